This design comes from an exercise in tuning for small area, a short achievable clock period and few clock cycles on the open sky130 flow, not from production work.
RTL that was checked went through simulation tests only; none was proved equivalent to the original.
Order is by start time. A run may have started before the one above it ended, and the first run may already hold edits.
The series may have gaps, and a smaller design here may also do less where the tests do not look.
Function not checked in runs 2 to 6 and 14 to 18: the RTL went through the layout flow alone.

==> flow/design.v <==
package agg_pkg;
	localparam int NUM_VERTICES = 16;  
	localparam int FEAT_LANES = 4;  
	localparam int ELEM_W = 16;
	localparam int VADDR_W = 4;  
	localparam int COUNT_W = 8;
	localparam int PROD_W = 2 * ELEM_W;  
	localparam int FEAT_W = FEAT_LANES * ELEM_W;  
	localparam int ISSUE_W = 1 + ELEM_W + 1 + 1 + 1 + VADDR_W;
	localparam int ISSUE_DST = 0;  
	localparam int ISSUE_RUN_END = VADDR_W;  
	localparam int ISSUE_LAST = VADDR_W + 1;  
	localparam int ISSUE_FIRST = VADDR_W + 2;  
	localparam int ISSUE_WEIGHT = VADDR_W + 3;  
	localparam int ISSUE_VALID = VADDR_W + 3 + ELEM_W;
endpackage
package link_pkg;
	localparam int CREDITS = 4;  
	localparam int PTR_W = 2;  
	localparam int CNT_W = 3;  
	localparam logic REC_HEADER = 1'b0;
	localparam logic REC_EDGE = 1'b1;
	localparam int REC_W = 1 + 4 + 8 + 16;
	localparam int REC_WEIGHT = 0;  
	localparam int REC_COUNT = 16;  
	localparam int REC_ADDR = 24;  
	localparam int REC_KIND = 28;
endpackage
`timescale 1ns/100ps
module feature_buffer (
	input logic clk,
	input logic we,
	input logic [agg_pkg::VADDR_W-1:0] wr_addr,
	input logic [agg_pkg::FEAT_W-1:0] wr_data,
	input logic [agg_pkg::VADDR_W-1:0] rd_addr,
	output logic [agg_pkg::FEAT_W-1:0] rd_data
);
	logic [agg_pkg::FEAT_W-1:0] mem [agg_pkg::NUM_VERTICES];
	always_ff @(posedge clk) begin
		if (we) begin
			mem[wr_addr] <= wr_data;
		end
	end
	always_ff @(posedge clk) begin
		rd_data <= mem[rd_addr];
	end
endmodule
`timescale 1ns/100ps
module record_ingress (
	input logic clk,
	input logic rst,
	input logic rec_valid,
	input logic [link_pkg::REC_W-1:0] rec,
	input logic pop,
	output logic [link_pkg::REC_W-1:0] head,
	output logic head_valid,
	output logic credit_return
);
	logic [link_pkg::REC_W-1:0] mem [link_pkg::CREDITS];
	logic [link_pkg::PTR_W-1:0] wr_ptr;
	logic [link_pkg::PTR_W-1:0] rd_ptr;
	logic [link_pkg::CNT_W-1:0] count;
	logic do_pop;
	assign head = mem[rd_ptr];
	assign head_valid = (count != '0);
	assign do_pop = pop && head_valid;
	always_ff @(posedge clk) begin
		if (rec_valid) begin
			mem[wr_ptr] <= rec;  
		end
	end
	always_ff @(posedge clk) begin
		if (rst) begin
			wr_ptr <= '0;
			rd_ptr <= '0;
			count <= '0;
			credit_return <= 1'b0;
		end else begin
			credit_return <= do_pop;  
			if (rec_valid) begin
				wr_ptr <= wr_ptr + 1'b1;  
			end
			if (do_pop) begin
				rd_ptr <= rd_ptr + 1'b1;
			end
			case ({rec_valid, do_pop})
				2'b10: count <= count + 1'b1;
				2'b01: count <= count - 1'b1;
				default: count <= count;
			endcase
		end
	end
endmodule
`timescale 1ns/100ps
module aggregate_ctrl (
	input logic clk,
	input logic rst,
	input logic start,
	input logic [agg_pkg::COUNT_W-1:0] num_vertices,
	input logic [link_pkg::REC_W-1:0] head,
	input logic head_valid,
	output logic pop,
	output logic [agg_pkg::VADDR_W-1:0] src_rd_addr,
	output logic [agg_pkg::ISSUE_W-1:0] issue,
	input logic run_done,
	output logic busy
);
	localparam logic [1:0] ST_IDLE = 2'd0;
	localparam logic [1:0] ST_RUN = 2'd1;
	localparam logic [1:0] ST_DRAIN = 2'd2;
	logic [1:0] state;
	logic [agg_pkg::COUNT_W-1:0] vert_left;  
	logic [agg_pkg::COUNT_W-1:0] edges_left;  
	logic [agg_pkg::VADDR_W-1:0] cur_dst;
	logic [agg_pkg::VADDR_W-1:0] head_addr;
	logic [agg_pkg::COUNT_W-1:0] head_count;
	logic [agg_pkg::ELEM_W-1:0] head_weight;
	logic is_header;
	logic take;
	logic term_last;
	logic term_end;
	assign head_addr = head[link_pkg::REC_ADDR +: agg_pkg::VADDR_W];
	assign head_count = head[link_pkg::REC_COUNT +: agg_pkg::COUNT_W];
	assign head_weight = head[link_pkg::REC_WEIGHT +: agg_pkg::ELEM_W];
	assign is_header = (head[link_pkg::REC_KIND] == link_pkg::REC_HEADER);
	assign take = (state == ST_RUN) && head_valid;
	always_comb begin
		if (is_header) begin
			term_last = (head_count == '0);
			term_end = term_last && (vert_left == agg_pkg::COUNT_W'(1));
		end else begin
			term_last = (edges_left == agg_pkg::COUNT_W'(1));
			term_end = term_last && (vert_left == '0);
		end
	end
	assign pop = take;
	assign src_rd_addr = head_addr;  
	assign issue[agg_pkg::ISSUE_VALID] = take;
	assign issue[agg_pkg::ISSUE_FIRST] = is_header;
	assign issue[agg_pkg::ISSUE_LAST] = term_last;
	assign issue[agg_pkg::ISSUE_RUN_END] = term_end;
	assign issue[agg_pkg::ISSUE_WEIGHT +: agg_pkg::ELEM_W] =
		is_header ? agg_pkg::ELEM_W'(1) : head_weight;
	assign issue[agg_pkg::ISSUE_DST +: agg_pkg::VADDR_W] = is_header ? head_addr : cur_dst;
	assign busy = (state == ST_RUN) || ((state == ST_DRAIN) && !run_done);
	always_ff @(posedge clk) begin
		if (rst) begin
			state <= ST_IDLE;
			vert_left <= '0;
			edges_left <= '0;
		end else begin
			case (state)
				ST_IDLE: begin
					if (start) begin
						vert_left <= num_vertices;
						edges_left <= '0;
						state <= ST_RUN;
					end
				end
				ST_RUN: begin
					if (take) begin
						if (is_header) begin
							vert_left <= vert_left - 1'b1;
							edges_left <= head_count;
						end else begin
							edges_left <= edges_left - 1'b1;
						end
						if (term_end) begin
							state <= ST_DRAIN;  
						end
					end
				end
				ST_DRAIN: begin
					if (run_done) begin
						state <= ST_IDLE;
					end
				end
				default: state <= ST_IDLE;
			endcase
		end
	end
	always_ff @(posedge clk) begin
		if (take && is_header) begin
			cur_dst <= head_addr;
		end
	end
endmodule
`timescale 1ns/100ps
module vector_mac (
	input logic clk,
	input logic rst,
	input logic [agg_pkg::ISSUE_W-1:0] issue,
	input logic [agg_pkg::FEAT_W-1:0] src_data,
	output logic dst_we,
	output logic [agg_pkg::VADDR_W-1:0] dst_addr,
	output logic [agg_pkg::FEAT_W-1:0] dst_data,
	output logic run_done
);
	logic [agg_pkg::ISSUE_W-1:0] issue_d;  
	logic d_valid;
	logic d_first;
	logic d_last;
	logic d_run_end;
	logic signed [agg_pkg::ELEM_W-1:0] d_weight;
	logic [agg_pkg::FEAT_W-1:0] acc;
	logic [agg_pkg::FEAT_W-1:0] acc_next;
	assign d_valid = issue_d[agg_pkg::ISSUE_VALID];
	assign d_first = issue_d[agg_pkg::ISSUE_FIRST];
	assign d_last = issue_d[agg_pkg::ISSUE_LAST];
	assign d_run_end = issue_d[agg_pkg::ISSUE_RUN_END];
	assign d_weight = issue_d[agg_pkg::ISSUE_WEIGHT +: agg_pkg::ELEM_W];
	for (genvar i = 0; i < agg_pkg::FEAT_LANES; i++) begin : g_lane
		logic signed [agg_pkg::PROD_W-1:0] prod;
		assign prod = d_weight * $signed(src_data[i*agg_pkg::ELEM_W +: agg_pkg::ELEM_W]);
		assign acc_next[i*agg_pkg::ELEM_W +: agg_pkg::ELEM_W] = d_first
			? prod[agg_pkg::ELEM_W-1:0]
			: acc[i*agg_pkg::ELEM_W +: agg_pkg::ELEM_W] + prod[agg_pkg::ELEM_W-1:0];  
	end
	always_ff @(posedge clk) begin
		if (rst) begin
			issue_d[agg_pkg::ISSUE_VALID] <= 1'b0;
		end else begin
			issue_d <= issue;
		end
	end
	always_ff @(posedge clk) begin
		if (d_valid) begin
			acc <= acc_next;
		end
		if (d_valid && d_last) begin
			dst_data <= acc_next;
			dst_addr <= issue_d[agg_pkg::ISSUE_DST +: agg_pkg::VADDR_W];
		end
	end
	always_ff @(posedge clk) begin
		if (rst) begin
			dst_we <= 1'b0;
			run_done <= 1'b0;
		end else begin
			dst_we <= d_valid && d_last;
			run_done <= d_valid && d_last && d_run_end;
		end
	end
endmodule
`timescale 1ns/100ps
module aggregate_top (
	input logic clk,
	input logic rst,
	input logic start,
	input logic [agg_pkg::COUNT_W-1:0] num_vertices,
	input logic rec_valid,
	input logic [link_pkg::REC_W-1:0] rec,
	output logic credit_return,
	input logic load_we,
	input logic [agg_pkg::VADDR_W-1:0] load_addr,
	input logic [agg_pkg::FEAT_W-1:0] load_data,
	input logic [agg_pkg::VADDR_W-1:0] rd_addr,
	output logic [agg_pkg::FEAT_W-1:0] rd_data,
	output logic busy,
	output logic done
);
	logic [link_pkg::REC_W-1:0] head;
	logic head_valid;
	logic pop;
	logic [agg_pkg::VADDR_W-1:0] src_rd_addr;
	logic [agg_pkg::FEAT_W-1:0] src_data;
	logic [agg_pkg::ISSUE_W-1:0] issue;
	logic dst_we;
	logic [agg_pkg::VADDR_W-1:0] dst_addr;
	logic [agg_pkg::FEAT_W-1:0] dst_data;
	record_ingress ingress_i (
		.clk(clk),
		.rst(rst),
		.rec_valid(rec_valid),
		.rec(rec),
		.pop(pop),
		.head(head),
		.head_valid(head_valid),
		.credit_return(credit_return)
	);
	aggregate_ctrl ctrl_i (
		.clk(clk),
		.rst(rst),
		.start(start),
		.num_vertices(num_vertices),
		.head(head),
		.head_valid(head_valid),
		.pop(pop),
		.src_rd_addr(src_rd_addr),
		.issue(issue),
		.run_done(done),
		.busy(busy)
	);
	feature_buffer src_buf_i (  
		.clk(clk),
		.we(load_we),
		.wr_addr(load_addr),
		.wr_data(load_data),
		.rd_addr(src_rd_addr),
		.rd_data(src_data)
	);
	vector_mac mac_i (
		.clk(clk),
		.rst(rst),
		.issue(issue),
		.src_data(src_data),
		.dst_we(dst_we),
		.dst_addr(dst_addr),
		.dst_data(dst_data),
		.run_done(done)
	);
	feature_buffer dst_buf_i (  
		.clk(clk),
		.we(dst_we),
		.wr_addr(dst_addr),
		.wr_data(dst_data),
		.rd_addr(rd_addr),
		.rd_data(rd_data)
	);
endmodule
==> flow/run.sh <==
#!/bin/bash
# synth_recipe.tcl (not shown) runs the flow's synth.tcl, then flattens the netlist and writes it again
# the make line also repeats each setting of config.mk as NAME=value (left out here)
make -C /OpenROAD-flow-scripts/flow DESIGN_CONFIG=/design/flow/config.mk WORK_HOME=/design/flow/orfs CLKGATE_MAP_FILE= SYNTH_SCRIPT=/design/flow/synth_recipe.tcl finish
==> flow/config.mk <==
export PLATFORM = sky130hd
export DESIGN_NAME = aggregate_top
export DESIGN_NICKNAME = aggregate_top
export VERILOG_FILES = /design/flow/design.v
export SDC_FILE = /design/flow/constraint.sdc
export NUM_CORES = 4
export LEC_CHECK = 0
export CAP_MARGIN = 20
export CORE_MARGIN = 2
export CORE_UTILIZATION = 40
export SLEW_MARGIN = 20
==> flow/constraint.sdc <==
create_clock -name core_clock -period 8.5 [get_ports {clk}]
set_input_delay 1.7000 -clock core_clock [delete_from_list [all_inputs] [get_ports {clk}]]
set_output_delay 1.7000 -clock core_clock [all_outputs]
set_load 0.01 [all_outputs]
==> metrics.cfg, run 1 <==
[synth]
syn_inst = 5989
ys.flop_type = edfxtp_1
synth-async-reset-ratio_pct = 0
yosysSeqAreaShare_pct = 66.37
synth.largest_area_cell = edfxtp_1
synth_warnings = 4
syn_avg_cell_area_um2 = 18.35
synth-seq-cells = 2481
synth_edf_count = 2323
syn_nets = 6741
synthTopCellsByArea = edfxtp_1 63%, mux4_2 14%, fa_1 5.8%
synth_top_area_share_pct = 63.49
ys_types = 63
syn_area_um2 = 109900

[layout]
regArea_um2 = 72920
area_delta_synth_final_pct = 13.66
final_util_pct = 45.68
multiInputGateArea_um2 = 34260
num-nets-final = 7058
nFillCells = 23100
drive_gt1_share_pct = 18.83
layout_commonest_cell = edfxtp_1
final_cell_mix = 2,323 x edfxtp_1, 664 x mux4_2, 514 x inv_1

[sta]
fmax_ghz = 0.1367
skew_ps = 66.68
maxSlewViolCount = 0
fin_crit_sh_pct = 86.06
whs_ps = 413.7
finalHoldViolations = 0
worst_pin_slew_ps = 1026
finalSetupViolCount = 0
tns_ps = 0
relSlewSlack_pct = 31.46
rsz0062_at_grt = false
period_needed_ps = 7315

[global_route]
antenna_found_initial = 47
grt_pass1_vias = 56550
grt_max_degree = 140
grt_overflow_total = 0
grt_pass1_wl_mm = 374.6
grt.total_usage_pct = 18.04

[cts]
clockRootBuffer = clkbuf_16
clk_pin_slew_ps = 60
cts-htree-levels = 5
tritoncts = built
post-cts-setup-buffers = 0
numCtsBuffers = 268
clk_latency_ps = 860
cts_resized = 0
postCtsHoldBufs = 0
cts.path.max_buffers = 4
clock_sinks = 2481

[run]
drv_cap = 0

[worst_setup_path]
worstSetupPathType = reg -> reg
cp_top_family = adder cells
crit_arrival_ps = 7880
r2r_slack_ps = 1190
max_stage_delay_ps = 700
worstReg2RegStart = mac_i.issue_d[14]$_SDFFCE_PN0N_
crit_slowest_cell = edfxtp_1
crit_fanout = 19
reg2reg_to = mac_i.acc[31]$_DFFE_PP_
cp.required_ps = 9060
cp-start-kind = flop
rr_worst_depth = 23
path_cells = and2_1 > fa_1 > inv_1 > fa_1 > fa_1 > fa_1 > inv_1 > fa_1 > inv_1 > fa_1 > inv_1 > ha_1 > nand3_1 > a21oi_1 > a2111oi_1 > xnor2_1 > ha_1 > and3_1 > a211o_1 > a21oi_1 > xor2_1 > nor2_1 > xnor3_1
cp.buffers_inverters = 4
setup.worst_path.end_class = flop
cp_common_cell = fa_1

[hold_path]
hold_start = mac_i.issue_d[3]$_DFFE_PN_
hold_path_depth = 0
min_to = mac_i.dst_addr[3]$_DFFE_PP_
hp-class = reg -> reg

[placed_design]
io_buffers = 180
dp_hpwl_mm = 147.6
gp_congestion = 0.8148

[detailed_routing]
drc = 0
routed_wl_mm = 251.0
drt_iter0_markers = 4206
post_drt_wl_per_cell_um = 24.83
drt_pass1_iterations = 5
dr_total_vias = 53660
antenna_left = 0
viasPerCell = 5.310

[floorplan]
rows = 192
ios = 181
coreArea_um2 = 273400
initial_core_util_pct = 40.19
die_y_um = 528.1
fp.dieW_um = 528.1
die_area_um2 = 278900

[status]
status = finished clean

-- kinds of logic after synthesis --
family                     after synthesis  synth area share (%)
AOI/OAI and AO/OA                      275                 1.592
xor gates and xnor gates               230                 1.846
adders and majority gates              638                 9.459
buffers and inverters                  768                 2.680
DFF                                   2481                 66.37
muxes                                  690                 13.91
and+or+nand+nor                        907                 4.143
-- routing by layer --
layer	GRT usage [%]	share of wire, %	vias to the layer above	wire length [µm]
met5	0	0.13	-	333
li1	-	-	23320	-
met4	4.511	2.3	54	5885
met2	30.88	51	1286	126900
met1	23.85	42	28650	104200
met3	3.131	5.4	352	13670
-- area by class of cell --
class	count	share of cell area (%)
inverters	516	1.552
diodes	11	0.02204
multi-input cells	2740	27.43
repair buffers	299	2.255
clock buffers	367	5.958
flip-flops and latches	2481	58.40
clock inverters	103	0.7905
well taps	3589	3.596
-- Yosys cell counts (all sizes together), types with 18 or more instances --
cell type and n:
dfxtp 158, inv 515, edfxtp 2323, mux2 18, xnor2 171, a211oi 18, fa 321, ha 317
clkbuf 156, buf 96, nor2 112, mux4 668, nand3 21, o21ai 75, nor3 34, a21oi 78
a21o 25, nand2 319, and2 349, xor2 58
-- registers in the layout (all words and copies together), names as in the netlist, 3 cells and up, named ones only --
| signal | count |
|---|---|
| src_buf_i.mem | 1024 |
| mac_i.dst_addr | 4 |
| src_buf_i.rd_data | 64 |
| ingress_i.count | 3 |
| mac_i.issue_d | 23 |
| dst_buf_i.rd_data | 64 |
| mac_i.acc | 64 |
| ctrl_i.edges_left | 8 |
| ctrl_i.vert_left | 8 |
| ingress_i.mem | 116 |
| mac_i.dst_data | 64 |
| ctrl_i.cur_dst | 4 |
| dst_buf_i.mem | 1024 |
-- metrics by stage --
| stage | instances | instance area, µm² | setup WS, ps |
|---|---|---|---|
| finish | 10110 | 124900 | 1185 |
| global route | 10100 | 124900 | 738.9 |
| CTS | 10100 | 124900 | 1131 |
| detailed placement | 9625 | 116400 | 1154 |
| global placement | 9624 | 116400 | 1321 |
| floorplan | 5989 | 109900 | 1371 |
-- worst max path at each step --
stage                     depth (start not counted)                             to                       startpoint  slack [ps]
after global routing                             26        mac_i.acc[31]$_DFFE_PP_  mac_i.issue_d[13]$_SDFFCE_PN0N_         740
after global placement                           23   mac_i.dst_data[31]$_DFFE_PP_  mac_i.issue_d[14]$_SDFFCE_PN0N_        1320
after CTS                                        23        mac_i.acc[31]$_DFFE_PP_  mac_i.issue_d[14]$_SDFFCE_PN0N_        1130
final                                            23        mac_i.acc[31]$_DFFE_PP_  mac_i.issue_d[14]$_SDFFCE_PN0N_        1190
after floorplan                                   2  src_buf_i.mem[0][0]$_DFFE_PP_                     load_addr[2]        1370
after detailed placement                         23        mac_i.acc[31]$_DFFE_PP_  mac_i.issue_d[14]$_SDFFCE_PN0N_        1150
Testbench counts, summed over its fixed seeds: cycles 4,757.
Power of run 1 is not shown: default switching activity piles up to over one toggle a cycle in this logic, so the estimate is an artifact.
==> run 2: changes to the inputs <==
--- a/flow/design.v
+++ b/flow/design.v
@@ -13,6 +13,7 @@
 	localparam int ISSUE_FIRST = VADDR_W + 2;  
 	localparam int ISSUE_WEIGHT = VADDR_W + 3;  
 	localparam int ISSUE_VALID = VADDR_W + 3 + ELEM_W;
+	localparam int MUL_ROWS = 3;  
 endpackage
 package link_pkg;
 	localparam int CREDITS = 4;  
@@ -102,15 +103,13 @@
 	output logic pop,
 	output logic [agg_pkg::VADDR_W-1:0] src_rd_addr,
 	output logic [agg_pkg::ISSUE_W-1:0] issue,
-	input logic run_done,
+	input logic done_next,  
 	output logic busy
 );
-	localparam logic [1:0] ST_IDLE = 2'd0;
-	localparam logic [1:0] ST_RUN = 2'd1;
-	localparam logic [1:0] ST_DRAIN = 2'd2;
-	logic [1:0] state;
+	logic issuing;  
 	logic [agg_pkg::COUNT_W-1:0] vert_left;  
 	logic [agg_pkg::COUNT_W-1:0] edges_left;  
+	logic [agg_pkg::COUNT_W-1:0] vl;
 	logic [agg_pkg::VADDR_W-1:0] cur_dst;
 	logic [agg_pkg::VADDR_W-1:0] head_addr;
 	logic [agg_pkg::COUNT_W-1:0] head_count;
@@ -123,14 +122,15 @@
 	assign head_count = head[link_pkg::REC_COUNT +: agg_pkg::COUNT_W];
 	assign head_weight = head[link_pkg::REC_WEIGHT +: agg_pkg::ELEM_W];
 	assign is_header = (head[link_pkg::REC_KIND] == link_pkg::REC_HEADER);
-	assign take = (state == ST_RUN) && head_valid;
+	assign vl = start ? num_vertices : vert_left;
+	assign take = (issuing || start) && head_valid;
 	always_comb begin
 		if (is_header) begin
 			term_last = (head_count == '0);
-			term_end = term_last && (vert_left == agg_pkg::COUNT_W'(1));
+			term_end = term_last && (vl == agg_pkg::COUNT_W'(1));
 		end else begin
 			term_last = (edges_left == agg_pkg::COUNT_W'(1));
-			term_end = term_last && (vert_left == '0);
+			term_end = term_last && (vl == '0);
 		end
 	end
 	assign pop = take;
@@ -142,41 +142,31 @@
 	assign issue[agg_pkg::ISSUE_WEIGHT +: agg_pkg::ELEM_W] =
 		is_header ? agg_pkg::ELEM_W'(1) : head_weight;
 	assign issue[agg_pkg::ISSUE_DST +: agg_pkg::VADDR_W] = is_header ? head_addr : cur_dst;
-	assign busy = (state == ST_RUN) || ((state == ST_DRAIN) && !run_done);
 	always_ff @(posedge clk) begin
 		if (rst) begin
-			state <= ST_IDLE;
+			issuing <= 1'b0;
+			busy <= 1'b0;
 			vert_left <= '0;
 			edges_left <= '0;
 		end else begin
-			case (state)
-				ST_IDLE: begin
-					if (start) begin
-						vert_left <= num_vertices;
-						edges_left <= '0;
-						state <= ST_RUN;
-					end
-				end
-				ST_RUN: begin
-					if (take) begin
-						if (is_header) begin
-							vert_left <= vert_left - 1'b1;
-							edges_left <= head_count;
-						end else begin
-							edges_left <= edges_left - 1'b1;
-						end
-						if (term_end) begin
-							state <= ST_DRAIN;  
-						end
-					end
-				end
-				ST_DRAIN: begin
-					if (run_done) begin
-						state <= ST_IDLE;
-					end
+			busy <= (busy || start) && !done_next;
+			if (take && term_end) begin
+				issuing <= 1'b0;
+			end else if (start) begin
+				issuing <= 1'b1;
+			end
+			if (take) begin
+				if (is_header) begin
+					vert_left <= vl - 1'b1;
+					edges_left <= head_count;
+				end else begin
+					vert_left <= vl;
+					edges_left <= edges_left - 1'b1;
 				end
-				default: state <= ST_IDLE;
-			endcase
+			end else if (start) begin
+				vert_left <= num_vertices;
+				edges_left <= '0;
+			end
 		end
 	end
 	always_ff @(posedge clk) begin
@@ -194,54 +184,590 @@
 	output logic dst_we,
 	output logic [agg_pkg::VADDR_W-1:0] dst_addr,
 	output logic [agg_pkg::FEAT_W-1:0] dst_data,
+	output logic done_next,
 	output logic run_done
 );
+	localparam int ROWS = agg_pkg::MUL_ROWS;
 	logic [agg_pkg::ISSUE_W-1:0] issue_d;  
-	logic d_valid;
-	logic d_first;
-	logic d_last;
-	logic d_run_end;
-	logic signed [agg_pkg::ELEM_W-1:0] d_weight;
+	logic s1_valid;
+	logic s1_first;
+	logic s1_last;
+	logic s1_end;
+	logic [agg_pkg::VADDR_W-1:0] s1_dst;
+	logic [agg_pkg::ELEM_W-1:0] s1_weight;
+	logic s2_valid;
+	logic s2_first;
+	logic s2_last;
+	logic [agg_pkg::VADDR_W-1:0] s2_dst;
+	logic [agg_pkg::FEAT_LANES*ROWS*agg_pkg::ELEM_W-1:0] s1_rows;
+	logic [agg_pkg::FEAT_LANES*ROWS*agg_pkg::ELEM_W-1:0] s2_rows;
 	logic [agg_pkg::FEAT_W-1:0] acc;
 	logic [agg_pkg::FEAT_W-1:0] acc_next;
-	assign d_valid = issue_d[agg_pkg::ISSUE_VALID];
-	assign d_first = issue_d[agg_pkg::ISSUE_FIRST];
-	assign d_last = issue_d[agg_pkg::ISSUE_LAST];
-	assign d_run_end = issue_d[agg_pkg::ISSUE_RUN_END];
-	assign d_weight = issue_d[agg_pkg::ISSUE_WEIGHT +: agg_pkg::ELEM_W];
+	assign s1_valid = issue_d[agg_pkg::ISSUE_VALID];
+	assign s1_first = issue_d[agg_pkg::ISSUE_FIRST];
+	assign s1_last = issue_d[agg_pkg::ISSUE_LAST];
+	assign s1_end = issue_d[agg_pkg::ISSUE_RUN_END];
+	assign s1_dst = issue_d[agg_pkg::ISSUE_DST +: agg_pkg::VADDR_W];
+	assign s1_weight = issue_d[agg_pkg::ISSUE_WEIGHT +: agg_pkg::ELEM_W];
 	for (genvar i = 0; i < agg_pkg::FEAT_LANES; i++) begin : g_lane
-		logic signed [agg_pkg::PROD_W-1:0] prod;
-		assign prod = d_weight * $signed(src_data[i*agg_pkg::ELEM_W +: agg_pkg::ELEM_W]);
-		assign acc_next[i*agg_pkg::ELEM_W +: agg_pkg::ELEM_W] = d_first
-			? prod[agg_pkg::ELEM_W-1:0]
-			: acc[i*agg_pkg::ELEM_W +: agg_pkg::ELEM_W] + prod[agg_pkg::ELEM_W-1:0];  
+		localparam int RW = ROWS * agg_pkg::ELEM_W;
+		logic [agg_pkg::ELEM_W-1:0] acc_in;
+		mul_lo16_cs mul_i (
+			.a(src_data[i*agg_pkg::ELEM_W +: agg_pkg::ELEM_W]),
+			.b(s1_weight),
+			.rows(s1_rows[i*RW +: RW])
+		);
+		assign acc_in = s2_first ? '0 : acc[i*agg_pkg::ELEM_W +: agg_pkg::ELEM_W];
+		acc_sum_cs sum_i (
+			.acc(acc_in),
+			.rows(s2_rows[i*RW +: RW]),
+			.sum(acc_next[i*agg_pkg::ELEM_W +: agg_pkg::ELEM_W])  
+		);
 	end
 	always_ff @(posedge clk) begin
 		if (rst) begin
 			issue_d[agg_pkg::ISSUE_VALID] <= 1'b0;
+			s2_valid <= 1'b0;
 		end else begin
 			issue_d <= issue;
+			s2_valid <= s1_valid;
 		end
 	end
 	always_ff @(posedge clk) begin
-		if (d_valid) begin
+		s2_first <= s1_first;
+		s2_last <= s1_last;
+		s2_dst <= s1_dst;
+		s2_rows <= s1_rows;
+	end
+	always_ff @(posedge clk) begin
+		if (s2_valid) begin
 			acc <= acc_next;
 		end
-		if (d_valid && d_last) begin
-			dst_data <= acc_next;
-			dst_addr <= issue_d[agg_pkg::ISSUE_DST +: agg_pkg::VADDR_W];
-		end
 	end
+	assign dst_we = s2_valid && s2_last;
+	assign dst_addr = s2_dst;
+	assign dst_data = acc_next;
+	assign done_next = s1_valid && s1_end;
 	always_ff @(posedge clk) begin
 		if (rst) begin
-			dst_we <= 1'b0;
 			run_done <= 1'b0;
 		end else begin
-			dst_we <= d_valid && d_last;
-			run_done <= d_valid && d_last && d_run_end;
+			run_done <= done_next;
 		end
 	end
 endmodule
+module mul_lo16_cs (
+	input logic [15:0] a,
+	input logic [15:0] b,
+	output logic [3*16-1:0] rows
+);
+	logic [15:0] pp [16];
+	for (genvar i = 0; i < 16; i++) begin : g_pp
+		assign pp[i] = b[i] ? a : 16'd0;  
+	end
+	logic m1;
+	logic m2;
+	logic m3;
+	logic m4;
+	logic m5;
+	logic m6;
+	logic m7;
+	logic m8;
+	logic m9;
+	logic m10;
+	logic m11;
+	logic m12;
+	logic m13;
+	logic m14;
+	logic m15;
+	logic m16;
+	logic m17;
+	logic m18;
+	logic m19;
+	logic m20;
+	logic m21;
+	logic m22;
+	logic m23;
+	logic m24;
+	logic m25;
+	logic m26;
+	logic m27;
+	logic m28;
+	logic m29;
+	logic m30;
+	logic m31;
+	logic m32;
+	logic m33;
+	logic m34;
+	logic m35;
+	logic m36;
+	logic m37;
+	logic m38;
+	logic m39;
+	logic m40;
+	logic m41;
+	logic m42;
+	logic m43;
+	logic m44;
+	logic m45;
+	logic m46;
+	logic m47;
+	logic m48;
+	logic m49;
+	logic m50;
+	logic m51;
+	logic m52;
+	logic m53;
+	logic m54;
+	logic m55;
+	logic m56;
+	logic m57;
+	logic m58;
+	logic m59;
+	logic m60;
+	logic m61;
+	logic m62;
+	logic m63;
+	logic m64;
+	logic m65;
+	logic m66;
+	logic m67;
+	logic m68;
+	logic m69;
+	logic m70;
+	logic m71;
+	logic m72;
+	logic m73;
+	logic m74;
+	logic m75;
+	logic m76;
+	logic m77;
+	logic m78;
+	logic m79;
+	logic m80;
+	logic m81;
+	logic m82;
+	logic m83;
+	logic m84;
+	logic m85;
+	logic m86;
+	logic m87;
+	logic m88;
+	logic m89;
+	logic m90;
+	logic m91;
+	logic m92;
+	logic m93;
+	logic m94;
+	logic m95;
+	logic m96;
+	logic m97;
+	logic m98;
+	logic m99;
+	logic m100;
+	logic m101;
+	logic m102;
+	logic m103;
+	logic m104;
+	logic m105;
+	logic m106;
+	logic m107;
+	logic m108;
+	logic m109;
+	logic m110;
+	logic m111;
+	logic m112;
+	logic m113;
+	logic m114;
+	logic m115;
+	logic m116;
+	logic m117;
+	logic m118;
+	logic m119;
+	logic m120;
+	logic m121;
+	logic m122;
+	logic m123;
+	logic m124;
+	logic m125;
+	logic m126;
+	logic m127;
+	logic m128;
+	logic m129;
+	logic m130;
+	logic m131;
+	logic m132;
+	logic m133;
+	logic m134;
+	logic m135;
+	logic m136;
+	logic m137;
+	logic m138;
+	logic m139;
+	logic m140;
+	logic m141;
+	logic m142;
+	logic m143;
+	logic m144;
+	logic m145;
+	logic m146;
+	logic m147;
+	logic m148;
+	logic m149;
+	logic m150;
+	logic m151;
+	logic m152;
+	logic m153;
+	logic m154;
+	logic m155;
+	logic m156;
+	logic m157;
+	logic m158;
+	logic m159;
+	logic m160;
+	logic m161;
+	logic m162;
+	logic m163;
+	logic m164;
+	logic m165;
+	logic m166;
+	logic m167;
+	logic m168;
+	logic m169;
+	logic m170;
+	logic m171;
+	logic m172;
+	logic m173;
+	logic m174;
+	logic m175;
+	logic m176;
+	logic m177;
+	logic m178;
+	logic m179;
+	logic m180;
+	logic m181;
+	logic m182;
+	assign m1 = pp[0][13] ^ pp[1][12];
+	assign m2 = pp[0][13] & pp[1][12];
+	assign m3 = pp[0][14] ^ pp[1][13] ^ pp[2][12];
+	assign m4 = (pp[0][14] & pp[1][13]) | (pp[0][14] & pp[2][12]) | (pp[1][13] & pp[2][12]);
+	assign m5 = pp[3][11] ^ pp[4][10];
+	assign m6 = pp[3][11] & pp[4][10];
+	assign m7 = pp[0][15] ^ pp[1][14] ^ pp[2][13];
+	assign m8 = (pp[0][15] & pp[1][14]) | (pp[0][15] & pp[2][13]) | (pp[1][14] & pp[2][13]);
+	assign m9 = pp[3][12] ^ pp[4][11] ^ pp[5][10];
+	assign m10 = (pp[3][12] & pp[4][11]) | (pp[3][12] & pp[5][10]) | (pp[4][11] & pp[5][10]);
+	assign m11 = pp[6][9] ^ pp[7][8];
+	assign m12 = pp[6][9] & pp[7][8];
+	assign m13 = pp[0][9] ^ pp[1][8];
+	assign m14 = pp[0][9] & pp[1][8];
+	assign m15 = pp[0][10] ^ pp[1][9] ^ pp[2][8];
+	assign m16 = (pp[0][10] & pp[1][9]) | (pp[0][10] & pp[2][8]) | (pp[1][9] & pp[2][8]);
+	assign m17 = pp[3][7] ^ pp[4][6];
+	assign m18 = pp[3][7] & pp[4][6];
+	assign m19 = pp[0][11] ^ pp[1][10] ^ pp[2][9];
+	assign m20 = (pp[0][11] & pp[1][10]) | (pp[0][11] & pp[2][9]) | (pp[1][10] & pp[2][9]);
+	assign m21 = pp[3][8] ^ pp[4][7] ^ pp[5][6];
+	assign m22 = (pp[3][8] & pp[4][7]) | (pp[3][8] & pp[5][6]) | (pp[4][7] & pp[5][6]);
+	assign m23 = pp[6][5] ^ pp[7][4];
+	assign m24 = pp[6][5] & pp[7][4];
+	assign m25 = pp[0][12] ^ pp[1][11] ^ pp[2][10];
+	assign m26 = (pp[0][12] & pp[1][11]) | (pp[0][12] & pp[2][10]) | (pp[1][11] & pp[2][10]);
+	assign m27 = pp[3][9] ^ pp[4][8] ^ pp[5][7];
+	assign m28 = (pp[3][9] & pp[4][8]) | (pp[3][9] & pp[5][7]) | (pp[4][8] & pp[5][7]);
+	assign m29 = pp[6][6] ^ pp[7][5] ^ pp[8][4];
+	assign m30 = (pp[6][6] & pp[7][5]) | (pp[6][6] & pp[8][4]) | (pp[7][5] & pp[8][4]);
+	assign m31 = pp[9][3] ^ pp[10][2];
+	assign m32 = pp[9][3] & pp[10][2];
+	assign m33 = m1 ^ pp[2][11] ^ pp[3][10];
+	assign m34 = (m1 & pp[2][11]) | (m1 & pp[3][10]) | (pp[2][11] & pp[3][10]);
+	assign m35 = pp[4][9] ^ pp[5][8] ^ pp[6][7];
+	assign m36 = (pp[4][9] & pp[5][8]) | (pp[4][9] & pp[6][7]) | (pp[5][8] & pp[6][7]);
+	assign m37 = pp[7][6] ^ pp[8][5] ^ pp[9][4];
+	assign m38 = (pp[7][6] & pp[8][5]) | (pp[7][6] & pp[9][4]) | (pp[8][5] & pp[9][4]);
+	assign m39 = pp[10][3] ^ pp[11][2] ^ pp[12][1];
+	assign m40 = (pp[10][3] & pp[11][2]) | (pp[10][3] & pp[12][1]) | (pp[11][2] & pp[12][1]);
+	assign m41 = m2 ^ m3 ^ m5;
+	assign m42 = (m2 & m3) | (m2 & m5) | (m3 & m5);
+	assign m43 = pp[5][9] ^ pp[6][8] ^ pp[7][7];
+	assign m44 = (pp[5][9] & pp[6][8]) | (pp[5][9] & pp[7][7]) | (pp[6][8] & pp[7][7]);
+	assign m45 = pp[8][6] ^ pp[9][5] ^ pp[10][4];
+	assign m46 = (pp[8][6] & pp[9][5]) | (pp[8][6] & pp[10][4]) | (pp[9][5] & pp[10][4]);
+	assign m47 = pp[11][3] ^ pp[12][2] ^ pp[13][1];
+	assign m48 = (pp[11][3] & pp[12][2]) | (pp[11][3] & pp[13][1]) | (pp[12][2] & pp[13][1]);
+	assign m49 = m4 ^ m6 ^ m7;
+	assign m50 = (m4 & m6) | (m4 & m7) | (m6 & m7);
+	assign m51 = m9 ^ m11 ^ pp[8][7];
+	assign m52 = (m9 & m11) | (m9 & pp[8][7]) | (m11 & pp[8][7]);
+	assign m53 = pp[9][6] ^ pp[10][5] ^ pp[11][4];
+	assign m54 = (pp[9][6] & pp[10][5]) | (pp[9][6] & pp[11][4]) | (pp[10][5] & pp[11][4]);
+	assign m55 = pp[12][3] ^ pp[13][2] ^ pp[14][1];
+	assign m56 = (pp[12][3] & pp[13][2]) | (pp[12][3] & pp[14][1]) | (pp[13][2] & pp[14][1]);
+	assign m57 = pp[0][6] ^ pp[1][5];
+	assign m58 = pp[0][6] & pp[1][5];
+	assign m59 = pp[0][7] ^ pp[1][6] ^ pp[2][5];
+	assign m60 = (pp[0][7] & pp[1][6]) | (pp[0][7] & pp[2][5]) | (pp[1][6] & pp[2][5]);
+	assign m61 = pp[3][4] ^ pp[4][3];
+	assign m62 = pp[3][4] & pp[4][3];
+	assign m63 = pp[0][8] ^ pp[1][7] ^ pp[2][6];
+	assign m64 = (pp[0][8] & pp[1][7]) | (pp[0][8] & pp[2][6]) | (pp[1][7] & pp[2][6]);
+	assign m65 = pp[3][5] ^ pp[4][4] ^ pp[5][3];
+	assign m66 = (pp[3][5] & pp[4][4]) | (pp[3][5] & pp[5][3]) | (pp[4][4] & pp[5][3]);
+	assign m67 = pp[6][2] ^ pp[7][1];
+	assign m68 = pp[6][2] & pp[7][1];
+	assign m69 = m13 ^ pp[2][7] ^ pp[3][6];
+	assign m70 = (m13 & pp[2][7]) | (m13 & pp[3][6]) | (pp[2][7] & pp[3][6]);
+	assign m71 = pp[4][5] ^ pp[5][4] ^ pp[6][3];
+	assign m72 = (pp[4][5] & pp[5][4]) | (pp[4][5] & pp[6][3]) | (pp[5][4] & pp[6][3]);
+	assign m73 = pp[7][2] ^ pp[8][1] ^ pp[9][0];
+	assign m74 = (pp[7][2] & pp[8][1]) | (pp[7][2] & pp[9][0]) | (pp[8][1] & pp[9][0]);
+	assign m75 = m14 ^ m15 ^ m17;
+	assign m76 = (m14 & m15) | (m14 & m17) | (m15 & m17);
+	assign m77 = pp[5][5] ^ pp[6][4] ^ pp[7][3];
+	assign m78 = (pp[5][5] & pp[6][4]) | (pp[5][5] & pp[7][3]) | (pp[6][4] & pp[7][3]);
+	assign m79 = pp[8][2] ^ pp[9][1] ^ pp[10][0];
+	assign m80 = (pp[8][2] & pp[9][1]) | (pp[8][2] & pp[10][0]) | (pp[9][1] & pp[10][0]);
+	assign m81 = m16 ^ m18 ^ m19;
+	assign m82 = (m16 & m18) | (m16 & m19) | (m18 & m19);
+	assign m83 = m21 ^ m23 ^ pp[8][3];
+	assign m84 = (m21 & m23) | (m21 & pp[8][3]) | (m23 & pp[8][3]);
+	assign m85 = pp[9][2] ^ pp[10][1] ^ pp[11][0];
+	assign m86 = (pp[9][2] & pp[10][1]) | (pp[9][2] & pp[11][0]) | (pp[10][1] & pp[11][0]);
+	assign m87 = m20 ^ m22 ^ m24;
+	assign m88 = (m20 & m22) | (m20 & m24) | (m22 & m24);
+	assign m89 = m25 ^ m27 ^ m29;
+	assign m90 = (m25 & m27) | (m25 & m29) | (m27 & m29);
+	assign m91 = m31 ^ pp[11][1] ^ pp[12][0];
+	assign m92 = (m31 & pp[11][1]) | (m31 & pp[12][0]) | (pp[11][1] & pp[12][0]);
+	assign m93 = m26 ^ m28 ^ m30;
+	assign m94 = (m26 & m28) | (m26 & m30) | (m28 & m30);
+	assign m95 = m32 ^ m33 ^ m35;
+	assign m96 = (m32 & m33) | (m32 & m35) | (m33 & m35);
+	assign m97 = m37 ^ m39 ^ pp[13][0];
+	assign m98 = (m37 & m39) | (m37 & pp[13][0]) | (m39 & pp[13][0]);
+	assign m99 = m34 ^ m36 ^ m38;
+	assign m100 = (m34 & m36) | (m34 & m38) | (m36 & m38);
+	assign m101 = m40 ^ m41 ^ m43;
+	assign m102 = (m40 & m41) | (m40 & m43) | (m41 & m43);
+	assign m103 = m45 ^ m47 ^ pp[14][0];
+	assign m104 = (m45 & m47) | (m45 & pp[14][0]) | (m47 & pp[14][0]);
+	assign m105 = m42 ^ m44 ^ m46;
+	assign m106 = (m42 & m44) | (m42 & m46) | (m44 & m46);
+	assign m107 = m48 ^ m49 ^ m51;
+	assign m108 = (m48 & m49) | (m48 & m51) | (m49 & m51);
+	assign m109 = m53 ^ m55 ^ pp[15][0];
+	assign m110 = (m53 & m55) | (m53 & pp[15][0]) | (m55 & pp[15][0]);
+	assign m111 = pp[0][4] ^ pp[1][3];
+	assign m112 = pp[0][4] & pp[1][3];
+	assign m113 = pp[0][5] ^ pp[1][4] ^ pp[2][3];
+	assign m114 = (pp[0][5] & pp[1][4]) | (pp[0][5] & pp[2][3]) | (pp[1][4] & pp[2][3]);
+	assign m115 = pp[3][2] ^ pp[4][1];
+	assign m116 = pp[3][2] & pp[4][1];
+	assign m117 = m57 ^ pp[2][4] ^ pp[3][3];
+	assign m118 = (m57 & pp[2][4]) | (m57 & pp[3][3]) | (pp[2][4] & pp[3][3]);
+	assign m119 = pp[4][2] ^ pp[5][1] ^ pp[6][0];
+	assign m120 = (pp[4][2] & pp[5][1]) | (pp[4][2] & pp[6][0]) | (pp[5][1] & pp[6][0]);
+	assign m121 = m58 ^ m59 ^ m61;
+	assign m122 = (m58 & m59) | (m58 & m61) | (m59 & m61);
+	assign m123 = pp[5][2] ^ pp[6][1] ^ pp[7][0];
+	assign m124 = (pp[5][2] & pp[6][1]) | (pp[5][2] & pp[7][0]) | (pp[6][1] & pp[7][0]);
+	assign m125 = m60 ^ m62 ^ m63;
+	assign m126 = (m60 & m62) | (m60 & m63) | (m62 & m63);
+	assign m127 = m65 ^ m67 ^ pp[8][0];
+	assign m128 = (m65 & m67) | (m65 & pp[8][0]) | (m67 & pp[8][0]);
+	assign m129 = m64 ^ m66 ^ m68;
+	assign m130 = (m64 & m66) | (m64 & m68) | (m66 & m68);
+	assign m131 = m69 ^ m71 ^ m73;
+	assign m132 = (m69 & m71) | (m69 & m73) | (m71 & m73);
+	assign m133 = m70 ^ m72 ^ m74;
+	assign m134 = (m70 & m72) | (m70 & m74) | (m72 & m74);
+	assign m135 = m75 ^ m77 ^ m79;
+	assign m136 = (m75 & m77) | (m75 & m79) | (m77 & m79);
+	assign m137 = m76 ^ m78 ^ m80;
+	assign m138 = (m76 & m78) | (m76 & m80) | (m78 & m80);
+	assign m139 = m81 ^ m83 ^ m85;
+	assign m140 = (m81 & m83) | (m81 & m85) | (m83 & m85);
+	assign m141 = m82 ^ m84 ^ m86;
+	assign m142 = (m82 & m84) | (m82 & m86) | (m84 & m86);
+	assign m143 = m87 ^ m89 ^ m91;
+	assign m144 = (m87 & m89) | (m87 & m91) | (m89 & m91);
+	assign m145 = m88 ^ m90 ^ m92;
+	assign m146 = (m88 & m90) | (m88 & m92) | (m90 & m92);
+	assign m147 = m93 ^ m95 ^ m97;
+	assign m148 = (m93 & m95) | (m93 & m97) | (m95 & m97);
+	assign m149 = m94 ^ m96 ^ m98;
+	assign m150 = (m94 & m96) | (m94 & m98) | (m96 & m98);
+	assign m151 = m99 ^ m101 ^ m103;
+	assign m152 = (m99 & m101) | (m99 & m103) | (m101 & m103);
+	assign m153 = m100 ^ m102 ^ m104;
+	assign m154 = (m100 & m102) | (m100 & m104) | (m102 & m104);
+	assign m155 = m105 ^ m107 ^ m109;
+	assign m156 = (m105 & m107) | (m105 & m109) | (m107 & m109);
+	assign m157 = pp[0][3] ^ pp[1][2];
+	assign m158 = pp[0][3] & pp[1][2];
+	assign m159 = m111 ^ pp[2][2] ^ pp[3][1];
+	assign m160 = (m111 & pp[2][2]) | (m111 & pp[3][1]) | (pp[2][2] & pp[3][1]);
+	assign m161 = m112 ^ m113 ^ m115;
+	assign m162 = (m112 & m113) | (m112 & m115) | (m113 & m115);
+	assign m163 = m114 ^ m116 ^ m117;
+	assign m164 = (m114 & m116) | (m114 & m117) | (m116 & m117);
+	assign m165 = m118 ^ m120 ^ m121;
+	assign m166 = (m118 & m120) | (m118 & m121) | (m120 & m121);
+	assign m167 = m122 ^ m124 ^ m125;
+	assign m168 = (m122 & m124) | (m122 & m125) | (m124 & m125);
+	assign m169 = m126 ^ m128 ^ m129;
+	assign m170 = (m126 & m128) | (m126 & m129) | (m128 & m129);
+	assign m171 = m130 ^ m132 ^ m133;
+	assign m172 = (m130 & m132) | (m130 & m133) | (m132 & m133);
+	assign m173 = m134 ^ m136 ^ m137;
+	assign m174 = (m134 & m136) | (m134 & m137) | (m136 & m137);
+	assign m175 = m138 ^ m140 ^ m141;
+	assign m176 = (m138 & m140) | (m138 & m141) | (m140 & m141);
+	assign m177 = m142 ^ m144 ^ m145;
+	assign m178 = (m142 & m144) | (m142 & m145) | (m144 & m145);
+	assign m179 = m146 ^ m148 ^ m149;
+	assign m180 = (m146 & m148) | (m146 & m149) | (m148 & m149);
+	assign m181 = m150 ^ m152 ^ m153;
+	assign m182 = (m150 & m152) | (m150 & m153) | (m152 & m153);
+	assign rows[0*16 +: 16] = {m180, m178, m176, m174, m172, m170, m168, m166, m164, m162, m160, m158, m157, pp[0][2], pp[0][1], pp[0][0]};
+	assign rows[1*16 +: 16] = {m181, m179, m177, m175, m173, m171, m169, m167, m165, m163, m161, m159, pp[2][1], pp[1][1], pp[1][0], 1'b0};
+	assign rows[2*16 +: 16] = {m155, m151, m147, m143, m139, m135, m131, m127, m123, m119, pp[5][0], pp[4][0], pp[3][0], pp[2][0], 1'b0, 1'b0};
+endmodule
+module acc_sum_cs (
+	input logic [15:0] acc,
+	input logic [3*16-1:0] rows,
+	output logic [15:0] sum
+);
+	logic s1;
+	logic s2;
+	logic s3;
+	logic s4;
+	logic s5;
+	logic s6;
+	logic s7;
+	logic s8;
+	logic s9;
+	logic s10;
+	logic s11;
+	logic s12;
+	logic s13;
+	logic s14;
+	logic s15;
+	logic s16;
+	logic s17;
+	logic s18;
+	logic s19;
+	logic s20;
+	logic s21;
+	logic s22;
+	logic s23;
+	logic s24;
+	logic s25;
+	logic s26;
+	logic s27;
+	logic s28;
+	logic s29;
+	logic s30;
+	logic s31;
+	logic s32;
+	logic s33;
+	logic s34;
+	logic s35;
+	logic s36;
+	logic s37;
+	logic s38;
+	logic s39;
+	logic s40;
+	logic s41;
+	logic s42;
+	logic s43;
+	logic s44;
+	logic s45;
+	logic s46;
+	logic s47;
+	logic s48;
+	logic s49;
+	logic s50;
+	logic s51;
+	logic s52;
+	logic s53;
+	logic s54;
+	logic s55;
+	logic s56;
+	logic s57;
+	logic s58;
+	logic s59;
+	logic s60;
+	logic s61;
+	logic s62;
+	logic s63;
+	logic s64;
+	assign s1 = acc[0] ^ rows[0*16+0];
+	assign s2 = acc[0] & rows[0*16+0];
+	assign s3 = acc[1] ^ rows[0*16+1] ^ rows[1*16+1];
+	assign s4 = (acc[1] & rows[0*16+1]) | (acc[1] & rows[1*16+1]) | (rows[0*16+1] & rows[1*16+1]);
+	assign s5 = acc[2] ^ rows[0*16+2] ^ rows[1*16+2];
+	assign s6 = (acc[2] & rows[0*16+2]) | (acc[2] & rows[1*16+2]) | (rows[0*16+2] & rows[1*16+2]);
+	assign s7 = acc[3] ^ rows[0*16+3] ^ rows[1*16+3];
+	assign s8 = (acc[3] & rows[0*16+3]) | (acc[3] & rows[1*16+3]) | (rows[0*16+3] & rows[1*16+3]);
+	assign s9 = acc[4] ^ rows[0*16+4] ^ rows[1*16+4];
+	assign s10 = (acc[4] & rows[0*16+4]) | (acc[4] & rows[1*16+4]) | (rows[0*16+4] & rows[1*16+4]);
+	assign s11 = acc[5] ^ rows[0*16+5] ^ rows[1*16+5];
+	assign s12 = (acc[5] & rows[0*16+5]) | (acc[5] & rows[1*16+5]) | (rows[0*16+5] & rows[1*16+5]);
+	assign s13 = acc[6] ^ rows[0*16+6] ^ rows[1*16+6];
+	assign s14 = (acc[6] & rows[0*16+6]) | (acc[6] & rows[1*16+6]) | (rows[0*16+6] & rows[1*16+6]);
+	assign s15 = acc[7] ^ rows[0*16+7] ^ rows[1*16+7];
+	assign s16 = (acc[7] & rows[0*16+7]) | (acc[7] & rows[1*16+7]) | (rows[0*16+7] & rows[1*16+7]);
+	assign s17 = acc[8] ^ rows[0*16+8] ^ rows[1*16+8];
+	assign s18 = (acc[8] & rows[0*16+8]) | (acc[8] & rows[1*16+8]) | (rows[0*16+8] & rows[1*16+8]);
+	assign s19 = acc[9] ^ rows[0*16+9] ^ rows[1*16+9];
+	assign s20 = (acc[9] & rows[0*16+9]) | (acc[9] & rows[1*16+9]) | (rows[0*16+9] & rows[1*16+9]);
+	assign s21 = acc[10] ^ rows[0*16+10] ^ rows[1*16+10];
+	assign s22 = (acc[10] & rows[0*16+10]) | (acc[10] & rows[1*16+10]) | (rows[0*16+10] & rows[1*16+10]);
+	assign s23 = acc[11] ^ rows[0*16+11] ^ rows[1*16+11];
+	assign s24 = (acc[11] & rows[0*16+11]) | (acc[11] & rows[1*16+11]) | (rows[0*16+11] & rows[1*16+11]);
+	assign s25 = acc[12] ^ rows[0*16+12] ^ rows[1*16+12];
+	assign s26 = (acc[12] & rows[0*16+12]) | (acc[12] & rows[1*16+12]) | (rows[0*16+12] & rows[1*16+12]);
+	assign s27 = acc[13] ^ rows[0*16+13] ^ rows[1*16+13];
+	assign s28 = (acc[13] & rows[0*16+13]) | (acc[13] & rows[1*16+13]) | (rows[0*16+13] & rows[1*16+13]);
+	assign s29 = acc[14] ^ rows[0*16+14] ^ rows[1*16+14];
+	assign s30 = (acc[14] & rows[0*16+14]) | (acc[14] & rows[1*16+14]) | (rows[0*16+14] & rows[1*16+14]);
+	assign s31 = acc[15] ^ rows[0*16+15] ^ rows[1*16+15];
+	assign s32 = (acc[15] & rows[0*16+15]) | (acc[15] & rows[1*16+15]) | (rows[0*16+15] & rows[1*16+15]);
+	assign s33 = s1 ^ rows[1*16+0];
+	assign s34 = s1 & rows[1*16+0];
+	assign s35 = s2 ^ s3 ^ rows[2*16+1];
+	assign s36 = (s2 & s3) | (s2 & rows[2*16+1]) | (s3 & rows[2*16+1]);
+	assign s37 = s4 ^ s5 ^ rows[2*16+2];
+	assign s38 = (s4 & s5) | (s4 & rows[2*16+2]) | (s5 & rows[2*16+2]);
+	assign s39 = s6 ^ s7 ^ rows[2*16+3];
+	assign s40 = (s6 & s7) | (s6 & rows[2*16+3]) | (s7 & rows[2*16+3]);
+	assign s41 = s8 ^ s9 ^ rows[2*16+4];
+	assign s42 = (s8 & s9) | (s8 & rows[2*16+4]) | (s9 & rows[2*16+4]);
+	assign s43 = s10 ^ s11 ^ rows[2*16+5];
+	assign s44 = (s10 & s11) | (s10 & rows[2*16+5]) | (s11 & rows[2*16+5]);
+	assign s45 = s12 ^ s13 ^ rows[2*16+6];
+	assign s46 = (s12 & s13) | (s12 & rows[2*16+6]) | (s13 & rows[2*16+6]);
+	assign s47 = s14 ^ s15 ^ rows[2*16+7];
+	assign s48 = (s14 & s15) | (s14 & rows[2*16+7]) | (s15 & rows[2*16+7]);
+	assign s49 = s16 ^ s17 ^ rows[2*16+8];
+	assign s50 = (s16 & s17) | (s16 & rows[2*16+8]) | (s17 & rows[2*16+8]);
+	assign s51 = s18 ^ s19 ^ rows[2*16+9];
+	assign s52 = (s18 & s19) | (s18 & rows[2*16+9]) | (s19 & rows[2*16+9]);
+	assign s53 = s20 ^ s21 ^ rows[2*16+10];
+	assign s54 = (s20 & s21) | (s20 & rows[2*16+10]) | (s21 & rows[2*16+10]);
+	assign s55 = s22 ^ s23 ^ rows[2*16+11];
+	assign s56 = (s22 & s23) | (s22 & rows[2*16+11]) | (s23 & rows[2*16+11]);
+	assign s57 = s24 ^ s25 ^ rows[2*16+12];
+	assign s58 = (s24 & s25) | (s24 & rows[2*16+12]) | (s25 & rows[2*16+12]);
+	assign s59 = s26 ^ s27 ^ rows[2*16+13];
+	assign s60 = (s26 & s27) | (s26 & rows[2*16+13]) | (s27 & rows[2*16+13]);
+	assign s61 = s28 ^ s29 ^ rows[2*16+14];
+	assign s62 = (s28 & s29) | (s28 & rows[2*16+14]) | (s29 & rows[2*16+14]);
+	assign s63 = s30 ^ s31 ^ rows[2*16+15];
+	assign s64 = (s30 & s31) | (s30 & rows[2*16+15]) | (s31 & rows[2*16+15]);
+	assign sum = {s62, s60, s58, s56, s54, s52, s50, s48, s46, s44, s42, s40, s38, s36, s34, s33} + {s63, s61, s59, s57, s55, s53, s51, s49, s47, s45, s43, s41, s39, s37, s35, rows[2*16+0]};
+endmodule
 `timescale 1ns/100ps
 module aggregate_top (
 	input logic clk,
@@ -268,6 +794,7 @@
 	logic dst_we;
 	logic [agg_pkg::VADDR_W-1:0] dst_addr;
 	logic [agg_pkg::FEAT_W-1:0] dst_data;
+	logic done_next;
 	record_ingress ingress_i (
 		.clk(clk),
 		.rst(rst),
@@ -288,7 +815,7 @@
 		.pop(pop),
 		.src_rd_addr(src_rd_addr),
 		.issue(issue),
-		.run_done(done),
+		.done_next(done_next),
 		.busy(busy)
 	);
 	feature_buffer src_buf_i (  
@@ -307,6 +834,7 @@
 		.dst_we(dst_we),
 		.dst_addr(dst_addr),
 		.dst_data(dst_data),
+		.done_next(done_next),
 		.run_done(done)
 	);
 	feature_buffer dst_buf_i (  
--- a/flow/config.mk
+++ b/flow/config.mk
@@ -8,4 +8,5 @@
 export CAP_MARGIN = 20
 export CORE_MARGIN = 2
 export CORE_UTILIZATION = 40
+export SETUP_SLACK_MARGIN = 5
 export SLEW_MARGIN = 20
==> run 2 against run 1 <==
- utilization rose by 1.6 points
- first-iteration DRC count is 12% higher
- hold slack worse by 73 ps
- still clean
- synthesized cell count shrank 3.3%
- critical endpoint is now dst_buf_i.mem[0][14]$_DFFE_PP_
- register-to-register slack improved by 3400 ps
- setup slack better by 3400 ps
- cell count down 0.44%
- clock-buffer cell count up 28
- flip-flop and latch count rose by 118
- routed wire length up 3.2%
- sequential share of layout area fell by 0.072 points
==> metrics.cfg, run 2 <==
[status]
status = finished clean  ; unchanged

[worst_setup_path]
cp.required_ps = 9080  ; was 9060 ps
worstReg2RegStart = mac_i.s2_first$_DFF_P_  ; was mac_i.issue_d[14]$_SDFFCE_PN0N_
crit_arrival_ps = 4520  ; was 7880 ps
setup.worst_path.end_class = flop  ; unchanged
worstSetupPathType = reg -> reg  ; unchanged
path_cells = buf_12 > nand2b_4 > fa_1 > inv_1 > fa_1 > ha_2 > inv_2 > fa_2 > nor2b_1 > o21a_1 > o21ai_4 > a311oi_4 > buf_6 > a221o_1 > xor2_4 > buf_12  ; was and2_1 > fa_1 > inv_1 > fa_1 > fa_1 > fa_1 > inv_1 > fa_1 > inv_1 > fa_1 > inv_1 > ha_1 > nand3_1 > a21oi_1 > a2111oi_1 > xnor2_1 > ha_1 > and3_1 > a211o_1 > a21oi_1 > xor2_1 > nor2_1 > xnor3_1
cp-start-kind = flop  ; unchanged
reg2reg_to = dst_buf_i.mem[0][14]$_DFFE_PP_  ; was mac_i.acc[31]$_DFFE_PP_
crit_fanout = 17  ; was 19
crit_slowest_cell = fa_1  ; was edfxtp_1
max_stage_delay_ps = 480  ; was 700 ps
rr_worst_depth = 16  ; was 23
r2r_slack_ps = 4560  ; was 1190 ps

[sta]
period_needed_ps = 3943  ; was 7315 ps
maxSlewViolCount = 0  ; unchanged
relSlewSlack_pct = 18.77  ; was 31.46%
rsz0062_at_grt = true  ; was false
fin_crit_sh_pct = 46.39  ; was 86.06%
fmax_ghz = 0.2536  ; was 0.1367 GHz
worst_pin_slew_ps = 1218  ; was 1026 ps
finalHoldViolations = 0  ; unchanged
finalSetupViolCount = 0  ; unchanged
skew_ps = 34.79  ; was 66.68 ps
tns_ps = 0  ; unchanged

[global_route]
global_route.usage.met1_pct = 25.03  ; was 23.85%
use_met2_pct = 31.06  ; was 30.88%
grt-busiest-layer = met2  ; unchanged
grt_max_degree = 116  ; was 140
grt_pass1_vias = 56310  ; was 56,550
grt_overflow_total = 0  ; unchanged
grt.total_usage_pct = 18.48  ; was 18.04%
grt_pass1_wl_mm = 379.0  ; was 374.6 mm
grt_use_met3_pct = 3.042  ; was 3.131%
antenna_found_initial = 50  ; was 47

[synth]
synth.largest_area_cell = edfxtp_1  ; unchanged
synth-async-reset-ratio_pct = 0  ; unchanged
synth-seq-cells = 2599  ; was 2,481
syn_inst = 5790  ; was 5,989
ys_types = 61  ; was 63
syn_area_um2 = 108800  ; was 109,900 µm²
ys.flop_type = edfxtp_1  ; unchanged
syn_avg_cell_area_um2 = 18.78  ; was 18.35 µm²
synth_top_area_share_pct = 62.26  ; was 63.49%
synth_edf_count = 2255  ; was 2,323
synth_common_cells = 2,255 x edfxtp_1, 605 x mux4_2, 472 x inv_1  ; was 2,323 x edfxtp_1, 668 x mux4_2, 515 x inv_1
synthTopCellsByArea = edfxtp_1 62%, mux4_2 13%, fa_1 6.9%  ; was edfxtp_1 63%, mux4_2 14%, fa_1 5.8%
synth_warnings = 6  ; was 4
synth_most_common_cell = edfxtp_1  ; unchanged
syn_nets = 6398  ; was 6,741
yosysSeqAreaShare_pct = 68.60  ; was 66.37%

[floorplan]
die_y_um = 525.4  ; was 528.1 µm
die_area_um2 = 276100  ; was 278,900 µm²
fp.dieW_um = 525.4  ; was 528.1 µm
coreArea_um2 = 270500  ; was 273,400 µm²
rows = 191  ; was 192
initial_core_util_pct = 40.20  ; was 40.19%
ios = 181  ; unchanged

[hold_path]
hp-class = reg -> reg  ; unchanged
min_to = mac_i.s2_first$_DFF_P_  ; was mac_i.dst_addr[3]$_DFFE_PP_
hold_start = mac_i.issue_d[6]$_DFFE_PN_  ; was mac_i.issue_d[3]$_DFFE_PN_
hold_path_depth = 0  ; unchanged

[placed_design]
dp_hpwl_mm = 138.5  ; was 147.6 mm
gp_congestion = 0.7589  ; was 0.8148
io_buffers = 180  ; unchanged

[cts]
cts-htree-levels = 5  ; unchanged
cts.path.max_buffers = 4  ; unchanged
clock_sinks = 2599  ; was 2,481
numCtsBuffers = 279  ; was 268
clk_pin_slew_ps = 60  ; about the same
clockRootBuffer = clkbuf_16  ; unchanged
tritoncts = built  ; unchanged
clk_latency_ps = 860  ; about the same

[detailed_routing]
antenna_left = 0  ; unchanged
viasPerCell = 5.279  ; was 5.310
drc = 0  ; unchanged
drt_iter0_markers = 4712  ; was 4,206
routed_wl_mm = 259.1  ; was 251.0 mm
post_drt_wl_per_cell_um = 25.75  ; was 24.83 µm
drt_pass1_iterations = 6  ; was 5
dr_total_vias = 53120  ; was 53,660

[layout]
drive_gt1_share_pct = 22.97  ; was 18.83%
final_cell_mix = 2,255 x edfxtp_1, 605 x mux4_2, 468 x inv_1  ; was 2,323 x edfxtp_1, 664 x mux4_2, 514 x inv_1
largest_registers = dst_buf_i.mem x1024, src_buf_i.mem x1024, mac_i.s2_rows x180  ; was dst_buf_i.mem x1024, src_buf_i.mem x1024, ingress_i.mem x116
layout_commonest_cell = edfxtp_1  ; unchanged
num-nets-final = 6872  ; was 7,058
area_delta_synth_final_pct = 17.65  ; was 13.66%

[run]
drv_cap = 0  ; unchanged

[run 2: changes by cell type after synthesis, moves of 53 or more]
cell      change
mux2i_1      +70
nand2b_1     +54
edfxtp_1     -68
o21ai_0      -53
and2_1       +66
o21ai_1      +66
mux4_2       -63
dfxtp_1     +186
nand2_1     -121
fa_1         +56
a22oi_1      +63
ha_1        -200
[run 2: stage by stage]
step | instances | util, % | setup slack (ps) | hold slack, ps | cell area [µm²]
floorplan | 5790 | - | 4332 | 323.3 | 109500
global placement | 9388 | 42.72 | 3489 | 331.5 | 115600
detailed placement | 9391 | 42.74 | 3469 | 326.8 | 115600
CTS | 9985 | 46.79 | 4576 | 342.3 | 126600
global route | 10050 | 47.29 | 4453 | 346.1 | 127900
finish | 10060 | 47.30 | 4557 | 341.1 | 128000
[run 2: worst max-delay path, delay by kind of cell (launching register included)]
kind            cells  cell delay (ps)
buf+inv             5              580
fa+ha+maj           4             1480
simple gates        2              300
flops               1              420
compound gates      4              780
xor+xnor            1              100
[run 2: timing repair]
action	CTS	global route
cloned	24	11
setup endpoints to repair	1404	928
setup buffers	74	53
resized for setup	243	102
hold buffers	0	0
pin swaps	69	56
[run 2: worst max-delay path by stage]
| stage | slack, ps | startpoint | endpoint | cells after the start |
|---|---|---|---|---|
| 2_1_floorplan | 4330 | load_addr[2] | src_buf_i.mem[0][0]$_DFFE_PP_ | 2 |
| 3_3_place_gp | 3490 | load_addr[1] | src_buf_i.mem[11][37]$_DFFE_PP_ | 4 |
| 3_5_place_dp | 3470 | load_addr[1] | src_buf_i.mem[14][20]$_DFFE_PP_ | 5 |
| 4_1_cts | 4580 | mac_i.s2_first$_DFF_P_ | mac_i.acc[30]$_DFFE_PP_ | 16 |
| 5_1_grt | 4450 | mac_i.s2_first$_DFF_P_ | dst_buf_i.mem[4][44]$_DFFE_PP_ | 19 |
| 6_report | 4560 | mac_i.s2_first$_DFF_P_ | dst_buf_i.mem[0][14]$_DFFE_PP_ | 16 |
[run 2: layer usage]
metal	vias to the layer above	wire, µm
li1	22740	-
met1	28510	110000
met2	1400	128800
met3	418	14330
met4	46	5657
met5	-	296
[run 2: logic make-up after synthesis]
logic type	share of synthesized area (%)
AO/OA/AOI/OAI	1.536
adder cells (fa/ha/maj)	8.286
flip-flops	68.60
buffers and inverters	2.766
XOR/XNOR	1.417
AND/OR/NAND/NOR	4.190
multiplexers	13.21
[run 2: layout make-up]
cell class / instances / area, µm²
Antenna cell: 13 / 32.53
Multi-Input combinational cell: 2467 / 33440
Clock inverter: 101 / 773.2
Inverter: 473 / 1775
Clock buffer: 395 / 7786
Timing Repair Buffer: 444 / 5049
Sequential cell: 2599 / 74630
Tap cell: 3570 / 4467
Fill cell: 22490 / 142600
Power of run 2 is not shown: the default activity estimate is doubtful for this run.
==> run 3: changes to the inputs <==
==> flow/design.v (replaced) <==
package agg_pkg;
	localparam int NUM_VERTICES = 16;  
	localparam int FEAT_LANES = 4;  
	localparam int ELEM_W = 16;
	localparam int VADDR_W = 4;  
	localparam int COUNT_W = 8;
	localparam int PROD_W = 2 * ELEM_W;  
	localparam int FEAT_W = FEAT_LANES * ELEM_W;  
	localparam int CODE_W = 24;  
	localparam int ISSUE_W = 1 + CODE_W + 1 + 1 + 1 + VADDR_W;
	localparam int ISSUE_DST = 0;  
	localparam int ISSUE_RUN_END = VADDR_W;  
	localparam int ISSUE_LAST = VADDR_W + 1;  
	localparam int ISSUE_FIRST = VADDR_W + 2;  
	localparam int ISSUE_WEIGHT = VADDR_W + 3;  
	localparam int ISSUE_VALID = VADDR_W + 3 + CODE_W;
	localparam int MUL_ROWS = 2;  
endpackage
package link_pkg;
	localparam int CREDITS = 4;  
	localparam int PTR_W = 2;  
	localparam int CNT_W = 3;  
	localparam logic REC_HEADER = 1'b0;
	localparam logic REC_EDGE = 1'b1;
	localparam int REC_W = 1 + 4 + 8 + 16;
	localparam int REC_WEIGHT = 0;  
	localparam int REC_COUNT = 16;  
	localparam int REC_ADDR = 24;  
	localparam int REC_KIND = 28;
endpackage
`timescale 1ns/100ps
module feature_buffer #(
	parameter bit FWD = 0  
) (
	input logic clk,
	input logic we,
	input logic [agg_pkg::VADDR_W-1:0] wr_addr,
	input logic [agg_pkg::FEAT_W-1:0] wr_data,
	input logic rd_en,
	input logic [agg_pkg::VADDR_W-1:0] rd_addr,
	output logic [agg_pkg::FEAT_W-1:0] rd_data
);
	logic [agg_pkg::FEAT_W-1:0] mem [agg_pkg::NUM_VERTICES];
	always_ff @(posedge clk) begin
		if (we) begin
			mem[wr_addr] <= wr_data;
		end
	end
	always_ff @(posedge clk) begin
		if (FWD && we && wr_addr == rd_addr) begin
			rd_data <= wr_data;
		end else if (rd_en) begin
			rd_data <= mem[rd_addr];
		end
	end
endmodule
`timescale 1ns/100ps
module record_ingress (
	input logic clk,
	input logic rst,
	input logic rec_valid,
	input logic [link_pkg::REC_W-1:0] rec,
	input logic pop,
	output logic [link_pkg::REC_W-1:0] head,
	output logic head_valid,
	output logic credit_return
);
	logic [link_pkg::REC_W-1:0] mem [link_pkg::CREDITS];
	logic [link_pkg::PTR_W-1:0] wr_ptr;
	logic [link_pkg::PTR_W-1:0] rd_ptr;
	logic [link_pkg::CNT_W-1:0] count;
	logic do_pop;
	assign head = mem[rd_ptr];
	assign head_valid = (count != '0);
	assign do_pop = pop && head_valid;
	always_ff @(posedge clk) begin
		if (rec_valid) begin
			mem[wr_ptr] <= rec;  
		end
	end
	always_ff @(posedge clk) begin
		if (rst) begin
			wr_ptr <= '0;
			rd_ptr <= '0;
			count <= '0;
			credit_return <= 1'b0;
		end else begin
			credit_return <= do_pop;  
			if (rec_valid) begin
				wr_ptr <= wr_ptr + 1'b1;  
			end
			if (do_pop) begin
				rd_ptr <= rd_ptr + 1'b1;
			end
			case ({rec_valid, do_pop})
				2'b10: count <= count + 1'b1;
				2'b01: count <= count - 1'b1;
				default: count <= count;
			endcase
		end
	end
endmodule
`timescale 1ns/100ps
module aggregate_ctrl (
	input logic clk,
	input logic rst,
	input logic start,
	input logic [agg_pkg::COUNT_W-1:0] num_vertices,
	input logic [link_pkg::REC_W-1:0] head,
	input logic head_valid,
	input logic load_we,
	output logic pop,
	output logic [agg_pkg::VADDR_W-1:0] src_rd_addr,
	output logic src_rd_en,
	output logic [agg_pkg::ISSUE_W-1:0] issue,
	output logic done,
	output logic busy
);
	logic pf_valid;
	logic pf_stale;  
	logic pf_header;
	logic [agg_pkg::VADDR_W-1:0] pf_addr;
	logic [agg_pkg::COUNT_W-1:0] pf_count;
	logic pf_count0;
	logic [agg_pkg::CODE_W-1:0] pf_code;  
	logic [agg_pkg::CODE_W-1:0] head_code;
	logic issuing;  
	logic in_run;  
	logic done_late;  
	logic [agg_pkg::COUNT_W-1:0] vert_left;  
	logic [agg_pkg::COUNT_W-1:0] edges_left;  
	logic [agg_pkg::VADDR_W-1:0] cur_dst;
	logic [agg_pkg::VADDR_W-1:0] head_addr;
	logic [agg_pkg::COUNT_W-1:0] head_count;
	logic [agg_pkg::ELEM_W-1:0] head_weight;
	logic head_header;
	logic pf_ready;
	logic take;
	logic term_last;
	logic term_end;  
	logic term_end_start;  
	logic done_now;
	assign head_addr = head[link_pkg::REC_ADDR +: agg_pkg::VADDR_W];
	assign head_count = head[link_pkg::REC_COUNT +: agg_pkg::COUNT_W];
	assign head_weight = head[link_pkg::REC_WEIGHT +: agg_pkg::ELEM_W];
	assign head_header = (head[link_pkg::REC_KIND] == link_pkg::REC_HEADER);
	booth_enc enc_i (
		.w(head_header ? agg_pkg::ELEM_W'(1) : head_weight),
		.code(head_code)
	);
	assign pf_ready = pf_valid && !pf_stale;
	assign take = pf_ready && (issuing || start);
	assign pop = head_valid && !load_we && !pf_stale && (!pf_valid || take);
	assign src_rd_addr = pf_stale ? pf_addr : head_addr;
	assign src_rd_en = pop || (pf_stale && !load_we);
	assign term_last = pf_header ? pf_count0 : (edges_left == agg_pkg::COUNT_W'(1));
	assign term_end = term_last && (pf_header ? (vert_left == agg_pkg::COUNT_W'(1)) : (vert_left == '0));
	assign term_end_start = pf_count0 && (num_vertices == agg_pkg::COUNT_W'(1));
	assign done_now = issuing && pf_ready && term_end;
	assign done = done_now || done_late;
	assign busy = in_run && !done;
	assign issue[agg_pkg::ISSUE_VALID] = take;
	assign issue[agg_pkg::ISSUE_FIRST] = pf_header;
	assign issue[agg_pkg::ISSUE_LAST] = term_last;
	assign issue[agg_pkg::ISSUE_RUN_END] = 1'b0;  
	assign issue[agg_pkg::ISSUE_WEIGHT +: agg_pkg::CODE_W] = pf_code;
	assign issue[agg_pkg::ISSUE_DST +: agg_pkg::VADDR_W] = pf_header ? pf_addr : cur_dst;
	always_ff @(posedge clk) begin
		if (rst) begin
			pf_valid <= 1'b0;
			pf_stale <= 1'b0;
			issuing <= 1'b0;
			in_run <= 1'b0;
			done_late <= 1'b0;
			vert_left <= '0;
			edges_left <= '0;
		end else begin
			if (pop) begin
				pf_valid <= 1'b1;
			end else if (take) begin
				pf_valid <= 1'b0;
			end
			if (load_we) begin
				pf_stale <= pf_valid;
			end else begin
				pf_stale <= 1'b0;  
			end
			done_late <= start && take && term_end_start;
			if (start) begin
				in_run <= 1'b1;
			end else if (done) begin
				in_run <= 1'b0;
			end
			if (start) begin
				issuing <= !(take && term_end_start);
			end else if (done_now) begin
				issuing <= 1'b0;
			end
			if (take) begin
				if (pf_header) begin
					vert_left <= (start ? num_vertices : vert_left) - 1'b1;
					edges_left <= pf_count;
				end else begin
					edges_left <= edges_left - 1'b1;
				end
			end else if (start) begin
				vert_left <= num_vertices;
				edges_left <= '0;
			end
		end
	end
	always_ff @(posedge clk) begin
		if (pop) begin
			pf_header <= head_header;
			pf_addr <= head_addr;
			pf_count <= head_count;
			pf_count0 <= (head_count == '0);
			pf_code <= head_code;
		end
		if (take && pf_header) begin
			cur_dst <= pf_addr;
		end
	end
endmodule
`timescale 1ns/100ps
module vector_mac (
	input logic clk,
	input logic rst,
	input logic [agg_pkg::ISSUE_W-1:0] issue,
	input logic [agg_pkg::FEAT_W-1:0] src_data,
	output logic dst_we,
	output logic [agg_pkg::VADDR_W-1:0] dst_addr,
	output logic [agg_pkg::FEAT_W-1:0] dst_data
);
	localparam int ROWS = agg_pkg::MUL_ROWS;
	logic [agg_pkg::CODE_W-1:0] code;
	logic s2_valid;
	logic s2_first;
	logic s2_last;
	logic [agg_pkg::VADDR_W-1:0] s2_dst;
	logic [agg_pkg::FEAT_LANES*ROWS*agg_pkg::ELEM_W-1:0] s1_rows;
	logic [agg_pkg::FEAT_LANES*ROWS*agg_pkg::ELEM_W-1:0] s2_rows;
	logic [agg_pkg::FEAT_W-1:0] acc;
	logic [agg_pkg::FEAT_W-1:0] acc_next;
	assign code = issue[agg_pkg::ISSUE_WEIGHT +: agg_pkg::CODE_W];
	for (genvar i = 0; i < agg_pkg::FEAT_LANES; i++) begin : g_lane
		localparam int RW = ROWS * agg_pkg::ELEM_W;
		logic [agg_pkg::ELEM_W-1:0] acc_in;
		mul_lo16_cs mul_i (
			.a(src_data[i*agg_pkg::ELEM_W +: agg_pkg::ELEM_W]),
			.code(code),
			.rows(s1_rows[i*RW +: RW])
		);
		assign acc_in = s2_first ? '0 : acc[i*agg_pkg::ELEM_W +: agg_pkg::ELEM_W];
		acc_sum_cs sum_i (
			.acc(acc_in),
			.rows(s2_rows[i*RW +: RW]),
			.sum(acc_next[i*agg_pkg::ELEM_W +: agg_pkg::ELEM_W])  
		);
	end
	always_ff @(posedge clk) begin
		if (rst) begin
			s2_valid <= 1'b0;
		end else begin
			s2_valid <= issue[agg_pkg::ISSUE_VALID];
		end
	end
	always_ff @(posedge clk) begin
		s2_first <= issue[agg_pkg::ISSUE_FIRST];
		s2_last <= issue[agg_pkg::ISSUE_LAST];
		s2_dst <= issue[agg_pkg::ISSUE_DST +: agg_pkg::VADDR_W];
		s2_rows <= s1_rows;
	end
	always_ff @(posedge clk) begin
		if (s2_valid) begin
			acc <= acc_next;
		end
	end
	assign dst_we = s2_valid && s2_last;
	assign dst_addr = s2_dst;
	assign dst_data = acc_next;
endmodule
module booth_enc (
	input logic [15:0] w,
	output logic [23:0] code  
);
	logic [16:0] wx;
	assign wx = {w, 1'b0};
	for (genvar j = 0; j < 8; j++) begin : g_digit
		logic b0, b1, b2;  
		assign b0 = wx[2*j];
		assign b1 = wx[2*j+1];
		assign b2 = wx[2*j+2];
		assign code[j] = b1 ^ b0;  
		assign code[8+j] = (b2 & !b1 & !b0) | (!b2 & b1 & b0);  
		assign code[16+j] = b2 & !(b1 & b0);  
	end
endmodule
module mul_lo16_cs (
	input logic [15:0] a,
	input logic [23:0] code,
	output logic [2*16-1:0] rows
);
	logic [7:0] one, two, neg;
	logic [16:0] ax;
	assign {neg, two, one} = code;
	assign ax = {a, 1'b0};
	logic [15:0] pp0;  
	for (genvar k = 0; k < 16; k++) begin : g_pp0
		assign pp0[k] = ((one[0] & ax[k+1]) | (two[0] & ax[k])) ^ neg[0];
	end
	logic [13:0] pp1;  
	for (genvar k = 0; k < 14; k++) begin : g_pp1
		assign pp1[k] = ((one[1] & ax[k+1]) | (two[1] & ax[k])) ^ neg[1];
	end
	logic [11:0] pp2;  
	for (genvar k = 0; k < 12; k++) begin : g_pp2
		assign pp2[k] = ((one[2] & ax[k+1]) | (two[2] & ax[k])) ^ neg[2];
	end
	logic [9:0] pp3;  
	for (genvar k = 0; k < 10; k++) begin : g_pp3
		assign pp3[k] = ((one[3] & ax[k+1]) | (two[3] & ax[k])) ^ neg[3];
	end
	logic [7:0] pp4;  
	for (genvar k = 0; k < 8; k++) begin : g_pp4
		assign pp4[k] = ((one[4] & ax[k+1]) | (two[4] & ax[k])) ^ neg[4];
	end
	logic [5:0] pp5;  
	for (genvar k = 0; k < 6; k++) begin : g_pp5
		assign pp5[k] = ((one[5] & ax[k+1]) | (two[5] & ax[k])) ^ neg[5];
	end
	logic [3:0] pp6;  
	for (genvar k = 0; k < 4; k++) begin : g_pp6
		assign pp6[k] = ((one[6] & ax[k+1]) | (two[6] & ax[k])) ^ neg[6];
	end
	logic [1:0] pp7;  
	for (genvar k = 0; k < 2; k++) begin : g_pp7
		assign pp7[k] = ((one[7] & ax[k+1]) | (two[7] & ax[k])) ^ neg[7];
	end
	logic m1;
	logic m2;
	logic m3;
	logic m4;
	logic m5;
	logic m6;
	logic m7;
	logic m8;
	logic m9;
	logic m10;
	logic m11;
	logic m12;
	logic m13;
	logic m14;
	logic m15;
	logic m16;
	logic m17;
	logic m18;
	logic m19;
	logic m20;
	logic m21;
	logic m22;
	logic m23;
	logic m24;
	logic m25;
	logic m26;
	logic m27;
	logic m28;
	logic m29;
	logic m30;
	logic m31;
	logic m32;
	logic m33;
	logic m34;
	logic m35;
	logic m36;
	logic m37;
	logic m38;
	logic m39;
	logic m40;
	logic m41;
	logic m42;
	logic m43;
	logic m44;
	logic m45;
	logic m46;
	logic m47;
	logic m48;
	logic m49;
	logic m50;
	logic m51;
	logic m52;
	logic m53;
	logic m54;
	logic m55;
	logic m56;
	logic m57;
	logic m58;
	logic m59;
	logic m60;
	logic m61;
	logic m62;
	logic m63;
	logic m64;
	logic m65;
	logic m66;
	logic m67;
	logic m68;
	logic m69;
	logic m70;
	logic m71;
	logic m72;
	logic m73;
	logic m74;
	logic m75;
	logic m76;
	logic m77;
	logic m78;
	logic m79;
	logic m80;
	logic m81;
	logic m82;
	logic m83;
	logic m84;
	logic m85;
	logic m86;
	logic m87;
	logic m88;
	logic m89;
	logic m90;
	logic m91;
	logic m92;
	logic m93;
	logic m94;
	logic m95;
	logic m96;
	logic m97;
	logic m98;
	logic m99;
	logic m100;
	logic m101;
	logic m102;
	logic m103;
	logic m104;
	logic m105;
	logic m106;
	logic m107;
	logic m108;
	logic m109;
	logic m110;
	logic m111;
	logic m112;
	assign m1 = pp0[10] ^ pp1[8];
	assign m2 = pp0[10] & pp1[8];
	assign m3 = pp0[11] ^ pp1[9];
	assign m4 = pp0[11] & pp1[9];
	assign m5 = pp0[12] ^ pp1[10] ^ pp2[8];
	assign m6 = (pp0[12] & pp1[10]) | (pp0[12] & pp2[8]) | (pp1[10] & pp2[8]);
	assign m7 = pp3[6] ^ pp4[4];
	assign m8 = pp3[6] & pp4[4];
	assign m9 = pp0[13] ^ pp1[11] ^ pp2[9];
	assign m10 = (pp0[13] & pp1[11]) | (pp0[13] & pp2[9]) | (pp1[11] & pp2[9]);
	assign m11 = pp3[7] ^ pp4[5];
	assign m12 = pp3[7] & pp4[5];
	assign m13 = pp0[14] ^ pp1[12] ^ pp2[10];
	assign m14 = (pp0[14] & pp1[12]) | (pp0[14] & pp2[10]) | (pp1[12] & pp2[10]);
	assign m15 = pp3[8] ^ pp4[6] ^ pp5[4];
	assign m16 = (pp3[8] & pp4[6]) | (pp3[8] & pp5[4]) | (pp4[6] & pp5[4]);
	assign m17 = pp6[2] ^ pp7[0];
	assign m18 = pp6[2] & pp7[0];
	assign m19 = pp0[15] ^ pp1[13] ^ pp2[11];
	assign m20 = (pp0[15] & pp1[13]) | (pp0[15] & pp2[11]) | (pp1[13] & pp2[11]);
	assign m21 = pp3[9] ^ pp4[7] ^ pp5[5];
	assign m22 = (pp3[9] & pp4[7]) | (pp3[9] & pp5[5]) | (pp4[7] & pp5[5]);
	assign m23 = pp6[3] ^ pp7[1];
	assign m24 = pp6[3] & pp7[1];
	assign m25 = pp0[6] ^ pp1[4];
	assign m26 = pp0[6] & pp1[4];
	assign m27 = pp0[7] ^ pp1[5];
	assign m28 = pp0[7] & pp1[5];
	assign m29 = pp0[8] ^ pp1[6] ^ pp2[4];
	assign m30 = (pp0[8] & pp1[6]) | (pp0[8] & pp2[4]) | (pp1[6] & pp2[4]);
	assign m31 = pp3[2] ^ pp4[0];
	assign m32 = pp3[2] & pp4[0];
	assign m33 = pp0[9] ^ pp1[7] ^ pp2[5];
	assign m34 = (pp0[9] & pp1[7]) | (pp0[9] & pp2[5]) | (pp1[7] & pp2[5]);
	assign m35 = pp3[3] ^ pp4[1];
	assign m36 = pp3[3] & pp4[1];
	assign m37 = m1 ^ pp2[6] ^ pp3[4];
	assign m38 = (m1 & pp2[6]) | (m1 & pp3[4]) | (pp2[6] & pp3[4]);
	assign m39 = pp4[2] ^ pp5[0] ^ neg[5];
	assign m40 = (pp4[2] & pp5[0]) | (pp4[2] & neg[5]) | (pp5[0] & neg[5]);
	assign m41 = m2 ^ m3 ^ pp2[7];
	assign m42 = (m2 & m3) | (m2 & pp2[7]) | (m3 & pp2[7]);
	assign m43 = pp3[5] ^ pp4[3] ^ pp5[1];
	assign m44 = (pp3[5] & pp4[3]) | (pp3[5] & pp5[1]) | (pp4[3] & pp5[1]);
	assign m45 = m4 ^ m5 ^ m7;
	assign m46 = (m4 & m5) | (m4 & m7) | (m5 & m7);
	assign m47 = pp5[2] ^ pp6[0] ^ neg[6];
	assign m48 = (pp5[2] & pp6[0]) | (pp5[2] & neg[6]) | (pp6[0] & neg[6]);
	assign m49 = m6 ^ m8 ^ m9;
	assign m50 = (m6 & m8) | (m6 & m9) | (m8 & m9);
	assign m51 = m11 ^ pp5[3] ^ pp6[1];
	assign m52 = (m11 & pp5[3]) | (m11 & pp6[1]) | (pp5[3] & pp6[1]);
	assign m53 = m10 ^ m12 ^ m13;
	assign m54 = (m10 & m12) | (m10 & m13) | (m12 & m13);
	assign m55 = m15 ^ m17 ^ neg[7];
	assign m56 = (m15 & m17) | (m15 & neg[7]) | (m17 & neg[7]);
	assign m57 = m14 ^ m16 ^ m18;
	assign m58 = (m14 & m16) | (m14 & m18) | (m16 & m18);
	assign m59 = m19 ^ m21 ^ m23;
	assign m60 = (m19 & m21) | (m19 & m23) | (m21 & m23);
	assign m61 = pp0[4] ^ pp1[2];
	assign m62 = pp0[4] & pp1[2];
	assign m63 = pp0[5] ^ pp1[3];
	assign m64 = pp0[5] & pp1[3];
	assign m65 = m25 ^ pp2[2] ^ pp3[0];
	assign m66 = (m25 & pp2[2]) | (m25 & pp3[0]) | (pp2[2] & pp3[0]);
	assign m67 = m26 ^ m27 ^ pp2[3];
	assign m68 = (m26 & m27) | (m26 & pp2[3]) | (m27 & pp2[3]);
	assign m69 = m28 ^ m29 ^ m31;
	assign m70 = (m28 & m29) | (m28 & m31) | (m29 & m31);
	assign m71 = m30 ^ m32 ^ m33;
	assign m72 = (m30 & m32) | (m30 & m33) | (m32 & m33);
	assign m73 = m34 ^ m36 ^ m37;
	assign m74 = (m34 & m36) | (m34 & m37) | (m36 & m37);
	assign m75 = m38 ^ m40 ^ m41;
	assign m76 = (m38 & m40) | (m38 & m41) | (m40 & m41);
	assign m77 = m42 ^ m44 ^ m45;
	assign m78 = (m42 & m44) | (m42 & m45) | (m44 & m45);
	assign m79 = m46 ^ m48 ^ m49;
	assign m80 = (m46 & m48) | (m46 & m49) | (m48 & m49);
	assign m81 = m50 ^ m52 ^ m53;
	assign m82 = (m50 & m52) | (m50 & m53) | (m52 & m53);
	assign m83 = m54 ^ m56 ^ m57;
	assign m84 = (m54 & m56) | (m54 & m57) | (m56 & m57);
	assign m85 = pp0[2] ^ pp1[0];
	assign m86 = pp0[2] & pp1[0];
	assign m87 = pp0[3] ^ pp1[1];
	assign m88 = pp0[3] & pp1[1];
	assign m89 = m61 ^ pp2[0] ^ neg[2];
	assign m90 = (m61 & pp2[0]) | (m61 & neg[2]) | (pp2[0] & neg[2]);
	assign m91 = m62 ^ m63 ^ pp2[1];
	assign m92 = (m62 & m63) | (m62 & pp2[1]) | (m63 & pp2[1]);
	assign m93 = m64 ^ m65 ^ neg[3];
	assign m94 = (m64 & m65) | (m64 & neg[3]) | (m65 & neg[3]);
	assign m95 = m66 ^ m67 ^ pp3[1];
	assign m96 = (m66 & m67) | (m66 & pp3[1]) | (m67 & pp3[1]);
	assign m97 = m68 ^ m69 ^ neg[4];
	assign m98 = (m68 & m69) | (m68 & neg[4]) | (m69 & neg[4]);
	assign m99 = m70 ^ m71 ^ m35;
	assign m100 = (m70 & m71) | (m70 & m35) | (m71 & m35);
	assign m101 = m72 ^ m73 ^ m39;
	assign m102 = (m72 & m73) | (m72 & m39) | (m73 & m39);
	assign m103 = m74 ^ m75 ^ m43;
	assign m104 = (m74 & m75) | (m74 & m43) | (m75 & m43);
	assign m105 = m76 ^ m77 ^ m47;
	assign m106 = (m76 & m77) | (m76 & m47) | (m77 & m47);
	assign m107 = m78 ^ m79 ^ m51;
	assign m108 = (m78 & m79) | (m78 & m51) | (m79 & m51);
	assign m109 = m80 ^ m81 ^ m55;
	assign m110 = (m80 & m81) | (m80 & m55) | (m81 & m55);
	assign m111 = m82 ^ m83 ^ m59;
	assign m112 = (m82 & m83) | (m82 & m59) | (m83 & m59);
	assign rows[0*16 +: 16] = {m110, m108, m106, m104, m102, m100, m98, m96, m94, m92, m90, m88, m86, m85, pp0[1], pp0[0]};
	assign rows[1*16 +: 16] = {m111, m109, m107, m105, m103, m101, m99, m97, m95, m93, m91, m89, m87, neg[1], 1'b0, neg[0]};
endmodule
module acc_sum_cs (
	input logic [15:0] acc,
	input logic [2*16-1:0] rows,
	output logic [15:0] sum
);
	logic s1;
	logic s2;
	logic s3;
	logic s4;
	logic s5;
	logic s6;
	logic s7;
	logic s8;
	logic s9;
	logic s10;
	logic s11;
	logic s12;
	logic s13;
	logic s14;
	logic s15;
	logic s16;
	logic s17;
	logic s18;
	logic s19;
	logic s20;
	logic s21;
	logic s22;
	logic s23;
	logic s24;
	logic s25;
	logic s26;
	logic s27;
	logic s28;
	logic s29;
	logic s30;
	logic s31;
	logic s32;
	assign s1 = acc[0] ^ rows[0*16+0];
	assign s2 = acc[0] & rows[0*16+0];
	assign s3 = acc[1] ^ rows[0*16+1] ^ rows[1*16+1];
	assign s4 = (acc[1] & rows[0*16+1]) | (acc[1] & rows[1*16+1]) | (rows[0*16+1] & rows[1*16+1]);
	assign s5 = acc[2] ^ rows[0*16+2] ^ rows[1*16+2];
	assign s6 = (acc[2] & rows[0*16+2]) | (acc[2] & rows[1*16+2]) | (rows[0*16+2] & rows[1*16+2]);
	assign s7 = acc[3] ^ rows[0*16+3] ^ rows[1*16+3];
	assign s8 = (acc[3] & rows[0*16+3]) | (acc[3] & rows[1*16+3]) | (rows[0*16+3] & rows[1*16+3]);
	assign s9 = acc[4] ^ rows[0*16+4] ^ rows[1*16+4];
	assign s10 = (acc[4] & rows[0*16+4]) | (acc[4] & rows[1*16+4]) | (rows[0*16+4] & rows[1*16+4]);
	assign s11 = acc[5] ^ rows[0*16+5] ^ rows[1*16+5];
	assign s12 = (acc[5] & rows[0*16+5]) | (acc[5] & rows[1*16+5]) | (rows[0*16+5] & rows[1*16+5]);
	assign s13 = acc[6] ^ rows[0*16+6] ^ rows[1*16+6];
	assign s14 = (acc[6] & rows[0*16+6]) | (acc[6] & rows[1*16+6]) | (rows[0*16+6] & rows[1*16+6]);
	assign s15 = acc[7] ^ rows[0*16+7] ^ rows[1*16+7];
	assign s16 = (acc[7] & rows[0*16+7]) | (acc[7] & rows[1*16+7]) | (rows[0*16+7] & rows[1*16+7]);
	assign s17 = acc[8] ^ rows[0*16+8] ^ rows[1*16+8];
	assign s18 = (acc[8] & rows[0*16+8]) | (acc[8] & rows[1*16+8]) | (rows[0*16+8] & rows[1*16+8]);
	assign s19 = acc[9] ^ rows[0*16+9] ^ rows[1*16+9];
	assign s20 = (acc[9] & rows[0*16+9]) | (acc[9] & rows[1*16+9]) | (rows[0*16+9] & rows[1*16+9]);
	assign s21 = acc[10] ^ rows[0*16+10] ^ rows[1*16+10];
	assign s22 = (acc[10] & rows[0*16+10]) | (acc[10] & rows[1*16+10]) | (rows[0*16+10] & rows[1*16+10]);
	assign s23 = acc[11] ^ rows[0*16+11] ^ rows[1*16+11];
	assign s24 = (acc[11] & rows[0*16+11]) | (acc[11] & rows[1*16+11]) | (rows[0*16+11] & rows[1*16+11]);
	assign s25 = acc[12] ^ rows[0*16+12] ^ rows[1*16+12];
	assign s26 = (acc[12] & rows[0*16+12]) | (acc[12] & rows[1*16+12]) | (rows[0*16+12] & rows[1*16+12]);
	assign s27 = acc[13] ^ rows[0*16+13] ^ rows[1*16+13];
	assign s28 = (acc[13] & rows[0*16+13]) | (acc[13] & rows[1*16+13]) | (rows[0*16+13] & rows[1*16+13]);
	assign s29 = acc[14] ^ rows[0*16+14] ^ rows[1*16+14];
	assign s30 = (acc[14] & rows[0*16+14]) | (acc[14] & rows[1*16+14]) | (rows[0*16+14] & rows[1*16+14]);
	assign s31 = acc[15] ^ rows[0*16+15] ^ rows[1*16+15];
	assign s32 = (acc[15] & rows[0*16+15]) | (acc[15] & rows[1*16+15]) | (rows[0*16+15] & rows[1*16+15]);
	assign sum = {s30, s28, s26, s24, s22, s20, s18, s16, s14, s12, s10, s8, s6, s4, s2, s1} + {s31, s29, s27, s25, s23, s21, s19, s17, s15, s13, s11, s9, s7, s5, s3, rows[1*16+0]};
endmodule
`timescale 1ns/100ps
module aggregate_top (
	input logic clk,
	input logic rst,
	input logic start,
	input logic [agg_pkg::COUNT_W-1:0] num_vertices,
	input logic rec_valid,
	input logic [link_pkg::REC_W-1:0] rec,
	output logic credit_return,
	input logic load_we,
	input logic [agg_pkg::VADDR_W-1:0] load_addr,
	input logic [agg_pkg::FEAT_W-1:0] load_data,
	input logic [agg_pkg::VADDR_W-1:0] rd_addr,
	output logic [agg_pkg::FEAT_W-1:0] rd_data,
	output logic busy,
	output logic done
);
	logic [link_pkg::REC_W-1:0] head;
	logic head_valid;
	logic pop;
	logic [agg_pkg::VADDR_W-1:0] src_rd_addr;
	logic src_rd_en;
	logic [agg_pkg::FEAT_W-1:0] src_data;
	logic [agg_pkg::ISSUE_W-1:0] issue;
	logic dst_we;
	logic [agg_pkg::VADDR_W-1:0] dst_addr;
	logic [agg_pkg::FEAT_W-1:0] dst_data;
	record_ingress ingress_i (
		.clk(clk),
		.rst(rst),
		.rec_valid(rec_valid),
		.rec(rec),
		.pop(pop),
		.head(head),
		.head_valid(head_valid),
		.credit_return(credit_return)
	);
	aggregate_ctrl ctrl_i (
		.clk(clk),
		.rst(rst),
		.start(start),
		.num_vertices(num_vertices),
		.head(head),
		.head_valid(head_valid),
		.load_we(load_we),
		.pop(pop),
		.src_rd_addr(src_rd_addr),
		.src_rd_en(src_rd_en),
		.issue(issue),
		.done(done),
		.busy(busy)
	);
	feature_buffer #(.FWD(0)) src_buf_i (  
		.clk(clk),
		.we(load_we),
		.wr_addr(load_addr),
		.wr_data(load_data),
		.rd_en(src_rd_en),
		.rd_addr(src_rd_addr),
		.rd_data(src_data)
	);
	vector_mac mac_i (
		.clk(clk),
		.rst(rst),
		.issue(issue),
		.src_data(src_data),
		.dst_we(dst_we),
		.dst_addr(dst_addr),
		.dst_data(dst_data)
	);
	feature_buffer #(.FWD(1)) dst_buf_i (  
		.clk(clk),
		.we(dst_we),
		.wr_addr(dst_addr),
		.wr_data(dst_data),
		.rd_en(1'b1),
		.rd_addr(rd_addr),
		.rd_data(rd_data)
	);
endmodule
==> run 3 against run 2 <==
- die area grew 1.6%
- area after synthesis grew 1.6%
- utilization grew 0.23 points
- first-iteration DRC count grew 64%
- critical path depth shrank 8
- routed wire length grew 21%
- critical path type is now reg -> out
- critical endpoint is now rd_data[46]
==> metrics.cfg, run 3 <==
[synth]
synth.largest_area_cell = edfxtp_1  ; unchanged
synth_common_cells = 2,334 x edfxtp_1, 588 x a21oi_1, 482 x nand2_1  ; was 2,255 x edfxtp_1, 605 x mux4_2, 472 x inv_1
synth_most_common_cell = edfxtp_1  ; unchanged
synth_warnings = 5  ; was 6
ys_types = 72  ; was 61
yosysSeqAreaShare_pct = 66.32  ; was 68.60%
synth-async-reset-ratio_pct = 0  ; unchanged
syn_avg_cell_area_um2 = 15.19  ; was 18.78 µm²
syn_nets = 7715  ; was 6,398
synthTopCellsByArea = edfxtp_1 63%, mux4_2 7.0%, fa_1 3.4%  ; was edfxtp_1 62%, mux4_2 13%, fa_1 6.9%
ys.flop_type = edfxtp_1  ; unchanged
syn_inst = 7277  ; was 5,790
synth-seq-cells = 2494  ; was 2,599
syn_area_um2 = 110500  ; was 108,800 µm²
synth_top_area_share_pct = 63.42  ; was 62.26%
synth_edf_count = 2334  ; was 2,255

[detailed_routing]
antenna_left = 0  ; unchanged
routed_wl_mm = 312.4  ; was 259.1 mm
dr_total_vias = 67600  ; was 53,120
drt_iter0_markers = 7725  ; was 4,712
drt_pass1_iterations = 6  ; unchanged
post_drt_wl_per_cell_um = 27.19  ; was 25.75 µm
drc = 0  ; unchanged
viasPerCell = 5.883  ; was 5.279

[global_route]
antenna_found_initial = 37  ; was 50
grt_pass1_wl_mm = 451.0  ; was 379.0 mm
grt_max_degree = 175  ; was 116
grt_overflow_total = 0  ; unchanged
grt_pass1_vias = 67970  ; was 56,310
grt.total_usage_pct = 21.60  ; was 18.48%

[worst_setup_path]
crit_arrival_ps = 3130  ; was 4520 ps
cp-start-kind = flop  ; unchanged
crit_fanout = 6  ; was 17
path_cells = buf_16 > buf_16 > buf_12 > buf_12 > buf_16 > mux4_2 > mux4_2 > buf_6  ; was buf_12 > nand2b_4 > fa_1 > inv_1 > fa_1 > ha_2 > inv_2 > fa_2 > nor2b_1 > o21a_1 > o21ai_4 > a311oi_4 > buf_6 > a221o_1 > xor2_4 > buf_12
crit_slowest_cell = mux4_2  ; was fa_1
setup.worst_path.end_class = output port  ; was flop
worstSetupPathType = reg -> out  ; was reg -> reg
max_stage_delay_ps = 530  ; was 480 ps
worstReg2RegStart = ctrl_i.pf_stale$_SDFF_PP0_  ; was mac_i.s2_first$_DFF_P_
cp.required_ps = 6800  ; was 9080 ps
reg2reg_to = src_buf_i.rd_data[11]$_DFFE_PP_  ; was dst_buf_i.mem[0][14]$_DFFE_PP_
rr_worst_depth = 5  ; was 16
r2r_slack_ps = 4940  ; was 4560 ps
cp_common_cell = buf_16
worstSetupEndpoint = rd_data[46]  ; was dst_buf_i.mem[0][14]$_DFFE_PP_

[sta]
fin_crit_sh_pct = 56.84  ; was 46.39%
relSlewSlack_pct = 18.47  ; was 18.77%
period_needed_ps = 4831  ; was 3943 ps
tns_ps = 0  ; unchanged
maxSlewViolCount = 0  ; unchanged
finalSetupViolCount = 0  ; unchanged
skew_ps = 76.34  ; was 34.79 ps
fmax_ghz = 0.2070  ; was 0.2536 GHz
worst_pin_slew_ps = 1223  ; was 1218 ps
finalHoldViolations = 0  ; unchanged
rsz0062_at_grt = true  ; unchanged

[floorplan]
ios = 181  ; unchanged
rows = 192  ; was 191
die_y_um = 529.6  ; was 525.4 µm
die_area_um2 = 280500  ; was 276,100 µm²
initial_core_util_pct = 40.28  ; was 40.20%
coreArea_um2 = 274300  ; was 270,500 µm²
fp.dieW_um = 529.6  ; was 525.4 µm

[cts]
cts.path.max_buffers = 4  ; unchanged
tritoncts = built  ; unchanged
clockRootBuffer = clkbuf_16  ; unchanged
numCtsBuffers = 276  ; was 279
clk_latency_ps = 880  ; was 860 ps
cts-htree-levels = 5  ; unchanged
clock_sinks = 2494  ; was 2,599
clk_pin_slew_ps = 60  ; about the same
postCtsHoldBufs = 0  ; unchanged

[status]
status = finished clean  ; unchanged

[layout]
largest_registers = dst_buf_i.mem x1024, src_buf_i.mem x1024, mac_i.s2_rows x118  ; was dst_buf_i.mem x1024, src_buf_i.mem x1024, mac_i.s2_rows x180
final_cell_mix = 2,334 x edfxtp_1, 566 x a21oi_1, 478 x nand2_1  ; was 2,255 x edfxtp_1, 605 x mux4_2, 468 x inv_1
area_delta_synth_final_pct = 17.99  ; was 17.65%
num-nets-final = 8031  ; was 6,872
final_util_pct = 47.53  ; was 47.30%
layout_commonest_cell = edfxtp_1  ; unchanged
drive_gt1_share_pct = 17.94  ; was 22.97%
layout.cells.non_filler = 11490  ; was 10,060
nFillCells = 23200  ; was 22,490

[placed_design]
io_buffers = 180  ; unchanged
place_inst = 10800  ; was 9,391
dp_hpwl_mm = 159.7  ; was 138.5 mm
gp_congestion = 0.8050  ; was 0.7589

[hold_path]
hp-class = reg -> reg  ; unchanged

[run]
drv_cap = 0  ; unchanged

==> run 3: changes by cell type after synthesis, moves of 79 or more <==
cell,change
fa_1,-188
edfxtp_1,+79
and2_1,-391
a22oi_1,+193
o22ai_1,+193
dfxtp_1,-184
mux4_2,-260
o221ai_1,+244
nor2_1,+219
clkbuf_1,+164
a21oi_1,+544
xnor2_1,+176
nand2_1,+284
==> run 3: critical path: cells and delay by family, from the launching register on <==
kind | cells | cell delay, ps
flops | 1 | 400
mux | 2 | 1020
buf+inv | 6 | 810
==> run 3: routing by layer <==
metal | part of all wire (%) | vias to the layer above | global-route usage, %
met4 | 3.3 | 54 | 7.130
met5 | 0.12 | - | 0
li1 | - | 28820 | -
met2 | 48 | 3061 | 35.81
met3 | 8.3 | 651 | 4.160
met1 | 40 | 35010 | 28.53
==> run 3: what timing repair did <==
action	in CTS	in global routing
gates cloned	54	16
endpoints found under the setup margin	1775	722
pin swaps	37	50
setup buffers	102	28
gates resized for setup	523	209
==> run 3: cell families (layout without fill, tap and decap cells) <==
group | count (synthesis) | count (layout) | synth area share [%]
other cells | 0 | 6 | 0
flops | 2494 | 2494 | 66.32
xor+xnor | 389 | 389 | 3.083
mux | 382 | 383 | 7.394
buf+inv | 947 | 1452 | 3.409
compound gates | 1753 | 1760 | 11.03
fa+ha+maj | 324 | 324 | 4.952
simple gates | 988 | 996 | 3.818
==> run 3: cell type report <==
cell class | count | area [µm²] | area share (%)
Clock inverter | 145 | 1490 | 1.143
Tap cell | 3686 | 4612 | 3.537
Timing Repair Buffer | 528 | 6935 | 5.319
Clock buffer | 338 | 7246 | 5.557
Inverter | 441 | 1675 | 1.285
Antenna cell | 6 | 15.01 | 0.01151
Sequential cell | 2494 | 73320 | 56.23
Multi-Input combinational cell | 3852 | 35110 | 26.92
==> run 3: how the worst min path moves through the flow <==
stage                                       from                                end  depth (start not counted)  slack (ps)
4_1_cts        ctrl_i.edges_left[5]$_SDFFE_PP0P_  ctrl_i.edges_left[5]$_SDFFE_PP0P_                          2         490
2_1_floorplan       ctrl_i.pf_code[16]$_DFFE_PP_         mac_i.s2_rows[112]$_DFF_P_                          0         350
3_3_place_gp   ctrl_i.edges_left[5]$_SDFFE_PP0P_  ctrl_i.edges_left[5]$_SDFFE_PP0P_                          2         470
5_1_grt              ctrl_i.cur_dst[1]$_DFFE_PP_            mac_i.s2_dst[1]$_DFF_P_                          1         530
6_report             ctrl_i.cur_dst[1]$_DFFE_PP_            mac_i.s2_dst[1]$_DFF_P_                          1         500
3_5_place_dp   ctrl_i.edges_left[5]$_SDFFE_PP0P_  ctrl_i.edges_left[5]$_SDFFE_PP0P_                          2         480
==> run 3: per-stage QoR <==
step           hold slack, ps  cell area [µm²]  setup slack, ps
2_1_floorplan           346.2           111000             4332
3_3_place_gp            469.7           116600             2987
3_5_place_dp            484.8           116700             2967
4_1_cts                 494.2           128900             3610
5_1_grt                 534.5           130400             3597
6_report                497.0           130400             3669
Power of run 3 is not shown: the default activity estimate is doubtful for this run.
==> run 4: changes to the inputs <==
--- a/flow/design.v
+++ b/flow/design.v
@@ -40,17 +40,30 @@
 	input logic [agg_pkg::VADDR_W-1:0] rd_addr,
 	output logic [agg_pkg::FEAT_W-1:0] rd_data
 );
-	logic [agg_pkg::FEAT_W-1:0] mem [agg_pkg::NUM_VERTICES];
-	always_ff @(posedge clk) begin
-		if (we) begin
-			mem[wr_addr] <= wr_data;
+	logic [agg_pkg::NUM_VERTICES-1:0][agg_pkg::FEAT_W-1:0] mem;
+	logic [agg_pkg::NUM_VERTICES-1:0] rd_sel;
+	logic fwd_hit;
+	logic [agg_pkg::FEAT_W-1:0] rd_next;
+	for (genvar i = 0; i < agg_pkg::NUM_VERTICES; i++) begin : g_slot
+		always_ff @(posedge clk) begin
+			if (we && wr_addr == agg_pkg::VADDR_W'(i)) begin
+				mem[i] <= wr_data;
+			end
+		end
+	end
+	assign fwd_hit = FWD && we && (wr_addr == rd_addr);
+	for (genvar i = 0; i < agg_pkg::NUM_VERTICES; i++) begin : g_sel
+		assign rd_sel[i] = (rd_addr == agg_pkg::VADDR_W'(i)) && !fwd_hit;
+	end
+	always_comb begin
+		rd_next = {agg_pkg::FEAT_W{fwd_hit}} & wr_data;
+		for (int i = 0; i < agg_pkg::NUM_VERTICES; i++) begin
+			rd_next = rd_next | ({agg_pkg::FEAT_W{rd_sel[i]}} & mem[i]);
 		end
 	end
 	always_ff @(posedge clk) begin
-		if (FWD && we && wr_addr == rd_addr) begin
-			rd_data <= wr_data;
-		end else if (rd_en) begin
-			rd_data <= mem[rd_addr];
+		if (rd_en) begin
+			rd_data <= rd_next;
 		end
 	end
 endmodule
@@ -65,17 +78,24 @@
 	output logic head_valid,
 	output logic credit_return
 );
-	logic [link_pkg::REC_W-1:0] mem [link_pkg::CREDITS];
+	localparam int SLOT_W = 1 + 4 + 16;  
+	logic [SLOT_W-1:0] mem [link_pkg::CREDITS];
+	logic [SLOT_W-1:0] slot_in;
+	logic [SLOT_W-1:0] slot_out;
 	logic [link_pkg::PTR_W-1:0] wr_ptr;
 	logic [link_pkg::PTR_W-1:0] rd_ptr;
 	logic [link_pkg::CNT_W-1:0] count;
 	logic do_pop;
-	assign head = mem[rd_ptr];
+	assign slot_in = {rec[link_pkg::REC_KIND], rec[link_pkg::REC_ADDR +: 4],
+		(rec[link_pkg::REC_KIND] == link_pkg::REC_HEADER)
+			? {8'd0, rec[link_pkg::REC_COUNT +: 8]} : rec[link_pkg::REC_WEIGHT +: 16]};
+	assign slot_out = mem[rd_ptr];
+	assign head = {slot_out[20:16], slot_out[7:0], slot_out[15:0]};
 	assign head_valid = (count != '0);
 	assign do_pop = pop && head_valid;
 	always_ff @(posedge clk) begin
 		if (rec_valid) begin
-			mem[wr_ptr] <= rec;  
+			mem[wr_ptr] <= slot_in;  
 		end
 	end
 	always_ff @(posedge clk) begin
@@ -123,10 +143,8 @@
 	logic [agg_pkg::COUNT_W-1:0] pf_count;
 	logic pf_count0;
 	logic [agg_pkg::CODE_W-1:0] pf_code;  
-	logic [agg_pkg::CODE_W-1:0] head_code;
 	logic issuing;  
 	logic in_run;  
-	logic done_late;  
 	logic [agg_pkg::COUNT_W-1:0] vert_left;  
 	logic [agg_pkg::COUNT_W-1:0] edges_left;  
 	logic [agg_pkg::VADDR_W-1:0] cur_dst;
@@ -134,12 +152,22 @@
 	logic [agg_pkg::COUNT_W-1:0] head_count;
 	logic [agg_pkg::ELEM_W-1:0] head_weight;
 	logic head_header;
+	logic [agg_pkg::CODE_W-1:0] head_code;
+	logic [agg_pkg::COUNT_W-1:0] vl;  
 	logic pf_ready;
 	logic take;
 	logic term_last;
-	logic term_end;  
-	logic term_end_start;  
-	logic done_now;
+	logic term_end;
+	logic pf_valid_n;
+	logic pf_stale_n;
+	logic pf_header_n;
+	logic pf_count0_n;
+	logic issuing_n;
+	logic in_run_n;
+	logic [agg_pkg::COUNT_W-1:0] vert_left_n;
+	logic [agg_pkg::COUNT_W-1:0] edges_left_n;
+	logic term_end_n;
+	logic done_n;
 	assign head_addr = head[link_pkg::REC_ADDR +: agg_pkg::VADDR_W];
 	assign head_count = head[link_pkg::REC_COUNT +: agg_pkg::COUNT_W];
 	assign head_weight = head[link_pkg::REC_WEIGHT +: agg_pkg::ELEM_W];
@@ -148,17 +176,40 @@
 		.w(head_header ? agg_pkg::ELEM_W'(1) : head_weight),
 		.code(head_code)
 	);
+	function automatic logic is_end(input logic header, input logic count0,
+			input logic [agg_pkg::COUNT_W-1:0] vleft, input logic [agg_pkg::COUNT_W-1:0] eleft);
+		is_end = header ? (count0 && (vleft == agg_pkg::COUNT_W'(1)))
+			: ((eleft == agg_pkg::COUNT_W'(1)) && (vleft == '0));
+	endfunction
+	assign vl = start ? num_vertices : vert_left;
 	assign pf_ready = pf_valid && !pf_stale;
 	assign take = pf_ready && (issuing || start);
 	assign pop = head_valid && !load_we && !pf_stale && (!pf_valid || take);
 	assign src_rd_addr = pf_stale ? pf_addr : head_addr;
 	assign src_rd_en = pop || (pf_stale && !load_we);
 	assign term_last = pf_header ? pf_count0 : (edges_left == agg_pkg::COUNT_W'(1));
-	assign term_end = term_last && (pf_header ? (vert_left == agg_pkg::COUNT_W'(1)) : (vert_left == '0));
-	assign term_end_start = pf_count0 && (num_vertices == agg_pkg::COUNT_W'(1));
-	assign done_now = issuing && pf_ready && term_end;
-	assign done = done_now || done_late;
-	assign busy = in_run && !done;
+	assign term_end = is_end(pf_header, pf_count0, vl, edges_left);
+	always_comb begin
+		pf_valid_n = pop || (pf_valid && !take);
+		pf_stale_n = load_we && pf_valid;  
+		pf_header_n = pop ? head_header : pf_header;
+		pf_count0_n = pop ? (head_count == '0) : pf_count0;
+		vert_left_n = vl;
+		edges_left_n = start ? '0 : edges_left;
+		if (take) begin
+			if (pf_header) begin
+				vert_left_n = vl - 1'b1;
+				edges_left_n = pf_count;
+			end else begin
+				edges_left_n = edges_left - 1'b1;
+			end
+		end
+		issuing_n = (issuing || start) && !(take && term_end);
+		in_run_n = (in_run || start) && !done;
+		term_end_n = is_end(pf_header_n, pf_count0_n, vert_left_n, edges_left_n);
+		done_n = (issuing_n && pf_valid_n && !pf_stale_n && term_end_n)
+			|| (start && take && term_end);
+	end
 	assign issue[agg_pkg::ISSUE_VALID] = take;
 	assign issue[agg_pkg::ISSUE_FIRST] = pf_header;
 	assign issue[agg_pkg::ISSUE_LAST] = term_last;
@@ -171,50 +222,27 @@
 			pf_stale <= 1'b0;
 			issuing <= 1'b0;
 			in_run <= 1'b0;
-			done_late <= 1'b0;
+			done <= 1'b0;
+			busy <= 1'b0;
 			vert_left <= '0;
 			edges_left <= '0;
 		end else begin
-			if (pop) begin
-				pf_valid <= 1'b1;
-			end else if (take) begin
-				pf_valid <= 1'b0;
-			end
-			if (load_we) begin
-				pf_stale <= pf_valid;
-			end else begin
-				pf_stale <= 1'b0;  
-			end
-			done_late <= start && take && term_end_start;
-			if (start) begin
-				in_run <= 1'b1;
-			end else if (done) begin
-				in_run <= 1'b0;
-			end
-			if (start) begin
-				issuing <= !(take && term_end_start);
-			end else if (done_now) begin
-				issuing <= 1'b0;
-			end
-			if (take) begin
-				if (pf_header) begin
-					vert_left <= (start ? num_vertices : vert_left) - 1'b1;
-					edges_left <= pf_count;
-				end else begin
-					edges_left <= edges_left - 1'b1;
-				end
-			end else if (start) begin
-				vert_left <= num_vertices;
-				edges_left <= '0;
-			end
+			pf_valid <= pf_valid_n;
+			pf_stale <= pf_stale_n;
+			issuing <= issuing_n;
+			in_run <= in_run_n;
+			done <= done_n;
+			busy <= in_run_n && !done_n;
+			vert_left <= vert_left_n;
+			edges_left <= edges_left_n;
 		end
 	end
 	always_ff @(posedge clk) begin
+		pf_header <= pf_header_n;
+		pf_count0 <= pf_count0_n;
 		if (pop) begin
-			pf_header <= head_header;
 			pf_addr <= head_addr;
 			pf_count <= head_count;
-			pf_count0 <= (head_count == '0);
 			pf_code <= head_code;
 		end
 		if (take && pf_header) begin
==> run 4 against run 3 <==
- largest cell class unchanged
- critical path depth is 9 higher
- utilization is 1.2 points higher
- cell area is 4.2% lower
- cell count is 8.1% lower
- clock skew is 15 ps lower
- sequential share of layout area is 2.7 points higher
- synthesized cell count is 12% lower
- hold slack worse by 57 ps
- via count is 6.6% lower
- highest routed layer unchanged
- routed wire length is 4.1% higher
- global-route usage is 2.4 points higher
- maximum frequency is 31% higher
==> metrics.cfg, run 4 <==
[status]
status = finished clean  ; unchanged

[cts]
tritoncts = built  ; unchanged
clock_sinks = 2523  ; was 2,494
clk_latency_ps = 940  ; was 880 ps
postCtsHoldBufs = 0  ; unchanged
cts-htree-levels = 5  ; unchanged
numCtsBuffers = 280  ; was 276
clockRootBuffer = clkbuf_16  ; unchanged
cts.path.max_buffers = 4  ; unchanged
clk_pin_slew_ps = 60  ; about the same

[layout]
drive_gt1_share_pct = 19.32  ; was 17.94%
final_cell_mix = 2,300 x edfxtp_1, 674 x a22oi_1, 355 x inv_1  ; was 2,334 x edfxtp_1, 566 x a21oi_1, 478 x nand2_1
layout_commonest_cell = edfxtp_1  ; unchanged
largest_registers = dst_buf_i.mem x1024, src_buf_i.mem x1024, mac_i.s2_rows x118  ; unchanged
nFillCells = 21160  ; was 23,200
area_delta_synth_final_pct = 21.60  ; was 17.99%
regArea_um2 = 73580  ; was 73,320 µm²
multiInputGateArea_um2 = 29300  ; was 35,110 µm²
num-nets-final = 7407  ; was 8,031

[floorplan]
ios = 181  ; unchanged
coreArea_um2 = 256200  ; was 274,300 µm²
die_area_um2 = 261000  ; was 280,500 µm²
rows = 186  ; was 192
initial_core_util_pct = 40.10  ; was 40.28%
die_y_um = 510.9  ; was 529.6 µm
fp.dieW_um = 510.9  ; was 529.6 µm

[detailed_routing]
routed_wl_mm = 325.1  ; was 312.4 mm
dr_total_vias = 63130  ; was 67,600
drc = 0  ; unchanged
viasPerCell = 5.980  ; was 5.883
drt_pass1_iterations = 8  ; was 6
antenna_left = 0  ; unchanged
post_drt_wl_per_cell_um = 30.80  ; was 27.19 µm
drt_iter0_markers = 7781  ; was 7,725

[global_route]
grt_pass1_wl_mm = 453.5  ; was 451.0 mm
antenna_found_initial = 54  ; was 37
grt_pass1_vias = 61870  ; was 67,970
grt.total_usage_pct = 23.95  ; was 21.60%
grt_max_degree = 65  ; was 175
grt_overflow_total = 0  ; unchanged

[synth]
synth-async-reset-ratio_pct = 0  ; unchanged
synth-seq-cells = 2523  ; was 2,494
yosysSeqAreaShare_pct = 71.56  ; was 66.32%
ys_types = 81  ; was 72
synth.largest_area_cell = edfxtp_1  ; unchanged
synthTopCellsByArea = edfxtp_1 67%, a22oi_1 5.8%, dfxtp_1 4.3%  ; was edfxtp_1 63%, mux4_2 7.0%, fa_1 3.4%
syn_avg_cell_area_um2 = 16.12  ; was 15.19 µm²
synth_most_common_cell = edfxtp_1  ; unchanged
synth_top_area_share_pct = 67.21  ; was 63.42%
syn_area_um2 = 102800  ; was 110,500 µm²
ys.flop_type = edfxtp_1  ; unchanged
synth_edf_count = 2300  ; was 2,334
syn_nets = 6812  ; was 7,715
syn_inst = 6373  ; was 7,277
synth_common_cells = 2,300 x edfxtp_1, 791 x a22oi_1, 362 x inv_1  ; was 2,334 x edfxtp_1, 588 x a21oi_1, 482 x nand2_1
synth_warnings = 5  ; unchanged

[placed_design]
gp_congestion = 0.7956  ; was 0.8050
dp_hpwl_mm = 164.6  ; was 159.7 mm
io_buffers = 180  ; unchanged

[sta]
maxSlewViolCount = 0  ; unchanged
period_needed_ps = 3698  ; was 4831 ps
rsz0062_at_grt = true  ; unchanged
finalSetupViolCount = 0  ; unchanged
skew_ps = 61.52  ; was 76.34 ps
fin_crit_sh_pct = 43.51  ; was 56.84%
tns_ps = 0  ; unchanged
relSlewSlack_pct = 23.85  ; was 18.47%
fmax_ghz = 0.2704  ; was 0.2070 GHz
finalHoldViolations = 0  ; unchanged
worst_pin_slew_ps = 1141  ; was 1223 ps

[run]
drv_cap = 0  ; unchanged

[worst_setup_path]
r2r_slack_ps = 4800  ; was 4940 ps
cp-start-kind = flop  ; unchanged
path_cells = clkinvlp_4 > buf_6 > buf_6 > buf_6 > fa_1 > inv_2 > ha_4 > a211oi_4 > o211ai_1 > buf_4 > a41oi_4 > o21a_1 > o21ai_4 > a21oi_4 > mux2i_4 > buf_6 > o2111ai_2  ; was buf_16 > buf_16 > buf_12 > buf_12 > buf_16 > mux4_2 > mux4_2 > buf_6
worstSetupPathType = reg -> reg  ; was reg -> out
max_stage_delay_ps = 480  ; was 530 ps
crit_slowest_cell = fa_1  ; was mux4_2
cp.required_ps = 9240  ; was 6800 ps
crit_arrival_ps = 4440  ; was 3130 ps
cp_common_cell = buf_6  ; was buf_16
crit_fanout = 5  ; was 6
setup.worst_path.end_class = flop  ; was output port

[hold_path]
hp-class = reg -> reg  ; unchanged

run 4: layout make-up:
| class | count | share of cell area [%] |
|---|---|---|
| diodes | 13 | 0.02603 |
| clock buffers | 363 | 6.006 |
| clock inverters | 111 | 0.8040 |
| inverters | 366 | 1.109 |
| multi-input cells | 3124 | 23.45 |
| flip-flops and latches | 2523 | 58.88 |
| well taps | 3384 | 3.388 |
| repair buffers | 673 | 6.335 |
run 4: logic make-up (layout without fill, tap and decap cells):
group | Yosys count | after routing | synth area share [%]
mux | 87 | 87 | 1.149
other cells | 0 | 13 | 0
compound gates | 1528 | 1528 | 11.63
flops | 2523 | 2523 | 71.56
buf+inv | 750 | 1513 | 2.928
xor+xnor | 399 | 407 | 3.401
simple gates | 761 | 777 | 3.996
fa+ha+maj | 325 | 325 | 5.338
run 4: final timing paths:
| path | from | endpoint | cells past startpoint |
|---|---|---|---|
| setup reg to reg | mac_i.s2_rows[114]$_DFF_P_ | dst_buf_i.rd_data[31]$_DFF_P_ | 17 |
| setup / recovery | mac_i.s2_rows[114]$_DFF_P_ | dst_buf_i.rd_data[31]$_DFF_P_ | 17 |
| hold / removal | ctrl_i.done$_SDFF_PP0_ | ctrl_i.in_run$_SDFF_PP0_ | 1 |
| hold reg to reg | ctrl_i.done$_SDFF_PP0_ | ctrl_i.in_run$_SDFF_PP0_ | 1 |
run 4: layer usage:
| metal | vias to the layer above | GRT usage [%] | part of all wire (%) |
|---|---|---|---|
| met4 | 54 | 9.695 | 4.6 |
| met1 | 32610 | 31.23 | 38 |
| met5 | - | 0 | 0.11 |
| li1 | 26330 | - | - |
| met2 | 3384 | 39.66 | 48 |
| met3 | 748 | 4.246 | 9.2 |
run 4: critical path: cells and delay by family (launching register included):
| kind | cells | cell delay [ps] |
|---|---|---|
| muxes | 1 | 410 |
| buffers and inverters | 7 | 880 |
| adders and majority gates | 2 | 660 |
| AOI/OAI and AO/OA | 7 | 1220 |
| DFF | 1 | 340 |
run 4: per-stage QoR:
step | std cells | utilization (%) | cell area, µm² | hold WS (ps) | setup slack (ps)
detailed placement | 9746 | 42.94 | 110000 | 426.3 | 1987
floorplan | 6373 | - | 104300 | 346.2 | 4234
finish | 10560 | 48.77 | 125000 | 440.5 | 4802
global placement | 9746 | 42.94 | 110000 | 424.6 | 2097
global route | 10550 | 48.76 | 124900 | 472.2 | 4698
CTS | 10470 | 48.12 | 123300 | 439.5 | 4639
run 4: repair_timing:
action	4_1_cts	5_1_grt
setup endpoints to repair	1767	463
setup buffers	187	63
pin swaps	112	100
hold endpoints to repair	0	0
cloned	59	15
resized for setup	496	159
Power of run 4 is not shown: the default activity estimate is doubtful for this run.
==> run 5: changes to the inputs <==
--- a/flow/config.mk
+++ b/flow/config.mk
@@ -10,3 +10,4 @@
 export CORE_UTILIZATION = 40
 export SETUP_SLACK_MARGIN = 5
 export SLEW_MARGIN = 20
+export TNS_END_PERCENT = 100
==> run 5 against run 4 <==
- critical path depth stayed put
- setup slack stayed put
- routed wire length stayed put
- area after synthesis stayed put
- clock skew stayed put
- maximum frequency stayed put
- critical path type unchanged
- cell count stayed put
- via count stayed put
- highest routed layer unchanged
==> metrics.cfg, run 5 <==
[status]
status = finished clean  ; unchanged

[placed_design]
gp_congestion = 0.7956  ; unchanged
place_area_um2 = 110000  ; unchanged
dp_slack_ps = 1987  ; unchanged
place_inst = 9746  ; unchanged
io_buffers = 180  ; unchanged
dp_hpwl_mm = 164.6  ; unchanged

[detailed_routing]
drt_iter0_markers = 7781  ; unchanged
antenna_left = 0  ; unchanged
routed_wl_mm = 325.1  ; unchanged
viasPerCell = 5.980  ; unchanged
dr_total_vias = 63130  ; unchanged
post_drt_wl_per_cell_um = 30.80  ; unchanged
drt_pass1_iterations = 8  ; unchanged
drc = 0  ; unchanged

[worst_setup_path]
crit_slowest_cell = fa_1  ; unchanged
cp-startpoint = mac_i.s2_rows[114]$_DFF_P_  ; unchanged
cp.required_ps = 9240  ; about the same
worstSetupPathType = reg -> reg  ; unchanged
crit_arrival_ps = 4440  ; about the same
crit_fanout = 5  ; unchanged
cp_common_cell = buf_6  ; unchanged
path_cells = clkinvlp_4 > buf_6 > buf_6 > buf_6 > fa_1 > inv_2 > ha_4 > a211oi_4 > o211ai_1 > buf_4 > a41oi_4 > o21a_1 > o21ai_4 > a21oi_4 > mux2i_4 > buf_6 > o2111ai_2  ; unchanged
setup.worst_path.end_class = flop  ; unchanged
worstReg2RegStart = mac_i.s2_rows[114]$_DFF_P_  ; unchanged
max_stage_delay_ps = 480  ; about the same
cp-start-kind = flop  ; unchanged

[floorplan]
coreArea_um2 = 256200  ; unchanged
initial_core_util_pct = 40.10  ; unchanged
fp.dieW_um = 510.9  ; unchanged
ios = 181  ; unchanged
die_area_um2 = 261000  ; unchanged
die_y_um = 510.9  ; unchanged
rows = 186  ; unchanged

[synth]
synth_edf_count = 2300  ; unchanged
synth-async-reset-ratio_pct = 0  ; unchanged
syn_avg_cell_area_um2 = 16.12  ; unchanged
syn_inst = 6373  ; unchanged
synthTopCellsByArea = edfxtp_1 67%, a22oi_1 5.8%, dfxtp_1 4.3%  ; unchanged
synth_most_common_cell = edfxtp_1  ; unchanged
synth_common_cells = 2,300 x edfxtp_1, 791 x a22oi_1, 362 x inv_1  ; unchanged
synth_top_area_share_pct = 67.21  ; unchanged
syn_area_um2 = 102800  ; unchanged
syn_nets = 6812  ; unchanged
synth.largest_area_cell = edfxtp_1  ; unchanged
synth_warnings = 5  ; unchanged
ys_types = 81  ; unchanged
ys.flop_type = edfxtp_1  ; unchanged
synth-seq-cells = 2523  ; unchanged
yosysSeqAreaShare_pct = 71.56  ; unchanged

[sta]
rsz0062_at_grt = true  ; unchanged
tns_ps = 0  ; unchanged
setup_ws_ps = 4802  ; unchanged
fmax_ghz = 0.2704  ; unchanged
skew_ps = 61.52  ; unchanged
fin_crit_sh_pct = 43.51  ; unchanged
relSlewSlack_pct = 23.85  ; unchanged
worst_pin_slew_ps = 1141  ; unchanged
maxSlewViolCount = 0  ; unchanged
period_needed_ps = 3698  ; unchanged
finalHoldViolations = 0  ; unchanged
finalSetupViolCount = 0  ; unchanged

[layout]
multiInputGateArea_um2 = 29300  ; unchanged
largest_registers = dst_buf_i.mem x1024, src_buf_i.mem x1024, mac_i.s2_rows x118  ; unchanged
area_delta_synth_final_pct = 21.60  ; unchanged
layout.cells.non_filler = 10560  ; unchanged
num-nets-final = 7407  ; unchanged
final_cell_mix = 2,300 x edfxtp_1, 674 x a22oi_1, 355 x inv_1  ; unchanged
nFillCells = 21160  ; unchanged
layout_commonest_cell = edfxtp_1  ; unchanged
regArea_um2 = 73580  ; unchanged
drive_gt1_share_pct = 19.32  ; unchanged
stdcell_area_um2 = 125000  ; unchanged

[hold_path]
hold_start = ctrl_i.done$_SDFF_PP0_  ; unchanged
hp-class = reg -> reg  ; unchanged

[global_route]
grt_max_degree = 65  ; unchanged
antenna_found_initial = 54  ; unchanged
grt.total_usage_pct = 23.95  ; unchanged
grt_pass1_vias = 61870  ; unchanged
grt_overflow_total = 0  ; unchanged
grt_pass1_wl_mm = 453.5  ; unchanged

[cts]
clockRootBuffer = clkbuf_16  ; unchanged
clk_pin_slew_ps = 60  ; about the same
clock_sinks = 2523  ; unchanged
postCtsHoldBufs = 0  ; unchanged
tritoncts = built  ; unchanged
numCtsBuffers = 280  ; unchanged
cts.path.max_buffers = 4  ; unchanged
clk_latency_ps = 940  ; about the same
cts-htree-levels = 5  ; unchanged

[run]
drv_cap = 0  ; unchanged

run 5: cell counts in the layout (fill, tap and decap cells not counted):
No cell type changed its count.
run 5: logic make-up after synthesis:
logic type | count (synthesis) | share of synthesized area [%]
AO/OA/AOI/OAI | 1528 | 11.63
XOR/XNOR | 399 | 3.401
adder cells (fa/ha/maj) | 325 | 5.338
buffers and inverters | 750 | 2.928
flip-flops | 2523 | 71.56
multiplexers | 87 | 1.149
AND/OR/NAND/NOR | 761 | 3.996
run 5: path summary, 6_finish.rpt:
check / to / slack (ps) / depth (start not counted)
worst max-delay path: dst_buf_i.rd_data[31]$_DFF_P_ / 4800 / 17
worst min-delay path: ctrl_i.in_run$_SDFF_PP0_ / 440 / 1
worst max register to register: dst_buf_i.rd_data[31]$_DFF_P_ / 4800 / 17
worst min register to register: ctrl_i.in_run$_SDFF_PP0_ / 440 / 1
run 5: final cells by class:
cell class | instances | share of cell area [%]
flip-flops and latches | 2523 | 58.88
multi-input cells | 3124 | 23.45
repair buffers | 673 | 6.335
clock buffers | 363 | 6.006
well taps | 3384 | 3.388
inverters | 366 | 1.109
clock inverters | 111 | 0.8040
diodes | 13 | 0.02603
run 5: critical path, delay by kind of cell (launching register included):
| family | cells | cell delay (ps) |
|---|---|---|
| fa+ha+maj | 2 | 660 |
| buf+inv | 7 | 880 |
| mux | 1 | 410 |
| compound gates | 7 | 1220 |
| flops | 1 | 340 |
run 5: per-layer routing:
layer  up-vias  GRT usage (%)  wire length, µm
li1      26330              -                -
met5         -              0              356
met3       748          4.246            30000
met4        54          9.695            14890
met1     32610          31.23           124600
met2      3384          39.66           155200
run 5: stage by stage:
step                      hold WS (ps)  util (%)
after global placement           424.6     42.94
after floorplan                  346.2         -
final                            440.5     48.77
after global routing             472.2     48.76
after CTS                        439.5     48.12
after detailed placement         426.3     42.94
run 5: repair_timing:
| item | 4_1_cts | 5_1_grt |
|---|---|---|
| cloned | 59 | 15 |
| setup buffers | 187 | 63 |
| resized for setup | 496 | 159 |
| setup endpoints to repair | 1767 | 463 |
| pin swaps | 112 | 100 |
Power of run 5 is not shown: the default activity estimate is doubtful for this run.
==> run 6: changes to the inputs <==
==> flow/flow/run.sh (new file) <==
#!/bin/bash
set -euo pipefail
MARGIN=${MARGIN:-5.6}
sed "s/SETUP_SLACK_MARGIN=[0-9.]*/SETUP_SLACK_MARGIN=$MARGIN/" standard.sh > standard_margin.sh
grep -q "SETUP_SLACK_MARGIN=$MARGIN" standard_margin.sh
bash standard_margin.sh > standard.log 2>&1
==> flow/standard.sh (new file) <==
#!/bin/bash
# synth_recipe.tcl (not shown) runs the flow's synth.tcl, then flattens the netlist and writes it again
# the make line also repeats each setting of config.mk as NAME=value (left out here)
make -C /OpenROAD-flow-scripts/flow DESIGN_CONFIG=/design/flow/config.mk WORK_HOME=/design/flow/orfs CLKGATE_MAP_FILE= SYNTH_SCRIPT=/design/flow/synth_recipe.tcl "${@:-finish}"
removed: flow/run.sh
==> run 6 against run 5 <==
- cell count increased by 3.5%
- routed wire length increased by 9.8%
- cell area increased by 7.7%
- area after synthesis did not move
- still clean
- critical path depth decreased by 5
- first-iteration DRC count up 17%
- global-route usage is 2.4 points higher
- flip-flop and latch count is the same
- die area unchanged
- register-to-register slack improved by 60 ps
- hold slack got worse by 6.9 ps
- via count grew 4.8%
==> metrics.cfg, run 6 <==
[sta]
finalHoldViolations = 0  ; unchanged
period_needed_ps = 3636  ; was 3698 ps
tns_ps = 0  ; unchanged
worst_pin_slew_ps = 1142  ; was 1141 ps
fin_crit_sh_pct = 42.77  ; was 43.51%
rsz0062_at_grt = true  ; unchanged
maxSlewViolCount = 0  ; unchanged
fmax_ghz = 0.2751  ; was 0.2704 GHz
relSlewSlack_pct = 23.77  ; was 23.85%
finalSetupViolCount = 0  ; unchanged
skew_ps = 72.85  ; was 61.52 ps

[global_route]
grt_pass1_wl_mm = 492.0  ; was 453.5 mm
grt_max_degree = 65  ; unchanged
grt_pass1_vias = 63990  ; was 61,870
antenna_found_initial = 40  ; was 54
grt.total_usage_pct = 26.36  ; was 23.95%
grt_overflow_total = 0  ; unchanged

[layout]
num-nets-final = 7775  ; was 7,407
area_delta_synth_final_pct = 30.93  ; was 21.60%
final_cell_mix = 2,300 x edfxtp_1, 547 x a22oi_1, 342 x buf_4  ; was 2,300 x edfxtp_1, 674 x a22oi_1, 355 x inv_1
largest_registers = dst_buf_i.mem x1024, src_buf_i.mem x1024, mac_i.s2_rows x118  ; unchanged
drive_gt1_share_pct = 30.75  ; was 19.32%
layout_commonest_cell = edfxtp_1  ; unchanged

[cts]
cts.path.max_buffers = 4  ; unchanged
tritoncts = built  ; unchanged
clk_pin_slew_ps = 60  ; about the same
clockRootBuffer = clkbuf_16  ; unchanged
cts-htree-levels = 5  ; unchanged
clock_sinks = 2523  ; unchanged
numCtsBuffers = 284  ; was 280
clk_latency_ps = 970  ; was 940 ps
postCtsHoldBufs = 0  ; unchanged

[worst_setup_path]
reg2reg_to = src_buf_i.rd_data[54]$_DFFE_PP_  ; was dst_buf_i.rd_data[31]$_DFF_P_
crit_fanout = 8  ; was 5
worstSetupEndpoint = src_buf_i.rd_data[54]$_DFFE_PP_  ; was dst_buf_i.rd_data[31]$_DFF_P_
setup.worst_path.end_class = flop  ; unchanged
cp-start-kind = flop  ; unchanged
rr_worst_depth = 12  ; was 17
r2r_slack_ps = 4860  ; was 4800 ps
worstSetupPathType = reg -> reg  ; unchanged
crit_arrival_ps = 4040  ; was 4440 ps
cp.required_ps = 8910  ; was 9240 ps

[run]
drv_cap = 0  ; unchanged

[detailed_routing]
post_drt_wl_per_cell_um = 32.66  ; was 30.80 µm
drt_iter0_markers = 9135  ; was 7,781
viasPerCell = 6.051  ; was 5.980
antenna_left = 0  ; unchanged
drt_pass1_iterations = 6  ; was 8
dr_total_vias = 66140  ; was 63,130
drc = 0  ; unchanged
routed_wl_mm = 357.0  ; was 325.1 mm

[floorplan]
die_y_um = 510.9  ; unchanged
rows = 186  ; unchanged
initial_core_util_pct = 40.10  ; unchanged
fp.dieW_um = 510.9  ; unchanged
coreArea_um2 = 256200  ; unchanged
die_area_um2 = 261000  ; unchanged
ios = 181  ; unchanged

[synth]
yosysSeqAreaShare_pct = 71.56  ; unchanged
synth_edf_count = 2300  ; unchanged
synth_common_cells = 2,300 x edfxtp_1, 791 x a22oi_1, 362 x inv_1  ; unchanged
syn_nets = 6812  ; unchanged
ys.flop_type = edfxtp_1  ; unchanged
synth_warnings = 5  ; unchanged
syn_inst = 6373  ; unchanged
synth_top_area_share_pct = 67.21  ; unchanged
synth_most_common_cell = edfxtp_1  ; unchanged
synth-seq-cells = 2523  ; unchanged
ys_types = 81  ; unchanged
synthTopCellsByArea = edfxtp_1 67%, a22oi_1 5.8%, dfxtp_1 4.3%  ; unchanged
synth.largest_area_cell = edfxtp_1  ; unchanged
syn_area_um2 = 102800  ; unchanged
synth-async-reset-ratio_pct = 0  ; unchanged
syn_avg_cell_area_um2 = 16.12  ; unchanged

[placed_design]
io_buffers = 180  ; unchanged
dp_hpwl_mm = 164.1  ; was 164.6 mm
gp_congestion = 0.7955  ; was 0.7956

[hold_path]
hp-class = reg -> reg  ; unchanged

[status]
status = finished clean  ; unchanged

## run 6: worst min path at each step
stage | start | depth (start not counted) | endpoint | slack, ps
4_1_cts | ctrl_i.done$_SDFF_PP0_ | 1 | ctrl_i.in_run$_SDFF_PP0_ | 430
6_report | ctrl_i.done$_SDFF_PP0_ | 1 | ctrl_i.in_run$_SDFF_PP0_ | 430
3_3_place_gp | ctrl_i.done$_SDFF_PP0_ | 1 | ctrl_i.in_run$_SDFF_PP0_ | 420
2_1_floorplan | ctrl_i.pf_code[16]$_DFFE_PP_ | 0 | mac_i.s2_rows[112]$_DFF_P_ | 350
5_1_grt | ctrl_i.done$_SDFF_PP0_ | 1 | ctrl_i.in_run$_SDFF_PP0_ | 450
3_5_place_dp | ctrl_i.done$_SDFF_PP0_ | 1 | ctrl_i.in_run$_SDFF_PP0_ | 420
## run 6: layer usage
| layer | vias up | track usage (%) | wire, µm |
|---|---|---|---|
| met1 | 34060 | 33.36 | 129500 |
| met5 | - | 0 | 207 |
| met4 | 32 | 13.15 | 21350 |
| li1 | 27140 | - | - |
| met3 | 911 | 5.471 | 37130 |
| met2 | 3997 | 43.05 | 168800 |
## run 6: critical path: stages, from the launching register on
cell and delay [ps]:
dfxtp_4 350, buf_12 120, mux4_2 590, buf_6 170
nand2_4 50, o21ai_4 70, buf_12 170, and2_4 190
buf_12 160, clkbuf_8 180, buf_4 150, a221oi_2 240
nand4_1 660
## run 6: kinds of logic (layout without fill, tap and decap cells)
group,after synthesis,after routing,synth area share [%]
flops,2523,2523,71.56
compound gates,1528,1528,11.63
simple gates,761,780,3.996
buf+inv,750,1881,2.928
xor+xnor,399,405,3.401
fa+ha+maj,325,325,5.338
mux,87,87,1.149
other cells,0,17,0
## run 6: per-stage QoR
| step | cells | instance area [µm²] | hold WS [ps] | util [%] | setup slack [ps] |
|---|---|---|---|---|---|
| global placement | 9728 | 110800 | 418.8 | 43.26 | 2218 |
| global route | 10920 | 134500 | 445.2 | 52.50 | 4772 |
| finish | 10930 | 134500 | 433.6 | 52.51 | 4864 |
| CTS | 10760 | 131400 | 433.6 | 51.29 | 4831 |
| floorplan | 6373 | 105600 | 346.2 | - | 4234 |
| detailed placement | 9732 | 110900 | 421.4 | 43.29 | 2181 |
## run 6: timing repair
action,in CTS,in global routing
endpoints found under the setup margin,2872,1477
cloned,128,25
resized for setup,1460,310
hold endpoints to repair,0,0
setup buffers,419,130
pin swaps,416,270
## run 6: area by class of cell
cell class / count / area [µm²]
diodes: 17 / 42.54
clock buffers: 355 / 7601
clock inverters: 124 / 1126
fillers: 20020 / 121700
inverters: 366 / 1386
multi-input cells: 3125 / 32130
flip-flops and latches: 2523 / 73710
well taps: 3384 / 4234
repair buffers: 1036 / 14310
Power of run 6 is not shown: the default activity estimate is doubtful for this run.
==> run 7: changes to the inputs <==
--- a/flow/design.v
+++ b/flow/design.v
@@ -76,6 +76,7 @@
 	input logic pop,
 	output logic [link_pkg::REC_W-1:0] head,
 	output logic head_valid,
+	output logic [3:0] head_addr,  
 	output logic credit_return
 );
 	localparam int SLOT_W = 1 + 4 + 16;  
@@ -86,6 +87,7 @@
 	logic [link_pkg::PTR_W-1:0] rd_ptr;
 	logic [link_pkg::CNT_W-1:0] count;
 	logic do_pop;
+	logic [link_pkg::PTR_W-1:0] rd_ptr_next;
 	assign slot_in = {rec[link_pkg::REC_KIND], rec[link_pkg::REC_ADDR +: 4],
 		(rec[link_pkg::REC_KIND] == link_pkg::REC_HEADER)
 			? {8'd0, rec[link_pkg::REC_COUNT +: 8]} : rec[link_pkg::REC_WEIGHT +: 16]};
@@ -93,6 +95,14 @@
 	assign head = {slot_out[20:16], slot_out[7:0], slot_out[15:0]};
 	assign head_valid = (count != '0);
 	assign do_pop = pop && head_valid;
+	assign rd_ptr_next = rd_ptr + do_pop;
+	always_ff @(posedge clk) begin
+		if (rec_valid && wr_ptr == rd_ptr_next) begin
+			head_addr <= rec[link_pkg::REC_ADDR +: 4];
+		end else begin
+			head_addr <= mem[rd_ptr_next][19:16];
+		end
+	end
 	always_ff @(posedge clk) begin
 		if (rec_valid) begin
 			mem[wr_ptr] <= slot_in;  
@@ -128,6 +138,7 @@
 	input logic [agg_pkg::COUNT_W-1:0] num_vertices,
 	input logic [link_pkg::REC_W-1:0] head,
 	input logic head_valid,
+	input logic [agg_pkg::VADDR_W-1:0] head_addr_q,  
 	input logic load_we,
 	output logic pop,
 	output logic [agg_pkg::VADDR_W-1:0] src_rd_addr,
@@ -185,7 +196,7 @@
 	assign pf_ready = pf_valid && !pf_stale;
 	assign take = pf_ready && (issuing || start);
 	assign pop = head_valid && !load_we && !pf_stale && (!pf_valid || take);
-	assign src_rd_addr = pf_stale ? pf_addr : head_addr;
+	assign src_rd_addr = pf_stale ? pf_addr : head_addr_q;
 	assign src_rd_en = pop || (pf_stale && !load_we);
 	assign term_last = pf_header ? pf_count0 : (edges_left == agg_pkg::COUNT_W'(1));
 	assign term_end = is_end(pf_header, pf_count0, vl, edges_left);
@@ -263,25 +274,23 @@
 	localparam int ROWS = agg_pkg::MUL_ROWS;
 	logic [agg_pkg::CODE_W-1:0] code;
 	logic s2_valid;
-	logic s2_first;
 	logic s2_last;
 	logic [agg_pkg::VADDR_W-1:0] s2_dst;
 	logic [agg_pkg::FEAT_LANES*ROWS*agg_pkg::ELEM_W-1:0] s1_rows;
 	logic [agg_pkg::FEAT_LANES*ROWS*agg_pkg::ELEM_W-1:0] s2_rows;
-	logic [agg_pkg::FEAT_W-1:0] acc;
+	logic [agg_pkg::FEAT_W-1:0] acc;  
+	logic acc_clear;  
 	logic [agg_pkg::FEAT_W-1:0] acc_next;
 	assign code = issue[agg_pkg::ISSUE_WEIGHT +: agg_pkg::CODE_W];
 	for (genvar i = 0; i < agg_pkg::FEAT_LANES; i++) begin : g_lane
 		localparam int RW = ROWS * agg_pkg::ELEM_W;
-		logic [agg_pkg::ELEM_W-1:0] acc_in;
 		mul_lo16_cs mul_i (
 			.a(src_data[i*agg_pkg::ELEM_W +: agg_pkg::ELEM_W]),
 			.code(code),
 			.rows(s1_rows[i*RW +: RW])
 		);
-		assign acc_in = s2_first ? '0 : acc[i*agg_pkg::ELEM_W +: agg_pkg::ELEM_W];
 		acc_sum_cs sum_i (
-			.acc(acc_in),
+			.acc(acc[i*agg_pkg::ELEM_W +: agg_pkg::ELEM_W]),
 			.rows(s2_rows[i*RW +: RW]),
 			.sum(acc_next[i*agg_pkg::ELEM_W +: agg_pkg::ELEM_W])  
 		);
@@ -294,13 +303,15 @@
 		end
 	end
 	always_ff @(posedge clk) begin
-		s2_first <= issue[agg_pkg::ISSUE_FIRST];
 		s2_last <= issue[agg_pkg::ISSUE_LAST];
 		s2_dst <= issue[agg_pkg::ISSUE_DST +: agg_pkg::VADDR_W];
 		s2_rows <= s1_rows;
 	end
+	assign acc_clear = issue[agg_pkg::ISSUE_VALID] && issue[agg_pkg::ISSUE_FIRST];
 	always_ff @(posedge clk) begin
-		if (s2_valid) begin
+		if (acc_clear) begin
+			acc <= '0;
+		end else if (s2_valid) begin
 			acc <= acc_next;
 		end
 	end
@@ -682,6 +693,7 @@
 );
 	logic [link_pkg::REC_W-1:0] head;
 	logic head_valid;
+	logic [agg_pkg::VADDR_W-1:0] head_addr;
 	logic pop;
 	logic [agg_pkg::VADDR_W-1:0] src_rd_addr;
 	logic src_rd_en;
@@ -698,6 +710,7 @@
 		.pop(pop),
 		.head(head),
 		.head_valid(head_valid),
+		.head_addr(head_addr),
 		.credit_return(credit_return)
 	);
 	aggregate_ctrl ctrl_i (
@@ -707,6 +720,7 @@
 		.num_vertices(num_vertices),
 		.head(head),
 		.head_valid(head_valid),
+		.head_addr_q(head_addr),
 		.load_we(load_we),
 		.pop(pop),
 		.src_rd_addr(src_rd_addr),
==> flow/run.sh (new file) <==
#!/bin/bash
# synth_recipe.tcl (not shown) runs the flow's synth.tcl, then flattens the netlist and writes it again
# the make line also repeats each setting of config.mk as NAME=value (left out here)
make -C /OpenROAD-flow-scripts/flow DESIGN_CONFIG=/design/flow/config.mk WORK_HOME=/design/flow/orfs CLKGATE_MAP_FILE= SYNTH_SCRIPT=/design/flow/synth_recipe.tcl finish
--- a/flow/config.mk
+++ b/flow/config.mk
@@ -10,4 +10,3 @@
 export CORE_UTILIZATION = 40
 export SETUP_SLACK_MARGIN = 5
 export SLEW_MARGIN = 20
-export TNS_END_PERCENT = 100
removed: flow/flow/run.sh
removed: flow/standard.sh
==> run 7 against run 6 <==
- area after synthesis shrank 0.69%
- routed wire length shrank 15%
- hold slack gained 8.2 ps
- cell count shrank 6.8%
- maximum frequency grew 3.2%
- via count shrank 7.9%
- flip-flop and latch count grew 3
- setup slack gained 110 ps
- clock skew shrank 6.9 ps
==> metrics.cfg, run 7 <==
[status]
status = finished clean  ; unchanged

[worst_setup_path]
crit_fanout = 6  ; was 8
crit_arrival_ps = 4330  ; was 4040 ps
worstSetupPathType = reg -> reg  ; unchanged
cp.required_ps = 9310  ; was 8910 ps
setup.worst_path.end_class = flop  ; unchanged
cp-start-kind = flop  ; unchanged

[cts]
clock_sinks = 2526  ; was 2,523
cts.path.max_buffers = 4  ; unchanged
clk_latency_ps = 970  ; about the same
clockRootBuffer = clkbuf_16  ; unchanged
clk_pin_slew_ps = 60  ; about the same
cts-htree-levels = 5  ; unchanged
numCtsBuffers = 279  ; was 284
tritoncts = built  ; unchanged

[sta]
finalHoldViolations = 0  ; unchanged
worst_pin_slew_ps = 1139  ; was 1142 ps
maxSlewViolCount = 0  ; unchanged
period_needed_ps = 3523  ; was 3636 ps
fmax_ghz = 0.2839  ; was 0.2751 GHz
setup_ws_ps = 4977  ; was 4864 ps
relSlewSlack_pct = 23.53  ; was 23.77%
rsz0062_at_grt = true  ; unchanged
tns_ps = 0  ; unchanged
fin_crit_sh_pct = 41.44  ; was 42.77%
skew_ps = 65.92  ; was 72.85 ps
finalSetupViolCount = 0  ; unchanged

[placed_design]
gp_congestion = 0.8011  ; was 0.7955
dp_slack_ps = 2902  ; was 2181 ps
dp_hpwl_mm = 158.8  ; was 164.1 mm
io_buffers = 180  ; unchanged

[detailed_routing]
antenna_left = 0  ; unchanged
drt_iter0_markers = 6821  ; was 9,135
post_drt_wl_per_cell_um = 29.90  ; was 32.66 µm
drt_pass1_iterations = 8  ; was 6
routed_wl_mm = 304.6  ; was 357.0 mm
dr_total_vias = 60900  ; was 66,140
viasPerCell = 5.979  ; was 6.051
drc = 0  ; unchanged

[floorplan]
die_area_um2 = 259200  ; was 261,000 µm²
fp.dieW_um = 509.1  ; was 510.9 µm
initial_core_util_pct = 40.19  ; was 40.10%
coreArea_um2 = 253900  ; was 256,200 µm²
die_y_um = 509.1  ; was 510.9 µm
rows = 185  ; was 186
ios = 181  ; unchanged

[global_route]
grt_pass1_wl_mm = 431.0  ; was 492.0 mm
grt_max_degree = 65  ; unchanged
grt.total_usage_pct = 22.90  ; was 26.36%
grt_overflow_total = 0  ; unchanged
antenna_found_initial = 43  ; was 40
grt_pass1_vias = 59700  ; was 63,990

[synth]
synth_edf_count = 2236  ; was 2,300
synth_common_cells = 2,236 x edfxtp_1, 704 x a22oi_1, 319 x xnor2_1  ; was 2,300 x edfxtp_1, 791 x a22oi_1, 362 x inv_1
ys_types = 88  ; was 81
syn_area_um2 = 102000  ; was 102,800 µm²
synth-async-reset-ratio_pct = 0  ; unchanged
muxShareOfSynthArea_pct = 1.354  ; was 1.149%
ys.flop_type = edfxtp_1  ; unchanged
syn_inst = 6245  ; was 6,373
yosysSeqAreaShare_pct = 71.49  ; was 71.56%
synth-seq-cells = 2526  ; was 2,523
synth_xor_area_share_pct = 3.417  ; was 3.401%
synth-compound-area-share_pct = 12.27  ; was 11.63%
synth_comb_area_leader = compound AO/OA/AOI/OAI gates  ; unchanged
syn_avg_cell_area_um2 = 16.34  ; was 16.12 µm²
synth.largest_area_cell = edfxtp_1  ; unchanged
syn_nets = 6685  ; was 6,812
synth_top_area_share_pct = 65.80  ; was 67.21%
yosys.area_share.simple_pct = 3.871  ; was 3.996%
synthTopCellsByArea = edfxtp_1 66%, dfxtp_1 5.7%, a22oi_1 5.2%  ; was edfxtp_1 67%, a22oi_1 5.8%, dfxtp_1 4.3%
synth_warnings = 5  ; unchanged
synthAdderAreaFrac_pct = 5.387  ; was 5.338%
synth_most_common_cell = edfxtp_1  ; unchanged

[hold_path]
hp-class = reg -> reg  ; unchanged

[layout]
layout_commonest_cell = edfxtp_1  ; unchanged
largest_registers = dst_buf_i.mem x1024, src_buf_i.mem x1024, mac_i.s2_rows x118  ; unchanged
drive_gt1_share_pct = 13.45  ; was 30.75%
final_cell_mix = 2,236 x edfxtp_1, 694 x a22oi_1, 307 x xnor2_1  ; was 2,300 x edfxtp_1, 547 x a22oi_1, 342 x buf_4
area_delta_synth_final_pct = 17.17  ; was 30.93%
num-nets-final = 7056  ; was 7,775

[run]
drv_cap = 0  ; unchanged

-- run 7: cell types whose count changed after synthesis, moves of 27 or more --
| cell | delta |
|---|---|
| a221oi_1 | +121 |
| a222oi_1 | -66 |
| a22o_1 | +110 |
| a22oi_1 | -87 |
| buf_2 | -41 |
| dfxtp_1 | +67 |
| edfxtp_1 | -64 |
| inv_1 | -180 |
| nand2b_1 | -52 |
| nor2_1 | +36 |
| nor3_1 | +27 |
-- run 7: per-stage QoR --
| stage | utilization (%) | area [µm²] | cells | hold slack, ps |
|---|---|---|---|---|
| floorplan | - | 102300 | 6245 | 346.2 |
| global placement | 42.77 | 108600 | 9600 | 429.6 |
| detailed placement | 42.80 | 108700 | 9603 | 434.7 |
| CTS | 46.85 | 119000 | 10150 | 448.5 |
| global route | 47.08 | 119600 | 10180 | 474.7 |
| finish | 47.09 | 119600 | 10190 | 441.8 |
-- run 7: kinds of logic (layout without fill, tap and decap cells) --
logic type	count (synthesis)	count (layout)
flops	2526	2526
compound gates	1558	1558
simple gates	770	773
buf+inv	565	1128
xor+xnor	396	396
fa+ha+maj	326	326
mux	104	104
other cells	0	9
-- run 7: layer usage --
metal | wire (µm) | GRT usage, % | part of all wire (%) | up-vias
met4 | 10420 | 7.606 | 3.4 | 48
li1 | - | - | - | 25700
met2 | 147400 | 38.00 | 48 | 2949
met3 | 24550 | 3.863 | 8.1 | 617
met5 | 529 | 0 | 0.17 | -
met1 | 121700 | 30.57 | 40 | 31590
-- run 7: timing repair --
item                       in CTS  in global routing
setup buffers                  47                 24
pin swaps                      21                 37
setup endpoints to repair    1317                572
hold buffers                    0                  0
gates resized for setup       259                 66
cloned                         20                  7
hold endpoints to repair        0                  0
-- run 7: area by class of cell --
type,count,area (µm²)
Fill cell,21360,134400
Antenna cell,9,22.52
Clock buffer,342,7478
Multi-Input combinational cell,3157,27780
Timing Repair inverter,1,7.507
Tap cell,3366,4212
Sequential cell,2526,72990
Clock inverter,134,1179
Inverter,186,704.4
Timing Repair Buffer,465,5206
-- run 7: critical path, stage by stage (launching register included) --
cell,delay (ps)
edfxtp_1,420
buf_6,150
buf_12,140
a22oi_2,170
xnor2_1,180
fa_1,460
fa_1,550
inv_1,60
fa_2,410
xnor2_2,150
xnor2_1,180
xnor2_1,170
xnor2_1,100
xnor2_1,270
-- run 7: path summary, 6_finish.rpt --
kind,from,to,slack (ps),cells after the start
hold / removal,ctrl_i.done$_SDFF_PP0_,ctrl_i.in_run$_SDFF_PP0_,440,1
setup reg to reg,ctrl_i.pf_code[10]$_DFFE_PP_,mac_i.s2_rows[95]$_DFF_P_,4980,13
hold reg to reg,ctrl_i.done$_SDFF_PP0_,ctrl_i.in_run$_SDFF_PP0_,440,1
setup / recovery,ctrl_i.pf_code[10]$_DFFE_PP_,mac_i.s2_rows[95]$_DFF_P_,4980,13
Testbench counts for the RTL of run 7, summed over its fixed seeds: cycles 3,824.
Power of run 7 is not shown: the default activity estimate is doubtful for this run.
==> run 8: changes to the inputs <==
--- a/flow/config.mk
+++ b/flow/config.mk
@@ -8,5 +8,8 @@
 export CAP_MARGIN = 20
 export CORE_MARGIN = 2
 export CORE_UTILIZATION = 40
+export CTS_BUF_LIST = sky130_fd_sc_hd__clkbuf_8
+export CTS_CLUSTER_DIAMETER = 50
+export CTS_CLUSTER_SIZE = 14
 export SETUP_SLACK_MARGIN = 5
 export SLEW_MARGIN = 20
==> run 8 against run 7 <==
- cell count decreased by 0.62%
- via count decreased by 0.99%
- die area unchanged
- first-iteration DRC count increased by 1.6%
- critical path type is now in -> reg
- highest routed layer unchanged
- synthesized cell count unchanged
- hold slack got worse by 2.1 ps
- flip-flop and latch count unchanged
==> metrics.cfg, run 8 <==
[run]
drv_cap = 0  ; unchanged

[synth]
syn_inst = 6245  ; unchanged
syn_area_um2 = 102000  ; unchanged
syn_avg_cell_area_um2 = 16.34  ; unchanged
synth_top_area_share_pct = 65.80  ; unchanged
synth-seq-cells = 2526  ; unchanged
synth_edf_count = 2236  ; unchanged
synth_most_common_cell = edfxtp_1  ; unchanged
synth_warnings = 5  ; unchanged
ys.flop_type = edfxtp_1  ; unchanged
syn_nets = 6685  ; unchanged
ys_types = 88  ; unchanged
yosysSeqAreaShare_pct = 71.49  ; unchanged
synth-async-reset-ratio_pct = 0  ; unchanged
synthTopCellsByArea = edfxtp_1 66%, dfxtp_1 5.7%, a22oi_1 5.2%  ; unchanged
synth_common_cells = 2,236 x edfxtp_1, 704 x a22oi_1, 319 x xnor2_1  ; unchanged
synth.largest_area_cell = edfxtp_1  ; unchanged

[placed_design]
gp_congestion = 0.8011  ; unchanged
io_buffers = 180  ; unchanged
place_inst = 9603  ; unchanged
dp_hpwl_mm = 158.8  ; unchanged
dp_slack_ps = 2902  ; unchanged

[sta]
worst_pin_slew_ps = 1199  ; was 1139 ps
setup_ws_ps = 4965  ; was 4977 ps
skew_ps = 106.5  ; was 65.92 ps
finalSetupViolCount = 0  ; unchanged
maxSlewViolCount = 0  ; unchanged
rsz0062_at_grt = true  ; unchanged
relSlewSlack_pct = 20.01  ; was 23.53%
period_needed_ps = 3535  ; was 3523 ps
fmax_ghz = 0.2829  ; was 0.2839 GHz
finalHoldViolations = 0  ; unchanged
fin_crit_sh_pct = 41.58  ; was 41.44%
tns_ps = 0  ; unchanged

[worst_setup_path]
setup.worst_path.end_class = flop  ; unchanged
crit_slowest_cell = clkdlybuf4s50_1  ; was fa_1
max_stage_delay_ps = 690  ; was 550 ps
cp_top_family = buffers and inverters  ; was adder cells
cp.buffers_inverters = 3  ; unchanged
crit_fanout = 36  ; was 6
cp.required_ps = 9200  ; was 9310 ps
worstSetupPathType = in -> reg  ; was reg -> reg
cp-start-kind = primary input  ; was flop
crit_arrival_ps = 4240  ; was 4330 ps
path_cells = clkdlybuf4s50_1 > nand2b_2 > nor3_4 > buf_4 > buf_6  ; was buf_6 > buf_12 > a22oi_2 > xnor2_1 > fa_1 > fa_1 > inv_1 > fa_2 > xnor2_2 > xnor2_1 > xnor2_1 > xnor2_1 > xnor2_1

[global_route]
grt_overflow_total = 0  ; unchanged
grt_pass1_wl_mm = 424.8  ; was 431.0 mm
antenna_found_initial = 37  ; was 43
grt_pass1_vias = 59070  ; was 59,700
grt_max_degree = 65  ; unchanged
grt.total_usage_pct = 22.53  ; was 22.90%

[detailed_routing]
dr_total_vias = 60300  ; was 60,900
drc = 0  ; unchanged
viasPerCell = 5.957  ; was 5.979
post_drt_wl_per_cell_um = 29.61  ; was 29.90 µm
drt_pass1_iterations = 6  ; was 8
antenna_left = 0  ; unchanged
routed_wl_mm = 299.7  ; was 304.6 mm
drt_iter0_markers = 6931  ; was 6,821

[floorplan]
fp.dieW_um = 509.1  ; unchanged
die_area_um2 = 259200  ; unchanged
initial_core_util_pct = 40.19  ; unchanged
coreArea_um2 = 253900  ; unchanged
rows = 185  ; unchanged
ios = 181  ; unchanged
die_y_um = 509.1  ; unchanged

[cts]
tritoncts = built  ; unchanged
clock_sinks = 2526  ; unchanged
cts.path.max_buffers = 3  ; was 4
numCtsBuffers = 241  ; was 279
cts-htree-levels = 4  ; was 5
clk_pin_slew_ps = 90  ; was 60 ps
clk_latency_ps = 1130  ; was 970 ps
clockRootBuffer = clkbuf_8  ; was clkbuf_16

[layout]
drive_gt1_share_pct = 13.53  ; was 13.45%
layout.cells.non_filler = 10120  ; was 10,190
nFillCells = 21740  ; was 21,360
final_util_pct = 45.65  ; was 47.09%
num-nets-final = 7005  ; was 7,056
largest_registers = dst_buf_i.mem x1024, src_buf_i.mem x1024, mac_i.s2_rows x118  ; unchanged
layout_commonest_cell = edfxtp_1  ; unchanged
final_cell_mix = 2,236 x edfxtp_1, 687 x a22oi_1, 305 x xnor2_1  ; was 2,236 x edfxtp_1, 694 x a22oi_1, 307 x xnor2_1
area_delta_synth_final_pct = 13.60  ; was 17.17%

[hold_path]
hp-class = reg -> reg  ; unchanged

[status]
status = finished clean  ; unchanged

[run 8: cell families (layout without fill, tap and decap cells)]
kind of cell | count (synthesis) | after routing | synth area share [%]
fa+ha+maj | 326 | 326 | 5.387
other cells | 0 | 16 | 0
compound gates | 1558 | 1558 | 12.27
buf+inv | 565 | 1058 | 2.220
flops | 2526 | 2526 | 71.49
mux | 104 | 104 | 1.354
simple gates | 770 | 773 | 3.871
xor+xnor | 396 | 396 | 3.417
[run 8: area by class of cell]
type / count / area, µm² / share of cell area, %
repair buffers: 453 / 4846 / 4.180
flip-flops and latches: 2526 / 73040 / 63.01
clock inverters: 175 / 1912 / 1.649
clock buffers: 244 / 3358 / 2.897
inverters: 186 / 704.4 / 0.6077
well taps: 3366 / 4212 / 3.633
diodes: 16 / 40.04 / 0.03454
multi-input cells: 3157 / 27810 / 23.99
[run 8: metrics by stage]
stage               instance area [µm²]  hold WS, ps
floorplan                        102300        346.2
global placement                 108600        429.6
detailed placement               108700        434.7
CTS                              115300        439.1
global route                     115900        462.4
finish                           115900        439.7
[run 8: metal layers]
layer  GRT usage, %  vias up  part of all wire (%)
met5              0        -                 0.085
met4          6.605       42                   3.1
met3          3.753      529                   8.1
met2          37.61     2839                    49
met1          30.25    31390                    40
li1               -    25500                     -
[run 8: final timing paths]
check / start / endpoint / slack, ps / cells past startpoint
worst min register to register: dst_buf_i.mem[36]$_DFFE_PP_ / dst_buf_i.rd_data[36]$_DFF_P_ / 440 / 2
worst max register to register: ctrl_i.pf_code[9]$_DFFE_PP_ / mac_i.s2_rows[127]$_DFF_P_ / 5020 / 13
worst min-delay path: dst_buf_i.mem[36]$_DFFE_PP_ / dst_buf_i.rd_data[36]$_DFF_P_ / 440 / 2
worst max-delay path: load_addr[0] / src_buf_i.mem[304]$_DFFE_PP_ / 4970 / 5
[run 8: worst min-delay path, delay by kind of cell, from the launching register on]
kind | cells | cell delay [ps]
DFF | 1 | 330
and+or+nand+nor | 2 | 110
[run 8: timing repair]
| item | in CTS | in global routing |
|---|---|---|
| pin swaps | 18 | 42 |
| hold buffers | 0 | 0 |
| gates cloned | 15 | 7 |
| endpoints found under the setup margin | 1006 | 254 |
| setup buffers | 51 | 12 |
| gates resized for setup | 296 | 84 |
Power of run 8 is not shown: the default activity estimate is doubtful for this run.
==> run 9: changes to the inputs <==
==> flow/config.mk (replaced) <==
export PLATFORM = sky130hd
export DESIGN_NAME = aggregate_top
export DESIGN_NICKNAME = aggregate_top
export VERILOG_FILES = /design/flow/design.v
export SDC_FILE = /design/flow/constraint.sdc
export NUM_CORES = 4
export LEC_CHECK = 0
export ABC_AREA = 1
export CAP_MARGIN = 20
export CORE_MARGIN = 2
export CORE_UTILIZATION = 40
export CTS_BUF_LIST = sky130_fd_sc_hd__clkbuf_16
export CTS_CLUSTER_DIAMETER = 70
export CTS_CLUSTER_SIZE = 24
export SETUP_SLACK_MARGIN = 5
export SLEW_MARGIN = 20
==> run 9 against run 8 <==
- setup slack worse by 34 ps
- critical path type is now reg -> reg
- non-clock buffer count is 50 lower
- global-route usage is 0.22 points lower
- flip-flop and latch count stayed put
- routed wire length is 1.9% higher
- area after synthesis is 3.2% higher
- synthesized cell count is 35% higher
- critical path depth is 1 lower
- sequential share of layout area is 1.4 points lower
==> metrics.cfg, run 9 <==
[layout]
final_cell_mix = 2,236 x edfxtp_1, 2,182 x nand2_1, 643 x inv_1  ; was 2,236 x edfxtp_1, 687 x a22oi_1, 305 x xnor2_1
drive_gt1_share_pct = 8.142  ; was 13.53%
nFillCells = 23410  ; was 21,740
layout_commonest_cell = edfxtp_1  ; unchanged
multiInputGateArea_um2 = 29170  ; was 27,810 µm²
area_delta_synth_final_pct = 12.56  ; was 13.60%
regArea_um2 = 73000  ; was 73,040 µm²
largest_registers = dst_buf_i.mem x1024, src_buf_i.mem x1024, mac_i.s2_rows x118  ; unchanged
final_util_pct = 45.25  ; was 45.65%
num-nets-final = 9086  ; was 7,005

[synth]
syn_avg_cell_area_um2 = 12.49  ; was 16.34 µm²
syn_inst = 8436  ; was 6,245
synth_warnings = 5  ; unchanged
synth-async-reset-ratio_pct = 0  ; unchanged
synth_common_cells = 2,236 x edfxtp_1, 2,193 x nand2_1, 641 x inv_1  ; was 2,236 x edfxtp_1, 704 x a22oi_1, 319 x xnor2_1
ys.flop_type = edfxtp_1  ; unchanged
synth_edf_count = 2236  ; unchanged
synth-seq-cells = 2526  ; unchanged
synthTopCellsByArea = edfxtp_1 64%, nand2_1 7.8%, dfxtp_1 5.5%  ; was edfxtp_1 66%, dfxtp_1 5.7%, a22oi_1 5.2%
syn_nets = 8876  ; was 6,685
ys_types = 52  ; was 88
yosysSeqAreaShare_pct = 69.26  ; was 71.49%
synth_most_common_cell = edfxtp_1  ; unchanged
synth.largest_area_cell = edfxtp_1  ; unchanged
synth_top_area_share_pct = 63.75  ; was 65.80%
syn_area_um2 = 105300  ; was 102,000 µm²

[worst_setup_path]
r2r_slack_ps = 4930  ; was 5020 ps
rr_worst_depth = 4  ; was 13
worstSetupPathType = reg -> reg  ; was in -> reg
setup.worst_path.end_class = flop  ; unchanged
cp-start-kind = flop  ; was primary input
worstReg2RegStart = mac_i.s2_dst[0]$_DFF_P_  ; was ctrl_i.pf_code[9]$_DFFE_PP_
reg2reg_to = dst_buf_i.mem[521]$_DFFE_PP_  ; was mac_i.s2_rows[127]$_DFF_P_
cp.required_ps = 8970  ; was 9200 ps
crit_fanout = 44  ; was 36
crit_arrival_ps = 4040  ; was 4240 ps

[cts]
clock_sinks = 2526  ; unchanged
clk_pin_slew_ps = 90  ; about the same
clockRootBuffer = clkbuf_16  ; was clkbuf_8
tritoncts = built  ; unchanged
cts-htree-levels = 4  ; unchanged
numCtsBuffers = 142  ; was 241
postCtsHoldBufs = 0  ; unchanged
cts.path.max_buffers = 3  ; unchanged
clk_latency_ps = 880  ; was 1130 ps

[global_route]
grt.total_usage_pct = 22.31  ; was 22.53%
grt_overflow_total = 0  ; unchanged
grt_pass1_wl_mm = 437.4  ; was 424.8 mm
grt_max_degree = 76  ; was 65
antenna_found_initial = 34  ; was 37
grt_pass1_vias = 64550  ; was 59,070

[detailed_routing]
drt_iter0_markers = 6822  ; was 6,931
viasPerCell = 5.420  ; was 5.957
routed_wl_mm = 305.5  ; was 299.7 mm
antenna_left = 0  ; unchanged
post_drt_wl_per_cell_um = 24.91  ; was 29.61 µm
drc = 0  ; unchanged
dr_total_vias = 66480  ; was 60,300
drt_pass1_iterations = 6  ; unchanged

[placed_design]
gp_congestion = 0.8334  ; was 0.8011
dp_hpwl_mm = 173.7  ; was 158.8 mm
io_buffers = 180  ; unchanged

[hold_path]
min_to = dst_buf_i.rd_data[55]$_DFF_P_  ; was dst_buf_i.rd_data[36]$_DFF_P_
hp-class = reg -> reg  ; unchanged
hold_start = dst_buf_i.mem[887]$_DFFE_PP_  ; was dst_buf_i.mem[36]$_DFFE_PP_
hold_path_depth = 2  ; unchanged

[sta]
worst_pin_slew_ps = 1116  ; was 1199 ps
skew_ps = 43.19  ; was 106.5 ps
fin_crit_sh_pct = 41.98  ; was 41.58%
maxSlewViolCount = 0  ; unchanged
finalSetupViolCount = 0  ; unchanged
relSlewSlack_pct = 25.59  ; was 20.01%
tns_ps = 0  ; unchanged
finalHoldViolations = 0  ; unchanged
period_needed_ps = 3568  ; was 3535 ps
fmax_ghz = 0.2802  ; was 0.2829 GHz
rsz0062_at_grt = true  ; unchanged

[floorplan]
die_area_um2 = 267400  ; was 259,200 µm²
fp.dieW_um = 517.2  ; was 509.1 µm
rows = 188  ; was 185
initial_core_util_pct = 40.20  ; was 40.19%
die_y_um = 517.2  ; was 509.1 µm
ios = 181  ; unchanged
coreArea_um2 = 262000  ; was 253,900 µm²

[status]
status = finished clean  ; unchanged

[run]
drv_cap = 0  ; unchanged

==> run 9: changes by cell type in the layout (fill, tap and decap cells not counted), sizes merged, moves of 252 or more <==
cell and change:
xnor2 -283, xor2 +252, inv +456, nand3 +287
a22oi -703, nand2 +2044, o22ai +286
==> run 9: cells by family after synthesis <==
family,share of synthesized area (%)
compound gates,5.734
flops,69.26
simple gates,12.62
buf+inv,3.959
xor+xnor,3.042
fa+ha+maj,5.220
mux,0.1711
==> run 9: worst max-delay path, cell delays in order (launching register included) <==
cell and delay [ps]:
dfxtp_1 510, inv_1 350, nand3_1 500, nor2_4 880
buf_4 870
==> run 9: layout make-up <==
cell class	instances	area share, %
Timing Repair Buffer	403	3.825
Clock inverter	100	0.8780
Sequential cell	2526	61.57
Antenna cell	6	0.01266
Inverter	702	2.378
Clock buffer	143	3.018
Tap cell	3515	3.709
Timing Repair inverter	1	0.004221
Multi-Input combinational cell	4870	24.60
==> run 9: timing repair <==
action,in CTS,in global routing
cloned,19,6
resized for setup,259,134
setup buffers,39,19
endpoints found under the setup margin,1214,478
pin swaps,35,57
hold endpoints to repair,0,0
==> run 9: routing by layer <==
metal	GRT usage [%]	vias to the layer above	wire length [µm]	part of all wire (%)
met3	3.983	593	24950	8.2
met4	7.516	40	11010	3.6
met2	38.27	2853	148800	49
met1	28.44	33250	120500	39
li1	-	29750	-	-
met5	0	-	263	0.086
==> run 9: worst max path at each step <==
stage	slack [ps]	start	endpoint	cells after the start
2_1_floorplan	4540	load_we	src_buf_i.mem[0]$_DFFE_PP_	3
3_3_place_gp	3050	rd_addr[0]	dst_buf_i.rd_data[55]$_DFF_P_	12
3_5_place_dp	2940	rd_addr[0]	dst_buf_i.rd_data[55]$_DFF_P_	12
4_1_cts	4840	ctrl_i.pf_code[1]$_DFFE_PP_	mac_i.s2_rows[127]$_DFF_P_	16
5_1_grt	4790	ctrl_i.pf_code[1]$_DFFE_PP_	mac_i.s2_rows[127]$_DFF_P_	16
6_report	4930	mac_i.s2_dst[0]$_DFF_P_	dst_buf_i.mem[521]$_DFFE_PP_	4
==> run 9: stage by stage <==
step           instances  instance area (µm²)  setup WS (ps)  hold WS (ps)
2_1_floorplan       8436               105700           4537         342.7
3_3_place_gp       11930               111600           3046         431.8
3_5_place_dp       11930               111600           2943         430.0
4_1_cts            12240               117700           4836         442.1
5_1_grt            12260               118600           4786         482.1
6_report           12270               118600           4932         456.7
Power of run 9 is not shown: the default activity estimate is doubtful for this run.
==> run 10: changes to the inputs <==
==> flow/flow/run.sh (new file) <==
#!/bin/bash
set -euo pipefail
MARGIN=5.4
sed "s/SETUP_SLACK_MARGIN=[0-9.]*/SETUP_SLACK_MARGIN=$MARGIN/" standard.sh > standard_margin.sh
grep -q "SETUP_SLACK_MARGIN=$MARGIN" standard_margin.sh
bash standard_margin.sh > standard.log 2>&1
==> flow/standard.sh (new file) <==
#!/bin/bash
# synth_recipe.tcl (not shown) runs the flow's synth.tcl, then flattens the netlist and writes it again
# the make line also repeats each setting of config.mk as NAME=value (left out here)
make -C /OpenROAD-flow-scripts/flow DESIGN_CONFIG=/design/flow/config.mk WORK_HOME=/design/flow/orfs CLKGATE_MAP_FILE= SYNTH_SCRIPT=/design/flow/synth_recipe.tcl "${@:-finish}"
--- a/flow/config.mk
+++ b/flow/config.mk
@@ -5,7 +5,6 @@
 export SDC_FILE = /design/flow/constraint.sdc
 export NUM_CORES = 4
 export LEC_CHECK = 0
-export ABC_AREA = 1
 export CAP_MARGIN = 20
 export CORE_MARGIN = 2
 export CORE_UTILIZATION = 40
removed: flow/run.sh
==> run 10 against run 9 <==
- via count down 7.0%
- clock-buffer cell count up 3
- largest cell class unchanged
- routed wire length up 5.1%
- still clean
- utilization up 2.2 points
- synthesized cell count down 26%
- global-route usage up 1.4 points
- setup slack better by 120 ps
==> metrics.cfg, run 10 <==
[floorplan]
coreArea_um2 = 253900  ; was 262,000 µm²
die_y_um = 509.1  ; was 517.2 µm
fp.dieW_um = 509.1  ; was 517.2 µm
initial_core_util_pct = 40.19  ; was 40.20%
rows = 185  ; was 188
ios = 181  ; unchanged
die_area_um2 = 259200  ; was 267,400 µm²

[worst_setup_path]
worstSetupPathType = reg -> reg  ; unchanged
crit_slowest_cell = fa_2  ; was nor2_4
max_stage_delay_ps = 540  ; was 880 ps
cp-start-kind = flop  ; unchanged
worstReg2RegStart = ctrl_i.pf_code[10]$_DFFE_PP_  ; was mac_i.s2_dst[0]$_DFF_P_
setup.worst_path.end_class = flop  ; unchanged
path_cells = buf_6 > buf_6 > buf_8 > buf_16 > a22oi_2 > xnor2_2 > fa_2 > inv_2 > fa_2 > fa_1 > inv_2 > fa_2  ; was inv_1 > nand3_1 > nor2_4 > buf_4
r2r_slack_ps = 5050  ; was 4930 ps
cp_common_cell = fa_2
cp-startpoint = ctrl_i.pf_code[10]$_DFFE_PP_  ; was mac_i.s2_dst[0]$_DFF_P_
rr_worst_depth = 12  ; was 4
crit_fanout = 3  ; was 44
cp.required_ps = 9240  ; was 8970 ps
reg2reg_to = mac_i.s2_rows[124]$_DFF_P_  ; was dst_buf_i.mem[521]$_DFFE_PP_
crit_arrival_ps = 4190  ; was 4040 ps

[synth]
syn_nets = 6685  ; was 8,876
synth_most_common_cell = edfxtp_1  ; unchanged
ys_types = 88  ; was 52
synth_edf_count = 2236  ; unchanged
synth_top_area_share_pct = 65.80  ; was 63.75%
syn_avg_cell_area_um2 = 16.34  ; was 12.49 µm²
synthTopCellsByArea = edfxtp_1 66%, dfxtp_1 5.7%, a22oi_1 5.2%  ; was edfxtp_1 64%, nand2_1 7.8%, dfxtp_1 5.5%
synth-async-reset-ratio_pct = 0  ; unchanged
syn_inst = 6245  ; was 8,436
synth_warnings = 5  ; unchanged
yosysSeqAreaShare_pct = 71.49  ; was 69.26%
ys.flop_type = edfxtp_1  ; unchanged
synth-seq-cells = 2526  ; unchanged
synth_common_cells = 2,236 x edfxtp_1, 704 x a22oi_1, 319 x xnor2_1  ; was 2,236 x edfxtp_1, 2,193 x nand2_1, 641 x inv_1
syn_area_um2 = 102000  ; was 105,300 µm²
synth.largest_area_cell = edfxtp_1  ; unchanged

[cts]
cts.path.max_buffers = 3  ; unchanged
clk_pin_slew_ps = 90  ; about the same
postCtsHoldBufs = 0  ; unchanged
tritoncts = built  ; unchanged
numCtsBuffers = 145  ; was 142
clockRootBuffer = clkbuf_16  ; unchanged
clk_latency_ps = 870  ; was 880 ps
clock_sinks = 2526  ; unchanged
cts-htree-levels = 4  ; unchanged

[placed_design]
dp_hpwl_mm = 158.8  ; was 173.7 mm
dp_slack_ps = 2902  ; was 2943 ps
io_buffers = 180  ; unchanged
gp_congestion = 0.8011  ; was 0.8334

[sta]
fmax_ghz = 0.2896  ; was 0.2802 GHz
period_needed_ps = 3453  ; was 3568 ps
relSlewSlack_pct = 23.78  ; was 25.59%
skew_ps = 40.61  ; was 43.19 ps
tns_ps = 0  ; unchanged
whs_ps = 430.7  ; was 456.7 ps
setup_ws_ps = 5047  ; was 4932 ps
finalHoldViolations = 0  ; unchanged
fin_crit_sh_pct = 40.62  ; was 41.98%
worst_pin_slew_ps = 1135  ; was 1116 ps
finalSetupViolCount = 0  ; unchanged
rsz0062_at_grt = true  ; unchanged
maxSlewViolCount = 0  ; unchanged

[detailed_routing]
dr_total_vias = 61860  ; was 66,480
routed_wl_mm = 321.0  ; was 305.5 mm
drc = 0  ; unchanged
drt_pass1_iterations = 6  ; unchanged
dr_wl_met3_mm = 29.23  ; was 24.95 mm
highest_layer = met5  ; unchanged
met2_length_mm = 155.1  ; was 148.8 mm
antenna_left = 0  ; unchanged
wl_met1_mm = 122.1  ; was 120.5 mm
post_drt_wl_per_cell_um = 31.58  ; was 24.91 µm
drt_iter0_markers = 7715  ; was 6,822
viasPerCell = 6.087  ; was 5.420

[global_route]
grt_pass1_wl_mm = 441.5  ; was 437.4 mm
grt.total_usage_pct = 23.67  ; was 22.31%
grt_overflow_total = 0  ; unchanged
grt_max_degree = 65  ; was 76
antenna_found_initial = 33  ; was 34
grt_pass1_vias = 59590  ; was 64,550

[hold_path]
hold_path_depth = 1  ; was 2
min_to = ctrl_i.in_run$_SDFF_PP0_  ; was dst_buf_i.rd_data[55]$_DFF_P_
hold_start = ctrl_i.done$_SDFF_PP0_  ; was dst_buf_i.mem[887]$_DFFE_PP_
hp-class = reg -> reg  ; unchanged

[layout]
largest_registers = dst_buf_i.mem x1024, src_buf_i.mem x1024, mac_i.s2_rows x118  ; unchanged
area_delta_synth_final_pct = 18.12  ; was 12.56%
nFillCells = 21220  ; was 23,410
final_util_pct = 47.47  ; was 45.25%
num-nets-final = 7123  ; was 9,086
drive_gt1_share_pct = 19.47  ; was 8.142%
final_cell_mix = 2,236 x edfxtp_1, 613 x a22oi_1, 287 x xnor2_1  ; was 2,236 x edfxtp_1, 2,182 x nand2_1, 643 x inv_1
layout_commonest_cell = edfxtp_1  ; unchanged

[run]
drv_cap = 0  ; unchanged

[status]
status = finished clean  ; unchanged

-- run 10: per-layer routing --
metal | vias up | track usage, %
li1 | 25710 | -
met1 | 32080 | 31.13
met2 | 3361 | 39.45
met3 | 652 | 3.793
met4 | 46 | 8.912
met5 | - | 0
-- run 10: worst max-delay path by stage --
| stage | endpoint | slack [ps] | cells after the start |
|---|---|---|---|
| 2_1_floorplan | src_buf_i.mem[0]$_DFFE_PP_ | 4060 | 2 |
| 3_3_place_gp | dst_buf_i.rd_data[15]$_DFF_P_ | 2990 | 10 |
| 3_5_place_dp | dst_buf_i.rd_data[29]$_DFF_P_ | 2900 | 11 |
| 4_1_cts | mac_i.s2_rows[61]$_DFF_P_ | 5010 | 12 |
| 5_1_grt | mac_i.s2_rows[127]$_DFF_P_ | 4980 | 13 |
| 6_report | mac_i.s2_rows[124]$_DFF_P_ | 5050 | 12 |
-- run 10: cell families (layout without fill, tap and decap cells) --
family | after synthesis | count (layout) | synth area share (%)
other cells | 0 | 7 | 0
xor+xnor | 396 | 396 | 3.417
fa+ha+maj | 326 | 326 | 5.387
compound gates | 1558 | 1558 | 12.27
flops | 2526 | 2526 | 71.49
buf+inv | 565 | 1103 | 2.220
mux | 104 | 104 | 1.354
simple gates | 770 | 776 | 3.871
-- run 10: worst max-delay path, delay by kind of cell, from the launching register on --
| family | cells | cell delay (ps) |
|---|---|---|
| adder cells (fa/ha/maj) | 4 | 1900 |
| buffers and inverters | 6 | 670 |
| AO/OA/AOI/OAI | 1 | 200 |
| flip-flops | 1 | 470 |
| XOR/XNOR | 1 | 100 |
-- run 10: timing repair --
| action | in CTS | in global routing |
|---|---|---|
| resized for setup | 868 | 265 |
| endpoints found under the setup margin | 2020 | 870 |
| gates cloned | 52 | 23 |
| setup buffers | 144 | 80 |
| pin swaps | 184 | 158 |
-- run 10: stage by stage --
step | area [µm²] | cells
after detailed placement | 108700 | 9603
after floorplan | 102300 | 6245
final | 120500 | 10160
after CTS | 118200 | 10050
after global routing | 120500 | 10160
after global placement | 108600 | 9600
-- run 10: layout make-up --
type                    count  area [µm²]  share of cell area (%)
flip-flops and latches   2526       73110                   60.65
diodes                      7       17.52                 0.01453
inverters                 186       708.2                  0.5875
clock buffers             146        3654                   3.031
repair buffers            662        8359                   6.935
repair inverters            2       15.01                 0.01246
multi-input cells        3160       29160                   24.19
clock inverters           107        1310                   1.087
well taps                3366        4212                   3.494
Power of run 10 is not shown: the default activity estimate is doubtful for this run.
==> run 11: changes to the inputs <==
==> flow/run.sh (new file) <==
#!/bin/bash
# synth_recipe.tcl (not shown) runs the flow's synth.tcl, then flattens the netlist and writes it again
# the make line also repeats each setting of config.mk as NAME=value (left out here)
make -C /OpenROAD-flow-scripts/flow DESIGN_CONFIG=/design/flow/config.mk WORK_HOME=/design/flow/orfs CLKGATE_MAP_FILE= SYNTH_SCRIPT=/design/flow/synth_recipe.tcl finish
--- a/flow/config.mk
+++ b/flow/config.mk
@@ -7,9 +7,10 @@
 export LEC_CHECK = 0
 export CAP_MARGIN = 20
 export CORE_MARGIN = 2
-export CORE_UTILIZATION = 40
+export CORE_UTILIZATION = 55
 export CTS_BUF_LIST = sky130_fd_sc_hd__clkbuf_16
 export CTS_CLUSTER_DIAMETER = 70
 export CTS_CLUSTER_SIZE = 24
+export PLACE_DENSITY = 0.7
 export SETUP_SLACK_MARGIN = 5
 export SLEW_MARGIN = 20
removed: flow/flow/run.sh
removed: flow/standard.sh
==> run 11 against run 10 <==
- still clean
- global-route usage grew 6.0 points
- setup slack lost 190 ps
- cell count shrank 11%
==> metrics.cfg, run 11 <==
[global_route]
grt_pass1_wl_mm = 410.8  ; was 441.5 mm
antenna_found_initial = 26  ; was 33
grt_overflow_total = 0  ; unchanged
grt.total_usage_pct = 29.71  ; was 23.67%
grt_pass1_vias = 58960  ; was 59,590
grt_max_degree = 62  ; was 65

[floorplan]
ios = 181  ; unchanged
initial_core_util_pct = 55.21  ; was 40.19%
fp.dieW_um = 434.8  ; was 509.1 µm
coreArea_um2 = 184800  ; was 253,900 µm²
die_area_um2 = 189000  ; was 259,200 µm²
rows = 158  ; was 185
die_y_um = 434.8  ; was 509.1 µm

[cts]
numCtsBuffers = 143  ; was 145
clk_latency_ps = 860  ; was 870 ps
clk_pin_slew_ps = 90  ; about the same
clock_sinks = 2526  ; unchanged
cts-htree-levels = 4  ; unchanged
clockRootBuffer = clkbuf_16  ; unchanged
postCtsHoldBufs = 0  ; unchanged
tritoncts = built  ; unchanged
cts.path.max_buffers = 3  ; unchanged

[sta]
tns_ps = 0  ; unchanged
worst_pin_slew_ps = 1193  ; was 1135 ps
rsz0062_at_grt = true  ; unchanged
finalHoldViolations = 0  ; unchanged
finalSetupViolCount = 0  ; unchanged
relSlewSlack_pct = 20.36  ; was 23.78%
fmax_ghz = 0.2743  ; was 0.2896 GHz
period_needed_ps = 3646  ; was 3453 ps
skew_ps = 54.31  ; was 40.61 ps
maxSlewViolCount = 0  ; unchanged
fin_crit_sh_pct = 42.89  ; was 40.62%

[placed_design]
io_buffers = 180  ; unchanged
dp_hpwl_mm = 153.7  ; was 158.8 mm
gp_congestion = 0.8345  ; was 0.8011

[synth]
synth.largest_area_cell = edfxtp_1  ; unchanged
synth_top_area_share_pct = 65.80  ; unchanged
syn_inst = 6245  ; unchanged
synth_most_common_cell = edfxtp_1  ; unchanged
ys_types = 88  ; unchanged
ys.flop_type = edfxtp_1  ; unchanged
synthTopCellsByArea = edfxtp_1 66%, dfxtp_1 5.7%, a22oi_1 5.2%  ; unchanged
synth_warnings = 5  ; unchanged
synth_common_cells = 2,236 x edfxtp_1, 704 x a22oi_1, 319 x xnor2_1  ; unchanged
synth_edf_count = 2236  ; unchanged
syn_nets = 6685  ; unchanged
synth-async-reset-ratio_pct = 0  ; unchanged
syn_avg_cell_area_um2 = 16.34  ; unchanged
syn_area_um2 = 102000  ; unchanged
synth-seq-cells = 2526  ; unchanged
yosysSeqAreaShare_pct = 71.49  ; unchanged

[detailed_routing]
routed_wl_mm = 287.7  ; was 321.0 mm
drt_iter0_markers = 8049  ; was 7,715
viasPerCell = 6.703  ; was 6.087
post_drt_wl_per_cell_um = 31.72  ; was 31.58 µm
dr_total_vias = 60790  ; was 61,860
drc = 0  ; unchanged
drt_pass1_iterations = 8  ; was 6
antenna_left = 0  ; unchanged

[worst_setup_path]
cp.required_ps = 8950  ; was 9240 ps
crit_fanout = 49  ; was 3
crit_arrival_ps = 4100  ; was 4190 ps
worstSetupPathType = reg -> reg  ; unchanged
setup.worst_path.end_class = flop  ; unchanged
cp-start-kind = flop  ; unchanged

[layout]
final_cell_mix = 2,236 x edfxtp_1, 691 x a22oi_1, 304 x xnor2_1  ; was 2,236 x edfxtp_1, 613 x a22oi_1, 287 x xnor2_1
area_delta_synth_final_pct = 12.17  ; was 18.12%
drive_gt1_share_pct = 11.39  ; was 19.47%
num-nets-final = 6928  ; was 7,123
layout_commonest_cell = edfxtp_1  ; unchanged
largest_registers = dst_buf_i.mem x1024, src_buf_i.mem x1024, mac_i.s2_rows x118  ; unchanged
nFillCells = 13170  ; was 21,220

[hold_path]
hp-class = reg -> reg  ; unchanged

[run]
drv_cap = 0  ; unchanged

[status]
status = finished clean  ; unchanged

==> run 11: cell counts after synthesis <==
Identical to the previous run, type by type.
==> run 11: final timing paths <==
path / from / end / slack (ps) / cells after the start
max: mac_i.s2_valid$_SDFF_PP0_ / dst_buf_i.mem[450]$_DFFE_PP_ / 4850 / 3
min: ctrl_i.done$_SDFF_PP0_ / ctrl_i.in_run$_SDFF_PP0_ / 440 / 1
max reg2reg: mac_i.s2_valid$_SDFF_PP0_ / dst_buf_i.mem[450]$_DFFE_PP_ / 4850 / 3
min reg2reg: ctrl_i.done$_SDFF_PP0_ / ctrl_i.in_run$_SDFF_PP0_ / 440 / 1
==> run 11: timing repair <==
item,in CTS,in global routing
gates resized for setup,284,67
setup buffers,50,28
gates cloned,18,6
pin swaps,59,34
setup endpoints to repair,1298,896
==> run 11: cells by family after synthesis <==
group	count (synthesis)	synth area share, %
XOR/XNOR	396	3.417
adder cells (fa/ha/maj)	326	5.387
buffers and inverters	565	2.220
multiplexers	104	1.354
AND/OR/NAND/NOR	770	3.871
flip-flops	2526	71.49
AO/OA/AOI/OAI	1558	12.27
==> run 11: layout make-up <==
| class | count | area, µm² | share of cell area (%) |
|---|---|---|---|
| sequential | 2526 | 73000 | 63.78 |
| multi-input combinational | 3158 | 27880 | 24.35 |
| timing repair buffer | 472 | 5145 | 4.495 |
| clock buffer | 147 | 3679 | 3.214 |
| tap | 2480 | 3103 | 2.711 |
| clock inverter | 88 | 915.9 | 0.8001 |
| inverter | 186 | 708.2 | 0.6187 |
| antenna | 11 | 27.53 | 0.02405 |
| timing repair inverter | 1 | 7.507 | 0.006559 |
==> run 11: through the flow <==
step	hold slack (ps)	setup WS (ps)	instances	instance area (µm²)	utilization, %
floorplan	346.2	4062	6245	102300	-
global placement	431.3	3190	8720	107400	58.09
detailed placement	429.5	3115	8720	107400	58.10
CTS	440.8	4719	9023	113800	61.58
global route	462.8	4852	9063	114400	61.92
finish	436.4	4854	9069	114500	61.93
==> run 11: critical path, stage by stage, from the launching register on <==
cell and delay, ps:
dfxtp_4 710, nand4_1 690, nor2_4 880, buf_4 900
==> run 11: metal layers <==
metal	wire length [µm]	share of wire [%]	track usage (%)	up-vias
li1	-	-	-	25300
met1	106700	37	39.71	31150
met2	140700	49	49.51	3718
met3	28130	9.8	4.450	594
met4	11930	4.1	11.34	24
met5	156	0.054	0	-
Power of run 11 is not shown: the default activity estimate is doubtful for this run.
==> run 12: changes to the inputs <==
--- a/flow/config.mk
+++ b/flow/config.mk
@@ -7,10 +7,9 @@
 export LEC_CHECK = 0
 export CAP_MARGIN = 20
 export CORE_MARGIN = 2
-export CORE_UTILIZATION = 55
+export CORE_UTILIZATION = 40
 export CTS_BUF_LIST = sky130_fd_sc_hd__clkbuf_16
 export CTS_CLUSTER_DIAMETER = 70
 export CTS_CLUSTER_SIZE = 24
-export PLACE_DENSITY = 0.7
 export SETUP_SLACK_MARGIN = 5
 export SLEW_MARGIN = 20
==> run 12 against run 11 <==
- cell count is 10% higher
- still clean
- synthesized cell count stayed put
- first-iteration DRC count is 7.3% lower
- critical endpoint is now dst_buf_i.rd_data[62]$_DFF_P_
- largest cell class unchanged
==> metrics.cfg, run 12 <==
[floorplan]
ios = 181  ; unchanged
coreArea_um2 = 253900  ; was 184,800 µm²
initial_core_util_pct = 40.19  ; was 55.21%
fp.dieW_um = 509.1  ; was 434.8 µm
rows = 185  ; was 158
die_area_um2 = 259200  ; was 189,000 µm²
die_y_um = 509.1  ; was 434.8 µm

[synth]
syn_area_um2 = 102000  ; unchanged
synth_xor_area_share_pct = 3.417  ; unchanged
ys_types = 88  ; unchanged
synth_comb_area_leader = compound AO/OA/AOI/OAI gates  ; unchanged
synth_most_common_cell = edfxtp_1  ; unchanged
synth_common_cells = 2,236 x edfxtp_1, 704 x a22oi_1, 319 x xnor2_1  ; unchanged
synth_top_area_share_pct = 65.80  ; unchanged
synth-async-reset-ratio_pct = 0  ; unchanged
syn_nets = 6685  ; unchanged
yosys.area_share.simple_pct = 3.871  ; unchanged
syn_avg_cell_area_um2 = 16.34  ; unchanged
syn_inst = 6245  ; unchanged
synth-seq-cells = 2526  ; unchanged
ys.flop_type = edfxtp_1  ; unchanged
synth-compound-area-share_pct = 12.27  ; unchanged
synth_edf_count = 2236  ; unchanged
synth_warnings = 5  ; unchanged
synthAdderAreaFrac_pct = 5.387  ; unchanged
muxShareOfSynthArea_pct = 1.354  ; unchanged
yosysSeqAreaShare_pct = 71.49  ; unchanged
synth.largest_area_cell = edfxtp_1  ; unchanged
synthTopCellsByArea = edfxtp_1 66%, dfxtp_1 5.7%, a22oi_1 5.2%  ; unchanged

[layout]
layout.cells.non_filler = 9974  ; was 9,069
drive_gt1_share_pct = 11.60  ; was 11.39%
nFillCells = 21680  ; was 13,170
area_delta_synth_final_pct = 13.71  ; was 12.17%
num-nets-final = 6937  ; was 6,928
largest_registers = dst_buf_i.mem x1024, src_buf_i.mem x1024, mac_i.s2_rows x118  ; unchanged
layout_commonest_cell = edfxtp_1  ; unchanged
final_cell_mix = 2,236 x edfxtp_1, 695 x a22oi_1, 308 x xnor2_1  ; was 2,236 x edfxtp_1, 691 x a22oi_1, 304 x xnor2_1

[worst_setup_path]
cp.required_ps = 9230  ; was 8950 ps
crit_arrival_ps = 4240  ; was 4100 ps
crit_fanout = 24  ; was 49
rr_worst_depth = 11  ; was 3
cp-start-kind = primary input  ; was flop
worstSetupPathType = in -> reg  ; was reg -> reg
setup.worst_path.end_class = flop  ; unchanged

[cts]
cts-htree-levels = 4  ; unchanged
clk_latency_ps = 860  ; about the same
clk_pin_slew_ps = 90  ; about the same
cts.path.max_buffers = 3  ; unchanged
postCtsHoldBufs = 0  ; unchanged
tritoncts = built  ; unchanged
numCtsBuffers = 145  ; was 143
clockRootBuffer = clkbuf_16  ; unchanged
clock_sinks = 2526  ; unchanged

[sta]
tns_ps = 0  ; unchanged
whs_ps = 453.5  ; was 436.4 ps
finalHoldViolations = 0  ; unchanged
relSlewSlack_pct = 22.43  ; was 20.36%
skew_ps = 42.45  ; was 54.31 ps
period_needed_ps = 3511  ; was 3646 ps
finalSetupViolCount = 0  ; unchanged
fmax_ghz = 0.2849  ; was 0.2743 GHz
setup_ws_ps = 4990  ; was 4854 ps
maxSlewViolCount = 0  ; unchanged
worst_pin_slew_ps = 1162  ; was 1193 ps
rsz0062_at_grt = true  ; unchanged
fin_crit_sh_pct = 41.30  ; was 42.89%

[placed_design]
dp_slack_ps = 2902  ; was 3115 ps
dp_hpwl_mm = 158.8  ; was 153.7 mm
io_buffers = 180  ; unchanged
place_inst = 9603  ; was 8,720
gp_congestion = 0.8011  ; was 0.8345

[global_route]
grt_max_degree = 65  ; was 62
grt_pass1_wl_mm = 426.2  ; was 410.8 mm
antenna_found_initial = 44  ; was 26
grt_overflow_total = 0  ; unchanged
grt.total_usage_pct = 22.70  ; was 29.71%
grt_pass1_vias = 58440  ; was 58,960

[detailed_routing]
drc = 0  ; unchanged
post_drt_wl_per_cell_um = 30.21  ; was 31.72 µm
drt_pass1_iterations = 6  ; was 8
dr_total_vias = 60120  ; was 60,790
drt_iter0_markers = 7458  ; was 8,049
routed_wl_mm = 301.3  ; was 287.7 mm
viasPerCell = 6.028  ; was 6.703
antenna_left = 0  ; unchanged

[hold_path]
hp-class = reg -> reg  ; unchanged
hold_path_depth = 1  ; unchanged

[run]
drv_cap = 0  ; unchanged

[status]
status = finished clean  ; unchanged

## run 12: layer usage
metal,GRT usage (%),wire [µm],up-vias
li1,-,-,25310
met1,30.58,120300,31360
met2,37.85,145800,2861
met3,3.534,24480,537
met4,6.878,10320,54
met5,0,356,-
## run 12: area by class of cell
| type | instances | area (µm²) | area share [%] |
|---|---|---|---|
| Timing Repair inverter | 1 | 7.507 | 0.006469 |
| Clock buffer | 146 | 3654 | 3.148 |
| Clock inverter | 107 | 1310 | 1.129 |
| Antenna cell | 5 | 12.51 | 0.01078 |
| Multi-Input combinational cell | 3157 | 27770 | 23.93 |
| Timing Repair Buffer | 480 | 5366 | 4.624 |
| Sequential cell | 2526 | 73000 | 62.91 |
| Inverter | 186 | 708.2 | 0.6103 |
| Tap cell | 3366 | 4212 | 3.629 |
## run 12: final timing paths
path	slack, ps	start	to
max	4990	rd_addr[3]	dst_buf_i.rd_data[62]$_DFF_P_
min	450	ctrl_i.done$_SDFF_PP0_	ctrl_i.in_run$_SDFF_PP0_
max reg2reg	5030	ctrl_i.pf_code[1]$_DFFE_PP_	mac_i.s2_rows[92]$_DFF_P_
min reg2reg	450	ctrl_i.done$_SDFF_PP0_	ctrl_i.in_run$_SDFF_PP0_
## run 12: logic make-up (layout without fill, tap and decap cells)
| logic type | after synthesis | in the layout |
|---|---|---|
| XOR/XNOR | 396 | 396 |
| adder cells (fa/ha/maj) | 326 | 326 |
| multiplexers | 104 | 104 |
| AND/OR/NAND/NOR | 770 | 773 |
| AO/OA/AOI/OAI | 1558 | 1558 |
| buffers and inverters | 565 | 920 |
| other | 0 | 5 |
| flip-flops | 2526 | 2526 |
## run 12: stage by stage
stage,cell area (µm²),util (%)
final,116000,45.70
after global routing,116000,45.70
after detailed placement,108700,42.80
after CTS,115400,45.46
after floorplan,102300,-
after global placement,108600,42.77
## run 12: critical path: stages
cell and delay [ps]:
dlygate4sd2_1 290, xor2_1 200, nor3_4 250, buf_12 150
buf_12 130, a211oi_4 70, buf_8 210, buf_16 220
a22o_1 210, a221oi_1 340, nand4_1 170, a211o_1 270
## run 12: timing repair
item / CTS / global route
endpoints found under the setup margin: 1320 / 428
resized for setup: 251 / 41
pin swaps: 23 / 31
setup buffers: 54 / 31
cloned: 22 / 6
Power of run 12 is not shown: the default activity estimate is doubtful for this run.
==> run 13: changes to the inputs <==
--- a/flow/design.v
+++ b/flow/design.v
@@ -15,6 +15,7 @@
 	localparam int ISSUE_WEIGHT = VADDR_W + 3;  
 	localparam int ISSUE_VALID = VADDR_W + 3 + CODE_W;
 	localparam int MUL_ROWS = 2;  
+	localparam int MUL_EXT = 1;  
 endpackage
 package link_pkg;
 	localparam int CREDITS = 4;  
@@ -278,6 +279,8 @@
 	logic [agg_pkg::VADDR_W-1:0] s2_dst;
 	logic [agg_pkg::FEAT_LANES*ROWS*agg_pkg::ELEM_W-1:0] s1_rows;
 	logic [agg_pkg::FEAT_LANES*ROWS*agg_pkg::ELEM_W-1:0] s2_rows;
+	logic [agg_pkg::FEAT_LANES*agg_pkg::MUL_EXT-1:0] s1_ext;
+	logic [agg_pkg::FEAT_LANES*agg_pkg::MUL_EXT-1:0] s2_ext;
 	logic [agg_pkg::FEAT_W-1:0] acc;  
 	logic acc_clear;  
 	logic [agg_pkg::FEAT_W-1:0] acc_next;
@@ -287,11 +290,13 @@
 		mul_lo16_cs mul_i (
 			.a(src_data[i*agg_pkg::ELEM_W +: agg_pkg::ELEM_W]),
 			.code(code),
-			.rows(s1_rows[i*RW +: RW])
+			.rows(s1_rows[i*RW +: RW]),
+			.ext(s1_ext[i*agg_pkg::MUL_EXT +: agg_pkg::MUL_EXT])
 		);
 		acc_sum_cs sum_i (
 			.acc(acc[i*agg_pkg::ELEM_W +: agg_pkg::ELEM_W]),
 			.rows(s2_rows[i*RW +: RW]),
+			.ext(s2_ext[i*agg_pkg::MUL_EXT +: agg_pkg::MUL_EXT]),
 			.sum(acc_next[i*agg_pkg::ELEM_W +: agg_pkg::ELEM_W])  
 		);
 	end
@@ -306,6 +311,7 @@
 		s2_last <= issue[agg_pkg::ISSUE_LAST];
 		s2_dst <= issue[agg_pkg::ISSUE_DST +: agg_pkg::VADDR_W];
 		s2_rows <= s1_rows;
+		s2_ext <= s1_ext;
 	end
 	assign acc_clear = issue[agg_pkg::ISSUE_VALID] && issue[agg_pkg::ISSUE_FIRST];
 	always_ff @(posedge clk) begin
@@ -338,7 +344,8 @@
 module mul_lo16_cs (
 	input logic [15:0] a,
 	input logic [23:0] code,
-	output logic [2*16-1:0] rows
+	output logic [2*16-1:0] rows,
+	output logic [1-1:0] ext  
 );
 	logic [7:0] one, two, neg;
 	logic [16:0] ax;
@@ -474,20 +481,6 @@
 	logic m96;
 	logic m97;
 	logic m98;
-	logic m99;
-	logic m100;
-	logic m101;
-	logic m102;
-	logic m103;
-	logic m104;
-	logic m105;
-	logic m106;
-	logic m107;
-	logic m108;
-	logic m109;
-	logic m110;
-	logic m111;
-	logic m112;
 	assign m1 = pp0[10] ^ pp1[8];
 	assign m2 = pp0[10] & pp1[8];
 	assign m3 = pp0[11] ^ pp1[9];
@@ -506,106 +499,94 @@
 	assign m16 = (pp3[8] & pp4[6]) | (pp3[8] & pp5[4]) | (pp4[6] & pp5[4]);
 	assign m17 = pp6[2] ^ pp7[0];
 	assign m18 = pp6[2] & pp7[0];
-	assign m19 = pp0[15] ^ pp1[13] ^ pp2[11];
-	assign m20 = (pp0[15] & pp1[13]) | (pp0[15] & pp2[11]) | (pp1[13] & pp2[11]);
-	assign m21 = pp3[9] ^ pp4[7] ^ pp5[5];
-	assign m22 = (pp3[9] & pp4[7]) | (pp3[9] & pp5[5]) | (pp4[7] & pp5[5]);
-	assign m23 = pp6[3] ^ pp7[1];
-	assign m24 = pp6[3] & pp7[1];
-	assign m25 = pp0[6] ^ pp1[4];
-	assign m26 = pp0[6] & pp1[4];
-	assign m27 = pp0[7] ^ pp1[5];
-	assign m28 = pp0[7] & pp1[5];
-	assign m29 = pp0[8] ^ pp1[6] ^ pp2[4];
-	assign m30 = (pp0[8] & pp1[6]) | (pp0[8] & pp2[4]) | (pp1[6] & pp2[4]);
-	assign m31 = pp3[2] ^ pp4[0];
-	assign m32 = pp3[2] & pp4[0];
-	assign m33 = pp0[9] ^ pp1[7] ^ pp2[5];
-	assign m34 = (pp0[9] & pp1[7]) | (pp0[9] & pp2[5]) | (pp1[7] & pp2[5]);
-	assign m35 = pp3[3] ^ pp4[1];
-	assign m36 = pp3[3] & pp4[1];
-	assign m37 = m1 ^ pp2[6] ^ pp3[4];
-	assign m38 = (m1 & pp2[6]) | (m1 & pp3[4]) | (pp2[6] & pp3[4]);
-	assign m39 = pp4[2] ^ pp5[0] ^ neg[5];
-	assign m40 = (pp4[2] & pp5[0]) | (pp4[2] & neg[5]) | (pp5[0] & neg[5]);
-	assign m41 = m2 ^ m3 ^ pp2[7];
-	assign m42 = (m2 & m3) | (m2 & pp2[7]) | (m3 & pp2[7]);
-	assign m43 = pp3[5] ^ pp4[3] ^ pp5[1];
-	assign m44 = (pp3[5] & pp4[3]) | (pp3[5] & pp5[1]) | (pp4[3] & pp5[1]);
-	assign m45 = m4 ^ m5 ^ m7;
-	assign m46 = (m4 & m5) | (m4 & m7) | (m5 & m7);
-	assign m47 = pp5[2] ^ pp6[0] ^ neg[6];
-	assign m48 = (pp5[2] & pp6[0]) | (pp5[2] & neg[6]) | (pp6[0] & neg[6]);
-	assign m49 = m6 ^ m8 ^ m9;
-	assign m50 = (m6 & m8) | (m6 & m9) | (m8 & m9);
-	assign m51 = m11 ^ pp5[3] ^ pp6[1];
-	assign m52 = (m11 & pp5[3]) | (m11 & pp6[1]) | (pp5[3] & pp6[1]);
-	assign m53 = m10 ^ m12 ^ m13;
-	assign m54 = (m10 & m12) | (m10 & m13) | (m12 & m13);
-	assign m55 = m15 ^ m17 ^ neg[7];
-	assign m56 = (m15 & m17) | (m15 & neg[7]) | (m17 & neg[7]);
-	assign m57 = m14 ^ m16 ^ m18;
-	assign m58 = (m14 & m16) | (m14 & m18) | (m16 & m18);
-	assign m59 = m19 ^ m21 ^ m23;
-	assign m60 = (m19 & m21) | (m19 & m23) | (m21 & m23);
-	assign m61 = pp0[4] ^ pp1[2];
-	assign m62 = pp0[4] & pp1[2];
-	assign m63 = pp0[5] ^ pp1[3];
-	assign m64 = pp0[5] & pp1[3];
-	assign m65 = m25 ^ pp2[2] ^ pp3[0];
-	assign m66 = (m25 & pp2[2]) | (m25 & pp3[0]) | (pp2[2] & pp3[0]);
-	assign m67 = m26 ^ m27 ^ pp2[3];
-	assign m68 = (m26 & m27) | (m26 & pp2[3]) | (m27 & pp2[3]);
-	assign m69 = m28 ^ m29 ^ m31;
-	assign m70 = (m28 & m29) | (m28 & m31) | (m29 & m31);
-	assign m71 = m30 ^ m32 ^ m33;
-	assign m72 = (m30 & m32) | (m30 & m33) | (m32 & m33);
-	assign m73 = m34 ^ m36 ^ m37;
-	assign m74 = (m34 & m36) | (m34 & m37) | (m36 & m37);
-	assign m75 = m38 ^ m40 ^ m41;
-	assign m76 = (m38 & m40) | (m38 & m41) | (m40 & m41);
-	assign m77 = m42 ^ m44 ^ m45;
-	assign m78 = (m42 & m44) | (m42 & m45) | (m44 & m45);
-	assign m79 = m46 ^ m48 ^ m49;
-	assign m80 = (m46 & m48) | (m46 & m49) | (m48 & m49);
-	assign m81 = m50 ^ m52 ^ m53;
-	assign m82 = (m50 & m52) | (m50 & m53) | (m52 & m53);
-	assign m83 = m54 ^ m56 ^ m57;
-	assign m84 = (m54 & m56) | (m54 & m57) | (m56 & m57);
-	assign m85 = pp0[2] ^ pp1[0];
-	assign m86 = pp0[2] & pp1[0];
-	assign m87 = pp0[3] ^ pp1[1];
-	assign m88 = pp0[3] & pp1[1];
-	assign m89 = m61 ^ pp2[0] ^ neg[2];
-	assign m90 = (m61 & pp2[0]) | (m61 & neg[2]) | (pp2[0] & neg[2]);
-	assign m91 = m62 ^ m63 ^ pp2[1];
-	assign m92 = (m62 & m63) | (m62 & pp2[1]) | (m63 & pp2[1]);
-	assign m93 = m64 ^ m65 ^ neg[3];
-	assign m94 = (m64 & m65) | (m64 & neg[3]) | (m65 & neg[3]);
-	assign m95 = m66 ^ m67 ^ pp3[1];
-	assign m96 = (m66 & m67) | (m66 & pp3[1]) | (m67 & pp3[1]);
-	assign m97 = m68 ^ m69 ^ neg[4];
-	assign m98 = (m68 & m69) | (m68 & neg[4]) | (m69 & neg[4]);
-	assign m99 = m70 ^ m71 ^ m35;
-	assign m100 = (m70 & m71) | (m70 & m35) | (m71 & m35);
-	assign m101 = m72 ^ m73 ^ m39;
-	assign m102 = (m72 & m73) | (m72 & m39) | (m73 & m39);
-	assign m103 = m74 ^ m75 ^ m43;
-	assign m104 = (m74 & m75) | (m74 & m43) | (m75 & m43);
-	assign m105 = m76 ^ m77 ^ m47;
-	assign m106 = (m76 & m77) | (m76 & m47) | (m77 & m47);
-	assign m107 = m78 ^ m79 ^ m51;
-	assign m108 = (m78 & m79) | (m78 & m51) | (m79 & m51);
-	assign m109 = m80 ^ m81 ^ m55;
-	assign m110 = (m80 & m81) | (m80 & m55) | (m81 & m55);
-	assign m111 = m82 ^ m83 ^ m59;
-	assign m112 = (m82 & m83) | (m82 & m59) | (m83 & m59);
-	assign rows[0*16 +: 16] = {m110, m108, m106, m104, m102, m100, m98, m96, m94, m92, m90, m88, m86, m85, pp0[1], pp0[0]};
-	assign rows[1*16 +: 16] = {m111, m109, m107, m105, m103, m101, m99, m97, m95, m93, m91, m89, m87, neg[1], 1'b0, neg[0]};
+	assign m19 = pp0[6] ^ pp1[4];
+	assign m20 = pp0[6] & pp1[4];
+	assign m21 = pp0[7] ^ pp1[5];
+	assign m22 = pp0[7] & pp1[5];
+	assign m23 = pp0[8] ^ pp1[6] ^ pp2[4];
+	assign m24 = (pp0[8] & pp1[6]) | (pp0[8] & pp2[4]) | (pp1[6] & pp2[4]);
+	assign m25 = pp3[2] ^ pp4[0];
+	assign m26 = pp3[2] & pp4[0];
+	assign m27 = pp0[9] ^ pp1[7] ^ pp2[5];
+	assign m28 = (pp0[9] & pp1[7]) | (pp0[9] & pp2[5]) | (pp1[7] & pp2[5]);
+	assign m29 = pp3[3] ^ pp4[1];
+	assign m30 = pp3[3] & pp4[1];
+	assign m31 = m1 ^ pp2[6] ^ pp3[4];
+	assign m32 = (m1 & pp2[6]) | (m1 & pp3[4]) | (pp2[6] & pp3[4]);
+	assign m33 = pp4[2] ^ pp5[0] ^ neg[5];
+	assign m34 = (pp4[2] & pp5[0]) | (pp4[2] & neg[5]) | (pp5[0] & neg[5]);
+	assign m35 = m2 ^ m3 ^ pp2[7];
+	assign m36 = (m2 & m3) | (m2 & pp2[7]) | (m3 & pp2[7]);
+	assign m37 = pp3[5] ^ pp4[3] ^ pp5[1];
+	assign m38 = (pp3[5] & pp4[3]) | (pp3[5] & pp5[1]) | (pp4[3] & pp5[1]);
+	assign m39 = m4 ^ m5 ^ m7;
+	assign m40 = (m4 & m5) | (m4 & m7) | (m5 & m7);
+	assign m41 = pp5[2] ^ pp6[0] ^ neg[6];
+	assign m42 = (pp5[2] & pp6[0]) | (pp5[2] & neg[6]) | (pp6[0] & neg[6]);
+	assign m43 = m6 ^ m8 ^ m9;
+	assign m44 = (m6 & m8) | (m6 & m9) | (m8 & m9);
+	assign m45 = m11 ^ pp5[3] ^ pp6[1];
+	assign m46 = (m11 & pp5[3]) | (m11 & pp6[1]) | (pp5[3] & pp6[1]);
+	assign m47 = m10 ^ m12 ^ m13;
+	assign m48 = (m10 & m12) | (m10 & m13) | (m12 & m13);
+	assign m49 = m15 ^ m17 ^ neg[7];
+	assign m50 = (m15 & m17) | (m15 & neg[7]) | (m17 & neg[7]);
+	assign m51 = pp0[4] ^ pp1[2];
+	assign m52 = pp0[4] & pp1[2];
+	assign m53 = pp0[5] ^ pp1[3];
+	assign m54 = pp0[5] & pp1[3];
+	assign m55 = m19 ^ pp2[2] ^ pp3[0];
+	assign m56 = (m19 & pp2[2]) | (m19 & pp3[0]) | (pp2[2] & pp3[0]);
+	assign m57 = m20 ^ m21 ^ pp2[3];
+	assign m58 = (m20 & m21) | (m20 & pp2[3]) | (m21 & pp2[3]);
+	assign m59 = m22 ^ m23 ^ m25;
+	assign m60 = (m22 & m23) | (m22 & m25) | (m23 & m25);
+	assign m61 = m24 ^ m26 ^ m27;
+	assign m62 = (m24 & m26) | (m24 & m27) | (m26 & m27);
+	assign m63 = m28 ^ m30 ^ m31;
+	assign m64 = (m28 & m30) | (m28 & m31) | (m30 & m31);
+	assign m65 = m32 ^ m34 ^ m35;
+	assign m66 = (m32 & m34) | (m32 & m35) | (m34 & m35);
+	assign m67 = m36 ^ m38 ^ m39;
+	assign m68 = (m36 & m38) | (m36 & m39) | (m38 & m39);
+	assign m69 = m40 ^ m42 ^ m43;
+	assign m70 = (m40 & m42) | (m40 & m43) | (m42 & m43);
+	assign m71 = m44 ^ m46 ^ m47;
+	assign m72 = (m44 & m46) | (m44 & m47) | (m46 & m47);
+	assign m73 = pp0[2] ^ pp1[0];
+	assign m74 = pp0[2] & pp1[0];
+	assign m75 = pp0[3] ^ pp1[1];
+	assign m76 = pp0[3] & pp1[1];
+	assign m77 = m51 ^ pp2[0] ^ neg[2];
+	assign m78 = (m51 & pp2[0]) | (m51 & neg[2]) | (pp2[0] & neg[2]);
+	assign m79 = m52 ^ m53 ^ pp2[1];
+	assign m80 = (m52 & m53) | (m52 & pp2[1]) | (m53 & pp2[1]);
+	assign m81 = m54 ^ m55 ^ neg[3];
+	assign m82 = (m54 & m55) | (m54 & neg[3]) | (m55 & neg[3]);
+	assign m83 = m56 ^ m57 ^ pp3[1];
+	assign m84 = (m56 & m57) | (m56 & pp3[1]) | (m57 & pp3[1]);
+	assign m85 = m58 ^ m59 ^ neg[4];
+	assign m86 = (m58 & m59) | (m58 & neg[4]) | (m59 & neg[4]);
+	assign m87 = m60 ^ m61 ^ m29;
+	assign m88 = (m60 & m61) | (m60 & m29) | (m61 & m29);
+	assign m89 = m62 ^ m63 ^ m33;
+	assign m90 = (m62 & m63) | (m62 & m33) | (m63 & m33);
+	assign m91 = m64 ^ m65 ^ m37;
+	assign m92 = (m64 & m65) | (m64 & m37) | (m65 & m37);
+	assign m93 = m66 ^ m67 ^ m41;
+	assign m94 = (m66 & m67) | (m66 & m41) | (m67 & m41);
+	assign m95 = m68 ^ m69 ^ m45;
+	assign m96 = (m68 & m69) | (m68 & m45) | (m69 & m45);
+	assign m97 = m70 ^ m71 ^ m49;
+	assign m98 = (m70 & m71) | (m70 & m49) | (m71 & m49);
+	assign rows[0*16 +: 16] = {(pp0[15] ^ pp1[13] ^ pp2[11] ^ pp3[9] ^ pp4[7] ^ pp5[5] ^ pp6[3] ^ pp7[1] ^ m14 ^ m16 ^ m18), m96, m94, m92, m90, m88, m86, m84, m82, m80, m78, m76, m74, m73, pp0[1], pp0[0]};
+	assign rows[1*16 +: 16] = {(m48 ^ m50 ^ m72), m97, m95, m93, m91, m89, m87, m85, m83, m81, m79, m77, m75, neg[1], 1'b0, neg[0]};
+	assign ext[0] = m98;
 endmodule
 module acc_sum_cs (
 	input logic [15:0] acc,
 	input logic [2*16-1:0] rows,
+	input logic [1-1:0] ext,
 	output logic [15:0] sum
 );
 	logic s1;
@@ -640,39 +621,43 @@
 	logic s30;
 	logic s31;
 	logic s32;
-	assign s1 = acc[0] ^ rows[0*16+0];
-	assign s2 = acc[0] & rows[0*16+0];
-	assign s3 = acc[1] ^ rows[0*16+1] ^ rows[1*16+1];
-	assign s4 = (acc[1] & rows[0*16+1]) | (acc[1] & rows[1*16+1]) | (rows[0*16+1] & rows[1*16+1]);
-	assign s5 = acc[2] ^ rows[0*16+2] ^ rows[1*16+2];
-	assign s6 = (acc[2] & rows[0*16+2]) | (acc[2] & rows[1*16+2]) | (rows[0*16+2] & rows[1*16+2]);
-	assign s7 = acc[3] ^ rows[0*16+3] ^ rows[1*16+3];
-	assign s8 = (acc[3] & rows[0*16+3]) | (acc[3] & rows[1*16+3]) | (rows[0*16+3] & rows[1*16+3]);
-	assign s9 = acc[4] ^ rows[0*16+4] ^ rows[1*16+4];
-	assign s10 = (acc[4] & rows[0*16+4]) | (acc[4] & rows[1*16+4]) | (rows[0*16+4] & rows[1*16+4]);
-	assign s11 = acc[5] ^ rows[0*16+5] ^ rows[1*16+5];
-	assign s12 = (acc[5] & rows[0*16+5]) | (acc[5] & rows[1*16+5]) | (rows[0*16+5] & rows[1*16+5]);
-	assign s13 = acc[6] ^ rows[0*16+6] ^ rows[1*16+6];
-	assign s14 = (acc[6] & rows[0*16+6]) | (acc[6] & rows[1*16+6]) | (rows[0*16+6] & rows[1*16+6]);
-	assign s15 = acc[7] ^ rows[0*16+7] ^ rows[1*16+7];
-	assign s16 = (acc[7] & rows[0*16+7]) | (acc[7] & rows[1*16+7]) | (rows[0*16+7] & rows[1*16+7]);
-	assign s17 = acc[8] ^ rows[0*16+8] ^ rows[1*16+8];
-	assign s18 = (acc[8] & rows[0*16+8]) | (acc[8] & rows[1*16+8]) | (rows[0*16+8] & rows[1*16+8]);
-	assign s19 = acc[9] ^ rows[0*16+9] ^ rows[1*16+9];
-	assign s20 = (acc[9] & rows[0*16+9]) | (acc[9] & rows[1*16+9]) | (rows[0*16+9] & rows[1*16+9]);
-	assign s21 = acc[10] ^ rows[0*16+10] ^ rows[1*16+10];
-	assign s22 = (acc[10] & rows[0*16+10]) | (acc[10] & rows[1*16+10]) | (rows[0*16+10] & rows[1*16+10]);
-	assign s23 = acc[11] ^ rows[0*16+11] ^ rows[1*16+11];
-	assign s24 = (acc[11] & rows[0*16+11]) | (acc[11] & rows[1*16+11]) | (rows[0*16+11] & rows[1*16+11]);
-	assign s25 = acc[12] ^ rows[0*16+12] ^ rows[1*16+12];
-	assign s26 = (acc[12] & rows[0*16+12]) | (acc[12] & rows[1*16+12]) | (rows[0*16+12] & rows[1*16+12]);
-	assign s27 = acc[13] ^ rows[0*16+13] ^ rows[1*16+13];
-	assign s28 = (acc[13] & rows[0*16+13]) | (acc[13] & rows[1*16+13]) | (rows[0*16+13] & rows[1*16+13]);
-	assign s29 = acc[14] ^ rows[0*16+14] ^ rows[1*16+14];
-	assign s30 = (acc[14] & rows[0*16+14]) | (acc[14] & rows[1*16+14]) | (rows[0*16+14] & rows[1*16+14]);
-	assign s31 = acc[15] ^ rows[0*16+15] ^ rows[1*16+15];
-	assign s32 = (acc[15] & rows[0*16+15]) | (acc[15] & rows[1*16+15]) | (rows[0*16+15] & rows[1*16+15]);
-	assign sum = {s30, s28, s26, s24, s22, s20, s18, s16, s14, s12, s10, s8, s6, s4, s2, s1} + {s31, s29, s27, s25, s23, s21, s19, s17, s15, s13, s11, s9, s7, s5, s3, rows[1*16+0]};
+	logic s33;
+	logic s34;
+	assign s1 = acc[15] ^ rows[0*16+15];
+	assign s2 = acc[15] & rows[0*16+15];
+	assign s3 = acc[0] ^ rows[0*16+0];
+	assign s4 = acc[0] & rows[0*16+0];
+	assign s5 = acc[1] ^ rows[0*16+1] ^ rows[1*16+1];
+	assign s6 = (acc[1] & rows[0*16+1]) | (acc[1] & rows[1*16+1]) | (rows[0*16+1] & rows[1*16+1]);
+	assign s7 = acc[2] ^ rows[0*16+2] ^ rows[1*16+2];
+	assign s8 = (acc[2] & rows[0*16+2]) | (acc[2] & rows[1*16+2]) | (rows[0*16+2] & rows[1*16+2]);
+	assign s9 = acc[3] ^ rows[0*16+3] ^ rows[1*16+3];
+	assign s10 = (acc[3] & rows[0*16+3]) | (acc[3] & rows[1*16+3]) | (rows[0*16+3] & rows[1*16+3]);
+	assign s11 = acc[4] ^ rows[0*16+4] ^ rows[1*16+4];
+	assign s12 = (acc[4] & rows[0*16+4]) | (acc[4] & rows[1*16+4]) | (rows[0*16+4] & rows[1*16+4]);
+	assign s13 = acc[5] ^ rows[0*16+5] ^ rows[1*16+5];
+	assign s14 = (acc[5] & rows[0*16+5]) | (acc[5] & rows[1*16+5]) | (rows[0*16+5] & rows[1*16+5]);
+	assign s15 = acc[6] ^ rows[0*16+6] ^ rows[1*16+6];
+	assign s16 = (acc[6] & rows[0*16+6]) | (acc[6] & rows[1*16+6]) | (rows[0*16+6] & rows[1*16+6]);
+	assign s17 = acc[7] ^ rows[0*16+7] ^ rows[1*16+7];
+	assign s18 = (acc[7] & rows[0*16+7]) | (acc[7] & rows[1*16+7]) | (rows[0*16+7] & rows[1*16+7]);
+	assign s19 = acc[8] ^ rows[0*16+8] ^ rows[1*16+8];
+	assign s20 = (acc[8] & rows[0*16+8]) | (acc[8] & rows[1*16+8]) | (rows[0*16+8] & rows[1*16+8]);
+	assign s21 = acc[9] ^ rows[0*16+9] ^ rows[1*16+9];
+	assign s22 = (acc[9] & rows[0*16+9]) | (acc[9] & rows[1*16+9]) | (rows[0*16+9] & rows[1*16+9]);
+	assign s23 = acc[10] ^ rows[0*16+10] ^ rows[1*16+10];
+	assign s24 = (acc[10] & rows[0*16+10]) | (acc[10] & rows[1*16+10]) | (rows[0*16+10] & rows[1*16+10]);
+	assign s25 = acc[11] ^ rows[0*16+11] ^ rows[1*16+11];
+	assign s26 = (acc[11] & rows[0*16+11]) | (acc[11] & rows[1*16+11]) | (rows[0*16+11] & rows[1*16+11]);
+	assign s27 = acc[12] ^ rows[0*16+12] ^ rows[1*16+12];
+	assign s28 = (acc[12] & rows[0*16+12]) | (acc[12] & rows[1*16+12]) | (rows[0*16+12] & rows[1*16+12]);
+	assign s29 = acc[13] ^ rows[0*16+13] ^ rows[1*16+13];
+	assign s30 = (acc[13] & rows[0*16+13]) | (acc[13] & rows[1*16+13]) | (rows[0*16+13] & rows[1*16+13]);
+	assign s31 = acc[14] ^ rows[0*16+14] ^ rows[1*16+14];
+	assign s32 = (acc[14] & rows[0*16+14]) | (acc[14] & rows[1*16+14]) | (rows[0*16+14] & rows[1*16+14]);
+	assign s33 = s1 ^ rows[1*16+15] ^ ext[0];
+	assign s34 = (s1 & rows[1*16+15]) | (s1 & ext[0]) | (rows[1*16+15] & ext[0]);
+	assign sum = {s32, s30, s28, s26, s24, s22, s20, s18, s16, s14, s12, s10, s8, s6, s4, s3} + {s33, s31, s29, s27, s25, s23, s21, s19, s17, s15, s13, s11, s9, s7, s5, rows[1*16+0]};
 endmodule
 `timescale 1ns/100ps
 module aggregate_top (
==> flow/flow/run.sh (new file) <==
#!/bin/bash
set -euo pipefail
MARGIN=5.4
sed "s/SETUP_SLACK_MARGIN=[0-9.]*/SETUP_SLACK_MARGIN=$MARGIN/" standard.sh > standard_margin.sh
grep -q "SETUP_SLACK_MARGIN=$MARGIN" standard_margin.sh
bash standard_margin.sh > standard.log 2>&1
==> flow/standard.sh (new file) <==
#!/bin/bash
# synth_recipe.tcl (not shown) runs the flow's synth.tcl, then flattens the netlist and writes it again
# the make line also repeats each setting of config.mk as NAME=value (left out here)
make -C /OpenROAD-flow-scripts/flow DESIGN_CONFIG=/design/flow/config.mk WORK_HOME=/design/flow/orfs CLKGATE_MAP_FILE= SYNTH_SCRIPT=/design/flow/synth_recipe.tcl "${@:-finish}"
removed: flow/run.sh
==> run 13 against run 12 <==
- setup slack gained 190 ps
- cell count grew 0.65%
- via count grew 0.92%
- die area shrank 0.39%
- global-route usage grew 0.81 points
==> metrics.cfg, run 13 <==
[floorplan]
fp.dieW_um = 508.1  ; was 509.1 µm
rows = 185  ; unchanged
coreArea_um2 = 253500  ; was 253,900 µm²
ios = 181  ; unchanged
die_y_um = 508.1  ; was 509.1 µm
initial_core_util_pct = 40.10  ; was 40.19%
die_area_um2 = 258200  ; was 259,200 µm²

[layout]
layout_commonest_cell = edfxtp_1  ; unchanged
nFillCells = 21270  ; was 21,680
num-nets-final = 7009  ; was 6,937
final_cell_mix = 2,236 x edfxtp_1, 504 x a22oi_1, 292 x a22o_1  ; was 2,236 x edfxtp_1, 695 x a22oi_1, 308 x xnor2_1
drive_gt1_share_pct = 20.41  ; was 11.60%
area_delta_synth_final_pct = 17.95  ; was 13.71%
largest_registers = dst_buf_i.mem x1024, src_buf_i.mem x1024, mac_i.s2_rows x118  ; unchanged
final_util_pct = 47.30  ; was 45.70%

[global_route]
grt_pass1_wl_mm = 438.8  ; was 426.2 mm
grt_overflow_total = 0  ; unchanged
grt.total_usage_pct = 23.50  ; was 22.70%
grt_max_degree = 65  ; unchanged
grt_pass1_vias = 59780  ; was 58,440
antenna_found_initial = 25  ; was 44

[synth]
synth_common_cells = 2,236 x edfxtp_1, 662 x a22oi_1, 311 x xnor2_1  ; was 2,236 x edfxtp_1, 704 x a22oi_1, 319 x xnor2_1
synth_edf_count = 2236  ; unchanged
synth-async-reset-ratio_pct = 0  ; unchanged
synth_top_area_share_pct = 66.06  ; was 65.80%
synth_warnings = 5  ; unchanged
ys.flop_type = edfxtp_1  ; unchanged
ys_types = 80  ; was 88
syn_nets = 6606  ; was 6,685
synth-seq-cells = 2530  ; was 2,526
synth.largest_area_cell = edfxtp_1  ; unchanged
yosysSeqAreaShare_pct = 71.85  ; was 71.49%
synth_most_common_cell = edfxtp_1  ; unchanged
synthTopCellsByArea = edfxtp_1 66%, dfxtp_1 5.8%, a22oi_1 4.9%  ; was edfxtp_1 66%, dfxtp_1 5.7%, a22oi_1 5.2%
syn_inst = 6166  ; was 6,245
syn_area_um2 = 101600  ; was 102,000 µm²
syn_avg_cell_area_um2 = 16.48  ; was 16.34 µm²

[worst_setup_path]
worstSetupEndpoint = mac_i.s2_rows[124]$_DFF_P_  ; was dst_buf_i.rd_data[62]$_DFF_P_
worstSetupPathType = reg -> reg  ; was in -> reg
reg2reg_to = mac_i.s2_rows[124]$_DFF_P_  ; was mac_i.s2_rows[92]$_DFF_P_
cp-start-kind = flop  ; was primary input
r2r_slack_ps = 5180  ; was 5030 ps
crit_slowest_cell = fa_1  ; was a221oi_1
max_stage_delay_ps = 600  ; was 340 ps
crit_fanout = 5  ; was 24
cp-startpoint = ctrl_i.pf_code[8]$_DFFE_PP_  ; was rd_addr[3]
cp.required_ps = 9290  ; was 9230 ps
crit_arrival_ps = 4120  ; was 4240 ps
rr_worst_depth = 10  ; was 11
setup.worst_path.end_class = flop  ; unchanged
worstReg2RegStart = ctrl_i.pf_code[8]$_DFFE_PP_  ; was ctrl_i.pf_code[1]$_DFFE_PP_
path_cells = buf_12 > buf_12 > buf_16 > a22oi_2 > xor2_2 > fa_1 > fa_2 > fa_1 > inv_2 > fa_2  ; was dlygate4sd2_1 > xor2_1 > nor3_4 > buf_12 > buf_12 > a211oi_4 > buf_8 > buf_16 > a22o_1 > a221oi_1 > nand4_1 > a211o_1

[placed_design]
dp_slack_ps = 2851  ; was 2902 ps
io_buffers = 180  ; unchanged
gp_congestion = 0.8229  ; was 0.8011
dp_hpwl_mm = 164.5  ; was 158.8 mm

[detailed_routing]
dr_total_vias = 60670  ; was 60,120
antenna_left = 0  ; unchanged
drt_pass1_iterations = 7  ; was 6
routed_wl_mm = 312.6  ; was 301.3 mm
drt_iter0_markers = 7232  ; was 7,458
viasPerCell = 6.044  ; was 6.028
post_drt_wl_per_cell_um = 31.14  ; was 30.21 µm
drc = 0  ; unchanged

[cts]
tritoncts = built  ; unchanged
numCtsBuffers = 145  ; unchanged
clock_sinks = 2530  ; was 2,526
clk_latency_ps = 890  ; was 860 ps
cts.path.max_buffers = 3  ; unchanged
clk_pin_slew_ps = 80  ; was 90 ps
cts-htree-levels = 4  ; unchanged
clockRootBuffer = clkbuf_16  ; unchanged
postCtsHoldBufs = 0  ; unchanged

[sta]
finalHoldViolations = 0  ; unchanged
fin_crit_sh_pct = 39.08  ; was 41.30%
rsz0062_at_grt = true  ; unchanged
tns_ps = 0  ; unchanged
finalSetupViolCount = 0  ; unchanged
worst_pin_slew_ps = 1064  ; was 1162 ps
fmax_ghz = 0.3011  ; was 0.2849 GHz
relSlewSlack_pct = 29.00  ; was 22.43%
period_needed_ps = 3321  ; was 3511 ps
maxSlewViolCount = 0  ; unchanged
whs_ps = 439.6  ; was 453.5 ps
skew_ps = 71.81  ; was 42.45 ps
setup_ws_ps = 5179  ; was 4990 ps

[run]
drv_cap = 0  ; unchanged

[hold_path]
hp-class = reg -> reg  ; unchanged

[status]
status = finished clean  ; unchanged

[run 13: changes by cell type after synthesis, sizes merged, moves of 16 or more]
| cell | previous run | this run |
|---|---|---|
| a22oi | 704 | 662 |
| xor2 | 77 | 95 |
| a22o | 276 | 292 |
| clkbuf | 267 | 292 |
| a221oi | 287 | 310 |
| nand2 | 164 | 112 |
| a211oi | 30 | 9 |
| buf | 112 | 85 |
[run 13: per-stage QoR]
stage | instance area (µm²) | instances
floorplan | 103700 | 6166
global placement | 109200 | 9523
detailed placement | 109200 | 9524
CTS | 118100 | 9945
global route | 119900 | 10030
finish | 119900 | 10040
[run 13: kinds of logic (layout without fill, tap and decap cells)]
logic type	after synthesis	count (layout)	synth area share [%]
flip-flops	2530	2530	71.85
AO/OA/AOI/OAI	1534	1534	11.99
AND/OR/NAND/NOR	691	695	3.586
buffers and inverters	561	1059	2.168
XOR/XNOR	406	406	3.498
adder cells (fa/ha/maj)	326	326	5.409
multiplexers	118	118	1.499
other	0	5	0
[run 13: critical path: cells and delay by family (launching register included)]
| kind | cells | cell delay, ps |
|---|---|---|
| flops | 1 | 420 |
| fa+ha+maj | 4 | 2080 |
| xor+xnor | 1 | 110 |
| buf+inv | 4 | 470 |
| compound gates | 1 | 190 |
[run 13: repair_timing]
item,4_1_cts,5_1_grt
gates cloned,37,10
setup buffers,138,79
endpoints found under the setup margin,2258,733
pin swaps,152,147
hold endpoints to repair,0,0
resized for setup,844,201
[run 13: worst min-delay path by stage]
stage / slack [ps] / depth (start not counted) / from / to
2_1_floorplan: 350 / 0 / ctrl_i.pf_code[16]$_DFFE_PP_ / mac_i.s2_rows[112]$_DFF_P_
3_5_place_dp: 460 / 2 / dst_buf_i.mem[848]$_DFFE_PP_ / dst_buf_i.rd_data[16]$_DFF_P_
3_3_place_gp: 450 / 2 / dst_buf_i.mem[848]$_DFFE_PP_ / dst_buf_i.rd_data[16]$_DFF_P_
6_report: 440 / 1 / ctrl_i.done$_SDFF_PP0_ / ctrl_i.in_run$_SDFF_PP0_
4_1_cts: 450 / 1 / ctrl_i.done$_SDFF_PP0_ / ctrl_i.in_run$_SDFF_PP0_
5_1_grt: 470 / 1 / ctrl_i.done$_SDFF_PP0_ / ctrl_i.in_run$_SDFF_PP0_
[run 13: layer usage]
| layer | vias to the layer above | global-route usage (%) | wire length [µm] |
|---|---|---|---|
| met5 | - | 0 | 248 |
| met4 | 36 | 7.251 | 9829 |
| met3 | 494 | 3.303 | 24160 |
| met2 | 2828 | 40.60 | 156400 |
| met1 | 31940 | 30.65 | 122000 |
| li1 | 25370 | - | - |
[run 13: final cells by class]
cell class                      instances  area [µm²]  share of cell area (%)
Antenna cell                            5       12.51                 0.01044
Clock buffer                          145        3628                   3.027
Clock inverter                        101        1211                   1.010
Inverter                              184       724.4                  0.6043
Multi-Input combinational cell       3079       29390                   24.51
Sequential cell                      2530       73190                   61.05
Tap cell                             3366        4212                   3.513
Timing Repair Buffer                  623        7478                   6.238
Timing Repair inverter                  6       43.79                 0.03653
Testbench counts for the RTL of run 13, summed over its fixed seeds: cycles 3,824.
Power of run 13 is not shown: the default activity estimate is doubtful for this run.
==> run 14: changes to the inputs <==
--- a/flow/design.v
+++ b/flow/design.v
@@ -42,19 +42,21 @@
 	output logic [agg_pkg::FEAT_W-1:0] rd_data
 );
 	logic [agg_pkg::NUM_VERTICES-1:0][agg_pkg::FEAT_W-1:0] mem;
+	logic [agg_pkg::NUM_VERTICES-1:0] wr_sel;
 	logic [agg_pkg::NUM_VERTICES-1:0] rd_sel;
 	logic fwd_hit;
 	logic [agg_pkg::FEAT_W-1:0] rd_next;
 	for (genvar i = 0; i < agg_pkg::NUM_VERTICES; i++) begin : g_slot
+		assign wr_sel[i] = we && (wr_addr == agg_pkg::VADDR_W'(i));
 		always_ff @(posedge clk) begin
-			if (we && wr_addr == agg_pkg::VADDR_W'(i)) begin
+			if (wr_sel[i]) begin
 				mem[i] <= wr_data;
 			end
 		end
 	end
 	assign fwd_hit = FWD && we && (wr_addr == rd_addr);
 	for (genvar i = 0; i < agg_pkg::NUM_VERTICES; i++) begin : g_sel
-		assign rd_sel[i] = (rd_addr == agg_pkg::VADDR_W'(i)) && !fwd_hit;
+		assign rd_sel[i] = (rd_addr == agg_pkg::VADDR_W'(i)) && !(FWD && wr_sel[i]);
 	end
 	always_comb begin
 		rd_next = {agg_pkg::FEAT_W{fwd_hit}} & wr_data;
@@ -154,11 +156,14 @@
 	logic [agg_pkg::VADDR_W-1:0] pf_addr;
 	logic [agg_pkg::COUNT_W-1:0] pf_count;
 	logic pf_count0;
+	logic pf_count1;
 	logic [agg_pkg::CODE_W-1:0] pf_code;  
 	logic issuing;  
 	logic in_run;  
 	logic [agg_pkg::COUNT_W-1:0] vert_left;  
 	logic [agg_pkg::COUNT_W-1:0] edges_left;  
+	logic vl_is0, vl_is1, vl_is2;
+	logic el_is1, el_is2;
 	logic [agg_pkg::VADDR_W-1:0] cur_dst;
 	logic [agg_pkg::VADDR_W-1:0] head_addr;
 	logic [agg_pkg::COUNT_W-1:0] head_count;
@@ -166,14 +171,19 @@
 	logic head_header;
 	logic [agg_pkg::CODE_W-1:0] head_code;
 	logic [agg_pkg::COUNT_W-1:0] vl;  
+	logic vl_eq0, vl_eq1, vl_eq2;  
 	logic pf_ready;
 	logic take;
+	logic take_h;  
+	logic take_e;  
 	logic term_last;
 	logic term_end;
 	logic pf_valid_n;
 	logic pf_stale_n;
 	logic pf_header_n;
 	logic pf_count0_n;
+	logic vl_is0_n, vl_is1_n;
+	logic el_is1_n;
 	logic issuing_n;
 	logic in_run_n;
 	logic [agg_pkg::COUNT_W-1:0] vert_left_n;
@@ -188,37 +198,43 @@
 		.w(head_header ? agg_pkg::ELEM_W'(1) : head_weight),
 		.code(head_code)
 	);
-	function automatic logic is_end(input logic header, input logic count0,
-			input logic [agg_pkg::COUNT_W-1:0] vleft, input logic [agg_pkg::COUNT_W-1:0] eleft);
-		is_end = header ? (count0 && (vleft == agg_pkg::COUNT_W'(1)))
-			: ((eleft == agg_pkg::COUNT_W'(1)) && (vleft == '0));
-	endfunction
 	assign vl = start ? num_vertices : vert_left;
+	assign vl_eq0 = start ? (num_vertices == '0) : vl_is0;
+	assign vl_eq1 = start ? (num_vertices == agg_pkg::COUNT_W'(1)) : vl_is1;
+	assign vl_eq2 = start ? (num_vertices == agg_pkg::COUNT_W'(2)) : vl_is2;
 	assign pf_ready = pf_valid && !pf_stale;
 	assign take = pf_ready && (issuing || start);
+	assign take_h = take && pf_header;
+	assign take_e = take && !pf_header;
 	assign pop = head_valid && !load_we && !pf_stale && (!pf_valid || take);
 	assign src_rd_addr = pf_stale ? pf_addr : head_addr_q;
 	assign src_rd_en = pop || (pf_stale && !load_we);
-	assign term_last = pf_header ? pf_count0 : (edges_left == agg_pkg::COUNT_W'(1));
-	assign term_end = is_end(pf_header, pf_count0, vl, edges_left);
+	assign term_last = pf_header ? pf_count0 : el_is1;
+	assign term_end = pf_header ? (pf_count0 && vl_eq1) : (el_is1 && vl_eq0);
 	always_comb begin
 		pf_valid_n = pop || (pf_valid && !take);
 		pf_stale_n = load_we && pf_valid;  
 		pf_header_n = pop ? head_header : pf_header;
 		pf_count0_n = pop ? (head_count == '0) : pf_count0;
-		vert_left_n = vl;
-		edges_left_n = start ? '0 : edges_left;
-		if (take) begin
-			if (pf_header) begin
-				vert_left_n = vl - 1'b1;
-				edges_left_n = pf_count;
-			end else begin
-				edges_left_n = edges_left - 1'b1;
-			end
+		vert_left_n = vl - take_h;
+		vl_is0_n = take_h ? vl_eq1 : vl_eq0;
+		vl_is1_n = take_h ? vl_eq2 : vl_eq1;
+		if (take_h) begin
+			edges_left_n = pf_count;
+			el_is1_n = pf_count1;
+		end else if (take_e) begin
+			edges_left_n = edges_left - 1'b1;
+			el_is1_n = el_is2;
+		end else if (start) begin
+			edges_left_n = '0;
+			el_is1_n = 1'b0;
+		end else begin
+			edges_left_n = edges_left;
+			el_is1_n = el_is1;
 		end
 		issuing_n = (issuing || start) && !(take && term_end);
 		in_run_n = (in_run || start) && !done;
-		term_end_n = is_end(pf_header_n, pf_count0_n, vert_left_n, edges_left_n);
+		term_end_n = pf_header_n ? (pf_count0_n && vl_is1_n) : (el_is1_n && vl_is0_n);
 		done_n = (issuing_n && pf_valid_n && !pf_stale_n && term_end_n)
 			|| (start && take && term_end);
 	end
@@ -238,6 +254,11 @@
 			busy <= 1'b0;
 			vert_left <= '0;
 			edges_left <= '0;
+			vl_is0 <= 1'b1;
+			vl_is1 <= 1'b0;
+			vl_is2 <= 1'b0;
+			el_is1 <= 1'b0;
+			el_is2 <= 1'b0;
 		end else begin
 			pf_valid <= pf_valid_n;
 			pf_stale <= pf_stale_n;
@@ -247,6 +268,11 @@
 			busy <= in_run_n && !done_n;
 			vert_left <= vert_left_n;
 			edges_left <= edges_left_n;
+			vl_is0 <= vl_is0_n;
+			vl_is1 <= vl_is1_n;
+			vl_is2 <= (vert_left_n == agg_pkg::COUNT_W'(2));
+			el_is1 <= el_is1_n;
+			el_is2 <= (edges_left_n == agg_pkg::COUNT_W'(2));
 		end
 	end
 	always_ff @(posedge clk) begin
@@ -255,6 +281,7 @@
 		if (pop) begin
 			pf_addr <= head_addr;
 			pf_count <= head_count;
+			pf_count1 <= (head_count == agg_pkg::COUNT_W'(1));
 			pf_code <= head_code;
 		end
 		if (take && pf_header) begin
==> flow/run.sh (new file) <==
#!/bin/bash
# synth_recipe.tcl (not shown) runs the flow's synth.tcl, then flattens the netlist and writes it again
# the make line also repeats each setting of config.mk as NAME=value (left out here)
make -C /OpenROAD-flow-scripts/flow DESIGN_CONFIG=/design/flow/config.mk WORK_HOME=/design/flow/orfs CLKGATE_MAP_FILE= SYNTH_SCRIPT=/design/flow/synth_recipe.tcl finish
removed: flow/flow/run.sh
removed: flow/standard.sh
==> run 14 against run 13 <==
- still clean on timing, DRC and antenna
- die area rose by 0.94%
- hold slack improved by 15 ps
- clock-buffer cell count did not move
- setup slack got worse by 180 ps
- maximum frequency fell by 5.1%
- first-iteration DRC count rose by 17%
- register-to-register slack got worse by 140 ps
- via count rose by 1.1%
==> metrics.cfg, run 14 <==
[cts]
clock_sinks = 2536  ; was 2,530
clk_latency_ps = 850  ; was 890 ps
cts-htree-levels = 4  ; unchanged
postCtsHoldBufs = 0  ; unchanged
tritoncts = built  ; unchanged
numCtsBuffers = 142  ; was 145
clockRootBuffer = clkbuf_16  ; unchanged
clk_pin_slew_ps = 100  ; was 80 ps
cts.path.max_buffers = 3  ; unchanged

[detailed_routing]
wl_met1_mm = 120.0  ; was 122.0 mm
dr_total_vias = 61340  ; was 60,670
drt_pass1_iterations = 9  ; was 7
drc = 0  ; unchanged
viasPerCell = 6.086  ; was 6.044
dr_wl_met3_mm = 30.45  ; was 24.16 mm
antenna_left = 0  ; unchanged
met2_length_mm = 149.5  ; was 156.4 mm
highest_layer = met5  ; unchanged
routed_wl_mm = 309.8  ; was 312.6 mm
post_drt_wl_per_cell_um = 30.73  ; was 31.14 µm
drt_iter0_markers = 8456  ; was 7,232

[global_route]
grt.total_usage_pct = 23.03  ; was 23.50%
antenna_found_initial = 49  ; was 25
grt_pass1_vias = 60040  ; was 59,780
grt_pass1_wl_mm = 435.6  ; was 438.8 mm
grt_overflow_total = 0  ; unchanged
grt_max_degree = 81  ; was 65

[worst_setup_path]
reg2reg_to = mac_i.s2_rows[126]$_DFF_P_  ; was mac_i.s2_rows[124]$_DFF_P_
crit_fanout = 39  ; was 5
cp.required_ps = 8940  ; was 9290 ps
cp-start-kind = primary input  ; was flop
rr_worst_depth = 7  ; was 10
setup.worst_path.end_class = flop  ; unchanged
worstReg2RegStart = ctrl_i.pf_code[19]$_DFFE_PP_  ; was ctrl_i.pf_code[8]$_DFFE_PP_
r2r_slack_ps = 5040  ; was 5180 ps
crit_arrival_ps = 3940  ; was 4120 ps
worstSetupPathType = in -> reg  ; was reg -> reg

[hold_path]
hold_start = dst_buf_i.mem[339]$_DFFE_PP_  ; was ctrl_i.done$_SDFF_PP0_
hold_path_depth = 2  ; was 1
hp-class = reg -> reg  ; unchanged
min_to = dst_buf_i.rd_data[19]$_DFF_P_  ; was ctrl_i.in_run$_SDFF_PP0_

[floorplan]
coreArea_um2 = 254600  ; was 253,500 µm²
fp.dieW_um = 510.5  ; was 508.1 µm
rows = 185  ; unchanged
initial_core_util_pct = 40.30  ; was 40.10%
die_area_um2 = 260600  ; was 258,200 µm²
die_y_um = 510.5  ; was 508.1 µm
ios = 181  ; unchanged

[synth]
synth_top_area_share_pct = 65.47  ; was 66.06%
synth-async-reset-ratio_pct = 0  ; unchanged
syn_nets = 6813  ; was 6,606
syn_avg_cell_area_um2 = 16.10  ; was 16.48 µm²
synth_common_cells = 2,237 x edfxtp_1, 913 x a22oi_1, 303 x xnor2_1  ; was 2,236 x edfxtp_1, 662 x a22oi_1, 311 x xnor2_1
synth-seq-cells = 2536  ; was 2,530
synth.largest_area_cell = edfxtp_1  ; unchanged
yosysSeqAreaShare_pct = 71.30  ; was 71.85%
synthTopCellsByArea = edfxtp_1 65%, a22oi_1 6.7%, dfxtp_1 5.8%  ; was edfxtp_1 66%, dfxtp_1 5.8%, a22oi_1 4.9%
syn_area_um2 = 102600  ; was 101,600 µm²
ys_types = 90  ; was 80
synth_warnings = 5  ; unchanged
synth_edf_count = 2237  ; was 2,236
ys.flop_type = edfxtp_1  ; unchanged
synth_most_common_cell = edfxtp_1  ; unchanged
syn_inst = 6374  ; was 6,166

[layout]
nFillCells = 21940  ; was 21,270
drive_gt1_share_pct = 11.32  ; was 20.41%
layout_commonest_cell = edfxtp_1  ; unchanged
largest_registers = dst_buf_i.mem x1024, src_buf_i.mem x1024, mac_i.s2_rows x118  ; unchanged
num-nets-final = 7047  ; was 7,009
final_cell_mix = 2,237 x edfxtp_1, 903 x a22oi_1, 296 x xnor2_1  ; was 2,236 x edfxtp_1, 504 x a22oi_1, 292 x a22o_1
area_delta_synth_final_pct = 12.78  ; was 17.95%

[sta]
fmax_ghz = 0.2856  ; was 0.3011 GHz
worst_pin_slew_ps = 1178  ; was 1064 ps
tns_ps = 0  ; unchanged
finalHoldViolations = 0  ; unchanged
fin_crit_sh_pct = 41.19  ; was 39.08%
maxSlewViolCount = 0  ; unchanged
period_needed_ps = 3501  ; was 3321 ps
skew_ps = 48.61  ; was 71.81 ps
finalSetupViolCount = 0  ; unchanged
rsz0062_at_grt = false  ; was true
relSlewSlack_pct = 21.38  ; was 29.00%
whs_ps = 454.7  ; was 439.6 ps

[placed_design]
io_buffers = 180  ; unchanged
dp_hpwl_mm = 171.0  ; was 164.5 mm
gp_congestion = 0.8049  ; was 0.8229

[run]
drv_cap = 0  ; unchanged

[status]
status = finished clean  ; unchanged

## run 14: cells by family after synthesis
family                   count (synthesis)  synth area share (%)
multiplexers                           108                 1.399
XOR/XNOR                               399                 3.406
AO/OA/AOI/OAI                         1665                 12.53
buffers and inverters                  595                 2.316
flip-flops                            2536                 71.30
adder cells (fa/ha/maj)                325                 5.346
AND/OR/NAND/NOR                        746                 3.699
## run 14: worst max-delay path: stages
cell and delay (ps):
clkdlybuf4s50_1 530, nand2b_4 250, nor4_4 290, buf_4 530, buf_6 570
## run 14: metrics by stage
| stage | cells | cell area (µm²) | util (%) | setup WS, ps |
|---|---|---|---|---|
| 6_report | 10080 | 115700 | 45.45 | 4999 |
| 5_1_grt | 10070 | 115700 | 45.44 | 4979 |
| 4_1_cts | 10010 | 114700 | 45.06 | 4789 |
| 3_5_place_dp | 9710 | 109200 | 42.89 | 2938 |
| 3_3_place_gp | 9709 | 109200 | 42.88 | 3064 |
| 2_1_floorplan | 6374 | 102900 | - | 3951 |
## run 14: cell type report
cell class	instances	area (µm²)	share of cell area [%]
repair buffers	494	4918	4.250
well taps	3366	4212	3.640
diodes	10	25.02	0.02163
multi-input cells	3251	28060	24.25
clock inverters	95	947.2	0.8185
clock buffers	145	3628	3.136
repair inverters	2	15.01	0.01298
flip-flops and latches	2536	73220	63.27
inverters	181	696.9	0.6023
## run 14: worst max-delay path by stage
| stage | startpoint | end | slack [ps] | cells past startpoint |
|---|---|---|---|---|
| 3_3_place_gp | load_we | src_buf_i.mem[353]$_DFFE_PP_ | 3060 | 4 |
| 6_report | load_addr[1] | src_buf_i.mem[39]$_DFFE_PP_ | 5000 | 5 |
| 4_1_cts | mac_i.s2_valid$_SDFF_PP0_ | dst_buf_i.mem[1022]$_DFFE_PP_ | 4790 | 3 |
| 3_5_place_dp | load_we | src_buf_i.mem[347]$_DFFE_PP_ | 2940 | 4 |
| 5_1_grt | mac_i.acc[48]$_SDFFE_PP0P_ | dst_buf_i.mem[378]$_DFFE_PP_ | 4980 | 11 |
| 2_1_floorplan | load_we | src_buf_i.mem[0]$_DFFE_PP_ | 3950 | 3 |
## run 14: repair_timing
action,CTS,global route
gates cloned,7,16
pin swaps,28,24
resized for setup,208,69
setup buffers,54,43
endpoints found under the setup margin,1774,413
## run 14: metal layers
layer	global-route usage (%)	vias up
li1	-	25720
met1	30.64	31790
met2	38.63	3241
met3	4.184	547
met4	6.472	46
met5	0	-
Power of run 14 is not shown: the default activity estimate is doubtful for this run.
==> run 15: changes to the inputs <==
--- a/flow/config.mk
+++ b/flow/config.mk
@@ -11,5 +11,5 @@
 export CTS_BUF_LIST = sky130_fd_sc_hd__clkbuf_16
 export CTS_CLUSTER_DIAMETER = 70
 export CTS_CLUSTER_SIZE = 24
-export SETUP_SLACK_MARGIN = 5
+export SETUP_SLACK_MARGIN = 4.5
 export SLEW_MARGIN = 20
==> run 15 against run 14 <==
- setup slack got worse by 530 ps
- synthesized cell count is the same
- non-clock buffer count decreased by 83
- still clean on timing, DRC and antenna
- critical endpoint is now src_buf_i.mem[922]$_DFFE_PP_
- hold slack worse by 11 ps
- first-iteration DRC count decreased by 4.0%
- maximum frequency down 13%
- global-route usage decreased by 0.25 points
- routed wire length down 2.5%
- critical path depth is the same
- flip-flop and latch count is the same
- highest routed layer unchanged
- sequential share of layout area is 0.85 points higher
- clock skew shrank 13 ps
==> metrics.cfg, run 15 <==
[sta]
finalHoldViolations = 0  ; unchanged
setup_ws_ps = 4464  ; was 4999 ps
finalSetupViolCount = 0  ; unchanged
tns_ps = 0  ; unchanged
relSlewSlack_pct = 13.90  ; was 21.38%
worst_pin_slew_ps = 1278  ; was 1178 ps
period_needed_ps = 4036  ; was 3501 ps
rsz0062_at_grt = true  ; was false
fin_crit_sh_pct = 47.48  ; was 41.19%
fmax_ghz = 0.2478  ; was 0.2856 GHz
skew_ps = 35.62  ; was 48.61 ps
maxSlewViolCount = 0  ; unchanged

[synth]
syn_area_um2 = 102600  ; unchanged
syn_inst = 6374  ; unchanged
ys.flop_type = edfxtp_1  ; unchanged
synth_most_common_cell = edfxtp_1  ; unchanged
synthTopCellsByArea = edfxtp_1 65%, a22oi_1 6.7%, dfxtp_1 5.8%  ; unchanged
synth_top_area_share_pct = 65.47  ; unchanged
syn_nets = 6813  ; unchanged
yosysSeqAreaShare_pct = 71.30  ; unchanged
synth.largest_area_cell = edfxtp_1  ; unchanged
synth-async-reset-ratio_pct = 0  ; unchanged
synth_common_cells = 2,237 x edfxtp_1, 913 x a22oi_1, 303 x xnor2_1  ; unchanged
synth_edf_count = 2237  ; unchanged
synth_warnings = 5  ; unchanged
ys_types = 90  ; unchanged
syn_avg_cell_area_um2 = 16.10  ; unchanged
synth-seq-cells = 2536  ; unchanged

[floorplan]
coreArea_um2 = 254600  ; unchanged
fp.dieW_um = 510.5  ; unchanged
die_y_um = 510.5  ; unchanged
die_area_um2 = 260600  ; unchanged
rows = 185  ; unchanged
ios = 181  ; unchanged
initial_core_util_pct = 40.30  ; unchanged

[cts]
postCtsHoldBufs = 0  ; unchanged
clk_pin_slew_ps = 90  ; was 100 ps
numCtsBuffers = 141  ; was 142
clk_latency_ps = 830  ; was 850 ps
cts-htree-levels = 4  ; unchanged
tritoncts = built  ; unchanged
clock_sinks = 2536  ; unchanged
clockRootBuffer = clkbuf_16  ; unchanged
cts.path.max_buffers = 3  ; unchanged

[placed_design]
io_buffers = 180  ; unchanged
place_area_um2 = 109200  ; about the same
gp_congestion = 0.8131  ; was 0.8049
dp_slack_ps = 3062  ; was 2938 ps
dp_hpwl_mm = 171.7  ; was 171.0 mm

[hold_path]
hp-class = reg -> reg  ; unchanged
hold_start = ctrl_i.done$_SDFF_PP0_  ; was dst_buf_i.mem[339]$_DFFE_PP_

[layout]
final_cell_mix = 2,237 x edfxtp_1, 913 x a22oi_1, 300 x xnor2_1  ; was 2,237 x edfxtp_1, 903 x a22oi_1, 296 x xnor2_1
drive_gt1_share_pct = 9.035  ; was 11.32%
layout_commonest_cell = edfxtp_1  ; unchanged
final_util_pct = 44.81  ; was 45.45%
largest_registers = dst_buf_i.mem x1024, src_buf_i.mem x1024, mac_i.s2_rows x118  ; unchanged
num-nets-final = 6955  ; was 7,047
stdcell_area_um2 = 114100  ; was 115,700 µm²
area_delta_synth_final_pct = 11.20  ; was 12.78%

[detailed_routing]
met2_length_mm = 145.7  ; was 149.5 mm
dr_total_vias = 60770  ; was 61,340
routed_wl_mm = 301.9  ; was 309.8 mm
wl_met1_mm = 119.9  ; was 120.0 mm
post_drt_wl_per_cell_um = 30.25  ; was 30.73 µm
drt_iter0_markers = 8117  ; was 8,456
drt_pass1_iterations = 9  ; unchanged
viasPerCell = 6.089  ; was 6.086
antenna_left = 0  ; unchanged
dr_wl_met3_mm = 26.53  ; was 30.45 mm
drc = 0  ; unchanged
highest_layer = met5  ; unchanged

[worst_setup_path]
crit_slowest_cell = dlygate4sd2_1  ; was buf_6
crit_arrival_ps = 4490  ; was 3940 ps
max_stage_delay_ps = 780  ; was 570 ps
path_cells = dlygate4sd2_1 > nand3_1 > nor2_4 > buf_4 > buf_6  ; was clkdlybuf4s50_1 > nand2b_4 > nor4_4 > buf_4 > buf_6
worstReg2RegStart = ctrl_i.pf_stale$_SDFF_PP0_  ; was ctrl_i.pf_code[19]$_DFFE_PP_
crit_fanout = 35  ; was 39
cp.required_ps = 8960  ; was 8940 ps
setup.worst_path.end_class = flop  ; unchanged
worstSetupPathType = in -> reg  ; unchanged
cp-start-kind = primary input  ; unchanged
cp-startpoint = load_addr[2]  ; was load_addr[1]

[global_route]
grt_max_degree = 81  ; unchanged
antenna_found_initial = 39  ; was 49
grt_overflow_total = 0  ; unchanged
grt.total_usage_pct = 22.78  ; was 23.03%
grt_pass1_vias = 59930  ; was 60,040
grt_pass1_wl_mm = 432.6  ; was 435.6 mm

[status]
status = finished clean  ; unchanged

[run]
drv_cap = 0  ; unchanged

-- run 15: metal layers --
metal | vias to the layer above | GRT usage, %
met4 | 48 | 6.636
met1 | 31530 | 30.56
met5 | - | 0
li1 | 25510 | -
met2 | 3106 | 38.22
met3 | 576 | 3.631
-- run 15: timing repair --
| item | 4_1_cts | 5_1_grt |
|---|---|---|
| cloned | 2 | 0 |
| setup buffers | 9 | 13 |
| setup endpoints to repair | 262 | 279 |
| pin swaps | 5 | 5 |
| resized for setup | 10 | 25 |
-- run 15: per-stage QoR --
stage	hold WS (ps)	std cells
floorplan	346.2	6374
global placement	426.8	9711
detailed placement	444.0	9714
CTS	455.1	9960
global route	474.9	9975
finish	443.3	9980
-- run 15: path summary, 6_finish.rpt --
kind / end / slack, ps / depth (start not counted)
max reg2reg: src_buf_i.rd_data[37]$_DFFE_PP_ / 4540 / 10
min: ctrl_i.in_run$_SDFF_PP0_ / 440 / 1
min reg2reg: ctrl_i.in_run$_SDFF_PP0_ / 440 / 1
max: src_buf_i.mem[922]$_DFFE_PP_ / 4460 / 5
-- run 15: worst max-delay path, delay by kind of cell --
family        cells  cell delay, ps
buf+inv           3            1660
simple gates      2            1060
-- run 15: cell families (layout without fill, tap and decap cells) --
logic type	after synthesis	count (layout)	share of synthesized area (%)
xor+xnor	399	399	3.406
compound gates	1665	1665	12.53
fa+ha+maj	325	325	5.346
flops	2536	2536	71.30
simple gates	746	748	3.699
other cells	0	6	0
buf+inv	595	827	2.316
mux	108	108	1.399
-- run 15: layout make-up --
class	count	area (µm²)
Fill cell	22030	140500
Sequential cell	2536	73160
Multi-Input combinational cell	3245	27810
Tap cell	3366	4212
Timing Repair Buffer	411	3721
Clock buffer	142	3553
Clock inverter	93	944.7
Inverter	181	683.2
Antenna cell	6	15.01
Power of run 15 is not shown: the default activity estimate is doubtful for this run.
==> run 16: changes to the inputs <==
==> flow/flow/run.sh (new file) <==
#!/bin/bash
set -euo pipefail
MARGIN=5.4
sed "s/SETUP_SLACK_MARGIN=[0-9.]*/SETUP_SLACK_MARGIN=$MARGIN/" standard.sh > standard_margin.sh
grep -q "SETUP_SLACK_MARGIN=$MARGIN" standard_margin.sh
bash standard_margin.sh > standard.log 2>&1
==> flow/standard.sh (new file) <==
#!/bin/bash
# synth_recipe.tcl (not shown) runs the flow's synth.tcl, then flattens the netlist and writes it again
# the make line also repeats each setting of config.mk as NAME=value (left out here)
make -C /OpenROAD-flow-scripts/flow DESIGN_CONFIG=/design/flow/config.mk WORK_HOME=/design/flow/orfs CLKGATE_MAP_FILE= SYNTH_SCRIPT=/design/flow/synth_recipe.tcl "${@:-finish}"
--- a/flow/config.mk
+++ b/flow/config.mk
@@ -11,5 +11,5 @@
 export CTS_BUF_LIST = sky130_fd_sc_hd__clkbuf_16
 export CTS_CLUSTER_DIAMETER = 70
 export CTS_CLUSTER_SIZE = 24
-export SETUP_SLACK_MARGIN = 4.5
+export SETUP_SLACK_MARGIN = 5
 export SLEW_MARGIN = 20
removed: flow/run.sh
==> run 16 against run 15 <==
- register-to-register slack better by 580 ps
- synthesized cell count unchanged
- setup slack better by 660 ps
- routed wire length up 6.9%
==> metrics.cfg, run 16 <==
[placed_design]
gp_congestion = 0.8049  ; was 0.8131
dp_hpwl_mm = 171.0  ; was 171.7 mm
io_buffers = 180  ; unchanged

[global_route]
antenna_found_initial = 37  ; was 39
grt_pass1_vias = 61110  ; was 59,930
grt_max_degree = 81  ; unchanged
grt_pass1_wl_mm = 453.4  ; was 432.6 mm
grt_overflow_total = 0  ; unchanged
grt.total_usage_pct = 24.19  ; was 22.78%

[synth]
synth.largest_area_cell = edfxtp_1  ; unchanged
synth-async-reset-ratio_pct = 0  ; unchanged
ys.flop_type = edfxtp_1  ; unchanged
synth_common_cells = 2,237 x edfxtp_1, 913 x a22oi_1, 303 x xnor2_1  ; unchanged
synth_edf_count = 2237  ; unchanged
syn_avg_cell_area_um2 = 16.10  ; unchanged
syn_inst = 6374  ; unchanged
syn_area_um2 = 102600  ; unchanged
ys_types = 90  ; unchanged
synth-seq-cells = 2536  ; unchanged
yosysSeqAreaShare_pct = 71.30  ; unchanged
synth_warnings = 5  ; unchanged
syn_nets = 6813  ; unchanged
synth_most_common_cell = edfxtp_1  ; unchanged
synth_top_area_share_pct = 65.47  ; unchanged
synthTopCellsByArea = edfxtp_1 65%, a22oi_1 6.7%, dfxtp_1 5.8%  ; unchanged

[worst_setup_path]
crit_arrival_ps = 4090  ; was 4490 ps
rr_worst_depth = 9  ; was 10
worstReg2RegStart = ctrl_i.pf_code[10]$_DFFE_PP_  ; was ctrl_i.pf_stale$_SDFF_PP0_
reg2reg_to = mac_i.s2_rows[28]$_DFF_P_  ; was src_buf_i.rd_data[37]$_DFFE_PP_
setup.worst_path.end_class = flop  ; unchanged
worstSetupPathType = reg -> reg  ; was in -> reg
cp.required_ps = 9210  ; was 8960 ps
cp-start-kind = flop  ; was primary input
r2r_slack_ps = 5120  ; was 4540 ps
crit_fanout = 11  ; was 35

[layout]
final_util_pct = 46.75  ; was 44.81%
num-nets-final = 7191  ; was 6,955
largest_registers = dst_buf_i.mem x1024, src_buf_i.mem x1024, mac_i.s2_rows x118  ; unchanged
final_cell_mix = 2,237 x edfxtp_1, 860 x a22oi_1, 286 x xnor2_1  ; was 2,237 x edfxtp_1, 913 x a22oi_1, 300 x xnor2_1
layout_commonest_cell = edfxtp_1  ; unchanged
drive_gt1_share_pct = 17.30  ; was 9.035%
area_delta_synth_final_pct = 16.00  ; was 11.20%
nFillCells = 21630  ; was 22,030

[detailed_routing]
routed_wl_mm = 322.8  ; was 301.9 mm
drc = 0  ; unchanged
highest_layer = met5  ; unchanged
wl_met1_mm = 122.4  ; was 119.9 mm
drt_iter0_markers = 8878  ; was 8,117
drt_pass1_iterations = 9  ; unchanged
antenna_left = 0  ; unchanged
viasPerCell = 6.132  ; was 6.089
dr_total_vias = 62710  ; was 60,770
dr_wl_met3_mm = 32.83  ; was 26.53 mm
met2_length_mm = 155.2  ; was 145.7 mm
post_drt_wl_per_cell_um = 31.56  ; was 30.25 µm

[cts]
tritoncts = built  ; unchanged
cts.path.max_buffers = 3  ; unchanged
clk_latency_ps = 850  ; was 830 ps
clock_sinks = 2536  ; unchanged
clockRootBuffer = clkbuf_16  ; unchanged
numCtsBuffers = 142  ; was 141
cts-htree-levels = 4  ; unchanged
postCtsHoldBufs = 0  ; unchanged
clk_pin_slew_ps = 90  ; about the same

[floorplan]
coreArea_um2 = 254600  ; unchanged
die_area_um2 = 260600  ; unchanged
rows = 185  ; unchanged
fp.dieW_um = 510.5  ; unchanged
die_y_um = 510.5  ; unchanged
initial_core_util_pct = 40.30  ; unchanged
ios = 181  ; unchanged

[sta]
skew_ps = 47.15  ; was 35.62 ps
relSlewSlack_pct = 23.27  ; was 13.90%
maxSlewViolCount = 0  ; unchanged
worst_pin_slew_ps = 1150  ; was 1278 ps
fin_crit_sh_pct = 39.75  ; was 47.48%
tns_ps = 0  ; unchanged
period_needed_ps = 3379  ; was 4036 ps
finalSetupViolCount = 0  ; unchanged
fmax_ghz = 0.2960  ; was 0.2478 GHz
rsz0062_at_grt = true  ; unchanged
finalHoldViolations = 0  ; unchanged

[hold_path]
hold_start = ctrl_i.done$_SDFF_PP0_  ; unchanged
hp-class = reg -> reg  ; unchanged
hold_path_depth = 1  ; unchanged
min_to = ctrl_i.in_run$_SDFF_PP0_  ; unchanged

[status]
status = finished clean  ; unchanged

[run]
drv_cap = 0  ; unchanged

run 16: cell counts after synthesis:
No cell type changed its count.
run 16: through the flow:
| step | hold slack [ps] | instances | instance area, µm² | worst slack, ps |
|---|---|---|---|---|
| floorplan | 346.2 | 6374 | 102900 | 3951 |
| global placement | 453.6 | 9709 | 109200 | 3064 |
| detailed placement | 460.7 | 9710 | 109200 | 2938 |
| CTS | 448.6 | 10160 | 117800 | 5183 |
| global route | 454.9 | 10220 | 119000 | 5048 |
| finish | 438.3 | 10230 | 119000 | 5121 |
run 16: critical path, cell delays in order, from the launching register on:
cell and delay, ps:
edfxtp_1 420, buf_4 190, bufbuf_16 300, a22oi_2 240, xor2_2 190, fa_1 470
fa_2 550, fa_1 400, inv_1 80, fa_2 420
run 16: how the worst max path moves through the flow:
stage / from / slack [ps] / endpoint / cells past startpoint
floorplan: load_we / 3950 / src_buf_i.mem[0]$_DFFE_PP_ / 3
global placement: load_we / 3060 / src_buf_i.mem[353]$_DFFE_PP_ / 4
detailed placement: load_we / 2940 / src_buf_i.mem[347]$_DFFE_PP_ / 4
CTS: ctrl_i.pf_code[8]$_DFFE_PP_ / 5180 / mac_i.s2_rows[62]$_DFF_P_ / 12
global route: ctrl_i.pf_code[10]$_DFFE_PP_ / 5050 / mac_i.s2_rows[28]$_DFF_P_ / 9
finish: ctrl_i.pf_code[10]$_DFFE_PP_ / 5120 / mac_i.s2_rows[28]$_DFF_P_ / 9
run 16: area by class of cell:
cell class / count / area (µm²) / area share (%)
flip-flops and latches: 2536 / 73320 / 61.60
multi-input cells: 3253 / 29100 / 24.45
repair buffers: 628 / 6978 / 5.863
well taps: 3366 / 4212 / 3.538
clock buffers: 145 / 3628 / 3.049
clock inverters: 95 / 947.2 / 0.7958
inverters: 181 / 728.2 / 0.6118
repair inverters: 10 / 73.82 / 0.06202
diodes: 13 / 32.53 / 0.02733
run 16: repair_timing:
item                                     CTS  global route
setup buffers                            165            48
pin swaps                                171           127
gates resized for setup                  833           170
gates cloned                              42             8
endpoints found under the setup margin  2511           805
run 16: kinds of logic (layout without fill, tap and decap cells):
family                     Yosys count  count (layout)  synth area share [%]
DFF                               2536            2536                 71.30
AOI/OAI and AO/OA                 1665            1667                 12.53
and+or+nand+nor                    746             754                 3.699
buffers and inverters              595            1059                 2.316
xor gates and xnor gates           399             399                 3.406
adders and majority gates          325             325                 5.346
muxes                              108             108                 1.399
other                                0              13                     0
run 16: routing by layer:
layer  up-vias  GRT usage [%]
met5         -              0
met4        38          7.701
met3       602          4.596
met2      3572          40.61
met1     32440          31.65
li1      26050              -
Power of run 16 is not shown: the default activity estimate is doubtful for this run.
==> run 17: changes to the inputs <==
==> flow/run.sh (new file) <==
#!/bin/bash
# synth_recipe.tcl (not shown) runs the flow's synth.tcl, then flattens the netlist and writes it again
# the make line also repeats each setting of config.mk as NAME=value (left out here)
make -C /OpenROAD-flow-scripts/flow DESIGN_CONFIG=/design/flow/config.mk WORK_HOME=/design/flow/orfs CLKGATE_MAP_FILE= SYNTH_SCRIPT=/design/flow/synth_recipe.tcl finish
--- a/flow/config.mk
+++ b/flow/config.mk
@@ -9,7 +9,8 @@
 export CORE_MARGIN = 2
 export CORE_UTILIZATION = 40
 export CTS_BUF_LIST = sky130_fd_sc_hd__clkbuf_16
-export CTS_CLUSTER_DIAMETER = 70
-export CTS_CLUSTER_SIZE = 24
+export CTS_CLUSTER_DIAMETER = 90
+export CTS_CLUSTER_SIZE = 32
+export PLACE_DENSITY = 0.5
 export SETUP_SLACK_MARGIN = 5
 export SLEW_MARGIN = 20
removed: flow/flow/run.sh
removed: flow/standard.sh
==> run 17 against run 16 <==
- cell count is 1.9% lower
- sequential share of layout area grew 2.0 points
- routed wire length about the same
- clock-buffer cell count is 28 lower
- first-iteration DRC count decreased by 24%
- clock skew up 8.0 ps
- maximum frequency fell by 2.9%
- cell area shrank 3.3%
- global-route usage fell by 0.050 points
- largest cell class unchanged
==> metrics.cfg, run 17 <==
[status]
status = finished clean  ; unchanged

[worst_setup_path]
cp.required_ps = 8980  ; was 9210 ps
cp_top_family = buffers and inverters  ; was adder cells
r2r_slack_ps = 5040  ; was 5120 ps
worstSetupPathType = in -> reg  ; was reg -> reg
crit_fanout = 37  ; was 11
max_stage_delay_ps = 480  ; was 550 ps
path_cells = clkdlybuf4s50_1 > buf_4 > nand3_2 > nor2_4 > buf_4 > buf_8  ; was buf_4 > bufbuf_16 > a22oi_2 > xor2_2 > fa_1 > fa_2 > fa_1 > inv_1 > fa_2
setup.worst_path.end_class = flop  ; unchanged
cp.buffers_inverters = 4  ; was 3
cp-start-kind = primary input  ; was flop
crit_slowest_cell = buf_4  ; was fa_2
crit_arrival_ps = 3950  ; was 4090 ps
cp_common_cell = buf_4

[hold_path]
hp-class = reg -> reg  ; unchanged

[placed_design]
place_inst = 9728  ; was 9,710
io_buffers = 180  ; unchanged
gp_congestion = 0.7874  ; was 0.8049
dp_hpwl_mm = 181.6  ; was 171.0 mm

[synth]
synth_top_area_share_pct = 65.47  ; unchanged
syn_avg_cell_area_um2 = 16.10  ; unchanged
ys_types = 90  ; unchanged
synth_edf_count = 2237  ; unchanged
synth-async-reset-ratio_pct = 0  ; unchanged
synth_common_cells = 2,237 x edfxtp_1, 913 x a22oi_1, 303 x xnor2_1  ; unchanged
ys.flop_type = edfxtp_1  ; unchanged
syn_nets = 6813  ; unchanged
syn_area_um2 = 102600  ; unchanged
synth_warnings = 5  ; unchanged
yosysSeqAreaShare_pct = 71.30  ; unchanged
synthTopCellsByArea = edfxtp_1 65%, a22oi_1 6.7%, dfxtp_1 5.8%  ; unchanged
syn_inst = 6374  ; unchanged
synth-seq-cells = 2536  ; unchanged
synth_most_common_cell = edfxtp_1  ; unchanged
synth.largest_area_cell = edfxtp_1  ; unchanged

[layout]
area_delta_synth_final_pct = 12.20  ; was 16.00%
layout_commonest_cell = edfxtp_1  ; unchanged
final_cell_mix = 2,237 x edfxtp_1, 909 x a22oi_1, 296 x xnor2_1  ; was 2,237 x edfxtp_1, 860 x a22oi_1, 286 x xnor2_1
drive_gt1_share_pct = 10.97  ; was 17.30%
num-nets-final = 7004  ; was 7,191
nFillCells = 22160  ; was 21,630
largest_registers = dst_buf_i.mem x1024, src_buf_i.mem x1024, mac_i.s2_rows x118  ; unchanged
layout.cells.non_filler = 10030  ; was 10,230

[cts]
cts.path.max_buffers = 3  ; unchanged
tritoncts = built  ; unchanged
clk_latency_ps = 840  ; was 850 ps
clk_pin_slew_ps = 100  ; was 90 ps
clock_sinks = 2536  ; unchanged
numCtsBuffers = 115  ; was 142
clockRootBuffer = clkbuf_16  ; unchanged
cts-htree-levels = 3  ; was 4

[detailed_routing]
drc = 0  ; unchanged
routed_wl_mm = 322.5  ; was 322.8 mm
viasPerCell = 5.969  ; was 6.132
drt_iter0_markers = 6767  ; was 8,878
dr_total_vias = 59880  ; was 62,710
post_drt_wl_per_cell_um = 32.15  ; was 31.56 µm
drt_pass1_iterations = 8  ; was 9
antenna_left = 0  ; unchanged

[floorplan]
fp.dieW_um = 510.5  ; unchanged
initial_core_util_pct = 40.30  ; unchanged
die_area_um2 = 260600  ; unchanged
ios = 181  ; unchanged
coreArea_um2 = 254600  ; unchanged
die_y_um = 510.5  ; unchanged
rows = 185  ; unchanged

[global_route]
grt_pass1_wl_mm = 451.9  ; was 453.4 mm
grt.total_usage_pct = 24.14  ; was 24.19%
grt_overflow_total = 0  ; unchanged
grt_max_degree = 69  ; was 81
grt_pass1_vias = 59360  ; was 61,110
antenna_found_initial = 33  ; was 37

[sta]
fin_crit_sh_pct = 40.92  ; was 39.75%
skew_ps = 55.16  ; was 47.15 ps
finalHoldViolations = 0  ; unchanged
maxSlewViolCount = 0  ; unchanged
period_needed_ps = 3478  ; was 3379 ps
finalSetupViolCount = 0  ; unchanged
relSlewSlack_pct = 26.48  ; was 23.27%
tns_ps = 0  ; unchanged
fmax_ghz = 0.2875  ; was 0.2960 GHz
rsz0062_at_grt = true  ; unchanged
worst_pin_slew_ps = 1102  ; was 1150 ps

[run]
drv_cap = 0  ; unchanged

[run 17: timing repair]
action                                  in CTS  in global routing
gates resized for setup                    221                 68
pin swaps                                   28                  7
gates cloned                                 8                  9
setup buffers                               43                 26
hold buffers                                 0                  0
endpoints found under the setup margin    1561                501
[run 17: layout make-up]
cell class / instances / area, µm² / area share, %
repair inverters: 4 / 30.03 / 0.02608
multi-input cells: 3246 / 28010 / 24.33
flip-flops and latches: 2536 / 73210 / 63.59
inverters: 181 / 711.9 / 0.6184
well taps: 3366 / 4212 / 3.658
repair buffers: 481 / 4752 / 4.128
clock inverters: 89 / 1252 / 1.088
diodes: 11 / 27.53 / 0.02391
clock buffers: 117 / 2928 / 2.543
[run 17: path summary, 6_finish.rpt]
path                                                 start                         endpoint  cells after the start
worst min register to register      ctrl_i.done$_SDFF_PP0_         ctrl_i.in_run$_SDFF_PP0_                      1
worst min-delay path                ctrl_i.done$_SDFF_PP0_         ctrl_i.in_run$_SDFF_PP0_                      1
worst max-delay path                               load_we     src_buf_i.mem[940]$_DFFE_PP_                      6
worst max register to register  ctrl_i.pf_stale$_SDFF_PP0_  src_buf_i.rd_data[49]$_DFFE_PP_                     10
[run 17: cells by family (layout without fill, tap and decap cells)]
group | Yosys count | count (layout) | synth area share, %
XOR/XNOR | 399 | 399 | 3.406
buffers and inverters | 595 | 872 | 2.316
other | 0 | 11 | 0
multiplexers | 108 | 108 | 1.399
AND/OR/NAND/NOR | 746 | 749 | 3.699
AO/OA/AOI/OAI | 1665 | 1665 | 12.53
adder cells (fa/ha/maj) | 325 | 325 | 5.346
flip-flops | 2536 | 2536 | 71.30
[run 17: metal layers]
metal  up-vias  part of all wire [%]  GRT usage, %
met2      2145                    50         41.43
li1      25610                     -             -
met4        32                   2.1         5.021
met5         -                 0.063             0
met1     31710                    42         33.03
met3       380                   6.1         2.837
[run 17: stage by stage]
step                utilization, %  hold slack, ps  worst slack (ps)  cell area [µm²]
floorplan                        -           346.2              3951           102900
global placement             42.93           437.3              3274           109300
detailed placement           42.93           435.5              3179           109300
CTS                          44.97           454.9              4767           114500
global route                 45.21           479.6              4983           115100
finish                       45.21           451.0              5022           115100
Power of run 17 is not shown: the default activity estimate is doubtful for this run.
==> run 18: changes to the inputs <==
==> flow/flow/run.sh (new file) <==
#!/bin/bash
set -euo pipefail
MARGIN=5.7
sed "s/SETUP_SLACK_MARGIN=[0-9.]*/SETUP_SLACK_MARGIN=$MARGIN/" standard.sh > standard_margin.sh
grep -q "SETUP_SLACK_MARGIN=$MARGIN" standard_margin.sh
bash standard_margin.sh > standard.log 2>&1
==> flow/standard.sh (new file) <==
#!/bin/bash
# synth_recipe.tcl (not shown) runs the flow's synth.tcl, then flattens the netlist and writes it again
# the make line also repeats each setting of config.mk as NAME=value (left out here)
make -C /OpenROAD-flow-scripts/flow DESIGN_CONFIG=/design/flow/config.mk WORK_HOME=/design/flow/orfs CLKGATE_MAP_FILE= SYNTH_SCRIPT=/design/flow/synth_recipe.tcl "${@:-finish}"
--- a/flow/config.mk
+++ b/flow/config.mk
@@ -9,8 +9,7 @@
 export CORE_MARGIN = 2
 export CORE_UTILIZATION = 40
 export CTS_BUF_LIST = sky130_fd_sc_hd__clkbuf_16
-export CTS_CLUSTER_DIAMETER = 90
-export CTS_CLUSTER_SIZE = 32
-export PLACE_DENSITY = 0.5
+export CTS_CLUSTER_DIAMETER = 70
+export CTS_CLUSTER_SIZE = 24
 export SETUP_SLACK_MARGIN = 5
 export SLEW_MARGIN = 20
removed: flow/run.sh
==> run 18 against run 17 <==
- clock-buffer cell count is 28 higher
- flip-flop and latch count unchanged
- routed wire length grew 5.7%
- area after synthesis stayed put
- cell count grew 4.3%
- register-to-register slack better by 170 ps
- die area unchanged
- cell area rose by 8.0%
- non-clock buffer count grew 381
- synthesized cell count is the same
==> metrics.cfg, run 18 <==
[status]
status = finished clean  ; unchanged

[worst_setup_path]
cp.buffers_inverters = 2  ; was 4
setup.worst_path.end_class = flop  ; unchanged
cp-start-kind = flop  ; was primary input
crit_slowest_cell = edfxtp_1  ; was buf_4
cp_top_family = adder cells  ; was buffers and inverters
crit_arrival_ps = 4070  ; was 3950 ps
path_cells = a22oi_1 > xnor2_1 > ha_1 > inv_1 > fa_2 > fa_1 > inv_2 > fa_2  ; was clkdlybuf4s50_1 > buf_4 > nand3_2 > nor2_4 > buf_4 > buf_8
max_stage_delay_ps = 860  ; was 480 ps
crit_fanout = 13  ; was 37
cp.required_ps = 9290  ; was 8980 ps
cp_common_cell = fa_2  ; was buf_4
worstSetupPathType = reg -> reg  ; was in -> reg

[sta]
finalSetupViolCount = 0  ; unchanged
rsz0062_at_grt = true  ; unchanged
fmax_ghz = 0.3041  ; was 0.2875 GHz
tns_ps = 0  ; unchanged
skew_ps = 50.57  ; was 55.16 ps
worst_pin_slew_ps = 1142  ; was 1102 ps
setup_ws_ps = 5212  ; was 5022 ps
relSlewSlack_pct = 23.79  ; was 26.48%
finalHoldViolations = 0  ; unchanged
maxSlewViolCount = 0  ; unchanged
period_needed_ps = 3288  ; was 3478 ps
fin_crit_sh_pct = 38.68  ; was 40.92%

[layout]
largest_registers = dst_buf_i.mem x1024, src_buf_i.mem x1024, mac_i.s2_rows x118  ; unchanged
nFillCells = 21030  ; was 22,160
layout_commonest_cell = edfxtp_1  ; unchanged
stdcell_area_um2 = 124300  ; was 115,100 µm²
num-nets-final = 7432  ; was 7,004
area_delta_synth_final_pct = 21.13  ; was 12.20%
drive_gt1_share_pct = 23.59  ; was 10.97%
final_cell_mix = 2,237 x edfxtp_1, 835 x a22oi_1, 309 x buf_4  ; was 2,237 x edfxtp_1, 909 x a22oi_1, 296 x xnor2_1
multiInputGateArea_um2 = 30500  ; was 28,010 µm²
regArea_um2 = 73350  ; was 73,210 µm²

[synth]
synth_edf_count = 2237  ; unchanged
synth-seq-cells = 2536  ; unchanged
synth_warnings = 5  ; unchanged
syn_inst = 6374  ; unchanged
synth_most_common_cell = edfxtp_1  ; unchanged
synth.largest_area_cell = edfxtp_1  ; unchanged
synthTopCellsByArea = edfxtp_1 65%, a22oi_1 6.7%, dfxtp_1 5.8%  ; unchanged
synth_common_cells = 2,237 x edfxtp_1, 913 x a22oi_1, 303 x xnor2_1  ; unchanged
ys.flop_type = edfxtp_1  ; unchanged
syn_area_um2 = 102600  ; unchanged
syn_avg_cell_area_um2 = 16.10  ; unchanged
synth_top_area_share_pct = 65.47  ; unchanged
ys_types = 90  ; unchanged
synth-async-reset-ratio_pct = 0  ; unchanged
yosysSeqAreaShare_pct = 71.30  ; unchanged
syn_nets = 6813  ; unchanged

[detailed_routing]
routed_wl_mm = 340.8  ; was 322.5 mm
post_drt_wl_per_cell_um = 32.56  ; was 32.15 µm
dr_total_vias = 64650  ; was 59,880
drt_pass1_iterations = 9  ; was 8
viasPerCell = 6.177  ; was 5.969
drc = 0  ; unchanged
antenna_left = 0  ; unchanged
drt_iter0_markers = 9769  ; was 6,767

[floorplan]
fp.dieW_um = 510.5  ; unchanged
coreArea_um2 = 254600  ; unchanged
ios = 181  ; unchanged
die_area_um2 = 260600  ; unchanged
rows = 185  ; unchanged
die_y_um = 510.5  ; unchanged
initial_core_util_pct = 40.30  ; unchanged

[global_route]
grt_pass1_vias = 62750  ; was 59,360
antenna_found_initial = 45  ; was 33
grt.total_usage_pct = 25.48  ; was 24.14%
grt_pass1_wl_mm = 474.2  ; was 451.9 mm
grt_overflow_total = 0  ; unchanged
grt_max_degree = 81  ; was 69

[placed_design]
dp_hpwl_mm = 171.0  ; was 181.6 mm
gp_congestion = 0.8049  ; was 0.7874
place_area_um2 = 109200  ; was 109,300 µm²
io_buffers = 180  ; unchanged
dp_slack_ps = 2938  ; was 3179 ps

[cts]
tritoncts = built  ; unchanged
clock_sinks = 2536  ; unchanged
cts-htree-levels = 4  ; was 3
clk_latency_ps = 850  ; was 840 ps
cts.path.max_buffers = 3  ; unchanged
clockRootBuffer = clkbuf_16  ; unchanged
clk_pin_slew_ps = 90  ; was 100 ps
numCtsBuffers = 142  ; was 115

[run]
drv_cap = 0  ; unchanged

[hold_path]
hp-class = reg -> reg  ; unchanged

==> run 18: per-stage QoR <==
stage	hold WS (ps)	util (%)	std cells
final	456.8	48.81	10470
after floorplan	346.2	-	6374
after detailed placement	460.7	42.89	9710
after global routing	471.5	48.80	10460
after CTS	465.3	47.86	10360
after global placement	453.6	42.88	9709
==> run 18: cells by family (layout without fill, tap and decap cells) <==
logic type	count (synthesis)	after routing	synth area share (%)
flip-flops	2536	2536	71.30
AO/OA/AOI/OAI	1665	1668	12.53
AND/OR/NAND/NOR	746	754	3.699
buffers and inverters	595	1299	2.316
XOR/XNOR	399	399	3.406
adder cells (fa/ha/maj)	325	325	5.346
multiplexers	108	108	1.399
other	0	11	0
==> run 18: timing repair <==
action,CTS,global route
cloned,80,14
setup endpoints to repair,2970,1282
hold buffers,0,0
gates resized for setup,1294,363
pin swaps,312,160
setup buffers,328,82
==> run 18: final timing paths <==
path | startpoint | to | slack [ps] | cells past startpoint
setup reg to reg | src_buf_i.rd_data[51]$_DFFE_PP_ | mac_i.s2_rows[124]$_DFF_P_ | 5210 | 8
hold reg to reg | ctrl_i.done$_SDFF_PP0_ | ctrl_i.in_run$_SDFF_PP0_ | 460 | 1
setup / recovery | src_buf_i.rd_data[51]$_DFFE_PP_ | mac_i.s2_rows[124]$_DFF_P_ | 5210 | 8
hold / removal | ctrl_i.done$_SDFF_PP0_ | ctrl_i.in_run$_SDFF_PP0_ | 460 | 1
==> run 18: cell type report <==
class,instances,share of cell area [%]
timing repair inverter,16,0.09766
inverter,181,0.6051
multi-input combinational,3254,24.54
clock inverter,95,0.7621
antenna,11,0.02215
timing repair buffer,862,8.640
tap,3366,3.389
sequential,2536,59.02
clock buffer,145,2.920
==> run 18: routing by layer <==
layer	share of wire, %	vias up	GRT usage (%)
met5	0.10	-	0
met1	37	33380	32.87
li1	-	26590	-
met3	11	691	5.174
met4	4.3	50	9.965
met2	48	3936	42.21
Power of run 18 is left out: the tool's default activity adds up to more than one toggle a clock period on the data nets, which glitch-free logic cannot reach.
==> run 19: changes to the inputs <==
--- a/flow/design.v
+++ b/flow/design.v
@@ -147,6 +147,7 @@
 	output logic [agg_pkg::VADDR_W-1:0] src_rd_addr,
 	output logic src_rd_en,
 	output logic [agg_pkg::ISSUE_W-1:0] issue,
+	output logic [agg_pkg::CODE_W-1:0] code_n,  
 	output logic done,
 	output logic busy
 );
@@ -158,6 +159,7 @@
 	logic pf_count0;
 	logic pf_count1;
 	logic [agg_pkg::CODE_W-1:0] pf_code;  
+	logic [agg_pkg::CODE_W-1:0] pf_code_n;  
 	logic issuing;  
 	logic in_run;  
 	logic [agg_pkg::COUNT_W-1:0] vert_left;  
@@ -243,6 +245,7 @@
 	assign issue[agg_pkg::ISSUE_LAST] = term_last;
 	assign issue[agg_pkg::ISSUE_RUN_END] = 1'b0;  
 	assign issue[agg_pkg::ISSUE_WEIGHT +: agg_pkg::CODE_W] = pf_code;
+	assign code_n = pf_code_n;
 	assign issue[agg_pkg::ISSUE_DST +: agg_pkg::VADDR_W] = pf_header ? pf_addr : cur_dst;
 	always_ff @(posedge clk) begin
 		if (rst) begin
@@ -283,6 +286,7 @@
 			pf_count <= head_count;
 			pf_count1 <= (head_count == agg_pkg::COUNT_W'(1));
 			pf_code <= head_code;
+			pf_code_n <= ~head_code;
 		end
 		if (take && pf_header) begin
 			cur_dst <= pf_addr;
@@ -294,6 +298,7 @@
 	input logic clk,
 	input logic rst,
 	input logic [agg_pkg::ISSUE_W-1:0] issue,
+	input logic [agg_pkg::CODE_W-1:0] code_n,  
 	input logic [agg_pkg::FEAT_W-1:0] src_data,
 	output logic dst_we,
 	output logic [agg_pkg::VADDR_W-1:0] dst_addr,
@@ -316,7 +321,7 @@
 		localparam int RW = ROWS * agg_pkg::ELEM_W;
 		mul_lo16_cs mul_i (
 			.a(src_data[i*agg_pkg::ELEM_W +: agg_pkg::ELEM_W]),
-			.code(code),
+			.code(i < agg_pkg::FEAT_LANES / 2 ? code : ~code_n),
 			.rows(s1_rows[i*RW +: RW]),
 			.ext(s1_ext[i*agg_pkg::MUL_EXT +: agg_pkg::MUL_EXT])
 		);
@@ -711,6 +716,7 @@
 	logic src_rd_en;
 	logic [agg_pkg::FEAT_W-1:0] src_data;
 	logic [agg_pkg::ISSUE_W-1:0] issue;
+	logic [agg_pkg::CODE_W-1:0] code_n;
 	logic dst_we;
 	logic [agg_pkg::VADDR_W-1:0] dst_addr;
 	logic [agg_pkg::FEAT_W-1:0] dst_data;
@@ -738,6 +744,7 @@
 		.src_rd_addr(src_rd_addr),
 		.src_rd_en(src_rd_en),
 		.issue(issue),
+		.code_n(code_n),
 		.done(done),
 		.busy(busy)
 	);
@@ -754,6 +761,7 @@
 		.clk(clk),
 		.rst(rst),
 		.issue(issue),
+		.code_n(code_n),
 		.src_data(src_data),
 		.dst_we(dst_we),
 		.dst_addr(dst_addr),
==> flow/flow/run.sh (replaced) <==
#!/bin/bash
set -euo pipefail
MARGIN=5.4
sed "s/SETUP_SLACK_MARGIN=[0-9.]*/SETUP_SLACK_MARGIN=$MARGIN/" standard.sh > standard_margin.sh
grep -q "SETUP_SLACK_MARGIN=$MARGIN" standard_margin.sh
bash standard_margin.sh > standard.log 2>&1
==> run 19 against run 18 <==
- still clean
- maximum frequency up 1.0%
- routed wire length down 7.9%
- hold slack better by 4.1 ps
- first-iteration DRC count down 15%
- register-to-register slack better by 30 ps
- clock-buffer cell count up 8
- critical path type unchanged
- critical endpoint is now mac_i.s2_rows[126]$_DFF_P_
- largest cell class unchanged
- highest routed layer unchanged
==> metrics.cfg, run 19 <==
[status]
status = finished clean  ; unchanged

[cts]
cts.path.max_buffers = 3  ; unchanged
postCtsHoldBufs = 0  ; unchanged
clock_sinks = 2562  ; was 2,536
tritoncts = built  ; unchanged
cts-htree-levels = 4  ; unchanged
clk_latency_ps = 870  ; was 850 ps
clk_pin_slew_ps = 90  ; about the same
clockRootBuffer = clkbuf_16  ; unchanged
numCtsBuffers = 150  ; was 142

[synth]
syn_inst = 6439  ; was 6,374
yosysSeqAreaShare_pct = 71.46  ; was 71.30%
synth_edf_count = 2261  ; was 2,237
synth.largest_area_cell = edfxtp_1  ; unchanged
synth_most_common_cell = edfxtp_1  ; unchanged
syn_area_um2 = 103400  ; was 102,600 µm²
synth_top_area_share_pct = 65.64  ; was 65.47%
synth-seq-cells = 2562  ; was 2,536
ys.flop_type = edfxtp_1  ; unchanged
synthTopCellsByArea = edfxtp_1 66%, dfxtp_1 5.8%, a22oi_1 5.5%  ; was edfxtp_1 65%, a22oi_1 6.7%, dfxtp_1 5.8%
synth-async-reset-ratio_pct = 0  ; unchanged
syn_nets = 6878  ; was 6,813
synth_warnings = 5  ; unchanged
ys_types = 94  ; was 90
synth_common_cells = 2,261 x edfxtp_1, 759 x a22oi_1, 320 x xnor2_1  ; was 2,237 x edfxtp_1, 913 x a22oi_1, 303 x xnor2_1
syn_avg_cell_area_um2 = 16.06  ; was 16.10 µm²

[sta]
fin_crit_sh_pct = 38.30  ; was 38.68%
fmax_ghz = 0.3072  ; was 0.3041 GHz
maxSlewViolCount = 0  ; unchanged
worst_pin_slew_ps = 1103  ; was 1142 ps
rsz0062_at_grt = true  ; unchanged
finalSetupViolCount = 0  ; unchanged
period_needed_ps = 3256  ; was 3288 ps
relSlewSlack_pct = 26.46  ; was 23.79%
skew_ps = 73.77  ; was 50.57 ps
tns_ps = 0  ; unchanged
finalHoldViolations = 0  ; unchanged

[global_route]
grt.total_usage_pct = 22.95  ; was 25.48%
grt_pass1_wl_mm = 441.0  ; was 474.2 mm
grt_pass1_vias = 60700  ; was 62,750
grt_max_degree = 74  ; was 81
grt_overflow_total = 0  ; unchanged
antenna_found_initial = 35  ; was 45

[placed_design]
place_inst = 9801  ; was 9,710
gp_congestion = 0.8464  ; was 0.8049
io_buffers = 180  ; unchanged
dp_hpwl_mm = 173.6  ; was 171.0 mm

[detailed_routing]
routed_wl_mm = 314.0  ; was 340.8 mm
highest_layer = met5  ; unchanged
post_drt_wl_per_cell_um = 30.45  ; was 32.56 µm
dr_total_vias = 62830  ; was 64,650
dr_wl_met3_mm = 27.52  ; was 36.72 mm
antenna_left = 0  ; unchanged
met2_length_mm = 152.4  ; was 163.5 mm
drt_pass1_iterations = 8  ; was 9
drt_iter0_markers = 8317  ; was 9,769
drc = 0  ; unchanged
wl_met1_mm = 124.9  ; was 125.6 mm
viasPerCell = 6.093  ; was 6.177

[worst_setup_path]
r2r_slack_ps = 5240  ; was 5210 ps
worstSetupPathType = reg -> reg  ; unchanged
crit_fanout = 3  ; was 13
crit_slowest_cell = edfxtp_1  ; unchanged
crit_arrival_ps = 4040  ; was 4070 ps
rr_worst_depth = 10  ; was 8
max_stage_delay_ps = 570  ; was 860 ps
cp.required_ps = 9280  ; was 9290 ps
cp_common_cell = fa_1  ; was fa_2
cp-start-kind = flop  ; unchanged
path_cells = inv_2 > o22ai_2 > xnor2_2 > fa_1 > inv_1 > fa_1 > inv_1 > fa_1 > inv_2 > fa_2  ; was a22oi_1 > xnor2_1 > ha_1 > inv_1 > fa_2 > fa_1 > inv_2 > fa_2
setup.worst_path.end_class = flop  ; unchanged

[layout]
nFillCells = 21880  ; was 21,030
layout_commonest_cell = edfxtp_1  ; unchanged
final_cell_mix = 2,261 x edfxtp_1, 699 x a22oi_1, 306 x xnor2_1  ; was 2,237 x edfxtp_1, 835 x a22oi_1, 309 x buf_4
final_util_pct = 46.62  ; was 48.81%
area_delta_synth_final_pct = 15.80  ; was 21.13%
drive_gt1_share_pct = 17.99  ; was 23.59%
layout.cells.non_filler = 10310  ; was 10,470
largest_registers = dst_buf_i.mem x1024, src_buf_i.mem x1024, mac_i.s2_rows x120  ; was dst_buf_i.mem x1024, src_buf_i.mem x1024, mac_i.s2_rows x118
num-nets-final = 7246  ; was 7,432

[floorplan]
die_y_um = 512.5  ; was 510.5 µm
initial_core_util_pct = 40.26  ; was 40.30%
ios = 181  ; unchanged
die_area_um2 = 262700  ; was 260,600 µm²
coreArea_um2 = 256900  ; was 254,600 µm²
rows = 186  ; was 185
fp.dieW_um = 512.5  ; was 510.5 µm

[run]
drv_cap = 0  ; unchanged

[hold_path]
hold_path_depth = 1  ; unchanged
hp-class = reg -> reg  ; unchanged

==> run 19: changes by cell type after synthesis, sizes merged, moves of 17 or more <==
cell,change
o22ai,+93
edfxtp,+24
a22oi,-155
a221oi,-23
nand2,+21
nand3,-17
xnor2,+17
o211ai,+30
a222oi,+25
nor2,-18
inv,+49
==> run 19: logic make-up (layout without fill, tap and decap cells) <==
family,count (synthesis),count (layout),synth area share [%]
fa+ha+maj,325,325,5.303
flops,2562,2562,71.46
mux,112,112,1.442
buf+inv,642,1113,2.478
other cells,0,13,0
compound gates,1666,1667,12.31
xor+xnor,408,409,3.455
simple gates,724,727,3.551
==> run 19: repair_timing <==
item	CTS	global route
endpoints found under the setup margin	2235	681
pin swaps	97	102
endpoints found under the hold margin	0	0
setup buffers	147	63
resized for setup	734	218
cloned	14	14
==> run 19: cell type report <==
class / count / area, µm² / share of cell area [%]
Tap cell: 3384 / 4234 / 3.535
Timing Repair Buffer: 610 / 6320 / 5.276
Inverter: 238 / 958.4 / 0.8001
Clock buffer: 153 / 3829 / 3.196
Antenna cell: 13 / 32.53 / 0.02716
Sequential cell: 2562 / 74090 / 61.85
Multi-Input combinational cell: 3240 / 29070 / 24.27
Timing Repair inverter: 5 / 37.54 / 0.03134
Clock inverter: 107 / 1216 / 1.015
==> run 19: through the flow <==
step                      cell area, µm²  worst slack [ps]  hold WS [ps]
after floorplan                   104200              4063         346.2
after global placement            110300              3467         455.3
after detailed placement          110300              3401         466.9
after CTS                         118200              5217         473.0
after global routing              119800              5195         481.9
final                             119800              5244         460.9
==> run 19: critical path, delay by kind of cell (launching register included) <==
kind,cells,cell delay (ps)
AO/OA/AOI/OAI,1,220
adder cells (fa/ha/maj),4,2010
buffers and inverters,4,250
XOR/XNOR,1,110
flip-flops,1,570
==> run 19: worst paths after layout <==
check,from,endpoint
hold reg to reg,ctrl_i.done$_SDFF_PP0_,ctrl_i.in_run$_SDFF_PP0_
setup / recovery,src_buf_i.rd_data[61]$_DFFE_PP_,mac_i.s2_rows[126]$_DFF_P_
setup reg to reg,src_buf_i.rd_data[61]$_DFFE_PP_,mac_i.s2_rows[126]$_DFF_P_
hold / removal,ctrl_i.done$_SDFF_PP0_,ctrl_i.in_run$_SDFF_PP0_
==> run 19: layer usage <==
layer  GRT usage (%)  vias up
met5               0        -
met2           38.32     3326
met4           6.353       34
met1           31.33    32700
met3           3.285      496
li1                -    26270
Testbench counts for the RTL of run 19, summed over its fixed seeds: cycles 3,824.
Power of run 19 is not shown: the default activity estimate is doubtful for this run.
==> run 20: changes to the inputs <==
==> flow/flow/run.sh (replaced) <==
#!/bin/bash
set -euo pipefail
MARGIN=5.55
sed "s/SETUP_SLACK_MARGIN=[0-9.]*/SETUP_SLACK_MARGIN=$MARGIN/" standard.sh > standard_margin.sh
grep -q "SETUP_SLACK_MARGIN=$MARGIN" standard_margin.sh
bash standard_margin.sh > standard.log 2>&1
==> run 20 against run 19 <==
- via count up 0.27%
- cell count up 1.0%
- largest cell class unchanged
- critical endpoint is now mac_i.s2_rows[94]$_DFF_P_
- critical path depth unchanged
- still clean
- routed wire length up 2.3%
- utilization up 0.89 points
==> metrics.cfg, run 20 <==
[worst_setup_path]
worstSetupPathType = reg -> reg  ; unchanged
cp.required_ps = 9290  ; was 9280 ps
path_cells = inv_1 > o22ai_2 > xnor2_1 > fa_1 > inv_2 > fa_1 > inv_2 > fa_1 > inv_2 > fa_2  ; was inv_2 > o22ai_2 > xnor2_2 > fa_1 > inv_1 > fa_1 > inv_1 > fa_1 > inv_2 > fa_2
crit_arrival_ps = 4030  ; was 4040 ps
max_stage_delay_ps = 530  ; was 570 ps
crit_fanout = 5  ; was 3
setup.worst_path.end_class = flop  ; unchanged
crit_slowest_cell = fa_1  ; was edfxtp_1
cp-start-kind = flop  ; unchanged

[detailed_routing]
viasPerCell = 6.048  ; was 6.093
drt_iter0_markers = 8273  ; was 8,317
met2_length_mm = 156.0  ; was 152.4 mm
dr_total_vias = 63000  ; was 62,830
routed_wl_mm = 321.2  ; was 314.0 mm
drc = 0  ; unchanged
drt_pass1_iterations = 9  ; was 8
antenna_left = 0  ; unchanged
dr_wl_met3_mm = 27.10  ; was 27.52 mm
wl_met1_mm = 125.3  ; was 124.9 mm
highest_layer = met5  ; unchanged
post_drt_wl_per_cell_um = 30.84  ; was 30.45 µm

[sta]
relSlewSlack_pct = 32.35  ; was 26.46%
maxSlewViolCount = 0  ; unchanged
worst_pin_slew_ps = 1010  ; was 1103 ps
fin_crit_sh_pct = 38.08  ; was 38.30%
fmax_ghz = 0.3089  ; was 0.3072 GHz
tns_ps = 0  ; unchanged
period_needed_ps = 3237  ; was 3256 ps
finalHoldViolations = 0  ; unchanged
rsz0062_at_grt = true  ; unchanged
whs_ps = 465.6  ; was 460.9 ps
finalSetupViolCount = 0  ; unchanged
skew_ps = 34.97  ; was 73.77 ps

[floorplan]
coreArea_um2 = 256900  ; unchanged
rows = 186  ; unchanged
die_y_um = 512.5  ; unchanged
initial_core_util_pct = 40.26  ; unchanged
ios = 181  ; unchanged
die_area_um2 = 262700  ; unchanged
fp.dieW_um = 512.5  ; unchanged

[status]
status = finished clean  ; unchanged

[cts]
numCtsBuffers = 144  ; was 150
tritoncts = built  ; unchanged
cts.path.max_buffers = 3  ; unchanged
clk_latency_ps = 860  ; was 870 ps
clk_pin_slew_ps = 80  ; was 90 ps
clockRootBuffer = clkbuf_16  ; unchanged
clock_sinks = 2562  ; unchanged
cts-htree-levels = 4  ; unchanged

[hold_path]
hp-class = reg -> reg  ; unchanged

[synth]
syn_nets = 6878  ; unchanged
yosysSeqAreaShare_pct = 71.46  ; unchanged
syn_avg_cell_area_um2 = 16.06  ; unchanged
syn_area_um2 = 103400  ; unchanged
ys.flop_type = edfxtp_1  ; unchanged
synth-seq-cells = 2562  ; unchanged
synthTopCellsByArea = edfxtp_1 66%, dfxtp_1 5.8%, a22oi_1 5.5%  ; unchanged
synth_edf_count = 2261  ; unchanged
ys_types = 94  ; unchanged
synth.largest_area_cell = edfxtp_1  ; unchanged
synth_top_area_share_pct = 65.64  ; unchanged
synth-async-reset-ratio_pct = 0  ; unchanged
synth_common_cells = 2,261 x edfxtp_1, 759 x a22oi_1, 320 x xnor2_1  ; unchanged
synth_most_common_cell = edfxtp_1  ; unchanged
synth_warnings = 5  ; unchanged
syn_inst = 6439  ; unchanged

[placed_design]
dp_hpwl_mm = 172.8  ; was 173.6 mm
gp_congestion = 0.8120  ; was 0.8464
io_buffers = 180  ; unchanged
place_inst = 9805  ; was 9,801
place_area_um2 = 110400  ; was 110,300 µm²

[global_route]
grt_pass1_vias = 61230  ; was 60,700
grt_max_degree = 65  ; was 74
grt_pass1_wl_mm = 450.6  ; was 441.0 mm
grt.total_usage_pct = 23.67  ; was 22.95%
antenna_found_initial = 33  ; was 35
grt_overflow_total = 0  ; unchanged

[layout]
stdcell_area_um2 = 122100  ; was 119,800 µm²
layout_commonest_cell = edfxtp_1  ; unchanged
layout.cells.non_filler = 10420  ; was 10,310
num-nets-final = 7358  ; was 7,246
largest_registers = dst_buf_i.mem x1024, src_buf_i.mem x1024, mac_i.s2_rows x120  ; unchanged
drive_gt1_share_pct = 20.62  ; was 17.99%
area_delta_synth_final_pct = 18.00  ; was 15.80%
final_cell_mix = 2,261 x edfxtp_1, 699 x a22oi_1, 333 x buf_4  ; was 2,261 x edfxtp_1, 699 x a22oi_1, 306 x xnor2_1

[run]
drv_cap = 0  ; unchanged

run 20: cell types whose count changed in the layout (fill, tap and decap cells not counted), moves of 9 or more:
cell and delta:
buf_4 +58, buf_6 +42, buf_2 -29, buf_12 +17
dfxtp_1 -15, o22ai_1 -15, ha_4 +14, o22ai_4 +13
bufbuf_16 +11, fa_1 -10, fa_2 +10, xnor2_1 -10
ha_1 -9, xnor2_2 +9
run 20: cells by family after synthesis:
group	share of synthesized area [%]
AO/OA/AOI/OAI	12.31
adder cells (fa/ha/maj)	5.303
multiplexers	1.442
XOR/XNOR	3.455
AND/OR/NAND/NOR	3.551
buffers and inverters	2.478
flip-flops	71.46
run 20: path summary, 6_finish.rpt:
path | start | endpoint | slack (ps) | depth (start not counted)
setup reg to reg | src_buf_i.rd_data[43]$_DFFE_PP_ | mac_i.s2_rows[94]$_DFF_P_ | 5260 | 10
hold / removal | ctrl_i.done$_SDFF_PP0_ | ctrl_i.in_run$_SDFF_PP0_ | 470 | 1
setup / recovery | src_buf_i.rd_data[43]$_DFFE_PP_ | mac_i.s2_rows[94]$_DFF_P_ | 5260 | 10
hold reg to reg | ctrl_i.done$_SDFF_PP0_ | ctrl_i.in_run$_SDFF_PP0_ | 470 | 1
run 20: metrics by stage:
| stage | utilization [%] | setup WS, ps |
|---|---|---|
| after global placement | 42.94 | 3319 |
| after detailed placement | 42.96 | 3270 |
| after global routing | 47.50 | 5195 |
| after CTS | 46.77 | 5246 |
| after floorplan | - | 4063 |
| final | 47.51 | 5263 |
run 20: area by class of cell:
cell class,instances,area (µm²)
Fill cell,21610,134900
Multi-Input combinational cell,3241,29750
Antenna cell,11,27.53
Tap cell,3384,4234
Inverter,238,984.7
Clock buffer,148,3704
Sequential cell,2562,74130
Timing Repair inverter,7,52.55
Clock inverter,100,1109
Timing Repair Buffer,725,8078
run 20: timing repair:
item / 4_1_cts / 5_1_grt
resized for setup: 965 / 273
setup endpoints to repair: 2357 / 917
pin swaps: 167 / 147
hold buffers: 0 / 0
gates cloned: 33 / 9
setup buffers: 230 / 80
run 20: routing by layer:
metal  vias up  global-route usage, %
met2      3260                  39.53
met4        32                  8.378
met3       565                  3.607
li1      26470                      -
met5         -                      0
met1     32670                  31.41
run 20: worst max-delay path: cells and delay by family (launching register included):
kind                     cells  cell delay [ps]
buffers and inverters        4              430
flip-flops                   1              370
AO/OA/AOI/OAI                1              140
XOR/XNOR                     1              170
adder cells (fa/ha/maj)      4             2070
Power of run 20 is not shown: the default activity estimate is doubtful for this run.
==> run 21: changes to the inputs <==
==> flow/flow/run.sh (replaced) <==
#!/bin/bash
set -euo pipefail
MARGIN=5.4
CTS="-sink_clustering_enable -repair_clock_nets -sink_clustering_size 24 -sink_clustering_max_diameter 70 -buf_list sky130_fd_sc_hd__clkbuf_16 -dont_use_dummy_load"
sed -e "s/SETUP_SLACK_MARGIN=[0-9.]*/SETUP_SLACK_MARGIN=$MARGIN/" \
    -e "s/ \"\${@:-finish}\"/ CTS_ARGS=\"$CTS\" \"\${@:-finish}\"/" standard.sh > standard_margin.sh
grep -q "SETUP_SLACK_MARGIN=$MARGIN" standard_margin.sh
grep -q "dont_use_dummy_load" standard_margin.sh
bash standard_margin.sh > standard.log 2>&1
==> run 21 against run 20 <==
- synthesized cell count did not move
- first-iteration DRC count is 1.1% lower
- area after synthesis unchanged
- routed wire length down 2.5%
- cell area shrank 3.0%
- critical path depth stayed put
- maximum frequency down 1.7%
- cell count fell by 2.1%
- critical path type unchanged
- non-clock buffer count down 118
- global-route usage fell by 0.77 points
- sequential share of layout area grew 1.9 points
==> metrics.cfg, run 21 <==
[layout]
layout_commonest_cell = edfxtp_1  ; unchanged
final_cell_mix = 2,261 x edfxtp_1, 698 x a22oi_1, 307 x xnor2_1  ; was 2,261 x edfxtp_1, 699 x a22oi_1, 333 x buf_4
num-nets-final = 7243  ; was 7,358
drive_gt1_share_pct = 17.07  ; was 20.62%
area_delta_synth_final_pct = 14.44  ; was 18.00%
largest_registers = dst_buf_i.mem x1024, src_buf_i.mem x1024, mac_i.s2_rows x120  ; unchanged
layout.cells.non_filler = 10200  ; was 10,420
nFillCells = 21990  ; was 21,610

[synth]
syn_area_um2 = 103400  ; unchanged
synth_common_cells = 2,261 x edfxtp_1, 759 x a22oi_1, 320 x xnor2_1  ; unchanged
synth_top_area_share_pct = 65.64  ; unchanged
syn_inst = 6439  ; unchanged
synth_warnings = 5  ; unchanged
ys_types = 94  ; unchanged
synth-async-reset-ratio_pct = 0  ; unchanged
synthTopCellsByArea = edfxtp_1 66%, dfxtp_1 5.8%, a22oi_1 5.5%  ; unchanged
syn_avg_cell_area_um2 = 16.06  ; unchanged
synth_edf_count = 2261  ; unchanged
synth_most_common_cell = edfxtp_1  ; unchanged
syn_nets = 6878  ; unchanged
synth-seq-cells = 2562  ; unchanged
yosysSeqAreaShare_pct = 71.46  ; unchanged
synth.largest_area_cell = edfxtp_1  ; unchanged
ys.flop_type = edfxtp_1  ; unchanged

[detailed_routing]
dr_total_vias = 62290  ; was 63,000
viasPerCell = 6.106  ; was 6.048
routed_wl_mm = 313.2  ; was 321.2 mm
antenna_left = 0  ; unchanged
drt_pass1_iterations = 7  ; was 9
drc = 0  ; unchanged
post_drt_wl_per_cell_um = 30.70  ; was 30.84 µm
drt_iter0_markers = 8182  ; was 8,273

[worst_setup_path]
cp_common_cell = fa_1
cp.required_ps = 9220  ; was 9290 ps
r2r_slack_ps = 5210  ; was 5260 ps
cp-startpoint = src_buf_i.rd_data[61]$_DFFE_PP_  ; was src_buf_i.rd_data[43]$_DFFE_PP_
reg2reg_to = mac_i.s2_rows[126]$_DFF_P_  ; was mac_i.s2_rows[94]$_DFF_P_
rr_worst_depth = 10  ; unchanged
crit_fanout = 3  ; was 5
crit_arrival_ps = 4010  ; was 4030 ps
worstReg2RegStart = src_buf_i.rd_data[61]$_DFFE_PP_  ; was src_buf_i.rd_data[43]$_DFFE_PP_
cp-start-kind = flop  ; unchanged
path_cells = inv_2 > o22ai_4 > xnor2_2 > fa_1 > inv_1 > fa_1 > inv_1 > fa_1 > inv_2 > fa_2  ; was inv_1 > o22ai_2 > xnor2_1 > fa_1 > inv_2 > fa_1 > inv_2 > fa_1 > inv_2 > fa_2
worstSetupEndpoint = mac_i.s2_rows[126]$_DFF_P_  ; was mac_i.s2_rows[94]$_DFF_P_
max_stage_delay_ps = 600  ; was 530 ps
worstSetupPathType = reg -> reg  ; unchanged
crit_slowest_cell = edfxtp_1  ; was fa_1
setup.worst_path.end_class = flop  ; unchanged

[global_route]
grt_max_degree = 74  ; was 65
grt.total_usage_pct = 22.90  ; was 23.67%
grt_overflow_total = 0  ; unchanged
antenna_found_initial = 41  ; was 33
grt_pass1_vias = 60530  ; was 61,230
grt_pass1_wl_mm = 439.4  ; was 450.6 mm

[sta]
relSlewSlack_pct = 26.29  ; was 32.35%
tns_ps = 0  ; unchanged
period_needed_ps = 3295  ; was 3237 ps
skew_ps = 126.3  ; was 34.97 ps
maxSlewViolCount = 0  ; unchanged
finalSetupViolCount = 0  ; unchanged
rsz0062_at_grt = true  ; unchanged
setup_ws_ps = 5205  ; was 5263 ps
fin_crit_sh_pct = 38.76  ; was 38.08%
fmax_ghz = 0.3035  ; was 0.3089 GHz
whs_ps = 429.7  ; was 465.6 ps
worst_pin_slew_ps = 1106  ; was 1010 ps
finalHoldViolations = 0  ; unchanged

[floorplan]
initial_core_util_pct = 40.26  ; unchanged
die_area_um2 = 262700  ; unchanged
coreArea_um2 = 256900  ; unchanged
fp.dieW_um = 512.5  ; unchanged
die_y_um = 512.5  ; unchanged
ios = 181  ; unchanged
rows = 186  ; unchanged

[run]
drv_cap = 0  ; unchanged

[cts]
numCtsBuffers = 150  ; was 144
postCtsHoldBufs = 0  ; unchanged
tritoncts = built  ; unchanged
clockRootBuffer = clkbuf_16  ; unchanged
clk_pin_slew_ps = 90  ; was 80 ps
cts.path.max_buffers = 3  ; unchanged
clock_sinks = 2562  ; unchanged
clk_latency_ps = 850  ; was 860 ps
cts-htree-levels = 4  ; unchanged

[hold_path]
hp-class = reg -> reg  ; unchanged

[placed_design]
dp_hpwl_mm = 173.6  ; was 172.8 mm
dp_slack_ps = 3401  ; was 3270 ps
place_inst = 9801  ; was 9,805
io_buffers = 180  ; unchanged
gp_congestion = 0.8464  ; was 0.8120

[status]
status = finished clean  ; unchanged

==> run 21: cell counts after synthesis <==
Identical to the previous run, type by type.
==> run 21: worst min path at each step <==
stage | start | to | depth (start not counted)
2_1_floorplan | ctrl_i.pf_code[16]$_DFFE_PP_ | mac_i.s2_rows[48]$_DFF_P_ | 0
3_3_place_gp | dst_buf_i.mem[276]$_DFFE_PP_ | dst_buf_i.rd_data[20]$_DFF_P_ | 2
3_5_place_dp | dst_buf_i.mem[964]$_DFFE_PP_ | dst_buf_i.rd_data[4]$_DFF_P_ | 2
4_1_cts | ctrl_i.pf_valid$_SDFF_PP0_ | ctrl_i.pf_stale$_SDFF_PP0_ | 2
5_1_grt | ctrl_i.pf_valid$_SDFF_PP0_ | ctrl_i.pf_stale$_SDFF_PP0_ | 2
6_report | ctrl_i.pf_valid$_SDFF_PP0_ | ctrl_i.pf_stale$_SDFF_PP0_ | 2
==> run 21: cells by family after synthesis <==
family | after synthesis | synth area share (%)
compound gates | 1666 | 12.31
xor+xnor | 408 | 3.455
fa+ha+maj | 325 | 5.303
buf+inv | 642 | 2.478
flops | 2562 | 71.46
mux | 112 | 1.442
simple gates | 724 | 3.551
==> run 21: layout make-up <==
type / instances / area, µm² / share of cell area, %
sequential: 2562 / 74080 / 62.58
multi-input combinational: 3239 / 29050 / 24.54
timing repair buffer: 607 / 6218 / 5.253
tap: 3384 / 4234 / 3.577
clock buffer: 150 / 3754 / 3.171
inverter: 238 / 963.4 / 0.8138
timing repair inverter: 6 / 42.54 / 0.03594
antenna: 15 / 37.54 / 0.03171
==> run 21: timing repair <==
| item | CTS | global route |
|---|---|---|
| setup buffers | 138 | 68 |
| pin swaps | 84 | 98 |
| endpoints found under the setup margin | 2263 | 644 |
| resized for setup | 724 | 204 |
| gates cloned | 15 | 14 |
==> run 21: through the flow <==
stage | cell area, µm² | util, %
finish | 118400 | 46.08
floorplan | 104200 | -
global route | 118400 | 46.06
global placement | 110300 | 42.92
detailed placement | 110300 | 42.93
CTS | 116700 | 45.43
==> run 21: critical path: cells and delay by family (launching register included) <==
family,cells,cell delay [ps]
buf+inv,4,270
fa+ha+maj,4,2010
xor+xnor,1,110
flops,1,600
compound gates,1,180
==> run 21: per-layer routing <==
layer	GRT usage (%)	vias up	part of all wire, %
met1	30.87	32460	40
met3	3.644	575	8.4
met4	6.833	34	3.2
li1	-	26130	-
met5	0	-	0.065
met2	38.15	3089	48
Power of run 21 is not shown: the default activity estimate is doubtful for this run.
==> run 22: changes to the inputs <==
==> flow/flow/run.sh (replaced) <==
#!/bin/bash
set -euo pipefail
MARGIN=5.4
sed "s/SETUP_SLACK_MARGIN=[0-9.]*/SETUP_SLACK_MARGIN=$MARGIN/" standard.sh > standard_margin.sh
grep -q "SETUP_SLACK_MARGIN=$MARGIN" standard_margin.sh
bash standard_margin.sh > standard.log 2>&1
--- a/flow/config.mk
+++ b/flow/config.mk
@@ -11,5 +11,6 @@
 export CTS_BUF_LIST = sky130_fd_sc_hd__clkbuf_16
 export CTS_CLUSTER_DIAMETER = 70
 export CTS_CLUSTER_SIZE = 24
+export PLACE_DENSITY = 0.68
 export SETUP_SLACK_MARGIN = 5
 export SLEW_MARGIN = 20
==> run 22 against run 21 <==
- non-clock buffer count up 9
- highest routed layer unchanged
- still clean on timing, DRC and antenna
- largest cell class unchanged
- sequential share of layout area down 0.51 points
- synthesized cell count unchanged
==> metrics.cfg, run 22 <==
[floorplan]
rows = 186  ; unchanged
fp.dieW_um = 512.5  ; unchanged
initial_core_util_pct = 40.26  ; unchanged
ios = 181  ; unchanged
coreArea_um2 = 256900  ; unchanged
die_y_um = 512.5  ; unchanged
die_area_um2 = 262700  ; unchanged

[hold_path]
hold_start = ctrl_i.done$_SDFF_PP0_  ; was ctrl_i.pf_valid$_SDFF_PP0_
min_to = ctrl_i.in_run$_SDFF_PP0_  ; was ctrl_i.pf_stale$_SDFF_PP0_
hold_path_depth = 1  ; was 2
hp-class = reg -> reg  ; unchanged

[worst_setup_path]
r2r_slack_ps = 5260  ; was 5210 ps
crit_fanout = 4  ; was 3
crit_slowest_cell = edfxtp_1  ; unchanged
cp.buffers_inverters = 4  ; unchanged
worstSetupPathType = reg -> reg  ; unchanged
reg2reg_to = mac_i.s2_rows[126]$_DFF_P_  ; unchanged
path_cells = inv_2 > o22ai_1 > xnor2_1 > fa_1 > inv_1 > fa_1 > inv_2 > fa_1 > inv_2 > fa_2  ; was inv_2 > o22ai_4 > xnor2_2 > fa_1 > inv_1 > fa_1 > inv_1 > fa_1 > inv_2 > fa_2
cp.required_ps = 9280  ; was 9220 ps
crit_arrival_ps = 4020  ; was 4010 ps
worstReg2RegStart = src_buf_i.rd_data[60]$_DFFE_PP_  ; was src_buf_i.rd_data[61]$_DFFE_PP_
cp_top_family = adder cells  ; unchanged
rr_worst_depth = 10  ; unchanged
cp-start-kind = flop  ; unchanged
max_stage_delay_ps = 540  ; was 600 ps
setup.worst_path.end_class = flop  ; unchanged

[cts]
clockRootBuffer = clkbuf_16  ; unchanged
cts.path.max_buffers = 3  ; unchanged
numCtsBuffers = 139  ; was 150
cts-htree-levels = 4  ; unchanged
postCtsHoldBufs = 0  ; unchanged
clk_latency_ps = 870  ; was 850 ps
tritoncts = built  ; unchanged
clk_pin_slew_ps = 90  ; about the same
clock_sinks = 2562  ; unchanged

[global_route]
grt_overflow_total = 0  ; unchanged
grt.total_usage_pct = 22.19  ; was 22.90%
antenna_found_initial = 39  ; was 41
grt_max_degree = 78  ; was 74
grt_pass1_vias = 61630  ; was 60,530
grt_pass1_wl_mm = 430.7  ; was 439.4 mm

[detailed_routing]
viasPerCell = 6.168  ; was 6.106
drt_pass1_iterations = 8  ; was 7
post_drt_wl_per_cell_um = 29.85  ; was 30.70 µm
routed_wl_mm = 307.3  ; was 313.2 mm
drc = 0  ; unchanged
antenna_left = 0  ; unchanged
dr_total_vias = 63500  ; was 62,290
drt_iter0_markers = 9622  ; was 8,182

[synth]
ys.flop_type = edfxtp_1  ; unchanged
synth-seq-cells = 2562  ; unchanged
syn_inst = 6439  ; unchanged
synth_most_common_cell = edfxtp_1  ; unchanged
syn_avg_cell_area_um2 = 16.06  ; unchanged
synthTopCellsByArea = edfxtp_1 66%, dfxtp_1 5.8%, a22oi_1 5.5%  ; unchanged
synth_edf_count = 2261  ; unchanged
syn_nets = 6878  ; unchanged
synth_top_area_share_pct = 65.64  ; unchanged
ys_types = 94  ; unchanged
synth_common_cells = 2,261 x edfxtp_1, 759 x a22oi_1, 320 x xnor2_1  ; unchanged
synth-async-reset-ratio_pct = 0  ; unchanged
syn_area_um2 = 103400  ; unchanged
synth.largest_area_cell = edfxtp_1  ; unchanged
synth_warnings = 5  ; unchanged
yosysSeqAreaShare_pct = 71.46  ; unchanged

[placed_design]
gp_congestion = 0.8366  ; was 0.8464
dp_hpwl_mm = 170.3  ; was 173.6 mm
io_buffers = 180  ; unchanged

[layout]
largest_registers = dst_buf_i.mem x1024, src_buf_i.mem x1024, mac_i.s2_rows x120  ; unchanged
layout_commonest_cell = edfxtp_1  ; unchanged
area_delta_synth_final_pct = 15.38  ; was 14.44%
drive_gt1_share_pct = 17.68  ; was 17.07%
final_cell_mix = 2,261 x edfxtp_1, 701 x a22oi_1, 299 x xnor2_1  ; was 2,261 x edfxtp_1, 698 x a22oi_1, 307 x xnor2_1
num-nets-final = 7245  ; was 7,243

[run]
drv_cap = 0  ; unchanged

[sta]
maxSlewViolCount = 0  ; unchanged
rsz0062_at_grt = true  ; unchanged
finalSetupViolCount = 0  ; unchanged
finalHoldViolations = 0  ; unchanged
worst_pin_slew_ps = 1131  ; was 1106 ps
skew_ps = 50.96  ; was 126.3 ps
relSlewSlack_pct = 24.20  ; was 26.29%
fin_crit_sh_pct = 38.14  ; was 38.76%
tns_ps = 0  ; unchanged
period_needed_ps = 3242  ; was 3295 ps
fmax_ghz = 0.3084  ; was 0.3035 GHz

[status]
status = finished clean  ; unchanged

[run 22: cell counts after synthesis]
Identical to the previous run, type by type.
[run 22: kinds of logic (layout without fill, tap and decap cells)]
family / count (synthesis) / after routing / share of synthesized area (%)
mux: 112 / 112 / 1.442
xor+xnor: 408 / 408 / 3.455
other cells: 0 / 15 / 0
buf+inv: 642 / 1090 / 2.478
fa+ha+maj: 325 / 325 / 5.303
flops: 2562 / 2562 / 71.46
compound gates: 1666 / 1668 / 12.31
simple gates: 724 / 731 / 3.551
[run 22: final cells by class]
type	instances	area, µm²
clock buffers	139	3478
inverters	238	974.7
clock inverters	92	1039
multi-input cells	3244	29170
repair buffers	616	6299
well taps	3384	4234
flip-flops and latches	2562	74080
repair inverters	5	37.54
diodes	15	37.54
fillers	21520	137600
[run 22: worst max path at each step]
stage / end / start / cells past startpoint / slack [ps]
final: mac_i.s2_rows[126]$_DFF_P_ / src_buf_i.rd_data[60]$_DFFE_PP_ / 10 / 5260
after global routing: dst_buf_i.mem[525]$_DFFE_PP_ / mac_i.s2_rows[4]$_DFF_P_ / 11 / 5190
after CTS: src_buf_i.rd_data[55]$_DFFE_PP_ / ctrl_i.pf_stale$_SDFF_PP0_ / 9 / 5250
after detailed placement: src_buf_i.mem[257]$_DFFE_PP_ / load_we / 5 / 3340
after global placement: src_buf_i.mem[279]$_DFFE_PP_ / load_we / 5 / 3400
after floorplan: src_buf_i.mem[128]$_DFFE_PP_ / load_we / 3 / 4060
[run 22: through the flow]
step           hold slack [ps]  std cells  util (%)  area (µm²)  setup WS, ps
3_5_place_dp             434.1       9798     42.94      110300          3338
4_1_cts                  441.6      10200     45.84      117800          5246
2_1_floorplan            346.2       6439         -      104200          4063
6_report                 448.5      10300     46.45      119400          5258
5_1_grt                  464.7      10280     46.44      119300          5193
3_3_place_gp             436.8       9796     42.93      110300          3399
[run 22: routing by layer]
metal | GRT usage [%] | share of wire [%] | up-vias
met5 | 0 | 0.097 | -
met4 | 7.918 | 4.3 | 48
met3 | 4.131 | 11 | 755
met2 | 36.18 | 47 | 4079
met1 | 29.69 | 37 | 32380
li1 | - | - | 26240
[run 22: repair_timing]
item                                    in CTS  in global routing
gates cloned                                15                 15
pin swaps                                   90                 95
endpoints found under the setup margin    2331                912
gates resized for setup                    724                219
setup buffers                              160                 61
Power of run 22 is not shown: the default activity estimate is doubtful for this run.
==> run 23: changes to the inputs <==
==> flow/design.v: back to that of run 13 <==
==> flow/run.sh (new file) <==
#!/bin/bash
# synth_recipe.tcl (not shown) runs the flow's synth.tcl, then flattens the netlist and writes it again
# the make line also repeats each setting of config.mk as NAME=value (left out here)
make -C /OpenROAD-flow-scripts/flow DESIGN_CONFIG=/design/flow/config.mk WORK_HOME=/design/flow/orfs CLKGATE_MAP_FILE= SYNTH_SCRIPT=/design/flow/synth_recipe.tcl finish
--- a/flow/config.mk
+++ b/flow/config.mk
@@ -11,6 +11,5 @@
 export CTS_BUF_LIST = sky130_fd_sc_hd__clkbuf_16
 export CTS_CLUSTER_DIAMETER = 70
 export CTS_CLUSTER_SIZE = 24
-export PLACE_DENSITY = 0.68
 export SETUP_SLACK_MARGIN = 5
 export SLEW_MARGIN = 20
removed: flow/flow/run.sh
removed: flow/standard.sh
==> run 23 against run 22 <==
- synthesized cell count down 4.2%
- sequential share of layout area up 1.7 points
- cell count down 4.5%
- maximum frequency down 7.1%
- first-iteration DRC count down 27%
- clock skew down 9.2 ps
- utilization down 1.2 points
- non-clock buffer count down 195
- via count down 6.9%
- global-route usage down 0.31 points
- critical path type is now in -> reg
==> metrics.cfg, run 23 <==
[placed_design]
dp_slack_ps = 2308  ; was 3338 ps
place_area_um2 = 108300  ; was 110,300 µm²
io_buffers = 180  ; unchanged
gp_congestion = 0.8276  ; was 0.8366
dp_hpwl_mm = 158.5  ; was 170.3 mm

[layout]
nFillCells = 21730  ; was 21,520
stdcell_area_um2 = 114600  ; was 119,400 µm²
largest_registers = dst_buf_i.mem x1024, src_buf_i.mem x1024, mac_i.s2_rows x118  ; was dst_buf_i.mem x1024, src_buf_i.mem x1024, mac_i.s2_rows x120
area_delta_synth_final_pct = 12.74  ; was 15.38%
num-nets-final = 6799  ; was 7,245
drive_gt1_share_pct = 10.73  ; was 17.68%
final_cell_mix = 2,236 x edfxtp_1, 652 x a22oi_1, 308 x a221oi_1  ; was 2,261 x edfxtp_1, 701 x a22oi_1, 299 x xnor2_1
layout_commonest_cell = edfxtp_1  ; unchanged
multiInputGateArea_um2 = 27320  ; was 29,170 µm²
regArea_um2 = 73090  ; was 74,080 µm²

[global_route]
grt_pass1_vias = 57820  ; was 61,630
grt_max_degree = 65  ; was 78
grt-busiest-layer = met2  ; unchanged
grt_use_met3_pct = 3.498  ; was 4.131%
grt_overflow_total = 0  ; unchanged
grt.total_usage_pct = 21.88  ; was 22.19%
antenna_found_initial = 38  ; was 39
global_route.usage.met1_pct = 29.60  ; was 29.69%
use_met2_pct = 36.96  ; was 36.18%
grt_pass1_wl_mm = 413.3  ; was 430.7 mm

[floorplan]
ios = 181  ; unchanged
coreArea_um2 = 253500  ; was 256,900 µm²
rows = 185  ; was 186
initial_core_util_pct = 40.10  ; was 40.26%
fp.dieW_um = 508.1  ; was 512.5 µm
die_y_um = 508.1  ; was 512.5 µm
die_area_um2 = 258200  ; was 262,700 µm²

[cts]
tritoncts = built  ; unchanged
clockRootBuffer = clkbuf_16  ; unchanged
clk_latency_ps = 860  ; was 870 ps
postCtsHoldBufs = 0  ; unchanged
clk_pin_slew_ps = 90  ; about the same
cts-htree-levels = 4  ; unchanged
cts.path.max_buffers = 3  ; unchanged
numCtsBuffers = 144  ; was 139
clock_sinks = 2530  ; was 2,562

[sta]
tns_ps = 0  ; unchanged
fmax_ghz = 0.2866  ; was 0.3084 GHz
fin_crit_sh_pct = 41.04  ; was 38.14%
period_needed_ps = 3489  ; was 3242 ps
finalHoldViolations = 0  ; unchanged
finalSetupViolCount = 0  ; unchanged
rsz0062_at_grt = true  ; unchanged
setup_ws_ps = 5011  ; was 5258 ps
relSlewSlack_pct = 26.70  ; was 24.20%
worst_pin_slew_ps = 1092  ; was 1131 ps
maxSlewViolCount = 0  ; unchanged
skew_ps = 41.71  ; was 50.96 ps

[run]
drv_cap = 0  ; unchanged

[detailed_routing]
drc = 0  ; unchanged
antenna_left = 0  ; unchanged
dr_total_vias = 59090  ; was 63,500
drt_iter0_markers = 6996  ; was 9,622
viasPerCell = 6.009  ; was 6.168
drt_pass1_iterations = 6  ; was 8
post_drt_wl_per_cell_um = 29.60  ; was 29.85 µm
routed_wl_mm = 291.1  ; was 307.3 mm

[synth]
synthTopCellsByArea = edfxtp_1 66%, dfxtp_1 5.8%, a22oi_1 4.9%  ; was edfxtp_1 66%, dfxtp_1 5.8%, a22oi_1 5.5%
syn_area_um2 = 101600  ; was 103,400 µm²
syn_avg_cell_area_um2 = 16.48  ; was 16.06 µm²
yosysSeqAreaShare_pct = 71.85  ; was 71.46%
syn_inst = 6166  ; was 6,439
synth.largest_area_cell = edfxtp_1  ; unchanged
synth_edf_count = 2236  ; was 2,261
synth_top_area_share_pct = 66.06  ; was 65.64%
synth_common_cells = 2,236 x edfxtp_1, 662 x a22oi_1, 311 x xnor2_1  ; was 2,261 x edfxtp_1, 759 x a22oi_1, 320 x xnor2_1
synth-seq-cells = 2530  ; was 2,562
synth_warnings = 5  ; unchanged
synth-async-reset-ratio_pct = 0  ; unchanged
synth_most_common_cell = edfxtp_1  ; unchanged
ys.flop_type = edfxtp_1  ; unchanged
ys_types = 80  ; was 94
syn_nets = 6606  ; was 6,878

[worst_setup_path]
reg2reg_to = src_buf_i.rd_data[3]$_DFFE_PP_  ; was mac_i.s2_rows[126]$_DFF_P_
cp-start-kind = primary input  ; was flop
rr_worst_depth = 8  ; was 10
crit_fanout = 31  ; was 4
crit_arrival_ps = 3970  ; was 4020 ps
worstReg2RegStart = ctrl_i.pf_stale$_SDFF_PP0_  ; was src_buf_i.rd_data[60]$_DFFE_PP_
crit_slowest_cell = clkdlybuf4s50_1  ; was edfxtp_1
setup.worst_path.end_class = flop  ; unchanged
max_stage_delay_ps = 770  ; was 540 ps
worstSetupEndpoint = src_buf_i.mem[890]$_DFFE_PP_  ; was mac_i.s2_rows[126]$_DFF_P_
r2r_slack_ps = 5070  ; was 5260 ps
path_cells = clkdlybuf4s50_1 > nand2_1 > nor2_4 > buf_4  ; was inv_2 > o22ai_1 > xnor2_1 > fa_1 > inv_1 > fa_1 > inv_2 > fa_1 > inv_2 > fa_2
worstSetupPathType = in -> reg  ; was reg -> reg
cp-startpoint = load_addr[0]  ; was src_buf_i.rd_data[60]$_DFFE_PP_
cp.required_ps = 8980  ; was 9280 ps

[status]
status = finished clean  ; unchanged

[hold_path]
hp-class = reg -> reg  ; unchanged
hold_start = ctrl_i.done$_SDFF_PP0_  ; unchanged

==> run 23: worst min path at each step <==
stage	endpoint	slack [ps]	cells after the start
finish	ctrl_i.in_run$_SDFF_PP0_	450	1
detailed placement	dst_buf_i.rd_data[17]$_DFF_P_	430	2
CTS	dst_buf_i.rd_data[51]$_DFF_P_	460	2
global route	dst_buf_i.rd_data[16]$_DFF_P_	480	2
floorplan	mac_i.s2_rows[112]$_DFF_P_	350	0
global placement	dst_buf_i.rd_data[16]$_DFF_P_	430	2
==> run 23: cells by family after synthesis <==
logic type	synth area share (%)
adders and majority gates	5.409
xor gates and xnor gates	3.498
AOI/OAI and AO/OA	11.99
muxes	1.499
buffers and inverters	2.168
and+or+nand+nor	3.586
DFF	71.85
==> run 23: final cells by class <==
cell class,instances,share of cell area [%]
timing repair inverter,3,0.01965
multi-input combinational,3075,23.84
clock buffer,145,3.167
sequential,2530,63.79
antenna,9,0.01965
timing repair buffer,421,3.857
clock inverter,101,1.008
tap,3366,3.675
inverter,184,0.6278
==> run 23: worst max-delay path: cells and delay by family <==
| family | cells | cell delay, ps |
|---|---|---|
| buffers and inverters | 2 | 1390 |
| and+or+nand+nor | 2 | 830 |
==> run 23: metal layers <==
| metal | part of all wire, % | wire length (µm) |
|---|---|---|
| met5 | 0.079 | 229 |
| met4 | 2.5 | 7153 |
| met3 | 8.2 | 23840 |
| met2 | 49 | 142300 |
| met1 | 40 | 117700 |
==> run 23: per-stage QoR <==
stage / utilization, % / hold WS, ps / cells
final: 45.21 / 446.0 / 9834
after global routing: 45.20 / 479.3 / 9827
after CTS: 44.97 / 456.9 / 9803
after detailed placement: 42.75 / 429.8 / 9525
after global placement: 42.71 / 429.2 / 9523
after floorplan: - / 346.2 / 6166
==> run 23: what timing repair did <==
item	CTS	global route
setup buffers	26	14
pin swaps	14	12
gates resized for setup	210	73
gates cloned	6	8
setup endpoints to repair	1581	405
Testbench counts for the RTL of run 23, summed over its fixed seeds: cycles 3,824.
Power of run 23 is not shown: the default activity estimate is doubtful for this run.
==> run 24: changes to the inputs <==
==> flow/design.v: back to that of run 19 <==
==> flow/flow/run.sh (new file) <==
#!/bin/bash
set -euo pipefail
MARGIN=5.4
PORTBUF=sky130_fd_sc_hd__buf_4
sed -e "s/SETUP_SLACK_MARGIN=[0-9.]*/SETUP_SLACK_MARGIN=$MARGIN/" \
    -e "s/ \"\${@:-finish}\"/ BUFFER_PORTS_ARGS=\"-buffer_cell $PORTBUF\" \"\${@:-finish}\"/" standard.sh > standard_margin.sh
grep -q "SETUP_SLACK_MARGIN=$MARGIN" standard_margin.sh
grep -q "BUFFER_PORTS_ARGS" standard_margin.sh
bash standard_margin.sh > standard.log 2>&1
==> flow/standard.sh (new file) <==
#!/bin/bash
# synth_recipe.tcl (not shown) runs the flow's synth.tcl, then flattens the netlist and writes it again
# the make line also repeats each setting of config.mk as NAME=value (left out here)
make -C /OpenROAD-flow-scripts/flow DESIGN_CONFIG=/design/flow/config.mk WORK_HOME=/design/flow/orfs CLKGATE_MAP_FILE= SYNTH_SCRIPT=/design/flow/synth_recipe.tcl "${@:-finish}"
removed: flow/run.sh
==> run 24 against run 23 <==
- via count increased by 5.3%
- setup slack improved by 83 ps
- critical endpoint is now mac_i.s2_rows[124]$_DFF_P_
- global-route usage increased by 1.2 points
- register-to-register slack improved by 20 ps
- sequential share of layout area decreased by 1.2 points
- non-clock buffer count increased by 151
- clock skew increased by 23 ps
- utilization increased by 0.81 points
- critical path depth increased by 5
- clock-buffer cell count increased by 1
- still clean
- area after synthesis increased by 1.8%
- cell count increased by 4.3%
==> metrics.cfg, run 24 <==
[cts]
clockRootBuffer = clkbuf_16  ; unchanged
tritoncts = built  ; unchanged
cts.path.max_buffers = 3  ; unchanged
clk_latency_ps = 860  ; about the same
clock_sinks = 2562  ; was 2,530
clk_pin_slew_ps = 90  ; about the same
cts-htree-levels = 4  ; unchanged
postCtsHoldBufs = 0  ; unchanged
numCtsBuffers = 145  ; was 144

[detailed_routing]
drc = 0  ; unchanged
viasPerCell = 6.068  ; was 6.009
drt_iter0_markers = 8686  ; was 6,996
post_drt_wl_per_cell_um = 30.48  ; was 29.60 µm
antenna_left = 0  ; unchanged
routed_wl_mm = 312.6  ; was 291.1 mm
drt_pass1_iterations = 6  ; unchanged
dr_total_vias = 62230  ; was 59,090

[global_route]
use_met2_pct = 38.40  ; was 36.96%
grt_pass1_vias = 60850  ; was 57,820
grt_use_met3_pct = 3.646  ; was 3.498%
grt_overflow_total = 0  ; unchanged
grt-busiest-layer = met2  ; unchanged
grt.total_usage_pct = 23.09  ; was 21.88%
grt_max_degree = 74  ; was 65
antenna_found_initial = 29  ; was 38
global_route.usage.met1_pct = 31.04  ; was 29.60%
grt_pass1_wl_mm = 442.8  ; was 413.3 mm

[synth]
synth.largest_area_cell = edfxtp_1  ; unchanged
ys.flop_type = edfxtp_1  ; unchanged
syn_area_um2 = 103400  ; was 101,600 µm²
synthTopCellsByArea = edfxtp_1 66%, dfxtp_1 5.8%, a22oi_1 5.5%  ; was edfxtp_1 66%, dfxtp_1 5.8%, a22oi_1 4.9%
synth_warnings = 5  ; unchanged
synth_top_area_share_pct = 65.64  ; was 66.06%
synth_common_cells = 2,261 x edfxtp_1, 759 x a22oi_1, 320 x xnor2_1  ; was 2,236 x edfxtp_1, 662 x a22oi_1, 311 x xnor2_1
synth_edf_count = 2261  ; was 2,236
ys_types = 94  ; was 80
synth-seq-cells = 2562  ; was 2,530
syn_inst = 6439  ; was 6,166
syn_nets = 6878  ; was 6,606
syn_avg_cell_area_um2 = 16.06  ; was 16.48 µm²
synth_most_common_cell = edfxtp_1  ; unchanged
synth-async-reset-ratio_pct = 0  ; unchanged
yosysSeqAreaShare_pct = 71.46  ; was 71.85%

[hold_path]
hold_path_depth = 2  ; was 1
min_to = dst_buf_i.rd_data[36]$_DFF_P_  ; was ctrl_i.in_run$_SDFF_PP0_
hp-class = reg -> reg  ; unchanged
hold_start = dst_buf_i.mem[996]$_DFFE_PP_  ; was ctrl_i.done$_SDFF_PP0_

[worst_setup_path]
path_cells = inv_2 > buf_4 > o22ai_2 > xnor2_1 > fa_1 > fa_1 > fa_1 > inv_1 > fa_1  ; was clkdlybuf4s50_1 > nand2_1 > nor2_4 > buf_4
worstReg2RegStart = src_buf_i.rd_data[58]$_DFFE_PP_  ; was ctrl_i.pf_stale$_SDFF_PP0_
worstSetupPathType = reg -> reg  ; was in -> reg
rr_worst_depth = 9  ; was 8
setup.worst_path.end_class = flop  ; unchanged
cp-start-kind = flop  ; was primary input
r2r_slack_ps = 5090  ; was 5070 ps
cp.buffers_inverters = 3  ; was 2
reg2reg_to = mac_i.s2_rows[124]$_DFF_P_  ; was src_buf_i.rd_data[3]$_DFFE_PP_
crit_arrival_ps = 4110  ; was 3970 ps
max_stage_delay_ps = 740  ; was 770 ps
crit_fanout = 5  ; was 31
crit_slowest_cell = edfxtp_1  ; was clkdlybuf4s50_1
cp_top_family = adder cells  ; was buffers and inverters
cp_common_cell = fa_1
cp.required_ps = 9210  ; was 8980 ps

[layout]
num-nets-final = 7203  ; was 6,799
final_cell_mix = 2,261 x edfxtp_1, 699 x a22oi_1, 402 x buf_4  ; was 2,236 x edfxtp_1, 652 x a22oi_1, 308 x a221oi_1
drive_gt1_share_pct = 17.53  ; was 10.73%
nFillCells = 22110  ; was 21,730
area_delta_synth_final_pct = 14.31  ; was 12.74%
layout.cells.non_filler = 10260  ; was 9,834
largest_registers = dst_buf_i.mem x1024, src_buf_i.mem x1024, mac_i.s2_rows x120  ; was dst_buf_i.mem x1024, src_buf_i.mem x1024, mac_i.s2_rows x118
layout_commonest_cell = edfxtp_1  ; unchanged

[sta]
finalSetupViolCount = 0  ; unchanged
fmax_ghz = 0.2937  ; was 0.2866 GHz
period_needed_ps = 3405  ; was 3489 ps
fin_crit_sh_pct = 40.06  ; was 41.04%
relSlewSlack_pct = 22.06  ; was 26.70%
tns_ps = 0  ; unchanged
skew_ps = 65.20  ; was 41.71 ps
setup_ws_ps = 5095  ; was 5011 ps
finalHoldViolations = 0  ; unchanged
worst_pin_slew_ps = 1169  ; was 1092 ps
maxSlewViolCount = 0  ; unchanged
rsz0062_at_grt = true  ; unchanged

[placed_design]
place_inst = 9797  ; was 9,525
dp_hpwl_mm = 174.8  ; was 158.5 mm
gp_congestion = 0.8290  ; was 0.8276
dp_slack_ps = 3880  ; was 2308 ps
io_buffers = 180  ; unchanged

[floorplan]
die_area_um2 = 262700  ; was 258,200 µm²
die_y_um = 512.5  ; was 508.1 µm
coreArea_um2 = 256900  ; was 253,500 µm²
ios = 181  ; unchanged
fp.dieW_um = 512.5  ; was 508.1 µm
rows = 186  ; was 185
initial_core_util_pct = 40.26  ; was 40.10%

[status]
status = finished clean  ; unchanged

[run]
drv_cap = 0  ; unchanged

[run 24: repair_timing]
item,4_1_cts,5_1_grt
pin swaps,91,71
setup buffers,149,37
resized for setup,326,141
endpoints found under the setup margin,1609,641
cloned,9,9
endpoints found under the hold margin,0,0
[run 24: metrics by stage]
step,instance area [µm²],hold WS (ps),util (%)
6_report,118200,470.5,46.02
5_1_grt,118200,505.4,46.02
4_1_cts,117300,465.3,45.65
3_5_place_dp,109800,472.0,42.75
3_3_place_gp,109800,465.2,42.73
2_1_floorplan,104200,346.2,-
[run 24: worst max-delay path by stage]
stage | startpoint | endpoint | slack (ps) | depth (start not counted)
floorplan | load_we | src_buf_i.mem[128]$_DFFE_PP_ | 4060 | 3
global placement | rd_addr[2] | dst_buf_i.rd_data[30]$_DFF_P_ | 3950 | 8
detailed placement | rd_addr[2] | dst_buf_i.rd_data[30]$_DFF_P_ | 3880 | 8
CTS | src_buf_i.rd_data[58]$_DFFE_PP_ | mac_i.s2_rows[125]$_DFF_P_ | 5080 | 9
global route | src_buf_i.rd_data[58]$_DFFE_PP_ | mac_i.s2_rows[125]$_DFF_P_ | 4980 | 9
finish | src_buf_i.rd_data[58]$_DFFE_PP_ | mac_i.s2_rows[124]$_DFF_P_ | 5090 | 9
[run 24: layer usage]
layer | wire [µm] | vias up
met5 | 222 | -
met4 | 10420 | 36
met1 | 124900 | 32450
met2 | 150700 | 3117
met3 | 26390 | 506
li1 | - | 26120
[run 24: worst reg2reg max path, delay by kind of cell, from the launching register on]
| family | cells | cell delay (ps) |
|---|---|---|
| compound gates | 1 | 100 |
| xor+xnor | 1 | 150 |
| fa+ha+maj | 4 | 1880 |
| buf+inv | 3 | 400 |
| flops | 1 | 740 |
[run 24: area by class of cell]
type	instances	area (µm²)	area share, %
clock buffer	146	3654	3.090
sequential	2562	74060	62.63
antenna	9	22.52	0.01905
multi-input combinational	3239	28680	24.25
tap	3384	4234	3.581
inverter	238	934.6	0.7904
clock inverter	100	1155	0.9766
timing repair buffer	572	5469	4.625
timing repair inverter	6	45.04	0.03809
[run 24: cells by family (layout without fill, tap and decap cells)]
family,Yosys count,after routing,share of synthesized area [%]
xor+xnor,408,409,3.455
other cells,0,9,0
flops,2562,2562,71.46
simple gates,724,727,3.551
buf+inv,642,1062,2.478
mux,112,112,1.442
compound gates,1666,1666,12.31
fa+ha+maj,325,325,5.303
Testbench counts for the RTL of run 24, summed over its fixed seeds: cycles 3,824.
Power of run 24 is not shown: the default activity estimate is doubtful for this run.
==> run 25: changes to the inputs <==
==> flow/flow/run.sh (replaced) <==
#!/bin/bash
set -euo pipefail
MARGIN=5.4
PORTBUF=sky130_fd_sc_hd__buf_2
sed -e "s/SETUP_SLACK_MARGIN=[0-9.]*/SETUP_SLACK_MARGIN=$MARGIN/" \
    -e "s/ \"\${@:-finish}\"/ BUFFER_PORTS_ARGS=\"-buffer_cell $PORTBUF\" \"\${@:-finish}\"/" standard.sh > standard_margin.sh
grep -q "SETUP_SLACK_MARGIN=$MARGIN" standard_margin.sh
grep -q "BUFFER_PORTS_ARGS" standard_margin.sh
bash standard_margin.sh > standard.log 2>&1
==> run 25 against run 24 <==
- area after synthesis unchanged
- critical path type unchanged
- hold slack worse by 17 ps
- clock-buffer cell count is the same
- still clean on timing, DRC and antenna
- critical path depth up 2
- cell count grew 0.47%
- register-to-register slack improved by 160 ps
- non-clock buffer count increased by 45
- via count grew 0.29%
- synthesized cell count is the same
==> metrics.cfg, run 25 <==
[global_route]
grt_pass1_vias = 60490  ; was 60,850
grt.total_usage_pct = 22.88  ; was 23.09%
grt_pass1_wl_mm = 439.4  ; was 442.8 mm
grt_max_degree = 65  ; was 74
antenna_found_initial = 34  ; was 29
grt_overflow_total = 0  ; unchanged

[synth]
synth.largest_area_cell = edfxtp_1  ; unchanged
synth_warnings = 5  ; unchanged
synth_most_common_cell = edfxtp_1  ; unchanged
synth-async-reset-ratio_pct = 0  ; unchanged
yosysSeqAreaShare_pct = 71.46  ; unchanged
syn_nets = 6878  ; unchanged
synth_edf_count = 2261  ; unchanged
synth_top_area_share_pct = 65.64  ; unchanged
syn_inst = 6439  ; unchanged
synth-seq-cells = 2562  ; unchanged
syn_area_um2 = 103400  ; unchanged
ys.flop_type = edfxtp_1  ; unchanged
synthTopCellsByArea = edfxtp_1 66%, dfxtp_1 5.8%, a22oi_1 5.5%  ; unchanged
syn_avg_cell_area_um2 = 16.06  ; unchanged
ys_types = 94  ; unchanged
synth_common_cells = 2,261 x edfxtp_1, 759 x a22oi_1, 320 x xnor2_1  ; unchanged

[cts]
clk_latency_ps = 860  ; about the same
tritoncts = built  ; unchanged
cts-htree-levels = 4  ; unchanged
numCtsBuffers = 144  ; was 145
postCtsHoldBufs = 0  ; unchanged
clock_sinks = 2562  ; unchanged
cts.path.max_buffers = 3  ; unchanged
clk_pin_slew_ps = 90  ; about the same
clockRootBuffer = clkbuf_16  ; unchanged

[hold_path]
hold_start = ctrl_i.done$_SDFF_PP0_  ; was dst_buf_i.mem[996]$_DFFE_PP_
hold_path_depth = 1  ; was 2
min_to = ctrl_i.in_run$_SDFF_PP0_  ; was dst_buf_i.rd_data[36]$_DFF_P_
hp-class = reg -> reg  ; unchanged

[worst_setup_path]
cp-start-kind = flop  ; unchanged
r2r_slack_ps = 5250  ; was 5090 ps
cp.required_ps = 9280  ; was 9210 ps
worstSetupPathType = reg -> reg  ; unchanged
setup.worst_path.end_class = flop  ; unchanged
reg2reg_to = mac_i.s2_rows[29]$_DFF_P_  ; was mac_i.s2_rows[124]$_DFF_P_
max_stage_delay_ps = 520  ; was 740 ps
crit_fanout = 5  ; unchanged
crit_arrival_ps = 4030  ; was 4110 ps
worstReg2RegStart = ctrl_i.pf_code[10]$_DFFE_PP_  ; was src_buf_i.rd_data[58]$_DFFE_PP_
crit_slowest_cell = fa_2  ; was edfxtp_1
path_cells = buf_6 > buf_12 > buf_6 > a22oi_2 > xnor2_2 > fa_2 > fa_1 > inv_1 > fa_1 > inv_2 > fa_2  ; was inv_2 > buf_4 > o22ai_2 > xnor2_1 > fa_1 > fa_1 > fa_1 > inv_1 > fa_1
rr_worst_depth = 11  ; was 9

[detailed_routing]
viasPerCell = 6.057  ; was 6.068
post_drt_wl_per_cell_um = 30.35  ; was 30.48 µm
antenna_left = 0  ; unchanged
drc = 0  ; unchanged
drt_iter0_markers = 8500  ; was 8,686
routed_wl_mm = 312.8  ; was 312.6 mm
dr_total_vias = 62410  ; was 62,230
drt_pass1_iterations = 8  ; was 6

[floorplan]
die_y_um = 512.5  ; unchanged
ios = 181  ; unchanged
fp.dieW_um = 512.5  ; unchanged
rows = 186  ; unchanged
coreArea_um2 = 256900  ; unchanged
die_area_um2 = 262700  ; unchanged
initial_core_util_pct = 40.26  ; unchanged

[sta]
maxSlewViolCount = 0  ; unchanged
fmax_ghz = 0.3077  ; was 0.2937 GHz
rsz0062_at_grt = true  ; unchanged
worst_pin_slew_ps = 1158  ; was 1169 ps
period_needed_ps = 3250  ; was 3405 ps
finalSetupViolCount = 0  ; unchanged
tns_ps = 0  ; unchanged
skew_ps = 74.21  ; was 65.20 ps
finalHoldViolations = 0  ; unchanged
relSlewSlack_pct = 21.98  ; was 22.06%
fin_crit_sh_pct = 38.24  ; was 40.06%

[layout]
largest_registers = dst_buf_i.mem x1024, src_buf_i.mem x1024, mac_i.s2_rows x120  ; unchanged
nFillCells = 22020  ; was 22,110
multiInputGateArea_um2 = 29050  ; was 28,680 µm²
drive_gt1_share_pct = 18.97  ; was 17.53%
num-nets-final = 7248  ; was 7,203
layout_commonest_cell = edfxtp_1  ; unchanged
regArea_um2 = 74070  ; was 74,060 µm²
area_delta_synth_final_pct = 14.75  ; was 14.31%
final_cell_mix = 2,261 x edfxtp_1, 701 x a22oi_1, 300 x xnor2_1  ; was 2,261 x edfxtp_1, 699 x a22oi_1, 402 x buf_4

[placed_design]
io_buffers = 180  ; unchanged
dp_hpwl_mm = 172.4  ; was 174.8 mm
gp_congestion = 0.8297  ; was 0.8290

[run]
drv_cap = 0  ; unchanged

[status]
status = finished clean  ; unchanged

[run 25: worst max path at each step]
stage                                 startpoint                            end  slack (ps)
floorplan                                load_we   src_buf_i.mem[128]$_DFFE_PP_        4060
global placement                      rd_addr[0]  dst_buf_i.rd_data[49]$_DFF_P_        3780
detailed placement                    rd_addr[0]  dst_buf_i.rd_data[49]$_DFF_P_        3740
CTS                                      load_we   src_buf_i.mem[471]$_DFFE_PP_        5140
global route        ctrl_i.pf_code[10]$_DFFE_PP_      mac_i.s2_rows[62]$_DFF_P_        5150
finish              ctrl_i.pf_code[10]$_DFFE_PP_      mac_i.s2_rows[29]$_DFF_P_        5250
[run 25: through the flow]
stage          hold slack (ps)  instances  instance area [µm²]  worst slack [ps]  util, %
2_1_floorplan            346.2       6439               104200              4063        -
3_3_place_gp             424.2       9791               109300              3784    42.54
3_5_place_dp             432.7       9793               109300              3738    42.56
4_1_cts                  454.0      10210               117100              5141    45.59
5_1_grt                  470.2      10290               118700              5154    46.19
6_report                 453.3      10300               118700              5250    46.20
[run 25: metal layers]
| metal | vias up | track usage, % | wire length [µm] |
|---|---|---|---|
| li1 | 26220 | - | - |
| met1 | 32420 | 31.40 | 125200 |
| met2 | 3223 | 37.63 | 149500 |
| met3 | 521 | 3.556 | 27610 |
| met4 | 34 | 6.707 | 10180 |
| met5 | - | 0 | 268 |
[run 25: kinds of logic (layout without fill, tap and decap cells)]
family,count (synthesis),in the layout,synth area share [%]
mux,112,112,1.442
xor+xnor,408,409,3.455
flops,2562,2562,71.46
compound gates,1666,1668,12.31
buf+inv,642,1102,2.478
other cells,0,14,0
simple gates,724,728,3.551
fa+ha+maj,325,325,5.303
[run 25: worst max-delay path: cells and delay by family, from the launching register on]
kind / cells / cell delay [ps]
AOI/OAI and AO/OA: 1 / 180
DFF: 1 / 430
xor gates and xnor gates: 1 / 150
buffers and inverters: 5 / 480
adders and majority gates: 4 / 1950
[run 25: layout make-up]
cell class              instances  share of cell area [%]
diodes                         14                 0.02952
inverters                     238                  0.8201
multi-input cells            3242                   24.47
clock buffers                 146                   3.078
flip-flops and latches       2562                   62.41
repair inverters                4                 0.02530
well taps                    3384                   3.567
clock inverters                97                  0.8960
repair buffers                617                   4.709
[run 25: what timing repair did]
action                                   CTS  global route
pin swaps                                106            84
endpoints found under the setup margin  1943           746
setup buffers                            164            65
hold endpoints to repair                   0             0
resized for setup                        394           207
cloned                                    14            11
Power of run 25 is not shown: the default activity estimate is doubtful for this run.
==> run 26: changes to the inputs <==
--- a/flow/config.mk
+++ b/flow/config.mk
@@ -11,5 +11,6 @@
 export CTS_BUF_LIST = sky130_fd_sc_hd__clkbuf_16
 export CTS_CLUSTER_DIAMETER = 70
 export CTS_CLUSTER_SIZE = 24
+export PLACE_DENSITY = 0.68
 export SETUP_SLACK_MARGIN = 5
 export SLEW_MARGIN = 20
==> run 26 against run 25 <==
- still clean
- clock skew down 9.9 ps
- register-to-register slack gained 30 ps
- critical path depth stayed put
- via count rose by 1.1%
- routed wire length fell by 2.2%
- area after synthesis unchanged
- cell area decreased by 0.21%
- cell count is 0.27% lower
- non-clock buffer count shrank 13
- largest cell class unchanged
==> metrics.cfg, run 26 <==
[synth]
synth-async-reset-ratio_pct = 0  ; unchanged
synth_most_common_cell = edfxtp_1  ; unchanged
yosysSeqAreaShare_pct = 71.46  ; unchanged
ys.flop_type = edfxtp_1  ; unchanged
synth_common_cells = 2,261 x edfxtp_1, 759 x a22oi_1, 320 x xnor2_1  ; unchanged
ys_types = 94  ; unchanged
synth_warnings = 5  ; unchanged
syn_nets = 6878  ; unchanged
synth.largest_area_cell = edfxtp_1  ; unchanged
synth_top_area_share_pct = 65.64  ; unchanged
synth-seq-cells = 2562  ; unchanged
synthTopCellsByArea = edfxtp_1 66%, dfxtp_1 5.8%, a22oi_1 5.5%  ; unchanged
synth_edf_count = 2261  ; unchanged
syn_avg_cell_area_um2 = 16.06  ; unchanged
syn_inst = 6439  ; unchanged
syn_area_um2 = 103400  ; unchanged

[cts]
cts-htree-levels = 4  ; unchanged
numCtsBuffers = 138  ; was 144
tritoncts = built  ; unchanged
clk_latency_ps = 860  ; about the same
clock_sinks = 2562  ; unchanged
clk_pin_slew_ps = 90  ; about the same
cts.path.max_buffers = 3  ; unchanged
clockRootBuffer = clkbuf_16  ; unchanged

[worst_setup_path]
crit_arrival_ps = 4000  ; was 4030 ps
cp.required_ps = 9280  ; about the same
cp-start-kind = flop  ; unchanged
setup.worst_path.end_class = flop  ; unchanged
worstSetupPathType = reg -> reg  ; unchanged
crit_fanout = 4  ; was 5

[floorplan]
initial_core_util_pct = 40.26  ; unchanged
ios = 181  ; unchanged
die_y_um = 512.5  ; unchanged
coreArea_um2 = 256900  ; unchanged
die_area_um2 = 262700  ; unchanged
rows = 186  ; unchanged
fp.dieW_um = 512.5  ; unchanged

[run]
drv_cap = 0  ; unchanged

[global_route]
grt_overflow_total = 0  ; unchanged
grt_pass1_vias = 60880  ; was 60,490
grt_use_met3_pct = 4.918  ; was 3.556%
grt_pass1_wl_mm = 428.1  ; was 439.4 mm
grt_max_degree = 75  ; was 65
grt.total_usage_pct = 22.16  ; was 22.88%
grt-busiest-layer = met2  ; unchanged
global_route.usage.met1_pct = 29.44  ; was 31.40%
use_met2_pct = 35.66  ; was 37.63%
antenna_found_initial = 46  ; was 34

[detailed_routing]
drt_iter0_markers = 9724  ; was 8,500
drc = 0  ; unchanged
antenna_left = 0  ; unchanged
post_drt_wl_per_cell_um = 29.78  ; was 30.35 µm
routed_wl_mm = 306.0  ; was 312.8 mm
drt_pass1_iterations = 9  ; was 8
dr_total_vias = 63100  ; was 62,410
viasPerCell = 6.140  ; was 6.057

[layout]
largest_registers = dst_buf_i.mem x1024, src_buf_i.mem x1024, mac_i.s2_rows x120  ; unchanged
final_cell_mix = 2,261 x edfxtp_1, 699 x a22oi_1, 299 x xnor2_1  ; was 2,261 x edfxtp_1, 701 x a22oi_1, 300 x xnor2_1
area_delta_synth_final_pct = 14.50  ; was 14.75%
layout_commonest_cell = edfxtp_1  ; unchanged
num-nets-final = 7233  ; was 7,248
drive_gt1_share_pct = 18.76  ; was 18.97%
layout.cells.non_filler = 10280  ; was 10,300

[sta]
rsz0062_at_grt = true  ; unchanged
period_needed_ps = 3221  ; was 3250 ps
worst_pin_slew_ps = 1170  ; was 1158 ps
relSlewSlack_pct = 22.02  ; was 21.98%
finalSetupViolCount = 0  ; unchanged
fin_crit_sh_pct = 37.90  ; was 38.24%
maxSlewViolCount = 0  ; unchanged
fmax_ghz = 0.3104  ; was 0.3077 GHz
skew_ps = 64.29  ; was 74.21 ps
tns_ps = 0  ; unchanged
finalHoldViolations = 0  ; unchanged

[placed_design]
dp_hpwl_mm = 165.8  ; was 172.4 mm
io_buffers = 180  ; unchanged
place_inst = 9783  ; was 9,793
gp_congestion = 0.8321  ; was 0.8297

[hold_path]
hp-class = reg -> reg  ; unchanged

[status]
status = finished clean  ; unchanged

## run 26: final cells by class
| cell class | instances | area (µm²) |
|---|---|---|
| tap | 3384 | 4234 |
| inverter | 238 | 958.4 |
| clock inverter | 85 | 873.3 |
| timing repair inverter | 6 | 45.04 |
| clock buffer | 141 | 3528 |
| sequential | 2562 | 74070 |
| timing repair buffer | 604 | 5533 |
| antenna | 12 | 30.03 |
| fill | 21680 | 138500 |
| multi-input combinational | 3244 | 29170 |
## run 26: worst paths after layout
| path | from | end | slack (ps) | cells past startpoint |
|---|---|---|---|---|
| min | ctrl_i.done$_SDFF_PP0_ | ctrl_i.in_run$_SDFF_PP0_ | 450 | 1 |
| min reg2reg | ctrl_i.done$_SDFF_PP0_ | ctrl_i.in_run$_SDFF_PP0_ | 450 | 1 |
| max reg2reg | src_buf_i.rd_data[41]$_DFFE_PP_ | mac_i.s2_rows[94]$_DFF_P_ | 5280 | 11 |
| max | src_buf_i.rd_data[41]$_DFFE_PP_ | mac_i.s2_rows[94]$_DFF_P_ | 5280 | 11 |
## run 26: routing by layer
metal  wire, µm  vias up  share of wire [%]
li1           -    26210                  -
met1     114800    32020                 38
met2     143000     4030                 47
met3      35470      776                 12
met4      12310       54                4.0
met5        349        -               0.11
## run 26: timing repair
action                     4_1_cts  5_1_grt
gates cloned                    19       12
gates resized for setup        366      209
hold buffers                     0        0
setup buffers                  138       84
pin swaps                      123      104
setup endpoints to repair     1750      791
## run 26: logic make-up after synthesis
family,Yosys count,synth area share (%)
buffers and inverters,642,2.478
multiplexers,112,1.442
flip-flops,2562,71.46
AO/OA/AOI/OAI,1666,12.31
AND/OR/NAND/NOR,724,3.551
adder cells (fa/ha/maj),325,5.303
XOR/XNOR,408,3.455
## run 26: worst max-delay path, cell delays in order, from the launching register on
cell and delay (ps):
edfxtp_1 540, inv_2 140, buf_6 140, o22ai_4 70, xor2_1 150, fa_1 480, inv_1 50, fa_1 470
inv_1 50, fa_1 470, inv_1 50, fa_2 520
## run 26: through the flow
stage / setup WS (ps) / utilization (%) / instance area, µm² / hold WS [ps]
after detailed placement: 3787 / 42.54 / 109300 / 465.6
final: 5279 / 46.10 / 118400 / 454.8
after global routing: 5198 / 46.09 / 118400 / 463.8
after global placement: 3846 / 42.54 / 109300 / 455.6
after floorplan: 4063 / - / 104200 / 346.2
after CTS: 5245 / 45.38 / 116600 / 464.1
Power of run 26 is not shown: the default activity estimate is doubtful for this run.
==> run 27: changes to the inputs <==
--- a/flow/config.mk
+++ b/flow/config.mk
@@ -11,6 +11,7 @@
 export CTS_BUF_LIST = sky130_fd_sc_hd__clkbuf_16
 export CTS_CLUSTER_DIAMETER = 70
 export CTS_CLUSTER_SIZE = 24
+export GPL_ROUTABILITY_DRIVEN = 0
 export PLACE_DENSITY = 0.68
 export SETUP_SLACK_MARGIN = 5
 export SLEW_MARGIN = 20
==> run 27 against run 26 <==
- still clean on timing, DRC and antenna
- first-iteration DRC count unchanged
- cell area unchanged
- area after synthesis unchanged
==> metrics.cfg, run 27 <==
[synth]
ys.flop_type = edfxtp_1  ; unchanged
ys_types = 94  ; unchanged
syn_avg_cell_area_um2 = 16.06  ; unchanged
synth_edf_count = 2261  ; unchanged
synth-seq-cells = 2562  ; unchanged
synth-async-reset-ratio_pct = 0  ; unchanged
synth.largest_area_cell = edfxtp_1  ; unchanged
synth_warnings = 5  ; unchanged
synth_common_cells = 2,261 x edfxtp_1, 759 x a22oi_1, 320 x xnor2_1  ; unchanged
syn_nets = 6878  ; unchanged
synth_most_common_cell = edfxtp_1  ; unchanged
syn_area_um2 = 103400  ; unchanged
synthTopCellsByArea = edfxtp_1 66%, dfxtp_1 5.8%, a22oi_1 5.5%  ; unchanged
synth_top_area_share_pct = 65.64  ; unchanged
yosysSeqAreaShare_pct = 71.46  ; unchanged
syn_inst = 6439  ; unchanged

[sta]
skew_ps = 64.29  ; unchanged
period_needed_ps = 3221  ; unchanged
maxSlewViolCount = 0  ; unchanged
rsz0062_at_grt = true  ; unchanged
fmax_ghz = 0.3104  ; unchanged
relSlewSlack_pct = 22.02  ; unchanged
fin_crit_sh_pct = 37.90  ; unchanged
finalSetupViolCount = 0  ; unchanged
tns_ps = 0  ; unchanged
finalHoldViolations = 0  ; unchanged
worst_pin_slew_ps = 1170  ; unchanged
whs_ps = 454.8  ; unchanged

[worst_setup_path]
crit_slowest_cell = edfxtp_1  ; unchanged
setup.worst_path.end_class = flop  ; unchanged
cp_top_family = adder cells  ; unchanged
worstSetupPathType = reg -> reg  ; unchanged
cp-startpoint = src_buf_i.rd_data[41]$_DFFE_PP_  ; unchanged
worstReg2RegStart = src_buf_i.rd_data[41]$_DFFE_PP_  ; unchanged
cp.required_ps = 9280  ; about the same
r2r_slack_ps = 5280  ; about the same
path_cells = inv_2 > buf_6 > o22ai_4 > xor2_1 > fa_1 > inv_1 > fa_1 > inv_1 > fa_1 > inv_1 > fa_2  ; unchanged
max_stage_delay_ps = 540  ; about the same
cp-start-kind = flop  ; unchanged
cp.buffers_inverters = 5  ; unchanged
crit_fanout = 4  ; unchanged
crit_arrival_ps = 4000  ; about the same

[global_route]
grt_max_degree = 75  ; unchanged
grt_pass1_vias = 60880  ; unchanged
grt_overflow_total = 0  ; unchanged
grt.total_usage_pct = 22.16  ; unchanged
grt_pass1_wl_mm = 428.1  ; unchanged
antenna_found_initial = 46  ; unchanged

[layout]
num-nets-final = 7233  ; unchanged
nFillCells = 21680  ; unchanged
final_cell_mix = 2,261 x edfxtp_1, 699 x a22oi_1, 299 x xnor2_1  ; unchanged
drive_gt1_share_pct = 18.76  ; unchanged
largest_registers = dst_buf_i.mem x1024, src_buf_i.mem x1024, mac_i.s2_rows x120  ; unchanged
layout_commonest_cell = edfxtp_1  ; unchanged
area_delta_synth_final_pct = 14.50  ; unchanged
stdcell_area_um2 = 118400  ; unchanged

[status]
status = finished clean  ; unchanged

[run]
drv_cap = 0  ; unchanged

[detailed_routing]
post_drt_wl_per_cell_um = 29.78  ; unchanged
viasPerCell = 6.140  ; unchanged
drt_iter0_markers = 9724  ; unchanged
drc = 0  ; unchanged
dr_total_vias = 63100  ; unchanged
antenna_left = 0  ; unchanged
drt_pass1_iterations = 9  ; unchanged
routed_wl_mm = 306.0  ; unchanged

[floorplan]
ios = 181  ; unchanged
die_area_um2 = 262700  ; unchanged
rows = 186  ; unchanged
die_y_um = 512.5  ; unchanged
fp.dieW_um = 512.5  ; unchanged
initial_core_util_pct = 40.26  ; unchanged
coreArea_um2 = 256900  ; unchanged

[hold_path]
hold_start = ctrl_i.done$_SDFF_PP0_  ; unchanged
hp-class = reg -> reg  ; unchanged

[cts]
cts.path.max_buffers = 3  ; unchanged
cts-htree-levels = 4  ; unchanged
tritoncts = built  ; unchanged
clk_pin_slew_ps = 90  ; about the same
postCtsHoldBufs = 0  ; unchanged
clock_sinks = 2562  ; unchanged
clockRootBuffer = clkbuf_16  ; unchanged
numCtsBuffers = 138  ; unchanged
clk_latency_ps = 860  ; about the same

[placed_design]
io_buffers = 180  ; unchanged
dp_hpwl_mm = 165.8  ; unchanged
place_area_um2 = 109300  ; unchanged

## run 27: stage by stage
step | util, % | setup slack [ps] | cells
after floorplan | - | 4063 | 6439
after global placement | 42.54 | 3846 | 9783
after detailed placement | 42.54 | 3787 | 9783
after CTS | 45.38 | 5245 | 10170
after global routing | 46.09 | 5198 | 10270
final | 46.10 | 5279 | 10280
## run 27: metal layers
layer	up-vias	global-route usage [%]	wire length, µm
li1	26210	-	-
met1	32020	29.44	114800
met2	4030	35.66	143000
met3	776	4.918	35470
met4	54	8.191	12310
met5	-	0	349
## run 27: final cells by class
type,count,area (µm²),share of cell area [%]
sequential,2562,74070,62.54
multi-input combinational,3244,29170,24.63
timing repair buffer,604,5533,4.671
tap,3384,4234,3.575
clock buffer,141,3528,2.979
inverter,238,958.4,0.8092
clock inverter,85,873.3,0.7374
timing repair inverter,6,45.04,0.03803
antenna,12,30.03,0.02535
## run 27: repair_timing
action / 4_1_cts / 5_1_grt
resized for setup: 366 / 209
gates cloned: 19 / 12
endpoints found under the setup margin: 1750 / 791
setup buffers: 138 / 84
pin swaps: 123 / 104
## run 27: cells by family (layout without fill, tap and decap cells)
group / count (synthesis) / count (layout) / share of synthesized area [%]
DFF: 2562 / 2562 / 71.46
buffers and inverters: 642 / 1074 / 2.478
AOI/OAI and AO/OA: 1666 / 1669 / 12.31
xor gates and xnor gates: 408 / 408 / 3.455
and+or+nand+nor: 724 / 730 / 3.551
other: 0 / 12 / 0
adders and majority gates: 325 / 325 / 5.303
muxes: 112 / 112 / 1.442
## run 27: worst paths after layout
path,endpoint,cells after the start
max,mac_i.s2_rows[94]$_DFF_P_,11
min,ctrl_i.in_run$_SDFF_PP0_,1
max reg2reg,mac_i.s2_rows[94]$_DFF_P_,11
min reg2reg,ctrl_i.in_run$_SDFF_PP0_,1
Power of run 27 is not shown: the default activity estimate is doubtful for this run.

-- afterwards: timing with drivers on the ports --
In the flow no input, the clock included, has a driving cell. The finished layouts below were timed again as built, in two steps. Step 1: set_driving_cell puts a clkbuf_16 on clk and a buf_2 on each other input, an assumption about the parent block. Step 2 also shifts input and output timing later by t, the mid clock arrival at the registers, as if the neighbouring blocks saw the same clock. a / b / c = ideal / step 1 / step 2; a / b = the first two.
run	t, ns	setup slack, ns	latest minus earliest clock arrival (ns)	worst register clock-pin slew, ns	pins driven straight from the clock port
run 1	0.922	1.185 / 1.185 / 1.185	0.070 / 0.070	0.06 / 0.06	1
run 2	0.928	4.557 / 4.557 / 4.151	0.052 / 0.052	0.07 / 0.07	1
run 3	0.940	3.669 / 3.573 / 4.157	0.078 / 0.078	0.07 / 0.07	1
run 4	1.016	4.802 / 4.802 / 4.032	0.091 / 0.090	0.07 / 0.07	1
run 5	1.016	4.802 / 4.802 / 4.032	0.091 / 0.090	0.07 / 0.07	1
run 6	1.029	4.864 / 4.864 / 4.258	0.101 / 0.100	0.07 / 0.07	1
run 7	1.018	4.977 / 4.974 / 4.052	0.097 / 0.097	0.06 / 0.06	1
run 8	1.163	4.965 / 4.982 / 3.850	0.126 / 0.127	0.10 / 0.10	1
run 9	0.950	4.932 / 4.932 / 4.135	0.063 / 0.062	0.10 / 0.10	1
run 10	0.951	5.047 / 5.047 / 4.391	0.060 / 0.059	0.10 / 0.10	1
run 11	0.932	4.854 / 4.854 / 4.056	0.056 / 0.055	0.10 / 0.10	1
run 12	0.938	4.989 / 4.971 / 4.103	0.060 / 0.061	0.10 / 0.10	1
run 13	0.946	5.179 / 5.179 / 4.453	0.073 / 0.074	0.10 / 0.10	1
run 14	0.912	4.999 / 5.000 / 4.120	0.050 / 0.051	0.10 / 0.10	1
run 15	0.914	4.464 / 4.497 / 3.583	0.041 / 0.040	0.10 / 0.10	1
run 16	0.923	5.121 / 5.121 / 4.460	0.048 / 0.049	0.10 / 0.10	1
run 17	0.914	5.022 / 4.973 / 4.156	0.062 / 0.062	0.13 / 0.13	1
run 18	0.921	5.212 / 5.212 / 4.739	0.052 / 0.052	0.10 / 0.10	1
run 19	0.929	5.244 / 5.244 / 4.501	0.079 / 0.079	0.10 / 0.10	1
run 20	0.940	5.263 / 5.263 / 4.625	0.045 / 0.045	0.10 / 0.10	1
run 21	0.889	5.205 / 5.205 / 4.574	0.127 / 0.127	0.09 / 0.09	1
run 22	0.936	5.258 / 5.258 / 4.523	0.067 / 0.067	0.10 / 0.10	1
run 23	0.938	5.011 / 4.981 / 4.139	0.045 / 0.045	0.10 / 0.10	1
run 24	0.924	5.095 / 5.095 / 4.538	0.071 / 0.070	0.10 / 0.10	1
run 25	0.926	5.250 / 5.250 / 4.548	0.077 / 0.077	0.10 / 0.10	1
run 26	0.933	5.279 / 5.279 / 4.551	0.073 / 0.073	0.11 / 0.11	1
run 27	0.933	5.279 / 5.279 / 4.551	0.073 / 0.073	0.11 / 0.11	1
After both steps every run listed still meets setup and hold. The setup slack of run 8, which loses most, moves by +0.017 ns with the drivers and by -1.115 ns with both steps.
